Background: an optimization exercise with open tools, aiming at small area, a short achievable clock period and few clock cycles per item. Do not read the settings as production practice.
At most, simulation tests tie the RTL to the original design; equivalence was not proved.
The runs stand in the order in which they began. Some may have run side by side, so a run need not build on the results above it, and the first need not be the original design.
Some runs may be left out. An edit can pass the tests and still lose a function that they never use.
Function not checked in runs 5 to 8, 12, 14, 21 and 22: the RTL went through the layout flow alone.

$ cat flow/constraint.sdc
create_clock -name core_clock -period 14.0 [get_ports {cpu_clk_50M}]
set_input_delay 2.8000 -clock core_clock [delete_from_list [all_inputs] [get_ports {cpu_clk_50M}]]
set_output_delay 2.8000 -clock core_clock [all_outputs]
set_load 0.01 [all_outputs]
$ cat flow/config.mk
export PLATFORM = sky130hd
export DESIGN_NAME = hilo_md_unit
export DESIGN_NICKNAME = hilo_md_unit
export VERILOG_FILES = /design/flow/design.v
export SDC_FILE = /design/flow/constraint.sdc
export NUM_CORES = 4
export LEC_CHECK = 0
export CAP_MARGIN = 20
export CORE_MARGIN = 2
export CORE_UTILIZATION = 40
export SLEW_MARGIN = 20
$ cat flow/run.sh
#!/bin/bash
# synth_recipe.tcl (not shown) runs the flow's synth.tcl, then flattens the netlist and writes it again
# the make line also repeats each setting of config.mk as NAME=value (left out here)
make -C /OpenROAD-flow-scripts/flow DESIGN_CONFIG=/design/flow/config.mk WORK_HOME=/design/flow/orfs CLKGATE_MAP_FILE= SYNTH_SCRIPT=/design/flow/synth_recipe.tcl finish
$ cat flow/design.v
`default_nettype none
module hilo_md_unit #(
    parameter int DATA_W    = 32,
    parameter int DIV_CNT_W = 6
) (
    input  logic              cpu_clk_50M,
    input  logic              cpu_rst_n,
    input  logic              flush_i,
    input  logic              op_valid_i,
    output logic              op_ready_o,
    input  logic [2:0]        op_i,
    input  logic              sign_i,
    input  logic [DATA_W-1:0] src_a_i,
    input  logic [DATA_W-1:0] src_b_i,
    output logic [DATA_W-1:0] hi_o,
    output logic [DATA_W-1:0] lo_o,
    output logic              done_o
);
    localparam int c_w2 = 2 * DATA_W;
    localparam logic [2:0] c_op_mthi = 3'd1;
    localparam logic [2:0] c_op_mtlo = 3'd2;
    localparam logic [2:0] c_op_mult = 3'd3;
    localparam logic [2:0] c_op_madd = 3'd4;
    localparam logic [2:0] c_op_msub = 3'd5;
    localparam logic [2:0] c_op_div  = 3'd6;
    localparam logic [1:0] c_st_idle    = 2'd0;
    localparam logic [1:0] c_st_mul     = 2'd1;
    localparam logic [1:0] c_st_div_run = 2'd2;
    localparam logic [1:0] c_st_div_fix = 2'd3;
    logic [1:0]           state_q, state_d;
    logic [DATA_W-1:0]    hi_q, hi_d, lo_q, lo_d;
    logic                 done_q, done_d;
    logic [c_w2-1:0]      prod_q, prod_d;      
    logic [c_w2-1:0]      acc_q, acc_d;        
    logic [2:0]           mop_q, mop_d;
    logic [DATA_W-1:0]    quo_q, quo_d;        
    logic [DATA_W-1:0]    rem_q, rem_d;
    logic [DATA_W-1:0]    dvs_q, dvs_d;
    logic [DATA_W-1:0]    dvd_raw_q, dvd_raw_d;
    logic                 qneg_q, qneg_d, rneg_q, rneg_d, dz_q, dz_d;
    logic [DIV_CNT_W-1:0] cnt_q, cnt_d;
    logic                 w_accept;
    logic [c_w2-1:0]      w_a_ext, w_b_ext, w_prod, w_mul_res;
    logic                 w_a_neg, w_b_neg;
    logic [DATA_W-1:0]    w_a_mag, w_b_mag, w_q_fix, w_r_fix;
    logic [DATA_W:0]      w_rem_sh, w_diff;
    assign op_ready_o = (state_q == c_st_idle);
    assign hi_o       = hi_q;
    assign lo_o       = lo_q;
    assign done_o     = done_q;
    assign w_accept = op_valid_i & op_ready_o & ~flush_i;
    assign w_a_ext = sign_i ? {{DATA_W{src_a_i[DATA_W-1]}}, src_a_i} : {{DATA_W{1'b0}}, src_a_i};
    assign w_b_ext = sign_i ? {{DATA_W{src_b_i[DATA_W-1]}}, src_b_i} : {{DATA_W{1'b0}}, src_b_i};
    assign w_prod  = w_a_ext * w_b_ext;
    always_comb begin
        case (mop_q)
            c_op_madd: w_mul_res = acc_q + prod_q;
            c_op_msub: w_mul_res = acc_q - prod_q;
            default:   w_mul_res = prod_q;
        endcase
    end
    assign w_a_neg = sign_i & src_a_i[DATA_W-1];
    assign w_b_neg = sign_i & src_b_i[DATA_W-1];
    assign w_a_mag = w_a_neg ? -src_a_i : src_a_i;
    assign w_b_mag = w_b_neg ? -src_b_i : src_b_i;
    assign w_rem_sh = {rem_q, quo_q[DATA_W-1]};
    assign w_diff   = w_rem_sh - {1'b0, dvs_q};
    assign w_q_fix = qneg_q ? -quo_q : quo_q;
    assign w_r_fix = rneg_q ? -rem_q : rem_q;
    always_comb begin
        state_d   = state_q;
        hi_d      = hi_q;
        lo_d      = lo_q;
        done_d    = 1'b0;
        prod_d    = prod_q;
        acc_d     = acc_q;
        mop_d     = mop_q;
        quo_d     = quo_q;
        rem_d     = rem_q;
        dvs_d     = dvs_q;
        dvd_raw_d = dvd_raw_q;
        qneg_d    = qneg_q;
        rneg_d    = rneg_q;
        dz_d      = dz_q;
        cnt_d     = cnt_q;
        case (state_q)
            c_st_idle: begin
                if (w_accept) begin
                    case (op_i)
                        c_op_mthi: hi_d = src_a_i;
                        c_op_mtlo: lo_d = src_a_i;
                        c_op_mult, c_op_madd, c_op_msub: begin
                            prod_d  = w_prod;
                            acc_d   = {hi_q, lo_q};
                            mop_d   = op_i;
                            state_d = c_st_mul;
                        end
                        c_op_div: begin
                            quo_d     = w_a_mag;
                            rem_d     = '0;
                            dvs_d     = w_b_mag;
                            dvd_raw_d = src_a_i;
                            qneg_d    = w_a_neg ^ w_b_neg;
                            rneg_d    = w_a_neg;
                            dz_d      = (src_b_i == '0);
                            cnt_d     = DIV_CNT_W'(DATA_W);
                            state_d   = c_st_div_run;
                        end
                        default: ;
                    endcase
                end
            end
            c_st_mul: begin
                state_d = c_st_idle;
                if (!flush_i) begin
                    {hi_d, lo_d} = w_mul_res;
                    done_d       = 1'b1;
                end
            end
            c_st_div_run: begin
                if (flush_i) begin
                    state_d = c_st_idle;
                end else begin
                    quo_d = {quo_q[DATA_W-2:0], ~w_diff[DATA_W]};
                    rem_d = w_diff[DATA_W] ? w_rem_sh[DATA_W-1:0] : w_diff[DATA_W-1:0];
                    cnt_d = cnt_q - DIV_CNT_W'(1);
                    if (cnt_q == DIV_CNT_W'(1)) begin
                        state_d = c_st_div_fix;
                    end
                end
            end
            default: begin  
                state_d = c_st_idle;
                if (!flush_i) begin
                    done_d = 1'b1;
                    if (dz_q) begin
                        lo_d = '1;
                        hi_d = dvd_raw_q;
                    end else begin
                        lo_d = w_q_fix;
                        hi_d = w_r_fix;
                    end
                end
            end
        endcase
    end
    always_ff @(posedge cpu_clk_50M or posedge cpu_rst_n) begin
        if (cpu_rst_n) begin
            state_q   <= c_st_idle;
            hi_q      <= '0;
            lo_q      <= '0;
            done_q    <= 1'b0;
            prod_q    <= '0;
            acc_q     <= '0;
            mop_q     <= '0;
            quo_q     <= '0;
            rem_q     <= '0;
            dvs_q     <= '0;
            dvd_raw_q <= '0;
            qneg_q    <= 1'b0;
            rneg_q    <= 1'b0;
            dz_q      <= 1'b0;
            cnt_q     <= '0;
        end else begin
            state_q   <= state_d;
            hi_q      <= hi_d;
            lo_q      <= lo_d;
            done_q    <= done_d;
            prod_q    <= prod_d;
            acc_q     <= acc_d;
            mop_q     <= mop_d;
            quo_q     <= quo_d;
            rem_q     <= rem_d;
            dvs_q     <= dvs_d;
            dvd_raw_q <= dvd_raw_d;
            qneg_q    <= qneg_d;
            rneg_q    <= rneg_d;
            dz_q      <= dz_d;
            cnt_q     <= cnt_d;
        end
    end
endmodule
`default_nettype wire
==> flow_results.xml, run 1 <==
<?xml version="1.0" encoding="UTF-8"?>
<metrics>
  <group name="yosys">
    <metric name="proportion_of_register_bits_with_asynchronous_set_or_reset_after_synthesis" unit="%">100</metric>
    <metric name="post_synthesis_compound_gate_area_fraction" unit="%">9.35</metric>
    <metric name="synth_mux_area_share" unit="%">0.528</metric>
    <metric name="syn-num-nets" unit="">9937</metric>
    <metric name="share_of_the_yosys_chip_area_belonging_to_registers" unit="%">11.8</metric>
    <metric name="postSynthRegisterBits" unit="">335</metric>
    <metric name="avgSynthCellArea" unit="sq um">8.86</metric>
    <metric name="synth_enable_flop_cells" unit="">0</metric>
    <metric name="synth-simple-area-share" unit="%">15.6</metric>
    <metric name="yosys.area_share.adder" unit="%">47.2</metric>
    <metric name="netlist_area" unit="sq mm">0.0711</metric>
    <metric name="postSynthCellCount" unit="">8032</metric>
    <metric name="synth.area.top_cells" unit="">sky130_fd_sc_hd__fa_1 (40%), sky130_fd_sc_hd__dfrtp_1 (12%), sky130_fd_sc_hd__inv_1 (8.3%)</metric>
    <metric name="synth_xor_area_share" unit="%">4.72</metric>
    <metric name="synth_top_area_share" unit="%">39.8</metric>
    <metric name="synth.distinct_cells" unit="">79</metric>
    <metric name="synth_comb_area_leader" unit="">adder cells</metric>
    <metric name="synth-main-ff-cell" unit="">sky130_fd_sc_hd__dfrtp_1</metric>
    <metric name="synth-warning-count" unit="">1</metric>
    <metric name="synthDominantAreaCellType" unit="">sky130_fd_sc_hd__fa_1</metric>
  </group>
  <group name="floorplan">
    <metric name="num_rows" unit="">154</metric>
    <metric name="floorplan.die.height" unit="microns">426</metric>
    <metric name="initial_utilization" unit="%">40.3</metric>
    <metric name="width_of_the_die" unit="microns">426</metric>
    <metric name="boundaryPins" unit="">138</metric>
    <metric name="die_area" unit="sq mm">0.181</metric>
    <metric name="core-area" unit="sq mm">0.176</metric>
  </group>
  <group name="finish">
    <metric name="mostFrequentLayoutCell" unit="">sky130_fd_sc_hd__inv_1</metric>
    <metric name="fillCellCount" unit="">17600</metric>
    <metric name="layout-area-overhead-vs-synth" unit="%">6.96</metric>
    <metric name="layout-drive-gt1-share" unit="%">3.60</metric>
    <metric name="final_cell_mix" unit="">sky130_fd_sc_hd__inv_1 (1579), sky130_fd_sc_hd__fa_1 (1414), sky130_fd_sc_hd__nand2_1 (1195), sky130_fd_sc_hd__and2_1 (578), sky130_fd_sc_hd__ha_1 (419)</metric>
    <metric name="count_of_nets_after_finishing" unit="">9812</metric>
  </group>
  <group name="timing">
    <metric name="finalCritPeriodShare" unit="%">87.5</metric>
    <metric name="unrepaired_setup_endpoints_after_global_routing" unit="">no</metric>
    <metric name="finalClockSkew" unit="ns">0.0183</metric>
    <metric name="clock.fmax" unit="MHz">81.6</metric>
    <metric name="final_max_slew_viol_count" unit="">0</metric>
    <metric name="fin_setup_tns" unit="ns">0</metric>
    <metric name="final-hold-violation-count" unit="">0</metric>
    <metric name="maxSlewHeadroom" unit="%">20.6</metric>
    <metric name="timing.final.crit_period" unit="ns">12.25</metric>
    <metric name="report.final.setup_viol" unit="">0</metric>
    <metric name="worst_pin_slew" unit="ns">1.19</metric>
  </group>
  <group name="drt">
    <metric name="routed_wire_length_per_instance" unit="microns">22.7</metric>
    <metric name="detail_route.iter0.violations" unit="">4121</metric>
    <metric name="post_drt_via_cell_ratio" unit="">5.32</metric>
    <metric name="detail-route-antenna-nets" unit="">0</metric>
    <metric name="dr.pass1.iters" unit="">8</metric>
    <metric name="route.detailed.drc" unit="">0</metric>
    <metric name="routed_wire_length" unit="microns">233000</metric>
    <metric name="route.vias.total" unit="">54800</metric>
  </group>
  <group name="worst_hold_path">
    <metric name="timing.hold.worst_endpoint" unit="">dvd_raw_q[27]$_DFFE_PP0P_</metric>
    <metric name="hold_path_depth" unit="">2</metric>
    <metric name="worstHoldPathType" unit="">register to register</metric>
    <metric name="worstHoldStart" unit="">dvd_raw_q[27]$_DFFE_PP0P_</metric>
  </group>
  <group name="flow_run">
    <metric name="max-cap-violations" unit="">0</metric>
  </group>
  <group name="cts">
    <metric name="cell_at_the_root_of_the_clock_tree" unit="">sky130_fd_sc_hd__clkbuf_16</metric>
    <metric name="cts.repair.resized" unit="">0</metric>
    <metric name="cts-buffers-inserted" unit="">41</metric>
    <metric name="htreeDepth" unit="">2</metric>
    <metric name="clock_tree.buffer_depth" unit="">3</metric>
    <metric name="cts_tree" unit="">built</metric>
    <metric name="cts_hold_buffers" unit="">0</metric>
    <metric name="cts_setup_buffers" unit="">0</metric>
    <metric name="clkSinkCount" unit="">335</metric>
    <metric name="clkTransAtPathRegs" unit="ns">0.06</metric>
    <metric name="clkLatencyLatePin" unit="ns">0.60</metric>
  </group>
  <group name="critical_path">
    <metric name="critical_path_cell_count" unit="">32</metric>
    <metric name="worst_path_most_repeated_cell" unit="">sky130_fd_sc_hd__fa_1</metric>
    <metric name="crit_path_end_kind" unit="">register</metric>
    <metric name="worstRegToRegCells" unit="">20</metric>
    <metric name="critical_path_class" unit="">primary input to register</metric>
    <metric name="worst_reg2reg_endpoint" unit="">hi_q[25]$_DFFE_PP0P_</metric>
    <metric name="cp.required" unit="ns">14.52</metric>
    <metric name="startpoint_type" unit="">primary input</metric>
    <metric name="critPathSlowestCell" unit="">sky130_fd_sc_hd__clkdlybuf4s50_1</metric>
    <metric name="delay_heaviest_family_cp" unit="">adder cells</metric>
    <metric name="crit_path_max_fanout" unit="">18</metric>
    <metric name="worst_path_largest_cell_delay" unit="ns">0.94</metric>
    <metric name="cp.buffers_inverters" unit="">9</metric>
    <metric name="rr_startpoint" unit="">prod_q[10]$_DFFE_PP0P_</metric>
    <metric name="rrSetupSlack" unit="ns">6.79</metric>
    <metric name="critPathArrivalTime" unit="ns">12.77</metric>
  </group>
  <group name="global_route">
    <metric name="globalRouteOverflowTotal" unit="">0</metric>
    <metric name="grt_start_max_net_pins" unit="">152</metric>
    <metric name="grtUsageTotal" unit="%">26.4</metric>
    <metric name="initial_antenna_violation_count" unit="">12</metric>
    <metric name="grt_pass1_wl" unit="microns">362000</metric>
    <metric name="first_global_vias" unit="">58900</metric>
  </group>
  <group name="place">
    <metric name="placement.io_buffers" unit="">137</metric>
    <metric name="place_congestion" unit="">0.971</metric>
    <metric name="dp.final_hpwl" unit="microns">190000</metric>
  </group>
  <group name="run_status">
    <metric name="run_status" unit="">finished clean</metric>
  </group>
</metrics>
[registers in the layout, indices dropped and copies added, names as in the netlist]
name       flops
dz_q           1
rneg_q         1
done_q         1
cnt_q          6
prod_q        64
dvd_raw_q     32
rem_q         32
mop_q          3
quo_q         32
dvs_q         32
lo_q          32
acc_q         64
qneg_q         1
hi_q          32
state_q        2
[stage by stage]
step	hold slack (ns)	worst slack [ns]	instance area, sq um	utilization (%)	instances
floorplan	0.437	1.92	71100	-	8032
finish	0.477	1.75	76100	43.1	10300
global placement	0.451	1.21	74500	42.2	10200
CTS	0.475	1.75	76100	43.1	10300
detailed placement	0.461	1.14	74600	42.2	10200
global route	0.495	1.32	76100	43.1	10300
[how the worst max path moves through the flow]
stage,end,slack [ns],start
3_5_place_dp,prod_q[63]$_DFFE_PP0P_,1.14,src_b_i[20]
2_1_floorplan,acc_q[0]$_DFFE_PP0P_,1.92,cpu_rst_n
5_1_grt,prod_q[62]$_DFFE_PP0P_,1.32,src_b_i[12]
4_1_cts,prod_q[63]$_DFFE_PP0P_,1.75,src_b_i[12]
3_3_place_gp,prod_q[61]$_DFFE_PP0P_,1.21,src_b_i[10]
6_report,prod_q[61]$_DFFE_PP0P_,1.75,src_b_i[10]
[tightest hold or removal path, delay by kind of cell (launching register included)]
family / cells / cell delay [ns]
DFF: 1 / 0.34
and+or+nand+nor: 2 / 0.10
[routing by layer]
layer	vias up	global-route usage (%)	part of all wire, %
met2	1764	46.1	50
met5	-	0	0.013
met3	403	2.64	5.4
met1	28300	33.6	40
li1	24300	-	-
met4	4	10.0	4.4
[final cells by class]
class / instances / area, sq um / area share (%)
clock buffer: 55 / 1170 / 1.54
tap: 2340 / 2930 / 3.85
clock inverter: 19 / 352 / 0.462
multi-input combinational: 5686 / 55100 / 72.5
antenna: 8 / 20.0 / 0.0263
sequential: 335 / 8390 / 11.0
timing repair buffer: 263 / 2150 / 2.83
inverter: 1580 / 5940 / 7.81
[cell usage after synthesis, drive strengths merged (8+ instances only)]
| cell | count |
|---|---|
| a311oi | 14 |
| inv | 1580 |
| a221oi | 12 |
| nand2b | 37 |
| and3 | 40 |
| ha | 419 |
| nand3b | 13 |
| mux2i | 33 |
| buf | 52 |
| nor3 | 43 |
| o21a | 23 |
| a41oi | 8 |
| or2 | 10 |
| nand3 | 54 |
| fa | 1414 |
| and2 | 579 |
| a21oi | 257 |
| nor3b | 11 |
| o31a | 9 |
| a21boi | 12 |
| o22ai | 25 |
| a21o | 84 |
| xor2 | 153 |
| o211ai | 19 |
| nor2b | 28 |
| o41ai | 20 |
| nor2 | 243 |
| dfrtp | 335 |
| nand4 | 24 |
| clkbuf | 379 |
| a31oi | 58 |
| o21bai | 31 |
| xnor2 | 230 |
| or4 | 17 |
| o221ai | 8 |
| nand2 | 1196 |
| nor4 | 18 |
| o21ai | 365 |
| o31ai | 54 |
| or3 | 29 |
| a211oi | 27 |
[cells by family after synthesis]
family,Yosys count
mux,37
fa+ha+maj,1833
compound gates,1080
simple gates,2353
xor+xnor,383
buf+inv,2011
flops,335
Testbench counts, summed over its fixed seeds: cycles 78,351, ops 12,000.
Power of run 1 is left out: the tool's default activity adds up to more than one toggle a clock period on the data nets, which glitch-free logic cannot reach.
==> inputs of run 2 (changes only) <==
==> flow/design.v (replaced) <==
`default_nettype none
module hilo_md_unit #(
    parameter int DATA_W    = 32,
    parameter int DIV_CNT_W = 6
) (
    input  logic              cpu_clk_50M,
    input  logic              cpu_rst_n,
    input  logic              flush_i,
    input  logic              op_valid_i,
    output logic              op_ready_o,
    input  logic [2:0]        op_i,
    input  logic              sign_i,
    input  logic [DATA_W-1:0] src_a_i,
    input  logic [DATA_W-1:0] src_b_i,
    output logic [DATA_W-1:0] hi_o,
    output logic [DATA_W-1:0] lo_o,
    output logic              done_o
);
    localparam int c_w2  = 2 * DATA_W;
    localparam int DIV_K = 2;                        
    localparam int c_lzw = 6;                        
    localparam logic [2:0] c_op_mthi = 3'd1;
    localparam logic [2:0] c_op_mtlo = 3'd2;
    localparam logic [2:0] c_op_mult = 3'd3;
    localparam logic [2:0] c_op_madd = 3'd4;
    localparam logic [2:0] c_op_msub = 3'd5;
    localparam logic [2:0] c_op_div  = 3'd6;
    function automatic logic [c_lzw-1:0] lzc(input logic [DATA_W-1:0] x);
        lzc = c_lzw'(DATA_W);
        for (int i = 0; i < DATA_W; i++) begin
            if (x[i]) lzc = c_lzw'(DATA_W - 1 - i);
        end
    endfunction
    logic                 busy_q;
    logic                 done_q;
    logic [DATA_W-1:0]    hi_q, lo_q;
    logic [DATA_W-1:0]    quo_q;       
    logic [DATA_W-1:0]    rem_q;
    logic [DATA_W-1:0]    dvs_q;
    logic                 qneg_q, rneg_q;
    logic [DIV_CNT_W-1:0] cnt_q;
    assign op_ready_o = ~busy_q;
    assign hi_o       = hi_q;
    assign lo_o       = lo_q;
    assign done_o     = done_q;
    logic w_accept;
    assign w_accept = op_valid_i & ~busy_q & ~flush_i;
    logic signed [DATA_W:0] w_ma, w_mb;
    logic [c_w2-1:0]        w_prod, w_addend, w_sum, w_mul_res;
    logic                   w_is_msub;
    assign w_ma      = {sign_i & src_a_i[DATA_W-1], src_a_i};
    assign w_mb      = {sign_i & src_b_i[DATA_W-1], src_b_i};
    assign w_prod    = c_w2'(w_ma * w_mb);
    assign w_is_msub = (op_i == c_op_msub);
    always_comb begin
        case (op_i)
            c_op_madd: w_addend = {hi_q, lo_q};
            c_op_msub: w_addend = ~{hi_q, lo_q};
            default:   w_addend = '0;
        endcase
    end
    assign w_sum     = w_prod + w_addend;
    assign w_mul_res = w_is_msub ? ~w_sum : w_sum;
    logic              w_a_neg, w_b_neg, w_b_zero;
    logic [DATA_W-1:0] w_a_mag, w_b_mag;
    logic [c_lzw-1:0]  w_a_lz, w_b_lz;
    logic [c_lzw:0]    w_nbits;         
    logic              w_div_quick;     
    logic [DIV_CNT_W-1:0] w_iters;      
    logic [c_lzw-1:0]  w_skip;          
    logic [c_w2-1:0]   w_dvd_sh;
    assign w_a_neg  = sign_i & src_a_i[DATA_W-1];
    assign w_b_neg  = sign_i & src_b_i[DATA_W-1];
    assign w_a_mag  = w_a_neg ? -src_a_i : src_a_i;
    assign w_b_mag  = w_b_neg ? -src_b_i : src_b_i;
    assign w_b_zero = (src_b_i == '0);
    assign w_a_lz   = lzc(w_a_mag);
    assign w_b_lz   = lzc(w_b_mag);
    assign w_div_quick = (w_a_lz > w_b_lz);
    assign w_nbits  = {1'b0, w_b_lz} - {1'b0, w_a_lz} + (c_lzw+1)'(1);
    assign w_iters  = DIV_CNT_W'((w_nbits + (c_lzw+1)'(DIV_K - 1)) / DIV_K);
    assign w_skip   = c_lzw'(DATA_W - w_iters * DIV_K);
    assign w_dvd_sh = {{DATA_W{1'b0}}, w_a_mag} << w_skip;
    logic [DATA_W-1:0] w_rem [DIV_K+1];
    logic [DATA_W-1:0] w_quo [DIV_K+1];
    always_comb begin : div_steps
        logic [DATA_W:0] sh, diff;
        w_rem[0] = rem_q;
        w_quo[0] = quo_q;
        for (int k = 0; k < DIV_K; k++) begin
            sh         = {w_rem[k], w_quo[k][DATA_W-1]};
            diff       = sh - {1'b0, dvs_q};
            w_rem[k+1] = diff[DATA_W] ? sh[DATA_W-1:0] : diff[DATA_W-1:0];
            w_quo[k+1] = {w_quo[k][DATA_W-2:0], ~diff[DATA_W]};
        end
    end
    logic [DATA_W-1:0] w_q_fix, w_r_fix;
    assign w_q_fix = qneg_q ? -w_quo[DIV_K] : w_quo[DIV_K];
    assign w_r_fix = rneg_q ? -w_rem[DIV_K] : w_rem[DIV_K];
    always_ff @(posedge cpu_clk_50M or posedge cpu_rst_n) begin
        if (cpu_rst_n) begin
            busy_q <= 1'b0;
            done_q <= 1'b0;
            hi_q   <= '0;
            lo_q   <= '0;
        end else begin
            done_q <= 1'b0;
            if (busy_q) begin
                if (flush_i) begin
                    busy_q <= 1'b0;
                end else if (cnt_q == '0) begin
                    busy_q <= 1'b0;
                    done_q <= 1'b1;
                    hi_q   <= w_r_fix;
                    lo_q   <= w_q_fix;
                end
            end else if (w_accept) begin
                case (op_i)
                    c_op_mthi: hi_q <= src_a_i;
                    c_op_mtlo: lo_q <= src_a_i;
                    c_op_mult, c_op_madd, c_op_msub: begin
                        {hi_q, lo_q} <= w_mul_res;
                        done_q       <= 1'b1;
                    end
                    c_op_div: begin
                        if (w_b_zero) begin
                            hi_q   <= src_a_i;
                            lo_q   <= '1;
                            done_q <= 1'b1;
                        end else if (w_div_quick) begin
                            hi_q   <= src_a_i;
                            lo_q   <= '0;
                            done_q <= 1'b1;
                        end else begin
                            busy_q <= 1'b1;
                        end
                    end
                    default: ;
                endcase
            end
        end
    end
    always_ff @(posedge cpu_clk_50M) begin
        if (busy_q) begin
            rem_q <= w_rem[DIV_K];
            quo_q <= w_quo[DIV_K];
            cnt_q <= cnt_q - DIV_CNT_W'(1);
        end else begin
            rem_q  <= w_dvd_sh[c_w2-1:DATA_W];
            quo_q  <= w_dvd_sh[DATA_W-1:0];
            dvs_q  <= w_b_mag;
            qneg_q <= w_a_neg ^ w_b_neg;
            rneg_q <= w_a_neg;
            cnt_q  <= w_iters - DIV_CNT_W'(1);
        end
    end
endmodule
`default_nettype wire
==> flow_results.xml, run 2 <==
<?xml version="1.0" encoding="UTF-8"?>
<metrics>
  <group name="critical_path">
    <metric name="rrSetupSlack" unit="ns">3.03</metric>
    <metric name="critical_path_class" unit="">primary input to register</metric>
    <metric name="rr_startpoint" unit="">dvs_q[1]$_DFFE_PN_</metric>
    <metric name="worstRegToRegCells" unit="">31</metric>
    <metric name="cp.required" unit="ns">14.37</metric>
    <metric name="crit_path_max_fanout" unit="">39</metric>
    <metric name="critPathArrivalTime" unit="ns">12.74</metric>
    <metric name="crit_path_end_kind" unit="">register</metric>
    <metric name="worst_reg2reg_endpoint" unit="">hi_q[22]$_DFFE_PP0P_</metric>
    <metric name="startpoint_type" unit="">primary input</metric>
  </group>
  <group name="yosys">
    <metric name="synth_enable_flop_cells" unit="">34</metric>
    <metric name="synth_top_area_share" unit="%">41.7</metric>
    <metric name="syn-num-nets" unit="">8569</metric>
    <metric name="postSynthRegisterBits" unit="">170</metric>
    <metric name="synth-main-ff-cell" unit="">sky130_fd_sc_hd__dfxtp_1</metric>
    <metric name="avgSynthCellArea" unit="sq um">8.46</metric>
    <metric name="proportion_of_register_bits_with_asynchronous_set_or_reset_after_synthesis" unit="%">38.8</metric>
    <metric name="synth.area.top_cells" unit="">sky130_fd_sc_hd__fa_1 (42%), sky130_fd_sc_hd__inv_1 (8.0%), sky130_fd_sc_hd__nand2_1 (7.4%)</metric>
    <metric name="netlist_area" unit="sq mm">0.0588</metric>
    <metric name="most_numerous_cell_in_the_yosys_netlist" unit="">sky130_fd_sc_hd__inv_1</metric>
    <metric name="share_of_the_yosys_chip_area_belonging_to_registers" unit="%">6.93</metric>
    <metric name="synth.distinct_cells" unit="">95</metric>
    <metric name="postSynthCellCount" unit="">6955</metric>
    <metric name="synth-warning-count" unit="">3</metric>
    <metric name="synthDominantAreaCellType" unit="">sky130_fd_sc_hd__fa_1</metric>
    <metric name="synth.top_cells.by_count" unit="">sky130_fd_sc_hd__inv_1 (1253), sky130_fd_sc_hd__fa_1 (1226), sky130_fd_sc_hd__nand2_1 (1157), sky130_fd_sc_hd__ha_1 (316), sky130_fd_sc_hd__clkbuf_1 (306)</metric>
  </group>
  <group name="timing">
    <metric name="finalClockSkew" unit="ns">0.0148</metric>
    <metric name="finalCritPeriodShare" unit="%">88.4</metric>
    <metric name="report.final.setup_viol" unit="">0</metric>
    <metric name="worst_pin_slew" unit="ns">1.20</metric>
    <metric name="maxSlewHeadroom" unit="%">19.7</metric>
    <metric name="fin_setup_tns" unit="ns">0</metric>
    <metric name="final_max_slew_viol_count" unit="">0</metric>
    <metric name="final-hold-violation-count" unit="">0</metric>
    <metric name="timing.final.crit_period" unit="ns">12.37</metric>
    <metric name="hold_ws" unit="ns">0.505</metric>
    <metric name="unrepaired_setup_endpoints_after_global_routing" unit="">no</metric>
    <metric name="clock.fmax" unit="MHz">80.8</metric>
  </group>
  <group name="floorplan">
    <metric name="core-area" unit="sq mm">0.146</metric>
    <metric name="num_rows" unit="">140</metric>
    <metric name="die_area" unit="sq mm">0.150</metric>
    <metric name="boundaryPins" unit="">138</metric>
    <metric name="initial_utilization" unit="%">40.4</metric>
    <metric name="width_of_the_die" unit="microns">387</metric>
    <metric name="floorplan.die.height" unit="microns">387</metric>
  </group>
  <group name="drt">
    <metric name="route.vias.total" unit="">48900</metric>
    <metric name="detail-route-antenna-nets" unit="">0</metric>
    <metric name="routed_wire_length_per_instance" unit="microns">23.5</metric>
    <metric name="post_drt_via_cell_ratio" unit="">5.59</metric>
    <metric name="routed_wire_length" unit="microns">206000</metric>
    <metric name="route.detailed.drc" unit="">0</metric>
    <metric name="dr.pass1.iters" unit="">5</metric>
    <metric name="detail_route.iter0.violations" unit="">4583</metric>
  </group>
  <group name="finish">
    <metric name="stdcell_count" unit="">8748</metric>
    <metric name="mostFrequentLayoutCell" unit="">sky130_fd_sc_hd__inv_1</metric>
    <metric name="layout-area-overhead-vs-synth" unit="%">5.87</metric>
    <metric name="stdcell_area" unit="sq mm">0.0623</metric>
    <metric name="fillCellCount" unit="">14700</metric>
    <metric name="count_of_nets_after_finishing" unit="">8422</metric>
    <metric name="final_cell_mix" unit="">sky130_fd_sc_hd__inv_1 (1251), sky130_fd_sc_hd__fa_1 (1226), sky130_fd_sc_hd__nand2_1 (1156), sky130_fd_sc_hd__ha_1 (316), sky130_fd_sc_hd__a21oi_1 (292)</metric>
    <metric name="layout-drive-gt1-share" unit="%">3.90</metric>
  </group>
  <group name="global_route">
    <metric name="globalRouteOverflowTotal" unit="">0</metric>
    <metric name="first_global_vias" unit="">50100</metric>
    <metric name="initial_antenna_violation_count" unit="">23</metric>
    <metric name="grt_start_max_net_pins" unit="">71</metric>
    <metric name="grtUsageTotal" unit="%">27.5</metric>
    <metric name="grt_pass1_wl" unit="microns">313000</metric>
  </group>
  <group name="worst_hold_path">
    <metric name="timing.hold.worst_endpoint" unit="">quo_q[15]$_DFF_P_</metric>
    <metric name="hold_path_depth" unit="">2</metric>
    <metric name="worstHoldStart" unit="">quo_q[13]$_DFF_P_</metric>
    <metric name="worstHoldPathType" unit="">register to register</metric>
  </group>
  <group name="cts">
    <metric name="cell_at_the_root_of_the_clock_tree" unit="">sky130_fd_sc_hd__clkbuf_16</metric>
    <metric name="clock_tree.buffer_depth" unit="">2</metric>
    <metric name="clkTransAtPathRegs" unit="ns">0.08</metric>
    <metric name="cts-buffers-inserted" unit="">17</metric>
    <metric name="clkSinkCount" unit="">170</metric>
    <metric name="cts_tree" unit="">built</metric>
    <metric name="cts.repair.resized" unit="">0</metric>
    <metric name="cts_setup_buffers" unit="">0</metric>
    <metric name="cts_hold_buffers" unit="">0</metric>
    <metric name="clkLatencyLatePin" unit="ns">0.47</metric>
    <metric name="htreeDepth" unit="">4</metric>
  </group>
  <group name="place">
    <metric name="dp.final_hpwl" unit="microns">169000</metric>
    <metric name="place_congestion" unit="">1.00</metric>
    <metric name="placed_area" unit="sq mm">0.0617</metric>
    <metric name="placed_insts" unit="">8706</metric>
    <metric name="placement.io_buffers" unit="">137</metric>
  </group>
  <group name="flow_run">
    <metric name="max-cap-violations" unit="">0</metric>
  </group>
  <group name="run_status">
    <metric name="run_status" unit="">finished clean</metric>
  </group>
</metrics>
run 2: cell types whose count changed after synthesis, moves of 92 or more:
cell	before	now
sky130_fd_sc_hd__inv_1	1580	1253
sky130_fd_sc_hd__ha_1	419	316
sky130_fd_sc_hd__fa_1	1414	1226
sky130_fd_sc_hd__dfrtp_1	335	66
sky130_fd_sc_hd__and2_1	579	262
sky130_fd_sc_hd__o21ai_0	364	272
run 2: final cells by class:
class | instances | area, sq um | share of cell area (%)
Multi-Input combinational cell | 5114 | 48500 | 77.9
Clock buffer | 17 | 425 | 0.683
Timing Repair Buffer | 249 | 1990 | 3.20
Tap cell | 1917 | 2400 | 3.85
Inverter | 1256 | 4720 | 7.57
Antenna cell | 10 | 25.0 | 0.0402
Clock inverter | 15 | 133 | 0.213
Sequential cell | 170 | 4080 | 6.55
run 2: metrics by stage:
stage / util [%] / setup slack (ns)
after floorplan: - / 2.11
after global placement: 42.3 / 1.12
after detailed placement: 42.3 / 1.20
after CTS: 42.7 / 1.69
after global routing: 42.7 / 1.11
final: 42.7 / 1.63
run 2: per-layer routing:
metal / share of wire (%) / track usage [%] / wire [microns]
met1: 41 / 37.2 / 83900
met2: 47 / 44.9 / 96100
met3: 9.1 / 4.86 / 18700
met4: 3.4 / 8.45 / 6890
met5: 0.034 / 0 / 69
run 2: cells by family (layout without fill, tap and decap cells):
| kind of cell | after synthesis | in the layout | share of synthesized area, % |
|---|---|---|---|
| adders and majority gates | 1542 | 1542 | 48.5 |
| AOI/OAI and AO/OA | 1058 | 1058 | 11.4 |
| muxes | 86 | 86 | 1.51 |
| xor gates and xnor gates | 318 | 318 | 4.77 |
| buffers and inverters | 1671 | 1537 | 10.7 |
| other | 0 | 10 | 0 |
| and+or+nand+nor | 2110 | 2110 | 16.2 |
| DFF | 170 | 170 | 6.93 |
run 2: worst max path at each step:
| stage | slack [ns] | depth (start not counted) | startpoint | to |
|---|---|---|---|---|
| floorplan | 2.11 | 28 | sign_i | hi_q[29]$_DFFE_PP0P_ |
| global placement | 1.12 | 29 | op_i[2] | hi_q[21]$_DFFE_PP0P_ |
| detailed placement | 1.20 | 29 | op_i[2] | hi_q[21]$_DFFE_PP0P_ |
| CTS | 1.69 | 29 | op_i[2] | hi_q[21]$_DFFE_PP0P_ |
| global route | 1.11 | 28 | sign_i | hi_q[29]$_DFFE_PP0P_ |
| finish | 1.63 | 27 | sign_i | hi_q[29]$_DFFE_PP0P_ |
run 2: worst max-delay path: stages:
cell and delay [ns]:
sky130_fd_sc_hd__clkdlybuf4s50_1 0.49, sky130_fd_sc_hd__buf_4 0.41, sky130_fd_sc_hd__nand2_1 0.43, sky130_fd_sc_hd__inv_2 0.84, sky130_fd_sc_hd__buf_4 0.40, sky130_fd_sc_hd__nand2b_1 0.11
sky130_fd_sc_hd__fa_1 0.41, sky130_fd_sc_hd__fa_1 0.54, sky130_fd_sc_hd__fa_1 0.44, sky130_fd_sc_hd__fa_1 0.52, sky130_fd_sc_hd__fa_1 0.44, sky130_fd_sc_hd__fa_1 0.52
sky130_fd_sc_hd__fa_1 0.44, sky130_fd_sc_hd__fa_1 0.51, sky130_fd_sc_hd__inv_1 0.05, sky130_fd_sc_hd__ha_1 0.41, sky130_fd_sc_hd__nand4_1 0.13, sky130_fd_sc_hd__nor2_1 0.17
sky130_fd_sc_hd__inv_1 0.06, sky130_fd_sc_hd__or4_1 0.53, sky130_fd_sc_hd__or4_1 0.59, sky130_fd_sc_hd__a311oi_1 0.50, sky130_fd_sc_hd__xnor2_1 0.14, sky130_fd_sc_hd__a21oi_1 0.17
sky130_fd_sc_hd__nor2_1 0.05, sky130_fd_sc_hd__a311o_1 0.34, sky130_fd_sc_hd__a221oi_1 0.26
Testbench counts for the RTL of run 2, summed over its fixed seeds: cycles 16,740, ops 12,000.
Power of run 2 is left out for the same reason.
==> inputs of run 3 (changes only) <==
--- a/flow/design.v
+++ b/flow/design.v
@@ -27,2 +27,8 @@
     localparam logic [2:0] c_op_div  = 3'd6;
+    function automatic logic [1:0] fa(input logic x, input logic y, input logic z);
+        fa = {(x & y) | (x & z) | (y & z), x ^ y ^ z};
+    endfunction
+    function automatic logic [1:0] ha(input logic x, input logic y);
+        ha = {x & y, x ^ y};
+    endfunction
     function automatic logic [c_lzw-1:0] lzc(input logic [DATA_W-1:0] x);
@@ -35,4 +41,4 @@
     logic                 done_q;
-    logic [DATA_W-1:0]    hi_q, lo_q;
-    logic [DATA_W-1:0]    quo_q;       
+    logic [c_w2-1:0]      hl_s_q, hl_c_q;   
+    logic [DATA_W-1:0]    quo_q;            
     logic [DATA_W-1:0]    rem_q;
@@ -41,5 +47,7 @@
     logic [DIV_CNT_W-1:0] cnt_q;
+    logic [c_w2-1:0]      w_hl;
+    assign w_hl       = hl_s_q + hl_c_q;
     assign op_ready_o = ~busy_q;
-    assign hi_o       = hi_q;
-    assign lo_o       = lo_q;
+    assign hi_o       = w_hl[c_w2-1:DATA_W];
+    assign lo_o       = w_hl[DATA_W-1:0];
     assign done_o     = done_q;
@@ -47,18 +55,705 @@
     assign w_accept = op_valid_i & ~busy_q & ~flush_i;
-    logic signed [DATA_W:0] w_ma, w_mb;
-    logic [c_w2-1:0]        w_prod, w_addend, w_sum, w_mul_res;
-    logic                   w_is_msub;
-    assign w_ma      = {sign_i & src_a_i[DATA_W-1], src_a_i};
-    assign w_mb      = {sign_i & src_b_i[DATA_W-1], src_b_i};
-    assign w_prod    = c_w2'(w_ma * w_mb);
+    logic              w_is_msub, w_use_acc;
+    logic [DATA_W:0]   w_ma;            
+    logic [DATA_W+1:0] w_mb;            
+    logic [16:0]       w_bone, w_btwo, w_bneg;
+    logic [DATA_W+1:0] w_pp [17];
+    logic [c_w2-1:0]   w_acc_s, w_acc_c, w_tree_s, w_tree_c;
     assign w_is_msub = (op_i == c_op_msub);
-    always_comb begin
-        case (op_i)
-            c_op_madd: w_addend = {hi_q, lo_q};
-            c_op_msub: w_addend = ~{hi_q, lo_q};
-            default:   w_addend = '0;
-        endcase
+    assign w_use_acc = (op_i == c_op_madd) | w_is_msub;
+    assign w_ma      = {sign_i & src_a_i[DATA_W-1], src_a_i};
+    assign w_mb      = {{2{sign_i & src_b_i[DATA_W-1]}}, src_b_i};
+    assign w_acc_s   = w_use_acc ? hl_s_q : '0;
+    assign w_acc_c   = w_use_acc ? hl_c_q : '0;
+    always_comb begin : booth
+        logic [2:0] trip;
+        for (int i = 0; i < 17; i++) begin
+            trip      = {w_mb[2*i+1], w_mb[2*i], (i == 0) ? 1'b0 : w_mb[2*i-1]};
+            w_bone[i] = trip[1] ^ trip[0];
+            w_btwo[i] = (trip[2] ^ trip[1]) & ~(trip[1] ^ trip[0]);
+            w_bneg[i] = trip[2] ^ w_is_msub;
+            for (int j = 0; j < DATA_W + 2; j++) begin
+                w_pp[i][j] = ((w_bone[i] & w_ma[(j > DATA_W) ? DATA_W : j]) |
+                              (w_btwo[i] & ((j == 0) ? 1'b0 : w_ma[(j > DATA_W + 1) ? DATA_W : j - 1])))
+                             ^ w_bneg[i];
+            end
+        end
     end
-    assign w_sum     = w_prod + w_addend;
-    assign w_mul_res = w_is_msub ? ~w_sum : w_sum;
+    logic [DATA_W+1:0] w_pp0, w_pp1, w_pp2, w_pp3, w_pp4, w_pp5, w_pp6, w_pp7, w_pp8,
+                       w_pp9, w_pp10, w_pp11, w_pp12, w_pp13, w_pp14, w_pp15, w_pp16;
+    assign w_pp0  = w_pp[0];
+    assign w_pp1  = w_pp[1];
+    assign w_pp2  = w_pp[2];
+    assign w_pp3  = w_pp[3];
+    assign w_pp4  = w_pp[4];
+    assign w_pp5  = w_pp[5];
+    assign w_pp6  = w_pp[6];
+    assign w_pp7  = w_pp[7];
+    assign w_pp8  = w_pp[8];
+    assign w_pp9  = w_pp[9];
+    assign w_pp10 = w_pp[10];
+    assign w_pp11 = w_pp[11];
+    assign w_pp12 = w_pp[12];
+    assign w_pp13 = w_pp[13];
+    assign w_pp14 = w_pp[14];
+    assign w_pp15 = w_pp[15];
+    assign w_pp16 = w_pp[16];
+    logic t1, t2, t3, t4, t5, t6, t7, t8, t9, t10, t11, t12, t13, t14, t15, t16, t17, t18, t19, t20, t21, t22, t23, t24, t25, t26, t27, t28, t29, t30, t31, t32, t33, t34, t35, t36, t37, t38, t39, t40, t41, t42, t43, t44, t45, t46, t47, t48, t49, t50, t51, t52, t53, t54, t55, t56, t57, t58, t59, t60, t61, t62, t63, t64, t65, t66, t67, t68, t69, t70, t71, t72, t73, t74, t75, t76, t77, t78, t79, t80, t81, t82, t83, t84, t85, t86, t87, t88, t89, t90, t91, t92, t93, t94, t95, t96, t97, t98, t99, t100, t101, t102, t103, t104, t105, t106, t107, t108, t109, t110, t111, t112, t113, t114, t115, t116, t117, t118, t119, t120, t121, t122, t123, t124, t125, t126, t127, t128, t129, t130, t131, t132, t133, t134, t135, t136, t137, t138, t139, t140, t141, t142, t143, t144, t145, t146, t147, t148, t149, t150, t151, t152, t153, t154, t155, t156, t157, t158, t159, t160, t161, t162, t163, t164, t165, t166, t167, t168, t169, t170, t171, t172, t173, t174, t175, t176, t177, t178, t179, t180, t181, t182, t183, t184, t185, t186, t187, t188, t189, t190, t191, t192, t193, t194, t195, t196, t197, t198, t199, t200, t201, t202, t203, t204, t205, t206, t207, t208, t209, t210, t211, t212, t213, t214, t215, t216, t217, t218, t219, t220, t221, t222, t223, t224, t225, t226, t227, t228, t229, t230, t231, t232, t233, t234, t235, t236, t237, t238, t239, t240, t241, t242, t243, t244, t245, t246, t247, t248, t249, t250, t251, t252, t253, t254, t255, t256, t257, t258, t259, t260, t261, t262, t263, t264, t265, t266, t267, t268, t269, t270, t271, t272, t273, t274, t275, t276, t277, t278, t279, t280, t281, t282, t283, t284, t285, t286, t287, t288, t289, t290, t291, t292, t293, t294, t295, t296, t297, t298, t299, t300, t301, t302, t303, t304, t305, t306, t307, t308, t309, t310, t311, t312, t313, t314, t315, t316, t317, t318, t319, t320, t321, t322, t323, t324, t325, t326, t327, t328, t329, t330, t331, t332, t333, t334, t335, t336, t337, t338, t339, t340, t341, t342, t343, t344, t345, t346, t347, t348, t349, t350, t351, t352, t353, t354, t355, t356, t357, t358, t359, t360, t361, t362, t363, t364, t365, t366, t367, t368, t369, t370, t371, t372, t373, t374, t375, t376, t377, t378, t379, t380, t381, t382, t383, t384, t385, t386, t387, t388, t389, t390, t391, t392, t393, t394, t395, t396, t397, t398, t399, t400, t401, t402, t403, t404, t405, t406, t407, t408, t409, t410, t411, t412, t413, t414, t415, t416, t417, t418, t419, t420, t421, t422, t423, t424, t425, t426, t427, t428, t429, t430, t431, t432, t433, t434, t435, t436, t437, t438, t439, t440, t441, t442, t443, t444, t445, t446, t447, t448, t449, t450, t451, t452, t453, t454, t455, t456, t457, t458, t459, t460, t461, t462, t463, t464, t465, t466, t467, t468, t469, t470, t471, t472, t473, t474, t475, t476, t477, t478, t479, t480, t481, t482, t483, t484, t485, t486, t487, t488, t489, t490, t491, t492, t493, t494, t495, t496, t497, t498, t499, t500, t501, t502, t503, t504, t505, t506, t507, t508, t509, t510, t511, t512, t513, t514, t515, t516, t517, t518, t519, t520, t521, t522, t523, t524, t525, t526, t527, t528, t529, t530, t531, t532, t533, t534, t535, t536, t537, t538, t539, t540, t541, t542, t543, t544, t545, t546, t547, t548, t549, t550, t551, t552, t553, t554, t555, t556, t557, t558, t559, t560, t561, t562, t563, t564, t565, t566, t567, t568, t569, t570, t571, t572, t573, t574, t575, t576, t577, t578, t579, t580, t581, t582, t583, t584, t585, t586, t587, t588, t589, t590, t591, t592, t593, t594, t595, t596, t597, t598, t599, t600, t601, t602, t603, t604, t605, t606, t607, t608, t609, t610, t611, t612, t613, t614, t615, t616, t617, t618, t619, t620, t621, t622, t623, t624, t625, t626, t627, t628, t629, t630, t631, t632, t633, t634, t635, t636, t637, t638, t639, t640, t641, t642, t643, t644, t645, t646, t647, t648, t649, t650, t651, t652, t653, t654, t655, t656, t657, t658, t659, t660, t661, t662, t663, t664, t665, t666, t667, t668, t669, t670, t671, t672, t673, t674, t675, t676, t677, t678, t679, t680, t681, t682, t683, t684, t685, t686, t687, t688, t689, t690, t691, t692, t693, t694, t695, t696, t697, t698, t699, t700, t701, t702, t703, t704, t705, t706, t707, t708, t709, t710, t711, t712, t713, t714, t715, t716, t717, t718, t719, t720, t721, t722, t723, t724, t725, t726, t727, t728, t729, t730, t731, t732, t733, t734, t735, t736, t737, t738, t739, t740, t741, t742, t743, t744, t745, t746, t747, t748, t749, t750, t751, t752, t753, t754, t755, t756, t757, t758, t759, t760, t761, t762, t763, t764, t765, t766, t767, t768, t769, t770, t771, t772, t773, t774, t775, t776, t777, t778, t779, t780, t781, t782, t783, t784, t785, t786, t787, t788, t789, t790, t791, t792, t793, t794, t795, t796, t797, t798, t799, t800, t801, t802, t803, t804, t805, t806, t807, t808, t809, t810, t811, t812, t813, t814, t815, t816, t817, t818, t819, t820, t821, t822, t823, t824, t825, t826, t827, t828, t829, t830, t831, t832, t833, t834, t835, t836, t837, t838, t839, t840, t841, t842, t843, t844, t845, t846, t847, t848, t849, t850, t851, t852, t853, t854, t855, t856, t857, t858, t859, t860, t861, t862, t863, t864, t865, t866, t867, t868, t869, t870, t871, t872, t873, t874, t875, t876, t877, t878, t879, t880, t881, t882, t883, t884, t885, t886, t887, t888, t889, t890, t891, t892, t893, t894, t895, t896, t897, t898, t899, t900, t901, t902, t903, t904, t905, t906, t907, t908, t909, t910, t911, t912, t913, t914, t915, t916, t917, t918, t919, t920, t921, t922, t923, t924, t925, t926, t927, t928, t929, t930, t931, t932, t933, t934, t935, t936, t937, t938, t939, t940, t941, t942, t943, t944, t945, t946, t947, t948, t949, t950, t951, t952, t953, t954, t955, t956, t957, t958, t959, t960, t961, t962, t963, t964, t965, t966, t967, t968, t969, t970, t971, t972, t973, t974, t975, t976, t977, t978, t979, t980, t981, t982, t983, t984, t985, t986, t987, t988, t989, t990, t991, t992, t993, t994, t995, t996, t997, t998, t999, t1000, t1001, t1002, t1003, t1004, t1005, t1006, t1007, t1008, t1009, t1010, t1011, t1012, t1013, t1014, t1015, t1016, t1017, t1018, t1019, t1020, t1021, t1022, t1023, t1024, t1025, t1026, t1027, t1028, t1029, t1030, t1031, t1032, t1033, t1034, t1035, t1036, t1037, t1038, t1039, t1040, t1041, t1042, t1043, t1044, t1045, t1046, t1047, t1048, t1049, t1050, t1051, t1052, t1053, t1054, t1055, t1056, t1057, t1058, t1059, t1060, t1061, t1062, t1063, t1064, t1065, t1066, t1067, t1068, t1069, t1070, t1071, t1072, t1073, t1074, t1075, t1076, t1077, t1078, t1079, t1080, t1081, t1082, t1083, t1084, t1085, t1086, t1087, t1088, t1089, t1090, t1091, t1092, t1093, t1094, t1095, t1096, t1097, t1098, t1099, t1100, t1101, t1102, t1103, t1104, t1105, t1106, t1107, t1108, t1109, t1110, t1111, t1112, t1113, t1114, t1115, t1116, t1117, t1118, t1119, t1120, t1121, t1122, t1123, t1124, t1125, t1126, t1127, t1128, t1129, t1130, t1131, t1132, t1133, t1134, t1135, t1136, t1137, t1138, t1139, t1140, t1141, t1142, t1143, t1144, t1145, t1146, t1147, t1148, t1149, t1150, t1151, t1152, t1153, t1154, t1155, t1156, t1157, t1158, t1159, t1160, t1161, t1162, t1163, t1164, t1165, t1166, t1167, t1168, t1169, t1170, t1171, t1172, t1173, t1174, t1175, t1176, t1177, t1178, t1179, t1180, t1181, t1182, t1183, t1184, t1185, t1186, t1187, t1188, t1189, t1190, t1191, t1192, t1193, t1194, t1195, t1196, t1197, t1198, t1199, t1200, t1201, t1202, t1203, t1204, t1205, t1206, t1207, t1208, t1209, t1210, t1211, t1212, t1213, t1214, t1215, t1216, t1217, t1218, t1219, t1220, t1221, t1222, t1223, t1224, t1225, t1226, t1227, t1228, t1229, t1230, t1231, t1232, t1233, t1234, t1235, t1236, t1237, t1238, t1239, t1240, t1241, t1242, t1243, t1244, t1245, t1246, t1247, t1248, t1249, t1250, t1251, t1252, t1253, t1254, t1255, t1256, t1257, t1258, t1259, t1260, t1261, t1262, t1263, t1264, t1265, t1266, t1267, t1268, t1269, t1270, t1271, t1272, t1273, t1274, t1275, t1276, t1277, t1278, t1279, t1280, t1281, t1282, t1283, t1284, t1285, t1286, t1287, t1288, t1289, t1290, t1291, t1292, t1293, t1294, t1295, t1296, t1297, t1298, t1299, t1300, t1301, t1302, t1303, t1304, t1305, t1306, t1307, t1308, t1309, t1310;
+    assign {t2, t1} = ha(w_pp0[32], w_pp1[30]);
+    assign {t4, t3} = fa(~w_pp0[33], w_pp1[31], w_pp2[29]);
+    assign {t6, t5} = ha(w_pp1[32], w_pp2[30]);
+    assign {t8, t7} = ha(w_pp0[20], w_pp1[18]);
+    assign {t10, t9} = ha(w_pp0[21], w_pp1[19]);
+    assign {t12, t11} = fa(w_pp0[22], w_pp1[20], w_pp2[18]);
+    assign {t14, t13} = ha(w_pp3[16], w_pp4[14]);
+    assign {t16, t15} = fa(w_pp0[23], w_pp1[21], w_pp2[19]);
+    assign {t18, t17} = ha(w_pp3[17], w_pp4[15]);
+    assign {t20, t19} = fa(w_pp0[24], w_pp1[22], w_pp2[20]);
+    assign {t22, t21} = fa(w_pp3[18], w_pp4[16], w_pp5[14]);
+    assign {t24, t23} = ha(w_pp6[12], w_pp7[10]);
+    assign {t26, t25} = fa(w_pp0[25], w_pp1[23], w_pp2[21]);
+    assign {t28, t27} = fa(w_pp3[19], w_pp4[17], w_pp5[15]);
+    assign {t30, t29} = ha(w_pp6[13], w_pp7[11]);
+    assign {t32, t31} = fa(w_pp0[26], w_pp1[24], w_pp2[22]);
+    assign {t34, t33} = fa(w_pp3[20], w_pp4[18], w_pp5[16]);
+    assign {t36, t35} = fa(w_pp6[14], w_pp7[12], w_pp8[10]);
+    assign {t38, t37} = ha(w_pp9[8], w_pp10[6]);
+    assign {t40, t39} = fa(w_pp0[27], w_pp1[25], w_pp2[23]);
+    assign {t42, t41} = fa(w_pp3[21], w_pp4[19], w_pp5[17]);
+    assign {t44, t43} = fa(w_pp6[15], w_pp7[13], w_pp8[11]);
+    assign {t46, t45} = ha(w_pp9[9], w_pp10[7]);
+    assign {t48, t47} = fa(w_pp0[28], w_pp1[26], w_pp2[24]);
+    assign {t50, t49} = fa(w_pp3[22], w_pp4[20], w_pp5[18]);
+    assign {t52, t51} = fa(w_pp6[16], w_pp7[14], w_pp8[12]);
+    assign {t54, t53} = fa(w_pp9[10], w_pp10[8], w_pp11[6]);
+    assign {t56, t55} = ha(w_pp12[4], w_pp13[2]);
+    assign {t58, t57} = fa(w_pp0[29], w_pp1[27], w_pp2[25]);
+    assign {t60, t59} = fa(w_pp3[23], w_pp4[21], w_pp5[19]);
+    assign {t62, t61} = fa(w_pp6[17], w_pp7[15], w_pp8[13]);
+    assign {t64, t63} = fa(w_pp9[11], w_pp10[9], w_pp11[7]);
+    assign {t66, t65} = ha(w_pp12[5], w_pp13[3]);
+    assign {t68, t67} = fa(w_pp0[30], w_pp1[28], w_pp2[26]);
+    assign {t70, t69} = fa(w_pp3[24], w_pp4[22], w_pp5[20]);
+    assign {t72, t71} = fa(w_pp6[18], w_pp7[16], w_pp8[14]);
+    assign {t74, t73} = fa(w_pp9[12], w_pp10[10], w_pp11[8]);
+    assign {t76, t75} = fa(w_pp12[6], w_pp13[4], w_pp14[2]);
+    assign {t78, t77} = ha(w_pp15[0], w_bneg[15]);
+    assign {t80, t79} = fa(w_pp0[31], w_pp1[29], w_pp2[27]);
+    assign {t82, t81} = fa(w_pp3[25], w_pp4[23], w_pp5[21]);
+    assign {t84, t83} = fa(w_pp6[19], w_pp7[17], w_pp8[15]);
+    assign {t86, t85} = fa(w_pp9[13], w_pp10[11], w_pp11[9]);
+    assign {t88, t87} = fa(w_pp12[7], w_pp13[5], w_pp14[3]);
+    assign {t90, t89} = ha(w_pp15[1], w_acc_s[31]);
+    assign {t92, t91} = fa(w_pp2[28], w_pp3[26], w_pp4[24]);
+    assign {t94, t93} = fa(w_pp5[22], w_pp6[20], w_pp7[18]);
+    assign {t96, t95} = fa(w_pp8[16], w_pp9[14], w_pp10[12]);
+    assign {t98, t97} = fa(w_pp11[10], w_pp12[8], w_pp13[6]);
+    assign {t100, t99} = fa(w_pp14[4], w_pp15[2], w_pp16[0]);
+    assign {t102, t101} = fa(w_bneg[16], w_acc_s[32], w_acc_c[32]);
+    assign {t104, t103} = fa(w_pp3[27], w_pp4[25], w_pp5[23]);
+    assign {t106, t105} = fa(w_pp6[21], w_pp7[19], w_pp8[17]);
+    assign {t108, t107} = fa(w_pp9[15], w_pp10[13], w_pp11[11]);
+    assign {t110, t109} = fa(w_pp12[9], w_pp13[7], w_pp14[5]);
+    assign {t112, t111} = fa(w_pp15[3], w_pp16[1], w_acc_s[33]);
+    assign {t114, t113} = fa(w_acc_c[33], 1'b1, t2);
+    assign {t116, t115} = fa(w_pp3[28], w_pp4[26], w_pp5[24]);
+    assign {t118, t117} = fa(w_pp6[22], w_pp7[20], w_pp8[18]);
+    assign {t120, t119} = fa(w_pp9[16], w_pp10[14], w_pp11[12]);
+    assign {t122, t121} = fa(w_pp12[10], w_pp13[8], w_pp14[6]);
+    assign {t124, t123} = fa(w_pp15[4], w_pp16[2], w_acc_s[34]);
+    assign {t126, t125} = fa(w_acc_c[34], 1'b1, t4);
+    assign {t128, t127} = fa(~w_pp1[33], w_pp2[31], w_pp3[29]);
+    assign {t130, t129} = fa(w_pp4[27], w_pp5[25], w_pp6[23]);
+    assign {t132, t131} = fa(w_pp7[21], w_pp8[19], w_pp9[17]);
+    assign {t134, t133} = fa(w_pp10[15], w_pp11[13], w_pp12[11]);
+    assign {t136, t135} = fa(w_pp13[9], w_pp14[7], w_pp15[5]);
+    assign {t138, t137} = fa(w_pp16[3], w_acc_s[35], w_acc_c[35]);
+    assign {t140, t139} = fa(w_pp2[32], w_pp3[30], w_pp4[28]);
+    assign {t142, t141} = fa(w_pp5[26], w_pp6[24], w_pp7[22]);
+    assign {t144, t143} = fa(w_pp8[20], w_pp9[18], w_pp10[16]);
+    assign {t146, t145} = fa(w_pp11[14], w_pp12[12], w_pp13[10]);
+    assign {t148, t147} = fa(w_pp14[8], w_pp15[6], w_pp16[4]);
+    assign {t150, t149} = ha(w_acc_s[36], w_acc_c[36]);
+    assign {t152, t151} = fa(~w_pp2[33], w_pp3[31], w_pp4[29]);
+    assign {t154, t153} = fa(w_pp5[27], w_pp6[25], w_pp7[23]);
+    assign {t156, t155} = fa(w_pp8[21], w_pp9[19], w_pp10[17]);
+    assign {t158, t157} = fa(w_pp11[15], w_pp12[13], w_pp13[11]);
+    assign {t160, t159} = fa(w_pp14[9], w_pp15[7], w_pp16[5]);
+    assign {t162, t161} = fa(w_pp3[32], w_pp4[30], w_pp5[28]);
+    assign {t164, t163} = fa(w_pp6[26], w_pp7[24], w_pp8[22]);
+    assign {t166, t165} = fa(w_pp9[20], w_pp10[18], w_pp11[16]);
+    assign {t168, t167} = fa(w_pp12[14], w_pp13[12], w_pp14[10]);
+    assign {t170, t169} = ha(w_pp15[8], w_pp16[6]);
+    assign {t172, t171} = fa(~w_pp3[33], w_pp4[31], w_pp5[29]);
+    assign {t174, t173} = fa(w_pp6[27], w_pp7[25], w_pp8[23]);
+    assign {t176, t175} = fa(w_pp9[21], w_pp10[19], w_pp11[17]);
+    assign {t178, t177} = fa(w_pp12[15], w_pp13[13], w_pp14[11]);
+    assign {t180, t179} = fa(w_pp4[32], w_pp5[30], w_pp6[28]);
+    assign {t182, t181} = fa(w_pp7[26], w_pp8[24], w_pp9[22]);
+    assign {t184, t183} = fa(w_pp10[20], w_pp11[18], w_pp12[16]);
+    assign {t186, t185} = ha(w_pp13[14], w_pp14[12]);
+    assign {t188, t187} = fa(~w_pp4[33], w_pp5[31], w_pp6[29]);
+    assign {t190, t189} = fa(w_pp7[27], w_pp8[25], w_pp9[23]);
+    assign {t192, t191} = fa(w_pp10[21], w_pp11[19], w_pp12[17]);
+    assign {t194, t193} = fa(w_pp5[32], w_pp6[30], w_pp7[28]);
+    assign {t196, t195} = fa(w_pp8[26], w_pp9[24], w_pp10[22]);
+    assign {t198, t197} = ha(w_pp11[20], w_pp12[18]);
+    assign {t200, t199} = fa(~w_pp5[33], w_pp6[31], w_pp7[29]);
+    assign {t202, t201} = fa(w_pp8[27], w_pp9[25], w_pp10[23]);
+    assign {t204, t203} = fa(w_pp6[32], w_pp7[30], w_pp8[28]);
+    assign {t206, t205} = ha(w_pp9[26], w_pp10[24]);
+    assign {t208, t207} = fa(~w_pp6[33], w_pp7[31], w_pp8[29]);
+    assign {t210, t209} = ha(w_pp7[32], w_pp8[30]);
+    assign {t212, t211} = ha(w_pp0[12], w_pp1[10]);
+    assign {t214, t213} = ha(w_pp0[13], w_pp1[11]);
+    assign {t216, t215} = fa(w_pp0[14], w_pp1[12], w_pp2[10]);
+    assign {t218, t217} = ha(w_pp3[8], w_pp4[6]);
+    assign {t220, t219} = fa(w_pp0[15], w_pp1[13], w_pp2[11]);
+    assign {t222, t221} = ha(w_pp3[9], w_pp4[7]);
+    assign {t224, t223} = fa(w_pp0[16], w_pp1[14], w_pp2[12]);
+    assign {t226, t225} = fa(w_pp3[10], w_pp4[8], w_pp5[6]);
+    assign {t228, t227} = ha(w_pp6[4], w_pp7[2]);
+    assign {t230, t229} = fa(w_pp0[17], w_pp1[15], w_pp2[13]);
+    assign {t232, t231} = fa(w_pp3[11], w_pp4[9], w_pp5[7]);
+    assign {t234, t233} = ha(w_pp6[5], w_pp7[3]);
+    assign {t236, t235} = fa(w_pp0[18], w_pp1[16], w_pp2[14]);
+    assign {t238, t237} = fa(w_pp3[12], w_pp4[10], w_pp5[8]);
+    assign {t240, t239} = fa(w_pp6[6], w_pp7[4], w_pp8[2]);
+    assign {t242, t241} = ha(w_pp9[0], w_bneg[9]);
+    assign {t244, t243} = fa(w_pp0[19], w_pp1[17], w_pp2[15]);
+    assign {t246, t245} = fa(w_pp3[13], w_pp4[11], w_pp5[9]);
+    assign {t248, t247} = fa(w_pp6[7], w_pp7[5], w_pp8[3]);
+    assign {t250, t249} = ha(w_pp9[1], w_acc_s[19]);
+    assign {t252, t251} = fa(w_pp2[16], w_pp3[14], w_pp4[12]);
+    assign {t254, t253} = fa(w_pp5[10], w_pp6[8], w_pp7[6]);
+    assign {t256, t255} = fa(w_pp8[4], w_pp9[2], w_pp10[0]);
+    assign {t258, t257} = fa(w_bneg[10], w_acc_s[20], w_acc_c[20]);
+    assign {t260, t259} = fa(w_pp2[17], w_pp3[15], w_pp4[13]);
+    assign {t262, t261} = fa(w_pp5[11], w_pp6[9], w_pp7[7]);
+    assign {t264, t263} = fa(w_pp8[5], w_pp9[3], w_pp10[1]);
+    assign {t266, t265} = fa(w_acc_s[21], w_acc_c[21], t8);
+    assign {t268, t267} = fa(w_pp5[12], w_pp6[10], w_pp7[8]);
+    assign {t270, t269} = fa(w_pp8[6], w_pp9[4], w_pp10[2]);
+    assign {t272, t271} = fa(w_pp11[0], w_bneg[11], w_acc_s[22]);
+    assign {t274, t273} = fa(w_acc_c[22], t10, t11);
+    assign {t276, t275} = fa(w_pp5[13], w_pp6[11], w_pp7[9]);
+    assign {t278, t277} = fa(w_pp8[7], w_pp9[5], w_pp10[3]);
+    assign {t280, t279} = fa(w_pp11[1], w_acc_s[23], w_acc_c[23]);
+    assign {t282, t281} = fa(t12, t14, t15);
+    assign {t284, t283} = fa(w_pp8[8], w_pp9[6], w_pp10[4]);
+    assign {t286, t285} = fa(w_pp11[2], w_pp12[0], w_bneg[12]);
+    assign {t288, t287} = fa(w_acc_s[24], w_acc_c[24], t16);
+    assign {t290, t289} = fa(t18, t19, t21);
+    assign {t292, t291} = fa(w_pp8[9], w_pp9[7], w_pp10[5]);
+    assign {t294, t293} = fa(w_pp11[3], w_pp12[1], w_acc_s[25]);
+    assign {t296, t295} = fa(w_acc_c[25], t20, t22);
+    assign {t298, t297} = fa(t24, t25, t27);
+    assign {t300, t299} = fa(w_pp11[4], w_pp12[2], w_pp13[0]);
+    assign {t302, t301} = fa(w_bneg[13], w_acc_s[26], w_acc_c[26]);
+    assign {t304, t303} = fa(t26, t28, t30);
+    assign {t306, t305} = fa(t31, t33, t35);
+    assign {t308, t307} = fa(w_pp11[5], w_pp12[3], w_pp13[1]);
+    assign {t310, t309} = fa(w_acc_s[27], w_acc_c[27], t32);
+    assign {t312, t311} = fa(t34, t36, t38);
+    assign {t314, t313} = fa(t39, t41, t43);
+    assign {t316, t315} = fa(w_pp14[0], w_bneg[14], w_acc_s[28]);
+    assign {t318, t317} = fa(w_acc_c[28], t40, t42);
+    assign {t320, t319} = fa(t44, t46, t47);
+    assign {t322, t321} = fa(t49, t51, t53);
+    assign {t324, t323} = fa(w_pp14[1], w_acc_s[29], w_acc_c[29]);
+    assign {t326, t325} = fa(t48, t50, t52);
+    assign {t328, t327} = fa(t54, t56, t57);
+    assign {t330, t329} = fa(t59, t61, t63);
+    assign {t332, t331} = fa(w_acc_s[30], w_acc_c[30], t58);
+    assign {t334, t333} = fa(t60, t62, t64);
+    assign {t336, t335} = fa(t66, t67, t69);
+    assign {t338, t337} = fa(t71, t73, t75);
+    assign {t340, t339} = fa(w_acc_c[31], t68, t70);
+    assign {t342, t341} = fa(t72, t74, t76);
+    assign {t344, t343} = fa(t78, t79, t81);
+    assign {t346, t345} = fa(t83, t85, t87);
+    assign {t348, t347} = fa(t1, t80, t82);
+    assign {t350, t349} = fa(t84, t86, t88);
+    assign {t352, t351} = fa(t90, t91, t93);
+    assign {t354, t353} = fa(t95, t97, t99);
+    assign {t356, t355} = fa(t3, t92, t94);
+    assign {t358, t357} = fa(t96, t98, t100);
+    assign {t360, t359} = fa(t102, t103, t105);
+    assign {t362, t361} = fa(t107, t109, t111);
+    assign {t364, t363} = fa(t5, t104, t106);
+    assign {t366, t365} = fa(t108, t110, t112);
+    assign {t368, t367} = fa(t114, t115, t117);
+    assign {t370, t369} = fa(t119, t121, t123);
+    assign {t372, t371} = fa(t6, t116, t118);
+    assign {t374, t373} = fa(t120, t122, t124);
+    assign {t376, t375} = fa(t126, t127, t129);
+    assign {t378, t377} = fa(t131, t133, t135);
+    assign {t380, t379} = fa(1'b1, t128, t130);
+    assign {t382, t381} = fa(t132, t134, t136);
+    assign {t384, t383} = fa(t138, t139, t141);
+    assign {t386, t385} = fa(t143, t145, t147);
+    assign {t388, t387} = fa(w_acc_s[37], w_acc_c[37], t140);
+    assign {t390, t389} = fa(t142, t144, t146);
+    assign {t392, t391} = fa(t148, t150, t151);
+    assign {t394, t393} = fa(t153, t155, t157);
+    assign {t396, t395} = fa(w_acc_s[38], w_acc_c[38], 1'b1);
+    assign {t398, t397} = fa(t152, t154, t156);
+    assign {t400, t399} = fa(t158, t160, t161);
+    assign {t402, t401} = fa(t163, t165, t167);
+    assign {t404, t403} = fa(w_pp15[9], w_pp16[7], w_acc_s[39]);
+    assign {t406, t405} = fa(w_acc_c[39], t162, t164);
+    assign {t408, t407} = fa(t166, t168, t170);
+    assign {t410, t409} = fa(t171, t173, t175);
+    assign {t412, t411} = fa(w_pp15[10], w_pp16[8], w_acc_s[40]);
+    assign {t414, t413} = fa(w_acc_c[40], 1'b1, t172);
+    assign {t416, t415} = fa(t174, t176, t178);
+    assign {t418, t417} = fa(t179, t181, t183);
+    assign {t420, t419} = fa(w_pp13[15], w_pp14[13], w_pp15[11]);
+    assign {t422, t421} = fa(w_pp16[9], w_acc_s[41], w_acc_c[41]);
+    assign {t424, t423} = fa(t180, t182, t184);
+    assign {t426, t425} = fa(t186, t187, t189);
+    assign {t428, t427} = fa(w_pp13[16], w_pp14[14], w_pp15[12]);
+    assign {t430, t429} = fa(w_pp16[10], w_acc_s[42], w_acc_c[42]);
+    assign {t432, t431} = fa(1'b1, t188, t190);
+    assign {t434, t433} = fa(t192, t193, t195);
+    assign {t436, t435} = fa(w_pp11[21], w_pp12[19], w_pp13[17]);
+    assign {t438, t437} = fa(w_pp14[15], w_pp15[13], w_pp16[11]);
+    assign {t440, t439} = fa(w_acc_s[43], w_acc_c[43], t194);
+    assign {t442, t441} = fa(t196, t198, t199);
+    assign {t444, t443} = fa(w_pp11[22], w_pp12[20], w_pp13[18]);
+    assign {t446, t445} = fa(w_pp14[16], w_pp15[14], w_pp16[12]);
+    assign {t448, t447} = fa(w_acc_s[44], w_acc_c[44], 1'b1);
+    assign {t450, t449} = fa(t200, t202, t203);
+    assign {t452, t451} = fa(w_pp9[27], w_pp10[25], w_pp11[23]);
+    assign {t454, t453} = fa(w_pp12[21], w_pp13[19], w_pp14[17]);
+    assign {t456, t455} = fa(w_pp15[15], w_pp16[13], w_acc_s[45]);
+    assign {t458, t457} = fa(w_acc_c[45], t204, t206);
+    assign {t460, t459} = fa(w_pp9[28], w_pp10[26], w_pp11[24]);
+    assign {t462, t461} = fa(w_pp12[22], w_pp13[20], w_pp14[18]);
+    assign {t464, t463} = fa(w_pp15[16], w_pp16[14], w_acc_s[46]);
+    assign {t466, t465} = fa(w_acc_c[46], 1'b1, t208);
+    assign {t468, t467} = fa(~w_pp7[33], w_pp8[31], w_pp9[29]);
+    assign {t470, t469} = fa(w_pp10[27], w_pp11[25], w_pp12[23]);
+    assign {t472, t471} = fa(w_pp13[21], w_pp14[19], w_pp15[17]);
+    assign {t474, t473} = fa(w_pp16[15], w_acc_s[47], w_acc_c[47]);
+    assign {t476, t475} = fa(w_pp8[32], w_pp9[30], w_pp10[28]);
+    assign {t478, t477} = fa(w_pp11[26], w_pp12[24], w_pp13[22]);
+    assign {t480, t479} = fa(w_pp14[20], w_pp15[18], w_pp16[16]);
+    assign {t482, t481} = ha(w_acc_s[48], w_acc_c[48]);
+    assign {t484, t483} = fa(~w_pp8[33], w_pp9[31], w_pp10[29]);
+    assign {t486, t485} = fa(w_pp11[27], w_pp12[25], w_pp13[23]);
+    assign {t488, t487} = fa(w_pp14[21], w_pp15[19], w_pp16[17]);
+    assign {t490, t489} = fa(w_pp9[32], w_pp10[30], w_pp11[28]);
+    assign {t492, t491} = fa(w_pp12[26], w_pp13[24], w_pp14[22]);
+    assign {t494, t493} = ha(w_pp15[20], w_pp16[18]);
+    assign {t496, t495} = fa(~w_pp9[33], w_pp10[31], w_pp11[29]);
+    assign {t498, t497} = fa(w_pp12[27], w_pp13[25], w_pp14[23]);
+    assign {t500, t499} = fa(w_pp10[32], w_pp11[30], w_pp12[28]);
+    assign {t502, t501} = ha(w_pp13[26], w_pp14[24]);
+    assign {t504, t503} = fa(~w_pp10[33], w_pp11[31], w_pp12[29]);
+    assign {t506, t505} = ha(w_pp11[32], w_pp12[30]);
+    assign {t508, t507} = ha(w_pp0[6], w_pp1[4]);
+    assign {t510, t509} = ha(w_pp0[7], w_pp1[5]);
+    assign {t512, t511} = fa(w_pp0[8], w_pp1[6], w_pp2[4]);
+    assign {t514, t513} = ha(w_pp3[2], w_pp4[0]);
+    assign {t516, t515} = fa(w_pp0[9], w_pp1[7], w_pp2[5]);
+    assign {t518, t517} = ha(w_pp3[3], w_pp4[1]);
+    assign {t520, t519} = fa(w_pp0[10], w_pp1[8], w_pp2[6]);
+    assign {t522, t521} = fa(w_pp3[4], w_pp4[2], w_pp5[0]);
+    assign {t524, t523} = ha(w_bneg[5], w_acc_s[10]);
+    assign {t526, t525} = fa(w_pp0[11], w_pp1[9], w_pp2[7]);
+    assign {t528, t527} = fa(w_pp3[5], w_pp4[3], w_pp5[1]);
+    assign {t530, t529} = ha(w_acc_s[11], w_acc_c[11]);
+    assign {t532, t531} = fa(w_pp2[8], w_pp3[6], w_pp4[4]);
+    assign {t534, t533} = fa(w_pp5[2], w_pp6[0], w_bneg[6]);
+    assign {t536, t535} = fa(w_acc_s[12], w_acc_c[12], t211);
+    assign {t538, t537} = fa(w_pp2[9], w_pp3[7], w_pp4[5]);
+    assign {t540, t539} = fa(w_pp5[3], w_pp6[1], w_acc_s[13]);
+    assign {t542, t541} = fa(w_acc_c[13], t212, t213);
+    assign {t544, t543} = fa(w_pp5[4], w_pp6[2], w_pp7[0]);
+    assign {t546, t545} = fa(w_bneg[7], w_acc_s[14], w_acc_c[14]);
+    assign {t548, t547} = fa(t214, t215, t217);
+    assign {t550, t549} = fa(w_pp5[5], w_pp6[3], w_pp7[1]);
+    assign {t552, t551} = fa(w_acc_s[15], w_acc_c[15], t216);
+    assign {t554, t553} = fa(t218, t219, t221);
+    assign {t556, t555} = fa(w_pp8[0], w_bneg[8], w_acc_s[16]);
+    assign {t558, t557} = fa(w_acc_c[16], t220, t222);
+    assign {t560, t559} = fa(t223, t225, t227);
+    assign {t562, t561} = fa(w_pp8[1], w_acc_s[17], w_acc_c[17]);
+    assign {t564, t563} = fa(t224, t226, t228);
+    assign {t566, t565} = fa(t229, t231, t233);
+    assign {t568, t567} = fa(w_acc_s[18], w_acc_c[18], t230);
+    assign {t570, t569} = fa(t232, t234, t235);
+    assign {t572, t571} = fa(t237, t239, t241);
+    assign {t574, t573} = fa(w_acc_c[19], t236, t238);
+    assign {t576, t575} = fa(t240, t242, t243);
+    assign {t578, t577} = fa(t245, t247, t249);
+    assign {t580, t579} = fa(t7, t244, t246);
+    assign {t582, t581} = fa(t248, t250, t251);
+    assign {t584, t583} = fa(t253, t255, t257);
+    assign {t586, t585} = fa(t9, t252, t254);
+    assign {t588, t587} = fa(t256, t258, t259);
+    assign {t590, t589} = fa(t261, t263, t265);
+    assign {t592, t591} = fa(t13, t260, t262);
+    assign {t594, t593} = fa(t264, t266, t267);
+    assign {t596, t595} = fa(t269, t271, t273);
+    assign {t598, t597} = fa(t17, t268, t270);
+    assign {t600, t599} = fa(t272, t274, t275);
+    assign {t602, t601} = fa(t277, t279, t281);
+    assign {t604, t603} = fa(t23, t276, t278);
+    assign {t606, t605} = fa(t280, t282, t283);
+    assign {t608, t607} = fa(t285, t287, t289);
+    assign {t610, t609} = fa(t29, t284, t286);
+    assign {t612, t611} = fa(t288, t290, t291);
+    assign {t614, t613} = fa(t293, t295, t297);
+    assign {t616, t615} = fa(t37, t292, t294);
+    assign {t618, t617} = fa(t296, t298, t299);
+    assign {t620, t619} = fa(t301, t303, t305);
+    assign {t622, t621} = fa(t45, t300, t302);
+    assign {t624, t623} = fa(t304, t306, t307);
+    assign {t626, t625} = fa(t309, t311, t313);
+    assign {t628, t627} = fa(t55, t308, t310);
+    assign {t630, t629} = fa(t312, t314, t315);
+    assign {t632, t631} = fa(t317, t319, t321);
+    assign {t634, t633} = fa(t65, t316, t318);
+    assign {t636, t635} = fa(t320, t322, t323);
+    assign {t638, t637} = fa(t325, t327, t329);
+    assign {t640, t639} = fa(t77, t324, t326);
+    assign {t642, t641} = fa(t328, t330, t331);
+    assign {t644, t643} = fa(t333, t335, t337);
+    assign {t646, t645} = fa(t89, t332, t334);
+    assign {t648, t647} = fa(t336, t338, t339);
+    assign {t650, t649} = fa(t341, t343, t345);
+    assign {t652, t651} = fa(t101, t340, t342);
+    assign {t654, t653} = fa(t344, t346, t347);
+    assign {t656, t655} = fa(t349, t351, t353);
+    assign {t658, t657} = fa(t113, t348, t350);
+    assign {t660, t659} = fa(t352, t354, t355);
+    assign {t662, t661} = fa(t357, t359, t361);
+    assign {t664, t663} = fa(t125, t356, t358);
+    assign {t666, t665} = fa(t360, t362, t363);
+    assign {t668, t667} = fa(t365, t367, t369);
+    assign {t670, t669} = fa(t137, t364, t366);
+    assign {t672, t671} = fa(t368, t370, t371);
+    assign {t674, t673} = fa(t373, t375, t377);
+    assign {t676, t675} = fa(t149, t372, t374);
+    assign {t678, t677} = fa(t376, t378, t379);
+    assign {t680, t679} = fa(t381, t383, t385);
+    assign {t682, t681} = fa(t159, t380, t382);
+    assign {t684, t683} = fa(t384, t386, t387);
+    assign {t686, t685} = fa(t389, t391, t393);
+    assign {t688, t687} = fa(t169, t388, t390);
+    assign {t690, t689} = fa(t392, t394, t395);
+    assign {t692, t691} = fa(t397, t399, t401);
+    assign {t694, t693} = fa(t177, t396, t398);
+    assign {t696, t695} = fa(t400, t402, t403);
+    assign {t698, t697} = fa(t405, t407, t409);
+    assign {t700, t699} = fa(t185, t404, t406);
+    assign {t702, t701} = fa(t408, t410, t411);
+    assign {t704, t703} = fa(t413, t415, t417);
+    assign {t706, t705} = fa(t191, t412, t414);
+    assign {t708, t707} = fa(t416, t418, t419);
+    assign {t710, t709} = fa(t421, t423, t425);
+    assign {t712, t711} = fa(t197, t420, t422);
+    assign {t714, t713} = fa(t424, t426, t427);
+    assign {t716, t715} = fa(t429, t431, t433);
+    assign {t718, t717} = fa(t201, t428, t430);
+    assign {t720, t719} = fa(t432, t434, t435);
+    assign {t722, t721} = fa(t437, t439, t441);
+    assign {t724, t723} = fa(t205, t436, t438);
+    assign {t726, t725} = fa(t440, t442, t443);
+    assign {t728, t727} = fa(t445, t447, t449);
+    assign {t730, t729} = fa(t207, t444, t446);
+    assign {t732, t731} = fa(t448, t450, t451);
+    assign {t734, t733} = fa(t453, t455, t457);
+    assign {t736, t735} = fa(t209, t452, t454);
+    assign {t738, t737} = fa(t456, t458, t459);
+    assign {t740, t739} = fa(t461, t463, t465);
+    assign {t742, t741} = fa(t210, t460, t462);
+    assign {t744, t743} = fa(t464, t466, t467);
+    assign {t746, t745} = fa(t469, t471, t473);
+    assign {t748, t747} = fa(1'b1, t468, t470);
+    assign {t750, t749} = fa(t472, t474, t475);
+    assign {t752, t751} = fa(t477, t479, t481);
+    assign {t754, t753} = fa(w_acc_s[49], w_acc_c[49], t476);
+    assign {t756, t755} = fa(t478, t480, t482);
+    assign {t758, t757} = fa(t483, t485, t487);
+    assign {t760, t759} = fa(w_acc_s[50], w_acc_c[50], 1'b1);
+    assign {t762, t761} = fa(t484, t486, t488);
+    assign {t764, t763} = fa(t489, t491, t493);
+    assign {t766, t765} = fa(w_pp15[21], w_pp16[19], w_acc_s[51]);
+    assign {t768, t767} = fa(w_acc_c[51], t490, t492);
+    assign {t770, t769} = fa(t494, t495, t497);
+    assign {t772, t771} = fa(w_pp15[22], w_pp16[20], w_acc_s[52]);
+    assign {t774, t773} = fa(w_acc_c[52], 1'b1, t496);
+    assign {t776, t775} = fa(t498, t499, t501);
+    assign {t778, t777} = fa(w_pp13[27], w_pp14[25], w_pp15[23]);
+    assign {t780, t779} = fa(w_pp16[21], w_acc_s[53], w_acc_c[53]);
+    assign {t782, t781} = fa(t500, t502, t503);
+    assign {t784, t783} = fa(w_pp13[28], w_pp14[26], w_pp15[24]);
+    assign {t786, t785} = fa(w_pp16[22], w_acc_s[54], w_acc_c[54]);
+    assign {t788, t787} = fa(1'b1, t504, t505);
+    assign {t790, t789} = fa(~w_pp11[33], w_pp12[31], w_pp13[29]);
+    assign {t792, t791} = fa(w_pp14[27], w_pp15[25], w_pp16[23]);
+    assign {t794, t793} = fa(w_acc_s[55], w_acc_c[55], t506);
+    assign {t796, t795} = fa(w_pp12[32], w_pp13[30], w_pp14[28]);
+    assign {t798, t797} = fa(w_pp15[26], w_pp16[24], w_acc_s[56]);
+    assign {t800, t799} = ha(w_acc_c[56], 1'b1);
+    assign {t802, t801} = fa(~w_pp12[33], w_pp13[31], w_pp14[29]);
+    assign {t804, t803} = fa(w_pp15[27], w_pp16[25], w_acc_s[57]);
+    assign {t806, t805} = fa(w_pp13[32], w_pp14[30], w_pp15[28]);
+    assign {t808, t807} = ha(w_pp16[26], w_acc_s[58]);
+    assign {t810, t809} = fa(~w_pp13[33], w_pp14[31], w_pp15[29]);
+    assign {t812, t811} = ha(w_pp14[32], w_pp15[30]);
+    assign {t814, t813} = ha(w_pp0[2], w_pp1[0]);
+    assign {t816, t815} = ha(w_pp0[3], w_pp1[1]);
+    assign {t818, t817} = fa(w_pp0[4], w_pp1[2], w_pp2[0]);
+    assign {t820, t819} = ha(w_bneg[2], w_acc_s[4]);
+    assign {t822, t821} = fa(w_pp0[5], w_pp1[3], w_pp2[1]);
+    assign {t824, t823} = ha(w_acc_s[5], w_acc_c[5]);
+    assign {t826, t825} = fa(w_pp2[2], w_pp3[0], w_bneg[3]);
+    assign {t828, t827} = fa(w_acc_s[6], w_acc_c[6], t507);
+    assign {t830, t829} = fa(w_pp2[3], w_pp3[1], w_acc_s[7]);
+    assign {t832, t831} = fa(w_acc_c[7], t508, t509);
+    assign {t834, t833} = fa(w_bneg[4], w_acc_s[8], w_acc_c[8]);
+    assign {t836, t835} = fa(t510, t511, t513);
+    assign {t838, t837} = fa(w_acc_s[9], w_acc_c[9], t512);
+    assign {t840, t839} = fa(t514, t515, t517);
+    assign {t842, t841} = fa(w_acc_c[10], t516, t518);
+    assign {t844, t843} = fa(t519, t521, t523);
+    assign {t846, t845} = fa(t520, t522, t524);
+    assign {t848, t847} = fa(t525, t527, t529);
+    assign {t850, t849} = fa(t526, t528, t530);
+    assign {t852, t851} = fa(t531, t533, t535);
+    assign {t854, t853} = fa(t532, t534, t536);
+    assign {t856, t855} = fa(t537, t539, t541);
+    assign {t858, t857} = fa(t538, t540, t542);
+    assign {t860, t859} = fa(t543, t545, t547);
+    assign {t862, t861} = fa(t544, t546, t548);
+    assign {t864, t863} = fa(t549, t551, t553);
+    assign {t866, t865} = fa(t550, t552, t554);
+    assign {t868, t867} = fa(t555, t557, t559);
+    assign {t870, t869} = fa(t556, t558, t560);
+    assign {t872, t871} = fa(t561, t563, t565);
+    assign {t874, t873} = fa(t562, t564, t566);
+    assign {t876, t875} = fa(t567, t569, t571);
+    assign {t878, t877} = fa(t568, t570, t572);
+    assign {t880, t879} = fa(t573, t575, t577);
+    assign {t882, t881} = fa(t574, t576, t578);
+    assign {t884, t883} = fa(t579, t581, t583);
+    assign {t886, t885} = fa(t580, t582, t584);
+    assign {t888, t887} = fa(t585, t587, t589);
+    assign {t890, t889} = fa(t586, t588, t590);
+    assign {t892, t891} = fa(t591, t593, t595);
+    assign {t894, t893} = fa(t592, t594, t596);
+    assign {t896, t895} = fa(t597, t599, t601);
+    assign {t898, t897} = fa(t598, t600, t602);
+    assign {t900, t899} = fa(t603, t605, t607);
+    assign {t902, t901} = fa(t604, t606, t608);
+    assign {t904, t903} = fa(t609, t611, t613);
+    assign {t906, t905} = fa(t610, t612, t614);
+    assign {t908, t907} = fa(t615, t617, t619);
+    assign {t910, t909} = fa(t616, t618, t620);
+    assign {t912, t911} = fa(t621, t623, t625);
+    assign {t914, t913} = fa(t622, t624, t626);
+    assign {t916, t915} = fa(t627, t629, t631);
+    assign {t918, t917} = fa(t628, t630, t632);
+    assign {t920, t919} = fa(t633, t635, t637);
+    assign {t922, t921} = fa(t634, t636, t638);
+    assign {t924, t923} = fa(t639, t641, t643);
+    assign {t926, t925} = fa(t640, t642, t644);
+    assign {t928, t927} = fa(t645, t647, t649);
+    assign {t930, t929} = fa(t646, t648, t650);
+    assign {t932, t931} = fa(t651, t653, t655);
+    assign {t934, t933} = fa(t652, t654, t656);
+    assign {t936, t935} = fa(t657, t659, t661);
+    assign {t938, t937} = fa(t658, t660, t662);
+    assign {t940, t939} = fa(t663, t665, t667);
+    assign {t942, t941} = fa(t664, t666, t668);
+    assign {t944, t943} = fa(t669, t671, t673);
+    assign {t946, t945} = fa(t670, t672, t674);
+    assign {t948, t947} = fa(t675, t677, t679);
+    assign {t950, t949} = fa(t676, t678, t680);
+    assign {t952, t951} = fa(t681, t683, t685);
+    assign {t954, t953} = fa(t682, t684, t686);
+    assign {t956, t955} = fa(t687, t689, t691);
+    assign {t958, t957} = fa(t688, t690, t692);
+    assign {t960, t959} = fa(t693, t695, t697);
+    assign {t962, t961} = fa(t694, t696, t698);
+    assign {t964, t963} = fa(t699, t701, t703);
+    assign {t966, t965} = fa(t700, t702, t704);
+    assign {t968, t967} = fa(t705, t707, t709);
+    assign {t970, t969} = fa(t706, t708, t710);
+    assign {t972, t971} = fa(t711, t713, t715);
+    assign {t974, t973} = fa(t712, t714, t716);
+    assign {t976, t975} = fa(t717, t719, t721);
+    assign {t978, t977} = fa(t718, t720, t722);
+    assign {t980, t979} = fa(t723, t725, t727);
+    assign {t982, t981} = fa(t724, t726, t728);
+    assign {t984, t983} = fa(t729, t731, t733);
+    assign {t986, t985} = fa(t730, t732, t734);
+    assign {t988, t987} = fa(t735, t737, t739);
+    assign {t990, t989} = fa(t736, t738, t740);
+    assign {t992, t991} = fa(t741, t743, t745);
+    assign {t994, t993} = fa(t742, t744, t746);
+    assign {t996, t995} = fa(t747, t749, t751);
+    assign {t998, t997} = fa(t748, t750, t752);
+    assign {t1000, t999} = fa(t753, t755, t757);
+    assign {t1002, t1001} = fa(t754, t756, t758);
+    assign {t1004, t1003} = fa(t759, t761, t763);
+    assign {t1006, t1005} = fa(t760, t762, t764);
+    assign {t1008, t1007} = fa(t765, t767, t769);
+    assign {t1010, t1009} = fa(t766, t768, t770);
+    assign {t1012, t1011} = fa(t771, t773, t775);
+    assign {t1014, t1013} = fa(t772, t774, t776);
+    assign {t1016, t1015} = fa(t777, t779, t781);
+    assign {t1018, t1017} = fa(t778, t780, t782);
+    assign {t1020, t1019} = fa(t783, t785, t787);
+    assign {t1022, t1021} = fa(t784, t786, t788);
+    assign {t1024, t1023} = fa(t789, t791, t793);
+    assign {t1026, t1025} = fa(t790, t792, t794);
+    assign {t1028, t1027} = fa(t795, t797, t799);
+    assign {t1030, t1029} = fa(w_acc_c[57], t796, t798);
+    assign {t1032, t1031} = fa(t800, t801, t803);
+    assign {t1034, t1033} = fa(w_acc_c[58], 1'b1, t802);
+    assign {t1036, t1035} = fa(t804, t805, t807);
+    assign {t1038, t1037} = fa(w_pp16[27], w_acc_s[59], w_acc_c[59]);
+    assign {t1040, t1039} = fa(t806, t808, t809);
+    assign {t1042, t1041} = fa(w_pp16[28], w_acc_s[60], w_acc_c[60]);
+    assign {t1044, t1043} = fa(1'b1, t810, t811);
+    assign {t1046, t1045} = fa(~w_pp14[33], w_pp15[31], w_pp16[29]);
+    assign {t1048, t1047} = fa(w_acc_s[61], w_acc_c[61], t812);
+    assign {t1050, t1049} = fa(w_pp15[32], w_pp16[30], w_acc_s[62]);
+    assign {t1052, t1051} = ha(w_acc_c[62], 1'b1);
+    assign {t1054, t1053} = fa(~w_pp15[33], w_pp16[31], w_acc_s[63]);
+    assign {t1056, t1055} = ha(w_pp0[0], w_bneg[0]);
+    assign {t1058, t1057} = ha(w_pp0[1], w_acc_s[1]);
+    assign {t1060, t1059} = fa(w_bneg[1], w_acc_s[2], w_acc_c[2]);
+    assign {t1062, t1061} = fa(w_acc_s[3], w_acc_c[3], t814);
+    assign {t1064, t1063} = fa(w_acc_c[4], t816, t817);
+    assign {t1066, t1065} = fa(t818, t820, t821);
+    assign {t1068, t1067} = fa(t822, t824, t825);
+    assign {t1070, t1069} = fa(t826, t828, t829);
+    assign {t1072, t1071} = fa(t830, t832, t833);
+    assign {t1074, t1073} = fa(t834, t836, t837);
+    assign {t1076, t1075} = fa(t838, t840, t841);
+    assign {t1078, t1077} = fa(t842, t844, t845);
+    assign {t1080, t1079} = fa(t846, t848, t849);
+    assign {t1082, t1081} = fa(t850, t852, t853);
+    assign {t1084, t1083} = fa(t854, t856, t857);
+    assign {t1086, t1085} = fa(t858, t860, t861);
+    assign {t1088, t1087} = fa(t862, t864, t865);
+    assign {t1090, t1089} = fa(t866, t868, t869);
+    assign {t1092, t1091} = fa(t870, t872, t873);
+    assign {t1094, t1093} = fa(t874, t876, t877);
+    assign {t1096, t1095} = fa(t878, t880, t881);
+    assign {t1098, t1097} = fa(t882, t884, t885);
+    assign {t1100, t1099} = fa(t886, t888, t889);
+    assign {t1102, t1101} = fa(t890, t892, t893);
+    assign {t1104, t1103} = fa(t894, t896, t897);
+    assign {t1106, t1105} = fa(t898, t900, t901);
+    assign {t1108, t1107} = fa(t902, t904, t905);
+    assign {t1110, t1109} = fa(t906, t908, t909);
+    assign {t1112, t1111} = fa(t910, t912, t913);
+    assign {t1114, t1113} = fa(t914, t916, t917);
+    assign {t1116, t1115} = fa(t918, t920, t921);
+    assign {t1118, t1117} = fa(t922, t924, t925);
+    assign {t1120, t1119} = fa(t926, t928, t929);
+    assign {t1122, t1121} = fa(t930, t932, t933);
+    assign {t1124, t1123} = fa(t934, t936, t937);
+    assign {t1126, t1125} = fa(t938, t940, t941);
+    assign {t1128, t1127} = fa(t942, t944, t945);
+    assign {t1130, t1129} = fa(t946, t948, t949);
+    assign {t1132, t1131} = fa(t950, t952, t953);
+    assign {t1134, t1133} = fa(t954, t956, t957);
+    assign {t1136, t1135} = fa(t958, t960, t961);
+    assign {t1138, t1137} = fa(t962, t964, t965);
+    assign {t1140, t1139} = fa(t966, t968, t969);
+    assign {t1142, t1141} = fa(t970, t972, t973);
+    assign {t1144, t1143} = fa(t974, t976, t977);
+    assign {t1146, t1145} = fa(t978, t980, t981);
+    assign {t1148, t1147} = fa(t982, t984, t985);
+    assign {t1150, t1149} = fa(t986, t988, t989);
+    assign {t1152, t1151} = fa(t990, t992, t993);
+    assign {t1154, t1153} = fa(t994, t996, t997);
+    assign {t1156, t1155} = fa(t998, t1000, t1001);
+    assign {t1158, t1157} = fa(t1002, t1004, t1005);
+    assign {t1160, t1159} = fa(t1006, t1008, t1009);
+    assign {t1162, t1161} = fa(t1010, t1012, t1013);
+    assign {t1164, t1163} = fa(t1014, t1016, t1017);
+    assign {t1166, t1165} = fa(t1018, t1020, t1021);
+    assign {t1168, t1167} = fa(t1022, t1024, t1025);
+    assign {t1170, t1169} = fa(t1026, t1028, t1029);
+    assign {t1172, t1171} = fa(t1030, t1032, t1033);
+    assign {t1174, t1173} = fa(t1034, t1036, t1037);
+    assign {t1176, t1175} = fa(t1038, t1040, t1041);
+    assign {t1178, t1177} = fa(t1042, t1044, t1045);
+    assign {t1180, t1179} = fa(t1046, t1048, t1049);
+    assign {t1182, t1181} = fa(w_acc_c[63], t1050, t1052);
+    assign {t1184, t1183} = ha(w_acc_s[0], w_acc_c[0]);
+    assign {t1186, t1185} = fa(w_acc_c[1], t1056, t1057);
+    assign {t1188, t1187} = fa(t813, t1058, t1059);
+    assign {t1190, t1189} = fa(t815, t1060, t1061);
+    assign {t1192, t1191} = fa(t819, t1062, t1063);
+    assign {t1194, t1193} = fa(t823, t1064, t1065);
+    assign {t1196, t1195} = fa(t827, t1066, t1067);
+    assign {t1198, t1197} = fa(t831, t1068, t1069);
+    assign {t1200, t1199} = fa(t835, t1070, t1071);
+    assign {t1202, t1201} = fa(t839, t1072, t1073);
+    assign {t1204, t1203} = fa(t843, t1074, t1075);
+    assign {t1206, t1205} = fa(t847, t1076, t1077);
+    assign {t1208, t1207} = fa(t851, t1078, t1079);
+    assign {t1210, t1209} = fa(t855, t1080, t1081);
+    assign {t1212, t1211} = fa(t859, t1082, t1083);
+    assign {t1214, t1213} = fa(t863, t1084, t1085);
+    assign {t1216, t1215} = fa(t867, t1086, t1087);
+    assign {t1218, t1217} = fa(t871, t1088, t1089);
+    assign {t1220, t1219} = fa(t875, t1090, t1091);
+    assign {t1222, t1221} = fa(t879, t1092, t1093);
+    assign {t1224, t1223} = fa(t883, t1094, t1095);
+    assign {t1226, t1225} = fa(t887, t1096, t1097);
+    assign {t1228, t1227} = fa(t891, t1098, t1099);
+    assign {t1230, t1229} = fa(t895, t1100, t1101);
+    assign {t1232, t1231} = fa(t899, t1102, t1103);
+    assign {t1234, t1233} = fa(t903, t1104, t1105);
+    assign {t1236, t1235} = fa(t907, t1106, t1107);
+    assign {t1238, t1237} = fa(t911, t1108, t1109);
+    assign {t1240, t1239} = fa(t915, t1110, t1111);
+    assign {t1242, t1241} = fa(t919, t1112, t1113);
+    assign {t1244, t1243} = fa(t923, t1114, t1115);
+    assign {t1246, t1245} = fa(t927, t1116, t1117);
+    assign {t1248, t1247} = fa(t931, t1118, t1119);
+    assign {t1250, t1249} = fa(t935, t1120, t1121);
+    assign {t1252, t1251} = fa(t939, t1122, t1123);
+    assign {t1254, t1253} = fa(t943, t1124, t1125);
+    assign {t1256, t1255} = fa(t947, t1126, t1127);
+    assign {t1258, t1257} = fa(t951, t1128, t1129);
+    assign {t1260, t1259} = fa(t955, t1130, t1131);
+    assign {t1262, t1261} = fa(t959, t1132, t1133);
+    assign {t1264, t1263} = fa(t963, t1134, t1135);
+    assign {t1266, t1265} = fa(t967, t1136, t1137);
+    assign {t1268, t1267} = fa(t971, t1138, t1139);
+    assign {t1270, t1269} = fa(t975, t1140, t1141);
+    assign {t1272, t1271} = fa(t979, t1142, t1143);
+    assign {t1274, t1273} = fa(t983, t1144, t1145);
+    assign {t1276, t1275} = fa(t987, t1146, t1147);
+    assign {t1278, t1277} = fa(t991, t1148, t1149);
+    assign {t1280, t1279} = fa(t995, t1150, t1151);
+    assign {t1282, t1281} = fa(t999, t1152, t1153);
+    assign {t1284, t1283} = fa(t1003, t1154, t1155);
+    assign {t1286, t1285} = fa(t1007, t1156, t1157);
+    assign {t1288, t1287} = fa(t1011, t1158, t1159);
+    assign {t1290, t1289} = fa(t1015, t1160, t1161);
+    assign {t1292, t1291} = fa(t1019, t1162, t1163);
+    assign {t1294, t1293} = fa(t1023, t1164, t1165);
+    assign {t1296, t1295} = fa(t1027, t1166, t1167);
+    assign {t1298, t1297} = fa(t1031, t1168, t1169);
+    assign {t1300, t1299} = fa(t1035, t1170, t1171);
+    assign {t1302, t1301} = fa(t1039, t1172, t1173);
+    assign {t1304, t1303} = fa(t1043, t1174, t1175);
+    assign {t1306, t1305} = fa(t1047, t1176, t1177);
+    assign {t1308, t1307} = fa(t1051, t1178, t1179);
+    assign {t1310, t1309} = fa(t1053, t1180, t1181);
+    assign w_tree_s = {t1308, t1306, t1304, t1302, t1300, t1298, t1296, t1294, t1292, t1290, t1288, t1286, t1284, t1282, t1280, t1278, t1276, t1274, t1272, t1270, t1268, t1266, t1264, t1262, t1260, t1258, t1256, t1254, t1252, t1250, t1248, t1246, t1244, t1242, t1240, t1238, t1236, t1234, t1232, t1230, t1228, t1226, t1224, t1222, t1220, t1218, t1216, t1214, t1212, t1210, t1208, t1206, t1204, t1202, t1200, t1198, t1196, t1194, t1192, t1190, t1188, t1186, t1184, t1055};
+    assign w_tree_c = {t1309, t1307, t1305, t1303, t1301, t1299, t1297, t1295, t1293, t1291, t1289, t1287, t1285, t1283, t1281, t1279, t1277, t1275, t1273, t1271, t1269, t1267, t1265, t1263, t1261, t1259, t1257, t1255, t1253, t1251, t1249, t1247, t1245, t1243, t1241, t1239, t1237, t1235, t1233, t1231, t1229, t1227, t1225, t1223, t1221, t1219, t1217, t1215, t1213, t1211, t1209, t1207, t1205, t1203, t1201, t1199, t1197, t1195, t1193, t1191, t1189, t1187, t1185, t1183};
     logic              w_a_neg, w_b_neg, w_b_zero;
@@ -83,18 +778,22 @@
     assign w_dvd_sh = {{DATA_W{1'b0}}, w_a_mag} << w_skip;
-    logic [DATA_W-1:0] w_rem [DIV_K+1];
-    logic [DATA_W-1:0] w_quo [DIV_K+1];
+    logic [DATA_W-1:0] w_q_end, w_r_end;
     always_comb begin : div_steps
-        logic [DATA_W:0] sh, diff;
-        w_rem[0] = rem_q;
-        w_quo[0] = quo_q;
+        logic [DATA_W:0]   sh, diff;
+        logic [DATA_W-1:0] rem, quo;
+        rem = rem_q;
+        quo = quo_q;
         for (int k = 0; k < DIV_K; k++) begin
-            sh         = {w_rem[k], w_quo[k][DATA_W-1]};
-            diff       = sh - {1'b0, dvs_q};
-            w_rem[k+1] = diff[DATA_W] ? sh[DATA_W-1:0] : diff[DATA_W-1:0];
-            w_quo[k+1] = {w_quo[k][DATA_W-2:0], ~diff[DATA_W]};
+            sh   = {rem, quo[DATA_W-1]};
+            diff = sh - {1'b0, dvs_q};
+            rem  = diff[DATA_W] ? sh[DATA_W-1:0] : diff[DATA_W-1:0];
+            quo  = {quo[DATA_W-2:0], ~diff[DATA_W]};
         end
+        w_r_end = rem;
+        w_q_end = quo;
     end
-    logic [DATA_W-1:0] w_q_fix, w_r_fix;
-    assign w_q_fix = qneg_q ? -w_quo[DIV_K] : w_quo[DIV_K];
-    assign w_r_fix = rneg_q ? -w_rem[DIV_K] : w_rem[DIV_K];
+    logic              w_qn;
+    logic [DATA_W-1:0] w_q_res, w_r_res;
+    assign w_qn    = qneg_q & (|w_q_end);
+    assign w_q_res = w_q_end ^ {DATA_W{w_qn}};
+    assign w_r_res = w_r_end ^ {DATA_W{rneg_q}};
     always_ff @(posedge cpu_clk_50M or posedge cpu_rst_n) begin
@@ -103,4 +802,4 @@
             done_q <= 1'b0;
-            hi_q   <= '0;
-            lo_q   <= '0;
+            hl_s_q <= '0;
+            hl_c_q <= '0;
         end else begin
@@ -113,4 +812,4 @@
                     done_q <= 1'b1;
-                    hi_q   <= w_r_fix;
-                    lo_q   <= w_q_fix;
+                    hl_s_q <= {w_r_res, w_q_res};
+                    hl_c_q <= {{(DATA_W-1){1'b0}}, rneg_q, {(DATA_W-1){1'b0}}, w_qn};
                 end
@@ -118,7 +817,14 @@
                 case (op_i)
-                    c_op_mthi: hi_q <= src_a_i;
-                    c_op_mtlo: lo_q <= src_a_i;
+                    c_op_mthi: begin
+                        hl_s_q <= {src_a_i, w_hl[DATA_W-1:0]};
+                        hl_c_q <= '0;
+                    end
+                    c_op_mtlo: begin
+                        hl_s_q <= {w_hl[c_w2-1:DATA_W], src_a_i};
+                        hl_c_q <= '0;
+                    end
                     c_op_mult, c_op_madd, c_op_msub: begin
-                        {hi_q, lo_q} <= w_mul_res;
-                        done_q       <= 1'b1;
+                        hl_s_q <= w_tree_s;
+                        hl_c_q <= w_tree_c;
+                        done_q <= 1'b1;
                     end
@@ -126,8 +832,8 @@
                         if (w_b_zero) begin
-                            hi_q   <= src_a_i;
-                            lo_q   <= '1;
+                            hl_s_q <= {src_a_i, {DATA_W{1'b1}}};
+                            hl_c_q <= '0;
                             done_q <= 1'b1;
                         end else if (w_div_quick) begin
-                            hi_q   <= src_a_i;
-                            lo_q   <= '0;
+                            hl_s_q <= {src_a_i, {DATA_W{1'b0}}};
+                            hl_c_q <= '0;
                             done_q <= 1'b1;
@@ -144,4 +850,4 @@
         if (busy_q) begin
-            rem_q <= w_rem[DIV_K];
-            quo_q <= w_quo[DIV_K];
+            rem_q <= w_r_end;
+            quo_q <= w_q_end;
             cnt_q <= cnt_q - DIV_CNT_W'(1);
==> flow_results.xml, run 3 <==
<?xml version="1.0" encoding="UTF-8"?>
<metrics>
  <group name="yosys">
    <metric name="postSynthRegisterBits" unit="">234</metric>
    <metric name="netlist_area" unit="sq mm">0.0526</metric>
    <metric name="synth.distinct_cells" unit="">107</metric>
    <metric name="share_of_the_yosys_chip_area_belonging_to_registers" unit="%">10.8</metric>
    <metric name="proportion_of_register_bits_with_asynchronous_set_or_reset_after_synthesis" unit="%">55.6</metric>
    <metric name="synth_enable_flop_cells" unit="">34</metric>
    <metric name="synth.top_cells.by_count" unit="">sky130_fd_sc_hd__nand2_1 (940), sky130_fd_sc_hd__inv_1 (730), sky130_fd_sc_hd__xnor2_1 (671), sky130_fd_sc_hd__a21oi_1 (619), sky130_fd_sc_hd__nor2_1 (597)</metric>
    <metric name="postSynthCellCount" unit="">6956</metric>
    <metric name="synth.area.top_cells" unit="">sky130_fd_sc_hd__fa_1 (22%), sky130_fd_sc_hd__xnor2_1 (11%), sky130_fd_sc_hd__nand2_1 (6.7%)</metric>
    <metric name="avgSynthCellArea" unit="sq um">7.57</metric>
    <metric name="synthDominantAreaCellType" unit="">sky130_fd_sc_hd__fa_1</metric>
    <metric name="most_numerous_cell_in_the_yosys_netlist" unit="">sky130_fd_sc_hd__nand2_1</metric>
    <metric name="synth-main-ff-cell" unit="">sky130_fd_sc_hd__dfrtp_1</metric>
    <metric name="synth-warning-count" unit="">2</metric>
    <metric name="syn-num-nets" unit="">7853</metric>
    <metric name="synth_top_area_share" unit="%">22.3</metric>
  </group>
  <group name="critical_path">
    <metric name="startpoint_type" unit="">primary input</metric>
    <metric name="rrSetupSlack" unit="ns">5.74</metric>
    <metric name="crit_path_max_fanout" unit="">44</metric>
    <metric name="rr_startpoint" unit="">dvs_q[11]$_DFFE_PN_</metric>
    <metric name="delay_heaviest_family_cp" unit="">compound AO/OA/AOI/OAI gates</metric>
    <metric name="worst_path_largest_cell_delay" unit="ns">0.75</metric>
    <metric name="worstRegToRegCells" unit="">24</metric>
    <metric name="critical_path_class" unit="">primary input to register</metric>
    <metric name="worst_reg2reg_endpoint" unit="">hl_s_q[37]$_DFFE_PP0P_</metric>
    <metric name="critPathArrivalTime" unit="ns">11.62</metric>
    <metric name="crit_path_end_kind" unit="">register</metric>
    <metric name="critPathSlowestCell" unit="">sky130_fd_sc_hd__clkinv_1</metric>
    <metric name="cp.buffers_inverters" unit="">6</metric>
    <metric name="cp.required" unit="ns">14.47</metric>
    <metric name="worst_path_most_repeated_cell" unit="">sky130_fd_sc_hd__ha_1</metric>
  </group>
  <group name="timing">
    <metric name="maxSlewHeadroom" unit="%">16.3</metric>
    <metric name="final-hold-violation-count" unit="">0</metric>
    <metric name="final_max_slew_viol_count" unit="">0</metric>
    <metric name="unrepaired_setup_endpoints_after_global_routing" unit="">no</metric>
    <metric name="fin_setup_tns" unit="ns">0</metric>
    <metric name="timing.final.crit_period" unit="ns">11.15</metric>
    <metric name="report.final.setup_viol" unit="">0</metric>
    <metric name="worst_pin_slew" unit="ns">1.25</metric>
    <metric name="clock.fmax" unit="MHz">89.7</metric>
    <metric name="finalCritPeriodShare" unit="%">79.6</metric>
    <metric name="finalClockSkew" unit="ns">0.0460</metric>
  </group>
  <group name="floorplan">
    <metric name="initial_utilization" unit="%">40.2</metric>
    <metric name="core-area" unit="sq mm">0.131</metric>
    <metric name="width_of_the_die" unit="microns">367</metric>
    <metric name="floorplan.die.height" unit="microns">367</metric>
    <metric name="num_rows" unit="">133</metric>
    <metric name="boundaryPins" unit="">138</metric>
    <metric name="die_area" unit="sq mm">0.135</metric>
  </group>
  <group name="place">
    <metric name="dp.final_hpwl" unit="microns">182000</metric>
    <metric name="place_congestion" unit="">1.05</metric>
    <metric name="placement.io_buffers" unit="">137</metric>
  </group>
  <group name="cts">
    <metric name="clkTransAtPathRegs" unit="ns">0.06</metric>
    <metric name="cts.repair.resized" unit="">0</metric>
    <metric name="cts-buffers-inserted" unit="">36</metric>
    <metric name="cts_setup_buffers" unit="">0</metric>
    <metric name="cts_tree" unit="">built</metric>
    <metric name="clkSinkCount" unit="">234</metric>
    <metric name="cell_at_the_root_of_the_clock_tree" unit="">sky130_fd_sc_hd__clkbuf_16</metric>
    <metric name="clock_tree.buffer_depth" unit="">3</metric>
    <metric name="cts_hold_buffers" unit="">0</metric>
    <metric name="clkLatencyLatePin" unit="ns">0.65</metric>
    <metric name="htreeDepth" unit="">2</metric>
  </group>
  <group name="global_route">
    <metric name="grt_pass1_wl" unit="microns">363000</metric>
    <metric name="globalRouteOverflowTotal" unit="">0</metric>
    <metric name="grt_start_max_net_pins" unit="">128</metric>
    <metric name="initial_antenna_violation_count" unit="">15</metric>
    <metric name="first_global_vias" unit="">51100</metric>
    <metric name="grtUsageTotal" unit="%">36.8</metric>
  </group>
  <group name="worst_hold_path">
    <metric name="timing.hold.worst_endpoint" unit="">hl_c_q[63]$_DFFE_PP0P_</metric>
    <metric name="worstHoldStart" unit="">hl_c_q[63]$_DFFE_PP0P_</metric>
    <metric name="worstHoldPathType" unit="">register to register</metric>
    <metric name="hold_path_depth" unit="">2</metric>
  </group>
  <group name="drt">
    <metric name="routed_wire_length_per_instance" unit="microns">29.6</metric>
    <metric name="routed_wire_length" unit="microns">252000</metric>
    <metric name="detail-route-antenna-nets" unit="">0</metric>
    <metric name="post_drt_via_cell_ratio" unit="">6.16</metric>
    <metric name="dr.pass1.iters" unit="">7</metric>
    <metric name="route.detailed.drc" unit="">0</metric>
    <metric name="detail_route.iter0.violations" unit="">7429</metric>
    <metric name="route.vias.total" unit="">52500</metric>
  </group>
  <group name="finish">
    <metric name="mostFrequentLayoutCell" unit="">sky130_fd_sc_hd__nand2_1</metric>
    <metric name="layout-drive-gt1-share" unit="%">5.88</metric>
    <metric name="biggestRegsByFlops" unit="">hl_c_q: 64 flops, hl_s_q: 64 flops</metric>
    <metric name="final_cell_mix" unit="">sky130_fd_sc_hd__nand2_1 (939), sky130_fd_sc_hd__inv_1 (728), sky130_fd_sc_hd__xnor2_1 (652), sky130_fd_sc_hd__a21oi_1 (616), sky130_fd_sc_hd__nor2_1 (593)</metric>
    <metric name="layout-area-overhead-vs-synth" unit="%">7.43</metric>
    <metric name="count_of_nets_after_finishing" unit="">7617</metric>
  </group>
  <group name="run_status">
    <metric name="run_status" unit="">finished clean</metric>
  </group>
  <group name="flow_run">
    <metric name="max-cap-violations" unit="">0</metric>
  </group>
</metrics>
==> run 3: cell count changes after synthesis, moves of 141 or more <==
cell / change
sky130_fd_sc_hd__a21oi_1: +327
sky130_fd_sc_hd__and2_1: -215
sky130_fd_sc_hd__clkbuf_1: +141
sky130_fd_sc_hd__fa_1: -639
sky130_fd_sc_hd__inv_1: -523
sky130_fd_sc_hd__nand2_1: -217
sky130_fd_sc_hd__nor2_1: +308
sky130_fd_sc_hd__xnor2_1: +478
==> run 3: kinds of logic after synthesis <==
logic type | after synthesis | synth area share [%]
DFF | 234 | 10.8
xor gates and xnor gates | 787 | 13.1
muxes | 122 | 2.46
AOI/OAI and AO/OA | 1634 | 19.3
buffers and inverters | 1296 | 9.38
and+or+nand+nor | 2058 | 17.0
adders and majority gates | 825 | 28.0
==> run 3: area by class of cell <==
type | instances | area (sq um)
inverters | 734 | 2760
clock inverters | 20 | 263
fillers | 13300 | 74600
diodes | 10 | 25.0
multi-input cells | 5426 | 42300
well taps | 1755 | 2200
repair buffers | 288 | 2350
clock buffers | 45 | 965
flip-flops and latches | 234 | 5680
==> run 3: worst max path at each step <==
stage	startpoint	cells after the start	slack [ns]	end
after floorplan	op_i[2]	21	5.01	hl_s_q[37]$_DFFE_PP0P_
after global placement	src_b_i[31]	27	2.71	rem_q[1]$_DFF_P_
after detailed placement	src_b_i[31]	27	2.70	rem_q[1]$_DFF_P_
after CTS	src_b_i[31]	27	3.36	rem_q[1]$_DFF_P_
after global routing	src_b_i[31]	29	2.42	rem_q[29]$_DFF_P_
final	src_b_i[31]	27	2.85	rem_q[1]$_DFF_P_
==> run 3: per-stage QoR <==
step | cells | hold WS [ns] | instance area (sq um) | setup slack [ns] | util [%]
after CTS | 8501 | 0.505 | 56500 | 3.36 | 43.1
after floorplan | 6956 | 0.443 | 52600 | 5.01 | -
after detailed placement | 8436 | 0.492 | 55300 | 2.70 | 42.2
after global routing | 8505 | 0.525 | 56500 | 2.42 | 43.1
after global placement | 8436 | 0.488 | 55300 | 2.71 | 42.2
final | 8512 | 0.501 | 56600 | 2.85 | 43.1
==> run 3: worst register-to-register path, delay by kind of cell, from the launching register on <==
kind                     cells  cell delay, ns
adder cells (fa/ha/maj)      2            0.71
AO/OA/AOI/OAI               13            3.90
flip-flops                   1            0.47
AND/OR/NAND/NOR              3            0.93
buffers and inverters        5            1.58
multiplexers                 1            0.49
==> run 3: per-layer routing <==
layer  vias up  GRT usage, %  wire, microns
met5         -             0             57
met3      1041          13.5          34800
met1     25200          45.1          92500
met4         8          24.6          21500
li1      22500             -              -
met2      3745          53.7         103000
Testbench counts for the RTL of run 3, summed over its fixed seeds: cycles 16,740, ops 12,000.
Power of run 3 is not shown: the default activity estimate is doubtful for this run.
==> inputs of run 4 (changes only) <==
--- a/flow/config.mk
+++ b/flow/config.mk
@@ -7,2 +7,3 @@
 export LEC_CHECK = 0
+export ABC_AREA = 1
 export CAP_MARGIN = 20
==> flow_results.xml, run 4 <==
<?xml version="1.0" encoding="UTF-8"?>
<metrics>
  <group name="global_route">
    <metric name="grt_pass1_wl" unit="microns">348000</metric>
    <metric name="first_global_vias" unit="">49500</metric>
    <metric name="globalRouteOverflowTotal" unit="">0</metric>
    <metric name="grtUsageTotal" unit="%">37.8</metric>
    <metric name="grt_start_max_net_pins" unit="">78</metric>
    <metric name="initial_antenna_violation_count" unit="">16</metric>
  </group>
  <group name="cts">
    <metric name="clkLatencyLatePin" unit="ns">0.67</metric>
    <metric name="cts_hold_buffers" unit="">0</metric>
    <metric name="cts_setup_buffers" unit="">0</metric>
    <metric name="cts_tree" unit="">built</metric>
    <metric name="clock_tree.buffer_depth" unit="">3</metric>
    <metric name="cell_at_the_root_of_the_clock_tree" unit="">sky130_fd_sc_hd__clkbuf_16</metric>
    <metric name="clkTransAtPathRegs" unit="ns">0.06</metric>
    <metric name="clkSinkCount" unit="">234</metric>
    <metric name="cts.repair.resized" unit="">0</metric>
    <metric name="cts-buffers-inserted" unit="">38</metric>
    <metric name="htreeDepth" unit="">2</metric>
  </group>
  <group name="yosys">
    <metric name="most_numerous_cell_in_the_yosys_netlist" unit="">sky130_fd_sc_hd__inv_1</metric>
    <metric name="syn-num-nets" unit="">7548</metric>
    <metric name="synth.top_cells.by_count" unit="">sky130_fd_sc_hd__inv_1 (1152), sky130_fd_sc_hd__nand2_1 (1042), sky130_fd_sc_hd__fa_1 (587), sky130_fd_sc_hd__xor2_1 (573), sky130_fd_sc_hd__o22ai_1 (566)</metric>
    <metric name="avgSynthCellArea" unit="sq um">7.40</metric>
    <metric name="netlist_area" unit="sq mm">0.0492</metric>
    <metric name="synth.area.top_cells" unit="">sky130_fd_sc_hd__fa_1 (24%), sky130_fd_sc_hd__xor2_1 (10%), sky130_fd_sc_hd__inv_1 (8.8%)</metric>
    <metric name="synth.distinct_cells" unit="">73</metric>
    <metric name="proportion_of_register_bits_with_asynchronous_set_or_reset_after_synthesis" unit="%">55.6</metric>
    <metric name="share_of_the_yosys_chip_area_belonging_to_registers" unit="%">11.5</metric>
    <metric name="synth_top_area_share" unit="%">23.9</metric>
    <metric name="synth-main-ff-cell" unit="">sky130_fd_sc_hd__dfrtp_1</metric>
    <metric name="synth_enable_flop_cells" unit="">34</metric>
    <metric name="postSynthRegisterBits" unit="">234</metric>
    <metric name="synth-warning-count" unit="">2</metric>
    <metric name="postSynthCellCount" unit="">6651</metric>
    <metric name="synthDominantAreaCellType" unit="">sky130_fd_sc_hd__fa_1</metric>
  </group>
  <group name="critical_path">
    <metric name="worst_reg2reg_endpoint" unit="">hl_s_q[18]$_DFFE_PP0P_</metric>
    <metric name="critical_path_class" unit="">primary input to register</metric>
    <metric name="worstRegToRegCells" unit="">39</metric>
    <metric name="crit_path_max_fanout" unit="">40</metric>
    <metric name="rr_startpoint" unit="">quo_q[31]$_DFF_P_</metric>
    <metric name="cp.required" unit="ns">14.53</metric>
    <metric name="startpoint_type" unit="">primary input</metric>
    <metric name="critPathArrivalTime" unit="ns">11.40</metric>
    <metric name="worst_path_largest_cell_delay" unit="ns">1.07</metric>
    <metric name="worst_path_most_repeated_cell" unit="">sky130_fd_sc_hd__inv_1</metric>
    <metric name="crit_path_end_kind" unit="">register</metric>
    <metric name="rrSetupSlack" unit="ns">5.90</metric>
    <metric name="critPathSlowestCell" unit="">sky130_fd_sc_hd__clkinv_1</metric>
  </group>
  <group name="floorplan">
    <metric name="width_of_the_die" unit="microns">355</metric>
    <metric name="floorplan.die.height" unit="microns">355</metric>
    <metric name="initial_utilization" unit="%">40.4</metric>
    <metric name="die_area" unit="sq mm">0.126</metric>
    <metric name="core-area" unit="sq mm">0.122</metric>
    <metric name="num_rows" unit="">128</metric>
    <metric name="boundaryPins" unit="">138</metric>
  </group>
  <group name="finish">
    <metric name="count_of_nets_after_finishing" unit="">7427</metric>
    <metric name="layout-area-overhead-vs-synth" unit="%">8.59</metric>
    <metric name="final_cell_mix" unit="">sky130_fd_sc_hd__inv_1 (1146), sky130_fd_sc_hd__nand2_1 (1034), sky130_fd_sc_hd__fa_1 (587), sky130_fd_sc_hd__o22ai_1 (566), sky130_fd_sc_hd__xor2_1 (563)</metric>
    <metric name="layout-drive-gt1-share" unit="%">4.57</metric>
    <metric name="mostFrequentLayoutCell" unit="">sky130_fd_sc_hd__inv_1</metric>
    <metric name="fillCellCount" unit="">12600</metric>
    <metric name="biggestRegsByFlops" unit="">hl_c_q: 64 flops, hl_s_q: 64 flops</metric>
  </group>
  <group name="timing">
    <metric name="report.final.setup_viol" unit="">0</metric>
    <metric name="clock.fmax" unit="MHz">92.0</metric>
    <metric name="timing.final.crit_period" unit="ns">10.86</metric>
    <metric name="hold_ws" unit="ns">0.502</metric>
    <metric name="final_max_slew_viol_count" unit="">0</metric>
    <metric name="final-hold-violation-count" unit="">0</metric>
    <metric name="unrepaired_setup_endpoints_after_global_routing" unit="">no</metric>
    <metric name="finalCritPeriodShare" unit="%">77.6</metric>
    <metric name="finalClockSkew" unit="ns">0.0652</metric>
    <metric name="worst_pin_slew" unit="ns">1.23</metric>
    <metric name="fin_setup_tns" unit="ns">0</metric>
    <metric name="maxSlewHeadroom" unit="%">18.2</metric>
  </group>
  <group name="drt">
    <metric name="post_drt_via_cell_ratio" unit="">6.09</metric>
    <metric name="detail-route-antenna-nets" unit="">0</metric>
    <metric name="route.detailed.drc" unit="">0</metric>
    <metric name="route.vias.total" unit="">49900</metric>
    <metric name="routed_wire_length" unit="microns">243000</metric>
    <metric name="dr.pass1.iters" unit="">7</metric>
    <metric name="detail_route.iter0.violations" unit="">6793</metric>
    <metric name="routed_wire_length_per_instance" unit="microns">29.7</metric>
  </group>
  <group name="place">
    <metric name="dp.final_hpwl" unit="microns">176000</metric>
    <metric name="placement.io_buffers" unit="">137</metric>
    <metric name="place_congestion" unit="">1.00</metric>
  </group>
  <group name="worst_hold_path">
    <metric name="worstHoldPathType" unit="">register to register</metric>
    <metric name="worstHoldStart" unit="">quo_q[26]$_DFF_P_</metric>
    <metric name="hold_path_depth" unit="">2</metric>
    <metric name="timing.hold.worst_endpoint" unit="">quo_q[28]$_DFF_P_</metric>
  </group>
  <group name="run_status">
    <metric name="run_status" unit="">finished clean</metric>
  </group>
  <group name="flow_run">
    <metric name="max-cap-violations" unit="">0</metric>
  </group>
</metrics>
run 4: cell count changes after synthesis, moves of 212 or more:
cell | before | now
sky130_fd_sc_hd__o22ai_1 | 42 | 566
sky130_fd_sc_hd__xnor2_1 | 671 | 165
sky130_fd_sc_hd__xor2_1 | 116 | 573
sky130_fd_sc_hd__inv_1 | 730 | 1152
sky130_fd_sc_hd__a21oi_1 | 619 | 315
sky130_fd_sc_hd__nor2_1 | 597 | 385
run 4: logic make-up (layout without fill, tap and decap cells):
kind of cell	after synthesis	count (layout)	share of synthesized area (%)
simple gates	1790	1790	15.0
buf+inv	1618	1526	12.7
compound gates	1434	1434	17.5
fa+ha+maj	825	825	29.9
xor+xnor	740	740	13.2
flops	234	234	11.5
mux	10	10	0.208
other cells	0	4	0
run 4: worst max path at each step:
stage | from | to | cells after the start
after floorplan | op_i[2] | hl_s_q[35]$_DFFE_PP0P_ | 19
after global placement | op_i[2] | hl_s_q[34]$_DFFE_PP0P_ | 27
after detailed placement | op_i[2] | hl_s_q[38]$_DFFE_PP0P_ | 27
after CTS | op_i[2] | hl_s_q[38]$_DFFE_PP0P_ | 27
after global routing | src_a_i[2] | rem_q[12]$_DFF_P_ | 40
final | src_a_i[2] | rem_q[12]$_DFF_P_ | 35
run 4: per-stage QoR:
stage	cells	cell area, sq um	utilization (%)	worst slack [ns]
floorplan	6651	49200	-	5.64
global placement	8115	52100	42.7	3.10
detailed placement	8115	52100	42.7	3.04
CTS	8184	53500	43.8	3.66
global route	8184	53500	43.8	2.51
finish	8188	53500	43.8	3.14
run 4: critical path, delay by kind of cell:
family | cells | cell delay, ns
simple gates | 13 | 1.41
xor+xnor | 1 | 0.28
buf+inv | 9 | 3.12
compound gates | 8 | 1.79
fa+ha+maj | 4 | 1.94
run 4: final cells by class:
cell class | instances | area [sq um] | share of cell area [%]
clock inverters | 20 | 354 | 0.662
well taps | 1625 | 2030 | 3.80
diodes | 4 | 10.0 | 0.0187
repair buffers | 259 | 2290 | 4.28
multi-input cells | 4799 | 37600 | 70.3
inverters | 1198 | 4510 | 8.43
flip-flops and latches | 234 | 5680 | 10.6
clock buffers | 49 | 1020 | 1.91
run 4: per-layer routing:
metal	global-route usage, %	vias to the layer above	share of wire (%)
met3	16.0	1007	15
met4	21.2	14	7.3
met2	55.1	3625	41
li1	-	21200	-
met1	46.9	24000	37
met5	0.415	-	0.051
Power of run 4 is not shown: the default activity estimate is doubtful for this run.
==> inputs of run 5 (changes only) <==
==> flow/design.v (replaced) <==
`default_nettype none
module hilo_md_unit #(
    parameter int DATA_W    = 32,
    parameter int DIV_CNT_W = 6
) (
    input  logic              cpu_clk_50M,
    input  logic              cpu_rst_n,
    input  logic              flush_i,
    input  logic              op_valid_i,
    output logic              op_ready_o,
    input  logic [2:0]        op_i,
    input  logic              sign_i,
    input  logic [DATA_W-1:0] src_a_i,
    input  logic [DATA_W-1:0] src_b_i,
    output logic [DATA_W-1:0] hi_o,
    output logic [DATA_W-1:0] lo_o,
    output logic              done_o
);
    localparam int c_w2  = 2 * DATA_W;
    localparam int DIV_K = 2;                        
    localparam int c_lzw = 6;                        
    localparam logic [2:0] c_op_mthi = 3'd1;
    localparam logic [2:0] c_op_mtlo = 3'd2;
    localparam logic [2:0] c_op_mult = 3'd3;
    localparam logic [2:0] c_op_madd = 3'd4;
    localparam logic [2:0] c_op_msub = 3'd5;
    localparam logic [2:0] c_op_div  = 3'd6;
    function automatic logic [1:0] fa(input logic x, input logic y, input logic z);
        fa = {(x & y) | (x & z) | (y & z), x ^ y ^ z};
    endfunction
    function automatic logic [1:0] ha(input logic x, input logic y);
        ha = {x & y, x ^ y};
    endfunction
    function automatic logic [c_lzw-1:0] lzc(input logic [DATA_W-1:0] x);
        lzc = c_lzw'(DATA_W);
        for (int i = 0; i < DATA_W; i++) begin
            if (x[i]) lzc = c_lzw'(DATA_W - 1 - i);
        end
    endfunction
    logic                 busy_q;
    logic                 done_q;
    logic [c_w2-1:0]      hl_s_q, hl_c_q;   
    logic [DATA_W-1:0]    quo_q;            
    logic [DATA_W-1:0]    rem_q;
    logic [DATA_W-1:0]    dvs_q;
    logic                 qneg_q, rneg_q;
    logic [DIV_CNT_W-1:0] cnt_q;
    logic [c_w2-1:0]      w_hl;
    assign w_hl       = hl_s_q + hl_c_q;
    assign op_ready_o = ~busy_q;
    assign hi_o       = w_hl[c_w2-1:DATA_W];
    assign lo_o       = w_hl[DATA_W-1:0];
    assign done_o     = done_q;
    logic w_accept;
    assign w_accept = op_valid_i & ~busy_q & ~flush_i;
    logic              w_is_msub, w_use_acc;
    logic [DATA_W:0]   w_ma;            
    logic [DATA_W+1:0] w_mb;            
    logic [16:0]       w_bone, w_btwo, w_bneg;
    logic [DATA_W+1:0] w_pp [17];
    logic [c_w2-1:0]   w_acc_s, w_acc_c, w_tree_s, w_tree_c;
    assign w_is_msub = (op_i == c_op_msub);
    assign w_use_acc = (op_i == c_op_madd) | w_is_msub;
    assign w_ma      = {sign_i & src_a_i[DATA_W-1], src_a_i};
    assign w_mb      = {{2{sign_i & src_b_i[DATA_W-1]}}, src_b_i};
    assign w_acc_s   = w_use_acc ? hl_s_q : '0;
    assign w_acc_c   = w_use_acc ? hl_c_q : '0;
    always_comb begin : booth
        logic [2:0] trip;
        for (int i = 0; i < 17; i++) begin
            trip      = {w_mb[2*i+1], w_mb[2*i], (i == 0) ? 1'b0 : w_mb[2*i-1]};
            w_bone[i] = trip[1] ^ trip[0];
            w_btwo[i] = (trip[2] ^ trip[1]) & ~(trip[1] ^ trip[0]);
            w_bneg[i] = trip[2] ^ w_is_msub;
            for (int j = 0; j < DATA_W + 2; j++) begin
                w_pp[i][j] = ((w_bone[i] & w_ma[(j > DATA_W) ? DATA_W : j]) |
                              (w_btwo[i] & ((j == 0) ? 1'b0 : w_ma[(j > DATA_W + 1) ? DATA_W : j - 1])))
                             ^ w_bneg[i];
            end
        end
    end
    logic [DATA_W+1:0] w_pp0, w_pp1, w_pp2, w_pp3, w_pp4, w_pp5, w_pp6, w_pp7, w_pp8,
                       w_pp9, w_pp10, w_pp11, w_pp12, w_pp13, w_pp14, w_pp15, w_pp16;
    assign w_pp0  = w_pp[0];
    assign w_pp1  = w_pp[1];
    assign w_pp2  = w_pp[2];
    assign w_pp3  = w_pp[3];
    assign w_pp4  = w_pp[4];
    assign w_pp5  = w_pp[5];
    assign w_pp6  = w_pp[6];
    assign w_pp7  = w_pp[7];
    assign w_pp8  = w_pp[8];
    assign w_pp9  = w_pp[9];
    assign w_pp10 = w_pp[10];
    assign w_pp11 = w_pp[11];
    assign w_pp12 = w_pp[12];
    assign w_pp13 = w_pp[13];
    assign w_pp14 = w_pp[14];
    assign w_pp15 = w_pp[15];
    assign w_pp16 = w_pp[16];
    logic t1, t2, t3, t4, t5, t6, t7, t8, t9, t10, t11, t12, t13, t14, t15, t16, t17, t18, t19, t20, t21, t22, t23, t24, t25, t26, t27, t28, t29, t30, t31, t32, t33, t34, t35, t36, t37, t38, t39, t40, t41, t42, t43, t44, t45, t46, t47, t48, t49, t50, t51, t52, t53, t54, t55, t56, t57, t58, t59, t60, t61, t62, t63, t64, t65, t66, t67, t68, t69, t70, t71, t72, t73, t74, t75, t76, t77, t78, t79, t80, t81, t82, t83, t84, t85, t86, t87, t88, t89, t90, t91, t92, t93, t94, t95, t96, t97, t98, t99, t100, t101, t102, t103, t104, t105, t106, t107, t108, t109, t110, t111, t112, t113, t114, t115, t116, t117, t118, t119, t120, t121, t122, t123, t124, t125, t126, t127, t128, t129, t130, t131, t132, t133, t134, t135, t136, t137, t138, t139, t140, t141, t142, t143, t144, t145, t146, t147, t148, t149, t150, t151, t152, t153, t154, t155, t156, t157, t158, t159, t160, t161, t162, t163, t164, t165, t166, t167, t168, t169, t170, t171, t172, t173, t174, t175, t176, t177, t178, t179, t180, t181, t182, t183, t184, t185, t186, t187, t188, t189, t190, t191, t192, t193, t194, t195, t196, t197, t198, t199, t200, t201, t202, t203, t204, t205, t206, t207, t208, t209, t210, t211, t212, t213, t214, t215, t216, t217, t218, t219, t220, t221, t222, t223, t224, t225, t226, t227, t228, t229, t230, t231, t232, t233, t234, t235, t236, t237, t238, t239, t240, t241, t242, t243, t244, t245, t246, t247, t248, t249, t250, t251, t252, t253, t254, t255, t256, t257, t258, t259, t260, t261, t262, t263, t264, t265, t266, t267, t268, t269, t270, t271, t272, t273, t274, t275, t276, t277, t278, t279, t280, t281, t282, t283, t284, t285, t286, t287, t288, t289, t290, t291, t292, t293, t294, t295, t296, t297, t298, t299, t300, t301, t302, t303, t304, t305, t306, t307, t308, t309, t310, t311, t312, t313, t314, t315, t316, t317, t318, t319, t320, t321, t322, t323, t324, t325, t326, t327, t328, t329, t330, t331, t332, t333, t334, t335, t336, t337, t338, t339, t340, t341, t342, t343, t344, t345, t346, t347, t348, t349, t350, t351, t352, t353, t354, t355, t356, t357, t358, t359, t360, t361, t362, t363, t364, t365, t366, t367, t368, t369, t370, t371, t372, t373, t374, t375, t376, t377, t378, t379, t380, t381, t382, t383, t384, t385, t386, t387, t388, t389, t390, t391, t392, t393, t394, t395, t396, t397, t398, t399, t400, t401, t402, t403, t404, t405, t406, t407, t408, t409, t410, t411, t412, t413, t414, t415, t416, t417, t418, t419, t420, t421, t422, t423, t424, t425, t426, t427, t428, t429, t430, t431, t432, t433, t434, t435, t436, t437, t438, t439, t440, t441, t442, t443, t444, t445, t446, t447, t448, t449, t450, t451, t452, t453, t454, t455, t456, t457, t458, t459, t460, t461, t462, t463, t464, t465, t466, t467, t468, t469, t470, t471, t472, t473, t474, t475, t476, t477, t478, t479, t480, t481, t482, t483, t484, t485, t486, t487, t488, t489, t490, t491, t492, t493, t494, t495, t496, t497, t498, t499, t500, t501, t502, t503, t504, t505, t506, t507, t508, t509, t510, t511, t512, t513, t514, t515, t516, t517, t518, t519, t520, t521, t522, t523, t524, t525, t526, t527, t528, t529, t530, t531, t532, t533, t534, t535, t536, t537, t538, t539, t540, t541, t542, t543, t544, t545, t546, t547, t548, t549, t550, t551, t552, t553, t554, t555, t556, t557, t558, t559, t560, t561, t562, t563, t564, t565, t566, t567, t568, t569, t570, t571, t572, t573, t574, t575, t576, t577, t578, t579, t580, t581, t582, t583, t584, t585, t586, t587, t588, t589, t590, t591, t592, t593, t594, t595, t596, t597, t598, t599, t600, t601, t602, t603, t604, t605, t606, t607, t608, t609, t610, t611, t612, t613, t614, t615, t616, t617, t618, t619, t620, t621, t622, t623, t624, t625, t626, t627, t628, t629, t630, t631, t632, t633, t634, t635, t636, t637, t638, t639, t640, t641, t642, t643, t644, t645, t646, t647, t648, t649, t650, t651, t652, t653, t654, t655, t656, t657, t658, t659, t660, t661, t662, t663, t664, t665, t666, t667, t668, t669, t670, t671, t672, t673, t674, t675, t676, t677, t678, t679, t680, t681, t682, t683, t684, t685, t686, t687, t688, t689, t690, t691, t692, t693, t694, t695, t696, t697, t698, t699, t700, t701, t702, t703, t704, t705, t706, t707, t708, t709, t710, t711, t712, t713, t714, t715, t716, t717, t718, t719, t720, t721, t722, t723, t724, t725, t726, t727, t728, t729, t730, t731, t732, t733, t734, t735, t736, t737, t738, t739, t740, t741, t742, t743, t744, t745, t746, t747, t748, t749, t750, t751, t752, t753, t754, t755, t756, t757, t758, t759, t760, t761, t762, t763, t764, t765, t766, t767, t768, t769, t770, t771, t772, t773, t774, t775, t776, t777, t778, t779, t780, t781, t782, t783, t784, t785, t786, t787, t788, t789, t790, t791, t792, t793, t794, t795, t796, t797, t798, t799, t800, t801, t802, t803, t804, t805, t806, t807, t808, t809, t810, t811, t812, t813, t814, t815, t816, t817, t818, t819, t820, t821, t822, t823, t824, t825, t826, t827, t828, t829, t830, t831, t832, t833, t834, t835, t836, t837, t838, t839, t840, t841, t842, t843, t844, t845, t846, t847, t848, t849, t850, t851, t852, t853, t854, t855, t856, t857, t858, t859, t860, t861, t862, t863, t864, t865, t866, t867, t868, t869, t870, t871, t872, t873, t874, t875, t876, t877, t878, t879, t880, t881, t882, t883, t884, t885, t886, t887, t888, t889, t890, t891, t892, t893, t894, t895, t896, t897, t898, t899, t900, t901, t902, t903, t904, t905, t906, t907, t908, t909, t910, t911, t912, t913, t914, t915, t916, t917, t918, t919, t920, t921, t922, t923, t924, t925, t926, t927, t928, t929, t930, t931, t932, t933, t934, t935, t936, t937, t938, t939, t940, t941, t942, t943, t944, t945, t946, t947, t948, t949, t950, t951, t952, t953, t954, t955, t956, t957, t958, t959, t960, t961, t962, t963, t964, t965, t966, t967, t968, t969, t970, t971, t972, t973, t974, t975, t976, t977, t978, t979, t980, t981, t982, t983, t984, t985, t986, t987, t988, t989, t990, t991, t992, t993, t994, t995, t996, t997, t998, t999, t1000, t1001, t1002, t1003, t1004, t1005, t1006, t1007, t1008, t1009, t1010, t1011, t1012, t1013, t1014, t1015, t1016, t1017, t1018, t1019, t1020, t1021, t1022, t1023, t1024, t1025, t1026, t1027, t1028, t1029, t1030, t1031, t1032, t1033, t1034, t1035, t1036, t1037, t1038, t1039, t1040, t1041, t1042, t1043, t1044, t1045, t1046, t1047, t1048, t1049, t1050, t1051, t1052, t1053, t1054, t1055, t1056, t1057, t1058, t1059, t1060, t1061, t1062, t1063, t1064, t1065, t1066, t1067, t1068, t1069, t1070, t1071, t1072, t1073, t1074, t1075, t1076, t1077, t1078, t1079, t1080, t1081, t1082, t1083, t1084, t1085, t1086, t1087, t1088, t1089, t1090, t1091, t1092, t1093, t1094, t1095, t1096, t1097, t1098, t1099, t1100, t1101, t1102, t1103, t1104, t1105, t1106, t1107, t1108, t1109, t1110, t1111, t1112, t1113, t1114, t1115, t1116, t1117, t1118, t1119, t1120, t1121, t1122, t1123, t1124, t1125, t1126, t1127, t1128, t1129, t1130, t1131, t1132, t1133, t1134, t1135, t1136, t1137, t1138, t1139, t1140, t1141, t1142, t1143, t1144, t1145, t1146, t1147, t1148, t1149, t1150, t1151, t1152, t1153, t1154, t1155, t1156, t1157, t1158, t1159, t1160, t1161, t1162, t1163, t1164, t1165, t1166, t1167, t1168, t1169, t1170, t1171, t1172, t1173, t1174, t1175, t1176, t1177, t1178, t1179, t1180, t1181, t1182, t1183, t1184, t1185, t1186, t1187, t1188, t1189, t1190, t1191, t1192, t1193, t1194, t1195, t1196, t1197, t1198, t1199, t1200, t1201, t1202, t1203, t1204, t1205, t1206, t1207, t1208, t1209, t1210, t1211, t1212, t1213, t1214, t1215, t1216, t1217, t1218, t1219, t1220, t1221, t1222, t1223, t1224, t1225, t1226, t1227, t1228, t1229, t1230, t1231, t1232, t1233, t1234, t1235, t1236, t1237, t1238, t1239, t1240, t1241, t1242, t1243, t1244;
    assign {t2, t1} = fa(w_acc_s[0], w_acc_c[0], w_bneg[0]);
    assign {t4, t3} = fa(w_acc_s[1], w_acc_c[1], t2);
    assign {t6, t5} = fa(w_acc_s[2], w_acc_c[2], w_bneg[1]);
    assign {t8, t7} = fa(w_pp0[2], w_pp1[0], t5);
    assign {t10, t9} = fa(w_acc_s[3], w_acc_c[3], t6);
    assign {t12, t11} = fa(w_pp0[3], w_pp1[1], t8);
    assign {t14, t13} = fa(w_acc_s[4], w_acc_c[4], w_bneg[2]);
    assign {t16, t15} = fa(w_pp0[4], w_pp1[2], w_pp2[0]);
    assign {t18, t17} = fa(t13, t10, t15);
    assign {t20, t19} = fa(w_acc_s[5], w_acc_c[5], t14);
    assign {t22, t21} = fa(w_pp0[5], w_pp1[3], w_pp2[1]);
    assign {t24, t23} = fa(t16, t19, t21);
    assign {t26, t25} = fa(w_acc_s[6], w_acc_c[6], w_bneg[3]);
    assign {t28, t27} = fa(w_pp0[6], w_pp1[4], w_pp2[2]);
    assign {t30, t29} = fa(w_pp3[0], t25, t20);
    assign {t32, t31} = fa(t22, t27, t29);
    assign {t34, t33} = fa(w_acc_s[7], w_acc_c[7], t26);
    assign {t36, t35} = fa(w_pp0[7], w_pp1[5], w_pp2[3]);
    assign {t38, t37} = fa(w_pp3[1], t28, t33);
    assign {t40, t39} = fa(t35, t30, t37);
    assign {t42, t41} = fa(w_acc_s[8], w_acc_c[8], w_bneg[4]);
    assign {t44, t43} = fa(w_pp0[8], w_pp1[6], w_pp2[4]);
    assign {t46, t45} = fa(w_pp3[2], w_pp4[0], t41);
    assign {t48, t47} = fa(t34, t36, t43);
    assign {t50, t49} = fa(t45, t38, t47);
    assign {t52, t51} = fa(w_acc_s[9], w_acc_c[9], t42);
    assign {t54, t53} = fa(w_pp0[9], w_pp1[7], w_pp2[5]);
    assign {t56, t55} = fa(w_pp3[3], w_pp4[1], t44);
    assign {t58, t57} = fa(t46, t51, t53);
    assign {t60, t59} = fa(t48, t55, t57);
    assign {t62, t61} = fa(w_acc_s[10], w_acc_c[10], w_bneg[5]);
    assign {t64, t63} = fa(w_pp0[10], w_pp1[8], w_pp2[6]);
    assign {t66, t65} = fa(w_pp3[4], w_pp4[2], w_pp5[0]);
    assign {t68, t67} = fa(t61, t52, t54);
    assign {t70, t69} = fa(t63, t65, t56);
    assign {t72, t71} = fa(t58, t67, t69);
    assign {t74, t73} = fa(w_acc_s[11], w_acc_c[11], t62);
    assign {t76, t75} = fa(w_pp0[11], w_pp1[9], w_pp2[7]);
    assign {t78, t77} = fa(w_pp3[5], w_pp4[3], w_pp5[1]);
    assign {t80, t79} = fa(t64, t66, t73);
    assign {t82, t81} = fa(t75, t77, t68);
    assign {t84, t83} = fa(t79, t70, t81);
    assign {t86, t85} = fa(w_acc_s[12], w_acc_c[12], w_bneg[6]);
    assign {t88, t87} = fa(w_pp0[12], w_pp1[10], w_pp2[8]);
    assign {t90, t89} = fa(w_pp3[6], w_pp4[4], w_pp5[2]);
    assign {t92, t91} = fa(w_pp6[0], t85, t74);
    assign {t94, t93} = fa(t76, t78, t87);
    assign {t96, t95} = fa(t89, t80, t91);
    assign {t98, t97} = fa(t93, t82, t95);
    assign {t100, t99} = fa(w_acc_s[13], w_acc_c[13], t86);
    assign {t102, t101} = fa(w_pp0[13], w_pp1[11], w_pp2[9]);
    assign {t104, t103} = fa(w_pp3[7], w_pp4[5], w_pp5[3]);
    assign {t106, t105} = fa(w_pp6[1], t88, t90);
    assign {t108, t107} = fa(t99, t101, t103);
    assign {t110, t109} = fa(t92, t94, t105);
    assign {t112, t111} = fa(t107, t96, t109);
    assign {t114, t113} = fa(w_acc_s[14], w_acc_c[14], w_bneg[7]);
    assign {t116, t115} = fa(w_pp0[14], w_pp1[12], w_pp2[10]);
    assign {t118, t117} = fa(w_pp3[8], w_pp4[6], w_pp5[4]);
    assign {t120, t119} = fa(w_pp6[2], w_pp7[0], t113);
    assign {t122, t121} = fa(t100, t102, t104);
    assign {t124, t123} = fa(t115, t117, t119);
    assign {t126, t125} = fa(t106, t108, t121);
    assign {t128, t127} = fa(t123, t110, t125);
    assign {t130, t129} = fa(w_acc_s[15], w_acc_c[15], t114);
    assign {t132, t131} = fa(w_pp0[15], w_pp1[13], w_pp2[11]);
    assign {t134, t133} = fa(w_pp3[9], w_pp4[7], w_pp5[5]);
    assign {t136, t135} = fa(w_pp6[3], w_pp7[1], t116);
    assign {t138, t137} = fa(t118, t120, t129);
    assign {t140, t139} = fa(t131, t133, t122);
    assign {t142, t141} = fa(t124, t135, t137);
    assign {t144, t143} = fa(t139, t126, t141);
    assign {t146, t145} = fa(w_acc_s[16], w_acc_c[16], w_bneg[8]);
    assign {t148, t147} = fa(w_pp0[16], w_pp1[14], w_pp2[12]);
    assign {t150, t149} = fa(w_pp3[10], w_pp4[8], w_pp5[6]);
    assign {t152, t151} = fa(w_pp6[4], w_pp7[2], w_pp8[0]);
    assign {t154, t153} = fa(t145, t130, t132);
    assign {t156, t155} = fa(t134, t147, t149);
    assign {t158, t157} = fa(t151, t136, t138);
    assign {t160, t159} = fa(t153, t155, t140);
    assign {t162, t161} = fa(t157, t142, t159);
    assign {t164, t163} = fa(w_acc_s[17], w_acc_c[17], t146);
    assign {t166, t165} = fa(w_pp0[17], w_pp1[15], w_pp2[13]);
    assign {t168, t167} = fa(w_pp3[11], w_pp4[9], w_pp5[7]);
    assign {t170, t169} = fa(w_pp6[5], w_pp7[3], w_pp8[1]);
    assign {t172, t171} = fa(t148, t150, t152);
    assign {t174, t173} = fa(t163, t165, t167);
    assign {t176, t175} = fa(t169, t154, t156);
    assign {t178, t177} = fa(t171, t173, t158);
    assign {t180, t179} = fa(t175, t160, t177);
    assign {t182, t181} = fa(w_acc_s[18], w_acc_c[18], w_bneg[9]);
    assign {t184, t183} = fa(w_pp0[18], w_pp1[16], w_pp2[14]);
    assign {t186, t185} = fa(w_pp3[12], w_pp4[10], w_pp5[8]);
    assign {t188, t187} = fa(w_pp6[6], w_pp7[4], w_pp8[2]);
    assign {t190, t189} = fa(w_pp9[0], t181, t164);
    assign {t192, t191} = fa(t166, t168, t170);
    assign {t194, t193} = fa(t183, t185, t187);
    assign {t196, t195} = fa(t172, t189, t174);
    assign {t198, t197} = fa(t191, t193, t176);
    assign {t200, t199} = fa(t195, t178, t197);
    assign {t202, t201} = fa(w_acc_s[19], w_acc_c[19], t182);
    assign {t204, t203} = fa(w_pp0[19], w_pp1[17], w_pp2[15]);
    assign {t206, t205} = fa(w_pp3[13], w_pp4[11], w_pp5[9]);
    assign {t208, t207} = fa(w_pp6[7], w_pp7[5], w_pp8[3]);
    assign {t210, t209} = fa(w_pp9[1], t184, t186);
    assign {t212, t211} = fa(t188, t201, t203);
    assign {t214, t213} = fa(t205, t207, t190);
    assign {t216, t215} = fa(t192, t194, t209);
    assign {t218, t217} = fa(t211, t213, t196);
    assign {t220, t219} = fa(t215, t198, t217);
    assign {t222, t221} = fa(w_acc_s[20], w_acc_c[20], w_bneg[10]);
    assign {t224, t223} = fa(w_pp0[20], w_pp1[18], w_pp2[16]);
    assign {t226, t225} = fa(w_pp3[14], w_pp4[12], w_pp5[10]);
    assign {t228, t227} = fa(w_pp6[8], w_pp7[6], w_pp8[4]);
    assign {t230, t229} = fa(w_pp9[2], w_pp10[0], t221);
    assign {t232, t231} = fa(t202, t204, t206);
    assign {t234, t233} = fa(t208, t223, t225);
    assign {t236, t235} = fa(t227, t229, t210);
    assign {t238, t237} = fa(t212, t231, t233);
    assign {t240, t239} = fa(t214, t235, t216);
    assign {t242, t241} = fa(t237, t218, t239);
    assign {t244, t243} = fa(w_acc_s[21], w_acc_c[21], t222);
    assign {t246, t245} = fa(w_pp0[21], w_pp1[19], w_pp2[17]);
    assign {t248, t247} = fa(w_pp3[15], w_pp4[13], w_pp5[11]);
    assign {t250, t249} = fa(w_pp6[9], w_pp7[7], w_pp8[5]);
    assign {t252, t251} = fa(w_pp9[3], w_pp10[1], t224);
    assign {t254, t253} = fa(t226, t228, t230);
    assign {t256, t255} = fa(t243, t245, t247);
    assign {t258, t257} = fa(t249, t232, t234);
    assign {t260, t259} = fa(t251, t253, t255);
    assign {t262, t261} = fa(t236, t238, t257);
    assign {t264, t263} = fa(t259, t240, t261);
    assign {t266, t265} = fa(w_acc_s[22], w_acc_c[22], w_bneg[11]);
    assign {t268, t267} = fa(w_pp0[22], w_pp1[20], w_pp2[18]);
    assign {t270, t269} = fa(w_pp3[16], w_pp4[14], w_pp5[12]);
    assign {t272, t271} = fa(w_pp6[10], w_pp7[8], w_pp8[6]);
    assign {t274, t273} = fa(w_pp9[4], w_pp10[2], w_pp11[0]);
    assign {t276, t275} = fa(t265, t244, t246);
    assign {t278, t277} = fa(t248, t250, t267);
    assign {t280, t279} = fa(t269, t271, t273);
    assign {t282, t281} = fa(t252, t254, t256);
    assign {t284, t283} = fa(t275, t277, t279);
    assign {t286, t285} = fa(t258, t260, t281);
    assign {t288, t287} = fa(t283, t262, t285);
    assign {t290, t289} = fa(w_acc_s[23], w_acc_c[23], t266);
    assign {t292, t291} = fa(w_pp0[23], w_pp1[21], w_pp2[19]);
    assign {t294, t293} = fa(w_pp3[17], w_pp4[15], w_pp5[13]);
    assign {t296, t295} = fa(w_pp6[11], w_pp7[9], w_pp8[7]);
    assign {t298, t297} = fa(w_pp9[5], w_pp10[3], w_pp11[1]);
    assign {t300, t299} = fa(t268, t270, t272);
    assign {t302, t301} = fa(t274, t289, t291);
    assign {t304, t303} = fa(t293, t295, t297);
    assign {t306, t305} = fa(t276, t278, t280);
    assign {t308, t307} = fa(t299, t301, t303);
    assign {t310, t309} = fa(t282, t284, t305);
    assign {t312, t311} = fa(t307, t286, t309);
    assign {t314, t313} = fa(w_acc_s[24], w_acc_c[24], w_bneg[12]);
    assign {t316, t315} = fa(w_pp0[24], w_pp1[22], w_pp2[20]);
    assign {t318, t317} = fa(w_pp3[18], w_pp4[16], w_pp5[14]);
    assign {t320, t319} = fa(w_pp6[12], w_pp7[10], w_pp8[8]);
    assign {t322, t321} = fa(w_pp9[6], w_pp10[4], w_pp11[2]);
    assign {t324, t323} = fa(w_pp12[0], t313, t290);
    assign {t326, t325} = fa(t292, t294, t296);
    assign {t328, t327} = fa(t298, t315, t317);
    assign {t330, t329} = fa(t319, t321, t300);
    assign {t332, t331} = fa(t323, t302, t304);
    assign {t334, t333} = fa(t325, t327, t329);
    assign {t336, t335} = fa(t306, t308, t331);
    assign {t338, t337} = fa(t333, t310, t335);
    assign {t340, t339} = fa(w_acc_s[25], w_acc_c[25], t314);
    assign {t342, t341} = fa(w_pp0[25], w_pp1[23], w_pp2[21]);
    assign {t344, t343} = fa(w_pp3[19], w_pp4[17], w_pp5[15]);
    assign {t346, t345} = fa(w_pp6[13], w_pp7[11], w_pp8[9]);
    assign {t348, t347} = fa(w_pp9[7], w_pp10[5], w_pp11[3]);
    assign {t350, t349} = fa(w_pp12[1], t316, t318);
    assign {t352, t351} = fa(t320, t322, t339);
    assign {t354, t353} = fa(t341, t343, t345);
    assign {t356, t355} = fa(t347, t324, t326);
    assign {t358, t357} = fa(t328, t349, t351);
    assign {t360, t359} = fa(t353, t330, t355);
    assign {t362, t361} = fa(t332, t357, t334);
    assign {t364, t363} = fa(t359, t336, t361);
    assign {t366, t365} = fa(w_acc_s[26], w_acc_c[26], w_bneg[13]);
    assign {t368, t367} = fa(w_pp0[26], w_pp1[24], w_pp2[22]);
    assign {t370, t369} = fa(w_pp3[20], w_pp4[18], w_pp5[16]);
    assign {t372, t371} = fa(w_pp6[14], w_pp7[12], w_pp8[10]);
    assign {t374, t373} = fa(w_pp9[8], w_pp10[6], w_pp11[4]);
    assign {t376, t375} = fa(w_pp12[2], w_pp13[0], t365);
    assign {t378, t377} = fa(t340, t342, t344);
    assign {t380, t379} = fa(t346, t348, t367);
    assign {t382, t381} = fa(t369, t371, t373);
    assign {t384, t383} = fa(t375, t350, t352);
    assign {t386, t385} = fa(t354, t377, t379);
    assign {t388, t387} = fa(t381, t356, t383);
    assign {t390, t389} = fa(t358, t385, t360);
    assign {t392, t391} = fa(t387, t362, t389);
    assign {t394, t393} = fa(w_acc_s[27], w_acc_c[27], t366);
    assign {t396, t395} = fa(w_pp0[27], w_pp1[25], w_pp2[23]);
    assign {t398, t397} = fa(w_pp3[21], w_pp4[19], w_pp5[17]);
    assign {t400, t399} = fa(w_pp6[15], w_pp7[13], w_pp8[11]);
    assign {t402, t401} = fa(w_pp9[9], w_pp10[7], w_pp11[5]);
    assign {t404, t403} = fa(w_pp12[3], w_pp13[1], t368);
    assign {t406, t405} = fa(t370, t372, t374);
    assign {t408, t407} = fa(t376, t393, t395);
    assign {t410, t409} = fa(t397, t399, t401);
    assign {t412, t411} = fa(t378, t380, t382);
    assign {t414, t413} = fa(t403, t405, t407);
    assign {t416, t415} = fa(t409, t384, t386);
    assign {t418, t417} = fa(t411, t413, t388);
    assign {t420, t419} = fa(t415, t390, t417);
    assign {t422, t421} = fa(w_acc_s[28], w_acc_c[28], w_bneg[14]);
    assign {t424, t423} = fa(w_pp0[28], w_pp1[26], w_pp2[24]);
    assign {t426, t425} = fa(w_pp3[22], w_pp4[20], w_pp5[18]);
    assign {t428, t427} = fa(w_pp6[16], w_pp7[14], w_pp8[12]);
    assign {t430, t429} = fa(w_pp9[10], w_pp10[8], w_pp11[6]);
    assign {t432, t431} = fa(w_pp12[4], w_pp13[2], w_pp14[0]);
    assign {t434, t433} = fa(t421, t394, t396);
    assign {t436, t435} = fa(t398, t400, t402);
    assign {t438, t437} = fa(t423, t425, t427);
    assign {t440, t439} = fa(t429, t431, t404);
    assign {t442, t441} = fa(t406, t408, t410);
    assign {t444, t443} = fa(t433, t435, t437);
    assign {t446, t445} = fa(t439, t412, t414);
    assign {t448, t447} = fa(t441, t443, t416);
    assign {t450, t449} = fa(t445, t418, t447);
    assign {t452, t451} = fa(w_acc_s[29], w_acc_c[29], t422);
    assign {t454, t453} = fa(w_pp0[29], w_pp1[27], w_pp2[25]);
    assign {t456, t455} = fa(w_pp3[23], w_pp4[21], w_pp5[19]);
    assign {t458, t457} = fa(w_pp6[17], w_pp7[15], w_pp8[13]);
    assign {t460, t459} = fa(w_pp9[11], w_pp10[9], w_pp11[7]);
    assign {t462, t461} = fa(w_pp12[5], w_pp13[3], w_pp14[1]);
    assign {t464, t463} = fa(t424, t426, t428);
    assign {t466, t465} = fa(t430, t432, t451);
    assign {t468, t467} = fa(t453, t455, t457);
    assign {t470, t469} = fa(t459, t461, t434);
    assign {t472, t471} = fa(t436, t438, t463);
    assign {t474, t473} = fa(t465, t467, t440);
    assign {t476, t475} = fa(t469, t442, t444);
    assign {t478, t477} = fa(t471, t473, t446);
    assign {t480, t479} = fa(t475, t448, t477);
    assign {t482, t481} = fa(w_acc_s[30], w_acc_c[30], w_bneg[15]);
    assign {t484, t483} = fa(w_pp0[30], w_pp1[28], w_pp2[26]);
    assign {t486, t485} = fa(w_pp3[24], w_pp4[22], w_pp5[20]);
    assign {t488, t487} = fa(w_pp6[18], w_pp7[16], w_pp8[14]);
    assign {t490, t489} = fa(w_pp9[12], w_pp10[10], w_pp11[8]);
    assign {t492, t491} = fa(w_pp12[6], w_pp13[4], w_pp14[2]);
    assign {t494, t493} = fa(w_pp15[0], t481, t452);
    assign {t496, t495} = fa(t454, t456, t458);
    assign {t498, t497} = fa(t460, t462, t483);
    assign {t500, t499} = fa(t485, t487, t489);
    assign {t502, t501} = fa(t491, t464, t466);
    assign {t504, t503} = fa(t493, t468, t495);
    assign {t506, t505} = fa(t497, t499, t470);
    assign {t508, t507} = fa(t501, t472, t503);
    assign {t510, t509} = fa(t474, t505, t476);
    assign {t512, t511} = fa(t507, t478, t509);
    assign {t514, t513} = fa(w_acc_s[31], w_acc_c[31], t482);
    assign {t516, t515} = fa(w_pp0[31], w_pp1[29], w_pp2[27]);
    assign {t518, t517} = fa(w_pp3[25], w_pp4[23], w_pp5[21]);
    assign {t520, t519} = fa(w_pp6[19], w_pp7[17], w_pp8[15]);
    assign {t522, t521} = fa(w_pp9[13], w_pp10[11], w_pp11[9]);
    assign {t524, t523} = fa(w_pp12[7], w_pp13[5], w_pp14[3]);
    assign {t526, t525} = fa(w_pp15[1], t484, t486);
    assign {t528, t527} = fa(t488, t490, t492);
    assign {t530, t529} = fa(t513, t515, t517);
    assign {t532, t531} = fa(t519, t521, t523);
    assign {t534, t533} = fa(t494, t496, t498);
    assign {t536, t535} = fa(t500, t525, t527);
    assign {t538, t537} = fa(t529, t531, t502);
    assign {t540, t539} = fa(t504, t533, t535);
    assign {t542, t541} = fa(t506, t537, t508);
    assign {t544, t543} = fa(t539, t510, t541);
    assign {t546, t545} = fa(w_acc_s[32], w_acc_c[32], w_bneg[16]);
    assign {t548, t547} = fa(w_pp0[32], w_pp1[30], w_pp2[28]);
    assign {t550, t549} = fa(w_pp3[26], w_pp4[24], w_pp5[22]);
    assign {t552, t551} = fa(w_pp6[20], w_pp7[18], w_pp8[16]);
    assign {t554, t553} = fa(w_pp9[14], w_pp10[12], w_pp11[10]);
    assign {t556, t555} = fa(w_pp12[8], w_pp13[6], w_pp14[4]);
    assign {t558, t557} = fa(w_pp15[2], w_pp16[0], t545);
    assign {t560, t559} = fa(t514, t516, t518);
    assign {t562, t561} = fa(t520, t522, t524);
    assign {t564, t563} = fa(t547, t549, t551);
    assign {t566, t565} = fa(t553, t555, t557);
    assign {t568, t567} = fa(t526, t528, t530);
    assign {t570, t569} = fa(t532, t559, t561);
    assign {t572, t571} = fa(t563, t565, t534);
    assign {t574, t573} = fa(t536, t567, t569);
    assign {t576, t575} = fa(t538, t540, t571);
    assign {t578, t577} = fa(t573, t542, t575);
    assign {t580, t579} = fa(1'b1, w_acc_s[33], w_acc_c[33]);
    assign {t582, t581} = fa(t579, t546, ~w_pp0[33]);
    assign {t584, t583} = fa(w_pp1[31], w_pp2[29], w_pp3[27]);
    assign {t586, t585} = fa(w_pp4[25], w_pp5[23], w_pp6[21]);
    assign {t588, t587} = fa(w_pp7[19], w_pp8[17], w_pp9[15]);
    assign {t590, t589} = fa(w_pp10[13], w_pp11[11], w_pp12[9]);
    assign {t592, t591} = fa(w_pp13[7], w_pp14[5], w_pp15[3]);
    assign {t594, t593} = fa(w_pp16[1], t548, t550);
    assign {t596, t595} = fa(t552, t554, t556);
    assign {t598, t597} = fa(t558, t581, t583);
    assign {t600, t599} = fa(t585, t587, t589);
    assign {t602, t601} = fa(t591, t560, t562);
    assign {t604, t603} = fa(t564, t566, t593);
    assign {t606, t605} = fa(t595, t597, t599);
    assign {t608, t607} = fa(t601, t568, t570);
    assign {t610, t609} = fa(t603, t605, t572);
    assign {t612, t611} = fa(t574, t607, t576);
    assign {t614, t613} = ha(t609, t578);
    assign {t616, t615} = fa(1'b1, w_acc_s[34], w_acc_c[34]);
    assign {t618, t617} = fa(t580, t615, w_pp1[32]);
    assign {t620, t619} = fa(w_pp2[30], w_pp3[28], w_pp4[26]);
    assign {t622, t621} = fa(w_pp5[24], w_pp6[22], w_pp7[20]);
    assign {t624, t623} = fa(w_pp8[18], w_pp9[16], w_pp10[14]);
    assign {t626, t625} = fa(w_pp11[12], w_pp12[10], w_pp13[8]);
    assign {t628, t627} = fa(w_pp14[6], w_pp15[4], w_pp16[2]);
    assign {t630, t629} = fa(t582, t584, t586);
    assign {t632, t631} = fa(t588, t590, t592);
    assign {t634, t633} = fa(t617, t619, t621);
    assign {t636, t635} = fa(t623, t625, t627);
    assign {t638, t637} = fa(t594, t596, t598);
    assign {t640, t639} = fa(t600, t629, t631);
    assign {t642, t641} = fa(t633, t635, t602);
    assign {t644, t643} = fa(t604, t606, t637);
    assign {t646, t645} = fa(t639, t641, t608);
    assign {t648, t647} = fa(t643, t610, t645);
    assign {t650, t649} = ha(t612, t647);
    assign {t652, t651} = fa(w_acc_s[35], w_acc_c[35], t616);
    assign {t654, t653} = fa(~w_pp1[33], w_pp2[31], w_pp3[29]);
    assign {t656, t655} = fa(w_pp4[27], w_pp5[25], w_pp6[23]);
    assign {t658, t657} = fa(w_pp7[21], w_pp8[19], w_pp9[17]);
    assign {t660, t659} = fa(w_pp10[15], w_pp11[13], w_pp12[11]);
    assign {t662, t661} = fa(w_pp13[9], w_pp14[7], w_pp15[5]);
    assign {t664, t663} = fa(w_pp16[3], t651, t618);
    assign {t666, t665} = fa(t620, t622, t624);
    assign {t668, t667} = fa(t626, t628, t653);
    assign {t670, t669} = fa(t655, t657, t659);
    assign {t672, t671} = fa(t661, t630, t632);
    assign {t674, t673} = fa(t634, t636, t663);
    assign {t676, t675} = fa(t665, t667, t669);
    assign {t678, t677} = fa(t671, t638, t640);
    assign {t680, t679} = fa(t673, t675, t642);
    assign {t682, t681} = fa(t644, t677, t679);
    assign {t684, t683} = fa(t646, t648, t681);
    assign {t686, t685} = fa(1'b1, w_acc_s[36], w_acc_c[36]);
    assign {t688, t687} = fa(t685, w_pp2[32], w_pp3[30]);
    assign {t690, t689} = fa(w_pp4[28], w_pp5[26], w_pp6[24]);
    assign {t692, t691} = fa(w_pp7[22], w_pp8[20], w_pp9[18]);
    assign {t694, t693} = fa(w_pp10[16], w_pp11[14], w_pp12[12]);
    assign {t696, t695} = fa(w_pp13[10], w_pp14[8], w_pp15[6]);
    assign {t698, t697} = fa(w_pp16[4], t652, t654);
    assign {t700, t699} = fa(t656, t658, t660);
    assign {t702, t701} = fa(t662, t687, t689);
    assign {t704, t703} = fa(t691, t693, t695);
    assign {t706, t705} = fa(t664, t666, t668);
    assign {t708, t707} = fa(t670, t697, t699);
    assign {t710, t709} = fa(t701, t703, t672);
    assign {t712, t711} = fa(t674, t676, t705);
    assign {t714, t713} = fa(t707, t709, t678);
    assign {t716, t715} = fa(t711, t680, t713);
    assign {t718, t717} = ha(t682, t715);
    assign {t720, t719} = fa(w_acc_s[37], w_acc_c[37], t686);
    assign {t722, t721} = fa(~w_pp2[33], w_pp3[31], w_pp4[29]);
    assign {t724, t723} = fa(w_pp5[27], w_pp6[25], w_pp7[23]);
    assign {t726, t725} = fa(w_pp8[21], w_pp9[19], w_pp10[17]);
    assign {t728, t727} = fa(w_pp11[15], w_pp12[13], w_pp13[11]);
    assign {t730, t729} = fa(w_pp14[9], w_pp15[7], w_pp16[5]);
    assign {t732, t731} = fa(t719, t688, t690);
    assign {t734, t733} = fa(t692, t694, t696);
    assign {t736, t735} = fa(t721, t723, t725);
    assign {t738, t737} = fa(t727, t729, t698);
    assign {t740, t739} = fa(t700, t702, t704);
    assign {t742, t741} = fa(t731, t733, t735);
    assign {t744, t743} = fa(t737, t706, t708);
    assign {t746, t745} = fa(t739, t741, t710);
    assign {t748, t747} = fa(t712, t743, t745);
    assign {t750, t749} = fa(t714, t716, t747);
    assign {t752, t751} = fa(1'b1, w_acc_s[38], w_acc_c[38]);
    assign {t754, t753} = fa(t751, w_pp3[32], w_pp4[30]);
    assign {t756, t755} = fa(w_pp5[28], w_pp6[26], w_pp7[24]);
    assign {t758, t757} = fa(w_pp8[22], w_pp9[20], w_pp10[18]);
    assign {t760, t759} = fa(w_pp11[16], w_pp12[14], w_pp13[12]);
    assign {t762, t761} = fa(w_pp14[10], w_pp15[8], w_pp16[6]);
    assign {t764, t763} = fa(t720, t722, t724);
    assign {t766, t765} = fa(t726, t728, t730);
    assign {t768, t767} = fa(t753, t755, t757);
    assign {t770, t769} = fa(t759, t761, t732);
    assign {t772, t771} = fa(t734, t736, t763);
    assign {t774, t773} = fa(t765, t767, t738);
    assign {t776, t775} = fa(t769, t740, t742);
    assign {t778, t777} = fa(t771, t773, t744);
    assign {t780, t779} = fa(t775, t746, t777);
    assign {t782, t781} = ha(t748, t779);
    assign {t784, t783} = fa(w_acc_s[39], w_acc_c[39], t752);
    assign {t786, t785} = fa(~w_pp3[33], w_pp4[31], w_pp5[29]);
    assign {t788, t787} = fa(w_pp6[27], w_pp7[25], w_pp8[23]);
    assign {t790, t789} = fa(w_pp9[21], w_pp10[19], w_pp11[17]);
    assign {t792, t791} = fa(w_pp12[15], w_pp13[13], w_pp14[11]);
    assign {t794, t793} = fa(w_pp15[9], w_pp16[7], t783);
    assign {t796, t795} = fa(t754, t756, t758);
    assign {t798, t797} = fa(t760, t762, t785);
    assign {t800, t799} = fa(t787, t789, t791);
    assign {t802, t801} = fa(t793, t764, t766);
    assign {t804, t803} = fa(t768, t795, t797);
    assign {t806, t805} = fa(t799, t770, t801);
    assign {t808, t807} = fa(t772, t803, t774);
    assign {t810, t809} = fa(t805, t776, t807);
    assign {t812, t811} = fa(t778, t780, t809);
    assign {t814, t813} = fa(1'b1, w_acc_s[40], w_acc_c[40]);
    assign {t816, t815} = fa(t813, w_pp4[32], w_pp5[30]);
    assign {t818, t817} = fa(w_pp6[28], w_pp7[26], w_pp8[24]);
    assign {t820, t819} = fa(w_pp9[22], w_pp10[20], w_pp11[18]);
    assign {t822, t821} = fa(w_pp12[16], w_pp13[14], w_pp14[12]);
    assign {t824, t823} = fa(w_pp15[10], w_pp16[8], t784);
    assign {t826, t825} = fa(t786, t788, t790);
    assign {t828, t827} = fa(t792, t794, t815);
    assign {t830, t829} = fa(t817, t819, t821);
    assign {t832, t831} = fa(t823, t796, t798);
    assign {t834, t833} = fa(t800, t825, t827);
    assign {t836, t835} = fa(t829, t802, t804);
    assign {t838, t837} = fa(t831, t833, t806);
    assign {t840, t839} = fa(t835, t808, t837);
    assign {t842, t841} = ha(t810, t839);
    assign {t844, t843} = fa(w_acc_s[41], w_acc_c[41], t814);
    assign {t846, t845} = fa(~w_pp4[33], w_pp5[31], w_pp6[29]);
    assign {t848, t847} = fa(w_pp7[27], w_pp8[25], w_pp9[23]);
    assign {t850, t849} = fa(w_pp10[21], w_pp11[19], w_pp12[17]);
    assign {t852, t851} = fa(w_pp13[15], w_pp14[13], w_pp15[11]);
    assign {t854, t853} = fa(w_pp16[9], t843, t816);
    assign {t856, t855} = fa(t818, t820, t822);
    assign {t858, t857} = fa(t824, t845, t847);
    assign {t860, t859} = fa(t849, t851, t826);
    assign {t862, t861} = fa(t828, t830, t853);
    assign {t864, t863} = fa(t855, t857, t859);
    assign {t866, t865} = fa(t832, t834, t861);
    assign {t868, t867} = fa(t863, t836, t865);
    assign {t870, t869} = fa(t838, t867, t840);
    assign {t872, t871} = fa(1'b1, w_acc_s[42], w_acc_c[42]);
    assign {t874, t873} = fa(t871, w_pp5[32], w_pp6[30]);
    assign {t876, t875} = fa(w_pp7[28], w_pp8[26], w_pp9[24]);
    assign {t878, t877} = fa(w_pp10[22], w_pp11[20], w_pp12[18]);
    assign {t880, t879} = fa(w_pp13[16], w_pp14[14], w_pp15[12]);
    assign {t882, t881} = fa(w_pp16[10], t844, t846);
    assign {t884, t883} = fa(t848, t850, t852);
    assign {t886, t885} = fa(t873, t875, t877);
    assign {t888, t887} = fa(t879, t854, t856);
    assign {t890, t889} = fa(t858, t881, t883);
    assign {t892, t891} = fa(t885, t860, t887);
    assign {t894, t893} = fa(t862, t889, t864);
    assign {t896, t895} = fa(t891, t866, t893);
    assign {t898, t897} = ha(t868, t895);
    assign {t900, t899} = fa(w_acc_s[43], w_acc_c[43], t872);
    assign {t902, t901} = fa(~w_pp5[33], w_pp6[31], w_pp7[29]);
    assign {t904, t903} = fa(w_pp8[27], w_pp9[25], w_pp10[23]);
    assign {t906, t905} = fa(w_pp11[21], w_pp12[19], w_pp13[17]);
    assign {t908, t907} = fa(w_pp14[15], w_pp15[13], w_pp16[11]);
    assign {t910, t909} = fa(t899, t874, t876);
    assign {t912, t911} = fa(t878, t880, t901);
    assign {t914, t913} = fa(t903, t905, t907);
    assign {t916, t915} = fa(t882, t884, t886);
    assign {t918, t917} = fa(t909, t911, t913);
    assign {t920, t919} = fa(t888, t890, t915);
    assign {t922, t921} = fa(t917, t892, t919);
    assign {t924, t923} = fa(t894, t921, t896);
    assign {t926, t925} = fa(1'b1, w_acc_s[44], w_acc_c[44]);
    assign {t928, t927} = fa(t925, w_pp6[32], w_pp7[30]);
    assign {t930, t929} = fa(w_pp8[28], w_pp9[26], w_pp10[24]);
    assign {t932, t931} = fa(w_pp11[22], w_pp12[20], w_pp13[18]);
    assign {t934, t933} = fa(w_pp14[16], w_pp15[14], w_pp16[12]);
    assign {t936, t935} = fa(t900, t902, t904);
    assign {t938, t937} = fa(t906, t908, t927);
    assign {t940, t939} = fa(t929, t931, t933);
    assign {t942, t941} = fa(t910, t912, t914);
    assign {t944, t943} = fa(t935, t937, t939);
    assign {t946, t945} = fa(t916, t918, t941);
    assign {t948, t947} = fa(t943, t920, t945);
    assign {t950, t949} = ha(t922, t947);
    assign {t952, t951} = fa(w_acc_s[45], w_acc_c[45], t926);
    assign {t954, t953} = fa(~w_pp6[33], w_pp7[31], w_pp8[29]);
    assign {t956, t955} = fa(w_pp9[27], w_pp10[25], w_pp11[23]);
    assign {t958, t957} = fa(w_pp12[21], w_pp13[19], w_pp14[17]);
    assign {t960, t959} = fa(w_pp15[15], w_pp16[13], t951);
    assign {t962, t961} = fa(t928, t930, t932);
    assign {t964, t963} = fa(t934, t953, t955);
    assign {t966, t965} = fa(t957, t959, t936);
    assign {t968, t967} = fa(t938, t940, t961);
    assign {t970, t969} = fa(t963, t965, t942);
    assign {t972, t971} = fa(t944, t967, t946);
    assign {t974, t973} = fa(t969, t948, t971);
    assign {t976, t975} = fa(1'b1, w_acc_s[46], w_acc_c[46]);
    assign {t978, t977} = fa(t975, w_pp7[32], w_pp8[30]);
    assign {t980, t979} = fa(w_pp9[28], w_pp10[26], w_pp11[24]);
    assign {t982, t981} = fa(w_pp12[22], w_pp13[20], w_pp14[18]);
    assign {t984, t983} = fa(w_pp15[16], w_pp16[14], t952);
    assign {t986, t985} = fa(t954, t956, t958);
    assign {t988, t987} = fa(t960, t977, t979);
    assign {t990, t989} = fa(t981, t983, t962);
    assign {t992, t991} = fa(t964, t985, t987);
    assign {t994, t993} = fa(t966, t989, t968);
    assign {t996, t995} = fa(t991, t970, t993);
    assign {t998, t997} = ha(t972, t995);
    assign {t1000, t999} = fa(w_acc_s[47], w_acc_c[47], t976);
    assign {t1002, t1001} = fa(~w_pp7[33], w_pp8[31], w_pp9[29]);
    assign {t1004, t1003} = fa(w_pp10[27], w_pp11[25], w_pp12[23]);
    assign {t1006, t1005} = fa(w_pp13[21], w_pp14[19], w_pp15[17]);
    assign {t1008, t1007} = fa(w_pp16[15], t999, t978);
    assign {t1010, t1009} = fa(t980, t982, t984);
    assign {t1012, t1011} = fa(t1001, t1003, t1005);
    assign {t1014, t1013} = fa(t986, t988, t1007);
    assign {t1016, t1015} = fa(t1009, t1011, t990);
    assign {t1018, t1017} = fa(t992, t1013, t1015);
    assign {t1020, t1019} = fa(t994, t1017, t996);
    assign {t1022, t1021} = fa(1'b1, w_acc_s[48], w_acc_c[48]);
    assign {t1024, t1023} = fa(t1021, w_pp8[32], w_pp9[30]);
    assign {t1026, t1025} = fa(w_pp10[28], w_pp11[26], w_pp12[24]);
    assign {t1028, t1027} = fa(w_pp13[22], w_pp14[20], w_pp15[18]);
    assign {t1030, t1029} = fa(w_pp16[16], t1000, t1002);
    assign {t1032, t1031} = fa(t1004, t1006, t1023);
    assign {t1034, t1033} = fa(t1025, t1027, t1008);
    assign {t1036, t1035} = fa(t1010, t1012, t1029);
    assign {t1038, t1037} = fa(t1031, t1033, t1014);
    assign {t1040, t1039} = fa(t1035, t1016, t1037);
    assign {t1042, t1041} = ha(t1018, t1039);
    assign {t1044, t1043} = fa(w_acc_s[49], w_acc_c[49], t1022);
    assign {t1046, t1045} = fa(~w_pp8[33], w_pp9[31], w_pp10[29]);
    assign {t1048, t1047} = fa(w_pp11[27], w_pp12[25], w_pp13[23]);
    assign {t1050, t1049} = fa(w_pp14[21], w_pp15[19], w_pp16[17]);
    assign {t1052, t1051} = fa(t1043, t1024, t1026);
    assign {t1054, t1053} = fa(t1028, t1045, t1047);
    assign {t1056, t1055} = fa(t1049, t1030, t1032);
    assign {t1058, t1057} = fa(t1051, t1053, t1034);
    assign {t1060, t1059} = fa(t1036, t1055, t1057);
    assign {t1062, t1061} = fa(t1038, t1059, t1040);
    assign {t1064, t1063} = fa(1'b1, w_acc_s[50], w_acc_c[50]);
    assign {t1066, t1065} = fa(t1063, w_pp9[32], w_pp10[30]);
    assign {t1068, t1067} = fa(w_pp11[28], w_pp12[26], w_pp13[24]);
    assign {t1070, t1069} = fa(w_pp14[22], w_pp15[20], w_pp16[18]);
    assign {t1072, t1071} = fa(t1044, t1046, t1048);
    assign {t1074, t1073} = fa(t1050, t1065, t1067);
    assign {t1076, t1075} = fa(t1069, t1052, t1054);
    assign {t1078, t1077} = fa(t1071, t1073, t1056);
    assign {t1080, t1079} = fa(t1075, t1058, t1077);
    assign {t1082, t1081} = ha(t1060, t1079);
    assign {t1084, t1083} = fa(w_acc_s[51], w_acc_c[51], t1064);
    assign {t1086, t1085} = fa(~w_pp9[33], w_pp10[31], w_pp11[29]);
    assign {t1088, t1087} = fa(w_pp12[27], w_pp13[25], w_pp14[23]);
    assign {t1090, t1089} = fa(w_pp15[21], w_pp16[19], t1083);
    assign {t1092, t1091} = fa(t1066, t1068, t1070);
    assign {t1094, t1093} = fa(t1085, t1087, t1089);
    assign {t1096, t1095} = fa(t1072, t1074, t1091);
    assign {t1098, t1097} = fa(t1093, t1076, t1095);
    assign {t1100, t1099} = fa(t1078, t1097, t1080);
    assign {t1102, t1101} = fa(1'b1, w_acc_s[52], w_acc_c[52]);
    assign {t1104, t1103} = fa(t1101, w_pp10[32], w_pp11[30]);
    assign {t1106, t1105} = fa(w_pp12[28], w_pp13[26], w_pp14[24]);
    assign {t1108, t1107} = fa(w_pp15[22], w_pp16[20], t1084);
    assign {t1110, t1109} = fa(t1086, t1088, t1090);
    assign {t1112, t1111} = fa(t1103, t1105, t1107);
    assign {t1114, t1113} = fa(t1092, t1094, t1109);
    assign {t1116, t1115} = fa(t1111, t1096, t1113);
    assign {t1118, t1117} = ha(t1098, t1115);
    assign {t1120, t1119} = fa(w_acc_s[53], w_acc_c[53], t1102);
    assign {t1122, t1121} = fa(~w_pp10[33], w_pp11[31], w_pp12[29]);
    assign {t1124, t1123} = fa(w_pp13[27], w_pp14[25], w_pp15[23]);
    assign {t1126, t1125} = fa(w_pp16[21], t1119, t1104);
    assign {t1128, t1127} = fa(t1106, t1108, t1121);
    assign {t1130, t1129} = fa(t1123, t1110, t1112);
    assign {t1132, t1131} = fa(t1125, t1127, t1114);
    assign {t1134, t1133} = fa(t1129, t1116, t1131);
    assign {t1136, t1135} = fa(1'b1, w_acc_s[54], w_acc_c[54]);
    assign {t1138, t1137} = fa(t1135, w_pp11[32], w_pp12[30]);
    assign {t1140, t1139} = fa(w_pp13[28], w_pp14[26], w_pp15[24]);
    assign {t1142, t1141} = fa(w_pp16[22], t1120, t1122);
    assign {t1144, t1143} = fa(t1124, t1137, t1139);
    assign {t1146, t1145} = fa(t1126, t1128, t1141);
    assign {t1148, t1147} = fa(t1143, t1130, t1145);
    assign {t1150, t1149} = ha(t1132, t1147);
    assign {t1152, t1151} = fa(w_acc_s[55], w_acc_c[55], t1136);
    assign {t1154, t1153} = fa(~w_pp11[33], w_pp12[31], w_pp13[29]);
    assign {t1156, t1155} = fa(w_pp14[27], w_pp15[25], w_pp16[23]);
    assign {t1158, t1157} = fa(t1151, t1138, t1140);
    assign {t1160, t1159} = fa(t1153, t1155, t1142);
    assign {t1162, t1161} = fa(t1144, t1157, t1159);
    assign {t1164, t1163} = fa(t1146, t1161, t1148);
    assign {t1166, t1165} = fa(1'b1, w_acc_s[56], w_acc_c[56]);
    assign {t1168, t1167} = fa(t1165, w_pp12[32], w_pp13[30]);
    assign {t1170, t1169} = fa(w_pp14[28], w_pp15[26], w_pp16[24]);
    assign {t1172, t1171} = fa(t1152, t1154, t1156);
    assign {t1174, t1173} = fa(t1167, t1169, t1158);
    assign {t1176, t1175} = fa(t1171, t1160, t1173);
    assign {t1178, t1177} = ha(t1162, t1175);
    assign {t1180, t1179} = fa(w_acc_s[57], w_acc_c[57], t1166);
    assign {t1182, t1181} = fa(~w_pp12[33], w_pp13[31], w_pp14[29]);
    assign {t1184, t1183} = fa(w_pp15[27], w_pp16[25], t1179);
    assign {t1186, t1185} = fa(t1168, t1170, t1181);
    assign {t1188, t1187} = fa(t1183, t1172, t1185);
    assign {t1190, t1189} = fa(t1174, t1187, t1176);
    assign {t1192, t1191} = fa(1'b1, w_acc_s[58], w_acc_c[58]);
    assign {t1194, t1193} = fa(t1191, w_pp13[32], w_pp14[30]);
    assign {t1196, t1195} = fa(w_pp15[28], w_pp16[26], t1180);
    assign {t1198, t1197} = fa(t1182, t1184, t1193);
    assign {t1200, t1199} = fa(t1195, t1186, t1197);
    assign {t1202, t1201} = ha(t1188, t1199);
    assign {t1204, t1203} = fa(w_acc_s[59], w_acc_c[59], t1192);
    assign {t1206, t1205} = fa(~w_pp13[33], w_pp14[31], w_pp15[29]);
    assign {t1208, t1207} = fa(w_pp16[27], t1203, t1194);
    assign {t1210, t1209} = fa(t1196, t1205, t1198);
    assign {t1212, t1211} = fa(t1207, t1200, t1209);
    assign {t1214, t1213} = fa(1'b1, w_acc_s[60], w_acc_c[60]);
    assign {t1216, t1215} = fa(t1213, w_pp14[32], w_pp15[30]);
    assign {t1218, t1217} = fa(w_pp16[28], t1204, t1206);
    assign {t1220, t1219} = fa(t1215, t1208, t1217);
    assign {t1222, t1221} = ha(t1210, t1219);
    assign {t1224, t1223} = fa(w_acc_s[61], w_acc_c[61], t1214);
    assign {t1226, t1225} = fa(~w_pp14[33], w_pp15[31], w_pp16[29]);
    assign {t1228, t1227} = fa(t1223, t1216, t1225);
    assign {t1230, t1229} = fa(t1218, t1227, t1220);
    assign {t1232, t1231} = fa(1'b1, w_acc_s[62], w_acc_c[62]);
    assign {t1234, t1233} = fa(t1231, w_pp15[32], w_pp16[30]);
    assign {t1236, t1235} = fa(t1224, t1226, t1233);
    assign {t1238, t1237} = ha(t1228, t1235);
    assign {t1240, t1239} = fa(w_acc_s[63], w_acc_c[63], t1232);
    assign {t1242, t1241} = fa(~w_pp15[33], w_pp16[31], t1239);
    assign {t1244, t1243} = fa(t1234, t1241, t1236);
    assign w_tree_s = {t1238, t1237, t1222, t1221, t1202, t1201, t1178, t1177, t1150, t1149, t1118, t1117, t1082, t1081, t1042, t1041, t998, t997, t950, t949, t898, t897, t842, t841, t782, t781, t718, t717, t650, t614, t611, t544, t512, t480, t450, t420, t392, t364, t338, t312, t288, t264, t242, t220, t200, t180, t162, t144, t128, t112, t98, t84, t72, t60, t50, t40, t32, t24, t18, t12, t9, t4, w_pp0[1], t1};
    assign w_tree_c = {t1243, t1230, t1229, t1212, t1211, t1190, t1189, t1164, t1163, t1134, t1133, t1100, t1099, t1062, t1061, t1020, t1019, t974, t973, t924, t923, t870, t869, t812, t811, t750, t749, t684, t683, t649, t613, t577, t543, t511, t479, t449, t419, t391, t363, t337, t311, t287, t263, t241, t219, t199, t179, t161, t143, t127, t111, t97, t83, t71, t59, t49, t39, t31, t23, t17, t11, t7, t3, w_pp0[0]};
    logic              w_a_neg, w_b_neg, w_b_zero;
    logic [DATA_W-1:0] w_a_mag, w_b_mag;
    logic [c_lzw-1:0]  w_a_lz, w_b_lz;
    logic [c_lzw:0]    w_nbits;         
    logic              w_div_quick;     
    logic [DIV_CNT_W-1:0] w_iters;      
    logic [c_lzw-1:0]  w_skip;          
    logic [c_w2-1:0]   w_dvd_sh;
    assign w_a_neg  = sign_i & src_a_i[DATA_W-1];
    assign w_b_neg  = sign_i & src_b_i[DATA_W-1];
    assign w_a_mag  = w_a_neg ? -src_a_i : src_a_i;
    assign w_b_mag  = w_b_neg ? -src_b_i : src_b_i;
    assign w_b_zero = (src_b_i == '0);
    assign w_a_lz   = lzc(w_a_mag);
    assign w_b_lz   = lzc(w_b_mag);
    assign w_div_quick = (w_a_lz > w_b_lz);
    assign w_nbits  = {1'b0, w_b_lz} - {1'b0, w_a_lz} + (c_lzw+1)'(1);
    assign w_iters  = DIV_CNT_W'((w_nbits + (c_lzw+1)'(DIV_K - 1)) / DIV_K);
    assign w_skip   = c_lzw'(DATA_W - w_iters * DIV_K);
    assign w_dvd_sh = {{DATA_W{1'b0}}, w_a_mag} << w_skip;
    logic [DATA_W-1:0] w_q_end, w_r_end;
    always_comb begin : div_steps
        logic [DATA_W:0]   sh, diff;
        logic [DATA_W-1:0] rem, quo;
        rem = rem_q;
        quo = quo_q;
        for (int k = 0; k < DIV_K; k++) begin
            sh   = {rem, quo[DATA_W-1]};
            diff = sh - {1'b0, dvs_q};
            rem  = diff[DATA_W] ? sh[DATA_W-1:0] : diff[DATA_W-1:0];
            quo  = {quo[DATA_W-2:0], ~diff[DATA_W]};
        end
        w_r_end = rem;
        w_q_end = quo;
    end
    logic              w_qn;
    logic [DATA_W-1:0] w_q_res, w_r_res;
    assign w_qn    = qneg_q & (|w_q_end);
    assign w_q_res = w_q_end ^ {DATA_W{w_qn}};
    assign w_r_res = w_r_end ^ {DATA_W{rneg_q}};
    always_ff @(posedge cpu_clk_50M or posedge cpu_rst_n) begin
        if (cpu_rst_n) begin
            busy_q <= 1'b0;
            done_q <= 1'b0;
            hl_s_q <= '0;
            hl_c_q <= '0;
        end else begin
            done_q <= 1'b0;
            if (busy_q) begin
                if (flush_i) begin
                    busy_q <= 1'b0;
                end else if (cnt_q == '0) begin
                    busy_q <= 1'b0;
                    done_q <= 1'b1;
                    hl_s_q <= {w_r_res, w_q_res};
                    hl_c_q <= {{(DATA_W-1){1'b0}}, rneg_q, {(DATA_W-1){1'b0}}, w_qn};
                end
            end else if (w_accept) begin
                case (op_i)
                    c_op_mthi: begin
                        hl_s_q <= {src_a_i, w_hl[DATA_W-1:0]};
                        hl_c_q <= '0;
                    end
                    c_op_mtlo: begin
                        hl_s_q <= {w_hl[c_w2-1:DATA_W], src_a_i};
                        hl_c_q <= '0;
                    end
                    c_op_mult, c_op_madd, c_op_msub: begin
                        hl_s_q <= w_tree_s;
                        hl_c_q <= w_tree_c;
                        done_q <= 1'b1;
                    end
                    c_op_div: begin
                        if (w_b_zero) begin
                            hl_s_q <= {src_a_i, {DATA_W{1'b1}}};
                            hl_c_q <= '0;
                            done_q <= 1'b1;
                        end else if (w_div_quick) begin
                            hl_s_q <= {src_a_i, {DATA_W{1'b0}}};
                            hl_c_q <= '0;
                            done_q <= 1'b1;
                        end else begin
                            busy_q <= 1'b1;
                        end
                    end
                    default: ;
                endcase
            end
        end
    end
    always_ff @(posedge cpu_clk_50M) begin
        if (busy_q) begin
            rem_q <= w_r_end;
            quo_q <= w_q_end;
            cnt_q <= cnt_q - DIV_CNT_W'(1);
        end else begin
            rem_q  <= w_dvd_sh[c_w2-1:DATA_W];
            quo_q  <= w_dvd_sh[DATA_W-1:0];
            dvs_q  <= w_b_mag;
            qneg_q <= w_a_neg ^ w_b_neg;
            rneg_q <= w_a_neg;
            cnt_q  <= w_iters - DIV_CNT_W'(1);
        end
    end
endmodule
`default_nettype wire
--- a/flow/config.mk
+++ b/flow/config.mk
@@ -11,2 +11,3 @@
 export CORE_UTILIZATION = 40
+export SETUP_SLACK_MARGIN = 4
 export SLEW_MARGIN = 20
==> flow_results.xml, run 5 <==
<?xml version="1.0" encoding="UTF-8"?>
<metrics>
  <group name="run_status">
    <metric name="run_status" unit="">finished clean</metric>
  </group>
  <group name="finish">
    <metric name="final_cell_mix" unit="">sky130_fd_sc_hd__inv_1 (1040), sky130_fd_sc_hd__nand2_1 (998), sky130_fd_sc_hd__fa_1 (591), sky130_fd_sc_hd__o22ai_1 (550), sky130_fd_sc_hd__xor2_1 (547)</metric>
    <metric name="fillCellCount" unit="">12400</metric>
    <metric name="layout-area-overhead-vs-synth" unit="%">8.73</metric>
    <metric name="biggestRegsByFlops" unit="">hl_c_q: 64 flops, hl_s_q: 64 flops</metric>
    <metric name="count_of_nets_after_finishing" unit="">7284</metric>
    <metric name="layout-drive-gt1-share" unit="%">5.05</metric>
    <metric name="mostFrequentLayoutCell" unit="">sky130_fd_sc_hd__inv_1</metric>
    <metric name="stdcell_area" unit="sq mm">0.0527</metric>
  </group>
  <group name="critical_path">
    <metric name="critical_path.cell_chain" unit="">clkdlybuf4s50_1, inv_1, nor2_4, buf_6, inv_2, buf_6, nor2_4, buf_4, buf_4, xor2_4, buf_6, fa_1, fa_1, fa_1, fa_1, inv_1, fa_1, fa_1, a22oi_1, o211ai_1, a21oi_1, a21oi_1</metric>
    <metric name="crit_path_end_kind" unit="">register</metric>
    <metric name="rr_startpoint" unit="">dvs_q[1]$_DFFE_PN_</metric>
    <metric name="crit_path_max_fanout" unit="">37</metric>
    <metric name="startpoint_type" unit="">primary input</metric>
    <metric name="startpoint" unit="">op_i[2]</metric>
    <metric name="critPathArrivalTime" unit="ns">10.35</metric>
    <metric name="critPathSlowestCell" unit="">sky130_fd_sc_hd__fa_1</metric>
    <metric name="cp.required" unit="ns">14.45</metric>
    <metric name="cp.buffers_inverters" unit="">9</metric>
    <metric name="worst_path_largest_cell_delay" unit="ns">0.67</metric>
    <metric name="delay_heaviest_family_cp" unit="">adder cells</metric>
    <metric name="worst_path_most_repeated_cell" unit="">sky130_fd_sc_hd__fa_1</metric>
    <metric name="critical_path_class" unit="">primary input to register</metric>
  </group>
  <group name="global_route">
    <metric name="globalRouteOverflowTotal" unit="">0</metric>
    <metric name="grt_pass1_wl" unit="microns">360000</metric>
    <metric name="grt_start_max_net_pins" unit="">76</metric>
    <metric name="first_global_vias" unit="">47500</metric>
    <metric name="initial_antenna_violation_count" unit="">10</metric>
    <metric name="grtUsageTotal" unit="%">40.2</metric>
  </group>
  <group name="cts">
    <metric name="cell_at_the_root_of_the_clock_tree" unit="">sky130_fd_sc_hd__clkbuf_16</metric>
    <metric name="clkSinkCount" unit="">234</metric>
    <metric name="clkLatencyLatePin" unit="ns">0.61</metric>
    <metric name="cts_tree" unit="">built</metric>
    <metric name="cts-buffers-inserted" unit="">36</metric>
    <metric name="clkTransAtPathRegs" unit="ns">0.06</metric>
    <metric name="clock_tree.buffer_depth" unit="">3</metric>
    <metric name="htreeDepth" unit="">2</metric>
  </group>
  <group name="yosys">
    <metric name="proportion_of_register_bits_with_asynchronous_set_or_reset_after_synthesis" unit="%">55.6</metric>
    <metric name="synthDominantAreaCellType" unit="">sky130_fd_sc_hd__fa_1</metric>
    <metric name="postSynthCellCount" unit="">6503</metric>
    <metric name="synth-main-ff-cell" unit="">sky130_fd_sc_hd__dfrtp_1</metric>
    <metric name="postSynthRegisterBits" unit="">234</metric>
    <metric name="most_numerous_cell_in_the_yosys_netlist" unit="">sky130_fd_sc_hd__inv_1</metric>
    <metric name="synth_enable_flop_cells" unit="">34</metric>
    <metric name="synth_top_area_share" unit="%">24.4</metric>
    <metric name="synth.distinct_cells" unit="">68</metric>
    <metric name="synth-warning-count" unit="">2</metric>
    <metric name="synth.area.top_cells" unit="">sky130_fd_sc_hd__fa_1 (24%), sky130_fd_sc_hd__xor2_1 (10%), sky130_fd_sc_hd__inv_1 (8.1%)</metric>
    <metric name="synth.top_cells.by_count" unit="">sky130_fd_sc_hd__inv_1 (1045), sky130_fd_sc_hd__nand2_1 (1013), sky130_fd_sc_hd__fa_1 (591), sky130_fd_sc_hd__xor2_1 (554), sky130_fd_sc_hd__o22ai_1 (550)</metric>
    <metric name="netlist_area" unit="sq mm">0.0485</metric>
    <metric name="share_of_the_yosys_chip_area_belonging_to_registers" unit="%">11.7</metric>
    <metric name="syn-num-nets" unit="">7378</metric>
    <metric name="avgSynthCellArea" unit="sq um">7.46</metric>
  </group>
  <group name="place">
    <metric name="placement.io_buffers" unit="">137</metric>
    <metric name="place_congestion" unit="">1.09</metric>
    <metric name="placed_area" unit="sq mm">0.0513</metric>
    <metric name="dp.final_hpwl" unit="microns">191000</metric>
  </group>
  <group name="drt">
    <metric name="detail-route-antenna-nets" unit="">0</metric>
    <metric name="routed_wire_length" unit="microns">257000</metric>
    <metric name="route.detailed.drc" unit="">0</metric>
    <metric name="detail_route.iter0.violations" unit="">7083</metric>
    <metric name="dr.pass1.iters" unit="">6</metric>
    <metric name="routed_wire_length_per_instance" unit="microns">31.9</metric>
    <metric name="post_drt_via_cell_ratio" unit="">6.17</metric>
    <metric name="route.vias.total" unit="">49600</metric>
  </group>
  <group name="timing">
    <metric name="maxSlewHeadroom" unit="%">18.8</metric>
    <metric name="final-hold-violation-count" unit="">0</metric>
    <metric name="finalCritPeriodShare" unit="%">70.7</metric>
    <metric name="final_max_slew_viol_count" unit="">0</metric>
    <metric name="timing.final.crit_period" unit="ns">9.90</metric>
    <metric name="report.final.setup_viol" unit="">0</metric>
    <metric name="fin_setup_tns" unit="ns">0</metric>
    <metric name="clock.fmax" unit="MHz">101</metric>
    <metric name="worst_pin_slew" unit="ns">1.21</metric>
    <metric name="finalClockSkew" unit="ns">0.0262</metric>
    <metric name="unrepaired_setup_endpoints_after_global_routing" unit="">no</metric>
  </group>
  <group name="floorplan">
    <metric name="boundaryPins" unit="">138</metric>
    <metric name="die_area" unit="sq mm">0.124</metric>
    <metric name="core-area" unit="sq mm">0.120</metric>
    <metric name="initial_utilization" unit="%">40.4</metric>
    <metric name="width_of_the_die" unit="microns">352</metric>
    <metric name="floorplan.die.height" unit="microns">352</metric>
    <metric name="num_rows" unit="">127</metric>
  </group>
  <group name="flow_run">
    <metric name="max-cap-violations" unit="">0</metric>
  </group>
  <group name="worst_hold_path">
    <metric name="worstHoldStart" unit="">quo_q[13]$_DFF_P_</metric>
    <metric name="worstHoldPathType" unit="">register to register</metric>
  </group>
</metrics>
run 5: cell count changes in the layout (fill, tap and decap cells not counted), moves of 14 or more:
cell	change
sky130_fd_sc_hd__a22oi_1	-16
sky130_fd_sc_hd__ha_1	-28
sky130_fd_sc_hd__inv_1	-106
sky130_fd_sc_hd__nand2_1	-36
sky130_fd_sc_hd__nand3_1	-46
sky130_fd_sc_hd__nand4_1	+14
sky130_fd_sc_hd__o21ai_0	+30
sky130_fd_sc_hd__o21ai_1	+14
sky130_fd_sc_hd__o22ai_1	-16
sky130_fd_sc_hd__xnor2_1	+14
sky130_fd_sc_hd__xor2_1	-16
run 5: repair_timing:
| item | 4_1_cts | 5_1_grt |
|---|---|---|
| setup buffers | 3 | 3 |
| pin swaps | 1 | 0 |
| resized for setup | 13 | 15 |
| hold buffers | 0 | 0 |
| setup endpoints to repair | 94 | 72 |
| gates cloned | 1 | 0 |
run 5: area by class of cell:
class / count / area [sq um] / area share, %
flip-flops and latches: 234 / 5680 / 10.8
repair inverters: 1 / 5.00 / 0.00949
well taps: 1612 / 2020 / 3.82
diodes: 6 / 15.0 / 0.0285
clock buffers: 42 / 1010 / 1.91
multi-input cells: 4764 / 37200 / 70.5
clock inverters: 21 / 256 / 0.486
inverters: 1102 / 4160 / 7.88
repair buffers: 270 / 2410 / 4.58
run 5: per-layer routing:
layer	vias up	share of wire, %	global-route usage (%)
met5	-	0.033	0
met4	12	6.2	19.5
met3	652	14	14.1
met2	3713	40	56.3
met1	24400	40	54.8
li1	20900	-	-
run 5: path summary, 6_finish.rpt:
| kind | slack (ns) | cells past startpoint | end |
|---|---|---|---|
| min in group asynchronous | 2.73 | 2 | hl_s_q[51]$_DFFE_PP0P_ |
| min reg2reg | 0.47 | 2 | hl_s_q[15]$_DFFE_PP0P_ |
| max reg2reg | 5.98 | 36 | hl_s_q[48]$_DFFE_PP0P_ |
| max | 4.10 | 22 | hl_s_q[33]$_DFFE_PP0P_ |
| max in group asynchronous | 9.71 | 3 | busy_q$_DFF_PP0_ |
| min | 0.47 | 2 | hl_s_q[15]$_DFFE_PP0P_ |
run 5: metrics by stage:
stage | cells | hold slack [ns] | util, % | worst slack, ns
2_1_floorplan | 6503 | 0.442 | - | 5.66
3_3_place_gp | 7975 | 0.463 | 42.7 | 2.21
3_5_place_dp | 7975 | 0.467 | 42.7 | 2.24
4_1_cts | 8042 | 0.471 | 43.8 | 4.06
5_1_grt | 8047 | 0.493 | 43.9 | 4.04
6_report | 8052 | 0.469 | 43.9 | 4.10
run 5: worst register-to-register path: cells and delay by family, from the launching register on:
family	cells	cell delay, ns
DFF	1	0.66
buffers and inverters	4	1.69
AOI/OAI and AO/OA	12	2.93
adders and majority gates	2	0.83
and+or+nand+nor	18	1.75
run 5: kinds of logic after synthesis:
kind of cell	count (synthesis)	share of synthesized area, %
simple gates	1741	14.6
compound gates	1480	18.3
xor+xnor	734	13.3
mux	6	0.124
fa+ha+maj	803	29.9
buf+inv	1505	12.2
flops	234	11.7
Power of run 5 is not shown: the default activity estimate is doubtful for this run.
==> inputs of run 6 (changes only) <==
--- a/flow/design.v
+++ b/flow/design.v
@@ -20,3 +20,2 @@
     localparam int DIV_K = 2;                        
-    localparam int c_lzw = 6;                        
     localparam logic [2:0] c_op_mthi = 3'd1;
@@ -33,7 +32,33 @@
     endfunction
-    function automatic logic [c_lzw-1:0] lzc(input logic [DATA_W-1:0] x);
-        lzc = c_lzw'(DATA_W);
-        for (int i = 0; i < DATA_W; i++) begin
-            if (x[i]) lzc = c_lzw'(DATA_W - 1 - i);
+    function automatic logic [5:0] lzc32(input logic [31:0] x);
+        logic [15:0]      v1;
+        logic [15:0]      c1;
+        logic [7:0]       v2;
+        logic [7:0][1:0]  c2;
+        logic [3:0]       v3;
+        logic [3:0][2:0]  c3;
+        logic [1:0]       v4;
+        logic [1:0][3:0]  c4;
+        for (int g = 0; g < 16; g++) begin
+            v1[g] = x[2*g+1] | x[2*g];
+            c1[g] = ~x[2*g+1];
         end
+        for (int g = 0; g < 8; g++) begin
+            v2[g] = v1[2*g+1] | v1[2*g];
+            c2[g] = v1[2*g+1] ? {1'b0, c1[2*g+1]} : {1'b1, c1[2*g]};
+        end
+        for (int g = 0; g < 4; g++) begin
+            v3[g] = v2[2*g+1] | v2[2*g];
+            c3[g] = v2[2*g+1] ? {1'b0, c2[2*g+1]} : {1'b1, c2[2*g]};
+        end
+        for (int g = 0; g < 2; g++) begin
+            v4[g] = v3[2*g+1] | v3[2*g];
+            c4[g] = v3[2*g+1] ? {1'b0, c3[2*g+1]} : {1'b1, c3[2*g]};
+        end
+        if (v4[1])      lzc32 = {2'b00, c4[1]};
+        else if (v4[0]) lzc32 = {2'b01, c4[0]};
+        else            lzc32 = 6'd32;
+    endfunction
+    function automatic logic low_mask(input logic [31:0] y);
+        low_mask = ~|(y[31:1] & ~y[30:0]);
     endfunction
@@ -726,8 +751,6 @@
     logic              w_a_neg, w_b_neg, w_b_zero;
-    logic [DATA_W-1:0] w_a_mag, w_b_mag;
-    logic [c_lzw-1:0]  w_a_lz, w_b_lz;
-    logic [c_lzw:0]    w_nbits;         
-    logic              w_div_quick;     
-    logic [DIV_CNT_W-1:0] w_iters;      
-    logic [c_lzw-1:0]  w_skip;          
+    logic [DATA_W-1:0] w_a_ones, w_b_ones, w_a_mag, w_b_mag;
+    logic [6:0]        w_m;
+    logic              w_div_quick;
+    logic [4:0]        w_skip;
     logic [c_w2-1:0]   w_dvd_sh;
@@ -735,11 +758,11 @@
     assign w_b_neg  = sign_i & src_b_i[DATA_W-1];
-    assign w_a_mag  = w_a_neg ? -src_a_i : src_a_i;
-    assign w_b_mag  = w_b_neg ? -src_b_i : src_b_i;
+    assign w_a_ones = src_a_i ^ {DATA_W{w_a_neg}};
+    assign w_b_ones = src_b_i ^ {DATA_W{w_b_neg}};
+    assign w_a_mag  = w_a_ones + DATA_W'(w_a_neg);
+    assign w_b_mag  = w_b_ones + DATA_W'(w_b_neg);
     assign w_b_zero = (src_b_i == '0);
-    assign w_a_lz   = lzc(w_a_mag);
-    assign w_b_lz   = lzc(w_b_mag);
-    assign w_div_quick = (w_a_lz > w_b_lz);
-    assign w_nbits  = {1'b0, w_b_lz} - {1'b0, w_a_lz} + (c_lzw+1)'(1);
-    assign w_iters  = DIV_CNT_W'((w_nbits + (c_lzw+1)'(DIV_K - 1)) / DIV_K);
-    assign w_skip   = c_lzw'(DATA_W - w_iters * DIV_K);
+    assign w_m      = 7'd31 + {1'b0, lzc32(w_a_ones)} - {1'b0, lzc32(w_b_ones)}
+                      - 7'(w_a_neg & low_mask(w_a_ones)) + 7'(w_b_neg & low_mask(w_b_ones));
+    assign w_div_quick = w_m[5];
+    assign w_skip   = {w_m[4:1], 1'b0};
     assign w_dvd_sh = {{DATA_W{1'b0}}, w_a_mag} << w_skip;
@@ -826,3 +849,3 @@
             rneg_q <= w_a_neg;
-            cnt_q  <= w_iters - DIV_CNT_W'(1);
+            cnt_q  <= {2'b00, ~w_m[4:1]};
         end
--- a/flow/config.mk
+++ b/flow/config.mk
@@ -11,3 +11,3 @@
 export CORE_UTILIZATION = 40
-export SETUP_SLACK_MARGIN = 4
+export SETUP_SLACK_MARGIN = 5
 export SLEW_MARGIN = 20
==> flow_results.xml, run 6 <==
<?xml version="1.0" encoding="UTF-8"?>
<metrics>
  <group name="run_status">
    <metric name="run_status" unit="">finished clean</metric>
  </group>
  <group name="yosys">
    <metric name="synth-warning-count" unit="">2</metric>
    <metric name="avgSynthCellArea" unit="sq um">6.90</metric>
    <metric name="synth-main-ff-cell" unit="">sky130_fd_sc_hd__dfrtp_1</metric>
    <metric name="synth_top_area_share" unit="%">22.6</metric>
    <metric name="synth_enable_flop_cells" unit="">34</metric>
    <metric name="netlist_area" unit="sq mm">0.0523</metric>
    <metric name="proportion_of_register_bits_with_asynchronous_set_or_reset_after_synthesis" unit="%">55.6</metric>
    <metric name="postSynthRegisterBits" unit="">234</metric>
    <metric name="synth.top_cells.by_count" unit="">sky130_fd_sc_hd__nand2_1 (1456), sky130_fd_sc_hd__inv_1 (1210), sky130_fd_sc_hd__nor2_1 (610), sky130_fd_sc_hd__nand3_1 (600), sky130_fd_sc_hd__fa_1 (591)</metric>
    <metric name="synthDominantAreaCellType" unit="">sky130_fd_sc_hd__fa_1</metric>
    <metric name="syn-num-nets" unit="">8436</metric>
    <metric name="synth.area.top_cells" unit="">sky130_fd_sc_hd__fa_1 (23%), sky130_fd_sc_hd__nand2_1 (10%), sky130_fd_sc_hd__inv_1 (8.7%)</metric>
    <metric name="most_numerous_cell_in_the_yosys_netlist" unit="">sky130_fd_sc_hd__nand2_1</metric>
    <metric name="synth.distinct_cells" unit="">57</metric>
    <metric name="share_of_the_yosys_chip_area_belonging_to_registers" unit="%">10.9</metric>
    <metric name="postSynthCellCount" unit="">7579</metric>
  </group>
  <group name="finish">
    <metric name="mostFrequentLayoutCell" unit="">sky130_fd_sc_hd__nand2_1</metric>
    <metric name="layout-drive-gt1-share" unit="%">3.88</metric>
    <metric name="layout-area-overhead-vs-synth" unit="%">8.75</metric>
    <metric name="fillCellCount" unit="">13600</metric>
    <metric name="biggestRegsByFlops" unit="">hl_c_q: 64 flops, hl_s_q: 64 flops</metric>
    <metric name="stdcell_count" unit="">9217</metric>
    <metric name="final_cell_mix" unit="">sky130_fd_sc_hd__nand2_1 (1443), sky130_fd_sc_hd__inv_1 (1206), sky130_fd_sc_hd__nor2_1 (607), sky130_fd_sc_hd__nand3_1 (600), sky130_fd_sc_hd__fa_1 (591)</metric>
    <metric name="count_of_nets_after_finishing" unit="">8306</metric>
  </group>
  <group name="cts">
    <metric name="htreeDepth" unit="">1</metric>
    <metric name="clkLatencyLatePin" unit="ns">0.64</metric>
    <metric name="clkSinkCount" unit="">234</metric>
    <metric name="cts_hold_buffers" unit="">0</metric>
    <metric name="cts-buffers-inserted" unit="">30</metric>
    <metric name="cell_at_the_root_of_the_clock_tree" unit="">sky130_fd_sc_hd__clkbuf_16</metric>
    <metric name="cts_tree" unit="">built</metric>
    <metric name="clkTransAtPathRegs" unit="ns">0.06</metric>
    <metric name="clock_tree.buffer_depth" unit="">3</metric>
  </group>
  <group name="worst_hold_path">
    <metric name="worstHoldPathType" unit="">register to register</metric>
    <metric name="timing.hold.worst_endpoint" unit="">cnt_q[5]$_SDFF_PN0_</metric>
    <metric name="worstHoldStart" unit="">cnt_q[5]$_SDFF_PN0_</metric>
    <metric name="hold_path_depth" unit="">2</metric>
  </group>
  <group name="critical_path">
    <metric name="delay_heaviest_family_cp" unit="">adder cells</metric>
    <metric name="critPathSlowestCell" unit="">sky130_fd_sc_hd__fa_1</metric>
    <metric name="worst_reg2reg_endpoint" unit="">hl_s_q[28]$_DFFE_PP0P_</metric>
    <metric name="worst_path_most_repeated_cell" unit="">sky130_fd_sc_hd__fa_1</metric>
    <metric name="startpoint_type" unit="">primary input</metric>
    <metric name="critical_path_class" unit="">primary input to register</metric>
    <metric name="crit_path_max_fanout" unit="">39</metric>
    <metric name="critPathArrivalTime" unit="ns">9.33</metric>
    <metric name="rrSetupSlack" unit="ns">6.31</metric>
    <metric name="worstRegToRegCells" unit="">31</metric>
    <metric name="rr_startpoint" unit="">dvs_q[0]$_DFFE_PN_</metric>
    <metric name="crit_path_end_kind" unit="">register</metric>
    <metric name="cp.required" unit="ns">14.47</metric>
    <metric name="cp.buffers_inverters" unit="">9</metric>
    <metric name="critical_path.cell_chain" unit="">clkdlybuf4s50_1, inv_1, nor2_4, buf_8, nand2_4, buf_16, xor2_4, clkbuf_8, xnor2_1, fa_1, fa_1, inv_1, fa_1, fa_1, inv_1, fa_1, inv_1, fa_1, inv_1, ha_1, a221oi_1, a21oi_1, nor2_1, a21oi_1</metric>
    <metric name="worst_path_largest_cell_delay" unit="ns">0.57</metric>
  </group>
  <group name="global_route">
    <metric name="initial_antenna_violation_count" unit="">15</metric>
    <metric name="grt_pass1_wl" unit="microns">381000</metric>
    <metric name="globalRouteOverflowTotal" unit="">0</metric>
    <metric name="first_global_vias" unit="">53900</metric>
    <metric name="grt_start_max_net_pins" unit="">80</metric>
    <metric name="grtUsageTotal" unit="%">39.3</metric>
  </group>
  <group name="floorplan">
    <metric name="core-area" unit="sq mm">0.130</metric>
    <metric name="width_of_the_die" unit="microns">366</metric>
    <metric name="num_rows" unit="">132</metric>
    <metric name="floorplan.die.height" unit="microns">366</metric>
    <metric name="initial_utilization" unit="%">40.3</metric>
    <metric name="die_area" unit="sq mm">0.134</metric>
    <metric name="boundaryPins" unit="">138</metric>
  </group>
  <group name="place">
    <metric name="dp.final_hpwl" unit="microns">198000</metric>
    <metric name="place_congestion" unit="">1.08</metric>
    <metric name="placement.io_buffers" unit="">137</metric>
    <metric name="placed_insts" unit="">9141</metric>
  </group>
  <group name="drt">
    <metric name="post_drt_via_cell_ratio" unit="">6.11</metric>
    <metric name="routed_wire_length" unit="microns">268000</metric>
    <metric name="route.detailed.drc" unit="">0</metric>
    <metric name="detail_route.iter0.violations" unit="">8181</metric>
    <metric name="routed_wire_length_per_instance" unit="microns">29.0</metric>
    <metric name="dr.pass1.iters" unit="">8</metric>
    <metric name="route.vias.total" unit="">56300</metric>
    <metric name="detail-route-antenna-nets" unit="">0</metric>
  </group>
  <group name="flow_run">
    <metric name="max-cap-violations" unit="">0</metric>
  </group>
  <group name="timing">
    <metric name="unrepaired_setup_endpoints_after_global_routing" unit="">no</metric>
    <metric name="clock.fmax" unit="MHz">113</metric>
    <metric name="finalClockSkew" unit="ns">0.0458</metric>
    <metric name="final-hold-violation-count" unit="">0</metric>
    <metric name="maxSlewHeadroom" unit="%">22.8</metric>
    <metric name="report.final.setup_viol" unit="">0</metric>
    <metric name="fin_setup_tns" unit="ns">0</metric>
    <metric name="timing.final.crit_period" unit="ns">8.86</metric>
    <metric name="finalCritPeriodShare" unit="%">63.3</metric>
    <metric name="worst_pin_slew" unit="ns">1.15</metric>
    <metric name="final_max_slew_viol_count" unit="">0</metric>
  </group>
</metrics>
==> run 6: cell types whose count changed in the layout (fill, tap and decap cells not counted), sizes merged, moves of 60 or more <==
| cell | change |
|---|---|
| a31oi | -60 |
| xor2 | -106 |
| inv | +145 |
| nand2 | +449 |
| nand3 | +416 |
| nor2 | +218 |
==> run 6: cell families after synthesis <==
| kind of cell | count (synthesis) | share of synthesized area (%) |
|---|---|---|
| xor gates and xnor gates | 686 | 11.5 |
| adders and majority gates | 785 | 27.3 |
| buffers and inverters | 1691 | 12.6 |
| AOI/OAI and AO/OA | 1310 | 14.7 |
| and+or+nand+nor | 2873 | 23.1 |
| DFF | 234 | 10.9 |
==> run 6: timing repair <==
action,4_1_cts,5_1_grt
setup endpoints to repair,108,161
gates resized for setup,30,67
gates cloned,3,4
setup buffers,6,5
pin swaps,4,2
==> run 6: worst max path at each step <==
stage                                   to  slack [ns]  depth (start not counted)        start
floorplan           hl_s_q[30]$_DFFE_PP0P_        5.82                         22      op_i[2]
detailed placement  hl_s_q[47]$_DFFE_PP0P_        3.54                         37  src_a_i[31]
global route        hl_s_q[30]$_DFFE_PP0P_        5.00                         25   src_b_i[1]
CTS                 hl_s_q[47]$_DFFE_PP0P_        5.00                         37  src_a_i[31]
global placement    hl_s_q[47]$_DFFE_PP0P_        3.73                         37  src_a_i[31]
finish              hl_s_q[38]$_DFFE_PP0P_        5.14                         24      op_i[2]
==> run 6: per-layer routing <==
layer / global-route usage [%] / part of all wire [%]
met4: 24.2 / 7.6
met5: 0 / 0.055
met2: 52.4 / 38
met1: 51.9 / 39
met3: 16.6 / 16
==> run 6: through the flow <==
stage | hold WS, ns | utilization, % | cell area [sq um] | setup WS [ns]
after floorplan | 0.446 | - | 52300 | 5.82
after global placement | 0.462 | 42.6 | 55200 | 3.73
after detailed placement | 0.480 | 42.6 | 55200 | 3.54
after CTS | 0.488 | 43.6 | 56500 | 5.00
after global routing | 0.520 | 43.8 | 56800 | 5.00
final | 0.485 | 43.9 | 56900 | 5.14
==> run 6: cell type report <==
cell class / instances / area, sq um / area share, %
clock inverters: 14 / 175 / 0.308
repair buffers: 274 / 2720 / 4.79
inverters: 1250 / 4720 / 8.30
diodes: 4 / 10.0 / 0.0176
multi-input cells: 5658 / 40500 / 71.2
well taps: 1742 / 2180 / 3.83
repair inverters: 1 / 5.00 / 0.00880
clock buffers: 40 / 861 / 1.51
flip-flops and latches: 234 / 5680 / 9.99
==> run 6: worst register-to-register path: cells and delay by family, from the launching register on <==
family	cells	cell delay, ns
buffers and inverters	5	1.13
DFF	1	0.57
and+or+nand+nor	18	3.09
adders and majority gates	3	1.13
AOI/OAI and AO/OA	5	1.65
Power of run 6 is not shown: the default activity estimate is doubtful for this run.
==> inputs of run 7 (changes only) <==
--- a/flow/config.mk
+++ b/flow/config.mk
@@ -10,3 +10,3 @@
 export CORE_MARGIN = 2
-export CORE_UTILIZATION = 40
+export CORE_UTILIZATION = 55
 export SETUP_SLACK_MARGIN = 5
==> flow_results.xml, run 7 <==
<?xml version="1.0" encoding="UTF-8"?>
<metrics>
  <group name="place">
    <metric name="dp.final_hpwl" unit="microns">191000</metric>
    <metric name="place_congestion" unit="">1.13</metric>
    <metric name="placed_insts" unit="">8669</metric>
    <metric name="placement.io_buffers" unit="">137</metric>
  </group>
  <group name="finish">
    <metric name="layout-drive-gt1-share" unit="%">4.02</metric>
    <metric name="fillCellCount" unit="">9125</metric>
    <metric name="biggestRegsByFlops" unit="">hl_c_q: 64 flops, hl_s_q: 64 flops</metric>
    <metric name="stdcell_count" unit="">8758</metric>
    <metric name="mostFrequentLayoutCell" unit="">sky130_fd_sc_hd__nand2_1</metric>
    <metric name="layout-area-overhead-vs-synth" unit="%">7.68</metric>
    <metric name="count_of_nets_after_finishing" unit="">8318</metric>
    <metric name="final_cell_mix" unit="">sky130_fd_sc_hd__nand2_1 (1442), sky130_fd_sc_hd__inv_1 (1204), sky130_fd_sc_hd__nor2_1 (607), sky130_fd_sc_hd__nand3_1 (600), sky130_fd_sc_hd__fa_1 (591)</metric>
  </group>
  <group name="drt">
    <metric name="post_drt_via_cell_ratio" unit="">6.58</metric>
    <metric name="route.met2.wl" unit="microns">97800</metric>
    <metric name="routed_wire_length" unit="microns">262000</metric>
    <metric name="maxUsedRoutingLayer" unit="">met5</metric>
    <metric name="route.vias.total" unit="">57700</metric>
    <metric name="wirelength_met1" unit="microns">92700</metric>
    <metric name="route.detailed.drc" unit="">0</metric>
    <metric name="routed_wl_met3" unit="microns">48100</metric>
    <metric name="detail_route.iter0.violations" unit="">10100</metric>
    <metric name="routed_wire_length_per_instance" unit="microns">29.9</metric>
    <metric name="detail-route-antenna-nets" unit="">0</metric>
    <metric name="dr.pass1.iters" unit="">21</metric>
  </group>
  <group name="critical_path">
    <metric name="critical_path_class" unit="">primary input to register</metric>
    <metric name="startpoint_type" unit="">primary input</metric>
    <metric name="worstRegToRegCells" unit="">32</metric>
    <metric name="critPathSlowestCell" unit="">sky130_fd_sc_hd__clkdlybuf4s50_1</metric>
    <metric name="rr_startpoint" unit="">dvs_q[0]$_DFFE_PN_</metric>
    <metric name="startpoint" unit="">src_b_i[13]</metric>
    <metric name="worst_path_most_repeated_cell" unit="">sky130_fd_sc_hd__fa_1</metric>
    <metric name="rrSetupSlack" unit="ns">6.34</metric>
    <metric name="critical_path.cell_chain" unit="">clkdlybuf4s50_1, inv_1, ha_1, nand2_2, buf_4, o22ai_1, xor2_1, fa_1, fa_1, fa_1, fa_1, inv_1, fa_1, fa_1, a221oi_1, a21oi_1, nor2_1, a21oi_1</metric>
    <metric name="critPathArrivalTime" unit="ns">9.67</metric>
    <metric name="crit_path_end_kind" unit="">register</metric>
    <metric name="crit_path_max_fanout" unit="">17</metric>
    <metric name="worst_reg2reg_endpoint" unit="">hl_s_q[47]$_DFFE_PP0P_</metric>
    <metric name="worst_path_largest_cell_delay" unit="ns">0.97</metric>
    <metric name="cp.required" unit="ns">14.49</metric>
  </group>
  <group name="yosys">
    <metric name="post_synthesis_compound_gate_area_fraction" unit="%">14.7</metric>
    <metric name="synthDominantAreaCellType" unit="">sky130_fd_sc_hd__fa_1</metric>
    <metric name="synth-main-ff-cell" unit="">sky130_fd_sc_hd__dfrtp_1</metric>
    <metric name="avgSynthCellArea" unit="sq um">6.90</metric>
    <metric name="synth.area.top_cells" unit="">sky130_fd_sc_hd__fa_1 (23%), sky130_fd_sc_hd__nand2_1 (10%), sky130_fd_sc_hd__inv_1 (8.7%)</metric>
    <metric name="yosys.area_share.adder" unit="%">27.3</metric>
    <metric name="synth_comb_area_leader" unit="">adder cells</metric>
    <metric name="synth_enable_flop_cells" unit="">34</metric>
    <metric name="synth_xor_area_share" unit="%">11.5</metric>
    <metric name="syn-num-nets" unit="">8436</metric>
    <metric name="synth-warning-count" unit="">2</metric>
    <metric name="synth_top_area_share" unit="%">22.6</metric>
    <metric name="proportion_of_register_bits_with_asynchronous_set_or_reset_after_synthesis" unit="%">55.6</metric>
    <metric name="synth_mux_area_share" unit="%">0</metric>
    <metric name="postSynthRegisterBits" unit="">234</metric>
    <metric name="most_numerous_cell_in_the_yosys_netlist" unit="">sky130_fd_sc_hd__nand2_1</metric>
    <metric name="synth.distinct_cells" unit="">57</metric>
    <metric name="postSynthCellCount" unit="">7579</metric>
    <metric name="share_of_the_yosys_chip_area_belonging_to_registers" unit="%">10.9</metric>
    <metric name="synth.top_cells.by_count" unit="">sky130_fd_sc_hd__nand2_1 (1456), sky130_fd_sc_hd__inv_1 (1210), sky130_fd_sc_hd__nor2_1 (610), sky130_fd_sc_hd__nand3_1 (600), sky130_fd_sc_hd__fa_1 (591)</metric>
    <metric name="synth-simple-area-share" unit="%">23.1</metric>
    <metric name="netlist_area" unit="sq mm">0.0523</metric>
  </group>
  <group name="cts">
    <metric name="cts_tree" unit="">built</metric>
    <metric name="clkLatencyLatePin" unit="ns">0.62</metric>
    <metric name="clkTransAtPathRegs" unit="ns">0.06</metric>
    <metric name="htreeDepth" unit="">2</metric>
    <metric name="clkSinkCount" unit="">234</metric>
    <metric name="cell_at_the_root_of_the_clock_tree" unit="">sky130_fd_sc_hd__clkbuf_16</metric>
    <metric name="clock_tree.buffer_depth" unit="">3</metric>
    <metric name="cts-buffers-inserted" unit="">34</metric>
  </group>
  <group name="global_route">
    <metric name="grt_start_max_net_pins" unit="">79</metric>
    <metric name="first_global_vias" unit="">54700</metric>
    <metric name="initial_antenna_violation_count" unit="">17</metric>
    <metric name="grt_pass1_wl" unit="microns">374000</metric>
    <metric name="grtUsageTotal" unit="%">52.5</metric>
    <metric name="globalRouteOverflowTotal" unit="">0</metric>
  </group>
  <group name="worst_hold_path">
    <metric name="timing.hold.worst_endpoint" unit="">cnt_q[5]$_SDFF_PN0_</metric>
    <metric name="worstHoldStart" unit="">cnt_q[5]$_SDFF_PN0_</metric>
    <metric name="worstHoldPathType" unit="">register to register</metric>
    <metric name="hold_path_depth" unit="">2</metric>
  </group>
  <group name="timing">
    <metric name="finalClockSkew" unit="ns">0.0394</metric>
    <metric name="maxSlewHeadroom" unit="%">17.0</metric>
    <metric name="fin_setup_tns" unit="ns">0</metric>
    <metric name="timing.final.crit_period" unit="ns">9.18</metric>
    <metric name="finalCritPeriodShare" unit="%">65.5</metric>
    <metric name="final_max_slew_viol_count" unit="">0</metric>
    <metric name="clock.fmax" unit="MHz">109</metric>
    <metric name="worst_pin_slew" unit="ns">1.23</metric>
    <metric name="unrepaired_setup_endpoints_after_global_routing" unit="">no</metric>
    <metric name="report.final.setup_viol" unit="">0</metric>
    <metric name="final-hold-violation-count" unit="">0</metric>
  </group>
  <group name="floorplan">
    <metric name="die_area" unit="sq mm">0.0975</metric>
    <metric name="boundaryPins" unit="">138</metric>
    <metric name="floorplan.die.height" unit="microns">312</metric>
    <metric name="initial_utilization" unit="%">55.3</metric>
    <metric name="width_of_the_die" unit="microns">312</metric>
    <metric name="num_rows" unit="">113</metric>
    <metric name="core-area" unit="sq mm">0.0946</metric>
  </group>
  <group name="run_status">
    <metric name="run_status" unit="">finished clean</metric>
  </group>
  <group name="flow_run">
    <metric name="max-cap-violations" unit="">0</metric>
  </group>
</metrics>
-- run 7: how the worst max path moves through the flow --
stage,slack [ns],to,cells past startpoint
2_1_floorplan,5.82,hl_s_q[30]$_DFFE_PP0P_,22
3_3_place_gp,3.46,hl_s_q[40]$_DFFE_PP0P_,24
3_5_place_dp,3.32,hl_s_q[47]$_DFFE_PP0P_,38
4_1_cts,5.03,hl_s_q[36]$_DFFE_PP0P_,23
5_1_grt,4.99,hl_s_q[30]$_DFFE_PP0P_,23
6_report,4.82,hl_s_q[32]$_DFFE_PP0P_,18
-- run 7: stage by stage --
stage	hold WS, ns	setup WS (ns)	util (%)	area, sq um
floorplan	0.446	5.82	-	52300
global placement	0.471	3.46	57.8	54700
detailed placement	0.471	3.32	57.9	54700
CTS	0.479	5.03	59.3	56100
global route	0.515	4.99	59.5	56300
finish	0.484	4.82	59.5	56300
-- run 7: cell type report --
type | instances | area, sq um | share of cell area (%)
diodes | 7 | 17.5 | 0.0311
clock buffers | 48 | 975 | 1.73
clock inverters | 13 | 139 | 0.247
inverters | 1250 | 4730 | 8.40
multi-input cells | 5658 | 40500 | 72.0
flip-flops and latches | 234 | 5680 | 10.1
well taps | 1265 | 1580 | 2.81
repair buffers | 282 | 2650 | 4.71
repair inverters | 1 | 7.51 | 0.0133
-- run 7: kinds of logic (layout without fill, tap and decap cells) --
| logic type | count (synthesis) | count (layout) |
|---|---|---|
| buffers and inverters | 1691 | 1594 |
| xor gates and xnor gates | 686 | 687 |
| AOI/OAI and AO/OA | 1310 | 1311 |
| DFF | 234 | 234 |
| and+or+nand+nor | 2873 | 2875 |
| other | 0 | 7 |
| adders and majority gates | 785 | 785 |
-- run 7: layer usage --
| metal | track usage, % | vias up |
|---|---|---|
| met2 | 68.9 | 5363 |
| li1 | - | 24100 |
| met3 | 26.6 | 1280 |
| met5 | 3.87 | - |
| met1 | 66.4 | 26900 |
| met4 | 34.9 | 26 |
-- run 7: what timing repair did --
action / CTS / global route
endpoints found under the hold margin: 0 / 0
hold buffers: 0 / 0
cloned: 4 / 3
gates resized for setup: 17 / 37
setup buffers: 10 / 4
pin swaps: 6 / 1
endpoints found under the setup margin: 181 / 185
-- run 7: worst max-delay path: cells and delay by family --
family                     cells  cell delay, ns
buffers and inverters          4            1.67
xor gates and xnor gates       1            0.21
adders and majority gates      7            3.30
AOI/OAI and AO/OA              4            1.12
and+or+nand+nor                2            0.53
Power of run 7 is not shown: the default activity estimate is doubtful for this run.
==> inputs of run 8 (changes only) <==
--- a/flow/design.v
+++ b/flow/design.v
@@ -19,3 +19,3 @@
     localparam int c_w2  = 2 * DATA_W;
-    localparam int DIV_K = 2;                        
+    localparam int DIV_K = 4;                        
     localparam logic [2:0] c_op_mthi = 3'd1;
@@ -73,3 +73,22 @@
     logic [c_w2-1:0]      w_hl;
-    assign w_hl       = hl_s_q + hl_c_q;
+    always_comb begin : hl_cpa
+        logic [c_w2-1:0] p, g, gg, pp;
+        p  = hl_s_q ^ hl_c_q;
+        g  = hl_s_q & hl_c_q;
+        gg = g;
+        pp = p;
+        for (int d = 1; d < c_w2; d = d * 2) begin
+            for (int i = 2 * d - 1; i < c_w2; i = i + 2 * d) begin
+                gg[i] = gg[i] | (pp[i] & gg[i-d]);
+                pp[i] = pp[i] & pp[i-d];
+            end
+        end
+        for (int d = c_w2 / 4; d >= 1; d = d / 2) begin
+            for (int i = 3 * d - 1; i < c_w2; i = i + 2 * d) begin
+                gg[i] = gg[i] | (pp[i] & gg[i-d]);
+                pp[i] = pp[i] & pp[i-d];
+            end
+        end
+        w_hl = p ^ {gg[c_w2-2:0], 1'b0};
+    end
     assign op_ready_o = ~busy_q;
@@ -766,3 +785,3 @@
     assign w_div_quick = w_m[5];
-    assign w_skip   = {w_m[4:1], 1'b0};
+    assign w_skip   = {w_m[4:2], 2'b00};
     assign w_dvd_sh = {{DATA_W{1'b0}}, w_a_mag} << w_skip;
@@ -849,3 +868,3 @@
             rneg_q <= w_a_neg;
-            cnt_q  <= {2'b00, ~w_m[4:1]};
+            cnt_q  <= {3'b000, ~w_m[4:2]};
         end
--- a/flow/config.mk
+++ b/flow/config.mk
@@ -10,3 +10,3 @@
 export CORE_MARGIN = 2
-export CORE_UTILIZATION = 55
+export CORE_UTILIZATION = 40
 export SETUP_SLACK_MARGIN = 5
==> flow_results.xml, run 8 <==
<?xml version="1.0" encoding="UTF-8"?>
<metrics>
  <group name="critical_path">
    <metric name="cp.buffers_inverters" unit="">7</metric>
    <metric name="rr_startpoint" unit="">dvs_q[0]$_DFFE_PN_</metric>
    <metric name="delay_heaviest_family_cp" unit="">adder cells</metric>
    <metric name="worst_path_largest_cell_delay" unit="ns">0.72</metric>
    <metric name="worst_path_most_repeated_cell" unit="">sky130_fd_sc_hd__fa_1</metric>
    <metric name="critical_path_class" unit="">primary input to register</metric>
    <metric name="critPathSlowestCell" unit="">sky130_fd_sc_hd__clkdlybuf4s50_1</metric>
    <metric name="critPathArrivalTime" unit="ns">9.42</metric>
    <metric name="startpoint_type" unit="">primary input</metric>
    <metric name="crit_path_max_fanout" unit="">35</metric>
    <metric name="worst_reg2reg_endpoint" unit="">hl_s_q[37]$_DFFE_PP0P_</metric>
    <metric name="crit_path_end_kind" unit="">register</metric>
    <metric name="cp.required" unit="ns">14.53</metric>
    <metric name="rrSetupSlack" unit="ns">5.23</metric>
    <metric name="worstRegToRegCells" unit="">58</metric>
  </group>
  <group name="yosys">
    <metric name="postSynthCellCount" unit="">6974</metric>
    <metric name="avgSynthCellArea" unit="sq um">7.40</metric>
    <metric name="synth_enable_flop_cells" unit="">34</metric>
    <metric name="synth.distinct_cells" unit="">64</metric>
    <metric name="proportion_of_register_bits_with_asynchronous_set_or_reset_after_synthesis" unit="%">55.6</metric>
    <metric name="synth-main-ff-cell" unit="">sky130_fd_sc_hd__dfrtp_1</metric>
    <metric name="share_of_the_yosys_chip_area_belonging_to_registers" unit="%">11.0</metric>
    <metric name="syn-num-nets" unit="">7925</metric>
    <metric name="netlist_area" unit="sq mm">0.0516</metric>
    <metric name="synth_top_area_share" unit="%">24.2</metric>
    <metric name="synth.area.top_cells" unit="">sky130_fd_sc_hd__fa_1 (24%), sky130_fd_sc_hd__xor2_1 (11%), sky130_fd_sc_hd__nand2_1 (10%)</metric>
    <metric name="synth.top_cells.by_count" unit="">sky130_fd_sc_hd__nand2_1 (1369), sky130_fd_sc_hd__inv_1 (1049), sky130_fd_sc_hd__xor2_1 (629), sky130_fd_sc_hd__fa_1 (624), sky130_fd_sc_hd__o22ai_1 (522)</metric>
    <metric name="most_numerous_cell_in_the_yosys_netlist" unit="">sky130_fd_sc_hd__nand2_1</metric>
    <metric name="postSynthRegisterBits" unit="">234</metric>
    <metric name="synthDominantAreaCellType" unit="">sky130_fd_sc_hd__fa_1</metric>
    <metric name="synth-warning-count" unit="">2</metric>
  </group>
  <group name="timing">
    <metric name="finalClockSkew" unit="ns">0.0287</metric>
    <metric name="final_max_slew_viol_count" unit="">0</metric>
    <metric name="finalCritPeriodShare" unit="%">63.5</metric>
    <metric name="report.final.setup_viol" unit="">0</metric>
    <metric name="final_critical_path_setup_slack" unit="ns">5.12</metric>
    <metric name="final-hold-violation-count" unit="">0</metric>
    <metric name="clock.fmax" unit="MHz">113</metric>
    <metric name="worst_pin_slew" unit="ns">1.19</metric>
    <metric name="fin_setup_tns" unit="ns">0</metric>
    <metric name="unrepaired_setup_endpoints_after_global_routing" unit="">yes</metric>
    <metric name="maxSlewHeadroom" unit="%">20.3</metric>
    <metric name="timing.final.crit_period" unit="ns">8.88</metric>
  </group>
  <group name="finish">
    <metric name="count_of_nets_after_finishing" unit="">7929</metric>
    <metric name="fillCellCount" unit="">12800</metric>
    <metric name="final_cell_mix" unit="">sky130_fd_sc_hd__nand2_1 (1285), sky130_fd_sc_hd__inv_1 (1013), sky130_fd_sc_hd__fa_1 (620), sky130_fd_sc_hd__xor2_1 (602), sky130_fd_sc_hd__o22ai_1 (522)</metric>
    <metric name="area_of_the_multi_input_gates" unit="sq mm">0.0426</metric>
    <metric name="core_util_final" unit="%">46.3</metric>
    <metric name="seq_area" unit="sq mm">0.00568</metric>
    <metric name="layout-drive-gt1-share" unit="%">11.0</metric>
    <metric name="layout-area-overhead-vs-synth" unit="%">14.6</metric>
    <metric name="biggestRegsByFlops" unit="">hl_c_q: 64 flops, hl_s_q: 64 flops</metric>
    <metric name="mostFrequentLayoutCell" unit="">sky130_fd_sc_hd__nand2_1</metric>
  </group>
  <group name="floorplan">
    <metric name="die_area" unit="sq mm">0.132</metric>
    <metric name="boundaryPins" unit="">138</metric>
    <metric name="initial_utilization" unit="%">40.4</metric>
    <metric name="core-area" unit="sq mm">0.128</metric>
    <metric name="num_rows" unit="">131</metric>
    <metric name="floorplan.die.height" unit="microns">363</metric>
    <metric name="width_of_the_die" unit="microns">363</metric>
  </group>
  <group name="drt">
    <metric name="routed_wire_length_per_instance" unit="microns">26.8</metric>
    <metric name="dr.pass1.iters" unit="">7</metric>
    <metric name="route.vias.total" unit="">51900</metric>
    <metric name="post_drt_via_cell_ratio" unit="">5.99</metric>
    <metric name="detail-route-antenna-nets" unit="">0</metric>
    <metric name="routed_wire_length" unit="microns">233000</metric>
    <metric name="route.detailed.drc" unit="">0</metric>
    <metric name="detail_route.iter0.violations" unit="">6319</metric>
  </group>
  <group name="cts">
    <metric name="cts-buffers-inserted" unit="">29</metric>
    <metric name="clock_tree.buffer_depth" unit="">3</metric>
    <metric name="clkLatencyLatePin" unit="ns">0.64</metric>
    <metric name="clkTransAtPathRegs" unit="ns">0.07</metric>
    <metric name="cell_at_the_root_of_the_clock_tree" unit="">sky130_fd_sc_hd__clkbuf_16</metric>
    <metric name="cts_tree" unit="">built</metric>
    <metric name="clkSinkCount" unit="">234</metric>
    <metric name="cts_hold_buffers" unit="">0</metric>
    <metric name="htreeDepth" unit="">1</metric>
  </group>
  <group name="worst_hold_path">
    <metric name="worstHoldStart" unit="">cnt_q[0]$_DFF_P_</metric>
    <metric name="worstHoldPathType" unit="">register to register</metric>
    <metric name="hold_path_depth" unit="">1</metric>
    <metric name="timing.hold.worst_endpoint" unit="">cnt_q[0]$_DFF_P_</metric>
  </group>
  <group name="place">
    <metric name="place_congestion" unit="">1.05</metric>
    <metric name="dp.final_hpwl" unit="microns">168000</metric>
    <metric name="placement.setup.worst_slack" unit="ns">2.04</metric>
    <metric name="placement.io_buffers" unit="">137</metric>
  </group>
  <group name="global_route">
    <metric name="globalRouteOverflowTotal" unit="">0</metric>
    <metric name="grtUsageTotal" unit="%">34.0</metric>
    <metric name="first_global_vias" unit="">51100</metric>
    <metric name="initial_antenna_violation_count" unit="">2</metric>
    <metric name="grt_pass1_wl" unit="microns">336000</metric>
    <metric name="grt_start_max_net_pins" unit="">154</metric>
  </group>
  <group name="run_status">
    <metric name="run_status" unit="">finished clean</metric>
  </group>
  <group name="flow_run">
    <metric name="max-cap-violations" unit="">0</metric>
  </group>
</metrics>
## run 8: cell count changes in the layout (fill, tap and decap cells not counted), moves of 50 or more
cell / change
sky130_fd_sc_hd__xnor2_1: -61
sky130_fd_sc_hd__nand2_1: -157
sky130_fd_sc_hd__nand2_2: +50
sky130_fd_sc_hd__xor2_1: +169
sky130_fd_sc_hd__o21ai_2: +66
sky130_fd_sc_hd__buf_4: +59
sky130_fd_sc_hd__inv_1: -191
sky130_fd_sc_hd__nand3_1: -343
sky130_fd_sc_hd__o21ai_0: -73
sky130_fd_sc_hd__nor2_1: -262
sky130_fd_sc_hd__a21oi_1: -98
## run 8: how the worst max path moves through the flow
| stage | from | to | cells after the start |
|---|---|---|---|
| global placement | dvs_q[1]$_DFFE_PN_ | hl_s_q[2]$_DFFE_PP0P_ | 58 |
| detailed placement | dvs_q[1]$_DFFE_PN_ | hl_s_q[24]$_DFFE_PP0P_ | 57 |
| finish | src_b_i[5] | hl_s_q[39]$_DFFE_PP0P_ | 25 |
| global route | dvs_q[0]$_DFFE_PN_ | hl_s_q[57]$_DFFE_PP0P_ | 61 |
| CTS | dvs_q[0]$_DFFE_PN_ | hl_s_q[54]$_DFFE_PP0P_ | 64 |
| floorplan | dvs_q[1]$_DFFE_PN_ | hl_s_q[32]$_DFFE_PP0P_ | 66 |
## run 8: cell families after synthesis
group | count (synthesis) | share of synthesized area, %
AOI/OAI and AO/OA | 1329 | 15.2
xor gates and xnor gates | 829 | 14.4
adders and majority gates | 879 | 30.4
buffers and inverters | 1515 | 11.4
DFF | 234 | 11.0
muxes | 5 | 0.0970
and+or+nand+nor | 2183 | 17.5
## run 8: layout make-up
cell class / count / share of cell area, %
repair buffers: 367 / 6.07
flip-flops and latches: 234 / 9.60
well taps: 1662 / 3.51
clock inverters: 21 / 0.463
clock buffers: 33 / 1.30
diodes: 1 / 0.00423
inverters: 1104 / 7.10
multi-input cells: 5242 / 71.9
## run 8: metrics by stage
step | cells | area [sq um] | hold WS, ns
CTS | 8591 | 57100 | 0.458
finish | 8664 | 59200 | 0.461
detailed placement | 8477 | 54600 | 0.449
global placement | 8477 | 54600 | 0.442
global route | 8663 | 59200 | 0.488
floorplan | 6974 | 51600 | 0.427
## run 8: what timing repair did
item	4_1_cts	5_1_grt
endpoints found under the setup margin	194	145
setup buffers	46	62
gates cloned	14	10
gates resized for setup	253	357
pin swaps	42	85
## run 8: layer usage
metal	track usage (%)	part of all wire, %
met1	45.9	39
met5	0.182	0.0056
met2	50.3	42
met3	8.76	13
met4	16.8	6.1
Power of run 8 is not shown: default switching activity piles up to over one toggle a cycle in this logic, so the estimate is an artifact.
==> inputs of run 9 (changes only) <==
--- a/flow/design.v
+++ b/flow/design.v
@@ -27,3 +27,3 @@
     function automatic logic [1:0] fa(input logic x, input logic y, input logic z);
-        fa = {(x & y) | (x & z) | (y & z), x ^ y ^ z};
+        fa = {(x & y) | ((x ^ y) & z), (x ^ y) ^ z};
     endfunction
@@ -71,3 +71,3 @@
     logic                 qneg_q, rneg_q;
-    logic [DIV_CNT_W-1:0] cnt_q;
+    logic [2:0]           cnt_q;            
     logic [c_w2-1:0]      w_hl;
@@ -861,3 +861,3 @@
             quo_q <= w_q_end;
-            cnt_q <= cnt_q - DIV_CNT_W'(1);
+            cnt_q <= cnt_q - 3'd1;
         end else begin
@@ -868,3 +868,3 @@
             rneg_q <= w_a_neg;
-            cnt_q  <= {3'b000, ~w_m[4:2]};
+            cnt_q  <= ~w_m[4:2];
         end
--- a/flow/config.mk
+++ b/flow/config.mk
@@ -11,3 +11,3 @@
 export CORE_UTILIZATION = 40
-export SETUP_SLACK_MARGIN = 5
+export SETUP_SLACK_MARGIN = 4
 export SLEW_MARGIN = 20
==> flow_results.xml, run 9 <==
<?xml version="1.0" encoding="UTF-8"?>
<metrics>
  <group name="timing">
    <metric name="final-hold-violation-count" unit="">0</metric>
    <metric name="hold_ws" unit="ns">0.457</metric>
    <metric name="finalClockSkew" unit="ns">0.0417</metric>
    <metric name="fin_setup_tns" unit="ns">0</metric>
    <metric name="timing.final.crit_period" unit="ns">10.01</metric>
    <metric name="report.final.setup_viol" unit="">0</metric>
    <metric name="unrepaired_setup_endpoints_after_global_routing" unit="">no</metric>
    <metric name="final_max_slew_viol_count" unit="">0</metric>
    <metric name="finalCritPeriodShare" unit="%">71.5</metric>
    <metric name="worst_pin_slew" unit="ns">1.19</metric>
    <metric name="maxSlewHeadroom" unit="%">20.9</metric>
    <metric name="clock.fmax" unit="MHz">99.9</metric>
  </group>
  <group name="yosys">
    <metric name="syn-num-nets" unit="">7478</metric>
    <metric name="netlist_area" unit="sq mm">0.0503</metric>
    <metric name="postSynthRegisterBits" unit="">231</metric>
    <metric name="synth.top_cells.by_count" unit="">sky130_fd_sc_hd__nand2_1 (1297), sky130_fd_sc_hd__xor2_1 (728), sky130_fd_sc_hd__fa_1 (624), sky130_fd_sc_hd__inv_1 (557), sky130_fd_sc_hd__o22ai_1 (551)</metric>
    <metric name="synth.area.top_cells" unit="">sky130_fd_sc_hd__fa_1 (25%), sky130_fd_sc_hd__xor2_1 (13%), sky130_fd_sc_hd__nand2_1 (9.7%)</metric>
    <metric name="share_of_the_yosys_chip_area_belonging_to_registers" unit="%">11.2</metric>
    <metric name="synthDominantAreaCellType" unit="">sky130_fd_sc_hd__fa_1</metric>
    <metric name="proportion_of_register_bits_with_asynchronous_set_or_reset_after_synthesis" unit="%">56.3</metric>
    <metric name="synth-main-ff-cell" unit="">sky130_fd_sc_hd__dfrtp_1</metric>
    <metric name="postSynthCellCount" unit="">6527</metric>
    <metric name="avgSynthCellArea" unit="sq um">7.71</metric>
    <metric name="synth-warning-count" unit="">2</metric>
    <metric name="synth.distinct_cells" unit="">65</metric>
    <metric name="most_numerous_cell_in_the_yosys_netlist" unit="">sky130_fd_sc_hd__nand2_1</metric>
    <metric name="synth_top_area_share" unit="%">24.8</metric>
    <metric name="synth_enable_flop_cells" unit="">34</metric>
  </group>
  <group name="place">
    <metric name="placed_area" unit="sq mm">0.0531</metric>
    <metric name="placement.io_buffers" unit="">137</metric>
    <metric name="place_congestion" unit="">0.991</metric>
    <metric name="dp.final_hpwl" unit="microns">166000</metric>
  </group>
  <group name="cts">
    <metric name="cts_tree" unit="">built</metric>
    <metric name="cell_at_the_root_of_the_clock_tree" unit="">sky130_fd_sc_hd__clkbuf_16</metric>
    <metric name="cts-buffers-inserted" unit="">30</metric>
    <metric name="clkTransAtPathRegs" unit="ns">0.07</metric>
    <metric name="clock_tree.buffer_depth" unit="">3</metric>
    <metric name="cts_hold_buffers" unit="">0</metric>
    <metric name="clkLatencyLatePin" unit="ns">0.65</metric>
    <metric name="htreeDepth" unit="">1</metric>
    <metric name="clkSinkCount" unit="">231</metric>
  </group>
  <group name="global_route">
    <metric name="grt_pass1_wl" unit="microns">332000</metric>
    <metric name="globalRouteOverflowTotal" unit="">0</metric>
    <metric name="grt_start_max_net_pins" unit="">97</metric>
    <metric name="initial_antenna_violation_count" unit="">6</metric>
    <metric name="first_global_vias" unit="">49400</metric>
    <metric name="grtUsageTotal" unit="%">34.9</metric>
  </group>
  <group name="finish">
    <metric name="stdcell_area" unit="sq mm">0.0554</metric>
    <metric name="mostFrequentLayoutCell" unit="">sky130_fd_sc_hd__nand2_1</metric>
    <metric name="layout-drive-gt1-share" unit="%">7.92</metric>
    <metric name="biggestRegsByFlops" unit="">hl_c_q: 64 flops, hl_s_q: 64 flops</metric>
    <metric name="final_cell_mix" unit="">sky130_fd_sc_hd__nand2_1 (1274), sky130_fd_sc_hd__xor2_1 (708), sky130_fd_sc_hd__fa_1 (623), sky130_fd_sc_hd__inv_1 (553), sky130_fd_sc_hd__o22ai_1 (551)</metric>
    <metric name="layout-area-overhead-vs-synth" unit="%">10.2</metric>
    <metric name="count_of_nets_after_finishing" unit="">7406</metric>
  </group>
  <group name="critical_path">
    <metric name="crit_path_end_kind" unit="">register</metric>
    <metric name="startpoint_type" unit="">primary input</metric>
    <metric name="cp.required" unit="ns">14.54</metric>
    <metric name="critical_path_class" unit="">primary input to register</metric>
    <metric name="crit_path_max_fanout" unit="">36</metric>
    <metric name="worstRegToRegCells" unit="">52</metric>
    <metric name="critPathArrivalTime" unit="ns">10.55</metric>
  </group>
  <group name="floorplan">
    <metric name="die_area" unit="sq mm">0.129</metric>
    <metric name="initial_utilization" unit="%">40.2</metric>
    <metric name="floorplan.die.height" unit="microns">359</metric>
    <metric name="boundaryPins" unit="">138</metric>
    <metric name="core-area" unit="sq mm">0.125</metric>
    <metric name="width_of_the_die" unit="microns">359</metric>
    <metric name="num_rows" unit="">130</metric>
  </group>
  <group name="drt">
    <metric name="route.vias.total" unit="">50500</metric>
    <metric name="detail_route.iter0.violations" unit="">6630</metric>
    <metric name="routed_wire_length" unit="microns">230000</metric>
    <metric name="routed_wire_length_per_instance" unit="microns">28.3</metric>
    <metric name="route.detailed.drc" unit="">0</metric>
    <metric name="detail-route-antenna-nets" unit="">0</metric>
    <metric name="post_drt_via_cell_ratio" unit="">6.21</metric>
    <metric name="dr.pass1.iters" unit="">7</metric>
  </group>
  <group name="run_status">
    <metric name="run_status" unit="">finished clean</metric>
  </group>
  <group name="flow_run">
    <metric name="max-cap-violations" unit="">0</metric>
  </group>
  <group name="worst_hold_path">
    <metric name="worstHoldPathType" unit="">register to register</metric>
    <metric name="hold_path_depth" unit="">1</metric>
  </group>
</metrics>
-- run 9: changes by cell type in the layout (fill, tap and decap cells not counted), moves of 31 or more --
| cell | change |
|---|---|
| sky130_fd_sc_hd__xnor2_1 | -106 |
| sky130_fd_sc_hd__o31ai_1 | -31 |
| sky130_fd_sc_hd__nor2_1 | +90 |
| sky130_fd_sc_hd__o31ai_2 | +60 |
| sky130_fd_sc_hd__xor2_1 | +106 |
| sky130_fd_sc_hd__nor3_1 | +42 |
| sky130_fd_sc_hd__nand2_2 | -50 |
| sky130_fd_sc_hd__inv_1 | -460 |
| sky130_fd_sc_hd__o21ai_2 | -43 |
| sky130_fd_sc_hd__buf_4 | -35 |
| sky130_fd_sc_hd__ha_1 | +33 |
-- run 9: layout make-up --
| class | instances | area [sq um] |
|---|---|---|
| multi-input combinational | 5272 | 41600 |
| sequential | 231 | 5620 |
| clock inverter | 16 | 113 |
| clock buffer | 39 | 857 |
| fill | 12600 | 69800 |
| tap | 1650 | 2060 |
| timing repair buffer | 306 | 2820 |
| inverter | 613 | 2340 |
| timing repair inverter | 1 | 8.76 |
| antenna | 3 | 7.51 |
-- run 9: path summary, 6_finish.rpt --
path	start	slack, ns	endpoint
setup / recovery	op_i[2]	3.99	hl_s_q[33]$_DFFE_PP0P_
hold / removal	cnt_q[0]$_DFF_P_	0.46	cnt_q[0]$_DFF_P_
setup reg to reg	dvs_q[14]$_DFFE_PN_	4.30	hl_s_q[26]$_DFFE_PP0P_
hold reg to reg	cnt_q[0]$_DFF_P_	0.46	cnt_q[0]$_DFF_P_
max in group asynchronous	cpu_rst_n	10.19	hl_c_q[55]$_DFFE_PP0P_
min in group asynchronous	cpu_rst_n	2.53	hl_c_q[8]$_DFFE_PP0P_
-- run 9: logic make-up (layout without fill, tap and decap cells) --
group	count (synthesis)	in the layout	synth area share (%)
mux	7	7	0.139
other cells	0	3	0
fa+ha+maj	879	879	31.2
compound gates	1345	1345	16.5
xor+xnor	816	816	14.5
flops	231	231	11.2
simple gates	2215	2225	18.3
buf+inv	1034	975	8.26
-- run 9: through the flow --
stage                     util [%]  setup slack (ns)  instances
after global placement        42.4              1.72       8003
after CTS                     43.7              4.00       8099
after global routing          44.2              3.95       8128
after floorplan                  -              5.33       6527
after detailed placement      42.4              1.45       8003
final                         44.2              3.99       8131
-- run 9: timing repair --
item                                    CTS  global route
gates cloned                              9             3
pin swaps                                14            23
resized for setup                        94           118
endpoints found under the setup margin  161           161
setup buffers                            32            25
-- run 9: worst max-delay path: stages --
cell                              delay (ns)
sky130_fd_sc_hd__clkdlybuf4s50_1        0.58
sky130_fd_sc_hd__inv_1                  0.12
sky130_fd_sc_hd__nor2_4                 0.10
sky130_fd_sc_hd__buf_6                  0.37
sky130_fd_sc_hd__inv_2                  0.06
sky130_fd_sc_hd__buf_6                  0.26
sky130_fd_sc_hd__nor2_4                 0.15
sky130_fd_sc_hd__buf_8                  0.42
sky130_fd_sc_hd__xor2_4                 0.90
sky130_fd_sc_hd__inv_1                  0.16
sky130_fd_sc_hd__fa_1                   0.41
sky130_fd_sc_hd__inv_1                  0.09
sky130_fd_sc_hd__fa_1                   0.49
sky130_fd_sc_hd__fa_1                   0.49
sky130_fd_sc_hd__fa_1                   0.51
sky130_fd_sc_hd__fa_1                   0.47
sky130_fd_sc_hd__fa_1                   0.41
sky130_fd_sc_hd__fa_1                   0.62
sky130_fd_sc_hd__o211ai_1               0.12
sky130_fd_sc_hd__o21ai_0                0.63
sky130_fd_sc_hd__nand2_1                0.11
sky130_fd_sc_hd__nand3_1                0.09
sky130_fd_sc_hd__nand2_1                0.06
-- run 9: routing by layer --
layer  vias to the layer above  global-route usage, %  part of all wire, %
met5                         -                  0.630                0.062
li1                      21500                      -                    -
met1                     24400                   46.8                   39
met3                       890                   10.0                   13
met2                      3666                   51.7                   42
met4                         6                   16.4                  6.0
Testbench counts for the RTL of run 9, summed over its fixed seeds: cycles 14,682, ops 12,000.
Power of run 9 is left out for the same reason.
==> inputs of run 10 (changes only) <==
--- a/flow/config.mk
+++ b/flow/config.mk
@@ -11,3 +11,3 @@
 export CORE_UTILIZATION = 40
-export SETUP_SLACK_MARGIN = 4
+export SETUP_SLACK_MARGIN = 5
 export SLEW_MARGIN = 20
==> flow_results.xml, run 10 <==
<?xml version="1.0" encoding="UTF-8"?>
<metrics>
  <group name="cts">
    <metric name="cts-buffers-inserted" unit="">30</metric>
    <metric name="cell_at_the_root_of_the_clock_tree" unit="">sky130_fd_sc_hd__clkbuf_16</metric>
    <metric name="clkSinkCount" unit="">231</metric>
    <metric name="htreeDepth" unit="">1</metric>
    <metric name="cts_tree" unit="">built</metric>
    <metric name="clkTransAtPathRegs" unit="ns">0.07</metric>
    <metric name="clock_tree.buffer_depth" unit="">3</metric>
    <metric name="clkLatencyLatePin" unit="ns">0.64</metric>
  </group>
  <group name="critical_path">
    <metric name="worst_reg2reg_endpoint" unit="">hl_s_q[16]$_DFFE_PP0P_</metric>
    <metric name="worst_path_largest_cell_delay" unit="ns">0.57</metric>
    <metric name="critical_path.cell_chain" unit="">dlygate4sd2_1, inv_1, nand2_1, nand2_1, buf_4, nand2_4, o22ai_1, xor2_1, fa_1, fa_1, fa_1, fa_1, fa_1, fa_1, inv_1, ha_1, nand2_1, nand3_1, o21ai_0, nand2_1, nand3_1, nand2_1</metric>
    <metric name="rrSetupSlack" unit="ns">5.18</metric>
    <metric name="critPathArrivalTime" unit="ns">9.43</metric>
    <metric name="critical_path_class" unit="">primary input to register</metric>
    <metric name="crit_path_end_kind" unit="">register</metric>
    <metric name="crit_path_max_fanout" unit="">35</metric>
    <metric name="critPathSlowestCell" unit="">sky130_fd_sc_hd__nand2_4</metric>
    <metric name="startpoint" unit="">src_b_i[7]</metric>
    <metric name="worst_path_most_repeated_cell" unit="">sky130_fd_sc_hd__fa_1</metric>
    <metric name="rr_startpoint" unit="">dvs_q[0]$_DFFE_PN_</metric>
    <metric name="worstRegToRegCells" unit="">61</metric>
    <metric name="startpoint_type" unit="">primary input</metric>
    <metric name="cp.required" unit="ns">14.51</metric>
    <metric name="critical_path.endpoint" unit="">hl_s_q[37]$_DFFE_PP0P_</metric>
  </group>
  <group name="floorplan">
    <metric name="core-area" unit="sq mm">0.125</metric>
    <metric name="die_area" unit="sq mm">0.129</metric>
    <metric name="boundaryPins" unit="">138</metric>
    <metric name="num_rows" unit="">130</metric>
    <metric name="floorplan.die.height" unit="microns">359</metric>
    <metric name="initial_utilization" unit="%">40.2</metric>
    <metric name="width_of_the_die" unit="microns">359</metric>
  </group>
  <group name="yosys">
    <metric name="synth.area.top_cells" unit="">sky130_fd_sc_hd__fa_1 (25%), sky130_fd_sc_hd__xor2_1 (13%), sky130_fd_sc_hd__nand2_1 (9.7%)</metric>
    <metric name="synth_top_area_share" unit="%">24.8</metric>
    <metric name="share_of_the_yosys_chip_area_belonging_to_registers" unit="%">11.2</metric>
    <metric name="proportion_of_register_bits_with_asynchronous_set_or_reset_after_synthesis" unit="%">56.3</metric>
    <metric name="synth.top_cells.by_count" unit="">sky130_fd_sc_hd__nand2_1 (1297), sky130_fd_sc_hd__xor2_1 (728), sky130_fd_sc_hd__fa_1 (624), sky130_fd_sc_hd__inv_1 (557), sky130_fd_sc_hd__o22ai_1 (551)</metric>
    <metric name="synth.distinct_cells" unit="">65</metric>
    <metric name="synth_enable_flop_cells" unit="">34</metric>
    <metric name="syn-num-nets" unit="">7478</metric>
    <metric name="avgSynthCellArea" unit="sq um">7.71</metric>
    <metric name="netlist_area" unit="sq mm">0.0503</metric>
    <metric name="synthDominantAreaCellType" unit="">sky130_fd_sc_hd__fa_1</metric>
    <metric name="synth-main-ff-cell" unit="">sky130_fd_sc_hd__dfrtp_1</metric>
    <metric name="postSynthRegisterBits" unit="">231</metric>
    <metric name="most_numerous_cell_in_the_yosys_netlist" unit="">sky130_fd_sc_hd__nand2_1</metric>
    <metric name="postSynthCellCount" unit="">6527</metric>
    <metric name="synth-warning-count" unit="">2</metric>
  </group>
  <group name="finish">
    <metric name="layout-drive-gt1-share" unit="%">15.6</metric>
    <metric name="stdcell_count" unit="">8290</metric>
    <metric name="layout-area-overhead-vs-synth" unit="%">18.4</metric>
    <metric name="final_cell_mix" unit="">sky130_fd_sc_hd__nand2_1 (1180), sky130_fd_sc_hd__xor2_1 (689), sky130_fd_sc_hd__fa_1 (621), sky130_fd_sc_hd__o22ai_1 (551), sky130_fd_sc_hd__inv_1 (510)</metric>
    <metric name="count_of_nets_after_finishing" unit="">7566</metric>
    <metric name="mostFrequentLayoutCell" unit="">sky130_fd_sc_hd__nand2_1</metric>
    <metric name="biggestRegsByFlops" unit="">hl_c_q: 64 flops, hl_s_q: 64 flops</metric>
    <metric name="fillCellCount" unit="">12300</metric>
    <metric name="stdcell_area" unit="sq mm">0.0596</metric>
  </group>
  <group name="drt">
    <metric name="route.detailed.drc" unit="">0</metric>
    <metric name="routed_wire_length_per_instance" unit="microns">28.5</metric>
    <metric name="route.vias.total" unit="">51500</metric>
    <metric name="dr.pass1.iters" unit="">12</metric>
    <metric name="post_drt_via_cell_ratio" unit="">6.22</metric>
    <metric name="routed_wire_length" unit="microns">237000</metric>
    <metric name="detail_route.iter0.violations" unit="">6986</metric>
    <metric name="detail-route-antenna-nets" unit="">0</metric>
  </group>
  <group name="timing">
    <metric name="report.final.setup_viol" unit="">0</metric>
    <metric name="clock.fmax" unit="MHz">112</metric>
    <metric name="worst_pin_slew" unit="ns">1.17</metric>
    <metric name="fin_setup_tns" unit="ns">0</metric>
    <metric name="finalCritPeriodShare" unit="%">63.7</metric>
    <metric name="final-hold-violation-count" unit="">0</metric>
    <metric name="finalClockSkew" unit="ns">0.0385</metric>
    <metric name="unrepaired_setup_endpoints_after_global_routing" unit="">yes</metric>
    <metric name="timing.final.crit_period" unit="ns">8.92</metric>
    <metric name="maxSlewHeadroom" unit="%">22.1</metric>
    <metric name="final_max_slew_viol_count" unit="">0</metric>
  </group>
  <group name="place">
    <metric name="placed_area" unit="sq mm">0.0531</metric>
    <metric name="placed_insts" unit="">8003</metric>
    <metric name="placement.io_buffers" unit="">137</metric>
    <metric name="dp.final_hpwl" unit="microns">166000</metric>
    <metric name="place_congestion" unit="">0.991</metric>
  </group>
  <group name="global_route">
    <metric name="gr-usage-met3" unit="%">10.2</metric>
    <metric name="grt_pass1_wl" unit="microns">338000</metric>
    <metric name="grt_start_max_net_pins" unit="">75</metric>
    <metric name="first_global_vias" unit="">50100</metric>
    <metric name="grtUsageMet1" unit="%">47.4</metric>
    <metric name="globalRouteMet2Util" unit="%">52.9</metric>
    <metric name="grtUsageTotal" unit="%">35.5</metric>
    <metric name="globalRouteOverflowTotal" unit="">0</metric>
    <metric name="initial_antenna_violation_count" unit="">5</metric>
    <metric name="grt_busiest_layer" unit="">met2</metric>
  </group>
  <group name="worst_hold_path">
    <metric name="worstHoldPathType" unit="">register to register</metric>
  </group>
  <group name="flow_run">
    <metric name="max-cap-violations" unit="">0</metric>
  </group>
  <group name="run_status">
    <metric name="run_status" unit="">finished clean</metric>
  </group>
</metrics>
run 10: cell counts after synthesis:
Identical to the previous run, type by type.
run 10: cell type report:
type | count | area (sq um) | area share, %
Antenna cell | 2 | 5.00 | 0.00840
Clock buffer | 39 | 857 | 1.44
Clock inverter | 16 | 113 | 0.189
Inverter | 613 | 2440 | 4.10
Multi-Input combinational cell | 5280 | 43900 | 73.7
Sequential cell | 231 | 5620 | 9.43
Tap cell | 1650 | 2060 | 3.47
Timing Repair Buffer | 454 | 4500 | 7.56
Timing Repair inverter | 5 | 85.1 | 0.143
run 10: worst max-delay path, delay by kind of cell:
family,cells,cell delay (ns)
AND/OR/NAND/NOR,8,1.10
buffers and inverters,4,1.37
AO/OA/AOI/OAI,2,0.74
adder cells (fa/ha/maj),7,3.25
XOR/XNOR,1,0.12
run 10: how the worst min path moves through the flow:
stage                     startpoint                to  slack (ns)  cells after the start
floorplan           cnt_q[0]$_DFF_P_  cnt_q[0]$_DFF_P_        0.43                      1
global placement    cnt_q[0]$_DFF_P_  cnt_q[0]$_DFF_P_        0.45                      1
detailed placement  cnt_q[0]$_DFF_P_  cnt_q[0]$_DFF_P_        0.45                      1
CTS                 cnt_q[0]$_DFF_P_  cnt_q[0]$_DFF_P_        0.46                      1
global route        cnt_q[0]$_DFF_P_  cnt_q[0]$_DFF_P_        0.49                      1
finish              cnt_q[0]$_DFF_P_  cnt_q[0]$_DFF_P_        0.46                      1
run 10: kinds of logic (layout without fill, tap and decap cells):
family | after synthesis | in the layout | share of synthesized area (%)
AO/OA/AOI/OAI | 1345 | 1345 | 16.5
XOR/XNOR | 816 | 816 | 14.5
adder cells (fa/ha/maj) | 879 | 879 | 31.2
buffers and inverters | 1034 | 1127 | 8.26
flip-flops | 231 | 231 | 11.2
multiplexers | 7 | 7 | 0.139
other | 0 | 2 | 0
AND/OR/NAND/NOR | 2215 | 2233 | 18.3
run 10: per-layer routing:
metal | part of all wire (%) | vias to the layer above
met3 | 13 | 878
met4 | 5.7 | 10
met1 | 39 | 25100
met5 | 0.078 | -
met2 | 43 | 3707
li1 | - | 21800
run 10: stage by stage:
| stage | util [%] | setup slack, ns | hold slack [ns] |
|---|---|---|---|
| after floorplan | - | 5.33 | 0.427 |
| after global placement | 42.4 | 1.72 | 0.451 |
| after detailed placement | 42.4 | 1.45 | 0.451 |
| after CTS | 45.0 | 5.00 | 0.460 |
| after global routing | 47.6 | 4.72 | 0.485 |
| final | 47.6 | 5.08 | 0.457 |
run 10: repair_timing:
item / CTS / global route
pin swaps: 45 / 119
endpoints found under the hold margin: 0 / 0
gates resized for setup: 304 / 558
setup buffers: 103 / 98
hold buffers: 0 / 0
cloned: 17 / 11
endpoints found under the setup margin: 194 / 178
Power of run 10 is left out for the same reason.
==> inputs of run 11 (changes only) <==
==> flow/flow/run.sh (new file) <==
#!/bin/bash
set -euo pipefail
export SETUP_SLACK_MARGIN=6.5
export BUFFER_PORTS_ARGS="-buffer_cell sky130_fd_sc_hd__buf_4"
bash standard.sh finish > standard.log 2>&1
==> flow/standard.sh (new file) <==
#!/bin/bash
# synth_recipe.tcl (not shown) runs the flow's synth.tcl, then flattens the netlist and writes it again
# the make line also repeats each setting of config.mk as NAME=value (left out here)
make -C /OpenROAD-flow-scripts/flow DESIGN_CONFIG=/design/flow/config.mk WORK_HOME=/design/flow/orfs CLKGATE_MAP_FILE= SYNTH_SCRIPT=/design/flow/synth_recipe.tcl "${@:-finish}"
--- a/flow/config.mk
+++ b/flow/config.mk
@@ -11,3 +11,2 @@
 export CORE_UTILIZATION = 40
-export SETUP_SLACK_MARGIN = 5
 export SLEW_MARGIN = 20
removed: flow/run.sh
==> flow_results.xml, run 11 <==
<?xml version="1.0" encoding="UTF-8"?>
<metrics>
  <group name="place">
    <metric name="dp.final_hpwl" unit="microns">171000</metric>
    <metric name="placement.io_buffers" unit="">137</metric>
    <metric name="place_congestion" unit="">1.02</metric>
  </group>
  <group name="yosys">
    <metric name="synthDominantAreaCellType" unit="">sky130_fd_sc_hd__fa_1</metric>
    <metric name="most_numerous_cell_in_the_yosys_netlist" unit="">sky130_fd_sc_hd__nand2_1</metric>
    <metric name="synth-main-ff-cell" unit="">sky130_fd_sc_hd__dfrtp_1</metric>
    <metric name="synth_enable_flop_cells" unit="">34</metric>
    <metric name="synth_top_area_share" unit="%">24.8</metric>
    <metric name="netlist_area" unit="sq mm">0.0503</metric>
    <metric name="post_synthesis_compound_gate_area_fraction" unit="%">16.5</metric>
    <metric name="synth-warning-count" unit="">2</metric>
    <metric name="yosys.area_share.adder" unit="%">31.2</metric>
    <metric name="postSynthCellCount" unit="">6527</metric>
    <metric name="synth-simple-area-share" unit="%">18.3</metric>
    <metric name="syn-num-nets" unit="">7478</metric>
    <metric name="share_of_the_yosys_chip_area_belonging_to_registers" unit="%">11.2</metric>
    <metric name="synth_comb_area_leader" unit="">adder cells</metric>
    <metric name="synth_mux_area_share" unit="%">0.139</metric>
    <metric name="synth_xor_area_share" unit="%">14.5</metric>
    <metric name="proportion_of_register_bits_with_asynchronous_set_or_reset_after_synthesis" unit="%">56.3</metric>
    <metric name="postSynthRegisterBits" unit="">231</metric>
    <metric name="synth.distinct_cells" unit="">65</metric>
    <metric name="synth.area.top_cells" unit="">sky130_fd_sc_hd__fa_1 (25%), sky130_fd_sc_hd__xor2_1 (13%), sky130_fd_sc_hd__nand2_1 (9.7%)</metric>
    <metric name="avgSynthCellArea" unit="sq um">7.71</metric>
    <metric name="synth.top_cells.by_count" unit="">sky130_fd_sc_hd__nand2_1 (1297), sky130_fd_sc_hd__xor2_1 (728), sky130_fd_sc_hd__fa_1 (624), sky130_fd_sc_hd__inv_1 (557), sky130_fd_sc_hd__o22ai_1 (551)</metric>
  </group>
  <group name="cts">
    <metric name="cts-buffers-inserted" unit="">31</metric>
    <metric name="clkSinkCount" unit="">231</metric>
    <metric name="cts_hold_buffers" unit="">0</metric>
    <metric name="clkLatencyLatePin" unit="ns">0.68</metric>
    <metric name="clock_tree.buffer_depth" unit="">3</metric>
    <metric name="htreeDepth" unit="">1</metric>
    <metric name="clkTransAtPathRegs" unit="ns">0.07</metric>
    <metric name="cts_tree" unit="">built</metric>
    <metric name="cell_at_the_root_of_the_clock_tree" unit="">sky130_fd_sc_hd__clkbuf_16</metric>
  </group>
  <group name="timing">
    <metric name="finalClockSkew" unit="ns">0.0427</metric>
    <metric name="unrepaired_setup_endpoints_after_global_routing" unit="">yes</metric>
    <metric name="finalCritPeriodShare" unit="%">63.5</metric>
    <metric name="final-hold-violation-count" unit="">0</metric>
    <metric name="final_max_slew_viol_count" unit="">0</metric>
    <metric name="timing.final.crit_period" unit="ns">8.89</metric>
    <metric name="clock.fmax" unit="MHz">113</metric>
    <metric name="fin_setup_tns" unit="ns">0</metric>
    <metric name="report.final.setup_viol" unit="">0</metric>
    <metric name="worst_pin_slew" unit="ns">1.28</metric>
    <metric name="maxSlewHeadroom" unit="%">14.6</metric>
  </group>
  <group name="drt">
    <metric name="detail_route.iter0.violations" unit="">6970</metric>
    <metric name="post_drt_via_cell_ratio" unit="">6.28</metric>
    <metric name="route.detailed.drc" unit="">0</metric>
    <metric name="routed_wire_length" unit="microns">253000</metric>
    <metric name="dr.pass1.iters" unit="">8</metric>
    <metric name="routed_wire_length_per_instance" unit="microns">29.8</metric>
    <metric name="route.vias.total" unit="">53400</metric>
    <metric name="detail-route-antenna-nets" unit="">0</metric>
  </group>
  <group name="floorplan">
    <metric name="num_rows" unit="">130</metric>
    <metric name="boundaryPins" unit="">138</metric>
    <metric name="die_area" unit="sq mm">0.129</metric>
    <metric name="initial_utilization" unit="%">40.2</metric>
    <metric name="core-area" unit="sq mm">0.125</metric>
    <metric name="width_of_the_die" unit="microns">359</metric>
    <metric name="floorplan.die.height" unit="microns">359</metric>
  </group>
  <group name="global_route">
    <metric name="first_global_vias" unit="">52700</metric>
    <metric name="initial_antenna_violation_count" unit="">14</metric>
    <metric name="gr-usage-met3" unit="%">12.3</metric>
    <metric name="grt_pass1_wl" unit="microns">358000</metric>
    <metric name="grtUsageMet1" unit="%">48.6</metric>
    <metric name="globalRouteOverflowTotal" unit="">0</metric>
    <metric name="grt_start_max_net_pins" unit="">65</metric>
    <metric name="grt_busiest_layer" unit="">met2</metric>
    <metric name="grtUsageTotal" unit="%">37.9</metric>
    <metric name="globalRouteMet2Util" unit="%">56.6</metric>
  </group>
  <group name="critical_path">
    <metric name="critPathSlowestCell" unit="">sky130_fd_sc_hd__edfxtp_1</metric>
    <metric name="cp.required" unit="ns">14.61</metric>
    <metric name="startpoint_type" unit="">register</metric>
    <metric name="crit_path_end_kind" unit="">register</metric>
    <metric name="cp.buffers_inverters" unit="">16</metric>
    <metric name="critPathArrivalTime" unit="ns">9.50</metric>
    <metric name="worst_path_largest_cell_delay" unit="ns">0.37</metric>
    <metric name="crit_path_max_fanout" unit="">11</metric>
    <metric name="critical_path_class" unit="">register to register</metric>
    <metric name="delay_heaviest_family_cp" unit="">simple AND/OR/NAND/NOR gates</metric>
  </group>
  <group name="run_status">
    <metric name="run_status" unit="">finished clean</metric>
  </group>
  <group name="finish">
    <metric name="layout-area-overhead-vs-synth" unit="%">29.4</metric>
    <metric name="layout-drive-gt1-share" unit="%">26.7</metric>
    <metric name="biggestRegsByFlops" unit="">hl_c_q: 64 flops, hl_s_q: 64 flops</metric>
    <metric name="seq_area" unit="sq mm">0.00562</metric>
    <metric name="mostFrequentLayoutCell" unit="">sky130_fd_sc_hd__nand2_1</metric>
    <metric name="fillCellCount" unit="">11700</metric>
    <metric name="final_cell_mix" unit="">sky130_fd_sc_hd__nand2_1 (1017), sky130_fd_sc_hd__xor2_1 (640), sky130_fd_sc_hd__o22ai_1 (550), sky130_fd_sc_hd__fa_1 (537), sky130_fd_sc_hd__buf_4 (497)</metric>
    <metric name="area_of_the_multi_input_gates" unit="sq mm">0.0475</metric>
    <metric name="count_of_nets_after_finishing" unit="">7782</metric>
  </group>
  <group name="worst_hold_path">
    <metric name="worstHoldPathType" unit="">register to register</metric>
  </group>
  <group name="flow_run">
    <metric name="max-cap-violations" unit="">0</metric>
  </group>
</metrics>
## run 11: cell counts after synthesis
Identical to the previous run, type by type.
## run 11: cell families after synthesis
| logic type | after synthesis |
|---|---|
| buffers and inverters | 1034 |
| DFF | 231 |
| and+or+nand+nor | 2215 |
| adders and majority gates | 879 |
| AOI/OAI and AO/OA | 1345 |
| muxes | 7 |
| xor gates and xnor gates | 816 |
## run 11: repair_timing
action / 4_1_cts / 5_1_grt
gates resized for setup: 881 / 446
gates cloned: 59 / 6
setup endpoints to repair: 235 / 198
pin swaps: 239 / 222
endpoints found under the hold margin: 0 / 0
setup buffers: 224 / 153
## run 11: layout make-up
| cell class | instances | share of cell area (%) |
|---|---|---|
| inverter | 613 | 3.81 |
| antenna | 6 | 0.0231 |
| sequential | 231 | 8.64 |
| timing repair inverter | 14 | 0.273 |
| timing repair buffer | 644 | 9.48 |
| multi-input combinational | 5296 | 73.0 |
| clock inverter | 19 | 0.321 |
| clock buffer | 39 | 1.30 |
| tap | 1650 | 3.17 |
## run 11: metal layers
metal	wire length, microns	share of wire (%)
met5	276	0.11
met4	17500	6.9
met2	108000	42
met1	94600	37
met3	33400	13
## run 11: worst paths after layout
check,startpoint,to,slack (ns),cells past startpoint
setup / recovery,dvs_q[13]$_DFFE_PN_,hl_s_q[0]$_DFFE_PP0P_,5.11,62
hold / removal,cnt_q[0]$_DFF_P_,cnt_q[0]$_DFF_P_,0.45,1
setup reg to reg,dvs_q[13]$_DFFE_PN_,hl_s_q[0]$_DFFE_PP0P_,5.11,62
hold reg to reg,cnt_q[0]$_DFF_P_,cnt_q[0]$_DFF_P_,0.45,1
max in group asynchronous,cpu_rst_n,hl_s_q[58]$_DFFE_PP0P_,9.93,4
min in group asynchronous,cpu_rst_n,done_q$_DFF_PP0_,2.22,2
## run 11: stage by stage
stage	std cells	setup WS, ns	util (%)	area (sq um)	hold slack, ns
2_1_floorplan	6527	6.05	-	52100	0.427
3_3_place_gp	8005	2.66	43.0	53900	0.447
3_5_place_dp	8005	2.57	43.0	53900	0.447
4_1_cts	8346	5.30	49.1	61500	0.460
5_1_grt	8506	4.87	51.9	65100	0.481
6_report	8512	5.11	52.0	65100	0.455
Power of run 11 is left out for the same reason.
==> inputs of run 12 (changes only) <==
--- a/flow/design.v
+++ b/flow/design.v
@@ -19,3 +19,3 @@
     localparam int c_w2  = 2 * DATA_W;
-    localparam int DIV_K = 4;                        
+    localparam int DIV_K = 2;                        
     localparam logic [2:0] c_op_mthi = 3'd1;
@@ -71,3 +71,3 @@
     logic                 qneg_q, rneg_q;
-    logic [2:0]           cnt_q;            
+    logic [3:0]           cnt_q;            
     logic [c_w2-1:0]      w_hl;
@@ -785,3 +785,3 @@
     assign w_div_quick = w_m[5];
-    assign w_skip   = {w_m[4:2], 2'b00};
+    assign w_skip   = {w_m[4:1], 1'b0};
     assign w_dvd_sh = {{DATA_W{1'b0}}, w_a_mag} << w_skip;
@@ -861,3 +861,3 @@
             quo_q <= w_q_end;
-            cnt_q <= cnt_q - 3'd1;
+            cnt_q <= cnt_q - 4'd1;
         end else begin
@@ -868,3 +868,3 @@
             rneg_q <= w_a_neg;
-            cnt_q  <= ~w_m[4:2];
+            cnt_q  <= ~w_m[4:1];
         end
==> flow/run.sh (new file) <==
#!/bin/bash
# synth_recipe.tcl (not shown) runs the flow's synth.tcl, then flattens the netlist and writes it again
# the make line also repeats each setting of config.mk as NAME=value (left out here)
make -C /OpenROAD-flow-scripts/flow DESIGN_CONFIG=/design/flow/config.mk WORK_HOME=/design/flow/orfs CLKGATE_MAP_FILE= SYNTH_SCRIPT=/design/flow/synth_recipe.tcl finish
--- a/flow/config.mk
+++ b/flow/config.mk
@@ -11,2 +11,3 @@
 export CORE_UTILIZATION = 40
+export SETUP_SLACK_MARGIN = 5
 export SLEW_MARGIN = 20
removed: flow/flow/run.sh
removed: flow/standard.sh
==> flow_results.xml, run 12 <==
<?xml version="1.0" encoding="UTF-8"?>
<metrics>
  <group name="yosys">
    <metric name="synth_enable_flop_cells" unit="">34</metric>
    <metric name="synth.top_cells.by_count" unit="">sky130_fd_sc_hd__nand2_1 (1424), sky130_fd_sc_hd__xor2_1 (668), sky130_fd_sc_hd__fa_1 (622), sky130_fd_sc_hd__o22ai_1 (549), sky130_fd_sc_hd__inv_1 (514)</metric>
    <metric name="postSynthRegisterBits" unit="">232</metric>
    <metric name="synth-warning-count" unit="">2</metric>
    <metric name="synth-main-ff-cell" unit="">sky130_fd_sc_hd__dfrtp_1</metric>
    <metric name="synthDominantAreaCellType" unit="">sky130_fd_sc_hd__fa_1</metric>
    <metric name="syn-num-nets" unit="">7187</metric>
    <metric name="share_of_the_yosys_chip_area_belonging_to_registers" unit="%">11.9</metric>
    <metric name="synth_top_area_share" unit="%">26.4</metric>
    <metric name="avgSynthCellArea" unit="sq um">7.50</metric>
    <metric name="most_numerous_cell_in_the_yosys_netlist" unit="">sky130_fd_sc_hd__nand2_1</metric>
    <metric name="postSynthCellCount" unit="">6302</metric>
    <metric name="synth.distinct_cells" unit="">59</metric>
    <metric name="netlist_area" unit="sq mm">0.0473</metric>
    <metric name="synth.area.top_cells" unit="">sky130_fd_sc_hd__fa_1 (26%), sky130_fd_sc_hd__xor2_1 (12%), sky130_fd_sc_hd__nand2_1 (11%)</metric>
    <metric name="proportion_of_register_bits_with_asynchronous_set_or_reset_after_synthesis" unit="%">56.0</metric>
  </group>
  <group name="run_status">
    <metric name="run_status" unit="">finished clean</metric>
  </group>
  <group name="timing">
    <metric name="finalClockSkew" unit="ns">0.0140</metric>
    <metric name="finalCritPeriodShare" unit="%">63.0</metric>
    <metric name="final-hold-violation-count" unit="">0</metric>
    <metric name="fin_setup_tns" unit="ns">0</metric>
    <metric name="maxSlewHeadroom" unit="%">19.3</metric>
    <metric name="unrepaired_setup_endpoints_after_global_routing" unit="">no</metric>
    <metric name="final_max_slew_viol_count" unit="">0</metric>
    <metric name="clock.fmax" unit="MHz">113</metric>
    <metric name="report.final.setup_viol" unit="">0</metric>
    <metric name="worst_pin_slew" unit="ns">1.21</metric>
    <metric name="timing.final.crit_period" unit="ns">8.82</metric>
  </group>
  <group name="place">
    <metric name="dp.final_hpwl" unit="microns">156000</metric>
    <metric name="placement.io_buffers" unit="">137</metric>
    <metric name="place_congestion" unit="">1.02</metric>
  </group>
  <group name="finish">
    <metric name="mostFrequentLayoutCell" unit="">sky130_fd_sc_hd__nand2_1</metric>
    <metric name="final_cell_mix" unit="">sky130_fd_sc_hd__nand2_1 (1406), sky130_fd_sc_hd__xor2_1 (653), sky130_fd_sc_hd__fa_1 (622), sky130_fd_sc_hd__o22ai_1 (549), sky130_fd_sc_hd__inv_1 (509)</metric>
    <metric name="count_of_nets_after_finishing" unit="">7054</metric>
    <metric name="layout-area-overhead-vs-synth" unit="%">8.97</metric>
    <metric name="layout-drive-gt1-share" unit="%">4.62</metric>
    <metric name="fillCellCount" unit="">11900</metric>
    <metric name="biggestRegsByFlops" unit="">hl_c_q: 64 flops, hl_s_q: 64 flops</metric>
  </group>
  <group name="cts">
    <metric name="clkTransAtPathRegs" unit="ns">0.07</metric>
    <metric name="htreeDepth" unit="">1</metric>
    <metric name="clock_tree.buffer_depth" unit="">3</metric>
    <metric name="clkLatencyLatePin" unit="ns">0.62</metric>
    <metric name="cell_at_the_root_of_the_clock_tree" unit="">sky130_fd_sc_hd__clkbuf_16</metric>
    <metric name="cts-buffers-inserted" unit="">29</metric>
    <metric name="clkSinkCount" unit="">232</metric>
    <metric name="cts_tree" unit="">built</metric>
    <metric name="cts_hold_buffers" unit="">0</metric>
  </group>
  <group name="drt">
    <metric name="route.vias.total" unit="">47900</metric>
    <metric name="dr.pass1.iters" unit="">8</metric>
    <metric name="post_drt_via_cell_ratio" unit="">6.20</metric>
    <metric name="detail-route-antenna-nets" unit="">0</metric>
    <metric name="route.detailed.drc" unit="">0</metric>
    <metric name="routed_wire_length" unit="microns">221000</metric>
    <metric name="routed_wire_length_per_instance" unit="microns">28.5</metric>
    <metric name="detail_route.iter0.violations" unit="">6703</metric>
  </group>
  <group name="floorplan">
    <metric name="initial_utilization" unit="%">40.2</metric>
    <metric name="core-area" unit="sq mm">0.118</metric>
    <metric name="die_area" unit="sq mm">0.121</metric>
    <metric name="num_rows" unit="">126</metric>
    <metric name="width_of_the_die" unit="microns">348</metric>
    <metric name="boundaryPins" unit="">138</metric>
    <metric name="floorplan.die.height" unit="microns">348</metric>
  </group>
  <group name="critical_path">
    <metric name="cp.required" unit="ns">14.51</metric>
    <metric name="critPathArrivalTime" unit="ns">9.33</metric>
    <metric name="crit_path_max_fanout" unit="">35</metric>
    <metric name="crit_path_end_kind" unit="">register</metric>
    <metric name="rrSetupSlack" unit="ns">6.74</metric>
    <metric name="startpoint_type" unit="">primary input</metric>
    <metric name="critical_path_class" unit="">primary input to register</metric>
  </group>
  <group name="flow_run">
    <metric name="max-cap-violations" unit="">0</metric>
  </group>
  <group name="global_route">
    <metric name="initial_antenna_violation_count" unit="">5</metric>
    <metric name="grt_pass1_wl" unit="microns">322000</metric>
    <metric name="grt_start_max_net_pins" unit="">85</metric>
    <metric name="grtUsageTotal" unit="%">35.6</metric>
    <metric name="first_global_vias" unit="">47100</metric>
    <metric name="globalRouteOverflowTotal" unit="">0</metric>
  </group>
  <group name="worst_hold_path">
    <metric name="worstHoldPathType" unit="">register to register</metric>
  </group>
</metrics>
==> run 12: cell types whose count changed after synthesis, moves of 27 or more <==
cell / previous run / this run
sky130_fd_sc_hd__nand3_1: 258 / 392
sky130_fd_sc_hd__nand2_1: 1297 / 1424
sky130_fd_sc_hd__clkbuf_1: 285 / 352
sky130_fd_sc_hd__ha_1: 255 / 191
sky130_fd_sc_hd__o21ai_0: 273 / 211
sky130_fd_sc_hd__xor2_1: 728 / 668
sky130_fd_sc_hd__o31ai_2: 59 / 0
sky130_fd_sc_hd__a21oi_1: 261 / 213
sky130_fd_sc_hd__inv_1: 557 / 514
sky130_fd_sc_hd__xnor2_1: 70 / 31
sky130_fd_sc_hd__o21ai_1: 32 / 4
sky130_fd_sc_hd__buf_1: 38 / 11
==> run 12: cell type report <==
cell class,instances,area [sq um],share of cell area (%)
flip-flops and latches,232,5640,11.0
inverters,554,2130,4.15
repair buffers,258,2470,4.79
multi-input cells,5093,38300,74.3
clock buffers,36,812,1.58
well taps,1536,1920,3.73
clock inverters,18,218,0.423
diodes,1,2.50,0.00486
repair inverters,1,11.3,0.0219
==> run 12: per-layer routing <==
| metal | GRT usage (%) | wire [microns] |
|---|---|---|
| met1 | 48.6 | 87700 |
| met2 | 51.4 | 89900 |
| met3 | 12.0 | 31300 |
| met4 | 14.8 | 11600 |
| met5 | 0.560 | 99 |
==> run 12: path summary, 6_finish.rpt <==
check,from,endpoint,cells past startpoint
setup / recovery,src_b_i[7],hl_s_q[38]$_DFFE_PP0P_,22
hold / removal,quo_q[10]$_DFF_P_,quo_q[12]$_DFF_P_,2
setup reg to reg,dvs_q[0]$_DFFE_PN_,hl_s_q[22]$_DFFE_PP0P_,30
hold reg to reg,quo_q[10]$_DFF_P_,quo_q[12]$_DFF_P_,2
max in group asynchronous,cpu_rst_n,busy_q$_DFF_PP0_,3
min in group asynchronous,cpu_rst_n,hl_s_q[58]$_DFFE_PP0P_,2
==> run 12: logic make-up after synthesis <==
kind of cell | after synthesis | share of synthesized area (%)
XOR/XNOR | 700 | 13.0
AO/OA/AOI/OAI | 1119 | 14.1
buffers and inverters | 981 | 8.14
multiplexers | 1 | 0.0212
AND/OR/NAND/NOR | 2456 | 21.4
adder cells (fa/ha/maj) | 813 | 31.4
flip-flops | 232 | 11.9
==> run 12: metrics by stage <==
stage | utilization (%) | std cells | hold slack (ns) | worst slack [ns] | area, sq um
final | 43.8 | 7729 | 0.502 | 5.18 | 51500
after global routing | 43.8 | 7728 | 0.534 | 5.03 | 51500
after CTS | 43.5 | 7711 | 0.502 | 5.05 | 51200
after detailed placement | 42.5 | 7652 | 0.490 | 2.26 | 50000
after global placement | 42.5 | 7652 | 0.488 | 2.41 | 50000
after floorplan | - | 6302 | 0.464 | 5.66 | 47300
==> run 12: repair_timing <==
item / CTS / global route
pin swaps: 4 / 4
setup buffers: 3 / 13
resized for setup: 47 / 55
gates cloned: 2 / 4
setup endpoints to repair: 189 / 142
endpoints found under the hold margin: 0 / 0
==> run 12: critical path: stages <==
cell and delay [ns]:
sky130_fd_sc_hd__clkdlybuf4s50_1 0.74, sky130_fd_sc_hd__inv_1 0.24, sky130_fd_sc_hd__nand2_1 0.07, sky130_fd_sc_hd__nand2_1 0.06
sky130_fd_sc_hd__buf_4 0.58, sky130_fd_sc_hd__nand2_4 0.57, sky130_fd_sc_hd__o22ai_1 0.33, sky130_fd_sc_hd__xor2_1 0.23
sky130_fd_sc_hd__fa_1 0.47, sky130_fd_sc_hd__fa_1 0.51, sky130_fd_sc_hd__fa_1 0.46, sky130_fd_sc_hd__fa_1 0.39
sky130_fd_sc_hd__fa_1 0.46, sky130_fd_sc_hd__fa_1 0.53, sky130_fd_sc_hd__inv_1 0.06, sky130_fd_sc_hd__ha_1 0.28
sky130_fd_sc_hd__nand2_1 0.07, sky130_fd_sc_hd__nand3_1 0.07, sky130_fd_sc_hd__o21ai_0 0.16, sky130_fd_sc_hd__nand2_1 0.07
sky130_fd_sc_hd__nand3_1 0.06, sky130_fd_sc_hd__nand2_1 0.05
Power of run 12 is not shown: the default activity estimate is doubtful for this run.
==> inputs of run 13 (changes only) <==
--- a/flow/design.v
+++ b/flow/design.v
@@ -19,3 +19,3 @@
     localparam int c_w2  = 2 * DATA_W;
-    localparam int DIV_K = 2;                        
+    localparam int DIV_K = 4;                        
     localparam logic [2:0] c_op_mthi = 3'd1;
@@ -71,3 +71,3 @@
     logic                 qneg_q, rneg_q;
-    logic [3:0]           cnt_q;            
+    logic [2:0]           cnt_q;            
     logic [c_w2-1:0]      w_hl;
@@ -785,3 +785,3 @@
     assign w_div_quick = w_m[5];
-    assign w_skip   = {w_m[4:1], 1'b0};
+    assign w_skip   = {w_m[4:2], 2'b00};
     assign w_dvd_sh = {{DATA_W{1'b0}}, w_a_mag} << w_skip;
@@ -861,3 +861,3 @@
             quo_q <= w_q_end;
-            cnt_q <= cnt_q - 4'd1;
+            cnt_q <= cnt_q - 3'd1;
         end else begin
@@ -868,3 +868,3 @@
             rneg_q <= w_a_neg;
-            cnt_q  <= ~w_m[4:1];
+            cnt_q  <= ~w_m[4:2];
         end
--- a/flow/config.mk
+++ b/flow/config.mk
@@ -11,2 +11,3 @@
 export CORE_UTILIZATION = 40
+export PLACE_DENSITY = 0.8
 export SETUP_SLACK_MARGIN = 5
==> flow_results.xml, run 13 <==
<?xml version="1.0" encoding="UTF-8"?>
<metrics>
  <group name="critical_path">
    <metric name="critical_path_class" unit="">register to register</metric>
    <metric name="critPathSlowestCell" unit="">sky130_fd_sc_hd__edfxtp_1</metric>
    <metric name="worst_path_most_repeated_cell" unit="">sky130_fd_sc_hd__nand2_2</metric>
    <metric name="crit_path_max_fanout" unit="">7</metric>
    <metric name="critPathArrivalTime" unit="ns">9.69</metric>
    <metric name="cp.required" unit="ns">14.58</metric>
    <metric name="startpoint_type" unit="">register</metric>
    <metric name="worst_path_largest_cell_delay" unit="ns">0.43</metric>
    <metric name="crit_path_end_kind" unit="">register</metric>
  </group>
  <group name="yosys">
    <metric name="proportion_of_register_bits_with_asynchronous_set_or_reset_after_synthesis" unit="%">56.3</metric>
    <metric name="synthDominantAreaCellType" unit="">sky130_fd_sc_hd__fa_1</metric>
    <metric name="synth_top_area_share" unit="%">24.8</metric>
    <metric name="synth.distinct_cells" unit="">65</metric>
    <metric name="synth.top_cells.by_count" unit="">sky130_fd_sc_hd__nand2_1 (1297), sky130_fd_sc_hd__xor2_1 (728), sky130_fd_sc_hd__fa_1 (624), sky130_fd_sc_hd__inv_1 (557), sky130_fd_sc_hd__o22ai_1 (551)</metric>
    <metric name="syn-num-nets" unit="">7478</metric>
    <metric name="postSynthRegisterBits" unit="">231</metric>
    <metric name="netlist_area" unit="sq mm">0.0503</metric>
    <metric name="synth_enable_flop_cells" unit="">34</metric>
    <metric name="avgSynthCellArea" unit="sq um">7.71</metric>
    <metric name="synth.area.top_cells" unit="">sky130_fd_sc_hd__fa_1 (25%), sky130_fd_sc_hd__xor2_1 (13%), sky130_fd_sc_hd__nand2_1 (9.7%)</metric>
    <metric name="synth-main-ff-cell" unit="">sky130_fd_sc_hd__dfrtp_1</metric>
    <metric name="synth-warning-count" unit="">2</metric>
    <metric name="most_numerous_cell_in_the_yosys_netlist" unit="">sky130_fd_sc_hd__nand2_1</metric>
    <metric name="postSynthCellCount" unit="">6527</metric>
    <metric name="share_of_the_yosys_chip_area_belonging_to_registers" unit="%">11.2</metric>
  </group>
  <group name="timing">
    <metric name="fin_setup_tns" unit="ns">0</metric>
    <metric name="final_critical_path_setup_slack" unit="ns">4.89</metric>
    <metric name="timing.final.crit_period" unit="ns">9.11</metric>
    <metric name="finalClockSkew" unit="ns">0.0612</metric>
    <metric name="final-hold-violation-count" unit="">0</metric>
    <metric name="unrepaired_setup_endpoints_after_global_routing" unit="">yes</metric>
    <metric name="report.final.setup_viol" unit="">0</metric>
    <metric name="clock.fmax" unit="MHz">110</metric>
    <metric name="maxSlewHeadroom" unit="%">14.1</metric>
    <metric name="final_max_slew_viol_count" unit="">0</metric>
    <metric name="finalCritPeriodShare" unit="%">65.1</metric>
    <metric name="worst_pin_slew" unit="ns">1.28</metric>
  </group>
  <group name="flow_run">
    <metric name="max-cap-violations" unit="">0</metric>
  </group>
  <group name="cts">
    <metric name="cell_at_the_root_of_the_clock_tree" unit="">sky130_fd_sc_hd__clkbuf_16</metric>
    <metric name="clock_tree.buffer_depth" unit="">3</metric>
    <metric name="cts_hold_buffers" unit="">0</metric>
    <metric name="cts-buffers-inserted" unit="">28</metric>
    <metric name="cts_tree" unit="">built</metric>
    <metric name="clkTransAtPathRegs" unit="ns">0.07</metric>
    <metric name="htreeDepth" unit="">1</metric>
    <metric name="clkLatencyLatePin" unit="ns">0.66</metric>
    <metric name="clkSinkCount" unit="">231</metric>
  </group>
  <group name="run_status">
    <metric name="run_status" unit="">finished clean</metric>
  </group>
  <group name="floorplan">
    <metric name="boundaryPins" unit="">138</metric>
    <metric name="num_rows" unit="">130</metric>
    <metric name="width_of_the_die" unit="microns">359</metric>
    <metric name="floorplan.die.height" unit="microns">359</metric>
    <metric name="die_area" unit="sq mm">0.129</metric>
    <metric name="core-area" unit="sq mm">0.125</metric>
    <metric name="initial_utilization" unit="%">40.2</metric>
  </group>
  <group name="drt">
    <metric name="route.vias.total" unit="">54000</metric>
    <metric name="post_drt_via_cell_ratio" unit="">6.48</metric>
    <metric name="detail_route.iter0.violations" unit="">9418</metric>
    <metric name="detail-route-antenna-nets" unit="">0</metric>
    <metric name="routed_wire_length_per_instance" unit="microns">28.8</metric>
    <metric name="routed_wire_length" unit="microns">240000</metric>
    <metric name="dr.pass1.iters" unit="">13</metric>
    <metric name="route.detailed.drc" unit="">0</metric>
  </group>
  <group name="place">
    <metric name="place_congestion" unit="">1.05</metric>
    <metric name="placement.setup.worst_slack" unit="ns">1.27</metric>
    <metric name="dp.final_hpwl" unit="microns">163000</metric>
    <metric name="placement.io_buffers" unit="">137</metric>
  </group>
  <group name="global_route">
    <metric name="grt_pass1_wl" unit="microns">337000</metric>
    <metric name="initial_antenna_violation_count" unit="">8</metric>
    <metric name="grt_start_max_net_pins" unit="">76</metric>
    <metric name="globalRouteOverflowTotal" unit="">0</metric>
    <metric name="grtUsageTotal" unit="%">35.1</metric>
    <metric name="first_global_vias" unit="">51900</metric>
  </group>
  <group name="finish">
    <metric name="layout-area-overhead-vs-synth" unit="%">21.0</metric>
    <metric name="mostFrequentLayoutCell" unit="">sky130_fd_sc_hd__nand2_1</metric>
    <metric name="final_cell_mix" unit="">sky130_fd_sc_hd__nand2_1 (1106), sky130_fd_sc_hd__xor2_1 (684), sky130_fd_sc_hd__fa_1 (620), sky130_fd_sc_hd__o22ai_1 (551), sky130_fd_sc_hd__inv_1 (505)</metric>
    <metric name="layout-drive-gt1-share" unit="%">17.7</metric>
    <metric name="biggestRegsByFlops" unit="">hl_c_q: 64 flops, hl_s_q: 64 flops</metric>
    <metric name="count_of_nets_after_finishing" unit="">7615</metric>
  </group>
  <group name="worst_hold_path">
    <metric name="worstHoldPathType" unit="">register to register</metric>
  </group>
</metrics>
run 13: cell count changes in the layout (fill, tap and decap cells not counted), sizes merged, moves of 48 or more:
cell   previous run  this run
a21oi           213       261
buf             123       352
ha              191       255
nand2          1438      1329
nand3           393       265
o21ai           215       305
o31ai             1        65
xor2            669       747
run 13: layer usage:
layer  vias up  share of wire [%]  routed length [microns]  track usage (%)
li1      21900                  -                        -                -
met1     25400                 34                    81900             43.5
met2      5050                 40                    95500             50.6
met3      1602                 17                    40800             15.4
met4        20                9.0                    21700             20.4
met5         -               0.10                      248           0.0370
run 13: cell type report:
cell class / count / area [sq um]
clock inverter: 15 / 139
fill: 11600 / 64400
timing repair buffer: 495 / 4870
sequential: 231 / 5620
timing repair inverter: 9 / 126
clock buffer: 37 / 861
inverter: 613 / 2490
antenna: 2 / 5.00
tap: 1650 / 2060
multi-input combinational: 5286 / 44700
run 13: cell families after synthesis:
kind of cell / count (synthesis) / synth area share (%)
multiplexers: 7 / 0.139
XOR/XNOR: 816 / 14.5
AO/OA/AOI/OAI: 1345 / 16.5
flip-flops: 231 / 11.2
AND/OR/NAND/NOR: 2215 / 18.3
buffers and inverters: 1034 / 8.26
adder cells (fa/ha/maj): 879 / 31.2
run 13: timing repair:
action / CTS / global route
gates cloned: 20 / 21
endpoints found under the setup margin: 194 / 177
pin swaps: 42 / 197
setup buffers: 77 / 167
gates resized for setup: 311 / 746
run 13: path summary, 6_finish.rpt:
| path | slack [ns] | to | cells after the start | from |
|---|---|---|---|---|
| max | 4.89 | hl_s_q[9]$_DFFE_PP0P_ | 64 | dvs_q[3]$_DFFE_PN_ |
| min in group asynchronous | 2.66 | hl_c_q[8]$_DFFE_PP0P_ | 2 | cpu_rst_n |
| max reg2reg | 4.89 | hl_s_q[9]$_DFFE_PP0P_ | 64 | dvs_q[3]$_DFFE_PN_ |
| max in group asynchronous | 9.73 | hl_c_q[57]$_DFFE_PP0P_ | 3 | cpu_rst_n |
| min | 0.46 | cnt_q[0]$_DFF_P_ | 1 | cnt_q[0]$_DFF_P_ |
| min reg2reg | 0.46 | cnt_q[0]$_DFF_P_ | 1 | cnt_q[0]$_DFF_P_ |
run 13: metrics by stage:
| step | hold slack, ns | instance area [sq um] | utilization, % | instances |
|---|---|---|---|---|
| 6_report | 0.463 | 60800 | 48.6 | 8338 |
| 5_1_grt | 0.474 | 60800 | 48.6 | 8336 |
| 4_1_cts | 0.459 | 56000 | 44.7 | 8147 |
| 3_5_place_dp | 0.446 | 53000 | 42.3 | 7998 |
| 3_3_place_gp | 0.445 | 53000 | 42.3 | 7998 |
| 2_1_floorplan | 0.427 | 50300 | - | 6527 |
run 13: critical path: cells and delay by family (launching register included):
family,cells,cell delay (ns)
DFF,1,0.43
AOI/OAI and AO/OA,14,2.17
buffers and inverters,13,1.62
adders and majority gates,4,1.16
and+or+nand+nor,33,3.60
Testbench counts for the RTL of run 13, summed over its fixed seeds: cycles 14,682, ops 12,000.
Power of run 13 is left out: the tool's default activity adds up to more than one toggle a clock period on the data nets, which glitch-free logic cannot reach.
==> inputs of run 14 (changes only) <==
--- a/flow/design.v
+++ b/flow/design.v
@@ -19,3 +19,3 @@
     localparam int c_w2  = 2 * DATA_W;
-    localparam int DIV_K = 4;                        
+    localparam int DIV_K = 3;                        
     localparam logic [2:0] c_op_mthi = 3'd1;
@@ -67,3 +67,3 @@
     logic [c_w2-1:0]      hl_s_q, hl_c_q;   
-    logic [DATA_W-1:0]    quo_q;            
+    logic [DATA_W:0]      quo_q;            
     logic [DATA_W-1:0]    rem_q;
@@ -71,3 +71,3 @@
     logic                 qneg_q, rneg_q;
-    logic [2:0]           cnt_q;            
+    logic [3:0]           cnt_q;            
     logic [c_w2-1:0]      w_hl;
@@ -773,4 +773,4 @@
     logic              w_div_quick;
-    logic [4:0]        w_skip;
-    logic [c_w2-1:0]   w_dvd_sh;
+    logic [3:0]        w_j;
+    logic [c_w2:0]     w_dvd_sh;
     assign w_a_neg  = sign_i & src_a_i[DATA_W-1];
@@ -785,8 +785,30 @@
     assign w_div_quick = w_m[5];
-    assign w_skip   = {w_m[4:2], 2'b00};
-    assign w_dvd_sh = {{DATA_W{1'b0}}, w_a_mag} << w_skip;
+    always_comb begin : skip3
+        logic [c_w2:0] t;
+        case (w_m[4:0])
+            5'd0, 5'd1:            w_j = 4'd0;
+            5'd2, 5'd3, 5'd4:      w_j = 4'd1;
+            5'd5, 5'd6, 5'd7:      w_j = 4'd2;
+            5'd8, 5'd9, 5'd10:     w_j = 4'd3;
+            5'd11, 5'd12, 5'd13:   w_j = 4'd4;
+            5'd14, 5'd15, 5'd16:   w_j = 4'd5;
+            5'd17, 5'd18, 5'd19:   w_j = 4'd6;
+            5'd20, 5'd21, 5'd22:   w_j = 4'd7;
+            5'd23, 5'd24, 5'd25:   w_j = 4'd8;
+            5'd26, 5'd27, 5'd28:   w_j = 4'd9;
+            default:               w_j = 4'd10;
+        endcase
+        t = {{(DATA_W+1){1'b0}}, w_a_mag};
+        if (w_j[0]) t = t << 3;
+        if (w_j[1]) t = t << 6;
+        if (w_j[2]) t = t << 12;
+        if (w_j[3]) t = t << 24;
+        w_dvd_sh = t;
+    end
     logic [DATA_W-1:0] w_q_end, w_r_end;
+    logic [DATA_W:0]   w_q33;
     always_comb begin : div_steps
         logic [DATA_W:0]   sh, diff;
-        logic [DATA_W-1:0] rem, quo;
+        logic [DATA_W-1:0] rem;
+        logic [DATA_W:0]   quo;
         rem = rem_q;
@@ -794,9 +816,10 @@
         for (int k = 0; k < DIV_K; k++) begin
-            sh   = {rem, quo[DATA_W-1]};
+            sh   = {rem, quo[DATA_W]};
             diff = sh - {1'b0, dvs_q};
             rem  = diff[DATA_W] ? sh[DATA_W-1:0] : diff[DATA_W-1:0];
-            quo  = {quo[DATA_W-2:0], ~diff[DATA_W]};
+            quo  = {quo[DATA_W-1:0], ~diff[DATA_W]};
         end
         w_r_end = rem;
-        w_q_end = quo;
+        w_q_end = quo[DATA_W-1:0];
+        w_q33   = quo;
     end
@@ -860,7 +883,7 @@
             rem_q <= w_r_end;
-            quo_q <= w_q_end;
-            cnt_q <= cnt_q - 3'd1;
+            quo_q <= w_q33;
+            cnt_q <= cnt_q - 4'd1;
         end else begin
-            rem_q  <= w_dvd_sh[c_w2-1:DATA_W];
-            quo_q  <= w_dvd_sh[DATA_W-1:0];
+            rem_q  <= w_dvd_sh[c_w2:DATA_W+1];
+            quo_q  <= w_dvd_sh[DATA_W:0];
             dvs_q  <= w_b_mag;
@@ -868,3 +891,3 @@
             rneg_q <= w_a_neg;
-            cnt_q  <= ~w_m[4:2];
+            cnt_q  <= 4'd10 - w_j;
         end
--- a/flow/config.mk
+++ b/flow/config.mk
@@ -11,3 +11,2 @@
 export CORE_UTILIZATION = 40
-export PLACE_DENSITY = 0.8
 export SETUP_SLACK_MARGIN = 5
==> flow_results.xml, run 14 <==
<?xml version="1.0" encoding="UTF-8"?>
<metrics>
  <group name="finish">
    <metric name="mostFrequentLayoutCell" unit="">sky130_fd_sc_hd__nand2_1</metric>
    <metric name="final_cell_mix" unit="">sky130_fd_sc_hd__nand2_1 (1235), sky130_fd_sc_hd__xor2_1 (655), sky130_fd_sc_hd__fa_1 (624), sky130_fd_sc_hd__inv_1 (581), sky130_fd_sc_hd__o22ai_1 (526)</metric>
    <metric name="layout-area-overhead-vs-synth" unit="%">10.2</metric>
    <metric name="biggestRegsByFlops" unit="">hl_c_q: 64 flops, hl_s_q: 64 flops, quo_q: 33 flops</metric>
    <metric name="count_of_nets_after_finishing" unit="">7177</metric>
    <metric name="layout-drive-gt1-share" unit="%">7.30</metric>
    <metric name="stdcell_area" unit="sq mm">0.0541</metric>
  </group>
  <group name="critical_path">
    <metric name="worst_reg2reg_endpoint" unit="">hl_s_q[28]$_DFFE_PP0P_</metric>
    <metric name="startpoint_type" unit="">primary input</metric>
    <metric name="critical_path.endpoint" unit="">hl_s_q[42]$_DFFE_PP0P_</metric>
    <metric name="critical_path_class" unit="">primary input to register</metric>
    <metric name="rr_startpoint" unit="">dvs_q[0]$_DFFE_PN_</metric>
    <metric name="critical_path.cell_chain" unit="">clkdlybuf4s50_1, inv_1, nand2_1, nand2_4, nand2_4, o22ai_1, xor2_1, fa_1, fa_1, fa_1, fa_1, fa_1, fa_1, inv_1, ha_1, nand2_1, nand3_1, o21ai_0, nand2_1, nand3_1, nand2_1</metric>
    <metric name="worst_path_most_repeated_cell" unit="">sky130_fd_sc_hd__fa_1</metric>
    <metric name="startpoint" unit="">src_b_i[9]</metric>
    <metric name="crit_path_max_fanout" unit="">35</metric>
    <metric name="cp.buffers_inverters" unit="">3</metric>
    <metric name="worst_path_largest_cell_delay" unit="ns">0.69</metric>
    <metric name="rrSetupSlack" unit="ns">5.51</metric>
    <metric name="cp.required" unit="ns">14.47</metric>
    <metric name="crit_path_end_kind" unit="">register</metric>
    <metric name="critPathSlowestCell" unit="">sky130_fd_sc_hd__clkdlybuf4s50_1</metric>
    <metric name="delay_heaviest_family_cp" unit="">adder cells</metric>
    <metric name="critPathArrivalTime" unit="ns">9.42</metric>
    <metric name="critical_path_cell_count" unit="">21</metric>
    <metric name="worstRegToRegCells" unit="">45</metric>
  </group>
  <group name="run_status">
    <metric name="run_status" unit="">finished clean</metric>
  </group>
  <group name="yosys">
    <metric name="synth.top_cells.by_count" unit="">sky130_fd_sc_hd__nand2_1 (1263), sky130_fd_sc_hd__xor2_1 (679), sky130_fd_sc_hd__fa_1 (624), sky130_fd_sc_hd__inv_1 (590), sky130_fd_sc_hd__o22ai_1 (526)</metric>
    <metric name="synth-main-ff-cell" unit="">sky130_fd_sc_hd__dfrtp_1</metric>
    <metric name="synth-warning-count" unit="">2</metric>
    <metric name="postSynthCellCount" unit="">6366</metric>
    <metric name="netlist_area" unit="sq mm">0.0491</metric>
    <metric name="synth.area.top_cells" unit="">sky130_fd_sc_hd__fa_1 (25%), sky130_fd_sc_hd__xor2_1 (12%), sky130_fd_sc_hd__nand2_1 (9.6%)</metric>
    <metric name="share_of_the_yosys_chip_area_belonging_to_registers" unit="%">11.5</metric>
    <metric name="proportion_of_register_bits_with_asynchronous_set_or_reset_after_synthesis" unit="%">55.8</metric>
    <metric name="postSynthRegisterBits" unit="">233</metric>
    <metric name="syn-num-nets" unit="">7285</metric>
    <metric name="synth.distinct_cells" unit="">64</metric>
    <metric name="avgSynthCellArea" unit="sq um">7.72</metric>
    <metric name="most_numerous_cell_in_the_yosys_netlist" unit="">sky130_fd_sc_hd__nand2_1</metric>
    <metric name="synthDominantAreaCellType" unit="">sky130_fd_sc_hd__fa_1</metric>
    <metric name="synth_enable_flop_cells" unit="">34</metric>
    <metric name="synth_top_area_share" unit="%">25.4</metric>
  </group>
  <group name="drt">
    <metric name="routed_wire_length_per_instance" unit="microns">28.9</metric>
    <metric name="route.detailed.drc" unit="">0</metric>
    <metric name="routed_wire_length" unit="microns">229000</metric>
    <metric name="detail_route.iter0.violations" unit="">6519</metric>
    <metric name="route.vias.total" unit="">48600</metric>
    <metric name="detail-route-antenna-nets" unit="">0</metric>
    <metric name="dr.pass1.iters" unit="">7</metric>
    <metric name="post_drt_via_cell_ratio" unit="">6.14</metric>
  </group>
  <group name="timing">
    <metric name="timing.final.crit_period" unit="ns">8.95</metric>
    <metric name="report.final.setup_viol" unit="">0</metric>
    <metric name="finalCritPeriodShare" unit="%">63.9</metric>
    <metric name="clock.fmax" unit="MHz">112</metric>
    <metric name="maxSlewHeadroom" unit="%">29.9</metric>
    <metric name="worst_pin_slew" unit="ns">1.04</metric>
    <metric name="final-hold-violation-count" unit="">0</metric>
    <metric name="final_max_slew_viol_count" unit="">0</metric>
    <metric name="fin_setup_tns" unit="ns">0</metric>
    <metric name="finalClockSkew" unit="ns">0.0406</metric>
    <metric name="unrepaired_setup_endpoints_after_global_routing" unit="">yes</metric>
  </group>
  <group name="worst_hold_path">
    <metric name="worstHoldPathType" unit="">register to register</metric>
  </group>
  <group name="cts">
    <metric name="cell_at_the_root_of_the_clock_tree" unit="">sky130_fd_sc_hd__clkbuf_16</metric>
    <metric name="htreeDepth" unit="">2</metric>
    <metric name="clkTransAtPathRegs" unit="ns">0.06</metric>
    <metric name="cts-buffers-inserted" unit="">34</metric>
    <metric name="clock_tree.buffer_depth" unit="">3</metric>
    <metric name="cts_tree" unit="">built</metric>
    <metric name="clkLatencyLatePin" unit="ns">0.60</metric>
    <metric name="clkSinkCount" unit="">233</metric>
  </group>
  <group name="global_route">
    <metric name="initial_antenna_violation_count" unit="">10</metric>
    <metric name="grt_pass1_wl" unit="microns">328000</metric>
    <metric name="first_global_vias" unit="">47500</metric>
    <metric name="grtUsageTotal" unit="%">35.4</metric>
    <metric name="grt_start_max_net_pins" unit="">175</metric>
    <metric name="globalRouteOverflowTotal" unit="">0</metric>
  </group>
  <group name="floorplan">
    <metric name="floorplan.die.height" unit="microns">354</metric>
    <metric name="die_area" unit="sq mm">0.126</metric>
    <metric name="core-area" unit="sq mm">0.122</metric>
    <metric name="width_of_the_die" unit="microns">354</metric>
    <metric name="initial_utilization" unit="%">40.3</metric>
    <metric name="boundaryPins" unit="">138</metric>
    <metric name="num_rows" unit="">128</metric>
  </group>
  <group name="place">
    <metric name="dp.final_hpwl" unit="microns">166000</metric>
    <metric name="place_congestion" unit="">0.997</metric>
    <metric name="placement.io_buffers" unit="">137</metric>
    <metric name="placed_area" unit="sq mm">0.0520</metric>
  </group>
  <group name="flow_run">
    <metric name="max-cap-violations" unit="">0</metric>
  </group>
</metrics>
-- run 14: layout make-up --
type                            count  area [sq um]
Fill cell                       12300         67800
Timing Repair Buffer              265          2590
Timing Repair inverter              1          7.51
Sequential cell                   233          5660
Tap cell                         1625          2030
Clock inverter                     21           241
Antenna cell                        4          10.0
Multi-Input combinational cell   5086         40200
Clock buffer                       41           938
Inverter                          637          2420
-- run 14: worst min path at each step --
stage | from | to | depth (start not counted)
2_1_floorplan | quo_q[29]$_DFF_P_ | quo_q[32]$_DFF_P_ | 2
3_3_place_gp | hl_s_q[63]$_DFFE_PP0P_ | hl_s_q[63]$_DFFE_PP0P_ | 2
3_5_place_dp | quo_q[29]$_DFF_P_ | quo_q[32]$_DFF_P_ | 2
4_1_cts | quo_q[29]$_DFF_P_ | quo_q[32]$_DFF_P_ | 2
5_1_grt | quo_q[29]$_DFF_P_ | quo_q[32]$_DFF_P_ | 2
6_report | quo_q[29]$_DFF_P_ | quo_q[32]$_DFF_P_ | 2
-- run 14: timing repair --
item | 4_1_cts | 5_1_grt
endpoints found under the setup margin | 187 | 180
gates resized for setup | 68 | 123
pin swaps | 5 | 3
setup buffers | 10 | 6
gates cloned | 2 | 6
hold buffers | 0 | 0
-- run 14: worst reg2reg max path: cells and delay by family (launching register included) --
kind                       cells  cell delay [ns]
buffers and inverters          9             1.42
DFF                            1             0.44
and+or+nand+nor               25             3.38
adders and majority gates      4             1.45
AOI/OAI and AO/OA              7             1.73
-- run 14: logic make-up after synthesis --
logic type / synth area share, %
adders and majority gates: 31.1
AOI/OAI and AO/OA: 16.2
and+or+nand+nor: 18.3
buffers and inverters: 8.45
muxes: 0.0407
xor gates and xnor gates: 14.5
DFF: 11.5
-- run 14: metrics by stage --
stage	hold WS [ns]	util, %	std cells	setup WS [ns]
6_report	0.508	44.4	7913	5.05
5_1_grt	0.529	44.4	7909	4.90
4_1_cts	0.507	43.9	7897	5.01
3_5_place_dp	0.482	42.7	7823	3.00
3_3_place_gp	0.493	42.7	7823	2.48
2_1_floorplan	0.442	-	6366	5.50
-- run 14: layer usage --
metal	vias to the layer above	GRT usage, %	share of wire, %
li1	20800	-	-
met1	23700	47.6	39
met2	3309	51.2	41
met3	722	11.2	13
met4	10	17.7	6.1
met5	-	0.830	0.11
Power of run 14 is left out for the same reason.
==> inputs of run 15 (changes only) <==
--- a/flow/design.v
+++ b/flow/design.v
@@ -32,2 +32,24 @@
     endfunction
+    function automatic logic [63:0] bk_add(input logic [63:0] x, input logic [63:0] y,
+                                           input logic ci);
+        logic [63:0] p, g, gg, pp;
+        p     = x ^ y;
+        g     = x & y;
+        gg    = g;
+        pp    = p;
+        gg[0] = g[0] | (p[0] & ci);
+        for (int d = 1; d < 64; d = d * 2) begin
+            for (int i = 2 * d - 1; i < 64; i = i + 2 * d) begin
+                gg[i] = gg[i] | (pp[i] & gg[i-d]);
+                pp[i] = pp[i] & pp[i-d];
+            end
+        end
+        for (int d = 16; d >= 1; d = d / 2) begin
+            for (int i = 3 * d - 1; i < 64; i = i + 2 * d) begin
+                gg[i] = gg[i] | (pp[i] & gg[i-d]);
+                pp[i] = pp[i] & pp[i-d];
+            end
+        end
+        bk_add = p ^ {gg[62:0], ci};
+    endfunction
     function automatic logic [5:0] lzc32(input logic [31:0] x);
@@ -73,22 +95,3 @@
     logic [c_w2-1:0]      w_hl;
-    always_comb begin : hl_cpa
-        logic [c_w2-1:0] p, g, gg, pp;
-        p  = hl_s_q ^ hl_c_q;
-        g  = hl_s_q & hl_c_q;
-        gg = g;
-        pp = p;
-        for (int d = 1; d < c_w2; d = d * 2) begin
-            for (int i = 2 * d - 1; i < c_w2; i = i + 2 * d) begin
-                gg[i] = gg[i] | (pp[i] & gg[i-d]);
-                pp[i] = pp[i] & pp[i-d];
-            end
-        end
-        for (int d = c_w2 / 4; d >= 1; d = d / 2) begin
-            for (int i = 3 * d - 1; i < c_w2; i = i + 2 * d) begin
-                gg[i] = gg[i] | (pp[i] & gg[i-d]);
-                pp[i] = pp[i] & pp[i-d];
-            end
-        end
-        w_hl = p ^ {gg[c_w2-2:0], 1'b0};
-    end
+    assign w_hl       = bk_add(hl_s_q, hl_c_q, 1'b0);
     assign op_ready_o = ~busy_q;
@@ -817,3 +820,3 @@
             sh   = {rem, quo[DATA_W]};
-            diff = sh - {1'b0, dvs_q};
+            diff = (DATA_W+1)'(bk_add({31'b0, sh}, {31'b0, ~{1'b0, dvs_q}}, 1'b1));
             rem  = diff[DATA_W] ? sh[DATA_W-1:0] : diff[DATA_W-1:0];
@@ -830,2 +833,37 @@
     assign w_r_res = w_r_end ^ {DATA_W{rneg_q}};
+    logic            w_ld_mul, w_div_end, w_div_start;
+    logic [c_w2-1:0] w_s_oth, w_c_oth;
+    assign w_ld_mul    = w_accept & ((op_i == c_op_mult) | (op_i == c_op_madd) |
+                                     (op_i == c_op_msub));
+    assign w_div_end   = busy_q & ~flush_i & (cnt_q == '0);
+    assign w_div_start = w_accept & (op_i == c_op_div) & ~w_b_zero & ~w_div_quick;
+    always_comb begin : hl_other
+        w_s_oth = hl_s_q;
+        w_c_oth = hl_c_q;
+        if (w_div_end) begin
+            w_s_oth = {w_r_res, w_q_res};
+            w_c_oth = {{(DATA_W-1){1'b0}}, rneg_q, {(DATA_W-1){1'b0}}, w_qn};
+        end else if (w_accept) begin
+            case (op_i)
+                c_op_mthi: begin
+                    w_s_oth = {src_a_i, w_hl[DATA_W-1:0]};
+                    w_c_oth = '0;
+                end
+                c_op_mtlo: begin
+                    w_s_oth = {w_hl[c_w2-1:DATA_W], src_a_i};
+                    w_c_oth = '0;
+                end
+                c_op_div: begin
+                    if (w_b_zero) begin
+                        w_s_oth = {src_a_i, {DATA_W{1'b1}}};
+                        w_c_oth = '0;
+                    end else if (w_div_quick) begin
+                        w_s_oth = {src_a_i, {DATA_W{1'b0}}};
+                        w_c_oth = '0;
+                    end
+                end
+                default: ;
+            endcase
+        end
+    end
     always_ff @(posedge cpu_clk_50M or posedge cpu_rst_n) begin
@@ -837,43 +875,7 @@
         end else begin
-            done_q <= 1'b0;
-            if (busy_q) begin
-                if (flush_i) begin
-                    busy_q <= 1'b0;
-                end else if (cnt_q == '0) begin
-                    busy_q <= 1'b0;
-                    done_q <= 1'b1;
-                    hl_s_q <= {w_r_res, w_q_res};
-                    hl_c_q <= {{(DATA_W-1){1'b0}}, rneg_q, {(DATA_W-1){1'b0}}, w_qn};
-                end
-            end else if (w_accept) begin
-                case (op_i)
-                    c_op_mthi: begin
-                        hl_s_q <= {src_a_i, w_hl[DATA_W-1:0]};
-                        hl_c_q <= '0;
-                    end
-                    c_op_mtlo: begin
-                        hl_s_q <= {w_hl[c_w2-1:DATA_W], src_a_i};
-                        hl_c_q <= '0;
-                    end
-                    c_op_mult, c_op_madd, c_op_msub: begin
-                        hl_s_q <= w_tree_s;
-                        hl_c_q <= w_tree_c;
-                        done_q <= 1'b1;
-                    end
-                    c_op_div: begin
-                        if (w_b_zero) begin
-                            hl_s_q <= {src_a_i, {DATA_W{1'b1}}};
-                            hl_c_q <= '0;
-                            done_q <= 1'b1;
-                        end else if (w_div_quick) begin
-                            hl_s_q <= {src_a_i, {DATA_W{1'b0}}};
-                            hl_c_q <= '0;
-                            done_q <= 1'b1;
-                        end else begin
-                            busy_q <= 1'b1;
-                        end
-                    end
-                    default: ;
-                endcase
-            end
+            busy_q <= busy_q ? ~(flush_i | (cnt_q == '0)) : w_div_start;
+            done_q <= w_div_end | w_ld_mul |
+                      (w_accept & (op_i == c_op_div) & (w_b_zero | w_div_quick));
+            hl_s_q <= w_ld_mul ? w_tree_s : w_s_oth;
+            hl_c_q <= w_ld_mul ? w_tree_c : w_c_oth;
         end
==> flow_results.xml, run 15 <==
<?xml version="1.0" encoding="UTF-8"?>
<metrics>
  <group name="drt">
    <metric name="detail-route-antenna-nets" unit="">0</metric>
    <metric name="route.detailed.drc" unit="">0</metric>
    <metric name="post_drt_via_cell_ratio" unit="">6.30</metric>
    <metric name="dr.pass1.iters" unit="">8</metric>
    <metric name="routed_wire_length_per_instance" unit="microns">30.2</metric>
    <metric name="route.vias.total" unit="">47100</metric>
    <metric name="detail_route.iter0.violations" unit="">6289</metric>
    <metric name="routed_wire_length" unit="microns">226000</metric>
  </group>
  <group name="floorplan">
    <metric name="die_area" unit="sq mm">0.121</metric>
    <metric name="num_rows" unit="">126</metric>
    <metric name="boundaryPins" unit="">138</metric>
    <metric name="floorplan.die.height" unit="microns">348</metric>
    <metric name="core-area" unit="sq mm">0.118</metric>
    <metric name="initial_utilization" unit="%">40.2</metric>
    <metric name="width_of_the_die" unit="microns">348</metric>
  </group>
  <group name="finish">
    <metric name="mostFrequentLayoutCell" unit="">sky130_fd_sc_hd__nand2_1</metric>
    <metric name="fillCellCount" unit="">11700</metric>
    <metric name="core_util_final" unit="%">44.6</metric>
    <metric name="biggestRegsByFlops" unit="">hl_c_q: 64 flops, hl_s_q: 64 flops, quo_q: 33 flops</metric>
    <metric name="layout-drive-gt1-share" unit="%">6.62</metric>
    <metric name="area_of_the_multi_input_gates" unit="sq mm">0.0385</metric>
    <metric name="layout-area-overhead-vs-synth" unit="%">10.8</metric>
    <metric name="stdcell_count" unit="">7481</metric>
    <metric name="seq_area" unit="sq mm">0.00566</metric>
    <metric name="count_of_nets_after_finishing" unit="">6871</metric>
    <metric name="final_cell_mix" unit="">sky130_fd_sc_hd__nand2_1 (1078), sky130_fd_sc_hd__xor2_1 (679), sky130_fd_sc_hd__fa_1 (669), sky130_fd_sc_hd__inv_1 (587), sky130_fd_sc_hd__o22ai_1 (533)</metric>
  </group>
  <group name="place">
    <metric name="place_congestion" unit="">1.00</metric>
    <metric name="placement.io_buffers" unit="">137</metric>
    <metric name="placement.setup.worst_slack" unit="ns">2.68</metric>
    <metric name="placed_insts" unit="">7364</metric>
    <metric name="dp.final_hpwl" unit="microns">154000</metric>
  </group>
  <group name="yosys">
    <metric name="synth_enable_flop_cells" unit="">34</metric>
    <metric name="synth-main-ff-cell" unit="">sky130_fd_sc_hd__dfrtp_1</metric>
    <metric name="synth-warning-count" unit="">2</metric>
    <metric name="syn-num-nets" unit="">6961</metric>
    <metric name="most_numerous_cell_in_the_yosys_netlist" unit="">sky130_fd_sc_hd__nand2_1</metric>
    <metric name="share_of_the_yosys_chip_area_belonging_to_registers" unit="%">11.9</metric>
    <metric name="synth_top_area_share" unit="%">28.3</metric>
    <metric name="proportion_of_register_bits_with_asynchronous_set_or_reset_after_synthesis" unit="%">55.8</metric>
    <metric name="avgSynthCellArea" unit="sq um">7.90</metric>
    <metric name="synthDominantAreaCellType" unit="">sky130_fd_sc_hd__fa_1</metric>
    <metric name="postSynthCellCount" unit="">5999</metric>
    <metric name="postSynthRegisterBits" unit="">233</metric>
    <metric name="synth.area.top_cells" unit="">sky130_fd_sc_hd__fa_1 (28%), sky130_fd_sc_hd__xor2_1 (13%), sky130_fd_sc_hd__nand2_1 (8.8%)</metric>
    <metric name="synth.top_cells.by_count" unit="">sky130_fd_sc_hd__nand2_1 (1114), sky130_fd_sc_hd__xor2_1 (709), sky130_fd_sc_hd__fa_1 (669), sky130_fd_sc_hd__inv_1 (593), sky130_fd_sc_hd__o22ai_1 (533)</metric>
    <metric name="synth.distinct_cells" unit="">60</metric>
    <metric name="netlist_area" unit="sq mm">0.0474</metric>
  </group>
  <group name="cts">
    <metric name="cts_tree" unit="">built</metric>
    <metric name="clkSinkCount" unit="">233</metric>
    <metric name="clock_tree.buffer_depth" unit="">3</metric>
    <metric name="clkLatencyLatePin" unit="ns">0.65</metric>
    <metric name="clkTransAtPathRegs" unit="ns">0.06</metric>
    <metric name="cts-buffers-inserted" unit="">38</metric>
    <metric name="htreeDepth" unit="">2</metric>
    <metric name="cell_at_the_root_of_the_clock_tree" unit="">sky130_fd_sc_hd__clkbuf_16</metric>
  </group>
  <group name="worst_hold_path">
    <metric name="worstHoldPathType" unit="">register to register</metric>
  </group>
  <group name="timing">
    <metric name="worst_pin_slew" unit="ns">1.23</metric>
    <metric name="final-hold-violation-count" unit="">0</metric>
    <metric name="clock.fmax" unit="MHz">112</metric>
    <metric name="final_max_slew_viol_count" unit="">0</metric>
    <metric name="report.final.setup_viol" unit="">0</metric>
    <metric name="maxSlewHeadroom" unit="%">17.0</metric>
    <metric name="final_critical_path_setup_slack" unit="ns">5.06</metric>
    <metric name="fin_setup_tns" unit="ns">0</metric>
    <metric name="finalCritPeriodShare" unit="%">63.8</metric>
    <metric name="finalClockSkew" unit="ns">0.0326</metric>
    <metric name="timing.final.crit_period" unit="ns">8.94</metric>
    <metric name="unrepaired_setup_endpoints_after_global_routing" unit="">yes</metric>
  </group>
  <group name="critical_path">
    <metric name="crit_path_max_fanout" unit="">48</metric>
    <metric name="cp.required" unit="ns">14.53</metric>
    <metric name="critPathArrivalTime" unit="ns">9.47</metric>
    <metric name="startpoint_type" unit="">primary input</metric>
    <metric name="crit_path_end_kind" unit="">register</metric>
    <metric name="critical_path_class" unit="">primary input to register</metric>
  </group>
  <group name="global_route">
    <metric name="initial_antenna_violation_count" unit="">7</metric>
    <metric name="grt_start_max_net_pins" unit="">84</metric>
    <metric name="first_global_vias" unit="">47600</metric>
    <metric name="grtUsageTotal" unit="%">36.9</metric>
    <metric name="globalRouteOverflowTotal" unit="">0</metric>
    <metric name="grt_pass1_wl" unit="microns">329000</metric>
  </group>
  <group name="run_status">
    <metric name="run_status" unit="">finished clean</metric>
  </group>
  <group name="flow_run">
    <metric name="max-cap-violations" unit="">0</metric>
  </group>
</metrics>
==> run 15: through the flow <==
step | hold WS (ns) | area (sq um)
3_3_place_gp | 0.488 | 50200
3_5_place_dp | 0.505 | 50200
4_1_cts | 0.509 | 52000
2_1_floorplan | 0.433 | 47400
5_1_grt | 0.536 | 52500
6_report | 0.501 | 52500
==> run 15: final cells by class <==
cell class,instances,share of cell area (%)
clock inverters,18,0.324
multi-input cells,4721,73.4
diodes,6,0.0286
clock buffers,52,2.12
repair buffers,276,5.09
flip-flops and latches,233,10.8
well taps,1536,3.66
repair inverters,4,0.0572
inverters,635,4.58
==> run 15: kinds of logic (layout without fill, tap and decap cells) <==
kind of cell    after synthesis  count (layout)  share of synthesized area [%]
mux                           3               3                         0.0634
buf+inv                    1050             985                           8.65
xor+xnor                    751             752                           14.0
other cells                   0               6                              0
fa+ha+maj                   890             890                           34.1
compound gates             1170            1170                           14.7
flops                       233             233                           11.9
simple gates               1902            1906                           16.5
==> run 15: final timing paths <==
kind | cells after the start | endpoint | slack, ns | startpoint
worst min register to register | 2 | quo_q[7]$_DFF_P_ | 0.50 | quo_q[4]$_DFF_P_
min in group asynchronous | 2 | hl_c_q[19]$_DFFE_PP0P_ | 2.71 | cpu_rst_n
worst max register to register | 45 | hl_s_q[63]$_DFFE_PP0P_ | 5.43 | dvs_q[24]$_DFFE_PN_
worst max-delay path | 20 | hl_c_q[33]$_DFFE_PP0P_ | 5.06 | op_i[2]
max in group asynchronous | 3 | hl_s_q[44]$_DFFE_PP0P_ | 9.77 | cpu_rst_n
worst min-delay path | 2 | quo_q[7]$_DFF_P_ | 0.50 | quo_q[4]$_DFF_P_
==> run 15: layer usage <==
| metal | track usage (%) | share of wire, % |
|---|---|---|
| met1 | 45.5 | 36 |
| met2 | 55.7 | 43 |
| met3 | 11.1 | 12 |
| met4 | 25.2 | 8.6 |
| met5 | 0 | 0 |
==> run 15: what timing repair did <==
| item | CTS | global route |
|---|---|---|
| pin swaps | 8 | 6 |
| cloned | 6 | 3 |
| setup endpoints to repair | 191 | 191 |
| setup buffers | 22 | 9 |
| gates resized for setup | 73 | 109 |
| hold buffers | 0 | 0 |
==> run 15: worst max-delay path, cell delays in order <==
cell and delay [ns]:
sky130_fd_sc_hd__clkdlybuf4s50_1 0.59, sky130_fd_sc_hd__inv_1 0.20, sky130_fd_sc_hd__nor2_4 0.14, sky130_fd_sc_hd__buf_8 0.36
sky130_fd_sc_hd__nand2_8 0.32, sky130_fd_sc_hd__buf_8 0.39, sky130_fd_sc_hd__xor2_4 0.18, sky130_fd_sc_hd__clkbuf_8 0.42
sky130_fd_sc_hd__inv_1 0.15, sky130_fd_sc_hd__fa_1 0.44, sky130_fd_sc_hd__inv_1 0.07, sky130_fd_sc_hd__fa_1 0.45
sky130_fd_sc_hd__fa_1 0.44, sky130_fd_sc_hd__fa_1 0.39, sky130_fd_sc_hd__fa_1 0.42, sky130_fd_sc_hd__fa_1 0.55
sky130_fd_sc_hd__inv_1 0.05, sky130_fd_sc_hd__fa_1 0.40, sky130_fd_sc_hd__ha_1 0.29, sky130_fd_sc_hd__a22o_1 0.22
Testbench counts for the RTL of run 15, summed over its fixed seeds: cycles 15,359, ops 12,000.
Power of run 15 is not shown: the default activity estimate is doubtful for this run.
==> inputs of run 16 (changes only) <==
==> flow/flow/run.sh (new file) <==
#!/bin/bash
set -euo pipefail
export SETUP_SLACK_MARGIN=5
export BUFFER_PORTS_ARGS="-buffer_cell sky130_fd_sc_hd__buf_4"
bash standard.sh finish > standard.log 2>&1
==> flow/standard.sh (new file) <==
#!/bin/bash
# synth_recipe.tcl (not shown) runs the flow's synth.tcl, then flattens the netlist and writes it again
# the make line also repeats each setting of config.mk as NAME=value (left out here)
make -C /OpenROAD-flow-scripts/flow DESIGN_CONFIG=/design/flow/config.mk WORK_HOME=/design/flow/orfs CLKGATE_MAP_FILE= SYNTH_SCRIPT=/design/flow/synth_recipe.tcl "${@:-finish}"
--- a/flow/config.mk
+++ b/flow/config.mk
@@ -11,3 +11,2 @@
 export CORE_UTILIZATION = 40
-export SETUP_SLACK_MARGIN = 5
 export SLEW_MARGIN = 20
removed: flow/run.sh
==> flow_results.xml, run 16 <==
<?xml version="1.0" encoding="UTF-8"?>
<metrics>
  <group name="place">
    <metric name="place_congestion" unit="">1.04</metric>
    <metric name="dp.final_hpwl" unit="microns">150000</metric>
    <metric name="placement.io_buffers" unit="">137</metric>
  </group>
  <group name="timing">
    <metric name="final-hold-violation-count" unit="">0</metric>
    <metric name="timing.final.crit_period" unit="ns">8.91</metric>
    <metric name="unrepaired_setup_endpoints_after_global_routing" unit="">yes</metric>
    <metric name="fin_setup_tns" unit="ns">0</metric>
    <metric name="report.final.setup_viol" unit="">0</metric>
    <metric name="finalCritPeriodShare" unit="%">63.7</metric>
    <metric name="final_max_slew_viol_count" unit="">0</metric>
    <metric name="clock.fmax" unit="MHz">112</metric>
    <metric name="maxSlewHeadroom" unit="%">12.2</metric>
    <metric name="worst_pin_slew" unit="ns">1.30</metric>
    <metric name="finalClockSkew" unit="ns">0.0390</metric>
  </group>
  <group name="cts">
    <metric name="htreeDepth" unit="">2</metric>
    <metric name="cts_hold_buffers" unit="">0</metric>
    <metric name="cts_tree" unit="">built</metric>
    <metric name="cts-buffers-inserted" unit="">40</metric>
    <metric name="clock_tree.buffer_depth" unit="">3</metric>
    <metric name="clkLatencyLatePin" unit="ns">0.65</metric>
    <metric name="clkTransAtPathRegs" unit="ns">0.07</metric>
    <metric name="cell_at_the_root_of_the_clock_tree" unit="">sky130_fd_sc_hd__clkbuf_16</metric>
    <metric name="clkSinkCount" unit="">233</metric>
  </group>
  <group name="yosys">
    <metric name="synth_enable_flop_cells" unit="">34</metric>
    <metric name="synth.distinct_cells" unit="">60</metric>
    <metric name="postSynthRegisterBits" unit="">233</metric>
    <metric name="share_of_the_yosys_chip_area_belonging_to_registers" unit="%">11.9</metric>
    <metric name="synth-warning-count" unit="">2</metric>
    <metric name="most_numerous_cell_in_the_yosys_netlist" unit="">sky130_fd_sc_hd__nand2_1</metric>
    <metric name="proportion_of_register_bits_with_asynchronous_set_or_reset_after_synthesis" unit="%">55.8</metric>
    <metric name="synth.area.top_cells" unit="">sky130_fd_sc_hd__fa_1 (28%), sky130_fd_sc_hd__xor2_1 (13%), sky130_fd_sc_hd__nand2_1 (8.8%)</metric>
    <metric name="synthDominantAreaCellType" unit="">sky130_fd_sc_hd__fa_1</metric>
    <metric name="syn-num-nets" unit="">6961</metric>
    <metric name="synth-main-ff-cell" unit="">sky130_fd_sc_hd__dfrtp_1</metric>
    <metric name="synth.top_cells.by_count" unit="">sky130_fd_sc_hd__nand2_1 (1114), sky130_fd_sc_hd__xor2_1 (709), sky130_fd_sc_hd__fa_1 (669), sky130_fd_sc_hd__inv_1 (593), sky130_fd_sc_hd__o22ai_1 (533)</metric>
    <metric name="synth_top_area_share" unit="%">28.3</metric>
    <metric name="netlist_area" unit="sq mm">0.0474</metric>
    <metric name="postSynthCellCount" unit="">5999</metric>
    <metric name="avgSynthCellArea" unit="sq um">7.90</metric>
  </group>
  <group name="floorplan">
    <metric name="boundaryPins" unit="">138</metric>
    <metric name="width_of_the_die" unit="microns">348</metric>
    <metric name="initial_utilization" unit="%">40.2</metric>
    <metric name="num_rows" unit="">126</metric>
    <metric name="die_area" unit="sq mm">0.121</metric>
    <metric name="core-area" unit="sq mm">0.118</metric>
    <metric name="floorplan.die.height" unit="microns">348</metric>
  </group>
  <group name="drt">
    <metric name="dr.pass1.iters" unit="">9</metric>
    <metric name="route.detailed.drc" unit="">0</metric>
    <metric name="detail-route-antenna-nets" unit="">0</metric>
    <metric name="routed_wire_length_per_instance" unit="microns">29.4</metric>
    <metric name="post_drt_via_cell_ratio" unit="">6.26</metric>
    <metric name="routed_wire_length" unit="microns">219000</metric>
    <metric name="route.vias.total" unit="">46700</metric>
    <metric name="detail_route.iter0.violations" unit="">6098</metric>
  </group>
  <group name="critical_path">
    <metric name="critPathArrivalTime" unit="ns">9.45</metric>
    <metric name="critical_path_class" unit="">primary input to register</metric>
    <metric name="cp.required" unit="ns">14.54</metric>
    <metric name="worst_reg2reg_endpoint" unit="">hl_s_q[61]$_DFFE_PP0P_</metric>
    <metric name="startpoint_type" unit="">primary input</metric>
    <metric name="crit_path_max_fanout" unit="">37</metric>
    <metric name="worstRegToRegCells" unit="">45</metric>
    <metric name="rrSetupSlack" unit="ns">5.49</metric>
    <metric name="rr_startpoint" unit="">dvs_q[0]$_DFFE_PN_</metric>
    <metric name="crit_path_end_kind" unit="">register</metric>
  </group>
  <group name="global_route">
    <metric name="initial_antenna_violation_count" unit="">11</metric>
    <metric name="first_global_vias" unit="">47100</metric>
    <metric name="grt_pass1_wl" unit="microns">321000</metric>
    <metric name="globalRouteOverflowTotal" unit="">0</metric>
    <metric name="grt_start_max_net_pins" unit="">82</metric>
    <metric name="grtUsageTotal" unit="%">35.9</metric>
  </group>
  <group name="worst_hold_path">
    <metric name="worstHoldStart" unit="">hl_s_q[61]$_DFFE_PP0P_</metric>
    <metric name="hold_path_depth" unit="">2</metric>
    <metric name="timing.hold.worst_endpoint" unit="">hl_s_q[61]$_DFFE_PP0P_</metric>
    <metric name="worstHoldPathType" unit="">register to register</metric>
  </group>
  <group name="finish">
    <metric name="final_cell_mix" unit="">sky130_fd_sc_hd__nand2_1 (1079), sky130_fd_sc_hd__xor2_1 (678), sky130_fd_sc_hd__fa_1 (669), sky130_fd_sc_hd__inv_1 (587), sky130_fd_sc_hd__o22ai_1 (533)</metric>
    <metric name="layout-drive-gt1-share" unit="%">8.19</metric>
    <metric name="mostFrequentLayoutCell" unit="">sky130_fd_sc_hd__nand2_1</metric>
    <metric name="layout-area-overhead-vs-synth" unit="%">9.23</metric>
    <metric name="biggestRegsByFlops" unit="">hl_c_q: 64 flops, hl_s_q: 64 flops, quo_q: 33 flops</metric>
    <metric name="count_of_nets_after_finishing" unit="">6843</metric>
  </group>
  <group name="run_status">
    <metric name="run_status" unit="">finished clean</metric>
  </group>
  <group name="flow_run">
    <metric name="max-cap-violations" unit="">0</metric>
  </group>
</metrics>
run 16: kinds of logic after synthesis:
logic type	after synthesis	synth area share, %
xor gates and xnor gates	751	14.0
muxes	3	0.0634
and+or+nand+nor	1902	16.5
buffers and inverters	1050	8.65
AOI/OAI and AO/OA	1170	14.7
DFF	233	11.9
adders and majority gates	890	34.1
run 16: routing by layer:
metal	vias to the layer above	global-route usage, %	wire, microns
li1	19400	-	-
met1	22700	44.5	80100
met2	3445	53.1	92400
met3	1091	11.2	27000
met4	10	25.1	19300
met5	-	1.00	205
run 16: how the worst max path moves through the flow:
stage,from,cells after the start,to
final,op_i[2],17,hl_c_q[33]$_DFFE_PP0P_
after detailed placement,sign_i,32,rem_q[11]$_DFF_P_
after CTS,op_i[2],20,hl_s_q[34]$_DFFE_PP0P_
after floorplan,op_i[2],19,hl_c_q[33]$_DFFE_PP0P_
after global routing,sign_i,29,rem_q[24]$_DFF_P_
after global placement,sign_i,32,rem_q[11]$_DFF_P_
run 16: metrics by stage:
stage	area (sq um)	hold slack (ns)	setup slack, ns	utilization (%)	std cells
global route	51800	0.552	4.94	43.9	7449
global placement	49800	0.495	3.24	42.3	7355
detailed placement	49800	0.501	3.39	42.3	7355
CTS	51300	0.516	5.00	43.6	7435
floorplan	47400	0.433	5.76	-	5999
finish	51800	0.517	5.09	44.0	7454
run 16: what timing repair did:
action,in CTS,in global routing
gates resized for setup,29,82
setup buffers,6,8
pin swaps,2,5
gates cloned,2,2
endpoints found under the setup margin,185,177
run 16: final cells by class:
type	count	area, sq um
diodes	7	17.5
inverters	635	2400
clock buffers	50	1110
clock inverters	22	215
repair inverters	1	7.51
repair buffers	251	1990
flip-flops and latches	233	5660
fillers	11700	66000
well taps	1536	1920
multi-input cells	4719	38400
run 16: worst max-delay path, cell delays in order:
cell and delay, ns:
sky130_fd_sc_hd__buf_4 0.13, sky130_fd_sc_hd__inv_1 0.22, sky130_fd_sc_hd__nor2_4 0.10, sky130_fd_sc_hd__nand2_4 0.61, sky130_fd_sc_hd__buf_6 0.51, sky130_fd_sc_hd__xor2_4 0.72
sky130_fd_sc_hd__buf_4 0.57, sky130_fd_sc_hd__xor2_1 0.15, sky130_fd_sc_hd__fa_1 0.41, sky130_fd_sc_hd__fa_1 0.40, sky130_fd_sc_hd__fa_1 0.55, sky130_fd_sc_hd__fa_1 0.59
sky130_fd_sc_hd__fa_1 0.52, sky130_fd_sc_hd__inv_1 0.05, sky130_fd_sc_hd__fa_1 0.49, sky130_fd_sc_hd__ha_1 0.32, sky130_fd_sc_hd__a22o_1 0.21
Power of run 16 is not shown: the default activity estimate is doubtful for this run.
==> inputs of run 17 (changes only) <==
--- a/flow/design.v
+++ b/flow/design.v
@@ -833,37 +833,2 @@
     assign w_r_res = w_r_end ^ {DATA_W{rneg_q}};
-    logic            w_ld_mul, w_div_end, w_div_start;
-    logic [c_w2-1:0] w_s_oth, w_c_oth;
-    assign w_ld_mul    = w_accept & ((op_i == c_op_mult) | (op_i == c_op_madd) |
-                                     (op_i == c_op_msub));
-    assign w_div_end   = busy_q & ~flush_i & (cnt_q == '0);
-    assign w_div_start = w_accept & (op_i == c_op_div) & ~w_b_zero & ~w_div_quick;
-    always_comb begin : hl_other
-        w_s_oth = hl_s_q;
-        w_c_oth = hl_c_q;
-        if (w_div_end) begin
-            w_s_oth = {w_r_res, w_q_res};
-            w_c_oth = {{(DATA_W-1){1'b0}}, rneg_q, {(DATA_W-1){1'b0}}, w_qn};
-        end else if (w_accept) begin
-            case (op_i)
-                c_op_mthi: begin
-                    w_s_oth = {src_a_i, w_hl[DATA_W-1:0]};
-                    w_c_oth = '0;
-                end
-                c_op_mtlo: begin
-                    w_s_oth = {w_hl[c_w2-1:DATA_W], src_a_i};
-                    w_c_oth = '0;
-                end
-                c_op_div: begin
-                    if (w_b_zero) begin
-                        w_s_oth = {src_a_i, {DATA_W{1'b1}}};
-                        w_c_oth = '0;
-                    end else if (w_div_quick) begin
-                        w_s_oth = {src_a_i, {DATA_W{1'b0}}};
-                        w_c_oth = '0;
-                    end
-                end
-                default: ;
-            endcase
-        end
-    end
     always_ff @(posedge cpu_clk_50M or posedge cpu_rst_n) begin
@@ -875,7 +840,43 @@
         end else begin
-            busy_q <= busy_q ? ~(flush_i | (cnt_q == '0)) : w_div_start;
-            done_q <= w_div_end | w_ld_mul |
-                      (w_accept & (op_i == c_op_div) & (w_b_zero | w_div_quick));
-            hl_s_q <= w_ld_mul ? w_tree_s : w_s_oth;
-            hl_c_q <= w_ld_mul ? w_tree_c : w_c_oth;
+            done_q <= 1'b0;
+            if (busy_q) begin
+                if (flush_i) begin
+                    busy_q <= 1'b0;
+                end else if (cnt_q == '0) begin
+                    busy_q <= 1'b0;
+                    done_q <= 1'b1;
+                    hl_s_q <= {w_r_res, w_q_res};
+                    hl_c_q <= {{(DATA_W-1){1'b0}}, rneg_q, {(DATA_W-1){1'b0}}, w_qn};
+                end
+            end else if (w_accept) begin
+                case (op_i)
+                    c_op_mthi: begin
+                        hl_s_q <= {src_a_i, w_hl[DATA_W-1:0]};
+                        hl_c_q <= '0;
+                    end
+                    c_op_mtlo: begin
+                        hl_s_q <= {w_hl[c_w2-1:DATA_W], src_a_i};
+                        hl_c_q <= '0;
+                    end
+                    c_op_mult, c_op_madd, c_op_msub: begin
+                        hl_s_q <= w_tree_s;
+                        hl_c_q <= w_tree_c;
+                        done_q <= 1'b1;
+                    end
+                    c_op_div: begin
+                        if (w_b_zero) begin
+                            hl_s_q <= {src_a_i, {DATA_W{1'b1}}};
+                            hl_c_q <= '0;
+                            done_q <= 1'b1;
+                        end else if (w_div_quick) begin
+                            hl_s_q <= {src_a_i, {DATA_W{1'b0}}};
+                            hl_c_q <= '0;
+                            done_q <= 1'b1;
+                        end else begin
+                            busy_q <= 1'b1;
+                        end
+                    end
+                    default: ;
+                endcase
+            end
         end
==> flow/run.sh (new file) <==
#!/bin/bash
# synth_recipe.tcl (not shown) runs the flow's synth.tcl, then flattens the netlist and writes it again
# the make line also repeats each setting of config.mk as NAME=value (left out here)
make -C /OpenROAD-flow-scripts/flow DESIGN_CONFIG=/design/flow/config.mk WORK_HOME=/design/flow/orfs CLKGATE_MAP_FILE= SYNTH_SCRIPT=/design/flow/synth_recipe.tcl finish
--- a/flow/config.mk
+++ b/flow/config.mk
@@ -11,2 +11,3 @@
 export CORE_UTILIZATION = 40
+export SETUP_SLACK_MARGIN = 5
 export SLEW_MARGIN = 20
removed: flow/flow/run.sh
removed: flow/standard.sh
==> flow_results.xml, run 17 <==
<?xml version="1.0" encoding="UTF-8"?>
<metrics>
  <group name="finish">
    <metric name="final_cell_mix" unit="">sky130_fd_sc_hd__nand2_1 (1070), sky130_fd_sc_hd__fa_1 (669), sky130_fd_sc_hd__xor2_1 (663), sky130_fd_sc_hd__o22ai_1 (526), sky130_fd_sc_hd__inv_1 (500)</metric>
    <metric name="mostFrequentLayoutCell" unit="">sky130_fd_sc_hd__nand2_1</metric>
    <metric name="count_of_nets_after_finishing" unit="">6725</metric>
    <metric name="biggestRegsByFlops" unit="">hl_c_q: 64 flops, hl_s_q: 64 flops, quo_q: 33 flops</metric>
    <metric name="diodes" unit="">0</metric>
    <metric name="layout-area-overhead-vs-synth" unit="%">9.69</metric>
    <metric name="layout-drive-gt1-share" unit="%">7.20</metric>
    <metric name="stdcell_count" unit="">7324</metric>
  </group>
  <group name="yosys">
    <metric name="synth-main-ff-cell" unit="">sky130_fd_sc_hd__dfrtp_1</metric>
    <metric name="synth.top_cells.by_count" unit="">sky130_fd_sc_hd__nand2_1 (1091), sky130_fd_sc_hd__xor2_1 (692), sky130_fd_sc_hd__fa_1 (669), sky130_fd_sc_hd__o22ai_1 (526), sky130_fd_sc_hd__inv_1 (506)</metric>
    <metric name="netlist_area" unit="sq mm">0.0476</metric>
    <metric name="postSynthCellCount" unit="">5871</metric>
    <metric name="syn-num-nets" unit="">6832</metric>
    <metric name="synth.area.top_cells" unit="">sky130_fd_sc_hd__fa_1 (28%), sky130_fd_sc_hd__xor2_1 (13%), sky130_fd_sc_hd__nand2_1 (8.6%)</metric>
    <metric name="share_of_the_yosys_chip_area_belonging_to_registers" unit="%">11.9</metric>
    <metric name="synth_enable_flop_cells" unit="">34</metric>
    <metric name="most_numerous_cell_in_the_yosys_netlist" unit="">sky130_fd_sc_hd__nand2_1</metric>
    <metric name="proportion_of_register_bits_with_asynchronous_set_or_reset_after_synthesis" unit="%">55.8</metric>
    <metric name="synth_top_area_share" unit="%">28.1</metric>
    <metric name="synth.distinct_cells" unit="">70</metric>
    <metric name="synthDominantAreaCellType" unit="">sky130_fd_sc_hd__fa_1</metric>
    <metric name="synth-warning-count" unit="">2</metric>
    <metric name="avgSynthCellArea" unit="sq um">8.11</metric>
    <metric name="postSynthRegisterBits" unit="">233</metric>
  </group>
  <group name="floorplan">
    <metric name="floorplan.die.height" unit="microns">349</metric>
    <metric name="num_rows" unit="">126</metric>
    <metric name="boundaryPins" unit="">138</metric>
    <metric name="core-area" unit="sq mm">0.118</metric>
    <metric name="die_area" unit="sq mm">0.122</metric>
    <metric name="initial_utilization" unit="%">40.3</metric>
    <metric name="width_of_the_die" unit="microns">349</metric>
  </group>
  <group name="timing">
    <metric name="clock.fmax" unit="MHz">114</metric>
    <metric name="final-hold-violation-count" unit="">0</metric>
    <metric name="finalCritPeriodShare" unit="%">62.9</metric>
    <metric name="maxSlewHeadroom" unit="%">23.6</metric>
    <metric name="final_max_slew_viol_count" unit="">0</metric>
    <metric name="unrepaired_setup_endpoints_after_global_routing" unit="">yes</metric>
    <metric name="hold_ws" unit="ns">0.517</metric>
    <metric name="timing.final.crit_period" unit="ns">8.80</metric>
    <metric name="final_critical_path_setup_slack" unit="ns">5.20</metric>
    <metric name="fin_setup_tns" unit="ns">0</metric>
    <metric name="worst_pin_slew" unit="ns">1.13</metric>
    <metric name="finalClockSkew" unit="ns">0.0479</metric>
    <metric name="report.final.setup_viol" unit="">0</metric>
  </group>
  <group name="global_route">
    <metric name="globalRouteOverflowTotal" unit="">0</metric>
    <metric name="grtUsageTotal" unit="%">34.3</metric>
    <metric name="grt_start_max_net_pins" unit="">89</metric>
    <metric name="initial_antenna_violation_count" unit="">8</metric>
    <metric name="grt_pass1_wl" unit="microns">309000</metric>
    <metric name="first_global_vias" unit="">45000</metric>
  </group>
  <group name="critical_path">
    <metric name="critical_path_class" unit="">primary input to register</metric>
    <metric name="crit_path_max_fanout" unit="">36</metric>
    <metric name="critPathArrivalTime" unit="ns">9.37</metric>
    <metric name="rrSetupSlack" unit="ns">5.72</metric>
    <metric name="startpoint" unit="">op_i[2]</metric>
    <metric name="startpoint_type" unit="">primary input</metric>
    <metric name="crit_path_end_kind" unit="">register</metric>
    <metric name="rr_startpoint" unit="">dvs_q[0]$_DFFE_PN_</metric>
    <metric name="cp.required" unit="ns">14.57</metric>
  </group>
  <group name="drt">
    <metric name="routed_wire_length_per_instance" unit="microns">29.0</metric>
    <metric name="route.detailed.drc" unit="">0</metric>
    <metric name="dr.pass1.iters" unit="">8</metric>
    <metric name="detail_route.iter0.violations" unit="">5476</metric>
    <metric name="routed_wire_length" unit="microns">212000</metric>
    <metric name="route.vias.total" unit="">45300</metric>
    <metric name="detail-route-antenna-nets" unit="">0</metric>
    <metric name="post_drt_via_cell_ratio" unit="">6.19</metric>
  </group>
  <group name="worst_hold_path">
    <metric name="worstHoldStart" unit="">cnt_q[0]$_DFF_P_</metric>
    <metric name="worstHoldPathType" unit="">register to register</metric>
  </group>
  <group name="place">
    <metric name="placed_insts" unit="">7245</metric>
    <metric name="placement.io_buffers" unit="">137</metric>
    <metric name="dp.final_hpwl" unit="microns">154000</metric>
    <metric name="placement.setup.worst_slack" unit="ns">3.23</metric>
    <metric name="place_congestion" unit="">0.992</metric>
  </group>
  <group name="run_status">
    <metric name="run_status" unit="">finished clean</metric>
  </group>
  <group name="cts">
    <metric name="htreeDepth" unit="">1</metric>
    <metric name="clock_tree.buffer_depth" unit="">3</metric>
    <metric name="clkSinkCount" unit="">233</metric>
    <metric name="clkTransAtPathRegs" unit="ns">0.06</metric>
    <metric name="cts-buffers-inserted" unit="">30</metric>
    <metric name="clkLatencyLatePin" unit="ns">0.65</metric>
    <metric name="cell_at_the_root_of_the_clock_tree" unit="">sky130_fd_sc_hd__clkbuf_16</metric>
    <metric name="cts_tree" unit="">built</metric>
    <metric name="cts_hold_buffers" unit="">0</metric>
  </group>
  <group name="flow_run">
    <metric name="max-cap-violations" unit="">0</metric>
  </group>
</metrics>
run 17: cell count changes after synthesis, sizes merged, moves of 19 or more:
cell	delta
a21oi	+63
o31ai	+64
nand3	+69
nor2	-56
clkbuf	-76
inv	-86
o21ai	-140
nand2	-22
buf	+73
a22o	-20
o221ai	+19
run 17: area by class of cell:
cell class	instances	area (sq um)
clock buffers	34	796
clock inverters	22	194
fillers	11700	65900
inverters	561	2150
multi-input cells	4668	38800
flip-flops and latches	233	5660
well taps	1536	1920
repair buffers	270	2640
run 17: worst max-delay path, stage by stage:
cell and delay [ns]:
sky130_fd_sc_hd__clkdlybuf4s50_1 0.54, sky130_fd_sc_hd__inv_1 0.10, sky130_fd_sc_hd__nor2_4 0.09, sky130_fd_sc_hd__buf_6 0.35, sky130_fd_sc_hd__inv_2 0.10, sky130_fd_sc_hd__nor2_4 0.16, sky130_fd_sc_hd__buf_4 0.39, sky130_fd_sc_hd__xor2_4 0.16
sky130_fd_sc_hd__clkbuf_8 0.39, sky130_fd_sc_hd__inv_1 0.14, sky130_fd_sc_hd__fa_1 0.55, sky130_fd_sc_hd__inv_1 0.05, sky130_fd_sc_hd__fa_1 0.39, sky130_fd_sc_hd__fa_1 0.48, sky130_fd_sc_hd__fa_1 0.44, sky130_fd_sc_hd__fa_1 0.43
sky130_fd_sc_hd__fa_1 0.46, sky130_fd_sc_hd__fa_1 0.45, sky130_fd_sc_hd__o221ai_1 0.20, sky130_fd_sc_hd__a21oi_1 0.08, sky130_fd_sc_hd__nor2_1 0.20, sky130_fd_sc_hd__nor2_1 0.08, sky130_fd_sc_hd__a21oi_1 0.18
run 17: cell families (layout without fill, tap and decap cells):
logic type | after synthesis | in the layout | share of synthesized area [%]
muxes | 3 | 3 | 0.0631
AOI/OAI and AO/OA | 1136 | 1136 | 15.2
xor gates and xnor gates | 751 | 751 | 14.2
adders and majority gates | 889 | 889 | 33.9
and+or+nand+nor | 1886 | 1889 | 16.6
DFF | 233 | 233 | 11.9
buffers and inverters | 973 | 887 | 8.15
run 17: metrics by stage:
step	utilization [%]	cell area (sq um)
finish	44.2	52200
global route	44.2	52200
CTS	43.6	51500
detailed placement	42.6	50300
global placement	42.6	50300
floorplan	-	47600
run 17: worst paths after layout:
kind | cells past startpoint | endpoint
max in group asynchronous | 3 | hl_s_q[52]$_DFFE_PP0P_
worst max-delay path | 23 | hl_s_q[31]$_DFFE_PP0P_
min in group asynchronous | 2 | hl_s_q[11]$_DFFE_PP0P_
worst min register to register | 3 | cnt_q[0]$_DFF_P_
worst max register to register | 48 | hl_s_q[63]$_DFFE_PP0P_
worst min-delay path | 3 | cnt_q[0]$_DFF_P_
run 17: metal layers:
layer | track usage, % | routed length (microns)
met5 | 0 | 57
met3 | 9.86 | 27200
met2 | 50.2 | 88200
met4 | 16.5 | 12800
met1 | 46.4 | 84200
run 17: repair_timing:
action	4_1_cts	5_1_grt
pin swaps	5	7
gates resized for setup	35	154
gates cloned	2	1
setup buffers	5	15
endpoints found under the setup margin	183	166
Testbench counts for the RTL of run 17, summed over its fixed seeds: cycles 15,359, ops 12,000.
Power of run 17 is left out: the tool's default activity adds up to more than one toggle a clock period on the data nets, which glitch-free logic cannot reach.
==> inputs of run 18 (changes only) <==
==> flow/flow/run.sh (new file) <==
#!/bin/bash
set -euo pipefail
export SETUP_SLACK_MARGIN=6.5
bash standard.sh finish > standard.log 2>&1
==> flow/standard.sh (new file) <==
#!/bin/bash
# synth_recipe.tcl (not shown) runs the flow's synth.tcl, then flattens the netlist and writes it again
# the make line also repeats each setting of config.mk as NAME=value (left out here)
make -C /OpenROAD-flow-scripts/flow DESIGN_CONFIG=/design/flow/config.mk WORK_HOME=/design/flow/orfs CLKGATE_MAP_FILE= SYNTH_SCRIPT=/design/flow/synth_recipe.tcl "${@:-finish}"
--- a/flow/config.mk
+++ b/flow/config.mk
@@ -11,3 +11,2 @@
 export CORE_UTILIZATION = 40
-export SETUP_SLACK_MARGIN = 5
 export SLEW_MARGIN = 20
removed: flow/run.sh
==> flow_results.xml, run 18 <==
<?xml version="1.0" encoding="UTF-8"?>
<metrics>
  <group name="run_status">
    <metric name="run_status" unit="">finished clean</metric>
  </group>
  <group name="yosys">
    <metric name="syn-num-nets" unit="">6832</metric>
    <metric name="synth_xor_area_share" unit="%">14.2</metric>
    <metric name="postSynthCellCount" unit="">5871</metric>
    <metric name="yosys.area_share.adder" unit="%">33.9</metric>
    <metric name="synth_enable_flop_cells" unit="">34</metric>
    <metric name="synth-warning-count" unit="">2</metric>
    <metric name="share_of_the_yosys_chip_area_belonging_to_registers" unit="%">11.9</metric>
    <metric name="most_numerous_cell_in_the_yosys_netlist" unit="">sky130_fd_sc_hd__nand2_1</metric>
    <metric name="post_synthesis_compound_gate_area_fraction" unit="%">15.2</metric>
    <metric name="proportion_of_register_bits_with_asynchronous_set_or_reset_after_synthesis" unit="%">55.8</metric>
    <metric name="postSynthRegisterBits" unit="">233</metric>
    <metric name="synth.area.top_cells" unit="">sky130_fd_sc_hd__fa_1 (28%), sky130_fd_sc_hd__xor2_1 (13%), sky130_fd_sc_hd__nand2_1 (8.6%)</metric>
    <metric name="avgSynthCellArea" unit="sq um">8.11</metric>
    <metric name="synth-simple-area-share" unit="%">16.6</metric>
    <metric name="synth.distinct_cells" unit="">70</metric>
    <metric name="synth_mux_area_share" unit="%">0.0631</metric>
    <metric name="synth-main-ff-cell" unit="">sky130_fd_sc_hd__dfrtp_1</metric>
    <metric name="synth_comb_area_leader" unit="">adder cells</metric>
    <metric name="synthDominantAreaCellType" unit="">sky130_fd_sc_hd__fa_1</metric>
    <metric name="synth_top_area_share" unit="%">28.1</metric>
    <metric name="synth.top_cells.by_count" unit="">sky130_fd_sc_hd__nand2_1 (1091), sky130_fd_sc_hd__xor2_1 (692), sky130_fd_sc_hd__fa_1 (669), sky130_fd_sc_hd__o22ai_1 (526), sky130_fd_sc_hd__inv_1 (506)</metric>
    <metric name="netlist_area" unit="sq mm">0.0476</metric>
  </group>
  <group name="cts">
    <metric name="clkTransAtPathRegs" unit="ns">0.07</metric>
    <metric name="cell_at_the_root_of_the_clock_tree" unit="">sky130_fd_sc_hd__clkbuf_16</metric>
    <metric name="clkSinkCount" unit="">233</metric>
    <metric name="clock_tree.buffer_depth" unit="">3</metric>
    <metric name="cts-buffers-inserted" unit="">34</metric>
    <metric name="htreeDepth" unit="">2</metric>
    <metric name="cts_tree" unit="">built</metric>
    <metric name="cts_hold_buffers" unit="">0</metric>
    <metric name="clkLatencyLatePin" unit="ns">0.59</metric>
  </group>
  <group name="critical_path">
    <metric name="critPathSlowestCell" unit="">sky130_fd_sc_hd__inv_2</metric>
    <metric name="critPathArrivalTime" unit="ns">8.09</metric>
    <metric name="rr_startpoint" unit="">dvs_q[0]$_DFFE_PN_</metric>
    <metric name="critical_path_cell_count" unit="">18</metric>
    <metric name="worst_reg2reg_endpoint" unit="">hl_s_q[43]$_DFFE_PP0P_</metric>
    <metric name="critical_path.cell_chain" unit="">clkdlybuf4s18_2, inv_2, o22ai_1, xor2_1, fa_2, fa_2, fa_1, fa_2, fa_1, fa_1, inv_1, ha_1, nand2_1, nand3_1, o21ai_0, nand2_1, nand3_1, nand2_1</metric>
    <metric name="worst_path_largest_cell_delay" unit="ns">0.81</metric>
    <metric name="worstRegToRegCells" unit="">50</metric>
    <metric name="startpoint_type" unit="">primary input</metric>
    <metric name="crit_path_end_kind" unit="">register</metric>
    <metric name="critical_path_class" unit="">primary input to register</metric>
    <metric name="cp.buffers_inverters" unit="">3</metric>
    <metric name="crit_path_max_fanout" unit="">34</metric>
    <metric name="rrSetupSlack" unit="ns">6.67</metric>
    <metric name="cp.required" unit="ns">14.45</metric>
    <metric name="delay_heaviest_family_cp" unit="">adder cells</metric>
  </group>
  <group name="drt">
    <metric name="route.vias.total" unit="">49100</metric>
    <metric name="detail-route-antenna-nets" unit="">0</metric>
    <metric name="dr.pass1.iters" unit="">13</metric>
    <metric name="route.detailed.drc" unit="">0</metric>
    <metric name="routed_wire_length_per_instance" unit="microns">31.3</metric>
    <metric name="detail_route.iter0.violations" unit="">7338</metric>
    <metric name="post_drt_via_cell_ratio" unit="">6.37</metric>
    <metric name="routed_wire_length" unit="microns">241000</metric>
  </group>
  <group name="finish">
    <metric name="stdcell_count" unit="">7709</metric>
    <metric name="count_of_nets_after_finishing" unit="">7106</metric>
    <metric name="final_cell_mix" unit="">sky130_fd_sc_hd__nand2_1 (979), sky130_fd_sc_hd__xor2_1 (564), sky130_fd_sc_hd__fa_1 (539), sky130_fd_sc_hd__o22ai_1 (502), sky130_fd_sc_hd__inv_1 (445)</metric>
    <metric name="core_util_final" unit="%">51.8</metric>
    <metric name="layout-area-overhead-vs-synth" unit="%">28.5</metric>
    <metric name="mostFrequentLayoutCell" unit="">sky130_fd_sc_hd__nand2_1</metric>
    <metric name="fillCellCount" unit="">10700</metric>
    <metric name="layout-drive-gt1-share" unit="%">23.9</metric>
    <metric name="biggestRegsByFlops" unit="">hl_c_q: 64 flops, hl_s_q: 64 flops, quo_q: 33 flops</metric>
  </group>
  <group name="timing">
    <metric name="fin_setup_tns" unit="ns">0</metric>
    <metric name="unrepaired_setup_endpoints_after_global_routing" unit="">yes</metric>
    <metric name="finalClockSkew" unit="ns">0.0236</metric>
    <metric name="clock.fmax" unit="MHz">131</metric>
    <metric name="timing.final.crit_period" unit="ns">7.64</metric>
    <metric name="finalCritPeriodShare" unit="%">54.6</metric>
    <metric name="final-hold-violation-count" unit="">0</metric>
    <metric name="final_max_slew_viol_count" unit="">0</metric>
    <metric name="maxSlewHeadroom" unit="%">33.3</metric>
    <metric name="worst_pin_slew" unit="ns">1.00</metric>
    <metric name="report.final.setup_viol" unit="">0</metric>
  </group>
  <group name="floorplan">
    <metric name="boundaryPins" unit="">138</metric>
    <metric name="num_rows" unit="">126</metric>
    <metric name="core-area" unit="sq mm">0.118</metric>
    <metric name="floorplan.die.height" unit="microns">349</metric>
    <metric name="width_of_the_die" unit="microns">349</metric>
    <metric name="initial_utilization" unit="%">40.3</metric>
    <metric name="die_area" unit="sq mm">0.122</metric>
  </group>
  <group name="place">
    <metric name="placement.io_buffers" unit="">137</metric>
    <metric name="placed_insts" unit="">7240</metric>
    <metric name="dp.final_hpwl" unit="microns">149000</metric>
    <metric name="place_congestion" unit="">1.03</metric>
  </group>
  <group name="global_route">
    <metric name="first_global_vias" unit="">46300</metric>
    <metric name="grtUsageTotal" unit="%">36.8</metric>
    <metric name="initial_antenna_violation_count" unit="">11</metric>
    <metric name="grt_start_max_net_pins" unit="">83</metric>
    <metric name="grt_pass1_wl" unit="microns">326000</metric>
    <metric name="globalRouteOverflowTotal" unit="">0</metric>
  </group>
  <group name="worst_hold_path">
    <metric name="worstHoldPathType" unit="">register to register</metric>
    <metric name="hold_path_depth" unit="">2</metric>
    <metric name="timing.hold.worst_endpoint" unit="">quo_q[32]$_DFF_P_</metric>
    <metric name="worstHoldStart" unit="">quo_q[29]$_DFF_P_</metric>
  </group>
  <group name="flow_run">
    <metric name="max-cap-violations" unit="">0</metric>
  </group>
</metrics>
[run 18: cell count changes in the layout (fill, tap and decap cells not counted), sizes merged, moves of 4 or more]
cell           before   now
buf               126   471
clkdlybuf4s50     109    64
clkbuf             44    85
bufbuf              0    22
dlymetal6s2s       25     3
clkdlybuf4s15       0    18
nand2            1096  1109
clkinv             47    38
dlygate4sd2         0     6
diode               0     4
inv               528   532
[run 18: through the flow]
stage	setup slack [ns]	hold slack, ns	area (sq um)
after floorplan	6.28	0.444	48800
after detailed placement	3.43	0.478	50900
final	6.36	0.504	61200
after global placement	3.53	0.461	50900
after global routing	6.27	0.528	61200
after CTS	6.46	0.492	57100
[run 18: kinds of logic (layout without fill, tap and decap cells)]
| family | count (synthesis) | count (layout) |
|---|---|---|
| and+or+nand+nor | 1886 | 1901 |
| AOI/OAI and AO/OA | 1136 | 1136 |
| buffers and inverters | 973 | 1256 |
| adders and majority gates | 889 | 889 |
| xor gates and xnor gates | 751 | 751 |
| DFF | 233 | 233 |
| muxes | 3 | 3 |
| other | 0 | 4 |
[run 18: routing by layer]
layer	wire length, microns	global-route usage, %	vias up
met5	156	0	-
met4	19400	20.3	18
met3	37400	14.2	1077
met2	97200	52.9	4015
met1	87100	47.3	24000
li1	-	-	20000
[run 18: timing repair]
item,4_1_cts,5_1_grt
setup buffers,140,185
pin swaps,83,150
setup endpoints to repair,241,206
gates resized for setup,772,551
cloned,47,33
[run 18: area by class of cell]
cell class	count	area, sq um	area share (%)
repair buffers	629	7610	12.4
multi-input cells	4680	42500	69.4
clock buffers	43	946	1.55
well taps	1536	1920	3.14
inverters	561	2310	3.78
repair inverters	6	50.0	0.0818
diodes	4	10.0	0.0164
clock inverters	17	218	0.356
flip-flops and latches	233	5660	9.25
[run 18: tightest hold or removal path, cell delays in order, from the launching register on]
cell,delay [ns]
sky130_fd_sc_hd__dfxtp_1,0.31
sky130_fd_sc_hd__a22oi_1,0.08
sky130_fd_sc_hd__o21ai_0,0.08
[run 18: worst max path at each step]
stage | start | end | slack [ns]
after floorplan | op_i[2] | hl_s_q[38]$_DFFE_PP0P_ | 6.28
after global placement | sign_i | rem_q[13]$_DFF_P_ | 3.53
after detailed placement | sign_i | rem_q[13]$_DFF_P_ | 3.43
after CTS | dvs_q[0]$_DFFE_PN_ | hl_s_q[22]$_DFFE_PP0P_ | 6.46
after global routing | sign_i | rem_q[7]$_DFF_P_ | 6.27
final | src_a_i[9] | hl_s_q[41]$_DFFE_PP0P_ | 6.36
Power of run 18 is left out for the same reason.
==> inputs of run 19 (changes only) <==
==> flow/design.v: back to that of run 15 <==
==> flow/flow/run.sh (replaced) <==
#!/bin/bash
set -euo pipefail
export SETUP_SLACK_MARGIN=8
export BUFFER_PORTS_ARGS="-buffer_cell sky130_fd_sc_hd__buf_4"
bash standard.sh finish > standard.log 2>&1
==> flow_results.xml, run 19 <==
<?xml version="1.0" encoding="UTF-8"?>
<metrics>
  <group name="yosys">
    <metric name="postSynthCellCount" unit="">5999</metric>
    <metric name="synth_enable_flop_cells" unit="">34</metric>
    <metric name="synth-main-ff-cell" unit="">sky130_fd_sc_hd__dfrtp_1</metric>
    <metric name="synth_top_area_share" unit="%">28.3</metric>
    <metric name="avgSynthCellArea" unit="sq um">7.90</metric>
    <metric name="syn-num-nets" unit="">6961</metric>
    <metric name="synth.distinct_cells" unit="">60</metric>
    <metric name="proportion_of_register_bits_with_asynchronous_set_or_reset_after_synthesis" unit="%">55.8</metric>
    <metric name="synth.area.top_cells" unit="">sky130_fd_sc_hd__fa_1 (28%), sky130_fd_sc_hd__xor2_1 (13%), sky130_fd_sc_hd__nand2_1 (8.8%)</metric>
    <metric name="share_of_the_yosys_chip_area_belonging_to_registers" unit="%">11.9</metric>
    <metric name="netlist_area" unit="sq mm">0.0474</metric>
    <metric name="synth-warning-count" unit="">2</metric>
    <metric name="most_numerous_cell_in_the_yosys_netlist" unit="">sky130_fd_sc_hd__nand2_1</metric>
    <metric name="synthDominantAreaCellType" unit="">sky130_fd_sc_hd__fa_1</metric>
    <metric name="postSynthRegisterBits" unit="">233</metric>
    <metric name="synth.top_cells.by_count" unit="">sky130_fd_sc_hd__nand2_1 (1114), sky130_fd_sc_hd__xor2_1 (709), sky130_fd_sc_hd__fa_1 (669), sky130_fd_sc_hd__inv_1 (593), sky130_fd_sc_hd__o22ai_1 (533)</metric>
  </group>
  <group name="timing">
    <metric name="worst_pin_slew" unit="ns">1.13</metric>
    <metric name="hold_ws" unit="ns">0.510</metric>
    <metric name="report.final.setup_viol" unit="">0</metric>
    <metric name="unrepaired_setup_endpoints_after_global_routing" unit="">yes</metric>
    <metric name="final_max_slew_viol_count" unit="">0</metric>
    <metric name="fin_setup_tns" unit="ns">0</metric>
    <metric name="finalCritPeriodShare" unit="%">54.5</metric>
    <metric name="finalClockSkew" unit="ns">0.0540</metric>
    <metric name="clock.fmax" unit="MHz">131</metric>
    <metric name="timing.final.crit_period" unit="ns">7.63</metric>
    <metric name="final-hold-violation-count" unit="">0</metric>
    <metric name="maxSlewHeadroom" unit="%">24.6</metric>
  </group>
  <group name="finish">
    <metric name="fillCellCount" unit="">9897</metric>
    <metric name="mostFrequentLayoutCell" unit="">sky130_fd_sc_hd__nand2_1</metric>
    <metric name="final_cell_mix" unit="">sky130_fd_sc_hd__nand2_1 (816), sky130_fd_sc_hd__xor2_1 (586), sky130_fd_sc_hd__fa_1 (541), sky130_fd_sc_hd__inv_1 (519), sky130_fd_sc_hd__o22ai_1 (510)</metric>
    <metric name="layout-drive-gt1-share" unit="%">31.7</metric>
    <metric name="stdcell_area" unit="sq mm">0.0662</metric>
    <metric name="biggestRegsByFlops" unit="">hl_c_q: 64 flops, hl_s_q: 64 flops, quo_q: 33 flops</metric>
    <metric name="stdcell_count" unit="">7973</metric>
    <metric name="count_of_nets_after_finishing" unit="">7369</metric>
    <metric name="layout-area-overhead-vs-synth" unit="%">39.7</metric>
  </group>
  <group name="critical_path">
    <metric name="crit_path_max_fanout" unit="">36</metric>
    <metric name="startpoint_type" unit="">primary input</metric>
    <metric name="crit_path_end_kind" unit="">register</metric>
    <metric name="cp.buffers_inverters" unit="">8</metric>
    <metric name="delay_heaviest_family_cp" unit="">compound AO/OA/AOI/OAI gates</metric>
    <metric name="worst_path_largest_cell_delay" unit="ns">0.49</metric>
    <metric name="critPathArrivalTime" unit="ns">8.13</metric>
    <metric name="cp.required" unit="ns">14.50</metric>
    <metric name="critical_path_class" unit="">primary input to register</metric>
    <metric name="critPathSlowestCell" unit="">sky130_fd_sc_hd__fa_2</metric>
  </group>
  <group name="floorplan">
    <metric name="floorplan.die.height" unit="microns">348</metric>
    <metric name="width_of_the_die" unit="microns">348</metric>
    <metric name="boundaryPins" unit="">138</metric>
    <metric name="die_area" unit="sq mm">0.121</metric>
    <metric name="core-area" unit="sq mm">0.118</metric>
    <metric name="num_rows" unit="">126</metric>
    <metric name="initial_utilization" unit="%">40.2</metric>
  </group>
  <group name="drt">
    <metric name="route.detailed.drc" unit="">0</metric>
    <metric name="routed_wire_length_per_instance" unit="microns">31.4</metric>
    <metric name="detail-route-antenna-nets" unit="">0</metric>
    <metric name="detail_route.iter0.violations" unit="">7969</metric>
    <metric name="dr.pass1.iters" unit="">11</metric>
    <metric name="route.vias.total" unit="">51600</metric>
    <metric name="post_drt_via_cell_ratio" unit="">6.47</metric>
    <metric name="routed_wire_length" unit="microns">251000</metric>
  </group>
  <group name="global_route">
    <metric name="initial_antenna_violation_count" unit="">6</metric>
    <metric name="grt_start_max_net_pins" unit="">78</metric>
    <metric name="first_global_vias" unit="">51400</metric>
    <metric name="globalRouteOverflowTotal" unit="">0</metric>
    <metric name="grtUsageTotal" unit="%">39.6</metric>
    <metric name="grt_pass1_wl" unit="microns">352000</metric>
  </group>
  <group name="cts">
    <metric name="cell_at_the_root_of_the_clock_tree" unit="">sky130_fd_sc_hd__clkbuf_16</metric>
    <metric name="cts_tree" unit="">built</metric>
    <metric name="clkSinkCount" unit="">233</metric>
    <metric name="clkTransAtPathRegs" unit="ns">0.06</metric>
    <metric name="clock_tree.buffer_depth" unit="">3</metric>
    <metric name="cts_hold_buffers" unit="">0</metric>
    <metric name="clkLatencyLatePin" unit="ns">0.67</metric>
    <metric name="cts-buffers-inserted" unit="">36</metric>
    <metric name="htreeDepth" unit="">2</metric>
  </group>
  <group name="place">
    <metric name="placed_area" unit="sq mm">0.0509</metric>
    <metric name="placement.io_buffers" unit="">137</metric>
    <metric name="place_congestion" unit="">0.976</metric>
    <metric name="dp.final_hpwl" unit="microns">142000</metric>
    <metric name="placed_insts" unit="">7357</metric>
  </group>
  <group name="flow_run">
    <metric name="max-cap-violations" unit="">0</metric>
  </group>
  <group name="worst_hold_path">
    <metric name="worstHoldPathType" unit="">register to register</metric>
  </group>
  <group name="run_status">
    <metric name="run_status" unit="">finished clean</metric>
  </group>
</metrics>
[run 19: cell count changes after synthesis, moves of 60 or more]
cell	delta
sky130_fd_sc_hd__a21oi_1	-63
sky130_fd_sc_hd__clkbuf_1	+76
sky130_fd_sc_hd__o31ai_2	-60
sky130_fd_sc_hd__o21ai_0	+141
sky130_fd_sc_hd__nand3_1	-67
sky130_fd_sc_hd__inv_1	+87
sky130_fd_sc_hd__nor2_1	+63
[run 19: what timing repair did]
| item | CTS | global route |
|---|---|---|
| resized for setup | 1203 | 549 |
| endpoints found under the setup margin | 251 | 249 |
| gates cloned | 88 | 10 |
| pin swaps | 298 | 295 |
| setup buffers | 328 | 121 |
[run 19: logic make-up (layout without fill, tap and decap cells)]
| family | count (synthesis) | count (layout) | share of synthesized area, % |
|---|---|---|---|
| other | 0 | 2 | 0 |
| xor gates and xnor gates | 751 | 751 | 14.0 |
| muxes | 3 | 3 | 0.0634 |
| adders and majority gates | 890 | 890 | 34.1 |
| DFF | 233 | 233 | 11.9 |
| buffers and inverters | 1050 | 1452 | 8.65 |
| and+or+nand+nor | 1902 | 1936 | 16.5 |
| AOI/OAI and AO/OA | 1170 | 1170 | 14.7 |
[run 19: metal layers]
metal,global-route usage (%),share of wire [%],vias to the layer above
li1,-,-,20600
met1,47.8,34,24900
met2,56.1,40,4535
met3,16.5,15,1554
met4,29.0,9.9,30
met5,1.72,0.43,-
[run 19: cell type report]
| type | instances | area, sq um | area share (%) |
|---|---|---|---|
| Sequential cell | 233 | 5660 | 8.54 |
| Multi-Input combinational cell | 4750 | 45700 | 69.0 |
| Clock inverter | 18 | 238 | 0.359 |
| Antenna cell | 2 | 5.00 | 0.00756 |
| Timing Repair Buffer | 745 | 9050 | 13.7 |
| Timing Repair inverter | 6 | 100 | 0.151 |
| Clock buffer | 48 | 1030 | 1.55 |
| Tap cell | 1536 | 1920 | 2.90 |
| Inverter | 635 | 2550 | 3.85 |
[run 19: path summary, 6_finish.rpt]
path,from,end,slack [ns],depth (start not counted)
min in group asynchronous,cpu_rst_n,hl_c_q[32]$_DFFE_PP0P_,2.30,2
hold reg to reg,hl_s_q[63]$_DFFE_PP0P_,hl_s_q[63]$_DFFE_PP0P_,0.51,2
setup reg to reg,dvs_q[0]$_DFFE_PN_,hl_s_q[56]$_DFFE_PP0P_,6.66,49
hold / removal,hl_s_q[63]$_DFFE_PP0P_,hl_s_q[63]$_DFFE_PP0P_,0.51,2
max in group asynchronous,cpu_rst_n,hl_c_q[37]$_DFFE_PP0P_,10.32,3
setup / recovery,src_a_i[28],quo_q[26]$_DFF_P_,6.37,28
[run 19: metrics by stage]
step	util, %	setup WS [ns]
after floorplan	-	6.71
after global placement	43.3	3.98
after detailed placement	43.3	4.01
after CTS	53.0	6.81
after global routing	56.2	6.33
final	56.2	6.37
[run 19: tightest hold or removal path, stage by stage (launching register included)]
cell	delay, ns
sky130_fd_sc_hd__dfrtp_1	0.37
sky130_fd_sc_hd__nand2_2	0.06
sky130_fd_sc_hd__nand2_1	0.05
Testbench counts for the RTL of run 19, summed over its fixed seeds: cycles 15,359, ops 12,000.
Power of run 19 is left out for the same reason.
==> inputs of run 20 (changes only) <==
==> flow/flow/run.sh (replaced) <==
#!/bin/bash
set -euo pipefail
export SETUP_SLACK_MARGIN=6.5
export BUFFER_PORTS_ARGS="-buffer_cell sky130_fd_sc_hd__buf_4"
bash standard.sh finish > standard.log 2>&1
==> flow_results.xml, run 20 <==
<?xml version="1.0" encoding="UTF-8"?>
<metrics>
  <group name="run_status">
    <metric name="run_status" unit="">finished clean</metric>
  </group>
  <group name="floorplan">
    <metric name="num_rows" unit="">126</metric>
    <metric name="boundaryPins" unit="">138</metric>
    <metric name="initial_utilization" unit="%">40.2</metric>
    <metric name="die_area" unit="sq mm">0.121</metric>
    <metric name="core-area" unit="sq mm">0.118</metric>
    <metric name="width_of_the_die" unit="microns">348</metric>
    <metric name="floorplan.die.height" unit="microns">348</metric>
  </group>
  <group name="timing">
    <metric name="fin_setup_tns" unit="ns">0</metric>
    <metric name="maxSlewHeadroom" unit="%">24.5</metric>
    <metric name="timing.final.crit_period" unit="ns">7.54</metric>
    <metric name="clock.fmax" unit="MHz">133</metric>
    <metric name="finalCritPeriodShare" unit="%">53.9</metric>
    <metric name="unrepaired_setup_endpoints_after_global_routing" unit="">yes</metric>
    <metric name="final_max_slew_viol_count" unit="">0</metric>
    <metric name="worst_pin_slew" unit="ns">1.13</metric>
    <metric name="finalClockSkew" unit="ns">0.0581</metric>
    <metric name="final-hold-violation-count" unit="">0</metric>
    <metric name="report.final.setup_viol" unit="">0</metric>
  </group>
  <group name="critical_path">
    <metric name="critical_path.endpoint" unit="">rem_q[22]$_DFF_P_</metric>
    <metric name="critical_path_class" unit="">primary input to register</metric>
    <metric name="worst_reg2reg_endpoint" unit="">hl_s_q[42]$_DFFE_PP0P_</metric>
    <metric name="critPathArrivalTime" unit="ns">8.05</metric>
    <metric name="worst_path_largest_cell_delay" unit="ns">0.47</metric>
    <metric name="crit_path_end_kind" unit="">register</metric>
    <metric name="cp.required" unit="ns">14.52</metric>
    <metric name="worst_path_most_repeated_cell" unit="">sky130_fd_sc_hd__nand2_1</metric>
    <metric name="worstRegToRegCells" unit="">49</metric>
    <metric name="crit_path_max_fanout" unit="">20</metric>
    <metric name="startpoint" unit="">sign_i</metric>
    <metric name="rrSetupSlack" unit="ns">6.74</metric>
    <metric name="critPathSlowestCell" unit="">sky130_fd_sc_hd__fa_2</metric>
    <metric name="rr_startpoint" unit="">dvs_q[0]$_DFFE_PN_</metric>
    <metric name="startpoint_type" unit="">primary input</metric>
  </group>
  <group name="finish">
    <metric name="count_of_nets_after_finishing" unit="">7071</metric>
    <metric name="stdcell_count" unit="">7675</metric>
    <metric name="layout-area-overhead-vs-synth" unit="%">20.3</metric>
    <metric name="layout-drive-gt1-share" unit="%">16.7</metric>
    <metric name="mostFrequentLayoutCell" unit="">sky130_fd_sc_hd__nand2_1</metric>
    <metric name="biggestRegsByFlops" unit="">hl_c_q: 64 flops, hl_s_q: 64 flops, quo_q: 33 flops</metric>
    <metric name="final_cell_mix" unit="">sky130_fd_sc_hd__nand2_1 (1022), sky130_fd_sc_hd__fa_1 (657), sky130_fd_sc_hd__xor2_1 (651), sky130_fd_sc_hd__inv_1 (551), sky130_fd_sc_hd__o22ai_1 (530)</metric>
  </group>
  <group name="cts">
    <metric name="cell_at_the_root_of_the_clock_tree" unit="">sky130_fd_sc_hd__clkbuf_16</metric>
    <metric name="clkLatencyLatePin" unit="ns">0.65</metric>
    <metric name="clkTransAtPathRegs" unit="ns">0.06</metric>
    <metric name="cts_tree" unit="">built</metric>
    <metric name="cts-buffers-inserted" unit="">37</metric>
    <metric name="clkSinkCount" unit="">233</metric>
    <metric name="htreeDepth" unit="">2</metric>
    <metric name="clock_tree.buffer_depth" unit="">3</metric>
    <metric name="cts_hold_buffers" unit="">0</metric>
  </group>
  <group name="place">
    <metric name="placed_insts" unit="">7367</metric>
    <metric name="placement.io_buffers" unit="">137</metric>
    <metric name="place_congestion" unit="">0.999</metric>
    <metric name="dp.final_hpwl" unit="microns">146000</metric>
  </group>
  <group name="yosys">
    <metric name="synth_comb_area_leader" unit="">adder cells</metric>
    <metric name="synth-main-ff-cell" unit="">sky130_fd_sc_hd__dfrtp_1</metric>
    <metric name="synth.distinct_cells" unit="">60</metric>
    <metric name="postSynthRegisterBits" unit="">233</metric>
    <metric name="post_synthesis_compound_gate_area_fraction" unit="%">14.7</metric>
    <metric name="synth.area.top_cells" unit="">sky130_fd_sc_hd__fa_1 (28%), sky130_fd_sc_hd__xor2_1 (13%), sky130_fd_sc_hd__nand2_1 (8.8%)</metric>
    <metric name="most_numerous_cell_in_the_yosys_netlist" unit="">sky130_fd_sc_hd__nand2_1</metric>
    <metric name="synth.top_cells.by_count" unit="">sky130_fd_sc_hd__nand2_1 (1114), sky130_fd_sc_hd__xor2_1 (709), sky130_fd_sc_hd__fa_1 (669), sky130_fd_sc_hd__inv_1 (593), sky130_fd_sc_hd__o22ai_1 (533)</metric>
    <metric name="synth_enable_flop_cells" unit="">34</metric>
    <metric name="synth-warning-count" unit="">2</metric>
    <metric name="synth_mux_area_share" unit="%">0.0634</metric>
    <metric name="avgSynthCellArea" unit="sq um">7.90</metric>
    <metric name="synth_top_area_share" unit="%">28.3</metric>
    <metric name="netlist_area" unit="sq mm">0.0474</metric>
    <metric name="synth-simple-area-share" unit="%">16.5</metric>
    <metric name="postSynthCellCount" unit="">5999</metric>
    <metric name="share_of_the_yosys_chip_area_belonging_to_registers" unit="%">11.9</metric>
    <metric name="yosys.area_share.adder" unit="%">34.1</metric>
    <metric name="synth_xor_area_share" unit="%">14.0</metric>
    <metric name="syn-num-nets" unit="">6961</metric>
    <metric name="proportion_of_register_bits_with_asynchronous_set_or_reset_after_synthesis" unit="%">55.8</metric>
    <metric name="synthDominantAreaCellType" unit="">sky130_fd_sc_hd__fa_1</metric>
  </group>
  <group name="drt">
    <metric name="post_drt_via_cell_ratio" unit="">6.31</metric>
    <metric name="route.vias.total" unit="">48400</metric>
    <metric name="route.detailed.drc" unit="">0</metric>
    <metric name="dr.pass1.iters" unit="">8</metric>
    <metric name="routed_wire_length_per_instance" unit="microns">29.7</metric>
    <metric name="detail-route-antenna-nets" unit="">0</metric>
    <metric name="detail_route.iter0.violations" unit="">6518</metric>
    <metric name="routed_wire_length" unit="microns">228000</metric>
  </group>
  <group name="global_route">
    <metric name="initial_antenna_violation_count" unit="">4</metric>
    <metric name="grt_start_max_net_pins" unit="">68</metric>
    <metric name="globalRouteOverflowTotal" unit="">0</metric>
    <metric name="grt_pass1_wl" unit="microns">323000</metric>
    <metric name="grtUsageTotal" unit="%">35.9</metric>
    <metric name="first_global_vias" unit="">47500</metric>
  </group>
  <group name="worst_hold_path">
    <metric name="hold_path_depth" unit="">2</metric>
    <metric name="worstHoldPathType" unit="">register to register</metric>
  </group>
  <group name="flow_run">
    <metric name="max-cap-violations" unit="">0</metric>
  </group>
</metrics>
run 20: cell counts after synthesis:
Identical to the previous run, type by type.
run 20: worst min-delay path by stage:
| stage | from | end | slack, ns |
|---|---|---|---|
| detailed placement | quo_q[29]$_DFF_P_ | quo_q[32]$_DFF_P_ | 0.49 |
| floorplan | quo_q[29]$_DFF_P_ | quo_q[32]$_DFF_P_ | 0.43 |
| global placement | hl_s_q[63]$_DFFE_PP0P_ | hl_s_q[63]$_DFFE_PP0P_ | 0.49 |
| finish | quo_q[29]$_DFF_P_ | quo_q[32]$_DFF_P_ | 0.51 |
| global route | hl_c_q[63]$_DFFE_PP0P_ | hl_c_q[63]$_DFFE_PP0P_ | 0.54 |
| CTS | quo_q[29]$_DFF_P_ | quo_q[32]$_DFF_P_ | 0.51 |
run 20: kinds of logic (layout without fill, tap and decap cells):
kind of cell / after synthesis / count (layout)
buffers and inverters: 1050 / 1178
and+or+nand+nor: 1902 / 1911
adders and majority gates: 890 / 890
xor gates and xnor gates: 751 / 751
muxes: 3 / 3
other: 0 / 3
DFF: 233 / 233
AOI/OAI and AO/OA: 1170 / 1170
run 20: metrics by stage:
step	setup WS (ns)	hold WS, ns	util (%)	area (sq um)
finish	6.46	0.511	48.4	57000
floorplan	6.48	0.433	-	47900
detailed placement	3.58	0.487	42.3	49900
global placement	3.39	0.489	42.3	49900
global route	6.28	0.537	48.4	57000
CTS	6.44	0.513	45.7	53800
run 20: area by class of cell:
type	instances	area, sq um
repair buffers	472	5000
diodes	3	7.51
clock inverters	15	214
fillers	11200	60700
multi-input cells	4725	40700
repair inverters	5	37.5
flip-flops and latches	233	5660
inverters	635	2440
clock buffers	51	1040
well taps	1536	1920
run 20: timing repair:
action / CTS / global route
resized for setup: 411 / 409
setup buffers: 67 / 124
endpoints found under the setup margin: 235 / 204
cloned: 22 / 26
pin swaps: 57 / 122
run 20: worst max-delay path: cells and delay by family:
family	cells	cell delay (ns)
buffers and inverters	9	1.20
and+or+nand+nor	13	1.50
adders and majority gates	4	1.30
AOI/OAI and AO/OA	7	1.06
xor gates and xnor gates	1	0.18
run 20: layer usage:
metal | vias to the layer above | track usage (%) | routed length (microns)
met5 | - | 0 | 45
met4 | 6 | 20.0 | 17000
met1 | 23700 | 46.1 | 83600
li1 | 19900 | - | -
met3 | 1001 | 11.9 | 31800
met2 | 3796 | 53.0 | 95200
Power of run 20 is left out for the same reason.
==> inputs of run 21 (changes only) <==
--- a/flow/design.v
+++ b/flow/design.v
@@ -19,3 +19,3 @@
     localparam int c_w2  = 2 * DATA_W;
-    localparam int DIV_K = 3;                        
+    localparam int DIV_K = 2;                        
     localparam logic [2:0] c_op_mthi = 3'd1;
@@ -89,3 +89,3 @@
     logic [c_w2-1:0]      hl_s_q, hl_c_q;   
-    logic [DATA_W:0]      quo_q;            
+    logic [DATA_W-1:0]    quo_q;            
     logic [DATA_W-1:0]    rem_q;
@@ -776,4 +776,4 @@
     logic              w_div_quick;
-    logic [3:0]        w_j;
-    logic [c_w2:0]     w_dvd_sh;
+    logic [4:0]        w_skip;
+    logic [c_w2-1:0]   w_dvd_sh;
     assign w_a_neg  = sign_i & src_a_i[DATA_W-1];
@@ -788,30 +788,8 @@
     assign w_div_quick = w_m[5];
-    always_comb begin : skip3
-        logic [c_w2:0] t;
-        case (w_m[4:0])
-            5'd0, 5'd1:            w_j = 4'd0;
-            5'd2, 5'd3, 5'd4:      w_j = 4'd1;
-            5'd5, 5'd6, 5'd7:      w_j = 4'd2;
-            5'd8, 5'd9, 5'd10:     w_j = 4'd3;
-            5'd11, 5'd12, 5'd13:   w_j = 4'd4;
-            5'd14, 5'd15, 5'd16:   w_j = 4'd5;
-            5'd17, 5'd18, 5'd19:   w_j = 4'd6;
-            5'd20, 5'd21, 5'd22:   w_j = 4'd7;
-            5'd23, 5'd24, 5'd25:   w_j = 4'd8;
-            5'd26, 5'd27, 5'd28:   w_j = 4'd9;
-            default:               w_j = 4'd10;
-        endcase
-        t = {{(DATA_W+1){1'b0}}, w_a_mag};
-        if (w_j[0]) t = t << 3;
-        if (w_j[1]) t = t << 6;
-        if (w_j[2]) t = t << 12;
-        if (w_j[3]) t = t << 24;
-        w_dvd_sh = t;
-    end
+    assign w_skip   = {w_m[4:1], 1'b0};
+    assign w_dvd_sh = {{DATA_W{1'b0}}, w_a_mag} << w_skip;
     logic [DATA_W-1:0] w_q_end, w_r_end;
-    logic [DATA_W:0]   w_q33;
     always_comb begin : div_steps
         logic [DATA_W:0]   sh, diff;
-        logic [DATA_W-1:0] rem;
-        logic [DATA_W:0]   quo;
+        logic [DATA_W-1:0] rem, quo;
         rem = rem_q;
@@ -819,10 +797,9 @@
         for (int k = 0; k < DIV_K; k++) begin
-            sh   = {rem, quo[DATA_W]};
+            sh   = {rem, quo[DATA_W-1]};
             diff = (DATA_W+1)'(bk_add({31'b0, sh}, {31'b0, ~{1'b0, dvs_q}}, 1'b1));
             rem  = diff[DATA_W] ? sh[DATA_W-1:0] : diff[DATA_W-1:0];
-            quo  = {quo[DATA_W-1:0], ~diff[DATA_W]};
+            quo  = {quo[DATA_W-2:0], ~diff[DATA_W]};
         end
         w_r_end = rem;
-        w_q_end = quo[DATA_W-1:0];
-        w_q33   = quo;
+        w_q_end = quo;
     end
@@ -885,7 +862,7 @@
             rem_q <= w_r_end;
-            quo_q <= w_q33;
+            quo_q <= w_q_end;
             cnt_q <= cnt_q - 4'd1;
         end else begin
-            rem_q  <= w_dvd_sh[c_w2:DATA_W+1];
-            quo_q  <= w_dvd_sh[DATA_W:0];
+            rem_q  <= w_dvd_sh[c_w2-1:DATA_W];
+            quo_q  <= w_dvd_sh[DATA_W-1:0];
             dvs_q  <= w_b_mag;
@@ -893,3 +870,3 @@
             rneg_q <= w_a_neg;
-            cnt_q  <= 4'd10 - w_j;
+            cnt_q  <= ~w_m[4:1];
         end
==> flow_results.xml, run 21 <==
<?xml version="1.0" encoding="UTF-8"?>
<metrics>
  <group name="critical_path">
    <metric name="cp.required" unit="ns">14.54</metric>
    <metric name="worst_path_largest_cell_delay" unit="ns">0.50</metric>
    <metric name="critical_path_class" unit="">primary input to register</metric>
    <metric name="critPathSlowestCell" unit="">sky130_fd_sc_hd__fa_1</metric>
    <metric name="crit_path_end_kind" unit="">register</metric>
    <metric name="crit_path_max_fanout" unit="">34</metric>
    <metric name="worst_path_most_repeated_cell" unit="">sky130_fd_sc_hd__fa_1</metric>
    <metric name="worst_reg2reg_endpoint" unit="">hl_s_q[38]$_DFFE_PP0P_</metric>
    <metric name="critPathArrivalTime" unit="ns">8.17</metric>
    <metric name="rr_startpoint" unit="">dvs_q[0]$_DFFE_PN_</metric>
    <metric name="critical_path.cell_chain" unit="">buf_4, clkinvlp_4, nand2_1, nand2_1, buf_12, nand2_1, buf_6, o22ai_1, xnor2_1, fa_1, fa_1, fa_1, fa_1, fa_1, fa_1, inv_1, ha_1, a22o_1, nor2_1, nand3_1, nand2_1, inv_1</metric>
    <metric name="worstRegToRegCells" unit="">32</metric>
    <metric name="startpoint_type" unit="">primary input</metric>
    <metric name="rrSetupSlack" unit="ns">6.93</metric>
  </group>
  <group name="yosys">
    <metric name="synth.area.top_cells" unit="">sky130_fd_sc_hd__fa_1 (28%), sky130_fd_sc_hd__xnor2_1 (9.9%), sky130_fd_sc_hd__nand2_1 (9.1%)</metric>
    <metric name="share_of_the_yosys_chip_area_belonging_to_registers" unit="%">12.3</metric>
    <metric name="synthDominantAreaCellType" unit="">sky130_fd_sc_hd__fa_1</metric>
    <metric name="postSynthCellCount" unit="">5772</metric>
    <metric name="synth.distinct_cells" unit="">62</metric>
    <metric name="postSynthRegisterBits" unit="">232</metric>
    <metric name="synth_enable_flop_cells" unit="">34</metric>
    <metric name="syn-num-nets" unit="">6686</metric>
    <metric name="synth-main-ff-cell" unit="">sky130_fd_sc_hd__dfrtp_1</metric>
    <metric name="most_numerous_cell_in_the_yosys_netlist" unit="">sky130_fd_sc_hd__nand2_1</metric>
    <metric name="synth-warning-count" unit="">2</metric>
    <metric name="synth_top_area_share" unit="%">28.5</metric>
    <metric name="netlist_area" unit="sq mm">0.0459</metric>
    <metric name="avgSynthCellArea" unit="sq um">7.94</metric>
    <metric name="synth.top_cells.by_count" unit="">sky130_fd_sc_hd__nand2_1 (1114), sky130_fd_sc_hd__fa_1 (652), sky130_fd_sc_hd__o22ai_1 (523), sky130_fd_sc_hd__xnor2_1 (519), sky130_fd_sc_hd__inv_1 (515)</metric>
    <metric name="proportion_of_register_bits_with_asynchronous_set_or_reset_after_synthesis" unit="%">56.0</metric>
  </group>
  <group name="timing">
    <metric name="worst_pin_slew" unit="ns">1.12</metric>
    <metric name="fin_setup_tns" unit="ns">0</metric>
    <metric name="final-hold-violation-count" unit="">0</metric>
    <metric name="clock.fmax" unit="MHz">131</metric>
    <metric name="report.final.setup_viol" unit="">0</metric>
    <metric name="final_max_slew_viol_count" unit="">0</metric>
    <metric name="finalCritPeriodShare" unit="%">54.5</metric>
    <metric name="maxSlewHeadroom" unit="%">25.4</metric>
    <metric name="unrepaired_setup_endpoints_after_global_routing" unit="">yes</metric>
    <metric name="timing.final.crit_period" unit="ns">7.64</metric>
    <metric name="finalClockSkew" unit="ns">0.0353</metric>
  </group>
  <group name="floorplan">
    <metric name="num_rows" unit="">124</metric>
    <metric name="floorplan.die.height" unit="microns">343</metric>
    <metric name="boundaryPins" unit="">138</metric>
    <metric name="width_of_the_die" unit="microns">343</metric>
    <metric name="core-area" unit="sq mm">0.114</metric>
    <metric name="initial_utilization" unit="%">40.2</metric>
    <metric name="die_area" unit="sq mm">0.117</metric>
  </group>
  <group name="finish">
    <metric name="layout-area-overhead-vs-synth" unit="%">17.2</metric>
    <metric name="stdcell_count" unit="">7325</metric>
    <metric name="final_cell_mix" unit="">sky130_fd_sc_hd__nand2_1 (1054), sky130_fd_sc_hd__fa_1 (647), sky130_fd_sc_hd__o22ai_1 (521), sky130_fd_sc_hd__xnor2_1 (518), sky130_fd_sc_hd__inv_1 (499)</metric>
    <metric name="count_of_nets_after_finishing" unit="">6701</metric>
    <metric name="layout-drive-gt1-share" unit="%">12.8</metric>
    <metric name="mostFrequentLayoutCell" unit="">sky130_fd_sc_hd__nand2_1</metric>
    <metric name="biggestRegsByFlops" unit="">hl_c_q: 64 flops, hl_s_q: 64 flops</metric>
  </group>
  <group name="flow_run">
    <metric name="max-cap-violations" unit="">0</metric>
  </group>
  <group name="run_status">
    <metric name="run_status" unit="">finished clean</metric>
  </group>
  <group name="place">
    <metric name="placement.io_buffers" unit="">137</metric>
    <metric name="placed_insts" unit="">7126</metric>
    <metric name="place_congestion" unit="">0.993</metric>
    <metric name="dp.final_hpwl" unit="microns">141000</metric>
  </group>
  <group name="drt">
    <metric name="post_drt_via_cell_ratio" unit="">6.28</metric>
    <metric name="detail-route-antenna-nets" unit="">0</metric>
    <metric name="route.detailed.drc" unit="">0</metric>
    <metric name="routed_wire_length_per_instance" unit="microns">30.0</metric>
    <metric name="detail_route.iter0.violations" unit="">5730</metric>
    <metric name="dr.pass1.iters" unit="">8</metric>
    <metric name="route.vias.total" unit="">46000</metric>
    <metric name="routed_wire_length" unit="microns">220000</metric>
  </group>
  <group name="worst_hold_path">
    <metric name="timing.hold.worst_endpoint" unit="">quo_q[15]$_DFF_P_</metric>
    <metric name="worstHoldStart" unit="">quo_q[13]$_DFF_P_</metric>
    <metric name="worstHoldPathType" unit="">register to register</metric>
    <metric name="hold_path_depth" unit="">2</metric>
  </group>
  <group name="cts">
    <metric name="clkLatencyLatePin" unit="ns">0.65</metric>
    <metric name="htreeDepth" unit="">1</metric>
    <metric name="clkTransAtPathRegs" unit="ns">0.06</metric>
    <metric name="cts_tree" unit="">built</metric>
    <metric name="clkSinkCount" unit="">232</metric>
    <metric name="cell_at_the_root_of_the_clock_tree" unit="">sky130_fd_sc_hd__clkbuf_16</metric>
    <metric name="cts-buffers-inserted" unit="">31</metric>
    <metric name="cts_hold_buffers" unit="">0</metric>
    <metric name="clock_tree.buffer_depth" unit="">3</metric>
  </group>
  <group name="global_route">
    <metric name="initial_antenna_violation_count" unit="">4</metric>
    <metric name="globalRouteOverflowTotal" unit="">0</metric>
    <metric name="first_global_vias" unit="">45000</metric>
    <metric name="grtUsageTotal" unit="%">36.0</metric>
    <metric name="grt_pass1_wl" unit="microns">310000</metric>
    <metric name="grt_start_max_net_pins" unit="">58</metric>
  </group>
</metrics>
run 21: cell count changes in the layout (fill, tap and decap cells not counted), sizes merged, moves of 31 or more:
cell   before  now
nand3     263  353
inv       602  532
ha        221  190
o21ai     352  253
xor2      717  224
buf       438  345
xnor2      34  519
run 21: final cells by class:
class / instances / area (sq um)
tap: 1512 / 1890
antenna: 2 / 5.00
timing repair inverter: 2 / 18.8
clock inverter: 13 / 108
timing repair buffer: 372 / 4350
clock buffer: 44 / 962
fill: 11000 / 60300
multi-input combinational: 4592 / 38600
inverter: 556 / 2190
sequential: 232 / 5640
run 21: how the worst max path moves through the flow:
stage | startpoint | endpoint | slack [ns]
3_3_place_gp | sign_i | hl_s_q[20]$_DFFE_PP0P_ | 4.29
4_1_cts | src_b_i[0] | hl_s_q[24]$_DFFE_PP0P_ | 6.48
2_1_floorplan | op_i[2] | hl_s_q[36]$_DFFE_PP0P_ | 6.44
5_1_grt | sign_i | hl_s_q[12]$_DFFE_PP0P_ | 6.26
6_report | src_b_i[23] | hl_s_q[36]$_DFFE_PP0P_ | 6.36
3_5_place_dp | sign_i | hl_s_q[26]$_DFFE_PP0P_ | 4.22
run 21: kinds of logic after synthesis:
family                     after synthesis  share of synthesized area, %
adders and majority gates              842                          33.7
xor gates and xnor gates               743                          14.4
AOI/OAI and AO/OA                     1029                          13.5
DFF                                    232                          12.3
buffers and inverters                  963                          8.25
muxes                                    2                        0.0437
and+or+nand+nor                       1961                          17.8
run 21: what timing repair did:
action	4_1_cts	5_1_grt
setup buffers	57	35
pin swaps	27	49
setup endpoints to repair	211	194
resized for setup	292	241
cloned	26	22
run 21: metal layers:
metal	part of all wire, %	wire length, microns	vias up	track usage, %
li1	-	-	19000	-
met4	7.8	17200	10	22.0
met3	14	30900	977	12.1
met1	37	80800	22500	46.2
met5	0.084	185	-	0.401
met2	41	90800	3571	52.2
run 21: worst max-delay path: cells and delay by family:
family	cells	cell delay, ns
simple gates	6	0.65
buf+inv	6	0.99
compound gates	2	0.36
fa+ha+maj	7	3.05
xor+xnor	1	0.25
run 21: per-stage QoR:
stage / setup WS (ns) / cell area, sq um / hold WS (ns) / util (%)
finish: 6.36 / 53700 / 0.489 / 47.1
global route: 6.26 / 53700 / 0.519 / 47.1
CTS: 6.48 / 52100 / 0.491 / 45.7
detailed placement: 4.22 / 48300 / 0.484 / 42.4
global placement: 4.29 / 48300 / 0.475 / 42.4
floorplan: 6.44 / 46300 / 0.456 / -
Power of run 21 is not shown: the default activity estimate is doubtful for this run.
==> inputs of run 22 (changes only) <==
--- a/flow/design.v
+++ b/flow/design.v
@@ -19,3 +19,3 @@
     localparam int c_w2  = 2 * DATA_W;
-    localparam int DIV_K = 2;                        
+    localparam int DIV_K = 3;                        
     localparam logic [2:0] c_op_mthi = 3'd1;
@@ -89,3 +89,3 @@
     logic [c_w2-1:0]      hl_s_q, hl_c_q;   
-    logic [DATA_W-1:0]    quo_q;            
+    logic [DATA_W:0]      quo_q;            
     logic [DATA_W-1:0]    rem_q;
@@ -776,4 +776,4 @@
     logic              w_div_quick;
-    logic [4:0]        w_skip;
-    logic [c_w2-1:0]   w_dvd_sh;
+    logic [3:0]        w_j;
+    logic [c_w2:0]     w_dvd_sh;
     assign w_a_neg  = sign_i & src_a_i[DATA_W-1];
@@ -785,11 +785,37 @@
     assign w_b_zero = (src_b_i == '0);
-    assign w_m      = 7'd31 + {1'b0, lzc32(w_a_ones)} - {1'b0, lzc32(w_b_ones)}
-                      - 7'(w_a_neg & low_mask(w_a_ones)) + 7'(w_b_neg & low_mask(w_b_ones));
+    logic [5:0]        w_a_lz, w_b_lz;
+    assign w_a_lz   = (w_a_neg & low_mask(w_a_ones)) ? lzc32({w_a_ones[DATA_W-2:0], 1'b1})
+                                                      : lzc32(w_a_ones);
+    assign w_b_lz   = (w_b_neg & low_mask(w_b_ones)) ? lzc32({w_b_ones[DATA_W-2:0], 1'b1})
+                                                      : lzc32(w_b_ones);
+    assign w_m      = 7'(bk_add({58'b0, w_a_lz}, {59'b0, ~w_b_lz[4:0]}, 1'b0));
     assign w_div_quick = w_m[5];
-    assign w_skip   = {w_m[4:1], 1'b0};
-    assign w_dvd_sh = {{DATA_W{1'b0}}, w_a_mag} << w_skip;
+    always_comb begin : skip3
+        logic [c_w2:0] t;
+        case (w_m[4:0])
+            5'd0, 5'd1:            w_j = 4'd0;
+            5'd2, 5'd3, 5'd4:      w_j = 4'd1;
+            5'd5, 5'd6, 5'd7:      w_j = 4'd2;
+            5'd8, 5'd9, 5'd10:     w_j = 4'd3;
+            5'd11, 5'd12, 5'd13:   w_j = 4'd4;
+            5'd14, 5'd15, 5'd16:   w_j = 4'd5;
+            5'd17, 5'd18, 5'd19:   w_j = 4'd6;
+            5'd20, 5'd21, 5'd22:   w_j = 4'd7;
+            5'd23, 5'd24, 5'd25:   w_j = 4'd8;
+            5'd26, 5'd27, 5'd28:   w_j = 4'd9;
+            default:               w_j = 4'd10;
+        endcase
+        t = {{(DATA_W+1){1'b0}}, w_a_mag};
+        if (w_j[0]) t = t << 3;
+        if (w_j[1]) t = t << 6;
+        if (w_j[2]) t = t << 12;
+        if (w_j[3]) t = t << 24;
+        w_dvd_sh = t;
+    end
     logic [DATA_W-1:0] w_q_end, w_r_end;
+    logic [DATA_W:0]   w_q33;
     always_comb begin : div_steps
         logic [DATA_W:0]   sh, diff;
-        logic [DATA_W-1:0] rem, quo;
+        logic [DATA_W-1:0] rem;
+        logic [DATA_W:0]   quo;
         rem = rem_q;
@@ -797,9 +823,10 @@
         for (int k = 0; k < DIV_K; k++) begin
-            sh   = {rem, quo[DATA_W-1]};
+            sh   = {rem, quo[DATA_W]};
             diff = (DATA_W+1)'(bk_add({31'b0, sh}, {31'b0, ~{1'b0, dvs_q}}, 1'b1));
             rem  = diff[DATA_W] ? sh[DATA_W-1:0] : diff[DATA_W-1:0];
-            quo  = {quo[DATA_W-2:0], ~diff[DATA_W]};
+            quo  = {quo[DATA_W-1:0], ~diff[DATA_W]};
         end
         w_r_end = rem;
-        w_q_end = quo;
+        w_q_end = quo[DATA_W-1:0];
+        w_q33   = quo;
     end
@@ -862,7 +889,7 @@
             rem_q <= w_r_end;
-            quo_q <= w_q_end;
+            quo_q <= w_q33;
             cnt_q <= cnt_q - 4'd1;
         end else begin
-            rem_q  <= w_dvd_sh[c_w2-1:DATA_W];
-            quo_q  <= w_dvd_sh[DATA_W-1:0];
+            rem_q  <= w_dvd_sh[c_w2:DATA_W+1];
+            quo_q  <= w_dvd_sh[DATA_W:0];
             dvs_q  <= w_b_mag;
@@ -870,3 +897,3 @@
             rneg_q <= w_a_neg;
-            cnt_q  <= ~w_m[4:1];
+            cnt_q  <= 4'd10 - w_j;
         end
==> flow_results.xml, run 22 <==
<?xml version="1.0" encoding="UTF-8"?>
<metrics>
  <group name="yosys">
    <metric name="proportion_of_register_bits_with_asynchronous_set_or_reset_after_synthesis" unit="%">55.8</metric>
    <metric name="share_of_the_yosys_chip_area_belonging_to_registers" unit="%">11.9</metric>
    <metric name="synth_top_area_share" unit="%">28.1</metric>
    <metric name="postSynthRegisterBits" unit="">233</metric>
    <metric name="synth_enable_flop_cells" unit="">34</metric>
    <metric name="synth.top_cells.by_count" unit="">sky130_fd_sc_hd__nand2_1 (1048), sky130_fd_sc_hd__xor2_1 (704), sky130_fd_sc_hd__fa_1 (670), sky130_fd_sc_hd__inv_1 (640), sky130_fd_sc_hd__o22ai_1 (539)</metric>
    <metric name="synth.distinct_cells" unit="">59</metric>
    <metric name="most_numerous_cell_in_the_yosys_netlist" unit="">sky130_fd_sc_hd__nand2_1</metric>
    <metric name="syn-num-nets" unit="">7012</metric>
    <metric name="synthDominantAreaCellType" unit="">sky130_fd_sc_hd__fa_1</metric>
    <metric name="synth-warning-count" unit="">2</metric>
    <metric name="avgSynthCellArea" unit="sq um">7.87</metric>
    <metric name="postSynthCellCount" unit="">6059</metric>
    <metric name="synth.area.top_cells" unit="">sky130_fd_sc_hd__fa_1 (28%), sky130_fd_sc_hd__xor2_1 (13%), sky130_fd_sc_hd__nand2_1 (8.2%)</metric>
    <metric name="synth-main-ff-cell" unit="">sky130_fd_sc_hd__dfrtp_1</metric>
    <metric name="netlist_area" unit="sq mm">0.0477</metric>
  </group>
  <group name="place">
    <metric name="dp.final_hpwl" unit="microns">150000</metric>
    <metric name="placement.io_buffers" unit="">137</metric>
    <metric name="place_congestion" unit="">0.997</metric>
    <metric name="placed_area" unit="sq mm">0.0508</metric>
  </group>
  <group name="drt">
    <metric name="detail_route.iter0.violations" unit="">6437</metric>
    <metric name="post_drt_via_cell_ratio" unit="">6.23</metric>
    <metric name="route.detailed.drc" unit="">0</metric>
    <metric name="route.vias.total" unit="">49000</metric>
    <metric name="routed_wire_length" unit="microns">230000</metric>
    <metric name="dr.pass1.iters" unit="">9</metric>
    <metric name="routed_wire_length_per_instance" unit="microns">29.3</metric>
    <metric name="detail-route-antenna-nets" unit="">0</metric>
  </group>
  <group name="flow_run">
    <metric name="max-cap-violations" unit="">0</metric>
  </group>
  <group name="critical_path">
    <metric name="delay_heaviest_family_cp" unit="">adder cells</metric>
    <metric name="critPathArrivalTime" unit="ns">8.12</metric>
    <metric name="startpoint_type" unit="">primary input</metric>
    <metric name="critPathSlowestCell" unit="">sky130_fd_sc_hd__fa_2</metric>
    <metric name="crit_path_max_fanout" unit="">7</metric>
    <metric name="critical_path_class" unit="">primary input to register</metric>
    <metric name="cp.required" unit="ns">14.55</metric>
    <metric name="crit_path_end_kind" unit="">register</metric>
    <metric name="worst_path_largest_cell_delay" unit="ns">0.53</metric>
    <metric name="cp.buffers_inverters" unit="">12</metric>
  </group>
  <group name="finish">
    <metric name="mostFrequentLayoutCell" unit="">sky130_fd_sc_hd__nand2_1</metric>
    <metric name="count_of_nets_after_finishing" unit="">7264</metric>
    <metric name="stdcell_area" unit="sq mm">0.0598</metric>
    <metric name="fillCellCount" unit="">11100</metric>
    <metric name="layout-drive-gt1-share" unit="%">21.5</metric>
    <metric name="biggestRegsByFlops" unit="">hl_c_q: 64 flops, hl_s_q: 64 flops, quo_q: 33 flops</metric>
    <metric name="layout-area-overhead-vs-synth" unit="%">25.3</metric>
    <metric name="final_cell_mix" unit="">sky130_fd_sc_hd__nand2_1 (986), sky130_fd_sc_hd__xor2_1 (588), sky130_fd_sc_hd__fa_1 (572), sky130_fd_sc_hd__inv_1 (567), sky130_fd_sc_hd__o22ai_1 (526)</metric>
  </group>
  <group name="global_route">
    <metric name="first_global_vias" unit="">47700</metric>
    <metric name="grt_start_max_net_pins" unit="">61</metric>
    <metric name="grtUsageTotal" unit="%">35.6</metric>
    <metric name="grt_pass1_wl" unit="microns">322000</metric>
    <metric name="globalRouteOverflowTotal" unit="">0</metric>
    <metric name="initial_antenna_violation_count" unit="">6</metric>
  </group>
  <group name="worst_hold_path">
    <metric name="worstHoldPathType" unit="">register to register</metric>
  </group>
  <group name="timing">
    <metric name="final-hold-violation-count" unit="">0</metric>
    <metric name="timing.final.crit_period" unit="ns">7.57</metric>
    <metric name="finalClockSkew" unit="ns">0.0462</metric>
    <metric name="final_max_slew_viol_count" unit="">0</metric>
    <metric name="unrepaired_setup_endpoints_after_global_routing" unit="">yes</metric>
    <metric name="maxSlewHeadroom" unit="%">28.0</metric>
    <metric name="fin_setup_tns" unit="ns">0</metric>
    <metric name="finalCritPeriodShare" unit="%">54.1</metric>
    <metric name="worst_pin_slew" unit="ns">1.08</metric>
    <metric name="clock.fmax" unit="MHz">132</metric>
    <metric name="report.final.setup_viol" unit="">0</metric>
  </group>
  <group name="floorplan">
    <metric name="core-area" unit="sq mm">0.118</metric>
    <metric name="floorplan.die.height" unit="microns">349</metric>
    <metric name="num_rows" unit="">126</metric>
    <metric name="boundaryPins" unit="">138</metric>
    <metric name="die_area" unit="sq mm">0.122</metric>
    <metric name="initial_utilization" unit="%">40.4</metric>
    <metric name="width_of_the_die" unit="microns">349</metric>
  </group>
  <group name="run_status">
    <metric name="run_status" unit="">finished clean</metric>
  </group>
  <group name="cts">
    <metric name="cts_tree" unit="">built</metric>
    <metric name="cell_at_the_root_of_the_clock_tree" unit="">sky130_fd_sc_hd__clkbuf_16</metric>
    <metric name="clkTransAtPathRegs" unit="ns">0.07</metric>
    <metric name="htreeDepth" unit="">1</metric>
    <metric name="cts-buffers-inserted" unit="">31</metric>
    <metric name="clock_tree.buffer_depth" unit="">3</metric>
    <metric name="clkLatencyLatePin" unit="ns">0.66</metric>
    <metric name="clkSinkCount" unit="">233</metric>
  </group>
</metrics>
## run 22: logic make-up (layout without fill, tap and decap cells)
family,count (synthesis),count (layout),synth area share [%]
and+or+nand+nor,1863,1870,16.0
AOI/OAI and AO/OA,1242,1242,15.6
buffers and inverters,1091,1361,8.89
adders and majority gates,881,881,33.6
xor gates and xnor gates,745,745,13.9
DFF,233,233,11.9
muxes,4,4,0.0865
other,0,1,0
## run 22: worst paths after layout
check                                    from                endpoint  slack [ns]  cells after the start
hold reg to reg              quo_q[6]$_DFF_P_        quo_q[9]$_DFF_P_        0.51                      2
hold / removal               quo_q[6]$_DFF_P_        quo_q[9]$_DFF_P_        0.51                      2
max in group asynchronous           cpu_rst_n  hl_c_q[57]$_DFFE_PP0P_       10.04                      4
min in group asynchronous           cpu_rst_n  hl_c_q[10]$_DFFE_PP0P_        2.20                      2
setup / recovery                      op_i[2]  hl_s_q[37]$_DFFE_PP0P_        6.43                     27
setup reg to reg           dvs_q[0]$_DFFE_PN_  hl_s_q[40]$_DFFE_PP0P_        6.67                     44
## run 22: per-stage QoR
stage / util (%) / setup WS [ns] / cells / hold slack [ns]
floorplan: - / 6.16 / 6059 / 0.433
global placement: 43.0 / 3.21 / 7460 / 0.491
detailed placement: 43.0 / 3.34 / 7460 / 0.504
CTS: 46.6 / 6.40 / 7642 / 0.515
global route: 50.6 / 6.34 / 7872 / 0.539
finish: 50.6 / 6.43 / 7873 / 0.514
## run 22: what timing repair did
action | in CTS | in global routing
setup buffers | 94 | 205
cloned | 30 | 25
endpoints found under the setup margin | 227 | 198
resized for setup | 428 | 582
hold buffers | 0 | 0
pin swaps | 49 | 143
## run 22: cell type report
type / instances / area, sq um / area share (%)
tap: 1536 / 1920 / 3.21
inverter: 695 / 2750 / 4.59
sequential: 233 / 5660 / 9.46
multi-input combinational: 4742 / 41600 / 69.7
timing repair buffer: 606 / 6710 / 11.2
timing repair inverter: 2 / 23.8 / 0.0398
clock buffer: 42 / 955 / 1.60
antenna: 1 / 2.50 / 0.00419
clock inverter: 16 / 116 / 0.195
## run 22: worst reg2reg max path: cells and delay by family, from the launching register on
family | cells | cell delay (ns)
AOI/OAI and AO/OA | 8 | 1.87
adders and majority gates | 5 | 1.51
DFF | 1 | 0.37
and+or+nand+nor | 23 | 2.47
buffers and inverters | 8 | 1.00
## run 22: metal layers
metal	wire length (microns)	global-route usage, %	part of all wire (%)	up-vias
met5	207	0.235	0.090	-
met4	16700	18.6	7.3	12
met3	30700	9.54	13	894
met2	96700	53.3	42	3686
met1	86100	47.1	37	24000
li1	-	-	-	20400
Power of run 22 is not shown: the default activity estimate is doubtful for this run.
==> inputs of run 23 (changes only) <==
--- a/flow/design.v
+++ b/flow/design.v
@@ -785,8 +785,4 @@
     assign w_b_zero = (src_b_i == '0);
-    logic [5:0]        w_a_lz, w_b_lz;
-    assign w_a_lz   = (w_a_neg & low_mask(w_a_ones)) ? lzc32({w_a_ones[DATA_W-2:0], 1'b1})
-                                                      : lzc32(w_a_ones);
-    assign w_b_lz   = (w_b_neg & low_mask(w_b_ones)) ? lzc32({w_b_ones[DATA_W-2:0], 1'b1})
-                                                      : lzc32(w_b_ones);
-    assign w_m      = 7'(bk_add({58'b0, w_a_lz}, {59'b0, ~w_b_lz[4:0]}, 1'b0));
+    assign w_m      = 7'd31 + {1'b0, lzc32(w_a_ones)} - {1'b0, lzc32(w_b_ones)}
+                      - 7'(w_a_neg & low_mask(w_a_ones)) + 7'(w_b_neg & low_mask(w_b_ones));
     assign w_div_quick = w_m[5];
==> flow/flow/run.sh (replaced) <==
#!/bin/bash
set -euo pipefail
export SETUP_SLACK_MARGIN=7.0
export BUFFER_PORTS_ARGS="-buffer_cell sky130_fd_sc_hd__buf_4"
bash standard.sh finish > standard.log 2>&1
==> flow_results.xml, run 23 <==
<?xml version="1.0" encoding="UTF-8"?>
<metrics>
  <group name="run_status">
    <metric name="run_status" unit="">finished clean</metric>
  </group>
  <group name="yosys">
    <metric name="synth-main-ff-cell" unit="">sky130_fd_sc_hd__dfrtp_1</metric>
    <metric name="synth.area.top_cells" unit="">sky130_fd_sc_hd__fa_1 (28%), sky130_fd_sc_hd__xor2_1 (13%), sky130_fd_sc_hd__nand2_1 (8.8%)</metric>
    <metric name="synth_top_area_share" unit="%">28.3</metric>
    <metric name="synth.distinct_cells" unit="">60</metric>
    <metric name="postSynthCellCount" unit="">5999</metric>
    <metric name="synthDominantAreaCellType" unit="">sky130_fd_sc_hd__fa_1</metric>
    <metric name="synth-warning-count" unit="">2</metric>
    <metric name="synth_comb_area_leader" unit="">adder cells</metric>
    <metric name="avgSynthCellArea" unit="sq um">7.90</metric>
    <metric name="proportion_of_register_bits_with_asynchronous_set_or_reset_after_synthesis" unit="%">55.8</metric>
    <metric name="synth.top_cells.by_count" unit="">sky130_fd_sc_hd__nand2_1 (1114), sky130_fd_sc_hd__xor2_1 (709), sky130_fd_sc_hd__fa_1 (669), sky130_fd_sc_hd__inv_1 (593), sky130_fd_sc_hd__o22ai_1 (533)</metric>
    <metric name="post_synthesis_compound_gate_area_fraction" unit="%">14.7</metric>
    <metric name="postSynthRegisterBits" unit="">233</metric>
    <metric name="syn-num-nets" unit="">6961</metric>
    <metric name="most_numerous_cell_in_the_yosys_netlist" unit="">sky130_fd_sc_hd__nand2_1</metric>
    <metric name="synth_xor_area_share" unit="%">14.0</metric>
    <metric name="synth_enable_flop_cells" unit="">34</metric>
    <metric name="share_of_the_yosys_chip_area_belonging_to_registers" unit="%">11.9</metric>
    <metric name="yosys.area_share.adder" unit="%">34.1</metric>
    <metric name="synth_mux_area_share" unit="%">0.0634</metric>
    <metric name="netlist_area" unit="sq mm">0.0474</metric>
    <metric name="synth-simple-area-share" unit="%">16.5</metric>
  </group>
  <group name="timing">
    <metric name="finalClockSkew" unit="ns">0.0325</metric>
    <metric name="clock.fmax" unit="MHz">134</metric>
    <metric name="fin_setup_tns" unit="ns">0</metric>
    <metric name="worst_pin_slew" unit="ns">1.17</metric>
    <metric name="finalCritPeriodShare" unit="%">53.3</metric>
    <metric name="final-hold-violation-count" unit="">0</metric>
    <metric name="final_max_slew_viol_count" unit="">0</metric>
    <metric name="unrepaired_setup_endpoints_after_global_routing" unit="">yes</metric>
    <metric name="report.final.setup_viol" unit="">0</metric>
    <metric name="timing.final.crit_period" unit="ns">7.46</metric>
    <metric name="maxSlewHeadroom" unit="%">22.3</metric>
  </group>
  <group name="critical_path">
    <metric name="crit_path_max_fanout" unit="">7</metric>
    <metric name="startpoint" unit="">sign_i</metric>
    <metric name="critical_path_class" unit="">primary input to register</metric>
    <metric name="delay_heaviest_family_cp" unit="">adder cells</metric>
    <metric name="cp.required" unit="ns">14.52</metric>
    <metric name="startpoint_type" unit="">primary input</metric>
    <metric name="worst_path_largest_cell_delay" unit="ns">0.49</metric>
    <metric name="cp.buffers_inverters" unit="">9</metric>
    <metric name="worst_path_most_repeated_cell" unit="">sky130_fd_sc_hd__inv_2</metric>
    <metric name="critPathArrivalTime" unit="ns">7.98</metric>
    <metric name="crit_path_end_kind" unit="">register</metric>
    <metric name="critPathSlowestCell" unit="">sky130_fd_sc_hd__fa_2</metric>
    <metric name="rr_startpoint" unit="">quo_q[32]$_DFF_P_</metric>
  </group>
  <group name="finish">
    <metric name="area_of_the_multi_input_gates" unit="sq mm">0.0432</metric>
    <metric name="layout-area-overhead-vs-synth" unit="%">30.6</metric>
    <metric name="stdcell_area" unit="sq mm">0.0619</metric>
    <metric name="fillCellCount" unit="">10500</metric>
    <metric name="count_of_nets_after_finishing" unit="">7215</metric>
    <metric name="biggestRegsByFlops" unit="">hl_c_q: 64 flops, hl_s_q: 64 flops, quo_q: 33 flops</metric>
    <metric name="seq_area" unit="sq mm">0.00566</metric>
    <metric name="layout-drive-gt1-share" unit="%">25.8</metric>
    <metric name="final_cell_mix" unit="">sky130_fd_sc_hd__nand2_1 (909), sky130_fd_sc_hd__xor2_1 (616), sky130_fd_sc_hd__fa_1 (587), sky130_fd_sc_hd__o22ai_1 (528), sky130_fd_sc_hd__inv_1 (526)</metric>
    <metric name="mostFrequentLayoutCell" unit="">sky130_fd_sc_hd__nand2_1</metric>
  </group>
  <group name="floorplan">
    <metric name="floorplan.die.height" unit="microns">348</metric>
    <metric name="num_rows" unit="">126</metric>
    <metric name="core-area" unit="sq mm">0.118</metric>
    <metric name="die_area" unit="sq mm">0.121</metric>
    <metric name="width_of_the_die" unit="microns">348</metric>
    <metric name="initial_utilization" unit="%">40.2</metric>
    <metric name="boundaryPins" unit="">138</metric>
  </group>
  <group name="cts">
    <metric name="clkLatencyLatePin" unit="ns">0.62</metric>
    <metric name="clkTransAtPathRegs" unit="ns">0.06</metric>
    <metric name="cts_tree" unit="">built</metric>
    <metric name="clkSinkCount" unit="">233</metric>
    <metric name="cts_hold_buffers" unit="">0</metric>
    <metric name="cell_at_the_root_of_the_clock_tree" unit="">sky130_fd_sc_hd__clkbuf_16</metric>
    <metric name="clock_tree.buffer_depth" unit="">3</metric>
    <metric name="htreeDepth" unit="">2</metric>
    <metric name="cts-buffers-inserted" unit="">36</metric>
  </group>
  <group name="drt">
    <metric name="detail_route.iter0.violations" unit="">7154</metric>
    <metric name="routed_wire_length_per_instance" unit="microns">30.4</metric>
    <metric name="route.detailed.drc" unit="">0</metric>
    <metric name="route.vias.total" unit="">50200</metric>
    <metric name="routed_wire_length" unit="microns">238000</metric>
    <metric name="dr.pass1.iters" unit="">8</metric>
    <metric name="post_drt_via_cell_ratio" unit="">6.41</metric>
    <metric name="detail-route-antenna-nets" unit="">0</metric>
  </group>
  <group name="global_route">
    <metric name="grtUsageTotal" unit="%">37.8</metric>
    <metric name="globalRouteOverflowTotal" unit="">0</metric>
    <metric name="grt_start_max_net_pins" unit="">69</metric>
    <metric name="initial_antenna_violation_count" unit="">11</metric>
    <metric name="grt_pass1_wl" unit="microns">338000</metric>
    <metric name="first_global_vias" unit="">49200</metric>
  </group>
  <group name="worst_hold_path">
    <metric name="worstHoldStart" unit="">quo_q[29]$_DFF_P_</metric>
    <metric name="worstHoldPathType" unit="">register to register</metric>
  </group>
  <group name="place">
    <metric name="placement.io_buffers" unit="">137</metric>
    <metric name="placed_area" unit="sq mm">0.0507</metric>
    <metric name="dp.final_hpwl" unit="microns">144000</metric>
    <metric name="place_congestion" unit="">1.00</metric>
  </group>
  <group name="flow_run">
    <metric name="max-cap-violations" unit="">0</metric>
  </group>
</metrics>
## run 23: cell types whose count changed after synthesis, sizes merged, moves of 8 or more
cell / delta
clkbuf: +69
nand2: +66
inv: -55
buf: -50
nor2: -47
o21ai: -28
nor4: -18
nand3: +17
o211ai: -13
nor3: +12
ha: +10
nand4: +10
a22o: -9
xnor2: +8
## run 23: final timing paths
check / endpoint / slack [ns] / depth (start not counted)
worst min register to register: quo_q[32]$_DFF_P_ / 0.48 / 2
worst max-delay path: rem_q[4]$_DFF_P_ / 6.54 / 32
min in group asynchronous: hl_s_q[56]$_DFFE_PP0P_ / 2.33 / 2
max in group asynchronous: hl_s_q[13]$_DFFE_PP0P_ / 10.14 / 3
worst max register to register: hl_s_q[44]$_DFFE_PP0P_ / 6.60 / 46
worst min-delay path: quo_q[32]$_DFF_P_ / 0.48 / 2
## run 23: logic make-up after synthesis
family | Yosys count
flops | 233
compound gates | 1170
mux | 3
simple gates | 1902
fa+ha+maj | 890
xor+xnor | 751
buf+inv | 1050
## run 23: final cells by class
type | count | area share [%]
multi-input combinational | 4727 | 69.8
timing repair buffer | 614 | 11.6
sequential | 233 | 9.14
inverter | 635 | 4.05
tap | 1536 | 3.10
clock buffer | 42 | 1.56
clock inverter | 23 | 0.598
timing repair inverter | 6 | 0.107
antenna | 6 | 0.0243
## run 23: per-stage QoR
| stage | setup slack (ns) | hold WS, ns | std cells | utilization, % |
|---|---|---|---|---|
| 6_report | 6.54 | 0.483 | 7822 | 52.6 |
| 5_1_grt | 6.39 | 0.519 | 7817 | 52.6 |
| 4_1_cts | 6.77 | 0.485 | 7698 | 49.9 |
| 3_5_place_dp | 3.70 | 0.473 | 7360 | 43.0 |
| 3_3_place_gp | 3.56 | 0.491 | 7360 | 43.0 |
| 2_1_floorplan | 6.71 | 0.433 | 5999 | - |
## run 23: tightest hold or removal path: stages (launching register included)
cell and delay [ns]:
sky130_fd_sc_hd__dfxtp_1 0.31, sky130_fd_sc_hd__nand2_1 0.05, sky130_fd_sc_hd__o211ai_1 0.08
## run 23: repair_timing
action / CTS / global route
setup endpoints to repair: 242 / 223
gates resized for setup: 827 / 458
pin swaps: 172 / 193
gates cloned: 62 / 11
setup buffers: 211 / 107
## run 23: metal layers
metal	GRT usage, %	up-vias	share of wire (%)
met1	46.6	24300	35
met5	1.24	-	0.049
met4	23.3	10	8.5
met3	15.4	1368	15
met2	54.8	4281	41
li1	-	20300	-
Testbench counts for the RTL of run 23, summed over its fixed seeds: cycles 15,359, ops 12,000.
Power of run 23 is left out: the tool's default activity adds up to more than one toggle a clock period on the data nets, which glitch-free logic cannot reach.
==> inputs of run 24 (changes only) <==
==> flow/flow/run.sh (replaced) <==
#!/bin/bash
set -euo pipefail
export SETUP_SLACK_MARGIN=6.0
export BUFFER_PORTS_ARGS="-buffer_cell sky130_fd_sc_hd__buf_4"
bash standard.sh finish > standard.log 2>&1
==> flow_results.xml, run 24 <==
<?xml version="1.0" encoding="UTF-8"?>
<metrics>
  <group name="critical_path">
    <metric name="critPathArrivalTime" unit="ns">8.29</metric>
    <metric name="startpoint_type" unit="">primary input</metric>
    <metric name="worst_path_largest_cell_delay" unit="ns">0.31</metric>
    <metric name="rrSetupSlack" unit="ns">6.41</metric>
    <metric name="critPathSlowestCell" unit="">sky130_fd_sc_hd__mux2i_4</metric>
    <metric name="crit_path_end_kind" unit="">register</metric>
    <metric name="cp.required" unit="ns">14.40</metric>
    <metric name="crit_path_max_fanout" unit="">24</metric>
    <metric name="critical_path_class" unit="">primary input to register</metric>
    <metric name="worst_path_most_repeated_cell" unit="">sky130_fd_sc_hd__inv_1</metric>
  </group>
  <group name="drt">
    <metric name="routed_wire_length" unit="microns">215000</metric>
    <metric name="detail-route-antenna-nets" unit="">0</metric>
    <metric name="routed_wire_length_per_instance" unit="microns">28.5</metric>
    <metric name="dr.pass1.iters" unit="">9</metric>
    <metric name="post_drt_via_cell_ratio" unit="">6.24</metric>
    <metric name="detail_route.iter0.violations" unit="">6424</metric>
    <metric name="route.detailed.drc" unit="">0</metric>
    <metric name="route.vias.total" unit="">47000</metric>
  </group>
  <group name="yosys">
    <metric name="synth-main-ff-cell" unit="">sky130_fd_sc_hd__dfrtp_1</metric>
    <metric name="postSynthRegisterBits" unit="">233</metric>
    <metric name="synth-warning-count" unit="">2</metric>
    <metric name="synth_top_area_share" unit="%">28.3</metric>
    <metric name="synth.top_cells.by_count" unit="">sky130_fd_sc_hd__nand2_1 (1114), sky130_fd_sc_hd__xor2_1 (709), sky130_fd_sc_hd__fa_1 (669), sky130_fd_sc_hd__inv_1 (593), sky130_fd_sc_hd__o22ai_1 (533)</metric>
    <metric name="netlist_area" unit="sq mm">0.0474</metric>
    <metric name="proportion_of_register_bits_with_asynchronous_set_or_reset_after_synthesis" unit="%">55.8</metric>
    <metric name="avgSynthCellArea" unit="sq um">7.90</metric>
    <metric name="syn-num-nets" unit="">6961</metric>
    <metric name="synth_enable_flop_cells" unit="">34</metric>
    <metric name="synth.distinct_cells" unit="">60</metric>
    <metric name="synth.area.top_cells" unit="">sky130_fd_sc_hd__fa_1 (28%), sky130_fd_sc_hd__xor2_1 (13%), sky130_fd_sc_hd__nand2_1 (8.8%)</metric>
    <metric name="postSynthCellCount" unit="">5999</metric>
    <metric name="synthDominantAreaCellType" unit="">sky130_fd_sc_hd__fa_1</metric>
    <metric name="share_of_the_yosys_chip_area_belonging_to_registers" unit="%">11.9</metric>
    <metric name="most_numerous_cell_in_the_yosys_netlist" unit="">sky130_fd_sc_hd__nand2_1</metric>
  </group>
  <group name="global_route">
    <metric name="globalRouteOverflowTotal" unit="">0</metric>
    <metric name="first_global_vias" unit="">46300</metric>
    <metric name="grt_start_max_net_pins" unit="">74</metric>
    <metric name="grtUsageTotal" unit="%">34.4</metric>
    <metric name="initial_antenna_violation_count" unit="">4</metric>
    <metric name="grt_pass1_wl" unit="microns">311000</metric>
  </group>
  <group name="place">
    <metric name="dp.final_hpwl" unit="microns">143000</metric>
    <metric name="placement.io_buffers" unit="">137</metric>
    <metric name="place_congestion" unit="">0.990</metric>
  </group>
  <group name="floorplan">
    <metric name="num_rows" unit="">126</metric>
    <metric name="die_area" unit="sq mm">0.121</metric>
    <metric name="initial_utilization" unit="%">40.2</metric>
    <metric name="floorplan.die.height" unit="microns">348</metric>
    <metric name="width_of_the_die" unit="microns">348</metric>
    <metric name="core-area" unit="sq mm">0.118</metric>
    <metric name="boundaryPins" unit="">138</metric>
  </group>
  <group name="cts">
    <metric name="htreeDepth" unit="">2</metric>
    <metric name="cts-buffers-inserted" unit="">36</metric>
    <metric name="cts_tree" unit="">built</metric>
    <metric name="clkLatencyLatePin" unit="ns">0.65</metric>
    <metric name="cts_hold_buffers" unit="">0</metric>
    <metric name="clkTransAtPathRegs" unit="ns">0.06</metric>
    <metric name="clkSinkCount" unit="">233</metric>
    <metric name="clock_tree.buffer_depth" unit="">3</metric>
    <metric name="cell_at_the_root_of_the_clock_tree" unit="">sky130_fd_sc_hd__clkbuf_16</metric>
  </group>
  <group name="timing">
    <metric name="clock.fmax" unit="MHz">127</metric>
    <metric name="timing.final.crit_period" unit="ns">7.89</metric>
    <metric name="maxSlewHeadroom" unit="%">36.2</metric>
    <metric name="finalCritPeriodShare" unit="%">56.4</metric>
    <metric name="unrepaired_setup_endpoints_after_global_routing" unit="">yes</metric>
    <metric name="final-hold-violation-count" unit="">0</metric>
    <metric name="report.final.setup_viol" unit="">0</metric>
    <metric name="finalClockSkew" unit="ns">0.0603</metric>
    <metric name="final_max_slew_viol_count" unit="">0</metric>
    <metric name="worst_pin_slew" unit="ns">0.957</metric>
    <metric name="fin_setup_tns" unit="ns">0</metric>
  </group>
  <group name="finish">
    <metric name="biggestRegsByFlops" unit="">hl_c_q: 64 flops, hl_s_q: 64 flops, quo_q: 33 flops</metric>
    <metric name="final_cell_mix" unit="">sky130_fd_sc_hd__nand2_1 (1079), sky130_fd_sc_hd__xor2_1 (666), sky130_fd_sc_hd__fa_1 (666), sky130_fd_sc_hd__inv_1 (579), sky130_fd_sc_hd__o22ai_1 (532)</metric>
    <metric name="mostFrequentLayoutCell" unit="">sky130_fd_sc_hd__nand2_1</metric>
    <metric name="layout-area-overhead-vs-synth" unit="%">13.0</metric>
    <metric name="layout-drive-gt1-share" unit="%">11.2</metric>
    <metric name="count_of_nets_after_finishing" unit="">6930</metric>
  </group>
  <group name="flow_run">
    <metric name="max-cap-violations" unit="">0</metric>
  </group>
  <group name="run_status">
    <metric name="run_status" unit="">finished clean</metric>
  </group>
  <group name="worst_hold_path">
    <metric name="worstHoldPathType" unit="">register to register</metric>
  </group>
</metrics>
run 24: cell counts after synthesis:
No cell type changed its count.
run 24: routing by layer:
metal / track usage (%) / vias up / routed length, microns
met3: 11.2 / 900 / 29400
li1: - / 19600 / -
met5: 0 / - / 138
met1: 44.8 / 23000 / 80800
met2: 50.7 / 3501 / 90400
met4: 18.0 / 4 / 14000
run 24: critical path: cells and delay by family:
family	cells	cell delay (ns)
AOI/OAI and AO/OA	7	1.14
buffers and inverters	9	1.24
xor gates and xnor gates	2	0.52
muxes	1	0.31
and+or+nand+nor	8	1.39
adders and majority gates	3	0.83
run 24: final timing paths:
path,from,endpoint,cells past startpoint
worst max-delay path,src_b_i[31],rem_q[0]$_DFF_P_,30
worst min-delay path,quo_q[29]$_DFF_P_,quo_q[32]$_DFF_P_,2
worst max register to register,dvs_q[0]$_DFFE_PN_,hl_s_q[63]$_DFFE_PP0P_,48
worst min register to register,quo_q[29]$_DFF_P_,quo_q[32]$_DFF_P_,2
max in group asynchronous,cpu_rst_n,hl_s_q[5]$_DFFE_PP0P_,3
min in group asynchronous,cpu_rst_n,hl_c_q[29]$_DFFE_PP0P_,2
run 24: repair_timing:
item / in CTS / in global routing
endpoints found under the setup margin: 223 / 201
gates cloned: 12 / 10
setup buffers: 26 / 50
pin swaps: 8 / 33
resized for setup: 156 / 234
run 24: cell families after synthesis:
group,Yosys count,synth area share [%]
XOR/XNOR,751,14.0
multiplexers,3,0.0634
AND/OR/NAND/NOR,1902,16.5
adder cells (fa/ha/maj),890,34.1
flip-flops,233,11.9
AO/OA/AOI/OAI,1170,14.7
buffers and inverters,1050,8.65
run 24: final cells by class:
class / instances / area (sq um)
diodes: 2 / 5.00
clock buffers: 45 / 1020
clock inverters: 21 / 201
fillers: 11500 / 64200
inverters: 635 / 2420
multi-input cells: 4729 / 39300
flip-flops and latches: 233 / 5660
well taps: 1536 / 1920
repair buffers: 331 / 2960
repair inverters: 2 / 15.0
run 24: stage by stage:
| stage | area [sq um] | hold slack [ns] | setup slack [ns] | instances | utilization (%) |
|---|---|---|---|---|---|
| 2_1_floorplan | 47500 | 0.433 | 6.00 | 5999 | - |
| 3_3_place_gp | 49900 | 0.471 | 3.57 | 7368 | 42.3 |
| 3_5_place_dp | 49900 | 0.473 | 3.73 | 7368 | 42.3 |
| 4_1_cts | 52100 | 0.486 | 6.00 | 7472 | 44.2 |
| 5_1_grt | 53500 | 0.503 | 5.86 | 7532 | 45.5 |
| 6_report | 53500 | 0.489 | 6.11 | 7534 | 45.5 |
Power of run 24 is left out for the same reason.
==> inputs of run 25 (changes only) <==
==> flow/flow/run.sh (replaced) <==
#!/bin/bash
set -euo pipefail
export SETUP_SLACK_MARGIN=5.5
export BUFFER_PORTS_ARGS="-buffer_cell sky130_fd_sc_hd__buf_4"
bash standard.sh finish > standard.log 2>&1
==> flow_results.xml, run 25 <==
<?xml version="1.0" encoding="UTF-8"?>
<metrics>
  <group name="run_status">
    <metric name="run_status" unit="">finished clean</metric>
  </group>
  <group name="place">
    <metric name="placement.io_buffers" unit="">137</metric>
    <metric name="placed_insts" unit="">7355</metric>
    <metric name="dp.final_hpwl" unit="microns">150000</metric>
    <metric name="place_congestion" unit="">1.04</metric>
  </group>
  <group name="drt">
    <metric name="detail_route.iter0.violations" unit="">6479</metric>
    <metric name="route.vias.total" unit="">47000</metric>
    <metric name="post_drt_via_cell_ratio" unit="">6.27</metric>
    <metric name="routed_wire_length_per_instance" unit="microns">29.4</metric>
    <metric name="routed_wire_length" unit="microns">220000</metric>
    <metric name="route.detailed.drc" unit="">0</metric>
    <metric name="dr.pass1.iters" unit="">6</metric>
    <metric name="detail-route-antenna-nets" unit="">0</metric>
  </group>
  <group name="cts">
    <metric name="clkSinkCount" unit="">233</metric>
    <metric name="cts_hold_buffers" unit="">0</metric>
    <metric name="clkTransAtPathRegs" unit="ns">0.06</metric>
    <metric name="cell_at_the_root_of_the_clock_tree" unit="">sky130_fd_sc_hd__clkbuf_16</metric>
    <metric name="cts_tree" unit="">built</metric>
    <metric name="htreeDepth" unit="">2</metric>
    <metric name="clock_tree.buffer_depth" unit="">3</metric>
    <metric name="clkLatencyLatePin" unit="ns">0.65</metric>
    <metric name="cts-buffers-inserted" unit="">40</metric>
  </group>
  <group name="critical_path">
    <metric name="startpoint_type" unit="">primary input</metric>
    <metric name="critPathSlowestCell" unit="">sky130_fd_sc_hd__nand2_2</metric>
    <metric name="worst_path_largest_cell_delay" unit="ns">0.83</metric>
    <metric name="crit_path_max_fanout" unit="">35</metric>
    <metric name="rrSetupSlack" unit="ns">5.85</metric>
    <metric name="rr_startpoint" unit="">dvs_q[0]$_DFFE_PN_</metric>
    <metric name="cp.required" unit="ns">14.54</metric>
    <metric name="critPathArrivalTime" unit="ns">9.07</metric>
    <metric name="cp.buffers_inverters" unit="">3</metric>
    <metric name="critical_path.cell_chain" unit="">buf_4, inv_1, nand2_1, nand2_2, nand2_2, o22ai_1, xor2_1, fa_1, fa_1, fa_1, fa_1, fa_1, inv_1, fa_1, ha_1, a22o_1</metric>
    <metric name="worst_reg2reg_endpoint" unit="">hl_s_q[61]$_DFFE_PP0P_</metric>
    <metric name="crit_path_end_kind" unit="">register</metric>
    <metric name="worst_path_most_repeated_cell" unit="">sky130_fd_sc_hd__fa_1</metric>
    <metric name="worstRegToRegCells" unit="">45</metric>
    <metric name="critical_path_class" unit="">primary input to register</metric>
    <metric name="delay_heaviest_family_cp" unit="">adder cells</metric>
  </group>
  <group name="yosys">
    <metric name="synthDominantAreaCellType" unit="">sky130_fd_sc_hd__fa_1</metric>
    <metric name="share_of_the_yosys_chip_area_belonging_to_registers" unit="%">11.9</metric>
    <metric name="postSynthRegisterBits" unit="">233</metric>
    <metric name="netlist_area" unit="sq mm">0.0474</metric>
    <metric name="postSynthCellCount" unit="">5999</metric>
    <metric name="synth-main-ff-cell" unit="">sky130_fd_sc_hd__dfrtp_1</metric>
    <metric name="synth_comb_area_leader" unit="">adder cells</metric>
    <metric name="synth-warning-count" unit="">2</metric>
    <metric name="synth_xor_area_share" unit="%">14.0</metric>
    <metric name="most_numerous_cell_in_the_yosys_netlist" unit="">sky130_fd_sc_hd__nand2_1</metric>
    <metric name="avgSynthCellArea" unit="sq um">7.90</metric>
    <metric name="synth.top_cells.by_count" unit="">sky130_fd_sc_hd__nand2_1 (1114), sky130_fd_sc_hd__xor2_1 (709), sky130_fd_sc_hd__fa_1 (669), sky130_fd_sc_hd__inv_1 (593), sky130_fd_sc_hd__o22ai_1 (533)</metric>
    <metric name="synth_mux_area_share" unit="%">0.0634</metric>
    <metric name="synth_enable_flop_cells" unit="">34</metric>
    <metric name="synth.area.top_cells" unit="">sky130_fd_sc_hd__fa_1 (28%), sky130_fd_sc_hd__xor2_1 (13%), sky130_fd_sc_hd__nand2_1 (8.8%)</metric>
    <metric name="syn-num-nets" unit="">6961</metric>
    <metric name="synth_top_area_share" unit="%">28.3</metric>
    <metric name="synth-simple-area-share" unit="%">16.5</metric>
    <metric name="proportion_of_register_bits_with_asynchronous_set_or_reset_after_synthesis" unit="%">55.8</metric>
    <metric name="post_synthesis_compound_gate_area_fraction" unit="%">14.7</metric>
    <metric name="yosys.area_share.adder" unit="%">34.1</metric>
    <metric name="synth.distinct_cells" unit="">60</metric>
  </group>
  <group name="global_route">
    <metric name="first_global_vias" unit="">47300</metric>
    <metric name="globalRouteOverflowTotal" unit="">0</metric>
    <metric name="grt_pass1_wl" unit="microns">322000</metric>
    <metric name="initial_antenna_violation_count" unit="">12</metric>
    <metric name="grt_start_max_net_pins" unit="">82</metric>
    <metric name="grtUsageTotal" unit="%">36.0</metric>
  </group>
  <group name="flow_run">
    <metric name="max-cap-violations" unit="">0</metric>
  </group>
  <group name="timing">
    <metric name="timing.final.crit_period" unit="ns">8.52</metric>
    <metric name="worst_pin_slew" unit="ns">1.20</metric>
    <metric name="final-hold-violation-count" unit="">0</metric>
    <metric name="unrepaired_setup_endpoints_after_global_routing" unit="">no</metric>
    <metric name="clock.fmax" unit="MHz">117</metric>
    <metric name="final_max_slew_viol_count" unit="">0</metric>
    <metric name="finalClockSkew" unit="ns">0.0318</metric>
    <metric name="fin_setup_tns" unit="ns">0</metric>
    <metric name="maxSlewHeadroom" unit="%">19.1</metric>
    <metric name="report.final.setup_viol" unit="">0</metric>
    <metric name="finalCritPeriodShare" unit="%">60.9</metric>
  </group>
  <group name="worst_hold_path">
    <metric name="timing.hold.worst_endpoint" unit="">hl_s_q[61]$_DFFE_PP0P_</metric>
    <metric name="hold_path_depth" unit="">2</metric>
    <metric name="worstHoldPathType" unit="">register to register</metric>
    <metric name="worstHoldStart" unit="">hl_s_q[61]$_DFFE_PP0P_</metric>
  </group>
  <group name="finish">
    <metric name="stdcell_count" unit="">7488</metric>
    <metric name="mostFrequentLayoutCell" unit="">sky130_fd_sc_hd__nand2_1</metric>
    <metric name="layout-drive-gt1-share" unit="%">9.38</metric>
    <metric name="final_cell_mix" unit="">sky130_fd_sc_hd__nand2_1 (1076), sky130_fd_sc_hd__xor2_1 (672), sky130_fd_sc_hd__fa_1 (669), sky130_fd_sc_hd__inv_1 (584), sky130_fd_sc_hd__o22ai_1 (533)</metric>
    <metric name="biggestRegsByFlops" unit="">hl_c_q: 64 flops, hl_s_q: 64 flops, quo_q: 33 flops</metric>
    <metric name="fillCellCount" unit="">11700</metric>
    <metric name="layout-area-overhead-vs-synth" unit="%">10.8</metric>
    <metric name="count_of_nets_after_finishing" unit="">6879</metric>
  </group>
  <group name="floorplan">
    <metric name="die_area" unit="sq mm">0.121</metric>
    <metric name="floorplan.die.height" unit="microns">348</metric>
    <metric name="core-area" unit="sq mm">0.118</metric>
    <metric name="boundaryPins" unit="">138</metric>
    <metric name="width_of_the_die" unit="microns">348</metric>
    <metric name="num_rows" unit="">126</metric>
    <metric name="initial_utilization" unit="%">40.2</metric>
  </group>
</metrics>
run 25: cell counts after synthesis:
Identical to the previous run, type by type.
run 25: per-layer routing:
metal	up-vias	wire, microns	global-route usage, %
met5	-	249	1.00
met4	14	19200	24.7
met3	1100	26800	11.2
met2	3534	93300	53.5
met1	22800	80700	44.6
li1	19500	-	-
run 25: logic make-up after synthesis:
group | after synthesis
buffers and inverters | 1050
AND/OR/NAND/NOR | 1902
flip-flops | 233
multiplexers | 3
AO/OA/AOI/OAI | 1170
adder cells (fa/ha/maj) | 890
XOR/XNOR | 751
run 25: worst max path at each step:
stage                startpoint                      to  slack, ns  cells past startpoint
finish               src_b_i[5]  hl_c_q[33]$_DFFE_PP0P_       5.48                     16
global route        src_a_i[31]       rem_q[25]$_DFF_P_       5.48                     31
CTS                      sign_i   hl_s_q[2]$_DFFE_PP0P_       5.40                     31
detailed placement       sign_i       rem_q[11]$_DFF_P_       3.39                     32
global placement         sign_i       rem_q[11]$_DFF_P_       3.24                     32
floorplan               op_i[2]  hl_c_q[33]$_DFFE_PP0P_       5.76                     19
run 25: what timing repair did:
item,in CTS,in global routing
gates resized for setup,81,134
gates cloned,4,4
setup buffers,15,31
setup endpoints to repair,204,200
pin swaps,4,15
run 25: worst reg2reg max path, delay by kind of cell, from the launching register on:
kind	cells	cell delay, ns
AO/OA/AOI/OAI	11	2.09
XOR/XNOR	2	0.30
adder cells (fa/ha/maj)	6	1.99
buffers and inverters	6	0.65
flip-flops	1	0.39
AND/OR/NAND/NOR	20	2.58
run 25: layout make-up:
type	count	area (sq um)	area share, %
clock inverter	22	215	0.410
sequential	233	5660	10.8
tap	1536	1920	3.66
antenna	5	12.5	0.0238
timing repair buffer	283	2360	4.49
clock buffer	50	1110	2.12
inverter	635	2410	4.58
timing repair inverter	2	15.0	0.0286
multi-input combinational	4722	38800	73.9
run 25: stage by stage:
step                hold slack (ns)  setup slack (ns)  cell area (sq um)  util (%)
floorplan                     0.433              5.76              47400         -
global placement              0.495              3.24              49800      42.3
detailed placement            0.501              3.39              49800      42.3
CTS                           0.516              5.40              51600      43.8
global route                  0.552              5.48              52500      44.6
finish                        0.517              5.48              52500      44.6
Power of run 25 is not shown: the default activity estimate is doubtful for this run.
==> inputs of run 26 (changes only) <==
==> flow/flow/run.sh (replaced) <==
#!/bin/bash
set -euo pipefail
export SETUP_SLACK_MARGIN=6.25
export BUFFER_PORTS_ARGS="-buffer_cell sky130_fd_sc_hd__buf_4"
bash standard.sh finish > standard.log 2>&1
==> flow_results.xml, run 26 <==
<?xml version="1.0" encoding="UTF-8"?>
<metrics>
  <group name="run_status">
    <metric name="run_status" unit="">finished clean</metric>
  </group>
  <group name="finish">
    <metric name="layout-area-overhead-vs-synth" unit="%">15.9</metric>
    <metric name="layout-drive-gt1-share" unit="%">13.6</metric>
    <metric name="final_cell_mix" unit="">sky130_fd_sc_hd__nand2_1 (1061), sky130_fd_sc_hd__fa_1 (664), sky130_fd_sc_hd__xor2_1 (657), sky130_fd_sc_hd__inv_1 (560), sky130_fd_sc_hd__o22ai_1 (532)</metric>
    <metric name="stdcell_count" unit="">7610</metric>
    <metric name="stdcell_area" unit="sq mm">0.0549</metric>
    <metric name="count_of_nets_after_finishing" unit="">7010</metric>
    <metric name="mostFrequentLayoutCell" unit="">sky130_fd_sc_hd__nand2_1</metric>
    <metric name="biggestRegsByFlops" unit="">hl_c_q: 64 flops, hl_s_q: 64 flops, quo_q: 33 flops</metric>
  </group>
  <group name="drt">
    <metric name="route.detailed.drc" unit="">0</metric>
    <metric name="route.vias.total" unit="">47600</metric>
    <metric name="detail-route-antenna-nets" unit="">0</metric>
    <metric name="post_drt_via_cell_ratio" unit="">6.26</metric>
    <metric name="dr.pass1.iters" unit="">8</metric>
    <metric name="detail_route.iter0.violations" unit="">6308</metric>
    <metric name="routed_wire_length" unit="microns">220000</metric>
    <metric name="routed_wire_length_per_instance" unit="microns">28.9</metric>
  </group>
  <group name="yosys">
    <metric name="avgSynthCellArea" unit="sq um">7.90</metric>
    <metric name="synth_enable_flop_cells" unit="">34</metric>
    <metric name="synth-warning-count" unit="">2</metric>
    <metric name="synthDominantAreaCellType" unit="">sky130_fd_sc_hd__fa_1</metric>
    <metric name="synth_top_area_share" unit="%">28.3</metric>
    <metric name="postSynthRegisterBits" unit="">233</metric>
    <metric name="netlist_area" unit="sq mm">0.0474</metric>
    <metric name="share_of_the_yosys_chip_area_belonging_to_registers" unit="%">11.9</metric>
    <metric name="most_numerous_cell_in_the_yosys_netlist" unit="">sky130_fd_sc_hd__nand2_1</metric>
    <metric name="synth.top_cells.by_count" unit="">sky130_fd_sc_hd__nand2_1 (1114), sky130_fd_sc_hd__xor2_1 (709), sky130_fd_sc_hd__fa_1 (669), sky130_fd_sc_hd__inv_1 (593), sky130_fd_sc_hd__o22ai_1 (533)</metric>
    <metric name="syn-num-nets" unit="">6961</metric>
    <metric name="synth.area.top_cells" unit="">sky130_fd_sc_hd__fa_1 (28%), sky130_fd_sc_hd__xor2_1 (13%), sky130_fd_sc_hd__nand2_1 (8.8%)</metric>
    <metric name="proportion_of_register_bits_with_asynchronous_set_or_reset_after_synthesis" unit="%">55.8</metric>
    <metric name="postSynthCellCount" unit="">5999</metric>
    <metric name="synth.distinct_cells" unit="">60</metric>
    <metric name="synth-main-ff-cell" unit="">sky130_fd_sc_hd__dfrtp_1</metric>
  </group>
  <group name="timing">
    <metric name="unrepaired_setup_endpoints_after_global_routing" unit="">yes</metric>
    <metric name="fin_setup_tns" unit="ns">0</metric>
    <metric name="finalCritPeriodShare" unit="%">54.9</metric>
    <metric name="report.final.setup_viol" unit="">0</metric>
    <metric name="final-hold-violation-count" unit="">0</metric>
    <metric name="timing.final.crit_period" unit="ns">7.69</metric>
    <metric name="finalClockSkew" unit="ns">0.0416</metric>
    <metric name="final_max_slew_viol_count" unit="">0</metric>
    <metric name="worst_pin_slew" unit="ns">1.16</metric>
    <metric name="hold_ws" unit="ns">0.512</metric>
    <metric name="clock.fmax" unit="MHz">130</metric>
    <metric name="maxSlewHeadroom" unit="%">22.4</metric>
  </group>
  <group name="cts">
    <metric name="clkSinkCount" unit="">233</metric>
    <metric name="htreeDepth" unit="">2</metric>
    <metric name="cell_at_the_root_of_the_clock_tree" unit="">sky130_fd_sc_hd__clkbuf_16</metric>
    <metric name="clkTransAtPathRegs" unit="ns">0.06</metric>
    <metric name="cts_tree" unit="">built</metric>
    <metric name="clkLatencyLatePin" unit="ns">0.63</metric>
    <metric name="cts-buffers-inserted" unit="">35</metric>
    <metric name="clock_tree.buffer_depth" unit="">3</metric>
  </group>
  <group name="place">
    <metric name="placed_area" unit="sq mm">0.0498</metric>
    <metric name="dp.final_hpwl" unit="microns">145000</metric>
    <metric name="placed_insts" unit="">7365</metric>
    <metric name="placement.io_buffers" unit="">137</metric>
    <metric name="place_congestion" unit="">0.994</metric>
  </group>
  <group name="critical_path">
    <metric name="worst_path_most_repeated_cell" unit="">sky130_fd_sc_hd__inv_1</metric>
    <metric name="delay_heaviest_family_cp" unit="">buffers and inverters</metric>
    <metric name="critPathArrivalTime" unit="ns">8.17</metric>
    <metric name="crit_path_max_fanout" unit="">31</metric>
    <metric name="crit_path_end_kind" unit="">register</metric>
    <metric name="startpoint_type" unit="">primary input</metric>
    <metric name="cp.required" unit="ns">14.48</metric>
    <metric name="worst_path_largest_cell_delay" unit="ns">0.34</metric>
    <metric name="critical_path_class" unit="">primary input to register</metric>
    <metric name="cp.buffers_inverters" unit="">11</metric>
    <metric name="critPathSlowestCell" unit="">sky130_fd_sc_hd__buf_6</metric>
  </group>
  <group name="floorplan">
    <metric name="width_of_the_die" unit="microns">348</metric>
    <metric name="floorplan.die.height" unit="microns">348</metric>
    <metric name="num_rows" unit="">126</metric>
    <metric name="die_area" unit="sq mm">0.121</metric>
    <metric name="initial_utilization" unit="%">40.2</metric>
    <metric name="boundaryPins" unit="">138</metric>
    <metric name="core-area" unit="sq mm">0.118</metric>
  </group>
  <group name="global_route">
    <metric name="grt_pass1_wl" unit="microns">319000</metric>
    <metric name="globalRouteOverflowTotal" unit="">0</metric>
    <metric name="initial_antenna_violation_count" unit="">3</metric>
    <metric name="grtUsageTotal" unit="%">35.4</metric>
    <metric name="grt_start_max_net_pins" unit="">70</metric>
    <metric name="first_global_vias" unit="">47200</metric>
  </group>
  <group name="flow_run">
    <metric name="max-cap-violations" unit="">0</metric>
  </group>
  <group name="worst_hold_path">
    <metric name="worstHoldPathType" unit="">register to register</metric>
  </group>
</metrics>
## run 26: repair_timing
action                     4_1_cts  5_1_grt
pin swaps                       24       66
gates cloned                    19        7
resized for setup              283      269
setup buffers                   50      106
setup endpoints to repair      229      199
hold buffers                     0        0
## run 26: cell families (layout without fill, tap and decap cells)
kind of cell               after synthesis  in the layout  synth area share (%)
AOI/OAI and AO/OA                     1170           1170                  14.7
muxes                                    3              3                0.0634
DFF                                    233            233                  11.9
other                                    0              2                     0
xor gates and xnor gates               751            751                  14.0
and+or+nand+nor                       1902           1915                  16.5
buffers and inverters                 1050           1110                  8.65
adders and majority gates              890            890                  34.1
## run 26: final timing paths
check,from,end,slack [ns],depth (start not counted)
worst max-delay path,sign_i,rem_q[8]$_DFF_P_,6.31,29
worst min-delay path,hl_s_q[63]$_DFFE_PP0P_,hl_s_q[63]$_DFFE_PP0P_,0.51,2
worst max register to register,dvs_q[0]$_DFFE_PN_,rem_q[17]$_DFF_P_,6.56,45
worst min register to register,hl_s_q[63]$_DFFE_PP0P_,hl_s_q[63]$_DFFE_PP0P_,0.51,2
max in group asynchronous,cpu_rst_n,hl_c_q[3]$_DFFE_PP0P_,10.13,3
min in group asynchronous,cpu_rst_n,hl_s_q[58]$_DFFE_PP0P_,2.34,2
## run 26: final cells by class
cell class              instances  area, sq um
fillers                     11500        62800
multi-input cells            4729        40000
flip-flops and latches        233         5660
repair buffers                409         3760
inverters                     635         2430
well taps                    1536         1920
clock buffers                  43          927
clock inverters                18          179
repair inverters                5         37.5
diodes                          2         5.00
## run 26: layer usage
layer,global-route usage (%),wire (microns)
met1,45.7,82600
met5,0.920,291
met4,18.3,14000
met3,12.2,30200
met2,52.2,93000
## run 26: metrics by stage
step | setup WS, ns | utilization [%]
after detailed placement | 3.60 | 42.3
after global routing | 6.14 | 46.6
after floorplan | 6.24 | -
final | 6.31 | 46.6
after global placement | 3.34 | 42.3
after CTS | 6.23 | 44.9
## run 26: worst min-delay path, stage by stage (launching register included)
cell and delay [ns]:
sky130_fd_sc_hd__dfrtp_1 0.36, sky130_fd_sc_hd__nand2_1 0.06, sky130_fd_sc_hd__nand2_1 0.06
Power of run 26 is not shown: default switching activity piles up to over one toggle a cycle in this logic, so the estimate is an artifact.

-- separate check: timing with driven ports --
The flow's constraints put no driver on any port. The routed layouts listed below were extracted and timed again, unchanged, in two steps. Step 1, drivers: a clkbuf_16 drives cpu_clk_50M and a buf_2 each remaining input, both assumed. Step 2, shift: input delay + t, output delay - t, t = (earliest + latest rising clock arrival at the registers) / 2. This alone moves slack from input paths to output paths. Slacks: ideal / step 1 / step 2; pairs: ideal / step 1.
| run | t (ns) | slack for setup (ns) | worst setup path after step 2 |
|---|---|---|---|
| run 1 | 0.656 | 1.752 / 1.792 / 1.136 | input to register |
| run 2 | 0.524 | 1.625 / 1.527 / 1.002 | input to register |
| run 3 | 0.694 | 2.853 / 2.892 / 2.198 | input to register |
| run 4 | 0.724 | 3.135 / 3.188 / 2.464 | input to register |
| run 5 | 0.654 | 4.098 / 4.135 / 3.481 | input to register |
| run 6 | 0.690 | 5.141 / 5.186 / 4.496 | input to register |
| run 7 | 0.681 | 4.824 / 4.874 / 4.193 | input to register |
| run 8 | 0.690 | 5.115 / 5.142 / 4.452 | input to register |
| run 9 | 0.696 | 3.990 / 4.024 / 3.328 | input to register |
| run 10 | 0.694 | 5.080 / 5.123 / 4.430 | input to register |
| run 11 | 0.726 | 5.112 / 5.112 / 4.946 | input to register |
| run 12 | 0.667 | 5.178 / 5.209 / 4.542 | input to register |
| run 13 | 0.697 | 4.886 / 4.886 / 4.410 | input to register |
| run 14 | 0.641 | 5.048 / 5.080 / 4.439 | input to register |
| run 15 | 0.714 | 5.062 / 5.111 / 4.398 | input to register |
| run 16 | 0.704 | 5.087 / 5.135 / 4.431 | input to register |
| run 17 | 0.701 | 5.198 / 5.172 / 4.472 | input to register |
| run 18 | 0.647 | 6.360 / 6.317 / 5.669 | input to register |
| run 19 | 0.723 | 6.366 / 6.354 / 5.631 | input to register |
| run 20 | 0.695 | 6.460 / 6.390 / 5.695 | input to register |
| run 21 | 0.702 | 6.364 / 6.345 / 5.643 | input to register |
| run 22 | 0.709 | 6.429 / 6.434 / 5.725 | input to register |
| run 23 | 0.683 | 6.543 / 6.511 / 5.828 | input to register |
| run 24 | 0.682 | 6.107 / 6.054 / 5.371 | input to register |
| run 25 | 0.707 | 5.476 / 5.514 / 4.807 | input to register |
| run 26 | 0.676 | 6.314 / 6.225 / 5.549 | input to register |
After both steps setup and hold are still met in every run listed.
